This is an optimization exercise on Yosys and OpenROAD, whose aim is small area and a short achievable clock period, not a production implementation.
At most, simulation tests tie the RTL to the original design; equivalence was not proved.
Order is by start time. A run may have started before the one above it ended, and the first run may already hold edits.
Not every run is shown, and edits may drop behaviour that the tests do not exercise.
No functional check of the RTL was part of runs 2, 5, 6, 8, 10, 15, 16 and 21.

<file path="design.v">
package dds_pkg;
  localparam logic [1:0] CFG_FREQ        = 2'd0;
  localparam logic [1:0] CFG_PHASE_OFS   = 2'd1;
  localparam logic [1:0] CFG_SWEEP_STEP  = 2'd2;
  localparam logic [1:0] CFG_SWEEP_LIMIT = 2'd3;
  function automatic int clog2(input int value);
    int v;
    clog2 = 0;
    for (v = value - 1; v > 0; v = v >> 1) begin
      clog2 = clog2 + 1;
    end
  endfunction
  function automatic int ch_width(input int num_ch);
    ch_width = (clog2(num_ch) < 1) ? 1 : clog2(num_ch);
  endfunction
endpackage
module dds_acc_channel #(
  parameter int ACC_W = 32,
  parameter int OUT_W = 12
) (
  input  logic             clock,
  input  logic             reset,
  input  logic             enable,
  input  logic             commit,
  input  logic             sync_clear,
  input  logic             sweep_en,
  input  logic [ACC_W-1:0] shadow_freq,
  input  logic [ACC_W-1:0] shadow_ofs,
  input  logic [ACC_W-1:0] shadow_step,
  input  logic [ACC_W-1:0] shadow_limit,
  output logic [OUT_W-1:0] phase,
  output logic             wrap,
  output logic             sweep_done
);
  logic [ACC_W-1:0] freq_act;
  logic [ACC_W-1:0] ofs_act;
  logic [ACC_W-1:0] step_act;
  logic [ACC_W-1:0] limit_act;
  logic [ACC_W-1:0] acc;
  logic [ACC_W:0]   acc_sum;
  logic [ACC_W:0]   sweep_sum;
  assign acc_sum   = {1'b0, acc} + {1'b0, freq_act};
  assign sweep_sum = {1'b0, freq_act} + {1'b0, step_act};
  always_ff @(posedge clock or posedge reset) begin
    if (reset) begin
      acc  <= '0;
      wrap <= 1'b0;
    end else if (sync_clear) begin
      acc  <= '0;
      wrap <= 1'b0;
    end else if (enable) begin
      acc  <= acc_sum[ACC_W-1:0];
      wrap <= acc_sum[ACC_W];
    end else begin
      wrap <= 1'b0;
    end
  end
  always_ff @(posedge clock or posedge reset) begin
    if (reset) begin
      phase <= '0;
    end else begin
      phase <= OUT_W'((acc + ofs_act) >> (ACC_W - OUT_W));
    end
  end
  always_ff @(posedge clock or posedge reset) begin
    if (reset) begin
      freq_act   <= '0;
      ofs_act    <= '0;
      step_act   <= '0;
      limit_act  <= '0;
      sweep_done <= 1'b0;
    end else if (commit) begin
      freq_act   <= shadow_freq;
      ofs_act    <= shadow_ofs;
      step_act   <= shadow_step;
      limit_act  <= shadow_limit;
      sweep_done <= 1'b0;
    end else if (!sweep_en) begin
      sweep_done <= 1'b0;
    end else if (enable && !sweep_done) begin
      if (sweep_sum > {1'b0, limit_act}) begin
        freq_act   <= limit_act;
        sweep_done <= 1'b1;
      end else begin
        freq_act <= sweep_sum[ACC_W-1:0];
      end
    end
  end
endmodule
module dds_phase_accumulator_mc #(
  parameter int NUM_CH = 4,
  parameter int ACC_W  = 32,
  parameter int OUT_W  = 12,
  localparam int CH_W  = dds_pkg::ch_width(NUM_CH)
) (
  input  logic                    clock,
  input  logic                    reset,
  input  logic                    enable,
  input  logic                    cfg_valid,
  output logic                    cfg_ready,
  input  logic [CH_W-1:0]         cfg_ch,
  input  logic [1:0]              cfg_sel,
  input  logic [ACC_W-1:0]        cfg_data,
  input  logic                    update,
  input  logic [NUM_CH-1:0]       sync_clear,
  input  logic [NUM_CH-1:0]       sweep_en,
  output logic [NUM_CH*OUT_W-1:0] phase_out,
  output logic [NUM_CH-1:0]       wrap,
  output logic [NUM_CH-1:0]       sweep_done
);
  logic commit_pending;
  assign cfg_ready = ~commit_pending;
  always_ff @(posedge clock or posedge reset) begin
    if (reset) begin
      commit_pending <= 1'b0;
    end else if (commit_pending) begin
      commit_pending <= 1'b0;
    end else if (update) begin
      commit_pending <= 1'b1;
    end
  end
  for (genvar c = 0; c < NUM_CH; c++) begin : g_ch
    logic [ACC_W-1:0] sh_freq;
    logic [ACC_W-1:0] sh_ofs;
    logic [ACC_W-1:0] sh_step;
    logic [ACC_W-1:0] sh_limit;
    logic             wr_hit;
    assign wr_hit = cfg_valid && cfg_ready && (cfg_ch == CH_W'(c));
    always_ff @(posedge clock or posedge reset) begin
      if (reset) begin
        sh_freq  <= '0;
        sh_ofs   <= '0;
        sh_step  <= '0;
        sh_limit <= '0;
      end else if (wr_hit) begin
        case (cfg_sel)
          dds_pkg::CFG_FREQ:        sh_freq  <= cfg_data;
          dds_pkg::CFG_PHASE_OFS:   sh_ofs   <= cfg_data;
          dds_pkg::CFG_SWEEP_STEP:  sh_step  <= cfg_data;
          dds_pkg::CFG_SWEEP_LIMIT: sh_limit <= cfg_data;
          default:         sh_freq  <= sh_freq;
        endcase
      end
    end
    dds_acc_channel #(
      .ACC_W(ACC_W),
      .OUT_W(OUT_W)
    ) u_ch (
      .clock       (clock),
      .reset       (reset),
      .enable      (enable),
      .commit      (commit_pending),
      .sync_clear  (sync_clear[c]),
      .sweep_en    (sweep_en[c]),
      .shadow_freq (sh_freq),
      .shadow_ofs  (sh_ofs),
      .shadow_step (sh_step),
      .shadow_limit(sh_limit),
      .phase       (phase_out[c*OUT_W +: OUT_W]),
      .wrap        (wrap[c]),
      .sweep_done  (sweep_done[c])
    );
  end
endmodule
</file>
<file path="run.sh">
#!/bin/bash
# synth_recipe.tcl (not shown) runs the flow's synth.tcl, then flattens the netlist and writes it again
# the make line also repeats each setting of config.mk as NAME=value (left out here)
make -C /OpenROAD-flow-scripts/flow DESIGN_CONFIG=/design/flow/config.mk WORK_HOME=/design/flow/orfs CLKGATE_MAP_FILE= SYNTH_SCRIPT=/design/flow/synth_recipe.tcl finish
</file>
<file path="config.mk">
export PLATFORM = sky130hd
export DESIGN_NAME = dds_phase_accumulator_mc
export DESIGN_NICKNAME = dds_phase_accumulator_mc
export VERILOG_FILES = /design/flow/design.v
export SDC_FILE = /design/flow/constraint.sdc
export NUM_CORES = 4
export LEC_CHECK = 0
export CAP_MARGIN = 20
export CORE_MARGIN = 2
export CORE_UTILIZATION = 40
export SLEW_MARGIN = 20
</file>
<file path="constraint.sdc">
create_clock -name core_clock -period 5.8 [get_ports {clock}]
set_input_delay 1.1600 -clock core_clock [delete_from_list [all_inputs] [get_ports {clock}]]
set_output_delay 1.1600 -clock core_clock [all_outputs]
set_load 0.01 [all_outputs]
</file>
==> results of run 1 <==
-- worst register-to-register path, stage by stage (launching register included) --
cell	delay (ns)
dfrtp_1	0.41
ha_1	0.24
fa_1	0.50
a211oi_1	0.33
o21ai_1	0.18
a31o_2	0.26
a21o_1	0.18
xor2_1	0.23
ha_1	0.30
a21oi_1	0.15
o21ai_0	0.13
a2111oi_1	0.39
a21oi_1	0.16
a211oi_1	0.39
o311ai_0	0.24
a211o_1	0.34
a221o_2	0.44
buf_12	0.22
nor3_1	0.24
a311oi_1	0.07
-- cells by family after synthesis --
family	synth area share
multiplexers	0.158
flip-flops	0.469
adder cells (fa/ha/maj)	0.100
buffers and inverters	0.0287
AO/OA/AOI/OAI	0.136
AND/OR/NAND/NOR	0.0749
XOR/XNOR	0.0329
-- what timing repair did --
action / CTS / global route
setup buffers: 0 / 2
setup endpoints to repair: 0 / 56
gates resized for setup: 0 / 7
-- flip-flops by register name, summed over array words and instances (netlist names) --
signal and flops:
g_ch.u_ch.phase 48, g_ch.u_ch.acc 128, g_ch.u_ch.limit_act 128, g_ch.u_ch.wrap 4, g_ch.sh_ofs 128, commit_pending 1, g_ch.u_ch.freq_act 128, g_ch.sh_step 128
g_ch.sh_limit 128, g_ch.u_ch.sweep_done 4, g_ch.sh_freq 128, g_ch.u_ch.ofs_act 128, g_ch.u_ch.step_act 128
-- worst min path at each step --
stage | start | to | slack (ns) | cells after the start
after floorplan | g_ch[2].sh_limit[28] | g_ch[2].u_ch.limit_act[28] | 0.45 | 2
final | g_ch[1].sh_limit[31] | g_ch[1].u_ch.limit_act[31] | 0.46 | 2
after global routing | g_ch[3].sh_limit[23] | g_ch[3].u_ch.limit_act[23] | 0.49 | 2
after detailed placement | g_ch[0].sh_limit[16] | g_ch[0].u_ch.limit_act[16] | 0.46 | 2
after global placement | g_ch[2].sh_limit[6] | g_ch[2].u_ch.limit_act[6] | 0.45 | 2
after CTS | g_ch[1].sh_limit[31] | g_ch[1].u_ch.limit_act[31] | 0.46 | 2
-- layout make-up --
class	count	area, um^2	share of cell area
Clock inverter	49	608	0.00833
Multi-Input combinational cell	4084	32400	0.444
Antenna cell	4	10.0	0.000137
Tap cell	2160	2700	0.0370
Inverter	209	791	0.0108
Sequential cell	1209	30300	0.415
Timing Repair Buffer	218	2110	0.0289
Clock buffer	197	4060	0.0556
-- stage by stage --
step	cells	instance area (um^2)	hold WS [ns]	setup WS (ns)	utilization
after floorplan	5763	64500	0.446	-12.06	-
after global placement	7877	68200	0.454	0.384	0.425
after detailed placement	7877	68200	0.463	0.277	0.425
after CTS	8123	72900	0.465	0.234	0.455
after global routing	8126	73000	0.489	0.0176	0.455
final	8130	73000	0.465	0.221	0.455
-- placed cells by master (no fill, tap or decap), types with 34 or more instances in the layout --
master and n:
a211oi_1 58, nor3_1 104, buf_4 92, a21o_1 141, a21oi_1 360, o21ai_0 307, mux2i_1 149, o21bai_1 35
xor2_1 86, mux2_2 773, a311oi_1 45, a22oi_1 38, o22ai_1 111, a31oi_1 34, inv_1 206, nor2b_1 39
nand2_1 279, dfrtp_1 1208, nor2_1 312, ha_1 504, clkbuf_16 142, nand3_1 74, nand2b_1 41, nand4_1 58
and3_1 35, o21a_1 44, xnor2_1 156, clkdlybuf4s50_1 97
-- routing by layer --
layer,share of wire,global-route usage,vias up
met5,0.00025,0,-
li1,-,-,21329
met3,0.058,0.0362,254
met2,0.42,0.313,1090
met1,0.49,0.315,22784
met4,0.027,0.0618,8
-- cells in the mapped netlist, drive strengths merged (14+ instances only) --
cell type / count / area [um^2]
nor2b: 40 / 250
xnor2: 156 / 1370
and2: 16 / 103
clkbuf: 197 / 739
a21oi: 361 / 1810
nand4: 58 / 363
nand2: 279 / 1050
xor2: 86 / 753
and3: 35 / 219
mux2i: 149 / 1490
a22oi: 38 / 285
a31oi: 34 / 213
dfrtp: 1209 / 30300
o21a: 44 / 330
o31ai: 18 / 149
o21bai: 35 / 263
nor2: 314 / 1180
ha: 504 / 6310
o22ai: 111 / 694
inv: 208 / 781
a31o: 14 / 123
a211oi: 60 / 468
mux2: 773 / 8700
o311ai: 16 / 140
a211o: 16 / 140
nand3: 74 / 370
a21o: 141 / 1060
buf: 64 / 327
or3: 16 / 100
nor3: 104 / 521
o21ai: 314 / 1570
a311oi: 45 / 394
o211ai: 24 / 180
nand2b: 41 / 257
==> summary.md, run 1 <==
| Metric | Value |
|---|---|
| Initial DRC Count | around 3,700 |
| Max transition margin | 0.308 |
| Asr flop ratio synth | 1.00 |
| Via/cell ratio | roughly 5.6 |
| DRC | 0 |
| Overall Global Routing Usage | 0.212 |
| Tcrit/Tclk final | 0.962 |
| CP Depth | 19 |
| H-tree depth | 4 |
| RSZ-0062 raised after global routing | false |
| Arr. time, crit path | 6.17 ns |
| CP bufs+invs | 1 |
| Area grow syn2layout | 13.2% |
| Seq cells post-synth | between 1,000 and 1,500 |
| Via Count | about 45,000 |
| GPL Wtd Cong | between 0.8 and 0.9 |
| Post-synth EDFFs | 0 |
| Worst r2r dst | g_ch[1].u_ch.freq_act[6] |
| Crit path from | g_ch[1].u_ch.freq_act[0] |
| Worst Reg-to-Reg Cells | 19 |
| Post-synthesis sequential area ratio | 0.469 |
| First-pass DRT Iterations | 6 |
| Grt ovf | 0 |
| Reg clk slew, reported paths | ~0.060 ns |
| Slowest CP cell | fa_1 |
| CTS tree | done |
| Max Root-Sink Buffers | 3 |
| Layout cell share with drive strength beyond 1 | 0.194 |
| Wirelength per Cell | 21.3 um |
| Critical Path Sink | g_ch[1].u_ch.freq_act[6] |
| Final hold vios | 0 |
| Die Span Y | 405 um |
| Clk_skew | 0.0269 ns |
| Die area | 164,000 um^2 |
| Rows | approximately 150 |
| Distinct cell type count after synthesis | 82 |
| Clock root buffer master | clkbuf_16 |
| Peak Freq | between 0.15 and 0.2 GHz |
| Starting Density | 0.402 |
| Vias in the first global route | 45,488 |
| Slowest stage delay, CP | around 0.5 ns |
| Worst slew pin tran | between 1 and 1.5 ns |
| Max_cap viols | 0 |
| TNS Setup | 0 ns |
| Synth Net Count | between 6,000 and 7,000 |
| FILL cells | roughly 15,000 |
| Clock Sinks | 1,209 |
| Antenna violations before repair | 21 |
| Final setup fails | 0 |
| Critical Path Sink Type | flip-flop |
| DRT Wirelength | around 170,000 um |
| Avg Cell Area, Syn | around 11 um^2 |
| Routed Antenna Nets | 0 |
| Largest net degree at the start of global routing | approximately 140 |
| Critical-path cell list | ha_1, fa_1, a211oi_1, o21ai_1, a31o_2, a21o_1, xor2_1, ha_1, a21oi_1, o21ai_0, a2111oi_1, a21oi_1, a211oi_1, o311ai_0, a211o_1, a221o_2, buf_12, nor3_1, a311oi_1 |
| Mapped Area | ~64,000 um^2 |
| CP Launch Type | flip-flop |
| Ys flop type | dfrtp_1 |
| CTS buffer count | roughly 140 |
| Post-layout nets | between 6,000 and 7,000 |
| Syn. warnings | 2 |
| Width of the die | roughly 410 um |
| IO Port Bufs | roughly 110 |
| Worst Path Max Fanout | 46 |
| IO Count | roughly 110 |
| CP Class | reg -> reg |
| Core area | 160,000 um^2 |
| Fin crit period | 5.58 ns |
| Post-Syn Instances | a little under 6,000 |
| Hpwl dp | approximately 120,000 um |
| Reg2reg setup slack | between 0.2 and 0.25 ns |
| Worst hold path type | reg -> reg |
| Final Slew Violations | 0 |
| Global-route wire length before repair | 271,000 um |
| Status | no timing/DRC/antenna violations |
| CP required | between 6 and 7 ns |
| Hold-fix buffers, CTS | 0 |
| Reg2reg start | g_ch[1].u_ch.freq_act[0] |
| Delay-heaviest family, CP | compound AO/OA/AOI/OAI gates |
| Insertion delay to the later sink of the worst-skew pair | 0.79 ns |
Power of run 1 is not shown: the default activity estimate is doubtful for this run.
==> run 2: changes to the inputs <==
==> design.v (replaced) <==
package dds_pkg;
  localparam logic [1:0] CFG_FREQ        = 2'd0;
  localparam logic [1:0] CFG_PHASE_OFS   = 2'd1;
  localparam logic [1:0] CFG_SWEEP_STEP  = 2'd2;
  localparam logic [1:0] CFG_SWEEP_LIMIT = 2'd3;
  function automatic int clog2(input int value);
    int v;
    clog2 = 0;
    for (v = value - 1; v > 0; v = v >> 1) begin
      clog2 = clog2 + 1;
    end
  endfunction
  function automatic int ch_width(input int num_ch);
    ch_width = (clog2(num_ch) < 1) ? 1 : clog2(num_ch);
  endfunction
endpackage
module dds_acc_channel #(
  parameter int ACC_W = 32,
  parameter int OUT_W = 12
) (
  input  logic             clock,
  input  logic             reset,
  input  logic             rst_q,
  input  logic             enable,
  input  logic             commit,
  input  logic             sync_clear,
  input  logic             sweep_en,
  input  logic [ACC_W-1:0] shadow_freq,
  input  logic [ACC_W-1:0] shadow_ofs,
  input  logic [ACC_W-1:0] shadow_step,
  input  logic [ACC_W-1:0] shadow_limit,
  output logic [OUT_W-1:0] phase,
  output logic             wrap,
  output logic             sweep_done
);
  logic [ACC_W-1:0] freq_act;
  logic [ACC_W-1:0] ofs_act;
  logic [ACC_W-1:0] step_act;
  logic [ACC_W-1:0] limit_act;
  logic [ACC_W-1:0] acc;
  logic [ACC_W:0]   acc_sum;
  logic [ACC_W-1:0] sweep_sum;
  logic [ACC_W-1:0] phase_sum;
  assign acc_sum   = {1'b0, acc} + {1'b0, freq_act};
  assign sweep_sum = freq_act + step_act;
  assign phase_sum = acc + ofs_act;
  logic [ACC_W-1:0] cs_x, cs_y, nlim;
  logic [ACC_W:0]   cs_sum;
  logic             over;
  assign nlim   = ~limit_act;
  assign cs_x   = freq_act ^ step_act ^ nlim;
  assign cs_y   = (freq_act & step_act) | (freq_act & nlim) | (step_act & nlim);
  assign cs_sum = {1'b0, cs_x} + {1'b0, cs_y[ACC_W-2:0], 1'b0};
  assign over   = cs_y[ACC_W-1] | cs_sum[ACC_W];
  logic live, acc_add, acc_hold, act_load, act_hold, sw_run, sw_hold;
  assign live     = ~rst_q;
  assign acc_add  = live & ~sync_clear & enable;
  assign acc_hold = live & ~sync_clear & ~enable;
  assign act_load = live & commit;
  assign act_hold = live & ~commit;
  assign sw_run   = act_hold & sweep_en & enable & ~sweep_done;
  assign sw_hold  = act_hold & ~(sweep_en & enable & ~sweep_done);
  logic [ACC_W-1:0] sweep_next;
  assign sweep_next = over ? limit_act : sweep_sum;
  always_ff @(posedge clock) begin
    acc       <= ({ACC_W{acc_add}} & acc_sum[ACC_W-1:0]) | ({ACC_W{acc_hold}} & acc);
    ofs_act   <= ({ACC_W{act_load}} & shadow_ofs)   | ({ACC_W{act_hold}} & ofs_act);
    step_act  <= ({ACC_W{act_load}} & shadow_step)  | ({ACC_W{act_hold}} & step_act);
    limit_act <= ({ACC_W{act_load}} & shadow_limit) | ({ACC_W{act_hold}} & limit_act);
    freq_act  <= ({ACC_W{act_load}} & shadow_freq) | ({ACC_W{sw_run}} & sweep_next) |
                 ({ACC_W{sw_hold}} & freq_act);
  end
  always_ff @(posedge clock or posedge reset) begin
    if (reset) begin
      phase      <= '0;
      wrap       <= 1'b0;
      sweep_done <= 1'b0;
    end else begin
      phase      <= {OUT_W{live}} & phase_sum[ACC_W-1 -: OUT_W];
      wrap       <= acc_add & acc_sum[ACC_W];
      sweep_done <= act_hold & sweep_en & (sweep_done | (enable & over));
    end
  end
endmodule
module dds_phase_accumulator_mc #(
  parameter int NUM_CH = 4,
  parameter int ACC_W  = 32,
  parameter int OUT_W  = 12,
  localparam int CH_W  = dds_pkg::ch_width(NUM_CH)
) (
  input  logic                    clock,
  input  logic                    reset,
  input  logic                    enable,
  input  logic                    cfg_valid,
  output logic                    cfg_ready,
  input  logic [CH_W-1:0]         cfg_ch,
  input  logic [1:0]              cfg_sel,
  input  logic [ACC_W-1:0]        cfg_data,
  input  logic                    update,
  input  logic [NUM_CH-1:0]       sync_clear,
  input  logic [NUM_CH-1:0]       sweep_en,
  output logic [NUM_CH*OUT_W-1:0] phase_out,
  output logic [NUM_CH-1:0]       wrap,
  output logic [NUM_CH-1:0]       sweep_done
);
  logic commit_pending;
  logic rst_q;
  assign cfg_ready = ~commit_pending;
  always_ff @(posedge clock or posedge reset) begin
    if (reset) begin
      commit_pending <= 1'b0;
    end else begin
      commit_pending <= ~commit_pending & update;
    end
  end
  always_ff @(posedge clock or posedge reset) begin
    if (reset) begin
      rst_q <= 1'b1;
    end else begin
      rst_q <= 1'b0;
    end
  end
  for (genvar c = 0; c < NUM_CH; c++) begin : g_ch
    logic [ACC_W-1:0] sh_freq;
    logic [ACC_W-1:0] sh_ofs;
    logic [ACC_W-1:0] sh_step;
    logic [ACC_W-1:0] sh_limit;
    logic             wr_hit;
    logic [3:0]       wr, hold;
    assign wr_hit = cfg_valid && cfg_ready && (cfg_ch == CH_W'(c));
    for (genvar s = 0; s < 4; s++) begin : g_sel
      assign wr[s]   = wr_hit & (cfg_sel == 2'(s));
      assign hold[s] = ~wr[s] & ~rst_q;
    end
    always_ff @(posedge clock) begin
      sh_freq  <= ({ACC_W{wr[dds_pkg::CFG_FREQ]}} & cfg_data) |
                  ({ACC_W{hold[dds_pkg::CFG_FREQ]}} & sh_freq);
      sh_ofs   <= ({ACC_W{wr[dds_pkg::CFG_PHASE_OFS]}} & cfg_data) |
                  ({ACC_W{hold[dds_pkg::CFG_PHASE_OFS]}} & sh_ofs);
      sh_step  <= ({ACC_W{wr[dds_pkg::CFG_SWEEP_STEP]}} & cfg_data) |
                  ({ACC_W{hold[dds_pkg::CFG_SWEEP_STEP]}} & sh_step);
      sh_limit <= ({ACC_W{wr[dds_pkg::CFG_SWEEP_LIMIT]}} & cfg_data) |
                  ({ACC_W{hold[dds_pkg::CFG_SWEEP_LIMIT]}} & sh_limit);
    end
    dds_acc_channel #(
      .ACC_W(ACC_W),
      .OUT_W(OUT_W)
    ) u_ch (
      .clock       (clock),
      .reset       (reset),
      .rst_q       (rst_q),
      .enable      (enable),
      .commit      (commit_pending),
      .sync_clear  (sync_clear[c]),
      .sweep_en    (sweep_en[c]),
      .shadow_freq (sh_freq),
      .shadow_ofs  (sh_ofs),
      .shadow_step (sh_step),
      .shadow_limit(sh_limit),
      .phase       (phase_out[c*OUT_W +: OUT_W]),
      .wrap        (wrap[c]),
      .sweep_done  (sweep_done[c])
    );
  end
endmodule
==> run 2 against run 1 <==
  * First-iteration DRC count decreased by 3.3%
  * Worst hold slack improved by 0.00050 ns
  * Synthesized area up 0.61%
  * Non-clock buffer count fell by 23
  * Clock skew rose by 0.0073 ns
  * Synthesized cell count increased by 28%
  * Utilization down 0.32 points
  * Global-route usage up 1.8 points
  * Via count is 13% higher
  * Cell count grew 18%
  * Sequential cell count is 1 higher
  * Critical path depth down 17
==> summary.md, run 2 <==
| Metric | Value |
|---|---|
| Peak Freq | 0.228 GHz (was 0.179 GHz) |
| Post-Syn Instances | 7,380 (was 5,763) |
| Antenna violations before repair | 13 (was 21) |
| Worst Path Max Fanout | 27 (was 46) |
| Status | no timing/DRC/antenna violations (unchanged) |
| Layout cell share with drive strength beyond 1 | 0.0528 (was 0.194) |
| Worst r2r dst | g_ch[2].u_ch.freq_act[20] (was g_ch[1].u_ch.freq_act[6]) |
| Synth top area share | 0.356 (was 0.469) |
| Final Slew Violations | 0 (unchanged) |
| IO Port Bufs | 105 (unchanged) |
| Rows | 147 (unchanged) |
| Max transition margin | 0.227 (was 0.308) |
| TNS Setup | 0 ns (unchanged) |
| CP Class | reg -> out (was reg -> reg) |
| Clock Sinks | 1,210 (was 1,209) |
| Vias in the first global route | 50,030 (was 45,488) |
| Worst slew pin tran | 1.16 ns (was 1.01 ns) |
| Width of the die | 407 um (was 405 um) |
| Grt ovf | 0 (unchanged) |
| Ys flop type | dfxtp_1 (was dfrtp_1) |
| IO Count | 106 (unchanged) |
| Post-layout nets | 7,973 (was 6,419) |
| Routed Antenna Nets | 0 (unchanged) |
| Via/cell ratio | 5.38 (was 5.59) |
| Die Span Y | 407 um (was 405 um) |
| Tcrit/Tclk final | 0.756 (was 0.962) |
| Via Count | 51,511 (was 45,465) |
| Largest net degree at the start of global routing | 253 (was 142) |
| Post-synth EDFFs | 0 (unchanged) |
| Syn. warnings | 2 (unchanged) |
| Reg clk slew, reported paths | 0.06 ns (about the same) |
| First-pass DRT Iterations | 6 (unchanged) |
| DRT Wirelength | 191,000 um (was 173,000 um) |
| RSZ-0062 raised after global routing | false (unchanged) |
| Worst Reg-to-Reg Cells | 14 (was 19) |
| Overall Global Routing Usage | 0.229 (was 0.212) |
| Reg2reg setup slack | 1.61 ns (was 0.22 ns) |
| Mapped Area | 64,900 um^2 (was 64,500 um^2) |
| Synth Net Count | 8,057 (was 6,324) |
| Avg Cell Area, Syn | 8.79 um^2 (was 11.2 um^2) |
| Post-DP Area | 67,900 um^2 (was 68,200 um^2) |
| CP required | 4.64 ns (was 6.39 ns) |
| Final hold vios | 0 (unchanged) |
| Critical Path Sink Type | output port (was flip-flop) |
| CP Launch Type | flip-flop (unchanged) |
| Hpwl dp | 128,000 um (was 117,000 um) |
| GPL Wtd Cong | 0.903 (was 0.899) |
| Hold-fix buffers, CTS | 0 (unchanged) |
| Starting Density | 0.404 (was 0.402) |
| Final setup fails | 0 (unchanged) |
| CTS tree | done (unchanged) |
| Reg2reg start | g_ch[2].u_ch.limit_act[21] (was g_ch[1].u_ch.freq_act[0]) |
| Max_cap viols | 0 (unchanged) |
| Die area | 165,000 um^2 (was 164,000 um^2) |
| Post-synthesis sequential area ratio | 0.378 (was 0.469) |
| Initial DRC Count | 3,621 (was 3,744) |
| Global-route wire length before repair | 295,000 um (was 271,000 um) |
| Commonest non-fill, non-tap cell in the layout | dfxtp_1 (was dfrtp_1) |
| Top cells by area, synth | dfxtp_1 (36%), ha_1 (9.6%), mux2i_1 (6.8%) (was dfrtp_1 (47%), mux2_2 (14%), ha_1 (9.8%)) |
| Hold path cells | 2 (unchanged) |
| Max Root-Sink Buffers | 3 (unchanged) |
| Clock root buffer master | clkbuf_16 (unchanged) |
| Count leader, synth | dfxtp_1 (was dfrtp_1) |
| Asr flop ratio synth | 0.0479 (was 1.00) |
| Most used cells in the layout excluding fill and tap cells | dfxtp_1 (1,152), nand2_1 (920), o21ai_0 (603) (was dfrtp_1 (1,208), mux2_2 (773), ha_1 (504)) |
| PostCTS Resize Cnt | 0 (unchanged) |
| Yosys top cell by area | dfxtp_1 (was dfrtp_1) |
| Area grow syn2layout | 11.9% (was 13.2%) |
| Wirelength per Cell | 20.0 um (was 21.3 um) |
| Core area | 161,000 um^2 (was 160,000 um^2) |
| Worst hold path type | reg -> reg (unchanged) |
| H-tree depth | 4 (unchanged) |
| Commonest cells post-synth | dfxtp_1 (1,152), nand2_1 (922), nor2_1 (604) (was dfrtp_1 (1,209), mux2_2 (773), ha_1 (504)) |
| Final Util | 0.452 (was 0.455) |
| DRC | 0 (unchanged) |
| CTS buffer count | 139 (was 136) |
| Fin crit period | 4.38 ns (was 5.58 ns) |
| Arr. time, crit path | 3.22 ns (was 6.17 ns) |
| Seq cells post-synth | 1,210 (was 1,209) |
| Post-route cell area | 72,600 um^2 (was 73,000 um^2) |
| Critical Path Sink | cfg_ready (was g_ch[1].u_ch.freq_act[6]) |
| Insertion delay to the later sink of the worst-skew pair | 0.80 ns (was 0.79 ns) |
| Distinct cell type count after synthesis | 91 (was 82) |
| Post-CTS Setup Inserts | 0 (unchanged) |
| Clk_skew | 0.0342 ns (was 0.0269 ns) |
| Crit path from | commit_pending (was g_ch[1].u_ch.freq_act[0]) |
run 2: cell types whose count changed in the layout (fill, tap and decap cells not counted), moves of 67 or more:
cell,before,now
mux2_2,773,3
inv_1,206,367
o21ai_0,307,603
dfxtp_1,0,1152
dfrtp_1,1208,56
o22ai_1,111,2
a22o_1,7,98
nand3b_1,6,196
mux2i_1,149,438
a21oi_1,360,293
nor2_1,312,586
nand2_1,279,920
fa_1,8,132
nand2b_1,41,361
run 2: worst max-delay path, stage by stage (launching register included):
cell and delay [ns]:
dfrtp_4 0.77, clkinv_1 0.83, clkdlybuf4s50_1 0.81
run 2: worst min-delay path by stage:
stage / startpoint / endpoint / slack, ns
6_report: g_ch[2].sh_freq[17] / g_ch[2].u_ch.freq_act[17] / 0.47
5_1_grt: g_ch[2].sh_freq[17] / g_ch[2].u_ch.freq_act[17] / 0.48
4_1_cts: g_ch[2].sh_freq[17] / g_ch[2].u_ch.freq_act[17] / 0.47
3_5_place_dp: g_ch[2].sh_freq[17] / g_ch[2].u_ch.freq_act[17] / 0.46
3_3_place_gp: g_ch[2].sh_freq[26] / g_ch[2].u_ch.freq_act[26] / 0.45
2_1_floorplan: g_ch[2].sh_freq[26] / g_ch[2].u_ch.freq_act[26] / 0.44
run 2: metal layers:
metal | up-vias | global-route usage | wire, um
li1 | 25321 | - | -
met1 | 24668 | 0.313 | 89300
met2 | 1219 | 0.371 | 85800
met3 | 293 | 0.0360 | 10900
met4 | 10 | 0.0700 | 5360
met5 | - | 0 | 63
run 2: cell families after synthesis:
| kind of cell | Yosys count | synth area share |
|---|---|---|
| buffers and inverters | 789 | 0.0463 |
| adders and majority gates | 628 | 0.136 |
| other | 1 | 0.0000578 |
| AOI/OAI and AO/OA | 1622 | 0.159 |
| DFF | 1210 | 0.378 |
| and+or+nand+nor | 2435 | 0.178 |
| xor gates and xnor gates | 254 | 0.0343 |
| muxes | 441 | 0.0681 |
run 2: per-stage QoR:
stage	instances	hold WS, ns	worst slack (ns)
3_5_place_dp	9315	0.458	1.73
2_1_floorplan	7380	0.439	2.59
5_1_grt	9569	0.478	1.40
6_report	9571	0.465	1.42
4_1_cts	9569	0.465	1.41
3_3_place_gp	9315	0.454	1.84
run 2: cell type report:
type	count	area, um^2
Fill cell	15466	88100
Multi-Input combinational cell	5381	37500
Sequential cell	1210	24500
Clock buffer	204	4070
Tap cell	2160	2700
Timing Repair Buffer	195	1740
Inverter	369	1390
Clock inverter	50	663
Antenna cell	2	5.00
Power of run 2 is not shown: the default activity estimate is doubtful for this run.
==> run 3: changes to the inputs <==
--- a/design.v
+++ b/design.v
@@ -22,7 +22,8 @@
   input  logic             reset,
   input  logic             rst_q,
   input  logic             enable,
-  input  logic             commit,
+  input  logic [3:0]       load,
+  input  logic             act_hold,
   input  logic             sync_clear,
   input  logic             sweep_en,
   input  logic [ACC_W-1:0] shadow_freq,
@@ -52,22 +53,20 @@
   assign cs_y   = (freq_act & step_act) | (freq_act & nlim) | (step_act & nlim);
   assign cs_sum = {1'b0, cs_x} + {1'b0, cs_y[ACC_W-2:0], 1'b0};
   assign over   = cs_y[ACC_W-1] | cs_sum[ACC_W];
-  logic live, acc_add, acc_hold, act_load, act_hold, sw_run, sw_hold;
+  logic live, acc_add, acc_hold, sw_run, sw_hold;
   assign live     = ~rst_q;
   assign acc_add  = live & ~sync_clear & enable;
   assign acc_hold = live & ~sync_clear & ~enable;
-  assign act_load = live & commit;
-  assign act_hold = live & ~commit;
   assign sw_run   = act_hold & sweep_en & enable & ~sweep_done;
   assign sw_hold  = act_hold & ~(sweep_en & enable & ~sweep_done);
   logic [ACC_W-1:0] sweep_next;
   assign sweep_next = over ? limit_act : sweep_sum;
   always_ff @(posedge clock) begin
     acc       <= ({ACC_W{acc_add}} & acc_sum[ACC_W-1:0]) | ({ACC_W{acc_hold}} & acc);
-    ofs_act   <= ({ACC_W{act_load}} & shadow_ofs)   | ({ACC_W{act_hold}} & ofs_act);
-    step_act  <= ({ACC_W{act_load}} & shadow_step)  | ({ACC_W{act_hold}} & step_act);
-    limit_act <= ({ACC_W{act_load}} & shadow_limit) | ({ACC_W{act_hold}} & limit_act);
-    freq_act  <= ({ACC_W{act_load}} & shadow_freq) | ({ACC_W{sw_run}} & sweep_next) |
+    ofs_act   <= ({ACC_W{load[1]}} & shadow_ofs)   | ({ACC_W{act_hold}} & ofs_act);
+    step_act  <= ({ACC_W{load[2]}} & shadow_step)  | ({ACC_W{act_hold}} & step_act);
+    limit_act <= ({ACC_W{load[3]}} & shadow_limit) | ({ACC_W{act_hold}} & limit_act);
+    freq_act  <= ({ACC_W{load[0]}} & shadow_freq) | ({ACC_W{sw_run}} & sweep_next) |
                  ({ACC_W{sw_hold}} & freq_act);
   end
   always_ff @(posedge clock or posedge reset) begin
@@ -105,12 +104,20 @@
 );
   logic commit_pending;
   logic rst_q;
+  logic act_hold;
   assign cfg_ready = ~commit_pending;
   always_ff @(posedge clock or posedge reset) begin
     if (reset) begin
       commit_pending <= 1'b0;
     end else begin
       commit_pending <= ~commit_pending & update;
+    end
+  end
+  always_ff @(posedge clock or posedge reset) begin
+    if (reset) begin
+      act_hold <= 1'b0;
+    end else begin
+      act_hold <= ~(~commit_pending & update);
     end
   end
   always_ff @(posedge clock or posedge reset) begin
@@ -126,22 +133,25 @@
     logic [ACC_W-1:0] sh_step;
     logic [ACC_W-1:0] sh_limit;
     logic             wr_hit;
-    logic [3:0]       wr, hold;
+    logic [3:0]       wr, sh_valid, load;
     assign wr_hit = cfg_valid && cfg_ready && (cfg_ch == CH_W'(c));
     for (genvar s = 0; s < 4; s++) begin : g_sel
       assign wr[s]   = wr_hit & (cfg_sel == 2'(s));
-      assign hold[s] = ~wr[s] & ~rst_q;
+    end
+    always_ff @(posedge clock or posedge reset) begin
+      if (reset) begin
+        sh_valid <= '0;
+      end else begin
+        sh_valid <= sh_valid | wr;
+      end
     end
     always_ff @(posedge clock) begin
-      sh_freq  <= ({ACC_W{wr[dds_pkg::CFG_FREQ]}} & cfg_data) |
-                  ({ACC_W{hold[dds_pkg::CFG_FREQ]}} & sh_freq);
-      sh_ofs   <= ({ACC_W{wr[dds_pkg::CFG_PHASE_OFS]}} & cfg_data) |
-                  ({ACC_W{hold[dds_pkg::CFG_PHASE_OFS]}} & sh_ofs);
-      sh_step  <= ({ACC_W{wr[dds_pkg::CFG_SWEEP_STEP]}} & cfg_data) |
-                  ({ACC_W{hold[dds_pkg::CFG_SWEEP_STEP]}} & sh_step);
-      sh_limit <= ({ACC_W{wr[dds_pkg::CFG_SWEEP_LIMIT]}} & cfg_data) |
-                  ({ACC_W{hold[dds_pkg::CFG_SWEEP_LIMIT]}} & sh_limit);
+      if (wr[dds_pkg::CFG_FREQ])        sh_freq  <= cfg_data;
+      if (wr[dds_pkg::CFG_PHASE_OFS])   sh_ofs   <= cfg_data;
+      if (wr[dds_pkg::CFG_SWEEP_STEP])  sh_step  <= cfg_data;
+      if (wr[dds_pkg::CFG_SWEEP_LIMIT]) sh_limit <= cfg_data;
     end
+    assign load = {4{commit_pending}} & sh_valid;
     dds_acc_channel #(
       .ACC_W(ACC_W),
       .OUT_W(OUT_W)
@@ -150,7 +160,8 @@
       .reset       (reset),
       .rst_q       (rst_q),
       .enable      (enable),
-      .commit      (commit_pending),
+      .load        (load),
+      .act_hold    (act_hold),
       .sync_clear  (sync_clear[c]),
       .sweep_en    (sweep_en[c]),
       .shadow_freq (sh_freq),
--- a/config.mk
+++ b/config.mk
@@ -7,5 +7,6 @@
 export LEC_CHECK = 0
 export CAP_MARGIN = 20
 export CORE_MARGIN = 2
-export CORE_UTILIZATION = 40
+export CORE_UTILIZATION = 55
+export SETUP_SLACK_MARGIN = 2.6
 export SLEW_MARGIN = 20
==> run 3 against run 2 <==
  * Still clean on timing, DRC and antenna
  * Sequential share of layout area increased by 9.1 points
  * Synthesized area decreased by 7.3%
  * Global-route usage increased by 7.4 points
  * Utilization increased by 20 points
  * Via count decreased by 17%
  * Fmax increased by 31%
  * Die area decreased by 32%
  * Synthesized cell count decreased by 29%
  * First-iteration DRC count decreased by 0.39%
==> summary.md, run 3 <==
| Metric | Value |
|---|---|
| Final hold vios | 0 (unchanged) |
| Seq cells post-synth | 1,227 (was 1,210) |
| Crit path from | g_ch[0].u_ch.freq_act[0] (was commit_pending) |
| Worst Reg-to-Reg Cells | 12 (was 14) |
| DRT Wirelength | 172,000 um (was 191,000 um) |
| Post-synthesis sequential area ratio | 0.500 (was 0.378) |
| RSZ-0062 raised after global routing | true (was false) |
| Die Span Y | 335 um (was 407 um) |
| Hold_sp | g_ch[0].sh_limit[22] (was g_ch[2].sh_freq[17]) |
| Overall Global Routing Usage | 0.303 (was 0.229) |
| Global-route wire length before repair | 256,000 um (was 295,000 um) |
| Fin crit period | 3.34 ns (was 4.38 ns) |
| Distinct cell type count after synthesis | 78 (was 91) |
| CTS tree | done (unchanged) |
| Asr flop ratio synth | 0.0611 (was 0.0479) |
| Count leader, synth | dfxtp_1 (unchanged) |
| Status | no timing/DRC/antenna violations (unchanged) |
| Max transition margin | 0.263 (was 0.227) |
| Final setup fails | 0 (unchanged) |
| Grt ovf | 0 (unchanged) |
| Post-layout nets | 6,169 (was 7,973) |
| Rows | 121 (was 147) |
| Reg2reg start | g_ch[0].u_ch.freq_act[0] (was g_ch[2].u_ch.limit_act[21]) |
| Reg clk slew, reported paths | 0.07 ns (was 0.06 ns) |
| Synth top area share | 0.256 (was 0.356) |
| H-tree depth | 4 (unchanged) |
| Hold path cells | 1 (was 2) |
| CP required | 6.42 ns (was 4.64 ns) |
| CP Launch Type | flip-flop (unchanged) |
| Worst hold path type | reg -> reg (unchanged) |
| Most used cells in the layout excluding fill and tap cells | dfxtp_1 (513), edfxtp_1 (512), a22o_1 (472), ha_1 (472), inv_1 (327) (was dfxtp_1 (1,152), nand2_1 (920), o21ai_0 (603)) |
| Worst Path Max Fanout | 5 (was 27) |
| Avg Cell Area, Syn | 11.5 um^2 (was 8.79 um^2) |
| Clock root buffer master | clkbuf_16 (unchanged) |
| Hpwl dp | 112,000 um (was 128,000 um) |
| Starting Density | 0.553 (was 0.404) |
| Core area | 109,000 um^2 (was 161,000 um^2) |
| Tcrit/Tclk final | 0.575 (was 0.756) |
| Die area | 112,000 um^2 (was 165,000 um^2) |
| Hold-fix buffers, CTS | 0 (unchanged) |
| First-pass DRT Iterations | 8 (was 6) |
| Clk_skew | 0.0178 ns (was 0.0342 ns) |
| Wirelength per Cell | 24.5 um (was 20.0 um) |
| Width of the die | 335 um (was 407 um) |
| Largest net degree at the start of global routing | 150 (was 253) |
| Mapped Area | 60,200 um^2 (was 64,900 um^2) |
| Insertion delay to the later sink of the worst-skew pair | 0.74 ns (was 0.80 ns) |
| Post-Syn Instances | 5,254 (was 7,380) |
| TNS Setup | 0 ns (unchanged) |
| Synth Net Count | 5,931 (was 8,057) |
| Critical Path Sink Type | flip-flop (was output port) |
| CTS buffer count | 135 (was 139) |
| Commonest cells post-synth | dfxtp_1 (640), edfxtp_1 (512), ha_1 (496) (was dfxtp_1 (1,152), nand2_1 (922), nor2_1 (604)) |
| Max_cap viols | 0 (unchanged) |
| Clock Sinks | 1,227 (was 1,210) |
| Arr. time, crit path | 3.95 ns (was 3.22 ns) |
| Initial DRC Count | 3,607 (was 3,621) |
| Syn. warnings | 2 (unchanged) |
| Worst slew pin tran | 1.10 ns (was 1.16 ns) |
| Top cells by area, synth | edfxtp_1 (26%), dfxtp_1 (21%), ha_1 (10%) (was dfxtp_1 (36%), ha_1 (9.6%), mux2i_1 (6.8%)) |
| DRC | 0 (unchanged) |
| IO Port Bufs | 105 (unchanged) |
| Via Count | 42,978 (was 51,511) |
| Antenna violations before repair | 23 (was 13) |
| Layout cell share with drive strength beyond 1 | 0.149 (was 0.0528) |
| Area grow syn2layout | 17.3% (was 11.9%) |
| GPL Wtd Cong | 0.898 (was 0.903) |
| Peak Freq | 0.300 GHz (was 0.228 GHz) |
| Via/cell ratio | 6.12 (was 5.38) |
| Commonest non-fill, non-tap cell in the layout | dfxtp_1 (unchanged) |
| Final Slew Violations | 0 (unchanged) |
| Post-synth EDFFs | 512 (was 0) |
| Routed Antenna Nets | 0 (unchanged) |
| IO Count | 106 (unchanged) |
| Max Root-Sink Buffers | 3 (unchanged) |
| CP Class | reg -> reg (was reg -> out) |
| Ys flop type | dfxtp_1 (unchanged) |
| Vias in the first global route | 41,775 (was 50,030) |
| Yosys top cell by area | edfxtp_1 (was dfxtp_1) |
[run 3: cell count changes after synthesis, moves of 324 or more]
cell	before	now
nand2_1	922	233
dfxtp_1	1152	640
edfxtp_1	0	512
nor2_1	604	186
a22o_1	98	472
mux2i_1	438	76
nand2b_1	361	37
[run 3: what timing repair did]
action / in CTS / in global routing
cloned: 7 / 5
gates resized for setup: 262 / 286
endpoints found under the setup margin: 189 / 161
setup buffers: 66 / 34
pin swaps: 99 / 111
[run 3: final timing paths]
path / to / slack [ns]
setup / recovery: g_ch[0].u_ch.acc[30] / 2.46
hold / removal: g_ch[0].u_ch.limit_act[22] / 0.44
setup reg to reg: g_ch[0].u_ch.acc[30] / 2.46
hold reg to reg: g_ch[0].u_ch.limit_act[22] / 0.44
max in group asynchronous: commit_pending / 3.81
min in group asynchronous: g_ch[2].u_ch.phase[9] / 0.80
[run 3: metrics by stage]
stage | util | hold WS, ns | setup slack [ns] | cells | cell area, um^2
3_5_place_dp | 0.581 | 0.438 | 1.77 | 6655 | 63100
2_1_floorplan | - | 0.430 | 2.35 | 5254 | 60200
6_report | 0.649 | 0.440 | 2.46 | 7020 | 70600
5_1_grt | 0.649 | 0.454 | 2.30 | 7015 | 70600
4_1_cts | 0.637 | 0.443 | 2.46 | 6974 | 69300
3_3_place_gp | 0.580 | 0.433 | 1.80 | 6651 | 63000
[run 3: logic make-up after synthesis]
group | share of synthesized area
xor gates and xnor gates | 0.0377
buffers and inverters | 0.0350
AOI/OAI and AO/OA | 0.204
other | 0.0000623
and+or+nand+nor | 0.0634
muxes | 0.0132
adders and majority gates | 0.147
DFF | 0.500
[run 3: cell type report]
cell class              instances  area, um^2
diodes                          5        12.5
clock buffers                 188        3940
clock inverters                58         604
fillers                      8494       38100
inverters                     347        1310
multi-input cells            3477       29600
flip-flops and latches       1227       30300
well taps                    1414        1770
repair buffers                304        3090
[run 3: metal layers]
layer,vias up,track usage,wire length (um)
li1,20201,-,-
met3,298,0.0526,11600
met5,-,0,67
met2,1294,0.477,78500
met1,21175,0.417,75400
met4,10,0.121,6480
[run 3: worst max-delay path, cell delays in order, from the launching register on]
cell	delay [ns]
dfxtp_2	0.35
ha_2	0.20
fa_2	0.36
a21o_1	0.20
a41oi_2	0.18
nand3_2	0.20
nand2_2	0.14
o41ai_4	0.13
a32o_2	0.33
a221o_2	0.43
o41ai_4	0.30
mux2i_1	0.13
a221o_1	0.27
Power of run 3 is not shown: the default activity estimate is doubtful for this run.
==> run 4: changes to the inputs <==
--- a/config.mk
+++ b/config.mk
@@ -8,5 +8,5 @@
 export CAP_MARGIN = 20
 export CORE_MARGIN = 2
 export CORE_UTILIZATION = 55
-export SETUP_SLACK_MARGIN = 2.6
+export SETUP_SLACK_MARGIN = 3.2
 export SLEW_MARGIN = 20
==> run 4 against run 3 <==
  * Still clean
  * Synthesized area is the same
  * Wire length grew 5.6%
  * Critical path depth grew 1
  * Clock-buffer cell count is the same
  * First-iteration DRC count shrank 6.8%
  * Non-clock buffer count grew 143
  * Worst setup slack lost 0.11 ns
  * Global-route usage grew 1.7 points
  * Die area is the same
==> summary.md, run 4 <==
| Metric | Value |
|---|---|
| Fin crit period | 3.45 ns (was 3.34 ns) |
| Mapped Area | 60,200 um^2 (unchanged) |
| Syn. warnings | 2 (unchanged) |
| Delay-heaviest family, CP | simple AND/OR/NAND/NOR gates (was compound AO/OA/AOI/OAI gates) |
| Max_cap viols | 0 (unchanged) |
| Clock Sinks | 1,227 (unchanged) |
| Antenna violations before repair | 12 (was 23) |
| Vias in the first global route | 43,582 (was 41,775) |
| Via/cell ratio | 6.19 (was 6.12) |
| RSZ-0062 raised after global routing | true (unchanged) |
| Post-synthesis xor/xnor area fraction | 0.0377 (unchanged) |
| Die area | 112,000 um^2 (unchanged) |
| Max Root-Sink Buffers | 3 (unchanged) |
| DRC | 0 (unchanged) |
| Starting Density | 0.553 (unchanged) |
| Mux share of post-synthesis cell area | 0.0132 (unchanged) |
| H-tree depth | 4 (unchanged) |
| Met2 wire len | 85,300 um (was 78,500 um) |
| CP Launch Type | flip-flop (unchanged) |
| Layout cell share with drive strength beyond 1 | 0.221 (was 0.149) |
| Overall Global Routing Usage | 0.320 (was 0.303) |
| Reg clk slew, reported paths | 0.06 ns (was 0.07 ns) |
| Post-Syn Instances | 5,254 (unchanged) |
| DRT Wirelength | 182,000 um (was 172,000 um) |
| Largest family of logic cells by synthesized area | compound AO/OA/AOI/OAI gates (unchanged) |
| Count leader, synth | dfxtp_1 (unchanged) |
| Initial DRC Count | 3,361 (was 3,607) |
| Worst slew pin tran | 1.11 ns (was 1.10 ns) |
| Wirelength per Cell | 25.3 um (was 24.5 um) |
| Slowest stage delay, CP | 0.46 ns (was 0.43 ns) |
| Post-synthesis sequential area ratio | 0.500 (unchanged) |
| Clock root buffer master | clkbuf_16 (unchanged) |
| Post-synth EDFFs | 512 (unchanged) |
| Commonest cells post-synth | dfxtp_1 (640), edfxtp_1 (512), ha_1 (496) (unchanged) |
| Distinct cell type count after synthesis | 78 (unchanged) |
| CP Class | reg -> reg (unchanged) |
| CP required | 6.44 ns (was 6.42 ns) |
| CTS buffer count | 136 (was 135) |
| Wire length on met3 | 11,200 um (was 11,600 um) |
| Final Slew Violations | 0 (unchanged) |
| Peak Freq | 0.290 GHz (was 0.300 GHz) |
| Die Span Y | 335 um (unchanged) |
| Hold-fix buffers, CTS | 0 (unchanged) |
| Largest net degree at the start of global routing | 81 (was 150) |
| GPL Wtd Cong | 0.900 (was 0.898) |
| Clk_skew | 0.0201 ns (was 0.0178 ns) |
| Core area | 109,000 um^2 (unchanged) |
| Asr flop ratio synth | 0.0611 (unchanged) |
| Fraction of the mapped netlist area in simple logic gates | 0.0634 (unchanged) |
| IO Count | 106 (unchanged) |
| Adder-cell share of the synthesized area | 0.147 (unchanged) |
| Final setup fails | 0 (unchanged) |
| Avg Cell Area, Syn | 11.5 um^2 (unchanged) |
| Most used cells in the layout excluding fill and tap cells | edfxtp_1 (512), a22o_1 (472), dfxtp_1 (460) (was dfxtp_1 (513), edfxtp_1 (512), a22o_1 (472), ha_1 (472), inv_1 (327)) |
| Worst Path Max Fanout | 6 (was 5) |
| CTS tree | done (unchanged) |
| Uppermost layer routed | met4 (was met5) |
| Status | no timing/DRC/antenna violations (unchanged) |
| CP bufs+invs | 2 (was 0) |
| Routed Antenna Nets | 0 (unchanged) |
| Width of the die | 335 um (unchanged) |
| Critical Path Sink Type | flip-flop (unchanged) |
| Rows | 121 (unchanged) |
| TNS Setup | 0 ns (unchanged) |
| Synth top area share | 0.256 (unchanged) |
| Compound-cell area share of the yosys netlist | 0.204 (unchanged) |
| WL met1 | 79,200 um (was 75,400 um) |
| Post-layout nets | 6,318 (was 6,169) |
| Insertion delay to the later sink of the worst-skew pair | 0.77 ns (was 0.74 ns) |
| Arr. time, crit path | 4.08 ns (was 3.95 ns) |
| Grt ovf | 0 (unchanged) |
| Synth Net Count | 5,931 (unchanged) |
| Critical-path cell list | fa_1, ha_1, nand4_1, or4_4, nor2_4, nor4_4, nand3_2, a21oi_4, buf_6, buf_12, nor2_1, a222oi_1, nand2_1 (was ha_2, fa_2, a21o_1, a41oi_2, nand3_2, nand2_2, o41ai_4, a32o_2, a221o_2, o41ai_4, mux2i_1, a221o_1) |
| Ys flop type | dfxtp_1 (unchanged) |
| Global-route wire length before repair | 271,000 um (was 256,000 um) |
| Tcrit/Tclk final | 0.594 (was 0.575) |
| Max transition margin | 0.260 (was 0.263) |
| Yosys top cell by area | edfxtp_1 (unchanged) |
| Commonest non-fill, non-tap cell in the layout | edfxtp_1 (was dfxtp_1) |
| Final hold vios | 0 (unchanged) |
| Slowest CP cell | fa_1 (was a221o_2) |
| Number of diodes | 0 (was 5) |
| Worst hold margin | 0.444 ns (was 0.440 ns) |
| Area grow syn2layout | 22.8% (was 17.3%) |
| Seq cells post-synth | 1,227 (unchanged) |
| IO Port Bufs | 105 (unchanged) |
| First-pass DRT Iterations | 6 (was 8) |
| Worst hold path type | reg -> reg (unchanged) |
| Via Count | 44,391 (was 42,978) |
| Top cells by area, synth | edfxtp_1 (26%), dfxtp_1 (21%), ha_1 (10%) (unchanged) |
| Hpwl dp | 115,000 um (was 112,000 um) |
==> run 4: cell count changes in the layout (fill, tap and decap cells not counted), sizes merged <==
cell           previous run  this run
clkinv                   38        33
clkdlybuf4s15             0        29
clkbuf                  192       191
diode                     5         0
dlygate4sd2               0        19
buf                     196       350
nor2                    186       192
clkinvlp                  8        13
clkdlybuf4s50           104        46
inv                     347       354
a21oi                   300       299
==> run 4: final cells by class <==
cell class                 instances  area [um^2]
tap                             1414         1770
sequential                      1227        30400
fill                            8188        34800
multi-input combinational       3482        31500
inverter                         347         1310
clock inverter                    65          687
clock buffer                     188         3860
timing repair buffer             447         4390
==> run 4: per-layer routing <==
layer	track usage	vias to the layer above
li1	-	20532
met1	0.437	22150
met2	0.524	1391
met3	0.0500	318
met4	0.0994	0
met5	0	-
==> run 4: metrics by stage <==
| step | setup slack (ns) | cell area, um^2 | util | std cells |
|---|---|---|---|---|
| CTS | 2.47 | 72000 | 0.663 | 7098 |
| finish | 2.35 | 73900 | 0.680 | 7170 |
| global placement | 1.25 | 63700 | 0.586 | 6655 |
| global route | 2.21 | 73900 | 0.680 | 7170 |
| detailed placement | 1.16 | 63700 | 0.586 | 6656 |
| floorplan | 2.82 | 61100 | - | 5254 |
==> run 4: cells by family after synthesis <==
| kind of cell | after synthesis |
|---|---|
| AOI/OAI and AO/OA | 1719 |
| adders and majority gates | 628 |
| muxes | 79 |
| DFF | 1227 |
| xor gates and xnor gates | 259 |
| other | 1 |
| buffers and inverters | 551 |
| and+or+nand+nor | 790 |
==> run 4: path summary, 6_finish.rpt <==
| kind | slack [ns] | startpoint | end | cells past startpoint |
|---|---|---|---|---|
| worst max-delay path | 2.35 | g_ch[3].u_ch.freq_act[31] | g_ch[3].u_ch.freq_act[30] | 13 |
| worst min-delay path | 0.44 | g_ch[1].sh_limit[5] | g_ch[1].u_ch.limit_act[5] | 1 |
| worst min register to register | 0.44 | g_ch[1].sh_limit[5] | g_ch[1].u_ch.limit_act[5] | 1 |
| max in group asynchronous | 4.06 | reset | g_ch[2].u_ch.sweep_done | 3 |
| min in group asynchronous | 0.70 | reset | g_ch[1].u_ch.phase[8] | 2 |
| worst max register to register | 2.35 | g_ch[3].u_ch.freq_act[31] | g_ch[3].u_ch.freq_act[30] | 13 |
==> run 4: timing repair <==
item                       CTS  global route
setup endpoints to repair  815           443
pin swaps                  215           188
resized for setup          607           308
setup buffers              172            71
cloned                      17             1
Power of run 4 is not shown: the default activity estimate is doubtful for this run.
==> run 5: changes to the inputs <==
--- a/design.v
+++ b/design.v
@@ -42,17 +42,21 @@
   logic [ACC_W:0]   acc_sum;
   logic [ACC_W-1:0] sweep_sum;
   logic [ACC_W-1:0] phase_sum;
-  assign acc_sum   = {1'b0, acc} + {1'b0, freq_act};
-  assign sweep_sum = freq_act + step_act;
-  assign phase_sum = acc + ofs_act;
+  dds_add #(.W(ACC_W)) u_acc_add (
+    .a(acc), .b(freq_act), .cin(1'b0), .sum(acc_sum[ACC_W-1:0]), .cout(acc_sum[ACC_W]));
+  dds_add #(.W(ACC_W)) u_sweep_add (
+    .a(freq_act), .b(step_act), .cin(1'b0), .sum(sweep_sum), .cout());
+  dds_add #(.W(ACC_W)) u_phase_add (
+    .a(acc), .b(ofs_act), .cin(1'b0), .sum(phase_sum), .cout());
   logic [ACC_W-1:0] cs_x, cs_y, nlim;
-  logic [ACC_W:0]   cs_sum;
+  logic             cs_cout;
   logic             over;
   assign nlim   = ~limit_act;
   assign cs_x   = freq_act ^ step_act ^ nlim;
   assign cs_y   = (freq_act & step_act) | (freq_act & nlim) | (step_act & nlim);
-  assign cs_sum = {1'b0, cs_x} + {1'b0, cs_y[ACC_W-2:0], 1'b0};
-  assign over   = cs_y[ACC_W-1] | cs_sum[ACC_W];
+  dds_add #(.W(ACC_W)) u_cmp_add (
+    .a(cs_x), .b({cs_y[ACC_W-2:0], 1'b0}), .cin(1'b0), .sum(), .cout(cs_cout));
+  assign over   = cs_y[ACC_W-1] | cs_cout;
   logic live, acc_add, acc_hold, sw_run, sw_hold;
   assign live     = ~rst_q;
   assign acc_add  = live & ~sync_clear & enable;
@@ -80,6 +84,37 @@
       sweep_done <= act_hold & sweep_en & (sweep_done | (enable & over));
     end
   end
+endmodule
+module dds_add #(
+  parameter int W = 32
+) (
+  input  logic [W-1:0] a,
+  input  logic [W-1:0] b,
+  input  logic         cin,
+  output logic [W-1:0] sum,
+  output logic         cout
+);
+  localparam int L = $clog2(W);
+  logic [W-1:0] p0;
+  logic [W-1:0] g [L+1];
+  logic [W-1:0] p [L+1];
+  assign p0   = a ^ b;
+  assign p[0] = p0;
+  assign g[0] = (a & b) | {{(W-1){1'b0}}, p0[0] & cin};
+  for (genvar l = 0; l < L; l++) begin : g_lvl
+    localparam int H = 1 << l;
+    for (genvar k = 0; k < W; k = k + 2 * H) begin : g_blk
+      localparam int N = (W - k - H < H) ? W - k - H : H;
+      assign g[l+1][k +: H] = g[l][k +: H];
+      assign p[l+1][k +: H] = p[l][k +: H];
+      if (N > 0) begin : g_up
+        assign g[l+1][k+H +: N] = g[l][k+H +: N] | (p[l][k+H +: N] & {N{g[l][k+H-1]}});
+        assign p[l+1][k+H +: N] = p[l][k+H +: N] & {N{p[l][k+H-1]}};
+      end
+    end
+  end
+  assign sum  = p0 ^ {g[L][W-2:0], cin};
+  assign cout = g[L][W-1];
 endmodule
 module dds_phase_accumulator_mc #(
   parameter int NUM_CH = 4,
--- a/config.mk
+++ b/config.mk
@@ -8,5 +8,6 @@
 export CAP_MARGIN = 20
 export CORE_MARGIN = 2
 export CORE_UTILIZATION = 55
-export SETUP_SLACK_MARGIN = 3.2
+export CTS_BUF_LIST = sky130_fd_sc_hd__clkbuf_4 sky130_fd_sc_hd__clkbuf_8
+export SETUP_SLACK_MARGIN = 2.6
 export SLEW_MARGIN = 20
==> run 5 against run 4 <==
  * Still clean on timing, DRC and antenna
  * Cell count down 6.3%
  * Worst hold slack worse by 0.016 ns
  * Register-to-register slack worse by 0.15 ns
  * Critical path depth up 2
  * Via count down 13%
==> summary.md, run 5 <==
| Metric | Value |
|---|---|
| Status | no timing/DRC/antenna violations (unchanged) |
| Post-synthesis sequential area ratio | 0.523 (was 0.500) |
| Max transition margin | 0.240 (was 0.260) |
| Post-Syn Instances | 4,830 (was 5,254) |
| Top cells by area, synth | edfxtp_1 (27%), dfxtp_1 (22%), ha_1 (11%) (was edfxtp_1 (26%), dfxtp_1 (21%), ha_1 (10%)) |
| Routed Antenna Nets | 0 (unchanged) |
| Tcrit/Tclk final | 0.619 (was 0.594) |
| Commonest cells post-synth | dfxtp_1 (640), edfxtp_1 (512), ha_1 (488) (was dfxtp_1 (640), edfxtp_1 (512), ha_1 (496)) |
| CP required | 6.53 ns (was 6.44 ns) |
| Largest net degree at the start of global routing | 178 (was 81) |
| Vias in the first global route | 39,353 (was 43,582) |
| CTS buffer count | 201 (was 136) |
| IO Count | 106 (unchanged) |
| Worst hold path type | reg -> reg (unchanged) |
| Via/cell ratio | 5.74 (was 6.19) |
| Synth top area share | 0.267 (was 0.256) |
| Mapped Area | 57,500 um^2 (was 60,200 um^2) |
| Post-route cell area | 67,700 um^2 (was 73,900 um^2) |
| Critical Path Sink Type | flip-flop (unchanged) |
| Placed cell count | 6,210 (was 6,656) |
| Post-layout nets | 5,856 (was 6,318) |
| CP Class | reg -> reg (unchanged) |
| Count leader, synth | dfxtp_1 (unchanged) |
| Max_cap viols | 0 (unchanged) |
| Clk_skew | 0.0313 ns (was 0.0201 ns) |
| Reg clk slew, reported paths | 0.06 ns (about the same) |
| Asr flop ratio synth | 0.0611 (unchanged) |
| Insertion delay to the later sink of the worst-skew pair | 0.88 ns (was 0.77 ns) |
| DRC | 0 (unchanged) |
| Via Count | 38,590 (was 44,391) |
| Critical-path cell list | ha_1, inv_1, fa_2, nor2b_1, o21ai_1, a21boi_2, o41a_1, a31oi_4, o31ai_4, a31o_4, a22o_4, or4_4, nand3_2, mux2i_1, o221ai_1 (was fa_1, ha_1, nand4_1, or4_4, nor2_4, nor4_4, nand3_2, a21oi_4, buf_6, buf_12, nor2_1, a222oi_1, nand2_1) |
| Die Span Y | 327 um (was 335 um) |
| Grt ovf | 0 (unchanged) |
| Final instance count without filler cells | 6,718 (was 7,170) |
| Hpwl dp | 95,800 um (was 115,000 um) |
| GPL Wtd Cong | 0.854 (was 0.900) |
| Worst Path Max Fanout | 4 (was 6) |
| Post-DP Area | 60,400 um^2 (was 63,700 um^2) |
| Starting Density | 0.555 (was 0.553) |
| Seq cells post-synth | 1,227 (unchanged) |
| Avg Cell Area, Syn | 11.9 um^2 (was 11.5 um^2) |
| Slowest CP cell | o41a_1 (was fa_1) |
| Syn. warnings | 5 (was 2) |
| Die area | 107,000 um^2 (was 112,000 um^2) |
| H-tree depth | 4 (unchanged) |
| Rows | 118 (was 121) |
| First-pass DRT Iterations | 6 (unchanged) |
| Core area | 104,000 um^2 (was 109,000 um^2) |
| Ys flop type | dfxtp_1 (unchanged) |
| Width of the die | 327 um (was 335 um) |
| Final hold vios | 0 (unchanged) |
| TNS Setup | 0 ns (unchanged) |
| CTS tree | done (unchanged) |
| Post-synth EDFFs | 512 (unchanged) |
| Hold path cells | 1 (unchanged) |
| Max Root-Sink Buffers | 3 (unchanged) |
| Initial DRC Count | 2,367 (was 3,361) |
| Peak Freq | 0.278 GHz (was 0.290 GHz) |
| RSZ-0062 raised after global routing | true (unchanged) |
| Yosys top cell by area | edfxtp_1 (unchanged) |
| Final setup fails | 0 (unchanged) |
| DRT Wirelength | 155,000 um (was 182,000 um) |
| Commonest non-fill, non-tap cell in the layout | dfxtp_1 (was edfxtp_1) |
| Synth Net Count | 5,531 (was 5,931) |
| Overall Global Routing Usage | 0.288 (was 0.320) |
| Wirelength per Cell | 23.1 um (was 25.3 um) |
| CP Launch Type | flip-flop (unchanged) |
| Arr. time, crit path | 4.32 ns (was 4.08 ns) |
| Distinct cell type count after synthesis | 76 (was 78) |
| Final Slew Violations | 0 (unchanged) |
| Clock root buffer master | clkbuf_8 (was clkbuf_16) |
| Worst slew pin tran | 1.14 ns (was 1.11 ns) |
| Layout cell share with drive strength beyond 1 | 0.173 (was 0.221) |
| Antenna violations before repair | 19 (was 12) |
| Slowest stage delay, CP | 0.47 ns (was 0.46 ns) |
| IO Port Bufs | 105 (unchanged) |
| Area grow syn2layout | 17.7% (was 22.8%) |
| Clock Sinks | 1,227 (unchanged) |
| Fin crit period | 3.59 ns (was 3.45 ns) |
| Global-route wire length before repair | 233,000 um (was 271,000 um) |
| Worst Reg-to-Reg Cells | 15 (was 13) |
| Most used cells in the layout excluding fill and tap cells | dfxtp_1 (571), edfxtp_1 (512), ha_1 (473) (was edfxtp_1 (512), a22o_1 (472), dfxtp_1 (460)) |
[run 5: stage by stage]
step / utilization / setup WS, ns / hold WS [ns]
global route: 0.653 / 2.02 / 0.458
CTS: 0.637 / 2.17 / 0.431
floorplan: - / 2.35 / 0.430
finish: 0.653 / 2.21 / 0.428
detailed placement: 0.582 / 1.71 / 0.440
global placement: 0.582 / 1.78 / 0.433
[run 5: path summary, 6_finish.rpt]
path,end,slack (ns),startpoint
worst max-delay path,g_ch[1].u_ch.freq_act[31],2.21,g_ch[1].u_ch.step_act[0]
worst min-delay path,g_ch[2].u_ch.limit_act[24],0.43,g_ch[2].sh_limit[24]
worst max register to register,g_ch[1].u_ch.freq_act[31],2.21,g_ch[1].u_ch.step_act[0]
worst min register to register,g_ch[2].u_ch.limit_act[24],0.43,g_ch[2].sh_limit[24]
max in group asynchronous,act_hold,3.89,reset
min in group asynchronous,g_ch[0].u_ch.phase[2],0.66,reset
[run 5: area by class of cell]
| cell class | instances | area [um^2] |
|---|---|---|
| fill | 8066 | 36000 |
| clock buffer | 309 | 3830 |
| inverter | 416 | 1570 |
| antenna | 4 | 10.0 |
| timing repair buffer | 306 | 2970 |
| sequential | 1227 | 30200 |
| multi-input combinational | 3003 | 26800 |
| clock inverter | 73 | 548 |
| tap | 1380 | 1730 |
[run 5: routing by layer]
metal	track usage	up-vias	share of wire
li1	-	18374	-
met1	0.367	19045	0.42
met2	0.490	910	0.49
met3	0.0555	249	0.058
met4	0.105	12	0.032
met5	0	-	0.00052
[run 5: what timing repair did]
| item | CTS | global route |
|---|---|---|
| resized for setup | 200 | 308 |
| pin swaps | 72 | 133 |
| setup buffers | 47 | 60 |
| setup endpoints to repair | 193 | 164 |
| hold endpoints to repair | 0 | 0 |
| hold buffers | 0 | 0 |
| cloned | 5 | 8 |
[run 5: logic make-up after synthesis]
logic type / after synthesis / share of synthesized area
mux: 62 / 0.0109
compound gates: 1389 / 0.172
flops: 1227 / 0.523
fa+ha+maj: 652 / 0.163
other cells: 1 / 0.0000652
simple gates: 666 / 0.0558
buf+inv: 603 / 0.0401
xor+xnor: 230 / 0.0350
[run 5: critical path, delay by kind of cell (launching register included)]
family | cells | cell delay [ns]
AOI/OAI and AO/OA | 8 | 1.86
and+or+nand+nor | 3 | 0.57
adders and majority gates | 2 | 0.40
DFF | 1 | 0.33
muxes | 1 | 0.19
buffers and inverters | 1 | 0.09
Power of run 5 is not shown: the default activity estimate is doubtful for this run.
==> run 6: changes to the inputs <==
--- a/config.mk
+++ b/config.mk
@@ -7,7 +7,7 @@
 export LEC_CHECK = 0
 export CAP_MARGIN = 20
 export CORE_MARGIN = 2
-export CORE_UTILIZATION = 55
+export CORE_UTILIZATION = 65
 export CTS_BUF_LIST = sky130_fd_sc_hd__clkbuf_4 sky130_fd_sc_hd__clkbuf_8
-export SETUP_SLACK_MARGIN = 2.6
+export SETUP_SLACK_MARGIN = 2.8
 export SLEW_MARGIN = 20
==> run 6 against run 5 <==
  * Still clean
  * Die area down 15%
  * Register-to-register slack about the same
  * Wire length down 0.94%
  * Design area up 0.99%
  * Critical path depth up 1
  * Critical path type unchanged
  * Highest routed layer unchanged
==> summary.md, run 6 <==
| Metric | Value |
|---|---|
| Status | no timing/DRC/antenna violations (unchanged) |
| Max_cap viols | 0 (unchanged) |
| Antenna violations before repair | 19 (unchanged) |
| Synth top area share | 0.267 (unchanged) |
| IO Port Bufs | 105 (unchanged) |
| Post-synthesis sequential area ratio | 0.523 (unchanged) |
| Most used cell, CP | a21o_1 |
| Fin crit period | 3.59 ns (about the same) |
| CTS tree | done (unchanged) |
| Clk_skew | 0.0318 ns (was 0.0313 ns) |
| Final setup fails | 0 (unchanged) |
| CP Launch Type | flip-flop (unchanged) |
| Initial DRC Count | 3,342 (was 2,367) |
| Asr flop ratio synth | 0.0611 (unchanged) |
| Insertion delay to the later sink of the worst-skew pair | 0.87 ns (was 0.88 ns) |
| Syn. warnings | 5 (unchanged) |
| Routed Antenna Nets | 0 (unchanged) |
| Global-route wire length before repair | 230,000 um (was 233,000 um) |
| First-pass DRT Iterations | 8 (was 6) |
| DRC | 0 (unchanged) |
| GPL Wtd Cong | 0.889 (was 0.854) |
| Hold-fix buffers, CTS | 0 (unchanged) |
| Reg2reg setup slack | 2.21 ns (about the same) |
| Grt ovf | 0 (unchanged) |
| Avg Cell Area, Syn | 11.9 um^2 (unchanged) |
| Die area | 90,900 um^2 (was 107,000 um^2) |
| Ys flop type | dfxtp_1 (unchanged) |
| Slowest stage delay, CP | 0.54 ns (was 0.47 ns) |
| Max Root-Sink Buffers | 3 (unchanged) |
| Clock Sinks | 1,227 (unchanged) |
| Distinct cell type count after synthesis | 76 (unchanged) |
| Seq cells post-synth | 1,227 (unchanged) |
| Layout cell share with drive strength beyond 1 | 0.201 (was 0.173) |
| Hold path cells | 1 (unchanged) |
| Overall Global Routing Usage | 0.333 (was 0.288) |
| CP Class | reg -> reg (unchanged) |
| Arr. time, crit path | 4.31 ns (was 4.32 ns) |
| DRT Wirelength | 154,000 um (was 155,000 um) |
| Top cells by area, synth | edfxtp_1 (27%), dfxtp_1 (22%), ha_1 (11%) (unchanged) |
| RSZ-0062 raised after global routing | true (unchanged) |
| Delay-heaviest family, CP | compound AO/OA/AOI/OAI gates (unchanged) |
| Clock root buffer master | clkbuf_8 (unchanged) |
| IO Count | 106 (unchanged) |
| Most used cells in the layout excluding fill and tap cells | dfxtp_1 (559), edfxtp_1 (512), ha_1 (467) (was dfxtp_1 (571), edfxtp_1 (512), ha_1 (473)) |
| Post-layout nets | 5,913 (was 5,856) |
| Yosys top cell by area | edfxtp_1 (unchanged) |
| CP required | 6.52 ns (was 6.53 ns) |
| Commonest cells post-synth | dfxtp_1 (640), edfxtp_1 (512), ha_1 (488) (unchanged) |
| Worst Reg-to-Reg Cells | 16 (was 15) |
| Wirelength per Cell | 23.5 um (was 23.1 um) |
| Peak Freq | 0.278 GHz (about the same) |
| TNS Setup | 0 ns (unchanged) |
| CP bufs+invs | 2 (was 1) |
| Worst hold path type | reg -> reg (unchanged) |
| Via Count | 40,119 (was 38,590) |
| Via/cell ratio | 6.13 (was 5.74) |
| Slowest CP cell | fa_1 (was o41a_1) |
| Width of the die | 301 um (was 327 um) |
| Mapped Area | 57,500 um^2 (unchanged) |
| Core area | 88,000 um^2 (was 104,000 um^2) |
| Critical Path Sink Type | flip-flop (unchanged) |
| H-tree depth | 4 (unchanged) |
| Final Slew Violations | 0 (unchanged) |
| CTS buffer count | 193 (was 201) |
| Hpwl dp | 93,900 um (was 95,800 um) |
| Final hold vios | 0 (unchanged) |
| Count leader, synth | dfxtp_1 (unchanged) |
| Critical-path cell list | fa_1, inv_2, ha_4, a21o_1, a21o_1, a21o_1, a21oi_2, nor2_1, a2111oi_2, a21oi_1, a2111o_1, a41oi_4, buf_6, nor2_4, a222oi_1, o21ai_1 (was ha_1, inv_1, fa_2, nor2b_1, o21ai_1, a21boi_2, o41a_1, a31oi_4, o31ai_4, a31o_4, a22o_4, or4_4, nand3_2, mux2i_1, o221ai_1) |
| Synth Net Count | 5,531 (unchanged) |
| Tcrit/Tclk final | 0.620 (was 0.619) |
| Max transition margin | 0.195 (was 0.240) |
| CP Depth | 16 (was 15) |
| Post-synth EDFFs | 512 (unchanged) |
| Starting Density | 0.654 (was 0.555) |
| Worst slew pin tran | 1.20 ns (was 1.14 ns) |
| Vias in the first global route | 39,989 (was 39,353) |
| Rows | 109 (was 118) |
| Reg clk slew, reported paths | 0.06 ns (about the same) |
| Placed cell count | 5,993 (was 6,210) |
| Die Span Y | 301 um (was 327 um) |
| Worst Path Max Fanout | 7 (was 4) |
| Final instance count without filler cells | 6,550 (was 6,718) |
| Area grow syn2layout | 18.9% (was 17.7%) |
| Largest net degree at the start of global routing | 66 (was 178) |
| Commonest non-fill, non-tap cell in the layout | dfxtp_1 (unchanged) |
| Post-Syn Instances | 4,830 (unchanged) |
run 6: cells by family after synthesis:
logic type      after synthesis  synth area share
xor+xnor                    230            0.0350
other cells                   1         0.0000652
compound gates             1389             0.172
simple gates                666            0.0558
fa+ha+maj                   652             0.163
buf+inv                     603            0.0401
flops                      1227             0.523
mux                          62            0.0109
run 6: stage by stage:
stage          hold WS [ns]  instance area [um^2]   util  worst slack, ns
4_1_cts               0.434                 66600  0.757             2.19
2_1_floorplan         0.430                 57600      -             2.37
5_1_grt               0.455                 68300  0.777             2.05
3_3_place_gp          0.433                 60100  0.683             1.46
6_report              0.439                 68400  0.777             2.21
3_5_place_dp          0.438                 60100  0.683             1.41
run 6: path summary, 6_finish.rpt:
check | startpoint | end
min in group asynchronous | reset | g_ch[0].u_ch.phase[3]
setup reg to reg | g_ch[1].u_ch.limit_act[17] | g_ch[1].u_ch.freq_act[29]
setup / recovery | g_ch[1].u_ch.limit_act[17] | g_ch[1].u_ch.freq_act[29]
hold reg to reg | g_ch[2].sh_limit[25] | g_ch[2].u_ch.limit_act[25]
max in group asynchronous | reset | g_ch[3].u_ch.phase[11]
hold / removal | g_ch[2].sh_limit[25] | g_ch[2].u_ch.limit_act[25]
run 6: timing repair:
action | in CTS | in global routing
setup buffers | 108 | 63
setup endpoints to repair | 239 | 200
pin swaps | 151 | 185
gates cloned | 9 | 7
gates resized for setup | 396 | 315
run 6: area by class of cell:
type | instances | area (um^2)
flip-flops and latches | 1227 | 30200
inverters | 416 | 1580
diodes | 5 | 12.5
fillers | 5619 | 19600
repair buffers | 369 | 3610
well taps | 1165 | 1460
multi-input cells | 3005 | 27300
clock inverters | 54 | 463
clock buffers | 309 | 3690
run 6: routing by layer:
layer  up-vias  track usage  routed length [um]
li1      18447            -                   -
met1     19907        0.440               62000
met2      1434        0.555               74300
met3       323       0.0525               11900
met4         8        0.126                5420
met5         -            0                  52
run 6: worst register-to-register path: stages, from the launching register on:
cell and delay, ns:
dfxtp_2 0.33, fa_1 0.54, inv_2 0.05, ha_4 0.21
a21o_1 0.15, a21o_1 0.20, a21o_1 0.17, a21oi_2 0.12
nor2_1 0.06, a2111oi_2 0.20, a21oi_1 0.14, a2111o_1 0.36
a41oi_4 0.22, buf_6 0.17, nor2_4 0.08, a222oi_1 0.36
o21ai_1 0.10
Power of run 6 is not shown: the default activity estimate is doubtful for this run.
==> run 7: changes to the inputs <==
--- a/design.v
+++ b/design.v
@@ -42,21 +42,17 @@
   logic [ACC_W:0]   acc_sum;
   logic [ACC_W-1:0] sweep_sum;
   logic [ACC_W-1:0] phase_sum;
-  dds_add #(.W(ACC_W)) u_acc_add (
-    .a(acc), .b(freq_act), .cin(1'b0), .sum(acc_sum[ACC_W-1:0]), .cout(acc_sum[ACC_W]));
-  dds_add #(.W(ACC_W)) u_sweep_add (
-    .a(freq_act), .b(step_act), .cin(1'b0), .sum(sweep_sum), .cout());
-  dds_add #(.W(ACC_W)) u_phase_add (
-    .a(acc), .b(ofs_act), .cin(1'b0), .sum(phase_sum), .cout());
+  assign acc_sum   = {1'b0, acc} + {1'b0, freq_act};
+  assign sweep_sum = freq_act + step_act;
+  assign phase_sum = acc + ofs_act;
   logic [ACC_W-1:0] cs_x, cs_y, nlim;
-  logic             cs_cout;
+  logic [ACC_W:0]   cs_sum;
   logic             over;
   assign nlim   = ~limit_act;
   assign cs_x   = freq_act ^ step_act ^ nlim;
   assign cs_y   = (freq_act & step_act) | (freq_act & nlim) | (step_act & nlim);
-  dds_add #(.W(ACC_W)) u_cmp_add (
-    .a(cs_x), .b({cs_y[ACC_W-2:0], 1'b0}), .cin(1'b0), .sum(), .cout(cs_cout));
-  assign over   = cs_y[ACC_W-1] | cs_cout;
+  assign cs_sum = {1'b0, cs_x} + {1'b0, cs_y[ACC_W-2:0], 1'b0};
+  assign over   = cs_y[ACC_W-1] | cs_sum[ACC_W];
   logic live, acc_add, acc_hold, sw_run, sw_hold;
   assign live     = ~rst_q;
   assign acc_add  = live & ~sync_clear & enable;
@@ -84,37 +80,6 @@
       sweep_done <= act_hold & sweep_en & (sweep_done | (enable & over));
     end
   end
-endmodule
-module dds_add #(
-  parameter int W = 32
-) (
-  input  logic [W-1:0] a,
-  input  logic [W-1:0] b,
-  input  logic         cin,
-  output logic [W-1:0] sum,
-  output logic         cout
-);
-  localparam int L = $clog2(W);
-  logic [W-1:0] p0;
-  logic [W-1:0] g [L+1];
-  logic [W-1:0] p [L+1];
-  assign p0   = a ^ b;
-  assign p[0] = p0;
-  assign g[0] = (a & b) | {{(W-1){1'b0}}, p0[0] & cin};
-  for (genvar l = 0; l < L; l++) begin : g_lvl
-    localparam int H = 1 << l;
-    for (genvar k = 0; k < W; k = k + 2 * H) begin : g_blk
-      localparam int N = (W - k - H < H) ? W - k - H : H;
-      assign g[l+1][k +: H] = g[l][k +: H];
-      assign p[l+1][k +: H] = p[l][k +: H];
-      if (N > 0) begin : g_up
-        assign g[l+1][k+H +: N] = g[l][k+H +: N] | (p[l][k+H +: N] & {N{g[l][k+H-1]}});
-        assign p[l+1][k+H +: N] = p[l][k+H +: N] & {N{p[l][k+H-1]}};
-      end
-    end
-  end
-  assign sum  = p0 ^ {g[L][W-2:0], cin};
-  assign cout = g[L][W-1];
 endmodule
 module dds_phase_accumulator_mc #(
   parameter int NUM_CH = 4,
--- a/config.mk
+++ b/config.mk
@@ -7,7 +7,7 @@
 export LEC_CHECK = 0
 export CAP_MARGIN = 20
 export CORE_MARGIN = 2
-export CORE_UTILIZATION = 65
+export CORE_UTILIZATION = 55
 export CTS_BUF_LIST = sky130_fd_sc_hd__clkbuf_4 sky130_fd_sc_hd__clkbuf_8
-export SETUP_SLACK_MARGIN = 2.8
+export SETUP_SLACK_MARGIN = 2.6
 export SLEW_MARGIN = 20
==> run 7 against run 6 <==
  * Still clean on timing, DRC and antenna
  * Non-clock buffer count shrank 81
  * Cell count grew 8.9%
  * Utilization shrank 13 points
  * Clock skew shrank 0.0051 ns
  * Critical path type unchanged
  * Highest routed layer unchanged
==> summary.md, run 7 <==
| Metric | Value |
|---|---|
| Wirelength per Cell | 24.0 um (was 23.5 um) |
| Vias in the first global route | 42,176 (was 39,989) |
| CP Class | reg -> reg (unchanged) |
| Max_cap viols | 0 (unchanged) |
| Area grow syn2layout | 16.6% (was 18.9%) |
| Max transition margin | 0.259 (was 0.195) |
| Worst Path Max Fanout | 5 (was 7) |
| Synth top area share | 0.256 (was 0.267) |
| Ys flop type | dfxtp_1 (unchanged) |
| Critical Path Sink Type | flip-flop (unchanged) |
| Overall Global Routing Usage | 0.302 (was 0.333) |
| Most used cells in the layout excluding fill and tap cells | edfxtp_1 (512), dfxtp_1 (511), a22o_1 (472) (was dfxtp_1 (559), edfxtp_1 (512), ha_1 (467)) |
| DRC | 0 (unchanged) |
| Global-route wire length before repair | 256,000 um (was 230,000 um) |
| Mapped Area | 60,200 um^2 (was 57,500 um^2) |
| Arr. time, crit path | 4.07 ns (was 4.31 ns) |
| Peak Freq | 0.301 GHz (was 0.278 GHz) |
| Rows | 121 (was 109) |
| Final Slew Violations | 0 (unchanged) |
| Layout cell share with drive strength beyond 1 | 0.173 (was 0.201) |
| Syn. warnings | 2 (was 5) |
| Clk_skew | 0.0267 ns (was 0.0318 ns) |
| H-tree depth | 4 (unchanged) |
| Max Root-Sink Buffers | 3 (unchanged) |
| Final setup fails | 0 (unchanged) |
| Clock Sinks | 1,227 (unchanged) |
| CTS buffer count | 199 (was 193) |
| Commonest cells post-synth | dfxtp_1 (640), edfxtp_1 (512), ha_1 (496) (was dfxtp_1 (640), edfxtp_1 (512), ha_1 (488)) |
| Core area | 109,000 um^2 (was 88,000 um^2) |
| Antenna violations before repair | 28 (was 19) |
| Via/cell ratio | 6.06 (was 6.13) |
| WL met1 | 75,100 um (was 62,000 um) |
| Asr flop ratio synth | 0.0611 (unchanged) |
| Distinct cell type count after synthesis | 78 (was 76) |
| CP Launch Type | flip-flop (unchanged) |
| Via Count | 43,247 (was 40,119) |
| Met2 wire len | 78,100 um (was 74,300 um) |
| CP required | 6.55 ns (was 6.52 ns) |
| IO Port Bufs | 105 (unchanged) |
| Tcrit/Tclk final | 0.572 (was 0.620) |
| Reg clk slew, reported paths | 0.06 ns (about the same) |
| Wire length on met3 | 12,200 um (was 11,900 um) |
| Yosys top cell by area | edfxtp_1 (unchanged) |
| Status | no timing/DRC/antenna violations (unchanged) |
| First-pass DRT Iterations | 6 (was 8) |
| Count leader, synth | dfxtp_1 (unchanged) |
| Final hold vios | 0 (unchanged) |
| Uppermost layer routed | met5 (unchanged) |
| RSZ-0062 raised after global routing | true (unchanged) |
| Largest net degree at the start of global routing | 150 (was 66) |
| IO Count | 106 (unchanged) |
| Commonest non-fill, non-tap cell in the layout | edfxtp_1 (was dfxtp_1) |
| Hpwl dp | 112,000 um (was 93,900 um) |
| Routed Antenna Nets | 0 (unchanged) |
| Die Span Y | 335 um (was 301 um) |
| Die area | 112,000 um^2 (was 90,900 um^2) |
| Seq cells post-synth | 1,227 (unchanged) |
| Post-Syn Instances | 5,254 (was 4,830) |
| Grt ovf | 0 (unchanged) |
| Worst slew pin tran | 1.11 ns (was 1.20 ns) |
| TNS Setup | 0 ns (unchanged) |
| Synth Net Count | 5,931 (was 5,531) |
| Insertion delay to the later sink of the worst-skew pair | 0.88 ns (was 0.87 ns) |
| Starting Density | 0.553 (was 0.654) |
| Clock root buffer master | clkbuf_8 (unchanged) |
| Initial DRC Count | 3,474 (was 3,342) |
| GPL Wtd Cong | 0.898 (was 0.889) |
| Post-layout nets | 6,217 (was 5,913) |
| Width of the die | 335 um (was 301 um) |
| DRT Wirelength | 172,000 um (was 154,000 um) |
| Fin crit period | 3.32 ns (was 3.59 ns) |
| Worst hold path type | reg -> reg (unchanged) |
| Post-synth EDFFs | 512 (unchanged) |
| Avg Cell Area, Syn | 11.5 um^2 (was 11.9 um^2) |
| Post-synthesis sequential area ratio | 0.500 (was 0.523) |
| Top cells by area, synth | edfxtp_1 (26%), dfxtp_1 (21%), ha_1 (10%) (was edfxtp_1 (27%), dfxtp_1 (22%), ha_1 (11%)) |
| CTS tree | done (unchanged) |
-- run 7: worst max-delay path: stages (launching register included) --
cell and delay [ns]:
dfxtp_2 0.35, ha_2 0.20, fa_2 0.36, a21o_1 0.20
a41oi_2 0.19, nand3_2 0.20, nand2_2 0.13, o41ai_4 0.13
a32o_2 0.33, a221o_2 0.43, o41ai_4 0.28, mux2i_1 0.12
a221o_1 0.27
-- run 7: metal layers --
layer	GRT usage	vias to the layer above
met5	0	-
met4	0.103	10
met3	0.0467	307
met2	0.485	1337
met1	0.418	21210
li1	-	20383
-- run 7: timing repair --
| item | in CTS | in global routing |
|---|---|---|
| gates resized for setup | 228 | 312 |
| hold buffers | 0 | 0 |
| pin swaps | 78 | 149 |
| gates cloned | 5 | 4 |
| setup endpoints to repair | 189 | 161 |
| setup buffers | 52 | 35 |
-- run 7: final timing paths --
path,startpoint,to,slack [ns],cells past startpoint
worst max-delay path,g_ch[0].u_ch.freq_act[0],g_ch[0].u_ch.acc[30],2.48,12
worst min-delay path,g_ch[3].sh_step[4],g_ch[3].u_ch.step_act[4],0.44,1
worst max register to register,g_ch[0].u_ch.freq_act[0],g_ch[0].u_ch.acc[30],2.48,12
worst min register to register,g_ch[3].sh_step[4],g_ch[3].u_ch.step_act[4],0.44,1
max in group asynchronous,reset,commit_pending,3.95,3
min in group asynchronous,reset,g_ch[0].u_ch.phase[6],0.67,2
-- run 7: cells by family (layout without fill, tap and decap cells) --
group	count (synthesis)	after routing	share of synthesized area
simple gates	790	790	0.0634
flops	1227	1227	0.500
compound gates	1719	1720	0.204
buf+inv	551	1011	0.0350
mux	79	79	0.0132
fa+ha+maj	628	628	0.147
xor+xnor	259	259	0.0377
other cells	1	8	0.0000623
-- run 7: area by class of cell --
class	count	area, um^2
Timing Repair Buffer	288	2870
Antenna cell	7	17.5
Clock inverter	54	448
Tap cell	1414	1770
Fill cell	8619	38600
Multi-Input combinational cell	3477	29600
Sequential cell	1227	30300
Inverter	347	1310
Clock buffer	322	3860
-- run 7: through the flow --
stage                     hold slack [ns]  std cells  worst slack, ns  utilization  area (um^2)
final                               0.442       7136             2.48        0.645        70100
after global routing                0.452       7133             2.36        0.645        70100
after CTS                           0.444       7088             2.50        0.633        68800
after detailed placement            0.438       6655             1.77        0.581        63100
after global placement              0.433       6651             1.80        0.580        63000
after floorplan                     0.430       5254             2.35            -        60200
Power of run 7 is not shown: the default activity estimate is doubtful for this run.
==> run 8: changes to the inputs <==
--- a/design.v
+++ b/design.v
@@ -22,6 +22,8 @@
   input  logic             reset,
   input  logic             rst_q,
   input  logic             enable,
+  input  logic             commit,
+  input  logic [3:0]       sh_valid,
   input  logic [3:0]       load,
   input  logic             act_hold,
   input  logic             sync_clear,
@@ -41,18 +43,22 @@
   logic [ACC_W-1:0] acc;
   logic [ACC_W:0]   acc_sum;
   logic [ACC_W-1:0] sweep_sum;
-  logic [ACC_W-1:0] phase_sum;
-  assign acc_sum   = {1'b0, acc} + {1'b0, freq_act};
-  assign sweep_sum = freq_act + step_act;
-  assign phase_sum = acc + ofs_act;
-  logic [ACC_W-1:0] cs_x, cs_y, nlim;
-  logic [ACC_W:0]   cs_sum;
-  logic             over;
-  assign nlim   = ~limit_act;
-  assign cs_x   = freq_act ^ step_act ^ nlim;
-  assign cs_y   = (freq_act & step_act) | (freq_act & nlim) | (step_act & nlim);
-  assign cs_sum = {1'b0, cs_x} + {1'b0, cs_y[ACC_W-2:0], 1'b0};
-  assign over   = cs_y[ACC_W-1] | cs_sum[ACC_W];
+  logic [OUT_W-1:0] phase_top;
+  dds_add_full u_acc_add (
+    .a(acc), .b(freq_act), .sum(acc_sum[ACC_W-1:0]), .cout(acc_sum[ACC_W]));
+  dds_add_sum u_sweep_add (
+    .a(freq_act), .b(step_act), .sum(sweep_sum));
+  dds_add_top u_phase_add (
+    .a(acc), .b(ofs_act), .sum(phase_top));
+  logic [ACC_W-1:0] dist_act, dist_next;
+  logic             dist_neg, dist_nb;
+  logic             gt, over;
+  dds_sub_mask u_dist_sub (
+    .a(shadow_limit), .va(sh_valid[3]), .b(shadow_step), .vb(sh_valid[2]),
+    .sum(dist_next), .cout(dist_nb));
+  dds_cmp_gt u_cmp (
+    .a(freq_act), .b(dist_act), .cout(gt));
+  assign over = dist_neg | gt;
   logic live, acc_add, acc_hold, sw_run, sw_hold;
   assign live     = ~rst_q;
   assign acc_add  = live & ~sync_clear & enable;
@@ -66,6 +72,8 @@
     ofs_act   <= ({ACC_W{load[1]}} & shadow_ofs)   | ({ACC_W{act_hold}} & ofs_act);
     step_act  <= ({ACC_W{load[2]}} & shadow_step)  | ({ACC_W{act_hold}} & step_act);
     limit_act <= ({ACC_W{load[3]}} & shadow_limit) | ({ACC_W{act_hold}} & limit_act);
+    dist_act  <= ({ACC_W{commit}} & dist_next) | ({ACC_W{act_hold}} & dist_act);
+    dist_neg  <= (commit & ~dist_nb) | (act_hold & dist_neg);
     freq_act  <= ({ACC_W{load[0]}} & shadow_freq) | ({ACC_W{sw_run}} & sweep_next) |
                  ({ACC_W{sw_hold}} & freq_act);
   end
@@ -75,12 +83,1177 @@
       wrap       <= 1'b0;
       sweep_done <= 1'b0;
     end else begin
-      phase      <= {OUT_W{live}} & phase_sum[ACC_W-1 -: OUT_W];
+      phase      <= {OUT_W{live}} & phase_top;
       wrap       <= acc_add & acc_sum[ACC_W];
       sweep_done <= act_hold & sweep_en & (sweep_done | (enable & over));
     end
   end
 endmodule
+module dds_add_full (
+  input  logic [31:0] a,
+  input  logic [31:0] b,
+  output logic [31:0] sum,
+  output logic cout
+);
+  logic [31:0] g0, t0, x;
+  dds_l0 u_l0 [31:0] (.a(a), .b(b), .gn(g0), .tn(t0));
+  dds_xor u_x [31:0] (.a(a), .b(b), .x(x));
+  logic g1_1;
+  logic g1_2, t1_2;
+  logic n_g0_0;
+  logic g2_2;
+  logic g1_3, t1_3;
+  logic g2_3;
+  logic g1_4, t1_4;
+  logic g2_4, t2_4;
+  logic g3_4;
+  logic g1_5, t1_5;
+  logic g2_5, t2_5;
+  logic n_g1_1;
+  logic g3_5;
+  logic g1_6, t1_6;
+  logic g2_6, t2_6;
+  logic g3_6;
+  logic g1_7, t1_7;
+  logic g2_7, t2_7;
+  logic g3_7;
+  logic g1_8, t1_8;
+  logic g2_8, t2_8;
+  logic g3_8, t3_8;
+  logic g4_8;
+  logic g1_9, t1_9;
+  logic g2_9, t2_9;
+  logic g3_9, t3_9;
+  logic g4_9;
+  logic g1_10, t1_10;
+  logic g2_10, t2_10;
+  logic g3_10, t3_10;
+  logic n_g2_2;
+  logic g4_10;
+  logic g1_11, t1_11;
+  logic g2_11, t2_11;
+  logic g3_11, t3_11;
+  logic n_g2_3;
+  logic g4_11;
+  logic g1_12, t1_12;
+  logic g2_12, t2_12;
+  logic g3_12, t3_12;
+  logic g4_12;
+  logic g1_13, t1_13;
+  logic g2_13, t2_13;
+  logic g3_13, t3_13;
+  logic g4_13;
+  logic g1_14, t1_14;
+  logic g2_14, t2_14;
+  logic g3_14, t3_14;
+  logic g4_14;
+  logic g1_15, t1_15;
+  logic g2_15, t2_15;
+  logic g3_15, t3_15;
+  logic g4_15;
+  logic g1_16, t1_16;
+  logic g2_16, t2_16;
+  logic g3_16, t3_16;
+  logic g4_16, t4_16;
+  logic g5_16;
+  logic g1_17, t1_17;
+  logic g2_17, t2_17;
+  logic g3_17, t3_17;
+  logic g4_17, t4_17;
+  logic g5_17;
+  logic g1_18, t1_18;
+  logic g2_18, t2_18;
+  logic g3_18, t3_18;
+  logic g4_18, t4_18;
+  logic g5_18;
+  logic g1_19, t1_19;
+  logic g2_19, t2_19;
+  logic g3_19, t3_19;
+  logic g4_19, t4_19;
+  logic g5_19;
+  logic g1_20, t1_20;
+  logic g2_20, t2_20;
+  logic g3_20, t3_20;
+  logic g4_20, t4_20;
+  logic n_g3_4;
+  logic g5_20;
+  logic g1_21, t1_21;
+  logic g2_21, t2_21;
+  logic g3_21, t3_21;
+  logic g4_21, t4_21;
+  logic n_g3_5;
+  logic g5_21;
+  logic g1_22, t1_22;
+  logic g2_22, t2_22;
+  logic g3_22, t3_22;
+  logic g4_22, t4_22;
+  logic n_g3_6;
+  logic g5_22;
+  logic g1_23, t1_23;
+  logic g2_23, t2_23;
+  logic g3_23, t3_23;
+  logic g4_23, t4_23;
+  logic n_g3_7;
+  logic g5_23;
+  logic g1_24, t1_24;
+  logic g2_24, t2_24;
+  logic g3_24, t3_24;
+  logic g4_24, t4_24;
+  logic g5_24;
+  logic g1_25, t1_25;
+  logic g2_25, t2_25;
+  logic g3_25, t3_25;
+  logic g4_25, t4_25;
+  logic g5_25;
+  logic g1_26, t1_26;
+  logic g2_26, t2_26;
+  logic g3_26, t3_26;
+  logic g4_26, t4_26;
+  logic g5_26;
+  logic g1_27, t1_27;
+  logic g2_27, t2_27;
+  logic g3_27, t3_27;
+  logic g4_27, t4_27;
+  logic g5_27;
+  logic g1_28, t1_28;
+  logic g2_28, t2_28;
+  logic g3_28, t3_28;
+  logic g4_28, t4_28;
+  logic g5_28;
+  logic g1_29, t1_29;
+  logic g2_29, t2_29;
+  logic g3_29, t3_29;
+  logic g4_29, t4_29;
+  logic g5_29;
+  logic g1_30, t1_30;
+  logic g2_30, t2_30;
+  logic g3_30, t3_30;
+  logic g4_30, t4_30;
+  logic g5_30;
+  logic g1_31, t1_31;
+  logic g2_31, t2_31;
+  logic g3_31, t3_31;
+  logic g4_31, t4_31;
+  logic g5_31;
+  dds_g_p u1_1 (.gh(g0[1]), .ph(t0[1]), .gl(g0[0]), .g(g1_1));
+  dds_pg_p u1_2 (.gh(g0[2]), .ph(t0[2]), .gl(g0[1]), .pl(t0[1]), .g(g1_2), .p(t1_2));
+  assign n_g0_0 = ~g0[0];
+  dds_g_n u2_2 (.gh(g1_2), .ph(t1_2), .gl(n_g0_0), .g(g2_2));
+  dds_pg_p u1_3 (.gh(g0[3]), .ph(t0[3]), .gl(g0[2]), .pl(t0[2]), .g(g1_3), .p(t1_3));
+  dds_g_n u2_3 (.gh(g1_3), .ph(t1_3), .gl(g1_1), .g(g2_3));
+  dds_pg_p u1_4 (.gh(g0[4]), .ph(t0[4]), .gl(g0[3]), .pl(t0[3]), .g(g1_4), .p(t1_4));
+  dds_pg_n u2_4 (.gh(g1_4), .ph(t1_4), .gl(g1_2), .pl(t1_2), .g(g2_4), .p(t2_4));
+  dds_g_p u3_4 (.gh(g2_4), .ph(t2_4), .gl(g0[0]), .g(g3_4));
+  dds_pg_p u1_5 (.gh(g0[5]), .ph(t0[5]), .gl(g0[4]), .pl(t0[4]), .g(g1_5), .p(t1_5));
+  dds_pg_n u2_5 (.gh(g1_5), .ph(t1_5), .gl(g1_3), .pl(t1_3), .g(g2_5), .p(t2_5));
+  assign n_g1_1 = ~g1_1;
+  dds_g_p u3_5 (.gh(g2_5), .ph(t2_5), .gl(n_g1_1), .g(g3_5));
+  dds_pg_p u1_6 (.gh(g0[6]), .ph(t0[6]), .gl(g0[5]), .pl(t0[5]), .g(g1_6), .p(t1_6));
+  dds_pg_n u2_6 (.gh(g1_6), .ph(t1_6), .gl(g1_4), .pl(t1_4), .g(g2_6), .p(t2_6));
+  dds_g_p u3_6 (.gh(g2_6), .ph(t2_6), .gl(g2_2), .g(g3_6));
+  dds_pg_p u1_7 (.gh(g0[7]), .ph(t0[7]), .gl(g0[6]), .pl(t0[6]), .g(g1_7), .p(t1_7));
+  dds_pg_n u2_7 (.gh(g1_7), .ph(t1_7), .gl(g1_5), .pl(t1_5), .g(g2_7), .p(t2_7));
+  dds_g_p u3_7 (.gh(g2_7), .ph(t2_7), .gl(g2_3), .g(g3_7));
+  dds_pg_p u1_8 (.gh(g0[8]), .ph(t0[8]), .gl(g0[7]), .pl(t0[7]), .g(g1_8), .p(t1_8));
+  dds_pg_n u2_8 (.gh(g1_8), .ph(t1_8), .gl(g1_6), .pl(t1_6), .g(g2_8), .p(t2_8));
+  dds_pg_p u3_8 (.gh(g2_8), .ph(t2_8), .gl(g2_4), .pl(t2_4), .g(g3_8), .p(t3_8));
+  dds_g_n u4_8 (.gh(g3_8), .ph(t3_8), .gl(n_g0_0), .g(g4_8));
+  dds_pg_p u1_9 (.gh(g0[9]), .ph(t0[9]), .gl(g0[8]), .pl(t0[8]), .g(g1_9), .p(t1_9));
+  dds_pg_n u2_9 (.gh(g1_9), .ph(t1_9), .gl(g1_7), .pl(t1_7), .g(g2_9), .p(t2_9));
+  dds_pg_p u3_9 (.gh(g2_9), .ph(t2_9), .gl(g2_5), .pl(t2_5), .g(g3_9), .p(t3_9));
+  dds_g_n u4_9 (.gh(g3_9), .ph(t3_9), .gl(g1_1), .g(g4_9));
+  dds_pg_p u1_10 (.gh(g0[10]), .ph(t0[10]), .gl(g0[9]), .pl(t0[9]), .g(g1_10), .p(t1_10));
+  dds_pg_n u2_10 (.gh(g1_10), .ph(t1_10), .gl(g1_8), .pl(t1_8), .g(g2_10), .p(t2_10));
+  dds_pg_p u3_10 (.gh(g2_10), .ph(t2_10), .gl(g2_6), .pl(t2_6), .g(g3_10), .p(t3_10));
+  assign n_g2_2 = ~g2_2;
+  dds_g_n u4_10 (.gh(g3_10), .ph(t3_10), .gl(n_g2_2), .g(g4_10));
+  dds_pg_p u1_11 (.gh(g0[11]), .ph(t0[11]), .gl(g0[10]), .pl(t0[10]), .g(g1_11), .p(t1_11));
+  dds_pg_n u2_11 (.gh(g1_11), .ph(t1_11), .gl(g1_9), .pl(t1_9), .g(g2_11), .p(t2_11));
+  dds_pg_p u3_11 (.gh(g2_11), .ph(t2_11), .gl(g2_7), .pl(t2_7), .g(g3_11), .p(t3_11));
+  assign n_g2_3 = ~g2_3;
+  dds_g_n u4_11 (.gh(g3_11), .ph(t3_11), .gl(n_g2_3), .g(g4_11));
+  dds_pg_p u1_12 (.gh(g0[12]), .ph(t0[12]), .gl(g0[11]), .pl(t0[11]), .g(g1_12), .p(t1_12));
+  dds_pg_n u2_12 (.gh(g1_12), .ph(t1_12), .gl(g1_10), .pl(t1_10), .g(g2_12), .p(t2_12));
+  dds_pg_p u3_12 (.gh(g2_12), .ph(t2_12), .gl(g2_8), .pl(t2_8), .g(g3_12), .p(t3_12));
+  dds_g_n u4_12 (.gh(g3_12), .ph(t3_12), .gl(g3_4), .g(g4_12));
+  dds_pg_p u1_13 (.gh(g0[13]), .ph(t0[13]), .gl(g0[12]), .pl(t0[12]), .g(g1_13), .p(t1_13));
+  dds_pg_n u2_13 (.gh(g1_13), .ph(t1_13), .gl(g1_11), .pl(t1_11), .g(g2_13), .p(t2_13));
+  dds_pg_p u3_13 (.gh(g2_13), .ph(t2_13), .gl(g2_9), .pl(t2_9), .g(g3_13), .p(t3_13));
+  dds_g_n u4_13 (.gh(g3_13), .ph(t3_13), .gl(g3_5), .g(g4_13));
+  dds_pg_p u1_14 (.gh(g0[14]), .ph(t0[14]), .gl(g0[13]), .pl(t0[13]), .g(g1_14), .p(t1_14));
+  dds_pg_n u2_14 (.gh(g1_14), .ph(t1_14), .gl(g1_12), .pl(t1_12), .g(g2_14), .p(t2_14));
+  dds_pg_p u3_14 (.gh(g2_14), .ph(t2_14), .gl(g2_10), .pl(t2_10), .g(g3_14), .p(t3_14));
+  dds_g_n u4_14 (.gh(g3_14), .ph(t3_14), .gl(g3_6), .g(g4_14));
+  dds_pg_p u1_15 (.gh(g0[15]), .ph(t0[15]), .gl(g0[14]), .pl(t0[14]), .g(g1_15), .p(t1_15));
+  dds_pg_n u2_15 (.gh(g1_15), .ph(t1_15), .gl(g1_13), .pl(t1_13), .g(g2_15), .p(t2_15));
+  dds_pg_p u3_15 (.gh(g2_15), .ph(t2_15), .gl(g2_11), .pl(t2_11), .g(g3_15), .p(t3_15));
+  dds_g_n u4_15 (.gh(g3_15), .ph(t3_15), .gl(g3_7), .g(g4_15));
+  dds_pg_p u1_16 (.gh(g0[16]), .ph(t0[16]), .gl(g0[15]), .pl(t0[15]), .g(g1_16), .p(t1_16));
+  dds_pg_n u2_16 (.gh(g1_16), .ph(t1_16), .gl(g1_14), .pl(t1_14), .g(g2_16), .p(t2_16));
+  dds_pg_p u3_16 (.gh(g2_16), .ph(t2_16), .gl(g2_12), .pl(t2_12), .g(g3_16), .p(t3_16));
+  dds_pg_n u4_16 (.gh(g3_16), .ph(t3_16), .gl(g3_8), .pl(t3_8), .g(g4_16), .p(t4_16));
+  dds_g_p u5_16 (.gh(g4_16), .ph(t4_16), .gl(g0[0]), .g(g5_16));
+  dds_pg_p u1_17 (.gh(g0[17]), .ph(t0[17]), .gl(g0[16]), .pl(t0[16]), .g(g1_17), .p(t1_17));
+  dds_pg_n u2_17 (.gh(g1_17), .ph(t1_17), .gl(g1_15), .pl(t1_15), .g(g2_17), .p(t2_17));
+  dds_pg_p u3_17 (.gh(g2_17), .ph(t2_17), .gl(g2_13), .pl(t2_13), .g(g3_17), .p(t3_17));
+  dds_pg_n u4_17 (.gh(g3_17), .ph(t3_17), .gl(g3_9), .pl(t3_9), .g(g4_17), .p(t4_17));
+  dds_g_p u5_17 (.gh(g4_17), .ph(t4_17), .gl(n_g1_1), .g(g5_17));
+  dds_pg_p u1_18 (.gh(g0[18]), .ph(t0[18]), .gl(g0[17]), .pl(t0[17]), .g(g1_18), .p(t1_18));
+  dds_pg_n u2_18 (.gh(g1_18), .ph(t1_18), .gl(g1_16), .pl(t1_16), .g(g2_18), .p(t2_18));
+  dds_pg_p u3_18 (.gh(g2_18), .ph(t2_18), .gl(g2_14), .pl(t2_14), .g(g3_18), .p(t3_18));
+  dds_pg_n u4_18 (.gh(g3_18), .ph(t3_18), .gl(g3_10), .pl(t3_10), .g(g4_18), .p(t4_18));
+  dds_g_p u5_18 (.gh(g4_18), .ph(t4_18), .gl(g2_2), .g(g5_18));
+  dds_pg_p u1_19 (.gh(g0[19]), .ph(t0[19]), .gl(g0[18]), .pl(t0[18]), .g(g1_19), .p(t1_19));
+  dds_pg_n u2_19 (.gh(g1_19), .ph(t1_19), .gl(g1_17), .pl(t1_17), .g(g2_19), .p(t2_19));
+  dds_pg_p u3_19 (.gh(g2_19), .ph(t2_19), .gl(g2_15), .pl(t2_15), .g(g3_19), .p(t3_19));
+  dds_pg_n u4_19 (.gh(g3_19), .ph(t3_19), .gl(g3_11), .pl(t3_11), .g(g4_19), .p(t4_19));
+  dds_g_p u5_19 (.gh(g4_19), .ph(t4_19), .gl(g2_3), .g(g5_19));
+  dds_pg_p u1_20 (.gh(g0[20]), .ph(t0[20]), .gl(g0[19]), .pl(t0[19]), .g(g1_20), .p(t1_20));
+  dds_pg_n u2_20 (.gh(g1_20), .ph(t1_20), .gl(g1_18), .pl(t1_18), .g(g2_20), .p(t2_20));
+  dds_pg_p u3_20 (.gh(g2_20), .ph(t2_20), .gl(g2_16), .pl(t2_16), .g(g3_20), .p(t3_20));
+  dds_pg_n u4_20 (.gh(g3_20), .ph(t3_20), .gl(g3_12), .pl(t3_12), .g(g4_20), .p(t4_20));
+  assign n_g3_4 = ~g3_4;
+  dds_g_p u5_20 (.gh(g4_20), .ph(t4_20), .gl(n_g3_4), .g(g5_20));
+  dds_pg_p u1_21 (.gh(g0[21]), .ph(t0[21]), .gl(g0[20]), .pl(t0[20]), .g(g1_21), .p(t1_21));
+  dds_pg_n u2_21 (.gh(g1_21), .ph(t1_21), .gl(g1_19), .pl(t1_19), .g(g2_21), .p(t2_21));
+  dds_pg_p u3_21 (.gh(g2_21), .ph(t2_21), .gl(g2_17), .pl(t2_17), .g(g3_21), .p(t3_21));
+  dds_pg_n u4_21 (.gh(g3_21), .ph(t3_21), .gl(g3_13), .pl(t3_13), .g(g4_21), .p(t4_21));
+  assign n_g3_5 = ~g3_5;
+  dds_g_p u5_21 (.gh(g4_21), .ph(t4_21), .gl(n_g3_5), .g(g5_21));
+  dds_pg_p u1_22 (.gh(g0[22]), .ph(t0[22]), .gl(g0[21]), .pl(t0[21]), .g(g1_22), .p(t1_22));
+  dds_pg_n u2_22 (.gh(g1_22), .ph(t1_22), .gl(g1_20), .pl(t1_20), .g(g2_22), .p(t2_22));
+  dds_pg_p u3_22 (.gh(g2_22), .ph(t2_22), .gl(g2_18), .pl(t2_18), .g(g3_22), .p(t3_22));
+  dds_pg_n u4_22 (.gh(g3_22), .ph(t3_22), .gl(g3_14), .pl(t3_14), .g(g4_22), .p(t4_22));
+  assign n_g3_6 = ~g3_6;
+  dds_g_p u5_22 (.gh(g4_22), .ph(t4_22), .gl(n_g3_6), .g(g5_22));
+  dds_pg_p u1_23 (.gh(g0[23]), .ph(t0[23]), .gl(g0[22]), .pl(t0[22]), .g(g1_23), .p(t1_23));
+  dds_pg_n u2_23 (.gh(g1_23), .ph(t1_23), .gl(g1_21), .pl(t1_21), .g(g2_23), .p(t2_23));
+  dds_pg_p u3_23 (.gh(g2_23), .ph(t2_23), .gl(g2_19), .pl(t2_19), .g(g3_23), .p(t3_23));
+  dds_pg_n u4_23 (.gh(g3_23), .ph(t3_23), .gl(g3_15), .pl(t3_15), .g(g4_23), .p(t4_23));
+  assign n_g3_7 = ~g3_7;
+  dds_g_p u5_23 (.gh(g4_23), .ph(t4_23), .gl(n_g3_7), .g(g5_23));
+  dds_pg_p u1_24 (.gh(g0[24]), .ph(t0[24]), .gl(g0[23]), .pl(t0[23]), .g(g1_24), .p(t1_24));
+  dds_pg_n u2_24 (.gh(g1_24), .ph(t1_24), .gl(g1_22), .pl(t1_22), .g(g2_24), .p(t2_24));
+  dds_pg_p u3_24 (.gh(g2_24), .ph(t2_24), .gl(g2_20), .pl(t2_20), .g(g3_24), .p(t3_24));
+  dds_pg_n u4_24 (.gh(g3_24), .ph(t3_24), .gl(g3_16), .pl(t3_16), .g(g4_24), .p(t4_24));
+  dds_g_p u5_24 (.gh(g4_24), .ph(t4_24), .gl(g4_8), .g(g5_24));
+  dds_pg_p u1_25 (.gh(g0[25]), .ph(t0[25]), .gl(g0[24]), .pl(t0[24]), .g(g1_25), .p(t1_25));
+  dds_pg_n u2_25 (.gh(g1_25), .ph(t1_25), .gl(g1_23), .pl(t1_23), .g(g2_25), .p(t2_25));
+  dds_pg_p u3_25 (.gh(g2_25), .ph(t2_25), .gl(g2_21), .pl(t2_21), .g(g3_25), .p(t3_25));
+  dds_pg_n u4_25 (.gh(g3_25), .ph(t3_25), .gl(g3_17), .pl(t3_17), .g(g4_25), .p(t4_25));
+  dds_g_p u5_25 (.gh(g4_25), .ph(t4_25), .gl(g4_9), .g(g5_25));
+  dds_pg_p u1_26 (.gh(g0[26]), .ph(t0[26]), .gl(g0[25]), .pl(t0[25]), .g(g1_26), .p(t1_26));
+  dds_pg_n u2_26 (.gh(g1_26), .ph(t1_26), .gl(g1_24), .pl(t1_24), .g(g2_26), .p(t2_26));
+  dds_pg_p u3_26 (.gh(g2_26), .ph(t2_26), .gl(g2_22), .pl(t2_22), .g(g3_26), .p(t3_26));
+  dds_pg_n u4_26 (.gh(g3_26), .ph(t3_26), .gl(g3_18), .pl(t3_18), .g(g4_26), .p(t4_26));
+  dds_g_p u5_26 (.gh(g4_26), .ph(t4_26), .gl(g4_10), .g(g5_26));
+  dds_pg_p u1_27 (.gh(g0[27]), .ph(t0[27]), .gl(g0[26]), .pl(t0[26]), .g(g1_27), .p(t1_27));
+  dds_pg_n u2_27 (.gh(g1_27), .ph(t1_27), .gl(g1_25), .pl(t1_25), .g(g2_27), .p(t2_27));
+  dds_pg_p u3_27 (.gh(g2_27), .ph(t2_27), .gl(g2_23), .pl(t2_23), .g(g3_27), .p(t3_27));
+  dds_pg_n u4_27 (.gh(g3_27), .ph(t3_27), .gl(g3_19), .pl(t3_19), .g(g4_27), .p(t4_27));
+  dds_g_p u5_27 (.gh(g4_27), .ph(t4_27), .gl(g4_11), .g(g5_27));
+  dds_pg_p u1_28 (.gh(g0[28]), .ph(t0[28]), .gl(g0[27]), .pl(t0[27]), .g(g1_28), .p(t1_28));
+  dds_pg_n u2_28 (.gh(g1_28), .ph(t1_28), .gl(g1_26), .pl(t1_26), .g(g2_28), .p(t2_28));
+  dds_pg_p u3_28 (.gh(g2_28), .ph(t2_28), .gl(g2_24), .pl(t2_24), .g(g3_28), .p(t3_28));
+  dds_pg_n u4_28 (.gh(g3_28), .ph(t3_28), .gl(g3_20), .pl(t3_20), .g(g4_28), .p(t4_28));
+  dds_g_p u5_28 (.gh(g4_28), .ph(t4_28), .gl(g4_12), .g(g5_28));
+  dds_pg_p u1_29 (.gh(g0[29]), .ph(t0[29]), .gl(g0[28]), .pl(t0[28]), .g(g1_29), .p(t1_29));
+  dds_pg_n u2_29 (.gh(g1_29), .ph(t1_29), .gl(g1_27), .pl(t1_27), .g(g2_29), .p(t2_29));
+  dds_pg_p u3_29 (.gh(g2_29), .ph(t2_29), .gl(g2_25), .pl(t2_25), .g(g3_29), .p(t3_29));
+  dds_pg_n u4_29 (.gh(g3_29), .ph(t3_29), .gl(g3_21), .pl(t3_21), .g(g4_29), .p(t4_29));
+  dds_g_p u5_29 (.gh(g4_29), .ph(t4_29), .gl(g4_13), .g(g5_29));
+  dds_pg_p u1_30 (.gh(g0[30]), .ph(t0[30]), .gl(g0[29]), .pl(t0[29]), .g(g1_30), .p(t1_30));
+  dds_pg_n u2_30 (.gh(g1_30), .ph(t1_30), .gl(g1_28), .pl(t1_28), .g(g2_30), .p(t2_30));
+  dds_pg_p u3_30 (.gh(g2_30), .ph(t2_30), .gl(g2_26), .pl(t2_26), .g(g3_30), .p(t3_30));
+  dds_pg_n u4_30 (.gh(g3_30), .ph(t3_30), .gl(g3_22), .pl(t3_22), .g(g4_30), .p(t4_30));
+  dds_g_p u5_30 (.gh(g4_30), .ph(t4_30), .gl(g4_14), .g(g5_30));
+  dds_pg_p u1_31 (.gh(g0[31]), .ph(t0[31]), .gl(g0[30]), .pl(t0[30]), .g(g1_31), .p(t1_31));
+  dds_pg_n u2_31 (.gh(g1_31), .ph(t1_31), .gl(g1_29), .pl(t1_29), .g(g2_31), .p(t2_31));
+  dds_pg_p u3_31 (.gh(g2_31), .ph(t2_31), .gl(g2_27), .pl(t2_27), .g(g3_31), .p(t3_31));
+  dds_pg_n u4_31 (.gh(g3_31), .ph(t3_31), .gl(g3_23), .pl(t3_23), .g(g4_31), .p(t4_31));
+  dds_g_p u5_31 (.gh(g4_31), .ph(t4_31), .gl(g4_15), .g(g5_31));
+  assign sum[0] = x[0];
+  assign sum[1] = ~(x[1] ^ g0[0]);
+  assign sum[2] = (x[2] ^ g1_1);
+  assign sum[3] = ~(x[3] ^ g2_2);
+  assign sum[4] = ~(x[4] ^ g2_3);
+  assign sum[5] = (x[5] ^ g3_4);
+  assign sum[6] = (x[6] ^ g3_5);
+  assign sum[7] = (x[7] ^ g3_6);
+  assign sum[8] = (x[8] ^ g3_7);
+  assign sum[9] = ~(x[9] ^ g4_8);
+  assign sum[10] = ~(x[10] ^ g4_9);
+  assign sum[11] = ~(x[11] ^ g4_10);
+  assign sum[12] = ~(x[12] ^ g4_11);
+  assign sum[13] = ~(x[13] ^ g4_12);
+  assign sum[14] = ~(x[14] ^ g4_13);
+  assign sum[15] = ~(x[15] ^ g4_14);
+  assign sum[16] = ~(x[16] ^ g4_15);
+  assign sum[17] = (x[17] ^ g5_16);
+  assign sum[18] = (x[18] ^ g5_17);
+  assign sum[19] = (x[19] ^ g5_18);
+  assign sum[20] = (x[20] ^ g5_19);
+  assign sum[21] = (x[21] ^ g5_20);
+  assign sum[22] = (x[22] ^ g5_21);
+  assign sum[23] = (x[23] ^ g5_22);
+  assign sum[24] = (x[24] ^ g5_23);
+  assign sum[25] = (x[25] ^ g5_24);
+  assign sum[26] = (x[26] ^ g5_25);
+  assign sum[27] = (x[27] ^ g5_26);
+  assign sum[28] = (x[28] ^ g5_27);
+  assign sum[29] = (x[29] ^ g5_28);
+  assign sum[30] = (x[30] ^ g5_29);
+  assign sum[31] = (x[31] ^ g5_30);
+  assign cout = g5_31;
+endmodule
+module dds_add_sum (
+  input  logic [31:0] a,
+  input  logic [31:0] b,
+  output logic [31:0] sum
+);
+  logic [31:0] g0, t0, x;
+  dds_l0 u_l0 [31:0] (.a(a), .b(b), .gn(g0), .tn(t0));
+  dds_xor u_x [31:0] (.a(a), .b(b), .x(x));
+  logic g1_1;
+  logic g1_2, t1_2;
+  logic n_g0_0;
+  logic g2_2;
+  logic g1_3, t1_3;
+  logic g2_3;
+  logic g1_4, t1_4;
+  logic g2_4, t2_4;
+  logic g3_4;
+  logic g1_5, t1_5;
+  logic g2_5, t2_5;
+  logic n_g1_1;
+  logic g3_5;
+  logic g1_6, t1_6;
+  logic g2_6, t2_6;
+  logic g3_6;
+  logic g1_7, t1_7;
+  logic g2_7, t2_7;
+  logic g3_7;
+  logic g1_8, t1_8;
+  logic g2_8, t2_8;
+  logic g3_8, t3_8;
+  logic g4_8;
+  logic g1_9, t1_9;
+  logic g2_9, t2_9;
+  logic g3_9, t3_9;
+  logic g4_9;
+  logic g1_10, t1_10;
+  logic g2_10, t2_10;
+  logic g3_10, t3_10;
+  logic n_g2_2;
+  logic g4_10;
+  logic g1_11, t1_11;
+  logic g2_11, t2_11;
+  logic g3_11, t3_11;
+  logic n_g2_3;
+  logic g4_11;
+  logic g1_12, t1_12;
+  logic g2_12, t2_12;
+  logic g3_12, t3_12;
+  logic g4_12;
+  logic g1_13, t1_13;
+  logic g2_13, t2_13;
+  logic g3_13, t3_13;
+  logic g4_13;
+  logic g1_14, t1_14;
+  logic g2_14, t2_14;
+  logic g3_14, t3_14;
+  logic g4_14;
+  logic g1_15, t1_15;
+  logic g2_15, t2_15;
+  logic g3_15, t3_15;
+  logic g4_15;
+  logic g1_16, t1_16;
+  logic g2_16, t2_16;
+  logic g3_16, t3_16;
+  logic g4_16, t4_16;
+  logic g5_16;
+  logic g1_17, t1_17;
+  logic g2_17, t2_17;
+  logic g3_17, t3_17;
+  logic g4_17, t4_17;
+  logic g5_17;
+  logic g1_18, t1_18;
+  logic g2_18, t2_18;
+  logic g3_18, t3_18;
+  logic g4_18, t4_18;
+  logic g5_18;
+  logic g1_19, t1_19;
+  logic g2_19, t2_19;
+  logic g3_19, t3_19;
+  logic g4_19, t4_19;
+  logic g5_19;
+  logic g1_20, t1_20;
+  logic g2_20, t2_20;
+  logic g3_20, t3_20;
+  logic g4_20, t4_20;
+  logic n_g3_4;
+  logic g5_20;
+  logic g1_21, t1_21;
+  logic g2_21, t2_21;
+  logic g3_21, t3_21;
+  logic g4_21, t4_21;
+  logic n_g3_5;
+  logic g5_21;
+  logic g1_22, t1_22;
+  logic g2_22, t2_22;
+  logic g3_22, t3_22;
+  logic g4_22, t4_22;
+  logic n_g3_6;
+  logic g5_22;
+  logic g1_23, t1_23;
+  logic g2_23, t2_23;
+  logic g3_23, t3_23;
+  logic g4_23, t4_23;
+  logic n_g3_7;
+  logic g5_23;
+  logic g1_24, t1_24;
+  logic g2_24, t2_24;
+  logic g3_24, t3_24;
+  logic g4_24, t4_24;
+  logic g5_24;
+  logic g1_25, t1_25;
+  logic g2_25, t2_25;
+  logic g3_25, t3_25;
+  logic g4_25, t4_25;
+  logic g5_25;
+  logic g1_26, t1_26;
+  logic g2_26, t2_26;
+  logic g3_26, t3_26;
+  logic g4_26, t4_26;
+  logic g5_26;
+  logic g1_27, t1_27;
+  logic g2_27, t2_27;
+  logic g3_27, t3_27;
+  logic g4_27, t4_27;
+  logic g5_27;
+  logic g1_28, t1_28;
+  logic g2_28, t2_28;
+  logic g3_28, t3_28;
+  logic g4_28, t4_28;
+  logic g5_28;
+  logic g1_29, t1_29;
+  logic g2_29, t2_29;
+  logic g3_29, t3_29;
+  logic g4_29, t4_29;
+  logic g5_29;
+  logic g1_30, t1_30;
+  logic g2_30, t2_30;
+  logic g3_30, t3_30;
+  logic g4_30, t4_30;
+  logic g5_30;
+  dds_g_p u1_1 (.gh(g0[1]), .ph(t0[1]), .gl(g0[0]), .g(g1_1));
+  dds_pg_p u1_2 (.gh(g0[2]), .ph(t0[2]), .gl(g0[1]), .pl(t0[1]), .g(g1_2), .p(t1_2));
+  assign n_g0_0 = ~g0[0];
+  dds_g_n u2_2 (.gh(g1_2), .ph(t1_2), .gl(n_g0_0), .g(g2_2));
+  dds_pg_p u1_3 (.gh(g0[3]), .ph(t0[3]), .gl(g0[2]), .pl(t0[2]), .g(g1_3), .p(t1_3));
+  dds_g_n u2_3 (.gh(g1_3), .ph(t1_3), .gl(g1_1), .g(g2_3));
+  dds_pg_p u1_4 (.gh(g0[4]), .ph(t0[4]), .gl(g0[3]), .pl(t0[3]), .g(g1_4), .p(t1_4));
+  dds_pg_n u2_4 (.gh(g1_4), .ph(t1_4), .gl(g1_2), .pl(t1_2), .g(g2_4), .p(t2_4));
+  dds_g_p u3_4 (.gh(g2_4), .ph(t2_4), .gl(g0[0]), .g(g3_4));
+  dds_pg_p u1_5 (.gh(g0[5]), .ph(t0[5]), .gl(g0[4]), .pl(t0[4]), .g(g1_5), .p(t1_5));
+  dds_pg_n u2_5 (.gh(g1_5), .ph(t1_5), .gl(g1_3), .pl(t1_3), .g(g2_5), .p(t2_5));
+  assign n_g1_1 = ~g1_1;
+  dds_g_p u3_5 (.gh(g2_5), .ph(t2_5), .gl(n_g1_1), .g(g3_5));
+  dds_pg_p u1_6 (.gh(g0[6]), .ph(t0[6]), .gl(g0[5]), .pl(t0[5]), .g(g1_6), .p(t1_6));
+  dds_pg_n u2_6 (.gh(g1_6), .ph(t1_6), .gl(g1_4), .pl(t1_4), .g(g2_6), .p(t2_6));
+  dds_g_p u3_6 (.gh(g2_6), .ph(t2_6), .gl(g2_2), .g(g3_6));
+  dds_pg_p u1_7 (.gh(g0[7]), .ph(t0[7]), .gl(g0[6]), .pl(t0[6]), .g(g1_7), .p(t1_7));
+  dds_pg_n u2_7 (.gh(g1_7), .ph(t1_7), .gl(g1_5), .pl(t1_5), .g(g2_7), .p(t2_7));
+  dds_g_p u3_7 (.gh(g2_7), .ph(t2_7), .gl(g2_3), .g(g3_7));
+  dds_pg_p u1_8 (.gh(g0[8]), .ph(t0[8]), .gl(g0[7]), .pl(t0[7]), .g(g1_8), .p(t1_8));
+  dds_pg_n u2_8 (.gh(g1_8), .ph(t1_8), .gl(g1_6), .pl(t1_6), .g(g2_8), .p(t2_8));
+  dds_pg_p u3_8 (.gh(g2_8), .ph(t2_8), .gl(g2_4), .pl(t2_4), .g(g3_8), .p(t3_8));
+  dds_g_n u4_8 (.gh(g3_8), .ph(t3_8), .gl(n_g0_0), .g(g4_8));
+  dds_pg_p u1_9 (.gh(g0[9]), .ph(t0[9]), .gl(g0[8]), .pl(t0[8]), .g(g1_9), .p(t1_9));
+  dds_pg_n u2_9 (.gh(g1_9), .ph(t1_9), .gl(g1_7), .pl(t1_7), .g(g2_9), .p(t2_9));
+  dds_pg_p u3_9 (.gh(g2_9), .ph(t2_9), .gl(g2_5), .pl(t2_5), .g(g3_9), .p(t3_9));
+  dds_g_n u4_9 (.gh(g3_9), .ph(t3_9), .gl(g1_1), .g(g4_9));
+  dds_pg_p u1_10 (.gh(g0[10]), .ph(t0[10]), .gl(g0[9]), .pl(t0[9]), .g(g1_10), .p(t1_10));
+  dds_pg_n u2_10 (.gh(g1_10), .ph(t1_10), .gl(g1_8), .pl(t1_8), .g(g2_10), .p(t2_10));
+  dds_pg_p u3_10 (.gh(g2_10), .ph(t2_10), .gl(g2_6), .pl(t2_6), .g(g3_10), .p(t3_10));
+  assign n_g2_2 = ~g2_2;
+  dds_g_n u4_10 (.gh(g3_10), .ph(t3_10), .gl(n_g2_2), .g(g4_10));
+  dds_pg_p u1_11 (.gh(g0[11]), .ph(t0[11]), .gl(g0[10]), .pl(t0[10]), .g(g1_11), .p(t1_11));
+  dds_pg_n u2_11 (.gh(g1_11), .ph(t1_11), .gl(g1_9), .pl(t1_9), .g(g2_11), .p(t2_11));
+  dds_pg_p u3_11 (.gh(g2_11), .ph(t2_11), .gl(g2_7), .pl(t2_7), .g(g3_11), .p(t3_11));
+  assign n_g2_3 = ~g2_3;
+  dds_g_n u4_11 (.gh(g3_11), .ph(t3_11), .gl(n_g2_3), .g(g4_11));
+  dds_pg_p u1_12 (.gh(g0[12]), .ph(t0[12]), .gl(g0[11]), .pl(t0[11]), .g(g1_12), .p(t1_12));
+  dds_pg_n u2_12 (.gh(g1_12), .ph(t1_12), .gl(g1_10), .pl(t1_10), .g(g2_12), .p(t2_12));
+  dds_pg_p u3_12 (.gh(g2_12), .ph(t2_12), .gl(g2_8), .pl(t2_8), .g(g3_12), .p(t3_12));
+  dds_g_n u4_12 (.gh(g3_12), .ph(t3_12), .gl(g3_4), .g(g4_12));
+  dds_pg_p u1_13 (.gh(g0[13]), .ph(t0[13]), .gl(g0[12]), .pl(t0[12]), .g(g1_13), .p(t1_13));
+  dds_pg_n u2_13 (.gh(g1_13), .ph(t1_13), .gl(g1_11), .pl(t1_11), .g(g2_13), .p(t2_13));
+  dds_pg_p u3_13 (.gh(g2_13), .ph(t2_13), .gl(g2_9), .pl(t2_9), .g(g3_13), .p(t3_13));
+  dds_g_n u4_13 (.gh(g3_13), .ph(t3_13), .gl(g3_5), .g(g4_13));
+  dds_pg_p u1_14 (.gh(g0[14]), .ph(t0[14]), .gl(g0[13]), .pl(t0[13]), .g(g1_14), .p(t1_14));
+  dds_pg_n u2_14 (.gh(g1_14), .ph(t1_14), .gl(g1_12), .pl(t1_12), .g(g2_14), .p(t2_14));
+  dds_pg_p u3_14 (.gh(g2_14), .ph(t2_14), .gl(g2_10), .pl(t2_10), .g(g3_14), .p(t3_14));
+  dds_g_n u4_14 (.gh(g3_14), .ph(t3_14), .gl(g3_6), .g(g4_14));
+  dds_pg_p u1_15 (.gh(g0[15]), .ph(t0[15]), .gl(g0[14]), .pl(t0[14]), .g(g1_15), .p(t1_15));
+  dds_pg_n u2_15 (.gh(g1_15), .ph(t1_15), .gl(g1_13), .pl(t1_13), .g(g2_15), .p(t2_15));
+  dds_pg_p u3_15 (.gh(g2_15), .ph(t2_15), .gl(g2_11), .pl(t2_11), .g(g3_15), .p(t3_15));
+  dds_g_n u4_15 (.gh(g3_15), .ph(t3_15), .gl(g3_7), .g(g4_15));
+  dds_pg_p u1_16 (.gh(g0[16]), .ph(t0[16]), .gl(g0[15]), .pl(t0[15]), .g(g1_16), .p(t1_16));
+  dds_pg_n u2_16 (.gh(g1_16), .ph(t1_16), .gl(g1_14), .pl(t1_14), .g(g2_16), .p(t2_16));
+  dds_pg_p u3_16 (.gh(g2_16), .ph(t2_16), .gl(g2_12), .pl(t2_12), .g(g3_16), .p(t3_16));
+  dds_pg_n u4_16 (.gh(g3_16), .ph(t3_16), .gl(g3_8), .pl(t3_8), .g(g4_16), .p(t4_16));
+  dds_g_p u5_16 (.gh(g4_16), .ph(t4_16), .gl(g0[0]), .g(g5_16));
+  dds_pg_p u1_17 (.gh(g0[17]), .ph(t0[17]), .gl(g0[16]), .pl(t0[16]), .g(g1_17), .p(t1_17));
+  dds_pg_n u2_17 (.gh(g1_17), .ph(t1_17), .gl(g1_15), .pl(t1_15), .g(g2_17), .p(t2_17));
+  dds_pg_p u3_17 (.gh(g2_17), .ph(t2_17), .gl(g2_13), .pl(t2_13), .g(g3_17), .p(t3_17));
+  dds_pg_n u4_17 (.gh(g3_17), .ph(t3_17), .gl(g3_9), .pl(t3_9), .g(g4_17), .p(t4_17));
+  dds_g_p u5_17 (.gh(g4_17), .ph(t4_17), .gl(n_g1_1), .g(g5_17));
+  dds_pg_p u1_18 (.gh(g0[18]), .ph(t0[18]), .gl(g0[17]), .pl(t0[17]), .g(g1_18), .p(t1_18));
+  dds_pg_n u2_18 (.gh(g1_18), .ph(t1_18), .gl(g1_16), .pl(t1_16), .g(g2_18), .p(t2_18));
+  dds_pg_p u3_18 (.gh(g2_18), .ph(t2_18), .gl(g2_14), .pl(t2_14), .g(g3_18), .p(t3_18));
+  dds_pg_n u4_18 (.gh(g3_18), .ph(t3_18), .gl(g3_10), .pl(t3_10), .g(g4_18), .p(t4_18));
+  dds_g_p u5_18 (.gh(g4_18), .ph(t4_18), .gl(g2_2), .g(g5_18));
+  dds_pg_p u1_19 (.gh(g0[19]), .ph(t0[19]), .gl(g0[18]), .pl(t0[18]), .g(g1_19), .p(t1_19));
+  dds_pg_n u2_19 (.gh(g1_19), .ph(t1_19), .gl(g1_17), .pl(t1_17), .g(g2_19), .p(t2_19));
+  dds_pg_p u3_19 (.gh(g2_19), .ph(t2_19), .gl(g2_15), .pl(t2_15), .g(g3_19), .p(t3_19));
+  dds_pg_n u4_19 (.gh(g3_19), .ph(t3_19), .gl(g3_11), .pl(t3_11), .g(g4_19), .p(t4_19));
+  dds_g_p u5_19 (.gh(g4_19), .ph(t4_19), .gl(g2_3), .g(g5_19));
+  dds_pg_p u1_20 (.gh(g0[20]), .ph(t0[20]), .gl(g0[19]), .pl(t0[19]), .g(g1_20), .p(t1_20));
+  dds_pg_n u2_20 (.gh(g1_20), .ph(t1_20), .gl(g1_18), .pl(t1_18), .g(g2_20), .p(t2_20));
+  dds_pg_p u3_20 (.gh(g2_20), .ph(t2_20), .gl(g2_16), .pl(t2_16), .g(g3_20), .p(t3_20));
+  dds_pg_n u4_20 (.gh(g3_20), .ph(t3_20), .gl(g3_12), .pl(t3_12), .g(g4_20), .p(t4_20));
+  assign n_g3_4 = ~g3_4;
+  dds_g_p u5_20 (.gh(g4_20), .ph(t4_20), .gl(n_g3_4), .g(g5_20));
+  dds_pg_p u1_21 (.gh(g0[21]), .ph(t0[21]), .gl(g0[20]), .pl(t0[20]), .g(g1_21), .p(t1_21));
+  dds_pg_n u2_21 (.gh(g1_21), .ph(t1_21), .gl(g1_19), .pl(t1_19), .g(g2_21), .p(t2_21));
+  dds_pg_p u3_21 (.gh(g2_21), .ph(t2_21), .gl(g2_17), .pl(t2_17), .g(g3_21), .p(t3_21));
+  dds_pg_n u4_21 (.gh(g3_21), .ph(t3_21), .gl(g3_13), .pl(t3_13), .g(g4_21), .p(t4_21));
+  assign n_g3_5 = ~g3_5;
+  dds_g_p u5_21 (.gh(g4_21), .ph(t4_21), .gl(n_g3_5), .g(g5_21));
+  dds_pg_p u1_22 (.gh(g0[22]), .ph(t0[22]), .gl(g0[21]), .pl(t0[21]), .g(g1_22), .p(t1_22));
+  dds_pg_n u2_22 (.gh(g1_22), .ph(t1_22), .gl(g1_20), .pl(t1_20), .g(g2_22), .p(t2_22));
+  dds_pg_p u3_22 (.gh(g2_22), .ph(t2_22), .gl(g2_18), .pl(t2_18), .g(g3_22), .p(t3_22));
+  dds_pg_n u4_22 (.gh(g3_22), .ph(t3_22), .gl(g3_14), .pl(t3_14), .g(g4_22), .p(t4_22));
+  assign n_g3_6 = ~g3_6;
+  dds_g_p u5_22 (.gh(g4_22), .ph(t4_22), .gl(n_g3_6), .g(g5_22));
+  dds_pg_p u1_23 (.gh(g0[23]), .ph(t0[23]), .gl(g0[22]), .pl(t0[22]), .g(g1_23), .p(t1_23));
+  dds_pg_n u2_23 (.gh(g1_23), .ph(t1_23), .gl(g1_21), .pl(t1_21), .g(g2_23), .p(t2_23));
+  dds_pg_p u3_23 (.gh(g2_23), .ph(t2_23), .gl(g2_19), .pl(t2_19), .g(g3_23), .p(t3_23));
+  dds_pg_n u4_23 (.gh(g3_23), .ph(t3_23), .gl(g3_15), .pl(t3_15), .g(g4_23), .p(t4_23));
+  assign n_g3_7 = ~g3_7;
+  dds_g_p u5_23 (.gh(g4_23), .ph(t4_23), .gl(n_g3_7), .g(g5_23));
+  dds_pg_p u1_24 (.gh(g0[24]), .ph(t0[24]), .gl(g0[23]), .pl(t0[23]), .g(g1_24), .p(t1_24));
+  dds_pg_n u2_24 (.gh(g1_24), .ph(t1_24), .gl(g1_22), .pl(t1_22), .g(g2_24), .p(t2_24));
+  dds_pg_p u3_24 (.gh(g2_24), .ph(t2_24), .gl(g2_20), .pl(t2_20), .g(g3_24), .p(t3_24));
+  dds_pg_n u4_24 (.gh(g3_24), .ph(t3_24), .gl(g3_16), .pl(t3_16), .g(g4_24), .p(t4_24));
+  dds_g_p u5_24 (.gh(g4_24), .ph(t4_24), .gl(g4_8), .g(g5_24));
+  dds_pg_p u1_25 (.gh(g0[25]), .ph(t0[25]), .gl(g0[24]), .pl(t0[24]), .g(g1_25), .p(t1_25));
+  dds_pg_n u2_25 (.gh(g1_25), .ph(t1_25), .gl(g1_23), .pl(t1_23), .g(g2_25), .p(t2_25));
+  dds_pg_p u3_25 (.gh(g2_25), .ph(t2_25), .gl(g2_21), .pl(t2_21), .g(g3_25), .p(t3_25));
+  dds_pg_n u4_25 (.gh(g3_25), .ph(t3_25), .gl(g3_17), .pl(t3_17), .g(g4_25), .p(t4_25));
+  dds_g_p u5_25 (.gh(g4_25), .ph(t4_25), .gl(g4_9), .g(g5_25));
+  dds_pg_p u1_26 (.gh(g0[26]), .ph(t0[26]), .gl(g0[25]), .pl(t0[25]), .g(g1_26), .p(t1_26));
+  dds_pg_n u2_26 (.gh(g1_26), .ph(t1_26), .gl(g1_24), .pl(t1_24), .g(g2_26), .p(t2_26));
+  dds_pg_p u3_26 (.gh(g2_26), .ph(t2_26), .gl(g2_22), .pl(t2_22), .g(g3_26), .p(t3_26));
+  dds_pg_n u4_26 (.gh(g3_26), .ph(t3_26), .gl(g3_18), .pl(t3_18), .g(g4_26), .p(t4_26));
+  dds_g_p u5_26 (.gh(g4_26), .ph(t4_26), .gl(g4_10), .g(g5_26));
+  dds_pg_p u1_27 (.gh(g0[27]), .ph(t0[27]), .gl(g0[26]), .pl(t0[26]), .g(g1_27), .p(t1_27));
+  dds_pg_n u2_27 (.gh(g1_27), .ph(t1_27), .gl(g1_25), .pl(t1_25), .g(g2_27), .p(t2_27));
+  dds_pg_p u3_27 (.gh(g2_27), .ph(t2_27), .gl(g2_23), .pl(t2_23), .g(g3_27), .p(t3_27));
+  dds_pg_n u4_27 (.gh(g3_27), .ph(t3_27), .gl(g3_19), .pl(t3_19), .g(g4_27), .p(t4_27));
+  dds_g_p u5_27 (.gh(g4_27), .ph(t4_27), .gl(g4_11), .g(g5_27));
+  dds_pg_p u1_28 (.gh(g0[28]), .ph(t0[28]), .gl(g0[27]), .pl(t0[27]), .g(g1_28), .p(t1_28));
+  dds_pg_n u2_28 (.gh(g1_28), .ph(t1_28), .gl(g1_26), .pl(t1_26), .g(g2_28), .p(t2_28));
+  dds_pg_p u3_28 (.gh(g2_28), .ph(t2_28), .gl(g2_24), .pl(t2_24), .g(g3_28), .p(t3_28));
+  dds_pg_n u4_28 (.gh(g3_28), .ph(t3_28), .gl(g3_20), .pl(t3_20), .g(g4_28), .p(t4_28));
+  dds_g_p u5_28 (.gh(g4_28), .ph(t4_28), .gl(g4_12), .g(g5_28));
+  dds_pg_p u1_29 (.gh(g0[29]), .ph(t0[29]), .gl(g0[28]), .pl(t0[28]), .g(g1_29), .p(t1_29));
+  dds_pg_n u2_29 (.gh(g1_29), .ph(t1_29), .gl(g1_27), .pl(t1_27), .g(g2_29), .p(t2_29));
+  dds_pg_p u3_29 (.gh(g2_29), .ph(t2_29), .gl(g2_25), .pl(t2_25), .g(g3_29), .p(t3_29));
+  dds_pg_n u4_29 (.gh(g3_29), .ph(t3_29), .gl(g3_21), .pl(t3_21), .g(g4_29), .p(t4_29));
+  dds_g_p u5_29 (.gh(g4_29), .ph(t4_29), .gl(g4_13), .g(g5_29));
+  dds_pg_p u1_30 (.gh(g0[30]), .ph(t0[30]), .gl(g0[29]), .pl(t0[29]), .g(g1_30), .p(t1_30));
+  dds_pg_n u2_30 (.gh(g1_30), .ph(t1_30), .gl(g1_28), .pl(t1_28), .g(g2_30), .p(t2_30));
+  dds_pg_p u3_30 (.gh(g2_30), .ph(t2_30), .gl(g2_26), .pl(t2_26), .g(g3_30), .p(t3_30));
+  dds_pg_n u4_30 (.gh(g3_30), .ph(t3_30), .gl(g3_22), .pl(t3_22), .g(g4_30), .p(t4_30));
+  dds_g_p u5_30 (.gh(g4_30), .ph(t4_30), .gl(g4_14), .g(g5_30));
+  assign sum[0] = x[0];
+  assign sum[1] = ~(x[1] ^ g0[0]);
+  assign sum[2] = (x[2] ^ g1_1);
+  assign sum[3] = ~(x[3] ^ g2_2);
+  assign sum[4] = ~(x[4] ^ g2_3);
+  assign sum[5] = (x[5] ^ g3_4);
+  assign sum[6] = (x[6] ^ g3_5);
+  assign sum[7] = (x[7] ^ g3_6);
+  assign sum[8] = (x[8] ^ g3_7);
+  assign sum[9] = ~(x[9] ^ g4_8);
+  assign sum[10] = ~(x[10] ^ g4_9);
+  assign sum[11] = ~(x[11] ^ g4_10);
+  assign sum[12] = ~(x[12] ^ g4_11);
+  assign sum[13] = ~(x[13] ^ g4_12);
+  assign sum[14] = ~(x[14] ^ g4_13);
+  assign sum[15] = ~(x[15] ^ g4_14);
+  assign sum[16] = ~(x[16] ^ g4_15);
+  assign sum[17] = (x[17] ^ g5_16);
+  assign sum[18] = (x[18] ^ g5_17);
+  assign sum[19] = (x[19] ^ g5_18);
+  assign sum[20] = (x[20] ^ g5_19);
+  assign sum[21] = (x[21] ^ g5_20);
+  assign sum[22] = (x[22] ^ g5_21);
+  assign sum[23] = (x[23] ^ g5_22);
+  assign sum[24] = (x[24] ^ g5_23);
+  assign sum[25] = (x[25] ^ g5_24);
+  assign sum[26] = (x[26] ^ g5_25);
+  assign sum[27] = (x[27] ^ g5_26);
+  assign sum[28] = (x[28] ^ g5_27);
+  assign sum[29] = (x[29] ^ g5_28);
+  assign sum[30] = (x[30] ^ g5_29);
+  assign sum[31] = (x[31] ^ g5_30);
+endmodule
+module dds_add_top (
+  input  logic [31:0] a,
+  input  logic [31:0] b,
+  output logic [31:20] sum
+);
+  logic [31:0] g0, t0, x;
+  dds_l0 u_l0 [31:0] (.a(a), .b(b), .gn(g0), .tn(t0));
+  dds_xor u_x [31:0] (.a(a), .b(b), .x(x));
+  logic g1_19, t1_19;
+  logic g1_17, t1_17;
+  logic g2_19, t2_19;
+  logic g1_15, t1_15;
+  logic g1_13, t1_13;
+  logic g2_15, t2_15;
+  logic g1_11, t1_11;
+  logic g1_9, t1_9;
+  logic g2_11, t2_11;
+  logic g3_15, t3_15;
+  logic g1_7, t1_7;
+  logic g1_5, t1_5;
+  logic g2_7, t2_7;
+  logic g1_3, t1_3;
+  logic g1_1;
+  logic g2_3;
+  logic g3_7;
+  logic g4_15;
+  logic g5_19;
+  logic g3_20, t3_20;
+  logic n_g4_15;
+  logic g5_20;
+  logic g1_21, t1_21;
+  logic n_g2_19;
+  logic n_t2_19;
+  logic g3_21, t3_21;
+  logic g5_21;
+  logic n_g1_21;
+  logic n_t1_21;
+  logic g2_22, t2_22;
+  logic g3_22, t3_22;
+  logic g5_22;
+  logic g1_23, t1_23;
+  logic g2_23, t2_23;
+  logic g3_23, t3_23;
+  logic g5_23;
+  logic n_g3_23;
+  logic n_t3_23;
+  logic g4_24, t4_24;
+  logic g5_24;
+  logic g1_25, t1_25;
+  logic g4_25, t4_25;
+  logic g5_25;
+  logic n_g1_25;
+  logic n_t1_25;
+  logic g2_26, t2_26;
+  logic g4_26, t4_26;
+  logic g5_26;
+  logic g1_27, t1_27;
+  logic g2_27, t2_27;
+  logic g4_27, t4_27;
+  logic g5_27;
+  logic g3_28, t3_28;
+  logic g4_28, t4_28;
+  logic g5_28;
+  logic g1_29, t1_29;
+  logic n_g2_27;
+  logic n_t2_27;
+  logic g3_29, t3_29;
+  logic g4_29, t4_29;
+  logic g5_29;
+  logic n_g1_29;
+  logic n_t1_29;
+  logic g2_30, t2_30;
+  logic g3_30, t3_30;
+  logic g4_30, t4_30;
+  logic g5_30;
+  dds_pg_p u1_19 (.gh(g0[19]), .ph(t0[19]), .gl(g0[18]), .pl(t0[18]), .g(g1_19), .p(t1_19));
+  dds_pg_p u1_17 (.gh(g0[17]), .ph(t0[17]), .gl(g0[16]), .pl(t0[16]), .g(g1_17), .p(t1_17));
+  dds_pg_n u2_19 (.gh(g1_19), .ph(t1_19), .gl(g1_17), .pl(t1_17), .g(g2_19), .p(t2_19));
+  dds_pg_p u1_15 (.gh(g0[15]), .ph(t0[15]), .gl(g0[14]), .pl(t0[14]), .g(g1_15), .p(t1_15));
+  dds_pg_p u1_13 (.gh(g0[13]), .ph(t0[13]), .gl(g0[12]), .pl(t0[12]), .g(g1_13), .p(t1_13));
+  dds_pg_n u2_15 (.gh(g1_15), .ph(t1_15), .gl(g1_13), .pl(t1_13), .g(g2_15), .p(t2_15));
+  dds_pg_p u1_11 (.gh(g0[11]), .ph(t0[11]), .gl(g0[10]), .pl(t0[10]), .g(g1_11), .p(t1_11));
+  dds_pg_p u1_9 (.gh(g0[9]), .ph(t0[9]), .gl(g0[8]), .pl(t0[8]), .g(g1_9), .p(t1_9));
+  dds_pg_n u2_11 (.gh(g1_11), .ph(t1_11), .gl(g1_9), .pl(t1_9), .g(g2_11), .p(t2_11));
+  dds_pg_p u3_15 (.gh(g2_15), .ph(t2_15), .gl(g2_11), .pl(t2_11), .g(g3_15), .p(t3_15));
+  dds_pg_p u1_7 (.gh(g0[7]), .ph(t0[7]), .gl(g0[6]), .pl(t0[6]), .g(g1_7), .p(t1_7));
+  dds_pg_p u1_5 (.gh(g0[5]), .ph(t0[5]), .gl(g0[4]), .pl(t0[4]), .g(g1_5), .p(t1_5));
+  dds_pg_n u2_7 (.gh(g1_7), .ph(t1_7), .gl(g1_5), .pl(t1_5), .g(g2_7), .p(t2_7));
+  dds_pg_p u1_3 (.gh(g0[3]), .ph(t0[3]), .gl(g0[2]), .pl(t0[2]), .g(g1_3), .p(t1_3));
+  dds_g_p u1_1 (.gh(g0[1]), .ph(t0[1]), .gl(g0[0]), .g(g1_1));
+  dds_g_n u2_3 (.gh(g1_3), .ph(t1_3), .gl(g1_1), .g(g2_3));
+  dds_g_p u3_7 (.gh(g2_7), .ph(t2_7), .gl(g2_3), .g(g3_7));
+  dds_g_n u4_15 (.gh(g3_15), .ph(t3_15), .gl(g3_7), .g(g4_15));
+  dds_g_p u5_19 (.gh(g2_19), .ph(t2_19), .gl(g4_15), .g(g5_19));
+  dds_pg_p u3_20 (.gh(g0[20]), .ph(t0[20]), .gl(g2_19), .pl(t2_19), .g(g3_20), .p(t3_20));
+  assign n_g4_15 = ~g4_15;
+  dds_g_n u5_20 (.gh(g3_20), .ph(t3_20), .gl(n_g4_15), .g(g5_20));
+  dds_pg_p u1_21 (.gh(g0[21]), .ph(t0[21]), .gl(g0[20]), .pl(t0[20]), .g(g1_21), .p(t1_21));
+  assign n_g2_19 = ~g2_19;
+  assign n_t2_19 = ~t2_19;
+  dds_pg_n u3_21 (.gh(g1_21), .ph(t1_21), .gl(n_g2_19), .pl(n_t2_19), .g(g3_21), .p(t3_21));
+  dds_g_p u5_21 (.gh(g3_21), .ph(t3_21), .gl(g4_15), .g(g5_21));
+  assign n_g1_21 = ~g1_21;
+  assign n_t1_21 = ~t1_21;
+  dds_pg_p u2_22 (.gh(g0[22]), .ph(t0[22]), .gl(n_g1_21), .pl(n_t1_21), .g(g2_22), .p(t2_22));
+  dds_pg_n u3_22 (.gh(g2_22), .ph(t2_22), .gl(n_g2_19), .pl(n_t2_19), .g(g3_22), .p(t3_22));
+  dds_g_p u5_22 (.gh(g3_22), .ph(t3_22), .gl(g4_15), .g(g5_22));
+  dds_pg_p u1_23 (.gh(g0[23]), .ph(t0[23]), .gl(g0[22]), .pl(t0[22]), .g(g1_23), .p(t1_23));
+  dds_pg_n u2_23 (.gh(g1_23), .ph(t1_23), .gl(g1_21), .pl(t1_21), .g(g2_23), .p(t2_23));
+  dds_pg_p u3_23 (.gh(g2_23), .ph(t2_23), .gl(g2_19), .pl(t2_19), .g(g3_23), .p(t3_23));
+  dds_g_n u5_23 (.gh(g3_23), .ph(t3_23), .gl(n_g4_15), .g(g5_23));
+  assign n_g3_23 = ~g3_23;
+  assign n_t3_23 = ~t3_23;
+  dds_pg_p u4_24 (.gh(g0[24]), .ph(t0[24]), .gl(n_g3_23), .pl(n_t3_23), .g(g4_24), .p(t4_24));
+  dds_g_n u5_24 (.gh(g4_24), .ph(t4_24), .gl(n_g4_15), .g(g5_24));
+  dds_pg_p u1_25 (.gh(g0[25]), .ph(t0[25]), .gl(g0[24]), .pl(t0[24]), .g(g1_25), .p(t1_25));
+  dds_pg_n u4_25 (.gh(g1_25), .ph(t1_25), .gl(g3_23), .pl(t3_23), .g(g4_25), .p(t4_25));
+  dds_g_p u5_25 (.gh(g4_25), .ph(t4_25), .gl(g4_15), .g(g5_25));
+  assign n_g1_25 = ~g1_25;
+  assign n_t1_25 = ~t1_25;
+  dds_pg_p u2_26 (.gh(g0[26]), .ph(t0[26]), .gl(n_g1_25), .pl(n_t1_25), .g(g2_26), .p(t2_26));
+  dds_pg_n u4_26 (.gh(g2_26), .ph(t2_26), .gl(g3_23), .pl(t3_23), .g(g4_26), .p(t4_26));
+  dds_g_p u5_26 (.gh(g4_26), .ph(t4_26), .gl(g4_15), .g(g5_26));
+  dds_pg_p u1_27 (.gh(g0[27]), .ph(t0[27]), .gl(g0[26]), .pl(t0[26]), .g(g1_27), .p(t1_27));
+  dds_pg_n u2_27 (.gh(g1_27), .ph(t1_27), .gl(g1_25), .pl(t1_25), .g(g2_27), .p(t2_27));
+  dds_pg_p u4_27 (.gh(g2_27), .ph(t2_27), .gl(n_g3_23), .pl(n_t3_23), .g(g4_27), .p(t4_27));
+  dds_g_n u5_27 (.gh(g4_27), .ph(t4_27), .gl(n_g4_15), .g(g5_27));
+  dds_pg_p u3_28 (.gh(g0[28]), .ph(t0[28]), .gl(g2_27), .pl(t2_27), .g(g3_28), .p(t3_28));
+  dds_pg_n u4_28 (.gh(g3_28), .ph(t3_28), .gl(g3_23), .pl(t3_23), .g(g4_28), .p(t4_28));
+  dds_g_p u5_28 (.gh(g4_28), .ph(t4_28), .gl(g4_15), .g(g5_28));
+  dds_pg_p u1_29 (.gh(g0[29]), .ph(t0[29]), .gl(g0[28]), .pl(t0[28]), .g(g1_29), .p(t1_29));
+  assign n_g2_27 = ~g2_27;
+  assign n_t2_27 = ~t2_27;
+  dds_pg_n u3_29 (.gh(g1_29), .ph(t1_29), .gl(n_g2_27), .pl(n_t2_27), .g(g3_29), .p(t3_29));
+  dds_pg_p u4_29 (.gh(g3_29), .ph(t3_29), .gl(n_g3_23), .pl(n_t3_23), .g(g4_29), .p(t4_29));
+  dds_g_n u5_29 (.gh(g4_29), .ph(t4_29), .gl(n_g4_15), .g(g5_29));
+  assign n_g1_29 = ~g1_29;
+  assign n_t1_29 = ~t1_29;
+  dds_pg_p u2_30 (.gh(g0[30]), .ph(t0[30]), .gl(n_g1_29), .pl(n_t1_29), .g(g2_30), .p(t2_30));
+  dds_pg_n u3_30 (.gh(g2_30), .ph(t2_30), .gl(n_g2_27), .pl(n_t2_27), .g(g3_30), .p(t3_30));
+  dds_pg_p u4_30 (.gh(g3_30), .ph(t3_30), .gl(n_g3_23), .pl(n_t3_23), .g(g4_30), .p(t4_30));
+  dds_g_n u5_30 (.gh(g4_30), .ph(t4_30), .gl(n_g4_15), .g(g5_30));
+  assign sum[20] = (x[20] ^ g5_19);
+  assign sum[21] = ~(x[21] ^ g5_20);
+  assign sum[22] = (x[22] ^ g5_21);
+  assign sum[23] = (x[23] ^ g5_22);
+  assign sum[24] = ~(x[24] ^ g5_23);
+  assign sum[25] = ~(x[25] ^ g5_24);
+  assign sum[26] = (x[26] ^ g5_25);
+  assign sum[27] = (x[27] ^ g5_26);
+  assign sum[28] = ~(x[28] ^ g5_27);
+  assign sum[29] = (x[29] ^ g5_28);
+  assign sum[30] = ~(x[30] ^ g5_29);
+  assign sum[31] = ~(x[31] ^ g5_30);
+endmodule
+module dds_cmp_gt (
+  input  logic [31:0] a,
+  input  logic [31:0] b,
+  output logic cout
+);
+  logic [31:0] g0, t0, x;
+  dds_l0 u_l0 [31:0] (.a(a), .b(~b), .gn(g0), .tn(t0));
+  assign x = '0;
+  logic g1_31, t1_31;
+  logic g1_29, t1_29;
+  logic g2_31, t2_31;
+  logic g1_27, t1_27;
+  logic g1_25, t1_25;
+  logic g2_27, t2_27;
+  logic g3_31, t3_31;
+  logic g1_23, t1_23;
+  logic g1_21, t1_21;
+  logic g2_23, t2_23;
+  logic g1_19, t1_19;
+  logic g1_17, t1_17;
+  logic g2_19, t2_19;
+  logic g3_23, t3_23;
+  logic g4_31, t4_31;
+  logic g1_15, t1_15;
+  logic g1_13, t1_13;
+  logic g2_15, t2_15;
+  logic g1_11, t1_11;
+  logic g1_9, t1_9;
+  logic g2_11, t2_11;
+  logic g3_15, t3_15;
+  logic g1_7, t1_7;
+  logic g1_5, t1_5;
+  logic g2_7, t2_7;
+  logic g1_3, t1_3;
+  logic g1_1;
+  logic g2_3;
+  logic g3_7;
+  logic g4_15;
+  logic g5_31;
+  dds_pg_p u1_31 (.gh(g0[31]), .ph(t0[31]), .gl(g0[30]), .pl(t0[30]), .g(g1_31), .p(t1_31));
+  dds_pg_p u1_29 (.gh(g0[29]), .ph(t0[29]), .gl(g0[28]), .pl(t0[28]), .g(g1_29), .p(t1_29));
+  dds_pg_n u2_31 (.gh(g1_31), .ph(t1_31), .gl(g1_29), .pl(t1_29), .g(g2_31), .p(t2_31));
+  dds_pg_p u1_27 (.gh(g0[27]), .ph(t0[27]), .gl(g0[26]), .pl(t0[26]), .g(g1_27), .p(t1_27));
+  dds_pg_p u1_25 (.gh(g0[25]), .ph(t0[25]), .gl(g0[24]), .pl(t0[24]), .g(g1_25), .p(t1_25));
+  dds_pg_n u2_27 (.gh(g1_27), .ph(t1_27), .gl(g1_25), .pl(t1_25), .g(g2_27), .p(t2_27));
+  dds_pg_p u3_31 (.gh(g2_31), .ph(t2_31), .gl(g2_27), .pl(t2_27), .g(g3_31), .p(t3_31));
+  dds_pg_p u1_23 (.gh(g0[23]), .ph(t0[23]), .gl(g0[22]), .pl(t0[22]), .g(g1_23), .p(t1_23));
+  dds_pg_p u1_21 (.gh(g0[21]), .ph(t0[21]), .gl(g0[20]), .pl(t0[20]), .g(g1_21), .p(t1_21));
+  dds_pg_n u2_23 (.gh(g1_23), .ph(t1_23), .gl(g1_21), .pl(t1_21), .g(g2_23), .p(t2_23));
+  dds_pg_p u1_19 (.gh(g0[19]), .ph(t0[19]), .gl(g0[18]), .pl(t0[18]), .g(g1_19), .p(t1_19));
+  dds_pg_p u1_17 (.gh(g0[17]), .ph(t0[17]), .gl(g0[16]), .pl(t0[16]), .g(g1_17), .p(t1_17));
+  dds_pg_n u2_19 (.gh(g1_19), .ph(t1_19), .gl(g1_17), .pl(t1_17), .g(g2_19), .p(t2_19));
+  dds_pg_p u3_23 (.gh(g2_23), .ph(t2_23), .gl(g2_19), .pl(t2_19), .g(g3_23), .p(t3_23));
+  dds_pg_n u4_31 (.gh(g3_31), .ph(t3_31), .gl(g3_23), .pl(t3_23), .g(g4_31), .p(t4_31));
+  dds_pg_p u1_15 (.gh(g0[15]), .ph(t0[15]), .gl(g0[14]), .pl(t0[14]), .g(g1_15), .p(t1_15));
+  dds_pg_p u1_13 (.gh(g0[13]), .ph(t0[13]), .gl(g0[12]), .pl(t0[12]), .g(g1_13), .p(t1_13));
+  dds_pg_n u2_15 (.gh(g1_15), .ph(t1_15), .gl(g1_13), .pl(t1_13), .g(g2_15), .p(t2_15));
+  dds_pg_p u1_11 (.gh(g0[11]), .ph(t0[11]), .gl(g0[10]), .pl(t0[10]), .g(g1_11), .p(t1_11));
+  dds_pg_p u1_9 (.gh(g0[9]), .ph(t0[9]), .gl(g0[8]), .pl(t0[8]), .g(g1_9), .p(t1_9));
+  dds_pg_n u2_11 (.gh(g1_11), .ph(t1_11), .gl(g1_9), .pl(t1_9), .g(g2_11), .p(t2_11));
+  dds_pg_p u3_15 (.gh(g2_15), .ph(t2_15), .gl(g2_11), .pl(t2_11), .g(g3_15), .p(t3_15));
+  dds_pg_p u1_7 (.gh(g0[7]), .ph(t0[7]), .gl(g0[6]), .pl(t0[6]), .g(g1_7), .p(t1_7));
+  dds_pg_p u1_5 (.gh(g0[5]), .ph(t0[5]), .gl(g0[4]), .pl(t0[4]), .g(g1_5), .p(t1_5));
+  dds_pg_n u2_7 (.gh(g1_7), .ph(t1_7), .gl(g1_5), .pl(t1_5), .g(g2_7), .p(t2_7));
+  dds_pg_p u1_3 (.gh(g0[3]), .ph(t0[3]), .gl(g0[2]), .pl(t0[2]), .g(g1_3), .p(t1_3));
+  dds_g_p u1_1 (.gh(g0[1]), .ph(t0[1]), .gl(g0[0]), .g(g1_1));
+  dds_g_n u2_3 (.gh(g1_3), .ph(t1_3), .gl(g1_1), .g(g2_3));
+  dds_g_p u3_7 (.gh(g2_7), .ph(t2_7), .gl(g2_3), .g(g3_7));
+  dds_g_n u4_15 (.gh(g3_15), .ph(t3_15), .gl(g3_7), .g(g4_15));
+  dds_g_p u5_31 (.gh(g4_31), .ph(t4_31), .gl(g4_15), .g(g5_31));
+  assign cout = g5_31;
+endmodule
+module dds_sub_mask (
+  input  logic [31:0] a,
+  input  logic va,
+  input  logic [31:0] b,
+  input  logic vb,
+  output logic [31:0] sum,
+  output logic cout
+);
+  logic [31:0] g0, t0, x;
+  logic [31:0] am, bn;
+  logic g00;
+  assign am = a & {32{va}};
+  assign bn = ~(b & {32{vb}});
+  dds_l0 u_l0 [31:0] (.a(am), .b(bn), .gn({g0[31:1], g00}), .tn(t0));
+  assign g0[0] = t0[0];
+  dds_xor u_x [31:0] (.a(am), .b(bn), .x(x));
+  logic g1_1;
+  logic n_g1_1;
+  logic g2_2;
+  logic g1_3, t1_3;
+  logic g2_3;
+  logic g3_4;
+  logic g1_5, t1_5;
+  logic n_g2_3;
+  logic g3_5;
+  logic n_g1_5;
+  logic n_t1_5;
+  logic g2_6, t2_6;
+  logic g3_6;
+  logic g1_7, t1_7;
+  logic g2_7, t2_7;
+  logic g3_7;
+  logic n_g3_7;
+  logic g4_8;
+  logic g1_9, t1_9;
+  logic g4_9;
+  logic n_g1_9;
+  logic n_t1_9;
+  logic g2_10, t2_10;
+  logic g4_10;
+  logic g1_11, t1_11;
+  logic g2_11, t2_11;
+  logic g4_11;
+  logic g3_12, t3_12;
+  logic g4_12;
+  logic g1_13, t1_13;
+  logic n_g2_11;
+  logic n_t2_11;
+  logic g3_13, t3_13;
+  logic g4_13;
+  logic n_g1_13;
+  logic n_t1_13;
+  logic g2_14, t2_14;
+  logic g3_14, t3_14;
+  logic g4_14;
+  logic g1_15, t1_15;
+  logic g2_15, t2_15;
+  logic g3_15, t3_15;
+  logic g4_15;
+  logic g5_16;
+  logic g1_17, t1_17;
+  logic n_g4_15;
+  logic g5_17;
+  logic n_g1_17;
+  logic n_t1_17;
+  logic g2_18, t2_18;
+  logic g5_18;
+  logic g1_19, t1_19;
+  logic g2_19, t2_19;
+  logic g5_19;
+  logic g3_20, t3_20;
+  logic g5_20;
+  logic g1_21, t1_21;
+  logic n_g2_19;
+  logic n_t2_19;
+  logic g3_21, t3_21;
+  logic g5_21;
+  logic n_g1_21;
+  logic n_t1_21;
+  logic g2_22, t2_22;
+  logic g3_22, t3_22;
+  logic g5_22;
+  logic g1_23, t1_23;
+  logic g2_23, t2_23;
+  logic g3_23, t3_23;
+  logic g5_23;
+  logic n_g3_23;
+  logic n_t3_23;
+  logic g4_24, t4_24;
+  logic g5_24;
+  logic g1_25, t1_25;
+  logic g4_25, t4_25;
+  logic g5_25;
+  logic n_g1_25;
+  logic n_t1_25;
+  logic g2_26, t2_26;
+  logic g4_26, t4_26;
+  logic g5_26;
+  logic g1_27, t1_27;
+  logic g2_27, t2_27;
+  logic g4_27, t4_27;
+  logic g5_27;
+  logic g3_28, t3_28;
+  logic g4_28, t4_28;
+  logic g5_28;
+  logic g1_29, t1_29;
+  logic n_g2_27;
+  logic n_t2_27;
+  logic g3_29, t3_29;
+  logic g4_29, t4_29;
+  logic g5_29;
+  logic n_g1_29;
+  logic n_t1_29;
+  logic g2_30, t2_30;
+  logic g3_30, t3_30;
+  logic g4_30, t4_30;
+  logic g5_30;
+  logic g1_31, t1_31;
+  logic g2_31, t2_31;
+  logic g3_31, t3_31;
+  logic g4_31, t4_31;
+  logic g5_31;
+  dds_g_p u1_1 (.gh(g0[1]), .ph(t0[1]), .gl(g0[0]), .g(g1_1));
+  assign n_g1_1 = ~g1_1;
+  dds_g_p u2_2 (.gh(g0[2]), .ph(t0[2]), .gl(n_g1_1), .g(g2_2));
+  dds_pg_p u1_3 (.gh(g0[3]), .ph(t0[3]), .gl(g0[2]), .pl(t0[2]), .g(g1_3), .p(t1_3));
+  dds_g_n u2_3 (.gh(g1_3), .ph(t1_3), .gl(g1_1), .g(g2_3));
+  dds_g_p u3_4 (.gh(g0[4]), .ph(t0[4]), .gl(g2_3), .g(g3_4));
+  dds_pg_p u1_5 (.gh(g0[5]), .ph(t0[5]), .gl(g0[4]), .pl(t0[4]), .g(g1_5), .p(t1_5));
+  assign n_g2_3 = ~g2_3;
+  dds_g_n u3_5 (.gh(g1_5), .ph(t1_5), .gl(n_g2_3), .g(g3_5));
+  assign n_g1_5 = ~g1_5;
+  assign n_t1_5 = ~t1_5;
+  dds_pg_p u2_6 (.gh(g0[6]), .ph(t0[6]), .gl(n_g1_5), .pl(n_t1_5), .g(g2_6), .p(t2_6));
+  dds_g_n u3_6 (.gh(g2_6), .ph(t2_6), .gl(n_g2_3), .g(g3_6));
+  dds_pg_p u1_7 (.gh(g0[7]), .ph(t0[7]), .gl(g0[6]), .pl(t0[6]), .g(g1_7), .p(t1_7));
+  dds_pg_n u2_7 (.gh(g1_7), .ph(t1_7), .gl(g1_5), .pl(t1_5), .g(g2_7), .p(t2_7));
+  dds_g_p u3_7 (.gh(g2_7), .ph(t2_7), .gl(g2_3), .g(g3_7));
+  assign n_g3_7 = ~g3_7;
+  dds_g_p u4_8 (.gh(g0[8]), .ph(t0[8]), .gl(n_g3_7), .g(g4_8));
+  dds_pg_p u1_9 (.gh(g0[9]), .ph(t0[9]), .gl(g0[8]), .pl(t0[8]), .g(g1_9), .p(t1_9));
+  dds_g_n u4_9 (.gh(g1_9), .ph(t1_9), .gl(g3_7), .g(g4_9));
+  assign n_g1_9 = ~g1_9;
+  assign n_t1_9 = ~t1_9;
+  dds_pg_p u2_10 (.gh(g0[10]), .ph(t0[10]), .gl(n_g1_9), .pl(n_t1_9), .g(g2_10), .p(t2_10));
+  dds_g_n u4_10 (.gh(g2_10), .ph(t2_10), .gl(g3_7), .g(g4_10));
+  dds_pg_p u1_11 (.gh(g0[11]), .ph(t0[11]), .gl(g0[10]), .pl(t0[10]), .g(g1_11), .p(t1_11));
+  dds_pg_n u2_11 (.gh(g1_11), .ph(t1_11), .gl(g1_9), .pl(t1_9), .g(g2_11), .p(t2_11));
+  dds_g_p u4_11 (.gh(g2_11), .ph(t2_11), .gl(n_g3_7), .g(g4_11));
+  dds_pg_p u3_12 (.gh(g0[12]), .ph(t0[12]), .gl(g2_11), .pl(t2_11), .g(g3_12), .p(t3_12));
+  dds_g_n u4_12 (.gh(g3_12), .ph(t3_12), .gl(g3_7), .g(g4_12));
+  dds_pg_p u1_13 (.gh(g0[13]), .ph(t0[13]), .gl(g0[12]), .pl(t0[12]), .g(g1_13), .p(t1_13));
+  assign n_g2_11 = ~g2_11;
+  assign n_t2_11 = ~t2_11;
+  dds_pg_n u3_13 (.gh(g1_13), .ph(t1_13), .gl(n_g2_11), .pl(n_t2_11), .g(g3_13), .p(t3_13));
+  dds_g_p u4_13 (.gh(g3_13), .ph(t3_13), .gl(n_g3_7), .g(g4_13));
+  assign n_g1_13 = ~g1_13;
+  assign n_t1_13 = ~t1_13;
+  dds_pg_p u2_14 (.gh(g0[14]), .ph(t0[14]), .gl(n_g1_13), .pl(n_t1_13), .g(g2_14), .p(t2_14));
+  dds_pg_n u3_14 (.gh(g2_14), .ph(t2_14), .gl(n_g2_11), .pl(n_t2_11), .g(g3_14), .p(t3_14));
+  dds_g_p u4_14 (.gh(g3_14), .ph(t3_14), .gl(n_g3_7), .g(g4_14));
+  dds_pg_p u1_15 (.gh(g0[15]), .ph(t0[15]), .gl(g0[14]), .pl(t0[14]), .g(g1_15), .p(t1_15));
+  dds_pg_n u2_15 (.gh(g1_15), .ph(t1_15), .gl(g1_13), .pl(t1_13), .g(g2_15), .p(t2_15));
+  dds_pg_p u3_15 (.gh(g2_15), .ph(t2_15), .gl(g2_11), .pl(t2_11), .g(g3_15), .p(t3_15));
+  dds_g_n u4_15 (.gh(g3_15), .ph(t3_15), .gl(g3_7), .g(g4_15));
+  dds_g_p u5_16 (.gh(g0[16]), .ph(t0[16]), .gl(g4_15), .g(g5_16));
+  dds_pg_p u1_17 (.gh(g0[17]), .ph(t0[17]), .gl(g0[16]), .pl(t0[16]), .g(g1_17), .p(t1_17));
+  assign n_g4_15 = ~g4_15;
+  dds_g_n u5_17 (.gh(g1_17), .ph(t1_17), .gl(n_g4_15), .g(g5_17));
+  assign n_g1_17 = ~g1_17;
+  assign n_t1_17 = ~t1_17;
+  dds_pg_p u2_18 (.gh(g0[18]), .ph(t0[18]), .gl(n_g1_17), .pl(n_t1_17), .g(g2_18), .p(t2_18));
+  dds_g_n u5_18 (.gh(g2_18), .ph(t2_18), .gl(n_g4_15), .g(g5_18));
+  dds_pg_p u1_19 (.gh(g0[19]), .ph(t0[19]), .gl(g0[18]), .pl(t0[18]), .g(g1_19), .p(t1_19));
+  dds_pg_n u2_19 (.gh(g1_19), .ph(t1_19), .gl(g1_17), .pl(t1_17), .g(g2_19), .p(t2_19));
+  dds_g_p u5_19 (.gh(g2_19), .ph(t2_19), .gl(g4_15), .g(g5_19));
+  dds_pg_p u3_20 (.gh(g0[20]), .ph(t0[20]), .gl(g2_19), .pl(t2_19), .g(g3_20), .p(t3_20));
+  dds_g_n u5_20 (.gh(g3_20), .ph(t3_20), .gl(n_g4_15), .g(g5_20));
+  dds_pg_p u1_21 (.gh(g0[21]), .ph(t0[21]), .gl(g0[20]), .pl(t0[20]), .g(g1_21), .p(t1_21));
+  assign n_g2_19 = ~g2_19;
+  assign n_t2_19 = ~t2_19;
+  dds_pg_n u3_21 (.gh(g1_21), .ph(t1_21), .gl(n_g2_19), .pl(n_t2_19), .g(g3_21), .p(t3_21));
+  dds_g_p u5_21 (.gh(g3_21), .ph(t3_21), .gl(g4_15), .g(g5_21));
+  assign n_g1_21 = ~g1_21;
+  assign n_t1_21 = ~t1_21;
+  dds_pg_p u2_22 (.gh(g0[22]), .ph(t0[22]), .gl(n_g1_21), .pl(n_t1_21), .g(g2_22), .p(t2_22));
+  dds_pg_n u3_22 (.gh(g2_22), .ph(t2_22), .gl(n_g2_19), .pl(n_t2_19), .g(g3_22), .p(t3_22));
+  dds_g_p u5_22 (.gh(g3_22), .ph(t3_22), .gl(g4_15), .g(g5_22));
+  dds_pg_p u1_23 (.gh(g0[23]), .ph(t0[23]), .gl(g0[22]), .pl(t0[22]), .g(g1_23), .p(t1_23));
+  dds_pg_n u2_23 (.gh(g1_23), .ph(t1_23), .gl(g1_21), .pl(t1_21), .g(g2_23), .p(t2_23));
+  dds_pg_p u3_23 (.gh(g2_23), .ph(t2_23), .gl(g2_19), .pl(t2_19), .g(g3_23), .p(t3_23));
+  dds_g_n u5_23 (.gh(g3_23), .ph(t3_23), .gl(n_g4_15), .g(g5_23));
+  assign n_g3_23 = ~g3_23;
+  assign n_t3_23 = ~t3_23;
+  dds_pg_p u4_24 (.gh(g0[24]), .ph(t0[24]), .gl(n_g3_23), .pl(n_t3_23), .g(g4_24), .p(t4_24));
+  dds_g_n u5_24 (.gh(g4_24), .ph(t4_24), .gl(n_g4_15), .g(g5_24));
+  dds_pg_p u1_25 (.gh(g0[25]), .ph(t0[25]), .gl(g0[24]), .pl(t0[24]), .g(g1_25), .p(t1_25));
+  dds_pg_n u4_25 (.gh(g1_25), .ph(t1_25), .gl(g3_23), .pl(t3_23), .g(g4_25), .p(t4_25));
+  dds_g_p u5_25 (.gh(g4_25), .ph(t4_25), .gl(g4_15), .g(g5_25));
+  assign n_g1_25 = ~g1_25;
+  assign n_t1_25 = ~t1_25;
+  dds_pg_p u2_26 (.gh(g0[26]), .ph(t0[26]), .gl(n_g1_25), .pl(n_t1_25), .g(g2_26), .p(t2_26));
+  dds_pg_n u4_26 (.gh(g2_26), .ph(t2_26), .gl(g3_23), .pl(t3_23), .g(g4_26), .p(t4_26));
+  dds_g_p u5_26 (.gh(g4_26), .ph(t4_26), .gl(g4_15), .g(g5_26));
+  dds_pg_p u1_27 (.gh(g0[27]), .ph(t0[27]), .gl(g0[26]), .pl(t0[26]), .g(g1_27), .p(t1_27));
+  dds_pg_n u2_27 (.gh(g1_27), .ph(t1_27), .gl(g1_25), .pl(t1_25), .g(g2_27), .p(t2_27));
+  dds_pg_p u4_27 (.gh(g2_27), .ph(t2_27), .gl(n_g3_23), .pl(n_t3_23), .g(g4_27), .p(t4_27));
+  dds_g_n u5_27 (.gh(g4_27), .ph(t4_27), .gl(n_g4_15), .g(g5_27));
+  dds_pg_p u3_28 (.gh(g0[28]), .ph(t0[28]), .gl(g2_27), .pl(t2_27), .g(g3_28), .p(t3_28));
+  dds_pg_n u4_28 (.gh(g3_28), .ph(t3_28), .gl(g3_23), .pl(t3_23), .g(g4_28), .p(t4_28));
+  dds_g_p u5_28 (.gh(g4_28), .ph(t4_28), .gl(g4_15), .g(g5_28));
+  dds_pg_p u1_29 (.gh(g0[29]), .ph(t0[29]), .gl(g0[28]), .pl(t0[28]), .g(g1_29), .p(t1_29));
+  assign n_g2_27 = ~g2_27;
+  assign n_t2_27 = ~t2_27;
+  dds_pg_n u3_29 (.gh(g1_29), .ph(t1_29), .gl(n_g2_27), .pl(n_t2_27), .g(g3_29), .p(t3_29));
+  dds_pg_p u4_29 (.gh(g3_29), .ph(t3_29), .gl(n_g3_23), .pl(n_t3_23), .g(g4_29), .p(t4_29));
+  dds_g_n u5_29 (.gh(g4_29), .ph(t4_29), .gl(n_g4_15), .g(g5_29));
+  assign n_g1_29 = ~g1_29;
+  assign n_t1_29 = ~t1_29;
+  dds_pg_p u2_30 (.gh(g0[30]), .ph(t0[30]), .gl(n_g1_29), .pl(n_t1_29), .g(g2_30), .p(t2_30));
+  dds_pg_n u3_30 (.gh(g2_30), .ph(t2_30), .gl(n_g2_27), .pl(n_t2_27), .g(g3_30), .p(t3_30));
+  dds_pg_p u4_30 (.gh(g3_30), .ph(t3_30), .gl(n_g3_23), .pl(n_t3_23), .g(g4_30), .p(t4_30));
+  dds_g_n u5_30 (.gh(g4_30), .ph(t4_30), .gl(n_g4_15), .g(g5_30));
+  dds_pg_p u1_31 (.gh(g0[31]), .ph(t0[31]), .gl(g0[30]), .pl(t0[30]), .g(g1_31), .p(t1_31));
+  dds_pg_n u2_31 (.gh(g1_31), .ph(t1_31), .gl(g1_29), .pl(t1_29), .g(g2_31), .p(t2_31));
+  dds_pg_p u3_31 (.gh(g2_31), .ph(t2_31), .gl(g2_27), .pl(t2_27), .g(g3_31), .p(t3_31));
+  dds_pg_n u4_31 (.gh(g3_31), .ph(t3_31), .gl(g3_23), .pl(t3_23), .g(g4_31), .p(t4_31));
+  dds_g_p u5_31 (.gh(g4_31), .ph(t4_31), .gl(g4_15), .g(g5_31));
+  assign sum[0] = ~x[0];
+  assign sum[1] = ~(x[1] ^ g0[0]);
+  assign sum[2] = (x[2] ^ g1_1);
+  assign sum[3] = (x[3] ^ g2_2);
+  assign sum[4] = ~(x[4] ^ g2_3);
+  assign sum[5] = (x[5] ^ g3_4);
+  assign sum[6] = ~(x[6] ^ g3_5);
+  assign sum[7] = ~(x[7] ^ g3_6);
+  assign sum[8] = (x[8] ^ g3_7);
+  assign sum[9] = (x[9] ^ g4_8);
+  assign sum[10] = ~(x[10] ^ g4_9);
+  assign sum[11] = ~(x[11] ^ g4_10);
+  assign sum[12] = (x[12] ^ g4_11);
+  assign sum[13] = ~(x[13] ^ g4_12);
+  assign sum[14] = (x[14] ^ g4_13);
+  assign sum[15] = (x[15] ^ g4_14);
+  assign sum[16] = ~(x[16] ^ g4_15);
+  assign sum[17] = (x[17] ^ g5_16);
+  assign sum[18] = ~(x[18] ^ g5_17);
+  assign sum[19] = ~(x[19] ^ g5_18);
+  assign sum[20] = (x[20] ^ g5_19);
+  assign sum[21] = ~(x[21] ^ g5_20);
+  assign sum[22] = (x[22] ^ g5_21);
+  assign sum[23] = (x[23] ^ g5_22);
+  assign sum[24] = ~(x[24] ^ g5_23);
+  assign sum[25] = ~(x[25] ^ g5_24);
+  assign sum[26] = (x[26] ^ g5_25);
+  assign sum[27] = (x[27] ^ g5_26);
+  assign sum[28] = ~(x[28] ^ g5_27);
+  assign sum[29] = (x[29] ^ g5_28);
+  assign sum[30] = ~(x[30] ^ g5_29);
+  assign sum[31] = ~(x[31] ^ g5_30);
+  assign cout = g5_31;
+endmodule
+module dds_pg_n (
+  input  logic gh,
+  input  logic ph,
+  input  logic gl,
+  input  logic pl,
+  output logic g,
+  output logic p
+);
+  assign g = ~(gh | (ph & gl));
+  assign p = ~(ph & pl);
+endmodule
+module dds_pg_p (
+  input  logic gh,
+  input  logic ph,
+  input  logic gl,
+  input  logic pl,
+  output logic g,
+  output logic p
+);
+  assign g = ~(gh & (ph | gl));
+  assign p = ~(ph | pl);
+endmodule
+module dds_g_n (
+  input  logic gh,
+  input  logic ph,
+  input  logic gl,
+  output logic g
+);
+  assign g = ~(gh | (ph & gl));
+endmodule
+module dds_g_p (
+  input  logic gh,
+  input  logic ph,
+  input  logic gl,
+  output logic g
+);
+  assign g = ~(gh & (ph | gl));
+endmodule
+module dds_l0 (
+  input  logic a,
+  input  logic b,
+  output logic gn,
+  output logic tn
+);
+  assign gn = ~(a & b);
+  assign tn = ~(a | b);
+endmodule
+module dds_xor (
+  input  logic a,
+  input  logic b,
+  output logic x
+);
+  assign x = a ^ b;
+endmodule
 module dds_phase_accumulator_mc #(
   parameter int NUM_CH = 4,
   parameter int ACC_W  = 32,
@@ -105,7 +1278,13 @@
   logic commit_pending;
   logic rst_q;
   logic act_hold;
-  assign cfg_ready = ~commit_pending;
+  always_ff @(posedge clock or posedge reset) begin
+    if (reset) begin
+      cfg_ready <= 1'b1;
+    end else begin
+      cfg_ready <= ~(~commit_pending & update);
+    end
+  end
   always_ff @(posedge clock or posedge reset) begin
     if (reset) begin
       commit_pending <= 1'b0;
@@ -160,6 +1339,8 @@
       .reset       (reset),
       .rst_q       (rst_q),
       .enable      (enable),
+      .commit      (commit_pending),
+      .sh_valid    (sh_valid),
       .load        (load),
       .act_hold    (act_hold),
       .sync_clear  (sync_clear[c]),
--- a/config.mk
+++ b/config.mk
@@ -8,6 +8,6 @@
 export CAP_MARGIN = 20
 export CORE_MARGIN = 2
 export CORE_UTILIZATION = 55
-export CTS_BUF_LIST = sky130_fd_sc_hd__clkbuf_4 sky130_fd_sc_hd__clkbuf_8
-export SETUP_SLACK_MARGIN = 2.6
+export SETUP_SLACK_MARGIN = 3.3
 export SLEW_MARGIN = 20
+export SYNTH_HIERARCHICAL = 1
==> run 8 against run 7 <==
  * Utilization decreased by 0.74 points
  * Die area increased by 28%
  * First-iteration DRC count increased by 60%
  * Fmax increased by 27%
  * Worst hold slack got worse by 0.0037 ns
  * Still clean
  * Non-clock buffer count increased by 57
  * Highest routed layer is now met4
  * Critical path depth increased by 3
  * Via count increased by 45%
  * Design area increased by 27%
  * Wire length increased by 42%
  * Clock skew decreased by 0.0063 ns
==> summary.md, run 8 <==
| Metric | Value |
|---|---|
| Arr. time, crit path | 3.28 ns (was 4.07 ns) |
| TNS Setup | 0 ns (unchanged) |
| CP required | 6.46 ns (was 6.55 ns) |
| Insertion delay to the later sink of the worst-skew pair | 0.78 ns (was 0.88 ns) |
| RSZ-0062 raised after global routing | true (unchanged) |
| CTS buffer count | 152 (was 199) |
| Avg Cell Area, Syn | 9.09 um^2 (was 11.5 um^2) |
| Largest net degree at the start of global routing | 149 (was 150) |
| Core area | 140,000 um^2 (was 109,000 um^2) |
| Commonest non-fill, non-tap cell in the layout | nand2_1 (was edfxtp_1) |
| DRT Wirelength | 243,000 um (was 172,000 um) |
| Post-route setup slack | 3.18 ns (was 2.48 ns) |
| Hold-fix buffers, CTS | 0 (unchanged) |
| Dpl ws | 1.99 ns (was 1.77 ns) |
| Final hold vios | 0 (unchanged) |
| Via Count | 62,494 (was 43,247) |
| Worst slew pin tran | 1.19 ns (was 1.11 ns) |
| Layout cell share with drive strength beyond 1 | 0.300 (was 0.173) |
| Clk_skew | 0.0203 ns (was 0.0267 ns) |
| Syn. warnings | 8 (was 2) |
| Reg clk slew, reported paths | 0.07 ns (was 0.06 ns) |
| Antenna violations before repair | 23 (was 28) |
| DRC | 0 (unchanged) |
| Status | no timing/DRC/antenna violations (unchanged) |
| Worst hold margin | 0.438 ns (was 0.442 ns) |
| Vias in the first global route | 58,993 (was 42,176) |
| Global-route wire length before repair | 357,000 um (was 256,000 um) |
| Via/cell ratio | 5.79 (was 6.06) |
| Die area | 144,000 um^2 (was 112,000 um^2) |
| Max transition margin | 0.208 (was 0.259) |
| GPL Wtd Cong | 0.972 (was 0.898) |
| Clock root buffer master | clkbuf_16 (was clkbuf_8) |
| H-tree depth | 4 (unchanged) |
| Starting Density | 0.554 (was 0.553) |
| Max_cap viols | 0 (unchanged) |
| Width of the die | 379 um (was 335 um) |
| Worst hold path type | reg -> reg (unchanged) |
| Hold path cells | 2 (was 1) |
| IO Port Bufs | 105 (unchanged) |
| Fin crit period | 2.62 ns (was 3.32 ns) |
| Clock Sinks | 1,360 (was 1,227) |
| Area grow syn2layout | 15.2% (was 16.6%) |
| CTS tree | done (unchanged) |
| CP Launch Type | flip-flop (unchanged) |
| Die Span Y | 379 um (was 335 um) |
| Post-DP Area | 80,100 um^2 (was 63,100 um^2) |
| Final Slew Violations | 0 (unchanged) |
| Tcrit/Tclk final | 0.451 (was 0.572) |
| Post-layout nets | 8,832 (was 6,217) |
| Final setup fails | 0 (unchanged) |
| Grt ovf | 0 (unchanged) |
| Synth Net Count | 8,550 (was 5,931) |
| Worst Reg-to-Reg Cells | 15 (was 12) |
| Post-Syn Instances | 8,501 (was 5,254) |
| Routed Antenna Nets | 0 (unchanged) |
| Peak Freq | 0.382 GHz (was 0.301 GHz) |
| Max Root-Sink Buffers | 3 (unchanged) |
| Post-route cell area | 89,000 um^2 (was 70,100 um^2) |
| Hpwl dp | 168,000 um (was 112,000 um) |
| First-pass DRT Iterations | 6 (unchanged) |
| FILL cells | 11,714 (was 8,619) |
| Worst Path Max Fanout | 7 (was 5) |
| IO Count | 106 (unchanged) |
| Most used cells in the layout excluding fill and tap cells | nand2_1 (1,332), nor2_1 (1,199), o21ai_2 (757) (was edfxtp_1 (512), dfxtp_1 (511), a22o_1 (472)) |
| CP Class | reg -> reg (unchanged) |
| Overall Global Routing Usage | 0.328 (was 0.302) |
| Wirelength per Cell | 22.5 um (was 24.0 um) |
| Mapped Area | 77,300 um^2 (was 60,200 um^2) |
| Initial DRC Count | 5,542 (was 3,474) |
| Rows | 137 (was 121) |
| Critical Path Sink Type | flip-flop (unchanged) |
run 8: worst paths after layout:
| kind | start | to | slack [ns] |
|---|---|---|---|
| max | g_ch[2].sh_valid[2] | g_ch[2].u_ch.dist_act[24] | 3.18 |
| min | g_ch[1].sh_freq[23] | g_ch[1].u_ch.freq_act[23] | 0.44 |
| max reg2reg | g_ch[2].sh_valid[2] | g_ch[2].u_ch.dist_act[24] | 3.18 |
| min reg2reg | g_ch[1].sh_freq[23] | g_ch[1].u_ch.freq_act[23] | 0.44 |
| max in group asynchronous | reset | g_ch[0].sh_valid[3] | 3.91 |
| min in group asynchronous | reset | g_ch[3].u_ch.phase[8] | 0.94 |
run 8: area by class of cell:
type                       count  area (um^2)  area share
tap                         1876         2350      0.0264
antenna                        6         15.0    0.000169
inverter                     494         1870      0.0210
multi-input combinational   6430        43400       0.487
clock inverter                75          802     0.00901
clock buffer                 208         4300      0.0484
timing repair buffer         345         3380      0.0379
sequential                  1360        32900       0.370
run 8: worst max-delay path: stages, from the launching register on:
cell and delay, ns:
dfrtp_2 0.44, buf_6 0.13, buf_12 0.12, buf_16 0.17, nand2_8 0.07, nor2_4 0.17
o21ai_4 0.07, a21oi_4 0.19, o21ai_4 0.09, a21oi_2 0.16, buf_6 0.15, clkinvlp_4 0.11
buf_8 0.15, a21oi_2 0.14, xnor2_1 0.09, a22o_1 0.24
run 8: through the flow:
stage,std cells,utilization
final,10794,0.638
after detailed placement,10328,0.574
after CTS,10691,0.620
after global routing,10788,0.638
after floorplan,8501,-
after global placement,10326,0.574
run 8: layer usage:
layer,global-route usage,routed length (um)
met3,0.0459,17100
met1,0.451,106000
met4,0.115,8430
met2,0.530,112000
met5,0,0
run 8: repair_timing:
action | 4_1_cts | 5_1_grt
resized for setup | 465 | 429
setup buffers | 76 | 79
setup endpoints to repair | 876 | 687
cloned | 4 | 13
pin swaps | 63 | 105
Power of run 8 is not shown: the default activity estimate is doubtful for this run.
==> run 9: changes to the inputs <==
==> design.v (replaced) <==
package dds_pkg;
  localparam logic [1:0] CFG_FREQ        = 2'd0;
  localparam logic [1:0] CFG_PHASE_OFS   = 2'd1;
  localparam logic [1:0] CFG_SWEEP_STEP  = 2'd2;
  localparam logic [1:0] CFG_SWEEP_LIMIT = 2'd3;
  function automatic int clog2(input int value);
    int v;
    clog2 = 0;
    for (v = value - 1; v > 0; v = v >> 1) begin
      clog2 = clog2 + 1;
    end
  endfunction
  function automatic int ch_width(input int num_ch);
    ch_width = (clog2(num_ch) < 1) ? 1 : clog2(num_ch);
  endfunction
endpackage
module dds_acc_channel #(
  parameter int ACC_W = 32,
  parameter int OUT_W = 12
) (
  input  logic             clock,
  input  logic             reset,
  input  logic             rst_q,
  input  logic             enable,
  input  logic             commit,
  input  logic [3:0]       sh_valid,
  input  logic [3:0]       load,
  input  logic             act_hold,
  input  logic             sync_clear,
  input  logic             sweep_en,
  input  logic [ACC_W-1:0] shadow_freq,
  input  logic [ACC_W-1:0] shadow_ofs,
  input  logic [ACC_W-1:0] shadow_step,
  input  logic [ACC_W-1:0] shadow_limit,
  output logic [OUT_W-1:0] phase,
  output logic             wrap,
  output logic             sweep_done
);
  logic [ACC_W-1:0] freq_act;
  logic [ACC_W-1:0] ofs_act;
  logic [ACC_W-1:0] step_act;
  logic [ACC_W-1:0] limit_act;
  logic [ACC_W-1:0] acc;
  logic [ACC_W:0]   acc_sum;
  logic [ACC_W-1:0] sweep_sum;
  logic [OUT_W-1:0] phase_top;
  dds_add_full u_acc_add (
    .a(acc), .b(freq_act), .sum(acc_sum[ACC_W-1:0]), .cout(acc_sum[ACC_W]));
  dds_add_sum u_sweep_add (
    .a(freq_act), .b(step_act), .sum(sweep_sum));
  dds_add_top u_phase_add (
    .a(acc), .b(ofs_act), .sum(phase_top));
  logic [ACC_W-1:0] dist_act, dist_next;
  logic             dist_neg, dist_nb;
  logic             gt, over;
  dds_sub_mask u_dist_sub (
    .a(shadow_limit), .va(sh_valid[3]), .b(shadow_step), .vb(sh_valid[2]),
    .sum(dist_next), .cout(dist_nb));
  dds_cmp_gt u_cmp (
    .a(freq_act), .b(dist_act), .cout(gt));
  assign over = dist_neg | gt;
  logic live, acc_add, acc_hold, sw_run, sw_hold;
  assign live     = ~rst_q;
  assign acc_add  = live & ~sync_clear & enable;
  assign acc_hold = live & ~sync_clear & ~enable;
  assign sw_run   = act_hold & sweep_en & enable & ~sweep_done;
  assign sw_hold  = act_hold & ~(sweep_en & enable & ~sweep_done);
  logic [ACC_W-1:0] sweep_next;
  assign sweep_next = over ? limit_act : sweep_sum;
  always_ff @(posedge clock) begin
    acc       <= ({ACC_W{acc_add}} & acc_sum[ACC_W-1:0]) | ({ACC_W{acc_hold}} & acc);
    ofs_act   <= ({ACC_W{load[1]}} & shadow_ofs)   | ({ACC_W{act_hold}} & ofs_act);
    step_act  <= ({ACC_W{load[2]}} & shadow_step)  | ({ACC_W{act_hold}} & step_act);
    limit_act <= ({ACC_W{load[3]}} & shadow_limit) | ({ACC_W{act_hold}} & limit_act);
    dist_act  <= ({ACC_W{commit}} & dist_next) | ({ACC_W{act_hold}} & dist_act);
    dist_neg  <= (commit & ~dist_nb) | (act_hold & dist_neg);
    freq_act  <= ({ACC_W{load[0]}} & shadow_freq) | ({ACC_W{sw_run}} & sweep_next) |
                 ({ACC_W{sw_hold}} & freq_act);
  end
  always_ff @(posedge clock or posedge reset) begin
    if (reset) begin
      phase      <= '0;
      wrap       <= 1'b0;
      sweep_done <= 1'b0;
    end else begin
      phase      <= {OUT_W{live}} & phase_top;
      wrap       <= acc_add & acc_sum[ACC_W];
      sweep_done <= act_hold & sweep_en & (sweep_done | (enable & over));
    end
  end
endmodule
module dds_add_full (
  input  logic [31:0] a,
  input  logic [31:0] b,
  output logic [31:0] sum,
  output logic cout
);
  logic [31:0] g0, t0, x;
  assign g0 = a & b;
  assign x  = a ^ b;
  assign t0 = x;
  logic g1_1;
  logic n_g1_1;
  logic g2_2;
  logic g1_3, t1_3;
  logic g2_3;
  logic g3_4;
  logic g1_5, t1_5;
  logic n_g2_3;
  logic g3_5;
  logic n_g1_5;
  logic n_t1_5;
  logic g2_6, t2_6;
  logic g3_6;
  logic g1_7, t1_7;
  logic g2_7, t2_7;
  logic g3_7;
  logic n_g3_7;
  logic g4_8;
  logic g1_9, t1_9;
  logic g4_9;
  logic n_g1_9;
  logic n_t1_9;
  logic g2_10, t2_10;
  logic g4_10;
  logic g1_11, t1_11;
  logic g2_11, t2_11;
  logic g4_11;
  logic g3_12, t3_12;
  logic g4_12;
  logic g1_13, t1_13;
  logic n_g2_11;
  logic n_t2_11;
  logic g3_13, t3_13;
  logic g4_13;
  logic n_g1_13;
  logic n_t1_13;
  logic g2_14, t2_14;
  logic g3_14, t3_14;
  logic g4_14;
  logic g1_15, t1_15;
  logic g2_15, t2_15;
  logic g3_15, t3_15;
  logic g4_15;
  logic g5_16;
  logic g1_17, t1_17;
  logic n_g4_15;
  logic g5_17;
  logic n_g1_17;
  logic n_t1_17;
  logic g2_18, t2_18;
  logic g5_18;
  logic g1_19, t1_19;
  logic g2_19, t2_19;
  logic g5_19;
  logic g3_20, t3_20;
  logic g5_20;
  logic g1_21, t1_21;
  logic n_g2_19;
  logic n_t2_19;
  logic g3_21, t3_21;
  logic g5_21;
  logic n_g1_21;
  logic n_t1_21;
  logic g2_22, t2_22;
  logic g3_22, t3_22;
  logic g5_22;
  logic g1_23, t1_23;
  logic g2_23, t2_23;
  logic g3_23, t3_23;
  logic g5_23;
  logic n_g3_23;
  logic n_t3_23;
  logic g4_24, t4_24;
  logic g5_24;
  logic g1_25, t1_25;
  logic g4_25, t4_25;
  logic g5_25;
  logic n_g1_25;
  logic n_t1_25;
  logic g2_26, t2_26;
  logic g4_26, t4_26;
  logic g5_26;
  logic g1_27, t1_27;
  logic g2_27, t2_27;
  logic g4_27, t4_27;
  logic g5_27;
  logic g3_28, t3_28;
  logic g4_28, t4_28;
  logic g5_28;
  logic g1_29, t1_29;
  logic n_g2_27;
  logic n_t2_27;
  logic g3_29, t3_29;
  logic g4_29, t4_29;
  logic g5_29;
  logic n_g1_29;
  logic n_t1_29;
  logic g2_30, t2_30;
  logic g3_30, t3_30;
  logic g4_30, t4_30;
  logic g5_30;
  logic g1_31, t1_31;
  logic g2_31, t2_31;
  logic g3_31, t3_31;
  logic g4_31, t4_31;
  logic g5_31;
  dds_g_n u1_1 (.gh(g0[1]), .ph(t0[1]), .gl(g0[0]), .g(g1_1));
  assign n_g1_1 = ~g1_1;
  dds_g_n u2_2 (.gh(g0[2]), .ph(t0[2]), .gl(n_g1_1), .g(g2_2));
  dds_pg_n u1_3 (.gh(g0[3]), .ph(t0[3]), .gl(g0[2]), .pl(t0[2]), .g(g1_3), .p(t1_3));
  dds_g_p u2_3 (.gh(g1_3), .ph(t1_3), .gl(g1_1), .g(g2_3));
  dds_g_n u3_4 (.gh(g0[4]), .ph(t0[4]), .gl(g2_3), .g(g3_4));
  dds_pg_n u1_5 (.gh(g0[5]), .ph(t0[5]), .gl(g0[4]), .pl(t0[4]), .g(g1_5), .p(t1_5));
  assign n_g2_3 = ~g2_3;
  dds_g_p u3_5 (.gh(g1_5), .ph(t1_5), .gl(n_g2_3), .g(g3_5));
  assign n_g1_5 = ~g1_5;
  assign n_t1_5 = ~t1_5;
  dds_pg_n u2_6 (.gh(g0[6]), .ph(t0[6]), .gl(n_g1_5), .pl(n_t1_5), .g(g2_6), .p(t2_6));
  dds_g_p u3_6 (.gh(g2_6), .ph(t2_6), .gl(n_g2_3), .g(g3_6));
  dds_pg_n u1_7 (.gh(g0[7]), .ph(t0[7]), .gl(g0[6]), .pl(t0[6]), .g(g1_7), .p(t1_7));
  dds_pg_p u2_7 (.gh(g1_7), .ph(t1_7), .gl(g1_5), .pl(t1_5), .g(g2_7), .p(t2_7));
  dds_g_n u3_7 (.gh(g2_7), .ph(t2_7), .gl(g2_3), .g(g3_7));
  assign n_g3_7 = ~g3_7;
  dds_g_n u4_8 (.gh(g0[8]), .ph(t0[8]), .gl(n_g3_7), .g(g4_8));
  dds_pg_n u1_9 (.gh(g0[9]), .ph(t0[9]), .gl(g0[8]), .pl(t0[8]), .g(g1_9), .p(t1_9));
  dds_g_p u4_9 (.gh(g1_9), .ph(t1_9), .gl(g3_7), .g(g4_9));
  assign n_g1_9 = ~g1_9;
  assign n_t1_9 = ~t1_9;
  dds_pg_n u2_10 (.gh(g0[10]), .ph(t0[10]), .gl(n_g1_9), .pl(n_t1_9), .g(g2_10), .p(t2_10));
  dds_g_p u4_10 (.gh(g2_10), .ph(t2_10), .gl(g3_7), .g(g4_10));
  dds_pg_n u1_11 (.gh(g0[11]), .ph(t0[11]), .gl(g0[10]), .pl(t0[10]), .g(g1_11), .p(t1_11));
  dds_pg_p u2_11 (.gh(g1_11), .ph(t1_11), .gl(g1_9), .pl(t1_9), .g(g2_11), .p(t2_11));
  dds_g_n u4_11 (.gh(g2_11), .ph(t2_11), .gl(n_g3_7), .g(g4_11));
  dds_pg_n u3_12 (.gh(g0[12]), .ph(t0[12]), .gl(g2_11), .pl(t2_11), .g(g3_12), .p(t3_12));
  dds_g_p u4_12 (.gh(g3_12), .ph(t3_12), .gl(g3_7), .g(g4_12));
  dds_pg_n u1_13 (.gh(g0[13]), .ph(t0[13]), .gl(g0[12]), .pl(t0[12]), .g(g1_13), .p(t1_13));
  assign n_g2_11 = ~g2_11;
  assign n_t2_11 = ~t2_11;
  dds_pg_p u3_13 (.gh(g1_13), .ph(t1_13), .gl(n_g2_11), .pl(n_t2_11), .g(g3_13), .p(t3_13));
  dds_g_n u4_13 (.gh(g3_13), .ph(t3_13), .gl(n_g3_7), .g(g4_13));
  assign n_g1_13 = ~g1_13;
  assign n_t1_13 = ~t1_13;
  dds_pg_n u2_14 (.gh(g0[14]), .ph(t0[14]), .gl(n_g1_13), .pl(n_t1_13), .g(g2_14), .p(t2_14));
  dds_pg_p u3_14 (.gh(g2_14), .ph(t2_14), .gl(n_g2_11), .pl(n_t2_11), .g(g3_14), .p(t3_14));
  dds_g_n u4_14 (.gh(g3_14), .ph(t3_14), .gl(n_g3_7), .g(g4_14));
  dds_pg_n u1_15 (.gh(g0[15]), .ph(t0[15]), .gl(g0[14]), .pl(t0[14]), .g(g1_15), .p(t1_15));
  dds_pg_p u2_15 (.gh(g1_15), .ph(t1_15), .gl(g1_13), .pl(t1_13), .g(g2_15), .p(t2_15));
  dds_pg_n u3_15 (.gh(g2_15), .ph(t2_15), .gl(g2_11), .pl(t2_11), .g(g3_15), .p(t3_15));
  dds_g_p u4_15 (.gh(g3_15), .ph(t3_15), .gl(g3_7), .g(g4_15));
  dds_g_n u5_16 (.gh(g0[16]), .ph(t0[16]), .gl(g4_15), .g(g5_16));
  dds_pg_n u1_17 (.gh(g0[17]), .ph(t0[17]), .gl(g0[16]), .pl(t0[16]), .g(g1_17), .p(t1_17));
  assign n_g4_15 = ~g4_15;
  dds_g_p u5_17 (.gh(g1_17), .ph(t1_17), .gl(n_g4_15), .g(g5_17));
  assign n_g1_17 = ~g1_17;
  assign n_t1_17 = ~t1_17;
  dds_pg_n u2_18 (.gh(g0[18]), .ph(t0[18]), .gl(n_g1_17), .pl(n_t1_17), .g(g2_18), .p(t2_18));
  dds_g_p u5_18 (.gh(g2_18), .ph(t2_18), .gl(n_g4_15), .g(g5_18));
  dds_pg_n u1_19 (.gh(g0[19]), .ph(t0[19]), .gl(g0[18]), .pl(t0[18]), .g(g1_19), .p(t1_19));
  dds_pg_p u2_19 (.gh(g1_19), .ph(t1_19), .gl(g1_17), .pl(t1_17), .g(g2_19), .p(t2_19));
  dds_g_n u5_19 (.gh(g2_19), .ph(t2_19), .gl(g4_15), .g(g5_19));
  dds_pg_n u3_20 (.gh(g0[20]), .ph(t0[20]), .gl(g2_19), .pl(t2_19), .g(g3_20), .p(t3_20));
  dds_g_p u5_20 (.gh(g3_20), .ph(t3_20), .gl(n_g4_15), .g(g5_20));
  dds_pg_n u1_21 (.gh(g0[21]), .ph(t0[21]), .gl(g0[20]), .pl(t0[20]), .g(g1_21), .p(t1_21));
  assign n_g2_19 = ~g2_19;
  assign n_t2_19 = ~t2_19;
  dds_pg_p u3_21 (.gh(g1_21), .ph(t1_21), .gl(n_g2_19), .pl(n_t2_19), .g(g3_21), .p(t3_21));
  dds_g_n u5_21 (.gh(g3_21), .ph(t3_21), .gl(g4_15), .g(g5_21));
  assign n_g1_21 = ~g1_21;
  assign n_t1_21 = ~t1_21;
  dds_pg_n u2_22 (.gh(g0[22]), .ph(t0[22]), .gl(n_g1_21), .pl(n_t1_21), .g(g2_22), .p(t2_22));
  dds_pg_p u3_22 (.gh(g2_22), .ph(t2_22), .gl(n_g2_19), .pl(n_t2_19), .g(g3_22), .p(t3_22));
  dds_g_n u5_22 (.gh(g3_22), .ph(t3_22), .gl(g4_15), .g(g5_22));
  dds_pg_n u1_23 (.gh(g0[23]), .ph(t0[23]), .gl(g0[22]), .pl(t0[22]), .g(g1_23), .p(t1_23));
  dds_pg_p u2_23 (.gh(g1_23), .ph(t1_23), .gl(g1_21), .pl(t1_21), .g(g2_23), .p(t2_23));
  dds_pg_n u3_23 (.gh(g2_23), .ph(t2_23), .gl(g2_19), .pl(t2_19), .g(g3_23), .p(t3_23));
  dds_g_p u5_23 (.gh(g3_23), .ph(t3_23), .gl(n_g4_15), .g(g5_23));
  assign n_g3_23 = ~g3_23;
  assign n_t3_23 = ~t3_23;
  dds_pg_n u4_24 (.gh(g0[24]), .ph(t0[24]), .gl(n_g3_23), .pl(n_t3_23), .g(g4_24), .p(t4_24));
  dds_g_p u5_24 (.gh(g4_24), .ph(t4_24), .gl(n_g4_15), .g(g5_24));
  dds_pg_n u1_25 (.gh(g0[25]), .ph(t0[25]), .gl(g0[24]), .pl(t0[24]), .g(g1_25), .p(t1_25));
  dds_pg_p u4_25 (.gh(g1_25), .ph(t1_25), .gl(g3_23), .pl(t3_23), .g(g4_25), .p(t4_25));
  dds_g_n u5_25 (.gh(g4_25), .ph(t4_25), .gl(g4_15), .g(g5_25));
  assign n_g1_25 = ~g1_25;
  assign n_t1_25 = ~t1_25;
  dds_pg_n u2_26 (.gh(g0[26]), .ph(t0[26]), .gl(n_g1_25), .pl(n_t1_25), .g(g2_26), .p(t2_26));
  dds_pg_p u4_26 (.gh(g2_26), .ph(t2_26), .gl(g3_23), .pl(t3_23), .g(g4_26), .p(t4_26));
  dds_g_n u5_26 (.gh(g4_26), .ph(t4_26), .gl(g4_15), .g(g5_26));
  dds_pg_n u1_27 (.gh(g0[27]), .ph(t0[27]), .gl(g0[26]), .pl(t0[26]), .g(g1_27), .p(t1_27));
  dds_pg_p u2_27 (.gh(g1_27), .ph(t1_27), .gl(g1_25), .pl(t1_25), .g(g2_27), .p(t2_27));
  dds_pg_n u4_27 (.gh(g2_27), .ph(t2_27), .gl(n_g3_23), .pl(n_t3_23), .g(g4_27), .p(t4_27));
  dds_g_p u5_27 (.gh(g4_27), .ph(t4_27), .gl(n_g4_15), .g(g5_27));
  dds_pg_n u3_28 (.gh(g0[28]), .ph(t0[28]), .gl(g2_27), .pl(t2_27), .g(g3_28), .p(t3_28));
  dds_pg_p u4_28 (.gh(g3_28), .ph(t3_28), .gl(g3_23), .pl(t3_23), .g(g4_28), .p(t4_28));
  dds_g_n u5_28 (.gh(g4_28), .ph(t4_28), .gl(g4_15), .g(g5_28));
  dds_pg_n u1_29 (.gh(g0[29]), .ph(t0[29]), .gl(g0[28]), .pl(t0[28]), .g(g1_29), .p(t1_29));
  assign n_g2_27 = ~g2_27;
  assign n_t2_27 = ~t2_27;
  dds_pg_p u3_29 (.gh(g1_29), .ph(t1_29), .gl(n_g2_27), .pl(n_t2_27), .g(g3_29), .p(t3_29));
  dds_pg_n u4_29 (.gh(g3_29), .ph(t3_29), .gl(n_g3_23), .pl(n_t3_23), .g(g4_29), .p(t4_29));
  dds_g_p u5_29 (.gh(g4_29), .ph(t4_29), .gl(n_g4_15), .g(g5_29));
  assign n_g1_29 = ~g1_29;
  assign n_t1_29 = ~t1_29;
  dds_pg_n u2_30 (.gh(g0[30]), .ph(t0[30]), .gl(n_g1_29), .pl(n_t1_29), .g(g2_30), .p(t2_30));
  dds_pg_p u3_30 (.gh(g2_30), .ph(t2_30), .gl(n_g2_27), .pl(n_t2_27), .g(g3_30), .p(t3_30));
  dds_pg_n u4_30 (.gh(g3_30), .ph(t3_30), .gl(n_g3_23), .pl(n_t3_23), .g(g4_30), .p(t4_30));
  dds_g_p u5_30 (.gh(g4_30), .ph(t4_30), .gl(n_g4_15), .g(g5_30));
  dds_pg_n u1_31 (.gh(g0[31]), .ph(t0[31]), .gl(g0[30]), .pl(t0[30]), .g(g1_31), .p(t1_31));
  dds_pg_p u2_31 (.gh(g1_31), .ph(t1_31), .gl(g1_29), .pl(t1_29), .g(g2_31), .p(t2_31));
  dds_pg_n u3_31 (.gh(g2_31), .ph(t2_31), .gl(g2_27), .pl(t2_27), .g(g3_31), .p(t3_31));
  dds_pg_p u4_31 (.gh(g3_31), .ph(t3_31), .gl(g3_23), .pl(t3_23), .g(g4_31), .p(t4_31));
  dds_g_n u5_31 (.gh(g4_31), .ph(t4_31), .gl(g4_15), .g(g5_31));
  assign sum[0] = x[0];
  assign sum[1] = (x[1] ^ g0[0]);
  assign sum[2] = ~(x[2] ^ g1_1);
  assign sum[3] = ~(x[3] ^ g2_2);
  assign sum[4] = (x[4] ^ g2_3);
  assign sum[5] = ~(x[5] ^ g3_4);
  assign sum[6] = (x[6] ^ g3_5);
  assign sum[7] = (x[7] ^ g3_6);
  assign sum[8] = ~(x[8] ^ g3_7);
  assign sum[9] = ~(x[9] ^ g4_8);
  assign sum[10] = (x[10] ^ g4_9);
  assign sum[11] = (x[11] ^ g4_10);
  assign sum[12] = ~(x[12] ^ g4_11);
  assign sum[13] = (x[13] ^ g4_12);
  assign sum[14] = ~(x[14] ^ g4_13);
  assign sum[15] = ~(x[15] ^ g4_14);
  assign sum[16] = (x[16] ^ g4_15);
  assign sum[17] = ~(x[17] ^ g5_16);
  assign sum[18] = (x[18] ^ g5_17);
  assign sum[19] = (x[19] ^ g5_18);
  assign sum[20] = ~(x[20] ^ g5_19);
  assign sum[21] = (x[21] ^ g5_20);
  assign sum[22] = ~(x[22] ^ g5_21);
  assign sum[23] = ~(x[23] ^ g5_22);
  assign sum[24] = (x[24] ^ g5_23);
  assign sum[25] = (x[25] ^ g5_24);
  assign sum[26] = ~(x[26] ^ g5_25);
  assign sum[27] = ~(x[27] ^ g5_26);
  assign sum[28] = (x[28] ^ g5_27);
  assign sum[29] = ~(x[29] ^ g5_28);
  assign sum[30] = (x[30] ^ g5_29);
  assign sum[31] = (x[31] ^ g5_30);
  assign cout = ~g5_31;
endmodule
module dds_add_sum (
  input  logic [31:0] a,
  input  logic [31:0] b,
  output logic [31:0] sum
);
  logic [31:0] g0, t0, x;
  assign g0 = a & b;
  assign x  = a ^ b;
  assign t0 = x;
  logic g1_1;
  logic n_g1_1;
  logic g2_2;
  logic g1_3, t1_3;
  logic g2_3;
  logic g3_4;
  logic g1_5, t1_5;
  logic n_g2_3;
  logic g3_5;
  logic n_g1_5;
  logic n_t1_5;
  logic g2_6, t2_6;
  logic g3_6;
  logic g1_7, t1_7;
  logic g2_7, t2_7;
  logic g3_7;
  logic n_g3_7;
  logic g4_8;
  logic g1_9, t1_9;
  logic g4_9;
  logic n_g1_9;
  logic n_t1_9;
  logic g2_10, t2_10;
  logic g4_10;
  logic g1_11, t1_11;
  logic g2_11, t2_11;
  logic g4_11;
  logic g3_12, t3_12;
  logic g4_12;
  logic g1_13, t1_13;
  logic n_g2_11;
  logic n_t2_11;
  logic g3_13, t3_13;
  logic g4_13;
  logic n_g1_13;
  logic n_t1_13;
  logic g2_14, t2_14;
  logic g3_14, t3_14;
  logic g4_14;
  logic g1_15, t1_15;
  logic g2_15, t2_15;
  logic g3_15, t3_15;
  logic g4_15;
  logic g5_16;
  logic g1_17, t1_17;
  logic n_g4_15;
  logic g5_17;
  logic n_g1_17;
  logic n_t1_17;
  logic g2_18, t2_18;
  logic g5_18;
  logic g1_19, t1_19;
  logic g2_19, t2_19;
  logic g5_19;
  logic g3_20, t3_20;
  logic g5_20;
  logic g1_21, t1_21;
  logic n_g2_19;
  logic n_t2_19;
  logic g3_21, t3_21;
  logic g5_21;
  logic n_g1_21;
  logic n_t1_21;
  logic g2_22, t2_22;
  logic g3_22, t3_22;
  logic g5_22;
  logic g1_23, t1_23;
  logic g2_23, t2_23;
  logic g3_23, t3_23;
  logic g5_23;
  logic n_g3_23;
  logic n_t3_23;
  logic g4_24, t4_24;
  logic g5_24;
  logic g1_25, t1_25;
  logic g4_25, t4_25;
  logic g5_25;
  logic n_g1_25;
  logic n_t1_25;
  logic g2_26, t2_26;
  logic g4_26, t4_26;
  logic g5_26;
  logic g1_27, t1_27;
  logic g2_27, t2_27;
  logic g4_27, t4_27;
  logic g5_27;
  logic g3_28, t3_28;
  logic g4_28, t4_28;
  logic g5_28;
  logic g1_29, t1_29;
  logic n_g2_27;
  logic n_t2_27;
  logic g3_29, t3_29;
  logic g4_29, t4_29;
  logic g5_29;
  logic n_g1_29;
  logic n_t1_29;
  logic g2_30, t2_30;
  logic g3_30, t3_30;
  logic g4_30, t4_30;
  logic g5_30;
  dds_g_n u1_1 (.gh(g0[1]), .ph(t0[1]), .gl(g0[0]), .g(g1_1));
  assign n_g1_1 = ~g1_1;
  dds_g_n u2_2 (.gh(g0[2]), .ph(t0[2]), .gl(n_g1_1), .g(g2_2));
  dds_pg_n u1_3 (.gh(g0[3]), .ph(t0[3]), .gl(g0[2]), .pl(t0[2]), .g(g1_3), .p(t1_3));
  dds_g_p u2_3 (.gh(g1_3), .ph(t1_3), .gl(g1_1), .g(g2_3));
  dds_g_n u3_4 (.gh(g0[4]), .ph(t0[4]), .gl(g2_3), .g(g3_4));
  dds_pg_n u1_5 (.gh(g0[5]), .ph(t0[5]), .gl(g0[4]), .pl(t0[4]), .g(g1_5), .p(t1_5));
  assign n_g2_3 = ~g2_3;
  dds_g_p u3_5 (.gh(g1_5), .ph(t1_5), .gl(n_g2_3), .g(g3_5));
  assign n_g1_5 = ~g1_5;
  assign n_t1_5 = ~t1_5;
  dds_pg_n u2_6 (.gh(g0[6]), .ph(t0[6]), .gl(n_g1_5), .pl(n_t1_5), .g(g2_6), .p(t2_6));
  dds_g_p u3_6 (.gh(g2_6), .ph(t2_6), .gl(n_g2_3), .g(g3_6));
  dds_pg_n u1_7 (.gh(g0[7]), .ph(t0[7]), .gl(g0[6]), .pl(t0[6]), .g(g1_7), .p(t1_7));
  dds_pg_p u2_7 (.gh(g1_7), .ph(t1_7), .gl(g1_5), .pl(t1_5), .g(g2_7), .p(t2_7));
  dds_g_n u3_7 (.gh(g2_7), .ph(t2_7), .gl(g2_3), .g(g3_7));
  assign n_g3_7 = ~g3_7;
  dds_g_n u4_8 (.gh(g0[8]), .ph(t0[8]), .gl(n_g3_7), .g(g4_8));
  dds_pg_n u1_9 (.gh(g0[9]), .ph(t0[9]), .gl(g0[8]), .pl(t0[8]), .g(g1_9), .p(t1_9));
  dds_g_p u4_9 (.gh(g1_9), .ph(t1_9), .gl(g3_7), .g(g4_9));
  assign n_g1_9 = ~g1_9;
  assign n_t1_9 = ~t1_9;
  dds_pg_n u2_10 (.gh(g0[10]), .ph(t0[10]), .gl(n_g1_9), .pl(n_t1_9), .g(g2_10), .p(t2_10));
  dds_g_p u4_10 (.gh(g2_10), .ph(t2_10), .gl(g3_7), .g(g4_10));
  dds_pg_n u1_11 (.gh(g0[11]), .ph(t0[11]), .gl(g0[10]), .pl(t0[10]), .g(g1_11), .p(t1_11));
  dds_pg_p u2_11 (.gh(g1_11), .ph(t1_11), .gl(g1_9), .pl(t1_9), .g(g2_11), .p(t2_11));
  dds_g_n u4_11 (.gh(g2_11), .ph(t2_11), .gl(n_g3_7), .g(g4_11));
  dds_pg_n u3_12 (.gh(g0[12]), .ph(t0[12]), .gl(g2_11), .pl(t2_11), .g(g3_12), .p(t3_12));
  dds_g_p u4_12 (.gh(g3_12), .ph(t3_12), .gl(g3_7), .g(g4_12));
  dds_pg_n u1_13 (.gh(g0[13]), .ph(t0[13]), .gl(g0[12]), .pl(t0[12]), .g(g1_13), .p(t1_13));
  assign n_g2_11 = ~g2_11;
  assign n_t2_11 = ~t2_11;
  dds_pg_p u3_13 (.gh(g1_13), .ph(t1_13), .gl(n_g2_11), .pl(n_t2_11), .g(g3_13), .p(t3_13));
  dds_g_n u4_13 (.gh(g3_13), .ph(t3_13), .gl(n_g3_7), .g(g4_13));
  assign n_g1_13 = ~g1_13;
  assign n_t1_13 = ~t1_13;
  dds_pg_n u2_14 (.gh(g0[14]), .ph(t0[14]), .gl(n_g1_13), .pl(n_t1_13), .g(g2_14), .p(t2_14));
  dds_pg_p u3_14 (.gh(g2_14), .ph(t2_14), .gl(n_g2_11), .pl(n_t2_11), .g(g3_14), .p(t3_14));
  dds_g_n u4_14 (.gh(g3_14), .ph(t3_14), .gl(n_g3_7), .g(g4_14));
  dds_pg_n u1_15 (.gh(g0[15]), .ph(t0[15]), .gl(g0[14]), .pl(t0[14]), .g(g1_15), .p(t1_15));
  dds_pg_p u2_15 (.gh(g1_15), .ph(t1_15), .gl(g1_13), .pl(t1_13), .g(g2_15), .p(t2_15));
  dds_pg_n u3_15 (.gh(g2_15), .ph(t2_15), .gl(g2_11), .pl(t2_11), .g(g3_15), .p(t3_15));
  dds_g_p u4_15 (.gh(g3_15), .ph(t3_15), .gl(g3_7), .g(g4_15));
  dds_g_n u5_16 (.gh(g0[16]), .ph(t0[16]), .gl(g4_15), .g(g5_16));
  dds_pg_n u1_17 (.gh(g0[17]), .ph(t0[17]), .gl(g0[16]), .pl(t0[16]), .g(g1_17), .p(t1_17));
  assign n_g4_15 = ~g4_15;
  dds_g_p u5_17 (.gh(g1_17), .ph(t1_17), .gl(n_g4_15), .g(g5_17));
  assign n_g1_17 = ~g1_17;
  assign n_t1_17 = ~t1_17;
  dds_pg_n u2_18 (.gh(g0[18]), .ph(t0[18]), .gl(n_g1_17), .pl(n_t1_17), .g(g2_18), .p(t2_18));
  dds_g_p u5_18 (.gh(g2_18), .ph(t2_18), .gl(n_g4_15), .g(g5_18));
  dds_pg_n u1_19 (.gh(g0[19]), .ph(t0[19]), .gl(g0[18]), .pl(t0[18]), .g(g1_19), .p(t1_19));
  dds_pg_p u2_19 (.gh(g1_19), .ph(t1_19), .gl(g1_17), .pl(t1_17), .g(g2_19), .p(t2_19));
  dds_g_n u5_19 (.gh(g2_19), .ph(t2_19), .gl(g4_15), .g(g5_19));
  dds_pg_n u3_20 (.gh(g0[20]), .ph(t0[20]), .gl(g2_19), .pl(t2_19), .g(g3_20), .p(t3_20));
  dds_g_p u5_20 (.gh(g3_20), .ph(t3_20), .gl(n_g4_15), .g(g5_20));
  dds_pg_n u1_21 (.gh(g0[21]), .ph(t0[21]), .gl(g0[20]), .pl(t0[20]), .g(g1_21), .p(t1_21));
  assign n_g2_19 = ~g2_19;
  assign n_t2_19 = ~t2_19;
  dds_pg_p u3_21 (.gh(g1_21), .ph(t1_21), .gl(n_g2_19), .pl(n_t2_19), .g(g3_21), .p(t3_21));
  dds_g_n u5_21 (.gh(g3_21), .ph(t3_21), .gl(g4_15), .g(g5_21));
  assign n_g1_21 = ~g1_21;
  assign n_t1_21 = ~t1_21;
  dds_pg_n u2_22 (.gh(g0[22]), .ph(t0[22]), .gl(n_g1_21), .pl(n_t1_21), .g(g2_22), .p(t2_22));
  dds_pg_p u3_22 (.gh(g2_22), .ph(t2_22), .gl(n_g2_19), .pl(n_t2_19), .g(g3_22), .p(t3_22));
  dds_g_n u5_22 (.gh(g3_22), .ph(t3_22), .gl(g4_15), .g(g5_22));
  dds_pg_n u1_23 (.gh(g0[23]), .ph(t0[23]), .gl(g0[22]), .pl(t0[22]), .g(g1_23), .p(t1_23));
  dds_pg_p u2_23 (.gh(g1_23), .ph(t1_23), .gl(g1_21), .pl(t1_21), .g(g2_23), .p(t2_23));
  dds_pg_n u3_23 (.gh(g2_23), .ph(t2_23), .gl(g2_19), .pl(t2_19), .g(g3_23), .p(t3_23));
  dds_g_p u5_23 (.gh(g3_23), .ph(t3_23), .gl(n_g4_15), .g(g5_23));
  assign n_g3_23 = ~g3_23;
  assign n_t3_23 = ~t3_23;
  dds_pg_n u4_24 (.gh(g0[24]), .ph(t0[24]), .gl(n_g3_23), .pl(n_t3_23), .g(g4_24), .p(t4_24));
  dds_g_p u5_24 (.gh(g4_24), .ph(t4_24), .gl(n_g4_15), .g(g5_24));
  dds_pg_n u1_25 (.gh(g0[25]), .ph(t0[25]), .gl(g0[24]), .pl(t0[24]), .g(g1_25), .p(t1_25));
  dds_pg_p u4_25 (.gh(g1_25), .ph(t1_25), .gl(g3_23), .pl(t3_23), .g(g4_25), .p(t4_25));
  dds_g_n u5_25 (.gh(g4_25), .ph(t4_25), .gl(g4_15), .g(g5_25));
  assign n_g1_25 = ~g1_25;
  assign n_t1_25 = ~t1_25;
  dds_pg_n u2_26 (.gh(g0[26]), .ph(t0[26]), .gl(n_g1_25), .pl(n_t1_25), .g(g2_26), .p(t2_26));
  dds_pg_p u4_26 (.gh(g2_26), .ph(t2_26), .gl(g3_23), .pl(t3_23), .g(g4_26), .p(t4_26));
  dds_g_n u5_26 (.gh(g4_26), .ph(t4_26), .gl(g4_15), .g(g5_26));
  dds_pg_n u1_27 (.gh(g0[27]), .ph(t0[27]), .gl(g0[26]), .pl(t0[26]), .g(g1_27), .p(t1_27));
  dds_pg_p u2_27 (.gh(g1_27), .ph(t1_27), .gl(g1_25), .pl(t1_25), .g(g2_27), .p(t2_27));
  dds_pg_n u4_27 (.gh(g2_27), .ph(t2_27), .gl(n_g3_23), .pl(n_t3_23), .g(g4_27), .p(t4_27));
  dds_g_p u5_27 (.gh(g4_27), .ph(t4_27), .gl(n_g4_15), .g(g5_27));
  dds_pg_n u3_28 (.gh(g0[28]), .ph(t0[28]), .gl(g2_27), .pl(t2_27), .g(g3_28), .p(t3_28));
  dds_pg_p u4_28 (.gh(g3_28), .ph(t3_28), .gl(g3_23), .pl(t3_23), .g(g4_28), .p(t4_28));
  dds_g_n u5_28 (.gh(g4_28), .ph(t4_28), .gl(g4_15), .g(g5_28));
  dds_pg_n u1_29 (.gh(g0[29]), .ph(t0[29]), .gl(g0[28]), .pl(t0[28]), .g(g1_29), .p(t1_29));
  assign n_g2_27 = ~g2_27;
  assign n_t2_27 = ~t2_27;
  dds_pg_p u3_29 (.gh(g1_29), .ph(t1_29), .gl(n_g2_27), .pl(n_t2_27), .g(g3_29), .p(t3_29));
  dds_pg_n u4_29 (.gh(g3_29), .ph(t3_29), .gl(n_g3_23), .pl(n_t3_23), .g(g4_29), .p(t4_29));
  dds_g_p u5_29 (.gh(g4_29), .ph(t4_29), .gl(n_g4_15), .g(g5_29));
  assign n_g1_29 = ~g1_29;
  assign n_t1_29 = ~t1_29;
  dds_pg_n u2_30 (.gh(g0[30]), .ph(t0[30]), .gl(n_g1_29), .pl(n_t1_29), .g(g2_30), .p(t2_30));
  dds_pg_p u3_30 (.gh(g2_30), .ph(t2_30), .gl(n_g2_27), .pl(n_t2_27), .g(g3_30), .p(t3_30));
  dds_pg_n u4_30 (.gh(g3_30), .ph(t3_30), .gl(n_g3_23), .pl(n_t3_23), .g(g4_30), .p(t4_30));
  dds_g_p u5_30 (.gh(g4_30), .ph(t4_30), .gl(n_g4_15), .g(g5_30));
  assign sum[0] = x[0];
  assign sum[1] = (x[1] ^ g0[0]);
  assign sum[2] = ~(x[2] ^ g1_1);
  assign sum[3] = ~(x[3] ^ g2_2);
  assign sum[4] = (x[4] ^ g2_3);
  assign sum[5] = ~(x[5] ^ g3_4);
  assign sum[6] = (x[6] ^ g3_5);
  assign sum[7] = (x[7] ^ g3_6);
  assign sum[8] = ~(x[8] ^ g3_7);
  assign sum[9] = ~(x[9] ^ g4_8);
  assign sum[10] = (x[10] ^ g4_9);
  assign sum[11] = (x[11] ^ g4_10);
  assign sum[12] = ~(x[12] ^ g4_11);
  assign sum[13] = (x[13] ^ g4_12);
  assign sum[14] = ~(x[14] ^ g4_13);
  assign sum[15] = ~(x[15] ^ g4_14);
  assign sum[16] = (x[16] ^ g4_15);
  assign sum[17] = ~(x[17] ^ g5_16);
  assign sum[18] = (x[18] ^ g5_17);
  assign sum[19] = (x[19] ^ g5_18);
  assign sum[20] = ~(x[20] ^ g5_19);
  assign sum[21] = (x[21] ^ g5_20);
  assign sum[22] = ~(x[22] ^ g5_21);
  assign sum[23] = ~(x[23] ^ g5_22);
  assign sum[24] = (x[24] ^ g5_23);
  assign sum[25] = (x[25] ^ g5_24);
  assign sum[26] = ~(x[26] ^ g5_25);
  assign sum[27] = ~(x[27] ^ g5_26);
  assign sum[28] = (x[28] ^ g5_27);
  assign sum[29] = ~(x[29] ^ g5_28);
  assign sum[30] = (x[30] ^ g5_29);
  assign sum[31] = (x[31] ^ g5_30);
endmodule
module dds_add_top (
  input  logic [31:0] a,
  input  logic [31:0] b,
  output logic [31:20] sum
);
  logic [31:0] g0, t0, x;
  assign g0 = a & b;
  assign x  = a ^ b;
  assign t0 = x;
  logic g1_19, t1_19;
  logic g1_17, t1_17;
  logic g2_19, t2_19;
  logic g1_15, t1_15;
  logic g1_13, t1_13;
  logic g2_15, t2_15;
  logic g1_11, t1_11;
  logic g1_9, t1_9;
  logic g2_11, t2_11;
  logic g3_15, t3_15;
  logic g1_7, t1_7;
  logic g1_5, t1_5;
  logic g2_7, t2_7;
  logic g1_3, t1_3;
  logic g1_1;
  logic g2_3;
  logic g3_7;
  logic g4_15;
  logic g5_19;
  logic g3_20, t3_20;
  logic n_g4_15;
  logic g5_20;
  logic g1_21, t1_21;
  logic n_g2_19;
  logic n_t2_19;
  logic g3_21, t3_21;
  logic g5_21;
  logic n_g1_21;
  logic n_t1_21;
  logic g2_22, t2_22;
  logic g3_22, t3_22;
  logic g5_22;
  logic g1_23, t1_23;
  logic g2_23, t2_23;
  logic g3_23, t3_23;
  logic g5_23;
  logic n_g3_23;
  logic n_t3_23;
  logic g4_24, t4_24;
  logic g5_24;
  logic g1_25, t1_25;
  logic g4_25, t4_25;
  logic g5_25;
  logic n_g1_25;
  logic n_t1_25;
  logic g2_26, t2_26;
  logic g4_26, t4_26;
  logic g5_26;
  logic g1_27, t1_27;
  logic g2_27, t2_27;
  logic g4_27, t4_27;
  logic g5_27;
  logic g3_28, t3_28;
  logic g4_28, t4_28;
  logic g5_28;
  logic g1_29, t1_29;
  logic n_g2_27;
  logic n_t2_27;
  logic g3_29, t3_29;
  logic g4_29, t4_29;
  logic g5_29;
  logic n_g1_29;
  logic n_t1_29;
  logic g2_30, t2_30;
  logic g3_30, t3_30;
  logic g4_30, t4_30;
  logic g5_30;
  dds_pg_n u1_19 (.gh(g0[19]), .ph(t0[19]), .gl(g0[18]), .pl(t0[18]), .g(g1_19), .p(t1_19));
  dds_pg_n u1_17 (.gh(g0[17]), .ph(t0[17]), .gl(g0[16]), .pl(t0[16]), .g(g1_17), .p(t1_17));
  dds_pg_p u2_19 (.gh(g1_19), .ph(t1_19), .gl(g1_17), .pl(t1_17), .g(g2_19), .p(t2_19));
  dds_pg_n u1_15 (.gh(g0[15]), .ph(t0[15]), .gl(g0[14]), .pl(t0[14]), .g(g1_15), .p(t1_15));
  dds_pg_n u1_13 (.gh(g0[13]), .ph(t0[13]), .gl(g0[12]), .pl(t0[12]), .g(g1_13), .p(t1_13));
  dds_pg_p u2_15 (.gh(g1_15), .ph(t1_15), .gl(g1_13), .pl(t1_13), .g(g2_15), .p(t2_15));
  dds_pg_n u1_11 (.gh(g0[11]), .ph(t0[11]), .gl(g0[10]), .pl(t0[10]), .g(g1_11), .p(t1_11));
  dds_pg_n u1_9 (.gh(g0[9]), .ph(t0[9]), .gl(g0[8]), .pl(t0[8]), .g(g1_9), .p(t1_9));
  dds_pg_p u2_11 (.gh(g1_11), .ph(t1_11), .gl(g1_9), .pl(t1_9), .g(g2_11), .p(t2_11));
  dds_pg_n u3_15 (.gh(g2_15), .ph(t2_15), .gl(g2_11), .pl(t2_11), .g(g3_15), .p(t3_15));
  dds_pg_n u1_7 (.gh(g0[7]), .ph(t0[7]), .gl(g0[6]), .pl(t0[6]), .g(g1_7), .p(t1_7));
  dds_pg_n u1_5 (.gh(g0[5]), .ph(t0[5]), .gl(g0[4]), .pl(t0[4]), .g(g1_5), .p(t1_5));
  dds_pg_p u2_7 (.gh(g1_7), .ph(t1_7), .gl(g1_5), .pl(t1_5), .g(g2_7), .p(t2_7));
  dds_pg_n u1_3 (.gh(g0[3]), .ph(t0[3]), .gl(g0[2]), .pl(t0[2]), .g(g1_3), .p(t1_3));
  dds_g_n u1_1 (.gh(g0[1]), .ph(t0[1]), .gl(g0[0]), .g(g1_1));
  dds_g_p u2_3 (.gh(g1_3), .ph(t1_3), .gl(g1_1), .g(g2_3));
  dds_g_n u3_7 (.gh(g2_7), .ph(t2_7), .gl(g2_3), .g(g3_7));
  dds_g_p u4_15 (.gh(g3_15), .ph(t3_15), .gl(g3_7), .g(g4_15));
  dds_g_n u5_19 (.gh(g2_19), .ph(t2_19), .gl(g4_15), .g(g5_19));
  dds_pg_n u3_20 (.gh(g0[20]), .ph(t0[20]), .gl(g2_19), .pl(t2_19), .g(g3_20), .p(t3_20));
  assign n_g4_15 = ~g4_15;
  dds_g_p u5_20 (.gh(g3_20), .ph(t3_20), .gl(n_g4_15), .g(g5_20));
  dds_pg_n u1_21 (.gh(g0[21]), .ph(t0[21]), .gl(g0[20]), .pl(t0[20]), .g(g1_21), .p(t1_21));
  assign n_g2_19 = ~g2_19;
  assign n_t2_19 = ~t2_19;
  dds_pg_p u3_21 (.gh(g1_21), .ph(t1_21), .gl(n_g2_19), .pl(n_t2_19), .g(g3_21), .p(t3_21));
  dds_g_n u5_21 (.gh(g3_21), .ph(t3_21), .gl(g4_15), .g(g5_21));
  assign n_g1_21 = ~g1_21;
  assign n_t1_21 = ~t1_21;
  dds_pg_n u2_22 (.gh(g0[22]), .ph(t0[22]), .gl(n_g1_21), .pl(n_t1_21), .g(g2_22), .p(t2_22));
  dds_pg_p u3_22 (.gh(g2_22), .ph(t2_22), .gl(n_g2_19), .pl(n_t2_19), .g(g3_22), .p(t3_22));
  dds_g_n u5_22 (.gh(g3_22), .ph(t3_22), .gl(g4_15), .g(g5_22));
  dds_pg_n u1_23 (.gh(g0[23]), .ph(t0[23]), .gl(g0[22]), .pl(t0[22]), .g(g1_23), .p(t1_23));
  dds_pg_p u2_23 (.gh(g1_23), .ph(t1_23), .gl(g1_21), .pl(t1_21), .g(g2_23), .p(t2_23));
  dds_pg_n u3_23 (.gh(g2_23), .ph(t2_23), .gl(g2_19), .pl(t2_19), .g(g3_23), .p(t3_23));
  dds_g_p u5_23 (.gh(g3_23), .ph(t3_23), .gl(n_g4_15), .g(g5_23));
  assign n_g3_23 = ~g3_23;
  assign n_t3_23 = ~t3_23;
  dds_pg_n u4_24 (.gh(g0[24]), .ph(t0[24]), .gl(n_g3_23), .pl(n_t3_23), .g(g4_24), .p(t4_24));
  dds_g_p u5_24 (.gh(g4_24), .ph(t4_24), .gl(n_g4_15), .g(g5_24));
  dds_pg_n u1_25 (.gh(g0[25]), .ph(t0[25]), .gl(g0[24]), .pl(t0[24]), .g(g1_25), .p(t1_25));
  dds_pg_p u4_25 (.gh(g1_25), .ph(t1_25), .gl(g3_23), .pl(t3_23), .g(g4_25), .p(t4_25));
  dds_g_n u5_25 (.gh(g4_25), .ph(t4_25), .gl(g4_15), .g(g5_25));
  assign n_g1_25 = ~g1_25;
  assign n_t1_25 = ~t1_25;
  dds_pg_n u2_26 (.gh(g0[26]), .ph(t0[26]), .gl(n_g1_25), .pl(n_t1_25), .g(g2_26), .p(t2_26));
  dds_pg_p u4_26 (.gh(g2_26), .ph(t2_26), .gl(g3_23), .pl(t3_23), .g(g4_26), .p(t4_26));
  dds_g_n u5_26 (.gh(g4_26), .ph(t4_26), .gl(g4_15), .g(g5_26));
  dds_pg_n u1_27 (.gh(g0[27]), .ph(t0[27]), .gl(g0[26]), .pl(t0[26]), .g(g1_27), .p(t1_27));
  dds_pg_p u2_27 (.gh(g1_27), .ph(t1_27), .gl(g1_25), .pl(t1_25), .g(g2_27), .p(t2_27));
  dds_pg_n u4_27 (.gh(g2_27), .ph(t2_27), .gl(n_g3_23), .pl(n_t3_23), .g(g4_27), .p(t4_27));
  dds_g_p u5_27 (.gh(g4_27), .ph(t4_27), .gl(n_g4_15), .g(g5_27));
  dds_pg_n u3_28 (.gh(g0[28]), .ph(t0[28]), .gl(g2_27), .pl(t2_27), .g(g3_28), .p(t3_28));
  dds_pg_p u4_28 (.gh(g3_28), .ph(t3_28), .gl(g3_23), .pl(t3_23), .g(g4_28), .p(t4_28));
  dds_g_n u5_28 (.gh(g4_28), .ph(t4_28), .gl(g4_15), .g(g5_28));
  dds_pg_n u1_29 (.gh(g0[29]), .ph(t0[29]), .gl(g0[28]), .pl(t0[28]), .g(g1_29), .p(t1_29));
  assign n_g2_27 = ~g2_27;
  assign n_t2_27 = ~t2_27;
  dds_pg_p u3_29 (.gh(g1_29), .ph(t1_29), .gl(n_g2_27), .pl(n_t2_27), .g(g3_29), .p(t3_29));
  dds_pg_n u4_29 (.gh(g3_29), .ph(t3_29), .gl(n_g3_23), .pl(n_t3_23), .g(g4_29), .p(t4_29));
  dds_g_p u5_29 (.gh(g4_29), .ph(t4_29), .gl(n_g4_15), .g(g5_29));
  assign n_g1_29 = ~g1_29;
  assign n_t1_29 = ~t1_29;
  dds_pg_n u2_30 (.gh(g0[30]), .ph(t0[30]), .gl(n_g1_29), .pl(n_t1_29), .g(g2_30), .p(t2_30));
  dds_pg_p u3_30 (.gh(g2_30), .ph(t2_30), .gl(n_g2_27), .pl(n_t2_27), .g(g3_30), .p(t3_30));
  dds_pg_n u4_30 (.gh(g3_30), .ph(t3_30), .gl(n_g3_23), .pl(n_t3_23), .g(g4_30), .p(t4_30));
  dds_g_p u5_30 (.gh(g4_30), .ph(t4_30), .gl(n_g4_15), .g(g5_30));
  assign sum[20] = ~(x[20] ^ g5_19);
  assign sum[21] = (x[21] ^ g5_20);
  assign sum[22] = ~(x[22] ^ g5_21);
  assign sum[23] = ~(x[23] ^ g5_22);
  assign sum[24] = (x[24] ^ g5_23);
  assign sum[25] = (x[25] ^ g5_24);
  assign sum[26] = ~(x[26] ^ g5_25);
  assign sum[27] = ~(x[27] ^ g5_26);
  assign sum[28] = (x[28] ^ g5_27);
  assign sum[29] = ~(x[29] ^ g5_28);
  assign sum[30] = (x[30] ^ g5_29);
  assign sum[31] = (x[31] ^ g5_30);
endmodule
module dds_cmp_gt (
  input  logic [31:0] a,
  input  logic [31:0] b,
  output logic cout
);
  logic [31:0] g0, t0, x;
  assign g0 = a & ~b;
  assign t0 = a | ~b;
  assign x = '0;
  logic g1_31, t1_31;
  logic g1_29, t1_29;
  logic g2_31, t2_31;
  logic g1_27, t1_27;
  logic g1_25, t1_25;
  logic g2_27, t2_27;
  logic g3_31, t3_31;
  logic g1_23, t1_23;
  logic g1_21, t1_21;
  logic g2_23, t2_23;
  logic g1_19, t1_19;
  logic g1_17, t1_17;
  logic g2_19, t2_19;
  logic g3_23, t3_23;
  logic g4_31, t4_31;
  logic g1_15, t1_15;
  logic g1_13, t1_13;
  logic g2_15, t2_15;
  logic g1_11, t1_11;
  logic g1_9, t1_9;
  logic g2_11, t2_11;
  logic g3_15, t3_15;
  logic g1_7, t1_7;
  logic g1_5, t1_5;
  logic g2_7, t2_7;
  logic g1_3, t1_3;
  logic g1_1;
  logic g2_3;
  logic g3_7;
  logic g4_15;
  logic g5_31;
  dds_pg_n u1_31 (.gh(g0[31]), .ph(t0[31]), .gl(g0[30]), .pl(t0[30]), .g(g1_31), .p(t1_31));
  dds_pg_n u1_29 (.gh(g0[29]), .ph(t0[29]), .gl(g0[28]), .pl(t0[28]), .g(g1_29), .p(t1_29));
  dds_pg_p u2_31 (.gh(g1_31), .ph(t1_31), .gl(g1_29), .pl(t1_29), .g(g2_31), .p(t2_31));
  dds_pg_n u1_27 (.gh(g0[27]), .ph(t0[27]), .gl(g0[26]), .pl(t0[26]), .g(g1_27), .p(t1_27));
  dds_pg_n u1_25 (.gh(g0[25]), .ph(t0[25]), .gl(g0[24]), .pl(t0[24]), .g(g1_25), .p(t1_25));
  dds_pg_p u2_27 (.gh(g1_27), .ph(t1_27), .gl(g1_25), .pl(t1_25), .g(g2_27), .p(t2_27));
  dds_pg_n u3_31 (.gh(g2_31), .ph(t2_31), .gl(g2_27), .pl(t2_27), .g(g3_31), .p(t3_31));
  dds_pg_n u1_23 (.gh(g0[23]), .ph(t0[23]), .gl(g0[22]), .pl(t0[22]), .g(g1_23), .p(t1_23));
  dds_pg_n u1_21 (.gh(g0[21]), .ph(t0[21]), .gl(g0[20]), .pl(t0[20]), .g(g1_21), .p(t1_21));
  dds_pg_p u2_23 (.gh(g1_23), .ph(t1_23), .gl(g1_21), .pl(t1_21), .g(g2_23), .p(t2_23));
  dds_pg_n u1_19 (.gh(g0[19]), .ph(t0[19]), .gl(g0[18]), .pl(t0[18]), .g(g1_19), .p(t1_19));
  dds_pg_n u1_17 (.gh(g0[17]), .ph(t0[17]), .gl(g0[16]), .pl(t0[16]), .g(g1_17), .p(t1_17));
  dds_pg_p u2_19 (.gh(g1_19), .ph(t1_19), .gl(g1_17), .pl(t1_17), .g(g2_19), .p(t2_19));
  dds_pg_n u3_23 (.gh(g2_23), .ph(t2_23), .gl(g2_19), .pl(t2_19), .g(g3_23), .p(t3_23));
  dds_pg_p u4_31 (.gh(g3_31), .ph(t3_31), .gl(g3_23), .pl(t3_23), .g(g4_31), .p(t4_31));
  dds_pg_n u1_15 (.gh(g0[15]), .ph(t0[15]), .gl(g0[14]), .pl(t0[14]), .g(g1_15), .p(t1_15));
  dds_pg_n u1_13 (.gh(g0[13]), .ph(t0[13]), .gl(g0[12]), .pl(t0[12]), .g(g1_13), .p(t1_13));
  dds_pg_p u2_15 (.gh(g1_15), .ph(t1_15), .gl(g1_13), .pl(t1_13), .g(g2_15), .p(t2_15));
  dds_pg_n u1_11 (.gh(g0[11]), .ph(t0[11]), .gl(g0[10]), .pl(t0[10]), .g(g1_11), .p(t1_11));
  dds_pg_n u1_9 (.gh(g0[9]), .ph(t0[9]), .gl(g0[8]), .pl(t0[8]), .g(g1_9), .p(t1_9));
  dds_pg_p u2_11 (.gh(g1_11), .ph(t1_11), .gl(g1_9), .pl(t1_9), .g(g2_11), .p(t2_11));
  dds_pg_n u3_15 (.gh(g2_15), .ph(t2_15), .gl(g2_11), .pl(t2_11), .g(g3_15), .p(t3_15));
  dds_pg_n u1_7 (.gh(g0[7]), .ph(t0[7]), .gl(g0[6]), .pl(t0[6]), .g(g1_7), .p(t1_7));
  dds_pg_n u1_5 (.gh(g0[5]), .ph(t0[5]), .gl(g0[4]), .pl(t0[4]), .g(g1_5), .p(t1_5));
  dds_pg_p u2_7 (.gh(g1_7), .ph(t1_7), .gl(g1_5), .pl(t1_5), .g(g2_7), .p(t2_7));
  dds_pg_n u1_3 (.gh(g0[3]), .ph(t0[3]), .gl(g0[2]), .pl(t0[2]), .g(g1_3), .p(t1_3));
  dds_g_n u1_1 (.gh(g0[1]), .ph(t0[1]), .gl(g0[0]), .g(g1_1));
  dds_g_p u2_3 (.gh(g1_3), .ph(t1_3), .gl(g1_1), .g(g2_3));
  dds_g_n u3_7 (.gh(g2_7), .ph(t2_7), .gl(g2_3), .g(g3_7));
  dds_g_p u4_15 (.gh(g3_15), .ph(t3_15), .gl(g3_7), .g(g4_15));
  dds_g_n u5_31 (.gh(g4_31), .ph(t4_31), .gl(g4_15), .g(g5_31));
  assign cout = ~g5_31;
endmodule
module dds_sub_mask (
  input  logic [31:0] a,
  input  logic va,
  input  logic [31:0] b,
  input  logic vb,
  output logic [31:0] sum,
  output logic cout
);
  logic [31:0] g0, t0, x;
  logic [31:0] am, bn;
  assign am = a & {32{va}};
  assign bn = ~(b & {32{vb}});
  assign g0 = {am[31:1] & bn[31:1], am[0] | bn[0]};
  assign x  = am ^ bn;
  assign t0 = x;
  logic g1_1;
  logic n_g1_1;
  logic g2_2;
  logic g1_3, t1_3;
  logic g2_3;
  logic g3_4;
  logic g1_5, t1_5;
  logic n_g2_3;
  logic g3_5;
  logic n_g1_5;
  logic n_t1_5;
  logic g2_6, t2_6;
  logic g3_6;
  logic g1_7, t1_7;
  logic g2_7, t2_7;
  logic g3_7;
  logic n_g3_7;
  logic g4_8;
  logic g1_9, t1_9;
  logic g4_9;
  logic n_g1_9;
  logic n_t1_9;
  logic g2_10, t2_10;
  logic g4_10;
  logic g1_11, t1_11;
  logic g2_11, t2_11;
  logic g4_11;
  logic g3_12, t3_12;
  logic g4_12;
  logic g1_13, t1_13;
  logic n_g2_11;
  logic n_t2_11;
  logic g3_13, t3_13;
  logic g4_13;
  logic n_g1_13;
  logic n_t1_13;
  logic g2_14, t2_14;
  logic g3_14, t3_14;
  logic g4_14;
  logic g1_15, t1_15;
  logic g2_15, t2_15;
  logic g3_15, t3_15;
  logic g4_15;
  logic g5_16;
  logic g1_17, t1_17;
  logic n_g4_15;
  logic g5_17;
  logic n_g1_17;
  logic n_t1_17;
  logic g2_18, t2_18;
  logic g5_18;
  logic g1_19, t1_19;
  logic g2_19, t2_19;
  logic g5_19;
  logic g3_20, t3_20;
  logic g5_20;
  logic g1_21, t1_21;
  logic n_g2_19;
  logic n_t2_19;
  logic g3_21, t3_21;
  logic g5_21;
  logic n_g1_21;
  logic n_t1_21;
  logic g2_22, t2_22;
  logic g3_22, t3_22;
  logic g5_22;
  logic g1_23, t1_23;
  logic g2_23, t2_23;
  logic g3_23, t3_23;
  logic g5_23;
  logic n_g3_23;
  logic n_t3_23;
  logic g4_24, t4_24;
  logic g5_24;
  logic g1_25, t1_25;
  logic g4_25, t4_25;
  logic g5_25;
  logic n_g1_25;
  logic n_t1_25;
  logic g2_26, t2_26;
  logic g4_26, t4_26;
  logic g5_26;
  logic g1_27, t1_27;
  logic g2_27, t2_27;
  logic g4_27, t4_27;
  logic g5_27;
  logic g3_28, t3_28;
  logic g4_28, t4_28;
  logic g5_28;
  logic g1_29, t1_29;
  logic n_g2_27;
  logic n_t2_27;
  logic g3_29, t3_29;
  logic g4_29, t4_29;
  logic g5_29;
  logic n_g1_29;
  logic n_t1_29;
  logic g2_30, t2_30;
  logic g3_30, t3_30;
  logic g4_30, t4_30;
  logic g5_30;
  logic g1_31, t1_31;
  logic g2_31, t2_31;
  logic g3_31, t3_31;
  logic g4_31, t4_31;
  logic g5_31;
  dds_g_n u1_1 (.gh(g0[1]), .ph(t0[1]), .gl(g0[0]), .g(g1_1));
  assign n_g1_1 = ~g1_1;
  dds_g_n u2_2 (.gh(g0[2]), .ph(t0[2]), .gl(n_g1_1), .g(g2_2));
  dds_pg_n u1_3 (.gh(g0[3]), .ph(t0[3]), .gl(g0[2]), .pl(t0[2]), .g(g1_3), .p(t1_3));
  dds_g_p u2_3 (.gh(g1_3), .ph(t1_3), .gl(g1_1), .g(g2_3));
  dds_g_n u3_4 (.gh(g0[4]), .ph(t0[4]), .gl(g2_3), .g(g3_4));
  dds_pg_n u1_5 (.gh(g0[5]), .ph(t0[5]), .gl(g0[4]), .pl(t0[4]), .g(g1_5), .p(t1_5));
  assign n_g2_3 = ~g2_3;
  dds_g_p u3_5 (.gh(g1_5), .ph(t1_5), .gl(n_g2_3), .g(g3_5));
  assign n_g1_5 = ~g1_5;
  assign n_t1_5 = ~t1_5;
  dds_pg_n u2_6 (.gh(g0[6]), .ph(t0[6]), .gl(n_g1_5), .pl(n_t1_5), .g(g2_6), .p(t2_6));
  dds_g_p u3_6 (.gh(g2_6), .ph(t2_6), .gl(n_g2_3), .g(g3_6));
  dds_pg_n u1_7 (.gh(g0[7]), .ph(t0[7]), .gl(g0[6]), .pl(t0[6]), .g(g1_7), .p(t1_7));
  dds_pg_p u2_7 (.gh(g1_7), .ph(t1_7), .gl(g1_5), .pl(t1_5), .g(g2_7), .p(t2_7));
  dds_g_n u3_7 (.gh(g2_7), .ph(t2_7), .gl(g2_3), .g(g3_7));
  assign n_g3_7 = ~g3_7;
  dds_g_n u4_8 (.gh(g0[8]), .ph(t0[8]), .gl(n_g3_7), .g(g4_8));
  dds_pg_n u1_9 (.gh(g0[9]), .ph(t0[9]), .gl(g0[8]), .pl(t0[8]), .g(g1_9), .p(t1_9));
  dds_g_p u4_9 (.gh(g1_9), .ph(t1_9), .gl(g3_7), .g(g4_9));
  assign n_g1_9 = ~g1_9;
  assign n_t1_9 = ~t1_9;
  dds_pg_n u2_10 (.gh(g0[10]), .ph(t0[10]), .gl(n_g1_9), .pl(n_t1_9), .g(g2_10), .p(t2_10));
  dds_g_p u4_10 (.gh(g2_10), .ph(t2_10), .gl(g3_7), .g(g4_10));
  dds_pg_n u1_11 (.gh(g0[11]), .ph(t0[11]), .gl(g0[10]), .pl(t0[10]), .g(g1_11), .p(t1_11));
  dds_pg_p u2_11 (.gh(g1_11), .ph(t1_11), .gl(g1_9), .pl(t1_9), .g(g2_11), .p(t2_11));
  dds_g_n u4_11 (.gh(g2_11), .ph(t2_11), .gl(n_g3_7), .g(g4_11));
  dds_pg_n u3_12 (.gh(g0[12]), .ph(t0[12]), .gl(g2_11), .pl(t2_11), .g(g3_12), .p(t3_12));
  dds_g_p u4_12 (.gh(g3_12), .ph(t3_12), .gl(g3_7), .g(g4_12));
  dds_pg_n u1_13 (.gh(g0[13]), .ph(t0[13]), .gl(g0[12]), .pl(t0[12]), .g(g1_13), .p(t1_13));
  assign n_g2_11 = ~g2_11;
  assign n_t2_11 = ~t2_11;
  dds_pg_p u3_13 (.gh(g1_13), .ph(t1_13), .gl(n_g2_11), .pl(n_t2_11), .g(g3_13), .p(t3_13));
  dds_g_n u4_13 (.gh(g3_13), .ph(t3_13), .gl(n_g3_7), .g(g4_13));
  assign n_g1_13 = ~g1_13;
  assign n_t1_13 = ~t1_13;
  dds_pg_n u2_14 (.gh(g0[14]), .ph(t0[14]), .gl(n_g1_13), .pl(n_t1_13), .g(g2_14), .p(t2_14));
  dds_pg_p u3_14 (.gh(g2_14), .ph(t2_14), .gl(n_g2_11), .pl(n_t2_11), .g(g3_14), .p(t3_14));
  dds_g_n u4_14 (.gh(g3_14), .ph(t3_14), .gl(n_g3_7), .g(g4_14));
  dds_pg_n u1_15 (.gh(g0[15]), .ph(t0[15]), .gl(g0[14]), .pl(t0[14]), .g(g1_15), .p(t1_15));
  dds_pg_p u2_15 (.gh(g1_15), .ph(t1_15), .gl(g1_13), .pl(t1_13), .g(g2_15), .p(t2_15));
  dds_pg_n u3_15 (.gh(g2_15), .ph(t2_15), .gl(g2_11), .pl(t2_11), .g(g3_15), .p(t3_15));
  dds_g_p u4_15 (.gh(g3_15), .ph(t3_15), .gl(g3_7), .g(g4_15));
  dds_g_n u5_16 (.gh(g0[16]), .ph(t0[16]), .gl(g4_15), .g(g5_16));
  dds_pg_n u1_17 (.gh(g0[17]), .ph(t0[17]), .gl(g0[16]), .pl(t0[16]), .g(g1_17), .p(t1_17));
  assign n_g4_15 = ~g4_15;
  dds_g_p u5_17 (.gh(g1_17), .ph(t1_17), .gl(n_g4_15), .g(g5_17));
  assign n_g1_17 = ~g1_17;
  assign n_t1_17 = ~t1_17;
  dds_pg_n u2_18 (.gh(g0[18]), .ph(t0[18]), .gl(n_g1_17), .pl(n_t1_17), .g(g2_18), .p(t2_18));
  dds_g_p u5_18 (.gh(g2_18), .ph(t2_18), .gl(n_g4_15), .g(g5_18));
  dds_pg_n u1_19 (.gh(g0[19]), .ph(t0[19]), .gl(g0[18]), .pl(t0[18]), .g(g1_19), .p(t1_19));
  dds_pg_p u2_19 (.gh(g1_19), .ph(t1_19), .gl(g1_17), .pl(t1_17), .g(g2_19), .p(t2_19));
  dds_g_n u5_19 (.gh(g2_19), .ph(t2_19), .gl(g4_15), .g(g5_19));
  dds_pg_n u3_20 (.gh(g0[20]), .ph(t0[20]), .gl(g2_19), .pl(t2_19), .g(g3_20), .p(t3_20));
  dds_g_p u5_20 (.gh(g3_20), .ph(t3_20), .gl(n_g4_15), .g(g5_20));
  dds_pg_n u1_21 (.gh(g0[21]), .ph(t0[21]), .gl(g0[20]), .pl(t0[20]), .g(g1_21), .p(t1_21));
  assign n_g2_19 = ~g2_19;
  assign n_t2_19 = ~t2_19;
  dds_pg_p u3_21 (.gh(g1_21), .ph(t1_21), .gl(n_g2_19), .pl(n_t2_19), .g(g3_21), .p(t3_21));
  dds_g_n u5_21 (.gh(g3_21), .ph(t3_21), .gl(g4_15), .g(g5_21));
  assign n_g1_21 = ~g1_21;
  assign n_t1_21 = ~t1_21;
  dds_pg_n u2_22 (.gh(g0[22]), .ph(t0[22]), .gl(n_g1_21), .pl(n_t1_21), .g(g2_22), .p(t2_22));
  dds_pg_p u3_22 (.gh(g2_22), .ph(t2_22), .gl(n_g2_19), .pl(n_t2_19), .g(g3_22), .p(t3_22));
  dds_g_n u5_22 (.gh(g3_22), .ph(t3_22), .gl(g4_15), .g(g5_22));
  dds_pg_n u1_23 (.gh(g0[23]), .ph(t0[23]), .gl(g0[22]), .pl(t0[22]), .g(g1_23), .p(t1_23));
  dds_pg_p u2_23 (.gh(g1_23), .ph(t1_23), .gl(g1_21), .pl(t1_21), .g(g2_23), .p(t2_23));
  dds_pg_n u3_23 (.gh(g2_23), .ph(t2_23), .gl(g2_19), .pl(t2_19), .g(g3_23), .p(t3_23));
  dds_g_p u5_23 (.gh(g3_23), .ph(t3_23), .gl(n_g4_15), .g(g5_23));
  assign n_g3_23 = ~g3_23;
  assign n_t3_23 = ~t3_23;
  dds_pg_n u4_24 (.gh(g0[24]), .ph(t0[24]), .gl(n_g3_23), .pl(n_t3_23), .g(g4_24), .p(t4_24));
  dds_g_p u5_24 (.gh(g4_24), .ph(t4_24), .gl(n_g4_15), .g(g5_24));
  dds_pg_n u1_25 (.gh(g0[25]), .ph(t0[25]), .gl(g0[24]), .pl(t0[24]), .g(g1_25), .p(t1_25));
  dds_pg_p u4_25 (.gh(g1_25), .ph(t1_25), .gl(g3_23), .pl(t3_23), .g(g4_25), .p(t4_25));
  dds_g_n u5_25 (.gh(g4_25), .ph(t4_25), .gl(g4_15), .g(g5_25));
  assign n_g1_25 = ~g1_25;
  assign n_t1_25 = ~t1_25;
  dds_pg_n u2_26 (.gh(g0[26]), .ph(t0[26]), .gl(n_g1_25), .pl(n_t1_25), .g(g2_26), .p(t2_26));
  dds_pg_p u4_26 (.gh(g2_26), .ph(t2_26), .gl(g3_23), .pl(t3_23), .g(g4_26), .p(t4_26));
  dds_g_n u5_26 (.gh(g4_26), .ph(t4_26), .gl(g4_15), .g(g5_26));
  dds_pg_n u1_27 (.gh(g0[27]), .ph(t0[27]), .gl(g0[26]), .pl(t0[26]), .g(g1_27), .p(t1_27));
  dds_pg_p u2_27 (.gh(g1_27), .ph(t1_27), .gl(g1_25), .pl(t1_25), .g(g2_27), .p(t2_27));
  dds_pg_n u4_27 (.gh(g2_27), .ph(t2_27), .gl(n_g3_23), .pl(n_t3_23), .g(g4_27), .p(t4_27));
  dds_g_p u5_27 (.gh(g4_27), .ph(t4_27), .gl(n_g4_15), .g(g5_27));
  dds_pg_n u3_28 (.gh(g0[28]), .ph(t0[28]), .gl(g2_27), .pl(t2_27), .g(g3_28), .p(t3_28));
  dds_pg_p u4_28 (.gh(g3_28), .ph(t3_28), .gl(g3_23), .pl(t3_23), .g(g4_28), .p(t4_28));
  dds_g_n u5_28 (.gh(g4_28), .ph(t4_28), .gl(g4_15), .g(g5_28));
  dds_pg_n u1_29 (.gh(g0[29]), .ph(t0[29]), .gl(g0[28]), .pl(t0[28]), .g(g1_29), .p(t1_29));
  assign n_g2_27 = ~g2_27;
  assign n_t2_27 = ~t2_27;
  dds_pg_p u3_29 (.gh(g1_29), .ph(t1_29), .gl(n_g2_27), .pl(n_t2_27), .g(g3_29), .p(t3_29));
  dds_pg_n u4_29 (.gh(g3_29), .ph(t3_29), .gl(n_g3_23), .pl(n_t3_23), .g(g4_29), .p(t4_29));
  dds_g_p u5_29 (.gh(g4_29), .ph(t4_29), .gl(n_g4_15), .g(g5_29));
  assign n_g1_29 = ~g1_29;
  assign n_t1_29 = ~t1_29;
  dds_pg_n u2_30 (.gh(g0[30]), .ph(t0[30]), .gl(n_g1_29), .pl(n_t1_29), .g(g2_30), .p(t2_30));
  dds_pg_p u3_30 (.gh(g2_30), .ph(t2_30), .gl(n_g2_27), .pl(n_t2_27), .g(g3_30), .p(t3_30));
  dds_pg_n u4_30 (.gh(g3_30), .ph(t3_30), .gl(n_g3_23), .pl(n_t3_23), .g(g4_30), .p(t4_30));
  dds_g_p u5_30 (.gh(g4_30), .ph(t4_30), .gl(n_g4_15), .g(g5_30));
  dds_pg_n u1_31 (.gh(g0[31]), .ph(t0[31]), .gl(g0[30]), .pl(t0[30]), .g(g1_31), .p(t1_31));
  dds_pg_p u2_31 (.gh(g1_31), .ph(t1_31), .gl(g1_29), .pl(t1_29), .g(g2_31), .p(t2_31));
  dds_pg_n u3_31 (.gh(g2_31), .ph(t2_31), .gl(g2_27), .pl(t2_27), .g(g3_31), .p(t3_31));
  dds_pg_p u4_31 (.gh(g3_31), .ph(t3_31), .gl(g3_23), .pl(t3_23), .g(g4_31), .p(t4_31));
  dds_g_n u5_31 (.gh(g4_31), .ph(t4_31), .gl(g4_15), .g(g5_31));
  assign sum[0] = ~x[0];
  assign sum[1] = (x[1] ^ g0[0]);
  assign sum[2] = ~(x[2] ^ g1_1);
  assign sum[3] = ~(x[3] ^ g2_2);
  assign sum[4] = (x[4] ^ g2_3);
  assign sum[5] = ~(x[5] ^ g3_4);
  assign sum[6] = (x[6] ^ g3_5);
  assign sum[7] = (x[7] ^ g3_6);
  assign sum[8] = ~(x[8] ^ g3_7);
  assign sum[9] = ~(x[9] ^ g4_8);
  assign sum[10] = (x[10] ^ g4_9);
  assign sum[11] = (x[11] ^ g4_10);
  assign sum[12] = ~(x[12] ^ g4_11);
  assign sum[13] = (x[13] ^ g4_12);
  assign sum[14] = ~(x[14] ^ g4_13);
  assign sum[15] = ~(x[15] ^ g4_14);
  assign sum[16] = (x[16] ^ g4_15);
  assign sum[17] = ~(x[17] ^ g5_16);
  assign sum[18] = (x[18] ^ g5_17);
  assign sum[19] = (x[19] ^ g5_18);
  assign sum[20] = ~(x[20] ^ g5_19);
  assign sum[21] = (x[21] ^ g5_20);
  assign sum[22] = ~(x[22] ^ g5_21);
  assign sum[23] = ~(x[23] ^ g5_22);
  assign sum[24] = (x[24] ^ g5_23);
  assign sum[25] = (x[25] ^ g5_24);
  assign sum[26] = ~(x[26] ^ g5_25);
  assign sum[27] = ~(x[27] ^ g5_26);
  assign sum[28] = (x[28] ^ g5_27);
  assign sum[29] = ~(x[29] ^ g5_28);
  assign sum[30] = (x[30] ^ g5_29);
  assign sum[31] = (x[31] ^ g5_30);
  assign cout = ~g5_31;
endmodule
module dds_pg_n (
  input  logic gh,
  input  logic ph,
  input  logic gl,
  input  logic pl,
  output logic g,
  output logic p
);
  assign g = ~(gh | (ph & gl));
  assign p = ~(ph & pl);
endmodule
module dds_pg_p (
  input  logic gh,
  input  logic ph,
  input  logic gl,
  input  logic pl,
  output logic g,
  output logic p
);
  assign g = ~(gh & (ph | gl));
  assign p = ~(ph | pl);
endmodule
module dds_g_n (
  input  logic gh,
  input  logic ph,
  input  logic gl,
  output logic g
);
  assign g = ~(gh | (ph & gl));
endmodule
module dds_g_p (
  input  logic gh,
  input  logic ph,
  input  logic gl,
  output logic g
);
  assign g = ~(gh & (ph | gl));
endmodule
module dds_phase_accumulator_mc #(
  parameter int NUM_CH = 4,
  parameter int ACC_W  = 32,
  parameter int OUT_W  = 12,
  localparam int CH_W  = dds_pkg::ch_width(NUM_CH)
) (
  input  logic                    clock,
  input  logic                    reset,
  input  logic                    enable,
  input  logic                    cfg_valid,
  output logic                    cfg_ready,
  input  logic [CH_W-1:0]         cfg_ch,
  input  logic [1:0]              cfg_sel,
  input  logic [ACC_W-1:0]        cfg_data,
  input  logic                    update,
  input  logic [NUM_CH-1:0]       sync_clear,
  input  logic [NUM_CH-1:0]       sweep_en,
  output logic [NUM_CH*OUT_W-1:0] phase_out,
  output logic [NUM_CH-1:0]       wrap,
  output logic [NUM_CH-1:0]       sweep_done
);
  logic commit_pending;
  logic rst_q;
  logic act_hold;
  assign cfg_ready = ~commit_pending;
  always_ff @(posedge clock or posedge reset) begin
    if (reset) begin
      commit_pending <= 1'b0;
    end else begin
      commit_pending <= ~commit_pending & update;
    end
  end
  always_ff @(posedge clock or posedge reset) begin
    if (reset) begin
      act_hold <= 1'b0;
    end else begin
      act_hold <= ~(~commit_pending & update);
    end
  end
  always_ff @(posedge clock or posedge reset) begin
    if (reset) begin
      rst_q <= 1'b1;
    end else begin
      rst_q <= 1'b0;
    end
  end
  for (genvar c = 0; c < NUM_CH; c++) begin : g_ch
    logic [ACC_W-1:0] sh_freq;
    logic [ACC_W-1:0] sh_ofs;
    logic [ACC_W-1:0] sh_step;
    logic [ACC_W-1:0] sh_limit;
    logic             wr_hit;
    logic [3:0]       wr, sh_valid, load;
    assign wr_hit = cfg_valid && cfg_ready && (cfg_ch == CH_W'(c));
    for (genvar s = 0; s < 4; s++) begin : g_sel
      assign wr[s]   = wr_hit & (cfg_sel == 2'(s));
    end
    always_ff @(posedge clock or posedge reset) begin
      if (reset) begin
        sh_valid <= '0;
      end else begin
        sh_valid <= sh_valid | wr;
      end
    end
    always_ff @(posedge clock) begin
      if (wr[dds_pkg::CFG_FREQ])        sh_freq  <= cfg_data;
      if (wr[dds_pkg::CFG_PHASE_OFS])   sh_ofs   <= cfg_data;
      if (wr[dds_pkg::CFG_SWEEP_STEP])  sh_step  <= cfg_data;
      if (wr[dds_pkg::CFG_SWEEP_LIMIT]) sh_limit <= cfg_data;
    end
    assign load = {4{commit_pending}} & sh_valid;
    dds_acc_channel #(
      .ACC_W(ACC_W),
      .OUT_W(OUT_W)
    ) u_ch (
      .clock       (clock),
      .reset       (reset),
      .rst_q       (rst_q),
      .enable      (enable),
      .commit      (commit_pending),
      .sh_valid    (sh_valid),
      .load        (load),
      .act_hold    (act_hold),
      .sync_clear  (sync_clear[c]),
      .sweep_en    (sweep_en[c]),
      .shadow_freq (sh_freq),
      .shadow_ofs  (sh_ofs),
      .shadow_step (sh_step),
      .shadow_limit(sh_limit),
      .phase       (phase_out[c*OUT_W +: OUT_W]),
      .wrap        (wrap[c]),
      .sweep_done  (sweep_done[c])
    );
  end
endmodule
==> run 9 against run 8 <==
  * Still clean on timing, DRC and antenna
  * Worst setup slack got worse by 0.043 ns
  * Global-route usage fell by 2.7 points
  * Sequential cell count fell by 1
  * Non-clock buffer count rose by 100
  * Register-to-register slack got worse by 0.02 ns
  * Worst hold slack improved by 0.00060 ns
  * Sequential share of layout area rose by 0.56 points
  * Design area fell by 1.7%
  * Utilization rose by 3.0 points
==> summary.md, run 9 <==
| Metric | Value |
|---|---|
| Routed Antenna Nets | 0 (unchanged) |
| Adder-cell share of the synthesized area | 0.0865 |
| Worst slew pin tran | 1.07 ns (was 1.19 ns) |
| Area grow syn2layout | 20.9% (was 15.2%) |
| Width of the die | 367 um (was 379 um) |
| CP required | 4.64 ns (was 6.46 ns) |
| Post-synthesis xor/xnor area fraction | 0.0525 |
| CP bufs+invs | 2 (was 6) |
| CP Class | reg -> out (was reg -> reg) |
| Layout cell share with drive strength beyond 1 | 0.346 (was 0.300) |
| Final hold vios | 0 (unchanged) |
| Post-layout nets | 7,767 (was 8,832) |
| Clock root buffer master | clkbuf_16 (unchanged) |
| CTS tree | done (unchanged) |
| Post-DP Area | 75,300 um^2 (was 80,100 um^2) |
| Peak Freq | 0.376 GHz (was 0.382 GHz) |
| Wirelength per Cell | 23.0 um (was 22.5 um) |
| Starting Density | 0.552 (was 0.554) |
| Slowest CP cell | dfrtp_4 (was dfrtp_2) |
| Post-route cell area | 87,500 um^2 (was 89,000 um^2) |
| GPL Wtd Cong | 0.871 (was 0.972) |
| Reg clk slew, reported paths | 0.06 ns (was 0.07 ns) |
| Fin crit period | 2.66 ns (was 2.62 ns) |
| Max transition margin | 0.288 (was 0.208) |
| Yosys top cell by area | dfxtp_1 |
| M2 GR Usage | 0.520 (was 0.530) |
| Synth top area share | 0.214 |
| Compound-cell area share of the yosys netlist | 0.241 |
| Distinct cell type count after synthesis | 43 |
| Post-synthesis sequential area ratio | 0.452 |
| Syn. warnings | 8 (unchanged) |
| Via Count | 52,531 (was 62,494) |
| Fraction of the mapped netlist area in simple logic gates | 0.105 |
| Rows | 133 (was 137) |
| Arr. time, crit path | 1.50 ns (was 3.28 ns) |
| Mux share of post-synthesis cell area | 0.0177 |
| Seq cells post-synth | ~1,400 |
| Mapped Area | 72,400 um^2 (was 77,300 um^2) |
| Top cells by area, synth | dfxtp_1 (21%), edfxtp_1 (21%), a21oi_2 (9.4%) |
| Final Slew Violations | 0 (unchanged) |
| First-pass DRT Iterations | 6 (unchanged) |
| Die area | 134,000 um^2 (was 144,000 um^2) |
| Most used cells in the layout excluding fill and tap cells | nand2_1 (748), dfxtp_1 (704), a21oi_2 (696) (was nand2_1 (1,332), nor2_1 (1,199), o21ai_2 (757)) |
| Global-route wire length before repair | 311,000 um (was 357,000 um) |
| TNS Setup | 0 ns (unchanged) |
| Max Root-Sink Buffers | 3 (unchanged) |
| Final instance count without filler cells | 9,110 (was 10,794) |
| Delay-heaviest family, CP | flip-flops (was compound AO/OA/AOI/OAI gates) |
| Slowest stage delay, CP | 0.54 ns (was 0.44 ns) |
| CTS buffer count | 153 (was 152) |
| Clock Sinks | 1,359 (was 1,360) |
| Core area | 131,000 um^2 (was 140,000 um^2) |
| Largest net degree at the start of global routing | 125 (was 149) |
| Initial DRC Count | 3,330 (was 5,542) |
| Asr flop ratio synth | 0.0552 |
| GRT met3 Usage | 0.0405 (was 0.0459) |
| Worst Path Max Fanout | 3 (was 7) |
| Die Span Y | 367 um (was 379 um) |
| Hold-fix buffers, CTS | 0 (unchanged) |
| Post-synth EDFFs | 512 |
| Count leader, synth | nand2_1 |
| Status | no timing/DRC/antenna violations (unchanged) |
| RSZ-0062 raised after global routing | true (unchanged) |
| Via/cell ratio | 5.77 (was 5.79) |
| Hpwl dp | 129,000 um (was 168,000 um) |
| CP Launch Type | flip-flop (unchanged) |
| Critical-path cell list | inv_2, buf_6 (was buf_6, buf_12, buf_16, nand2_8, nor2_4, o21ai_4, a21oi_4, o21ai_4, a21oi_2, buf_6, clkinvlp_4, buf_8, a21oi_2, xnor2_1, a22o_1) |
| Synth Net Count | 7,381 (was 8,550) |
| GR Layer Usage met1 | 0.385 (was 0.451) |
| Worst hold path type | reg -> reg (unchanged) |
| DRC | 0 (unchanged) |
| Critical Path Sink Type | output port (was flip-flop) |
| Clk_skew | 0.0226 ns (was 0.0203 ns) |
| Tcrit/Tclk final | 0.459 (was 0.451) |
| Antenna violations before repair | 23 (unchanged) |
| IO Port Bufs | 105 (unchanged) |
| Final setup fails | 0 (unchanged) |
| Top Usage Layer GRT | met2 (unchanged) |
| DRT Wirelength | 209,000 um (was 243,000 um) |
| Placed cell count | 8,543 (was 10,328) |
| Max_cap viols | 0 (unchanged) |
| Grt ovf | 0 (unchanged) |
| Commonest cells post-synth | nand2_1 (817), a21oi_2 (780), dfxtp_1 (772) |
| Insertion delay to the later sink of the worst-skew pair | 0.80 ns (was 0.78 ns) |
| H-tree depth | 4 (unchanged) |
| Vias in the first global route | 51,759 (was 58,993) |
| Overall Global Routing Usage | 0.301 (was 0.328) |
| Avg Cell Area, Syn | 10.6 um^2 (was 9.09 um^2) |
| Ys flop type | dfxtp_1 |
| Post-Syn Instances | 6,832 (was 8,501) |
| Commonest non-fill, non-tap cell in the layout | nand2_1 (unchanged) |
| IO Count | 106 (unchanged) |
| Largest family of logic cells by synthesized area | compound AO/OA/AOI/OAI gates |
run 9: cells by family (layout without fill, tap and decap cells):
logic type | after synthesis | after routing
compound gates | 2076 | 2076
xor+xnor | 420 | 420
fa+ha+maj | 500 | 500
buf+inv | 755 | 1259
flops | 1359 | 1359
mux | 128 | 128
other cells | 1 | 6
simple gates | 1593 | 1607
run 9: final timing paths:
path                                     startpoint                         to  slack [ns]  depth (start not counted)
worst min-delay path            g_ch[1].sh_freq[13]  g_ch[1].u_ch.freq_act[13]        0.44                          2
max in group asynchronous                     reset        g_ch[2].sh_valid[2]        4.07                          3
worst min register to register  g_ch[1].sh_freq[13]  g_ch[1].u_ch.freq_act[13]        0.44                          2
worst max register to register  g_ch[0].sh_valid[3]  g_ch[0].u_ch.dist_act[10]        3.16                         13
min in group asynchronous                     reset      g_ch[3].u_ch.phase[5]        1.04                          3
worst max-delay path                 commit_pending                  cfg_ready        3.14                          2
run 9: area by class of cell:
cell class / count / area, um^2
sequential: 1359 / 32900
timing repair buffer: 445 / 4250
antenna: 5 / 12.5
fill: 10027 / 43500
tap: 1755 / 2200
clock inverter: 72 / 764
multi-input combinational: 4732 / 40900
clock buffer: 215 / 4480
inverter: 527 / 2040
run 9: modules after synthesis (local to each module, per instance), a selection:
module | cell area, um^2 | cells | flops+latches | copies in the design
dds_add_full | 781 | 91 | 0 | 4
dds_pg_n | 12.5 | 2 | 0 | 548
dds_cmp_gt | 475 | 64 | 0 | 4
dds_add_sum | 779 | 89 | 0 | 4
dds_phase_accumulator_mc | 16300 | 600 | 531 | 1
dds_sub_mask | 1140 | 162 | 0 | 4
dds_pg_p | 12.5 | 2 | 0 | 280
dds_g_p | 5.00 | 1 | 0 | 220
dds_g_n | 8.76 | 1 | 0 | 232
dds_add_top | 551 | 56 | 0 | 4
run 9: metrics by stage:
| stage | hold WS, ns | util | setup slack [ns] |
|---|---|---|---|
| floorplan | 0.425 | - | 3.08 |
| global placement | 0.431 | 0.575 | 1.89 |
| detailed placement | 0.436 | 0.575 | 1.89 |
| CTS | 0.442 | 0.643 | 3.07 |
| global route | 0.462 | 0.668 | 3.10 |
| finish | 0.439 | 0.668 | 3.14 |
run 9: metal layers:
metal / wire length, um / share of wire
met1: 89100 / 0.43
met2: 102000 / 0.49
met3: 10400 / 0.050
met4: 7730 / 0.037
met5: 39 / 0.00019
run 9: worst min-delay path: cells and delay by family (launching register included):
| family | cells | cell delay, ns |
|---|---|---|
| AO/OA/AOI/OAI | 1 | 0.05 |
| flip-flops | 1 | 0.32 |
| AND/OR/NAND/NOR | 1 | 0.05 |
run 9: repair_timing:
item | 4_1_cts | 5_1_grt
gates resized for setup | 614 | 451
setup endpoints to repair | 1116 | 366
gates cloned | 17 | 6
setup buffers | 145 | 107
pin swaps | 102 | 165
Power of run 9 is not shown: the default activity estimate is doubtful for this run.
==> run 10: changes to the inputs <==
==> design.v (replaced) <==
package dds_pkg;
  localparam logic [1:0] CFG_FREQ        = 2'd0;
  localparam logic [1:0] CFG_PHASE_OFS   = 2'd1;
  localparam logic [1:0] CFG_SWEEP_STEP  = 2'd2;
  localparam logic [1:0] CFG_SWEEP_LIMIT = 2'd3;
  function automatic int clog2(input int value);
    int v;
    clog2 = 0;
    for (v = value - 1; v > 0; v = v >> 1) begin
      clog2 = clog2 + 1;
    end
  endfunction
  function automatic int ch_width(input int num_ch);
    ch_width = (clog2(num_ch) < 1) ? 1 : clog2(num_ch);
  endfunction
endpackage
module dds_acc_channel #(
  parameter int ACC_W = 32,
  parameter int OUT_W = 12
) (
  input  logic             clock,
  input  logic             reset,
  input  logic             rst_q,
  input  logic             enable,
  input  logic [3:0]       load,
  input  logic             act_hold,
  input  logic             sync_clear,
  input  logic             sweep_en,
  input  logic [ACC_W-1:0] shadow_freq,
  input  logic [ACC_W-1:0] shadow_ofs,
  input  logic [ACC_W-1:0] shadow_step,
  input  logic [ACC_W-1:0] shadow_limit,
  output logic [OUT_W-1:0] phase,
  output logic             wrap,
  output logic             sweep_done
);
  logic [ACC_W-1:0] freq_act;
  logic [ACC_W-1:0] ofs_act;
  logic [ACC_W-1:0] step_act;
  logic [ACC_W-1:0] limit_act;
  logic [ACC_W-1:0] acc;
  logic [ACC_W:0]   acc_sum;
  logic [ACC_W-1:0] sweep_sum;
  logic [OUT_W-1:0] phase_top;
  dds_add_full u_acc_add (
    .a(acc), .b(freq_act), .sum(acc_sum[ACC_W-1:0]), .cout(acc_sum[ACC_W]));
  dds_add_sum u_sweep_add (
    .a(freq_act), .b(step_act), .sum(sweep_sum));
  dds_add_top u_phase_add (
    .a(acc), .b(ofs_act), .sum(phase_top));
  logic [ACC_W-1:0] cs_x, cs_y, nlim;
  logic             cs_cout;
  logic             over;
  assign nlim   = ~limit_act;
  assign cs_x   = freq_act ^ step_act ^ nlim;
  assign cs_y   = (freq_act & step_act) | (freq_act & nlim) | (step_act & nlim);
  dds_add_cout u_cmp_add (
    .a(cs_x), .b({cs_y[ACC_W-2:0], 1'b0}), .cout(cs_cout));
  assign over   = cs_y[ACC_W-1] | cs_cout;
  logic live, acc_add, acc_hold, sw_run, sw_hold;
  assign live     = ~rst_q;
  assign acc_add  = live & ~sync_clear & enable;
  assign acc_hold = live & ~sync_clear & ~enable;
  assign sw_run   = act_hold & sweep_en & enable & ~sweep_done;
  assign sw_hold  = act_hold & ~(sweep_en & enable & ~sweep_done);
  logic [ACC_W-1:0] sweep_next;
  assign sweep_next = over ? limit_act : sweep_sum;
  always_ff @(posedge clock) begin
    acc       <= ({ACC_W{acc_add}} & acc_sum[ACC_W-1:0]) | ({ACC_W{acc_hold}} & acc);
    ofs_act   <= ({ACC_W{load[1]}} & shadow_ofs)   | ({ACC_W{act_hold}} & ofs_act);
    step_act  <= ({ACC_W{load[2]}} & shadow_step)  | ({ACC_W{act_hold}} & step_act);
    limit_act <= ({ACC_W{load[3]}} & shadow_limit) | ({ACC_W{act_hold}} & limit_act);
    freq_act  <= ({ACC_W{load[0]}} & shadow_freq) | ({ACC_W{sw_run}} & sweep_next) |
                 ({ACC_W{sw_hold}} & freq_act);
  end
  always_ff @(posedge clock or posedge reset) begin
    if (reset) begin
      phase      <= '0;
      wrap       <= 1'b0;
      sweep_done <= 1'b0;
    end else begin
      phase      <= {OUT_W{live}} & phase_top;
      wrap       <= acc_add & acc_sum[ACC_W];
      sweep_done <= act_hold & sweep_en & (sweep_done | (enable & over));
    end
  end
endmodule
module dds_add_full (
  input  logic [31:0] a,
  input  logic [31:0] b,
  output logic [31:0] sum,
  output logic cout
);
  logic [31:0] g0, t0, x;
  dds_l0 u_l0 [31:0] (.a(a), .b(b), .gn(g0), .tn(t0));
  dds_xor u_x [31:0] (.a(a), .b(b), .x(x));
  logic g1_1;
  logic n_g1_1;
  logic g2_2;
  logic g1_3, t1_3;
  logic g2_3;
  logic g3_4;
  logic g1_5, t1_5;
  logic n_g2_3;
  logic g3_5;
  logic n_g1_5;
  logic n_t1_5;
  logic g2_6, t2_6;
  logic g3_6;
  logic g1_7, t1_7;
  logic g2_7, t2_7;
  logic g3_7;
  logic n_g3_7;
  logic g4_8;
  logic g1_9, t1_9;
  logic g4_9;
  logic n_g1_9;
  logic n_t1_9;
  logic g2_10, t2_10;
  logic g4_10;
  logic g1_11, t1_11;
  logic g2_11, t2_11;
  logic g4_11;
  logic g3_12, t3_12;
  logic g4_12;
  logic g1_13, t1_13;
  logic n_g2_11;
  logic n_t2_11;
  logic g3_13, t3_13;
  logic g4_13;
  logic n_g1_13;
  logic n_t1_13;
  logic g2_14, t2_14;
  logic g3_14, t3_14;
  logic g4_14;
  logic g1_15, t1_15;
  logic g2_15, t2_15;
  logic g3_15, t3_15;
  logic g4_15;
  logic g5_16;
  logic g1_17, t1_17;
  logic n_g4_15;
  logic g5_17;
  logic n_g1_17;
  logic n_t1_17;
  logic g2_18, t2_18;
  logic g5_18;
  logic g1_19, t1_19;
  logic g2_19, t2_19;
  logic g5_19;
  logic g3_20, t3_20;
  logic g5_20;
  logic g1_21, t1_21;
  logic n_g2_19;
  logic n_t2_19;
  logic g3_21, t3_21;
  logic g5_21;
  logic n_g1_21;
  logic n_t1_21;
  logic g2_22, t2_22;
  logic g3_22, t3_22;
  logic g5_22;
  logic g1_23, t1_23;
  logic g2_23, t2_23;
  logic g3_23, t3_23;
  logic g5_23;
  logic n_g3_23;
  logic n_t3_23;
  logic g4_24, t4_24;
  logic g5_24;
  logic g1_25, t1_25;
  logic g4_25, t4_25;
  logic g5_25;
  logic n_g1_25;
  logic n_t1_25;
  logic g2_26, t2_26;
  logic g4_26, t4_26;
  logic g5_26;
  logic g1_27, t1_27;
  logic g2_27, t2_27;
  logic g4_27, t4_27;
  logic g5_27;
  logic g3_28, t3_28;
  logic g4_28, t4_28;
  logic g5_28;
  logic g1_29, t1_29;
  logic n_g2_27;
  logic n_t2_27;
  logic g3_29, t3_29;
  logic g4_29, t4_29;
  logic g5_29;
  logic n_g1_29;
  logic n_t1_29;
  logic g2_30, t2_30;
  logic g3_30, t3_30;
  logic g4_30, t4_30;
  logic g5_30;
  logic g1_31, t1_31;
  logic g2_31, t2_31;
  logic g3_31, t3_31;
  logic g4_31, t4_31;
  logic g5_31;
  dds_g_p u1_1 (.gh(g0[1]), .ph(t0[1]), .gl(g0[0]), .g(g1_1));
  assign n_g1_1 = ~g1_1;
  dds_g_p u2_2 (.gh(g0[2]), .ph(t0[2]), .gl(n_g1_1), .g(g2_2));
  dds_pg_p u1_3 (.gh(g0[3]), .ph(t0[3]), .gl(g0[2]), .pl(t0[2]), .g(g1_3), .p(t1_3));
  dds_g_n u2_3 (.gh(g1_3), .ph(t1_3), .gl(g1_1), .g(g2_3));
  dds_g_p u3_4 (.gh(g0[4]), .ph(t0[4]), .gl(g2_3), .g(g3_4));
  dds_pg_p u1_5 (.gh(g0[5]), .ph(t0[5]), .gl(g0[4]), .pl(t0[4]), .g(g1_5), .p(t1_5));
  assign n_g2_3 = ~g2_3;
  dds_g_n u3_5 (.gh(g1_5), .ph(t1_5), .gl(n_g2_3), .g(g3_5));
  assign n_g1_5 = ~g1_5;
  assign n_t1_5 = ~t1_5;
  dds_pg_p u2_6 (.gh(g0[6]), .ph(t0[6]), .gl(n_g1_5), .pl(n_t1_5), .g(g2_6), .p(t2_6));
  dds_g_n u3_6 (.gh(g2_6), .ph(t2_6), .gl(n_g2_3), .g(g3_6));
  dds_pg_p u1_7 (.gh(g0[7]), .ph(t0[7]), .gl(g0[6]), .pl(t0[6]), .g(g1_7), .p(t1_7));
  dds_pg_n u2_7 (.gh(g1_7), .ph(t1_7), .gl(g1_5), .pl(t1_5), .g(g2_7), .p(t2_7));
  dds_g_p u3_7 (.gh(g2_7), .ph(t2_7), .gl(g2_3), .g(g3_7));
  assign n_g3_7 = ~g3_7;
  dds_g_p u4_8 (.gh(g0[8]), .ph(t0[8]), .gl(n_g3_7), .g(g4_8));
  dds_pg_p u1_9 (.gh(g0[9]), .ph(t0[9]), .gl(g0[8]), .pl(t0[8]), .g(g1_9), .p(t1_9));
  dds_g_n u4_9 (.gh(g1_9), .ph(t1_9), .gl(g3_7), .g(g4_9));
  assign n_g1_9 = ~g1_9;
  assign n_t1_9 = ~t1_9;
  dds_pg_p u2_10 (.gh(g0[10]), .ph(t0[10]), .gl(n_g1_9), .pl(n_t1_9), .g(g2_10), .p(t2_10));
  dds_g_n u4_10 (.gh(g2_10), .ph(t2_10), .gl(g3_7), .g(g4_10));
  dds_pg_p u1_11 (.gh(g0[11]), .ph(t0[11]), .gl(g0[10]), .pl(t0[10]), .g(g1_11), .p(t1_11));
  dds_pg_n u2_11 (.gh(g1_11), .ph(t1_11), .gl(g1_9), .pl(t1_9), .g(g2_11), .p(t2_11));
  dds_g_p u4_11 (.gh(g2_11), .ph(t2_11), .gl(n_g3_7), .g(g4_11));
  dds_pg_p u3_12 (.gh(g0[12]), .ph(t0[12]), .gl(g2_11), .pl(t2_11), .g(g3_12), .p(t3_12));
  dds_g_n u4_12 (.gh(g3_12), .ph(t3_12), .gl(g3_7), .g(g4_12));
  dds_pg_p u1_13 (.gh(g0[13]), .ph(t0[13]), .gl(g0[12]), .pl(t0[12]), .g(g1_13), .p(t1_13));
  assign n_g2_11 = ~g2_11;
  assign n_t2_11 = ~t2_11;
  dds_pg_n u3_13 (.gh(g1_13), .ph(t1_13), .gl(n_g2_11), .pl(n_t2_11), .g(g3_13), .p(t3_13));
  dds_g_p u4_13 (.gh(g3_13), .ph(t3_13), .gl(n_g3_7), .g(g4_13));
  assign n_g1_13 = ~g1_13;
  assign n_t1_13 = ~t1_13;
  dds_pg_p u2_14 (.gh(g0[14]), .ph(t0[14]), .gl(n_g1_13), .pl(n_t1_13), .g(g2_14), .p(t2_14));
  dds_pg_n u3_14 (.gh(g2_14), .ph(t2_14), .gl(n_g2_11), .pl(n_t2_11), .g(g3_14), .p(t3_14));
  dds_g_p u4_14 (.gh(g3_14), .ph(t3_14), .gl(n_g3_7), .g(g4_14));
  dds_pg_p u1_15 (.gh(g0[15]), .ph(t0[15]), .gl(g0[14]), .pl(t0[14]), .g(g1_15), .p(t1_15));
  dds_pg_n u2_15 (.gh(g1_15), .ph(t1_15), .gl(g1_13), .pl(t1_13), .g(g2_15), .p(t2_15));
  dds_pg_p u3_15 (.gh(g2_15), .ph(t2_15), .gl(g2_11), .pl(t2_11), .g(g3_15), .p(t3_15));
  dds_g_n u4_15 (.gh(g3_15), .ph(t3_15), .gl(g3_7), .g(g4_15));
  dds_g_p u5_16 (.gh(g0[16]), .ph(t0[16]), .gl(g4_15), .g(g5_16));
  dds_pg_p u1_17 (.gh(g0[17]), .ph(t0[17]), .gl(g0[16]), .pl(t0[16]), .g(g1_17), .p(t1_17));
  assign n_g4_15 = ~g4_15;
  dds_g_n u5_17 (.gh(g1_17), .ph(t1_17), .gl(n_g4_15), .g(g5_17));
  assign n_g1_17 = ~g1_17;
  assign n_t1_17 = ~t1_17;
  dds_pg_p u2_18 (.gh(g0[18]), .ph(t0[18]), .gl(n_g1_17), .pl(n_t1_17), .g(g2_18), .p(t2_18));
  dds_g_n u5_18 (.gh(g2_18), .ph(t2_18), .gl(n_g4_15), .g(g5_18));
  dds_pg_p u1_19 (.gh(g0[19]), .ph(t0[19]), .gl(g0[18]), .pl(t0[18]), .g(g1_19), .p(t1_19));
  dds_pg_n u2_19 (.gh(g1_19), .ph(t1_19), .gl(g1_17), .pl(t1_17), .g(g2_19), .p(t2_19));
  dds_g_p u5_19 (.gh(g2_19), .ph(t2_19), .gl(g4_15), .g(g5_19));
  dds_pg_p u3_20 (.gh(g0[20]), .ph(t0[20]), .gl(g2_19), .pl(t2_19), .g(g3_20), .p(t3_20));
  dds_g_n u5_20 (.gh(g3_20), .ph(t3_20), .gl(n_g4_15), .g(g5_20));
  dds_pg_p u1_21 (.gh(g0[21]), .ph(t0[21]), .gl(g0[20]), .pl(t0[20]), .g(g1_21), .p(t1_21));
  assign n_g2_19 = ~g2_19;
  assign n_t2_19 = ~t2_19;
  dds_pg_n u3_21 (.gh(g1_21), .ph(t1_21), .gl(n_g2_19), .pl(n_t2_19), .g(g3_21), .p(t3_21));
  dds_g_p u5_21 (.gh(g3_21), .ph(t3_21), .gl(g4_15), .g(g5_21));
  assign n_g1_21 = ~g1_21;
  assign n_t1_21 = ~t1_21;
  dds_pg_p u2_22 (.gh(g0[22]), .ph(t0[22]), .gl(n_g1_21), .pl(n_t1_21), .g(g2_22), .p(t2_22));
  dds_pg_n u3_22 (.gh(g2_22), .ph(t2_22), .gl(n_g2_19), .pl(n_t2_19), .g(g3_22), .p(t3_22));
  dds_g_p u5_22 (.gh(g3_22), .ph(t3_22), .gl(g4_15), .g(g5_22));
  dds_pg_p u1_23 (.gh(g0[23]), .ph(t0[23]), .gl(g0[22]), .pl(t0[22]), .g(g1_23), .p(t1_23));
  dds_pg_n u2_23 (.gh(g1_23), .ph(t1_23), .gl(g1_21), .pl(t1_21), .g(g2_23), .p(t2_23));
  dds_pg_p u3_23 (.gh(g2_23), .ph(t2_23), .gl(g2_19), .pl(t2_19), .g(g3_23), .p(t3_23));
  dds_g_n u5_23 (.gh(g3_23), .ph(t3_23), .gl(n_g4_15), .g(g5_23));
  assign n_g3_23 = ~g3_23;
  assign n_t3_23 = ~t3_23;
  dds_pg_p u4_24 (.gh(g0[24]), .ph(t0[24]), .gl(n_g3_23), .pl(n_t3_23), .g(g4_24), .p(t4_24));
  dds_g_n u5_24 (.gh(g4_24), .ph(t4_24), .gl(n_g4_15), .g(g5_24));
  dds_pg_p u1_25 (.gh(g0[25]), .ph(t0[25]), .gl(g0[24]), .pl(t0[24]), .g(g1_25), .p(t1_25));
  dds_pg_n u4_25 (.gh(g1_25), .ph(t1_25), .gl(g3_23), .pl(t3_23), .g(g4_25), .p(t4_25));
  dds_g_p u5_25 (.gh(g4_25), .ph(t4_25), .gl(g4_15), .g(g5_25));
  assign n_g1_25 = ~g1_25;
  assign n_t1_25 = ~t1_25;
  dds_pg_p u2_26 (.gh(g0[26]), .ph(t0[26]), .gl(n_g1_25), .pl(n_t1_25), .g(g2_26), .p(t2_26));
  dds_pg_n u4_26 (.gh(g2_26), .ph(t2_26), .gl(g3_23), .pl(t3_23), .g(g4_26), .p(t4_26));
  dds_g_p u5_26 (.gh(g4_26), .ph(t4_26), .gl(g4_15), .g(g5_26));
  dds_pg_p u1_27 (.gh(g0[27]), .ph(t0[27]), .gl(g0[26]), .pl(t0[26]), .g(g1_27), .p(t1_27));
  dds_pg_n u2_27 (.gh(g1_27), .ph(t1_27), .gl(g1_25), .pl(t1_25), .g(g2_27), .p(t2_27));
  dds_pg_p u4_27 (.gh(g2_27), .ph(t2_27), .gl(n_g3_23), .pl(n_t3_23), .g(g4_27), .p(t4_27));
  dds_g_n u5_27 (.gh(g4_27), .ph(t4_27), .gl(n_g4_15), .g(g5_27));
  dds_pg_p u3_28 (.gh(g0[28]), .ph(t0[28]), .gl(g2_27), .pl(t2_27), .g(g3_28), .p(t3_28));
  dds_pg_n u4_28 (.gh(g3_28), .ph(t3_28), .gl(g3_23), .pl(t3_23), .g(g4_28), .p(t4_28));
  dds_g_p u5_28 (.gh(g4_28), .ph(t4_28), .gl(g4_15), .g(g5_28));
  dds_pg_p u1_29 (.gh(g0[29]), .ph(t0[29]), .gl(g0[28]), .pl(t0[28]), .g(g1_29), .p(t1_29));
  assign n_g2_27 = ~g2_27;
  assign n_t2_27 = ~t2_27;
  dds_pg_n u3_29 (.gh(g1_29), .ph(t1_29), .gl(n_g2_27), .pl(n_t2_27), .g(g3_29), .p(t3_29));
  dds_pg_p u4_29 (.gh(g3_29), .ph(t3_29), .gl(n_g3_23), .pl(n_t3_23), .g(g4_29), .p(t4_29));
  dds_g_n u5_29 (.gh(g4_29), .ph(t4_29), .gl(n_g4_15), .g(g5_29));
  assign n_g1_29 = ~g1_29;
  assign n_t1_29 = ~t1_29;
  dds_pg_p u2_30 (.gh(g0[30]), .ph(t0[30]), .gl(n_g1_29), .pl(n_t1_29), .g(g2_30), .p(t2_30));
  dds_pg_n u3_30 (.gh(g2_30), .ph(t2_30), .gl(n_g2_27), .pl(n_t2_27), .g(g3_30), .p(t3_30));
  dds_pg_p u4_30 (.gh(g3_30), .ph(t3_30), .gl(n_g3_23), .pl(n_t3_23), .g(g4_30), .p(t4_30));
  dds_g_n u5_30 (.gh(g4_30), .ph(t4_30), .gl(n_g4_15), .g(g5_30));
  dds_pg_p u1_31 (.gh(g0[31]), .ph(t0[31]), .gl(g0[30]), .pl(t0[30]), .g(g1_31), .p(t1_31));
  dds_pg_n u2_31 (.gh(g1_31), .ph(t1_31), .gl(g1_29), .pl(t1_29), .g(g2_31), .p(t2_31));
  dds_pg_p u3_31 (.gh(g2_31), .ph(t2_31), .gl(g2_27), .pl(t2_27), .g(g3_31), .p(t3_31));
  dds_pg_n u4_31 (.gh(g3_31), .ph(t3_31), .gl(g3_23), .pl(t3_23), .g(g4_31), .p(t4_31));
  dds_g_p u5_31 (.gh(g4_31), .ph(t4_31), .gl(g4_15), .g(g5_31));
  assign sum[0] = x[0];
  assign sum[1] = ~(x[1] ^ g0[0]);
  assign sum[2] = (x[2] ^ g1_1);
  assign sum[3] = (x[3] ^ g2_2);
  assign sum[4] = ~(x[4] ^ g2_3);
  assign sum[5] = (x[5] ^ g3_4);
  assign sum[6] = ~(x[6] ^ g3_5);
  assign sum[7] = ~(x[7] ^ g3_6);
  assign sum[8] = (x[8] ^ g3_7);
  assign sum[9] = (x[9] ^ g4_8);
  assign sum[10] = ~(x[10] ^ g4_9);
  assign sum[11] = ~(x[11] ^ g4_10);
  assign sum[12] = (x[12] ^ g4_11);
  assign sum[13] = ~(x[13] ^ g4_12);
  assign sum[14] = (x[14] ^ g4_13);
  assign sum[15] = (x[15] ^ g4_14);
  assign sum[16] = ~(x[16] ^ g4_15);
  assign sum[17] = (x[17] ^ g5_16);
  assign sum[18] = ~(x[18] ^ g5_17);
  assign sum[19] = ~(x[19] ^ g5_18);
  assign sum[20] = (x[20] ^ g5_19);
  assign sum[21] = ~(x[21] ^ g5_20);
  assign sum[22] = (x[22] ^ g5_21);
  assign sum[23] = (x[23] ^ g5_22);
  assign sum[24] = ~(x[24] ^ g5_23);
  assign sum[25] = ~(x[25] ^ g5_24);
  assign sum[26] = (x[26] ^ g5_25);
  assign sum[27] = (x[27] ^ g5_26);
  assign sum[28] = ~(x[28] ^ g5_27);
  assign sum[29] = (x[29] ^ g5_28);
  assign sum[30] = ~(x[30] ^ g5_29);
  assign sum[31] = ~(x[31] ^ g5_30);
  assign cout = g5_31;
endmodule
module dds_add_sum (
  input  logic [31:0] a,
  input  logic [31:0] b,
  output logic [31:0] sum
);
  logic [31:0] g0, t0, x;
  dds_l0 u_l0 [31:0] (.a(a), .b(b), .gn(g0), .tn(t0));
  dds_xor u_x [31:0] (.a(a), .b(b), .x(x));
  logic g1_1;
  logic n_g1_1;
  logic g2_2;
  logic g1_3, t1_3;
  logic g2_3;
  logic g3_4;
  logic g1_5, t1_5;
  logic n_g2_3;
  logic g3_5;
  logic n_g1_5;
  logic n_t1_5;
  logic g2_6, t2_6;
  logic g3_6;
  logic g1_7, t1_7;
  logic g2_7, t2_7;
  logic g3_7;
  logic n_g3_7;
  logic g4_8;
  logic g1_9, t1_9;
  logic g4_9;
  logic n_g1_9;
  logic n_t1_9;
  logic g2_10, t2_10;
  logic g4_10;
  logic g1_11, t1_11;
  logic g2_11, t2_11;
  logic g4_11;
  logic g3_12, t3_12;
  logic g4_12;
  logic g1_13, t1_13;
  logic n_g2_11;
  logic n_t2_11;
  logic g3_13, t3_13;
  logic g4_13;
  logic n_g1_13;
  logic n_t1_13;
  logic g2_14, t2_14;
  logic g3_14, t3_14;
  logic g4_14;
  logic g1_15, t1_15;
  logic g2_15, t2_15;
  logic g3_15, t3_15;
  logic g4_15;
  logic g5_16;
  logic g1_17, t1_17;
  logic n_g4_15;
  logic g5_17;
  logic n_g1_17;
  logic n_t1_17;
  logic g2_18, t2_18;
  logic g5_18;
  logic g1_19, t1_19;
  logic g2_19, t2_19;
  logic g5_19;
  logic g3_20, t3_20;
  logic g5_20;
  logic g1_21, t1_21;
  logic n_g2_19;
  logic n_t2_19;
  logic g3_21, t3_21;
  logic g5_21;
  logic n_g1_21;
  logic n_t1_21;
  logic g2_22, t2_22;
  logic g3_22, t3_22;
  logic g5_22;
  logic g1_23, t1_23;
  logic g2_23, t2_23;
  logic g3_23, t3_23;
  logic g5_23;
  logic n_g3_23;
  logic n_t3_23;
  logic g4_24, t4_24;
  logic g5_24;
  logic g1_25, t1_25;
  logic g4_25, t4_25;
  logic g5_25;
  logic n_g1_25;
  logic n_t1_25;
  logic g2_26, t2_26;
  logic g4_26, t4_26;
  logic g5_26;
  logic g1_27, t1_27;
  logic g2_27, t2_27;
  logic g4_27, t4_27;
  logic g5_27;
  logic g3_28, t3_28;
  logic g4_28, t4_28;
  logic g5_28;
  logic g1_29, t1_29;
  logic n_g2_27;
  logic n_t2_27;
  logic g3_29, t3_29;
  logic g4_29, t4_29;
  logic g5_29;
  logic n_g1_29;
  logic n_t1_29;
  logic g2_30, t2_30;
  logic g3_30, t3_30;
  logic g4_30, t4_30;
  logic g5_30;
  dds_g_p u1_1 (.gh(g0[1]), .ph(t0[1]), .gl(g0[0]), .g(g1_1));
  assign n_g1_1 = ~g1_1;
  dds_g_p u2_2 (.gh(g0[2]), .ph(t0[2]), .gl(n_g1_1), .g(g2_2));
  dds_pg_p u1_3 (.gh(g0[3]), .ph(t0[3]), .gl(g0[2]), .pl(t0[2]), .g(g1_3), .p(t1_3));
  dds_g_n u2_3 (.gh(g1_3), .ph(t1_3), .gl(g1_1), .g(g2_3));
  dds_g_p u3_4 (.gh(g0[4]), .ph(t0[4]), .gl(g2_3), .g(g3_4));
  dds_pg_p u1_5 (.gh(g0[5]), .ph(t0[5]), .gl(g0[4]), .pl(t0[4]), .g(g1_5), .p(t1_5));
  assign n_g2_3 = ~g2_3;
  dds_g_n u3_5 (.gh(g1_5), .ph(t1_5), .gl(n_g2_3), .g(g3_5));
  assign n_g1_5 = ~g1_5;
  assign n_t1_5 = ~t1_5;
  dds_pg_p u2_6 (.gh(g0[6]), .ph(t0[6]), .gl(n_g1_5), .pl(n_t1_5), .g(g2_6), .p(t2_6));
  dds_g_n u3_6 (.gh(g2_6), .ph(t2_6), .gl(n_g2_3), .g(g3_6));
  dds_pg_p u1_7 (.gh(g0[7]), .ph(t0[7]), .gl(g0[6]), .pl(t0[6]), .g(g1_7), .p(t1_7));
  dds_pg_n u2_7 (.gh(g1_7), .ph(t1_7), .gl(g1_5), .pl(t1_5), .g(g2_7), .p(t2_7));
  dds_g_p u3_7 (.gh(g2_7), .ph(t2_7), .gl(g2_3), .g(g3_7));
  assign n_g3_7 = ~g3_7;
  dds_g_p u4_8 (.gh(g0[8]), .ph(t0[8]), .gl(n_g3_7), .g(g4_8));
  dds_pg_p u1_9 (.gh(g0[9]), .ph(t0[9]), .gl(g0[8]), .pl(t0[8]), .g(g1_9), .p(t1_9));
  dds_g_n u4_9 (.gh(g1_9), .ph(t1_9), .gl(g3_7), .g(g4_9));
  assign n_g1_9 = ~g1_9;
  assign n_t1_9 = ~t1_9;
  dds_pg_p u2_10 (.gh(g0[10]), .ph(t0[10]), .gl(n_g1_9), .pl(n_t1_9), .g(g2_10), .p(t2_10));
  dds_g_n u4_10 (.gh(g2_10), .ph(t2_10), .gl(g3_7), .g(g4_10));
  dds_pg_p u1_11 (.gh(g0[11]), .ph(t0[11]), .gl(g0[10]), .pl(t0[10]), .g(g1_11), .p(t1_11));
  dds_pg_n u2_11 (.gh(g1_11), .ph(t1_11), .gl(g1_9), .pl(t1_9), .g(g2_11), .p(t2_11));
  dds_g_p u4_11 (.gh(g2_11), .ph(t2_11), .gl(n_g3_7), .g(g4_11));
  dds_pg_p u3_12 (.gh(g0[12]), .ph(t0[12]), .gl(g2_11), .pl(t2_11), .g(g3_12), .p(t3_12));
  dds_g_n u4_12 (.gh(g3_12), .ph(t3_12), .gl(g3_7), .g(g4_12));
  dds_pg_p u1_13 (.gh(g0[13]), .ph(t0[13]), .gl(g0[12]), .pl(t0[12]), .g(g1_13), .p(t1_13));
  assign n_g2_11 = ~g2_11;
  assign n_t2_11 = ~t2_11;
  dds_pg_n u3_13 (.gh(g1_13), .ph(t1_13), .gl(n_g2_11), .pl(n_t2_11), .g(g3_13), .p(t3_13));
  dds_g_p u4_13 (.gh(g3_13), .ph(t3_13), .gl(n_g3_7), .g(g4_13));
  assign n_g1_13 = ~g1_13;
  assign n_t1_13 = ~t1_13;
  dds_pg_p u2_14 (.gh(g0[14]), .ph(t0[14]), .gl(n_g1_13), .pl(n_t1_13), .g(g2_14), .p(t2_14));
  dds_pg_n u3_14 (.gh(g2_14), .ph(t2_14), .gl(n_g2_11), .pl(n_t2_11), .g(g3_14), .p(t3_14));
  dds_g_p u4_14 (.gh(g3_14), .ph(t3_14), .gl(n_g3_7), .g(g4_14));
  dds_pg_p u1_15 (.gh(g0[15]), .ph(t0[15]), .gl(g0[14]), .pl(t0[14]), .g(g1_15), .p(t1_15));
  dds_pg_n u2_15 (.gh(g1_15), .ph(t1_15), .gl(g1_13), .pl(t1_13), .g(g2_15), .p(t2_15));
  dds_pg_p u3_15 (.gh(g2_15), .ph(t2_15), .gl(g2_11), .pl(t2_11), .g(g3_15), .p(t3_15));
  dds_g_n u4_15 (.gh(g3_15), .ph(t3_15), .gl(g3_7), .g(g4_15));
  dds_g_p u5_16 (.gh(g0[16]), .ph(t0[16]), .gl(g4_15), .g(g5_16));
  dds_pg_p u1_17 (.gh(g0[17]), .ph(t0[17]), .gl(g0[16]), .pl(t0[16]), .g(g1_17), .p(t1_17));
  assign n_g4_15 = ~g4_15;
  dds_g_n u5_17 (.gh(g1_17), .ph(t1_17), .gl(n_g4_15), .g(g5_17));
  assign n_g1_17 = ~g1_17;
  assign n_t1_17 = ~t1_17;
  dds_pg_p u2_18 (.gh(g0[18]), .ph(t0[18]), .gl(n_g1_17), .pl(n_t1_17), .g(g2_18), .p(t2_18));
  dds_g_n u5_18 (.gh(g2_18), .ph(t2_18), .gl(n_g4_15), .g(g5_18));
  dds_pg_p u1_19 (.gh(g0[19]), .ph(t0[19]), .gl(g0[18]), .pl(t0[18]), .g(g1_19), .p(t1_19));
  dds_pg_n u2_19 (.gh(g1_19), .ph(t1_19), .gl(g1_17), .pl(t1_17), .g(g2_19), .p(t2_19));
  dds_g_p u5_19 (.gh(g2_19), .ph(t2_19), .gl(g4_15), .g(g5_19));
  dds_pg_p u3_20 (.gh(g0[20]), .ph(t0[20]), .gl(g2_19), .pl(t2_19), .g(g3_20), .p(t3_20));
  dds_g_n u5_20 (.gh(g3_20), .ph(t3_20), .gl(n_g4_15), .g(g5_20));
  dds_pg_p u1_21 (.gh(g0[21]), .ph(t0[21]), .gl(g0[20]), .pl(t0[20]), .g(g1_21), .p(t1_21));
  assign n_g2_19 = ~g2_19;
  assign n_t2_19 = ~t2_19;
  dds_pg_n u3_21 (.gh(g1_21), .ph(t1_21), .gl(n_g2_19), .pl(n_t2_19), .g(g3_21), .p(t3_21));
  dds_g_p u5_21 (.gh(g3_21), .ph(t3_21), .gl(g4_15), .g(g5_21));
  assign n_g1_21 = ~g1_21;
  assign n_t1_21 = ~t1_21;
  dds_pg_p u2_22 (.gh(g0[22]), .ph(t0[22]), .gl(n_g1_21), .pl(n_t1_21), .g(g2_22), .p(t2_22));
  dds_pg_n u3_22 (.gh(g2_22), .ph(t2_22), .gl(n_g2_19), .pl(n_t2_19), .g(g3_22), .p(t3_22));
  dds_g_p u5_22 (.gh(g3_22), .ph(t3_22), .gl(g4_15), .g(g5_22));
  dds_pg_p u1_23 (.gh(g0[23]), .ph(t0[23]), .gl(g0[22]), .pl(t0[22]), .g(g1_23), .p(t1_23));
  dds_pg_n u2_23 (.gh(g1_23), .ph(t1_23), .gl(g1_21), .pl(t1_21), .g(g2_23), .p(t2_23));
  dds_pg_p u3_23 (.gh(g2_23), .ph(t2_23), .gl(g2_19), .pl(t2_19), .g(g3_23), .p(t3_23));
  dds_g_n u5_23 (.gh(g3_23), .ph(t3_23), .gl(n_g4_15), .g(g5_23));
  assign n_g3_23 = ~g3_23;
  assign n_t3_23 = ~t3_23;
  dds_pg_p u4_24 (.gh(g0[24]), .ph(t0[24]), .gl(n_g3_23), .pl(n_t3_23), .g(g4_24), .p(t4_24));
  dds_g_n u5_24 (.gh(g4_24), .ph(t4_24), .gl(n_g4_15), .g(g5_24));
  dds_pg_p u1_25 (.gh(g0[25]), .ph(t0[25]), .gl(g0[24]), .pl(t0[24]), .g(g1_25), .p(t1_25));
  dds_pg_n u4_25 (.gh(g1_25), .ph(t1_25), .gl(g3_23), .pl(t3_23), .g(g4_25), .p(t4_25));
  dds_g_p u5_25 (.gh(g4_25), .ph(t4_25), .gl(g4_15), .g(g5_25));
  assign n_g1_25 = ~g1_25;
  assign n_t1_25 = ~t1_25;
  dds_pg_p u2_26 (.gh(g0[26]), .ph(t0[26]), .gl(n_g1_25), .pl(n_t1_25), .g(g2_26), .p(t2_26));
  dds_pg_n u4_26 (.gh(g2_26), .ph(t2_26), .gl(g3_23), .pl(t3_23), .g(g4_26), .p(t4_26));
  dds_g_p u5_26 (.gh(g4_26), .ph(t4_26), .gl(g4_15), .g(g5_26));
  dds_pg_p u1_27 (.gh(g0[27]), .ph(t0[27]), .gl(g0[26]), .pl(t0[26]), .g(g1_27), .p(t1_27));
  dds_pg_n u2_27 (.gh(g1_27), .ph(t1_27), .gl(g1_25), .pl(t1_25), .g(g2_27), .p(t2_27));
  dds_pg_p u4_27 (.gh(g2_27), .ph(t2_27), .gl(n_g3_23), .pl(n_t3_23), .g(g4_27), .p(t4_27));
  dds_g_n u5_27 (.gh(g4_27), .ph(t4_27), .gl(n_g4_15), .g(g5_27));
  dds_pg_p u3_28 (.gh(g0[28]), .ph(t0[28]), .gl(g2_27), .pl(t2_27), .g(g3_28), .p(t3_28));
  dds_pg_n u4_28 (.gh(g3_28), .ph(t3_28), .gl(g3_23), .pl(t3_23), .g(g4_28), .p(t4_28));
  dds_g_p u5_28 (.gh(g4_28), .ph(t4_28), .gl(g4_15), .g(g5_28));
  dds_pg_p u1_29 (.gh(g0[29]), .ph(t0[29]), .gl(g0[28]), .pl(t0[28]), .g(g1_29), .p(t1_29));
  assign n_g2_27 = ~g2_27;
  assign n_t2_27 = ~t2_27;
  dds_pg_n u3_29 (.gh(g1_29), .ph(t1_29), .gl(n_g2_27), .pl(n_t2_27), .g(g3_29), .p(t3_29));
  dds_pg_p u4_29 (.gh(g3_29), .ph(t3_29), .gl(n_g3_23), .pl(n_t3_23), .g(g4_29), .p(t4_29));
  dds_g_n u5_29 (.gh(g4_29), .ph(t4_29), .gl(n_g4_15), .g(g5_29));
  assign n_g1_29 = ~g1_29;
  assign n_t1_29 = ~t1_29;
  dds_pg_p u2_30 (.gh(g0[30]), .ph(t0[30]), .gl(n_g1_29), .pl(n_t1_29), .g(g2_30), .p(t2_30));
  dds_pg_n u3_30 (.gh(g2_30), .ph(t2_30), .gl(n_g2_27), .pl(n_t2_27), .g(g3_30), .p(t3_30));
  dds_pg_p u4_30 (.gh(g3_30), .ph(t3_30), .gl(n_g3_23), .pl(n_t3_23), .g(g4_30), .p(t4_30));
  dds_g_n u5_30 (.gh(g4_30), .ph(t4_30), .gl(n_g4_15), .g(g5_30));
  assign sum[0] = x[0];
  assign sum[1] = ~(x[1] ^ g0[0]);
  assign sum[2] = (x[2] ^ g1_1);
  assign sum[3] = (x[3] ^ g2_2);
  assign sum[4] = ~(x[4] ^ g2_3);
  assign sum[5] = (x[5] ^ g3_4);
  assign sum[6] = ~(x[6] ^ g3_5);
  assign sum[7] = ~(x[7] ^ g3_6);
  assign sum[8] = (x[8] ^ g3_7);
  assign sum[9] = (x[9] ^ g4_8);
  assign sum[10] = ~(x[10] ^ g4_9);
  assign sum[11] = ~(x[11] ^ g4_10);
  assign sum[12] = (x[12] ^ g4_11);
  assign sum[13] = ~(x[13] ^ g4_12);
  assign sum[14] = (x[14] ^ g4_13);
  assign sum[15] = (x[15] ^ g4_14);
  assign sum[16] = ~(x[16] ^ g4_15);
  assign sum[17] = (x[17] ^ g5_16);
  assign sum[18] = ~(x[18] ^ g5_17);
  assign sum[19] = ~(x[19] ^ g5_18);
  assign sum[20] = (x[20] ^ g5_19);
  assign sum[21] = ~(x[21] ^ g5_20);
  assign sum[22] = (x[22] ^ g5_21);
  assign sum[23] = (x[23] ^ g5_22);
  assign sum[24] = ~(x[24] ^ g5_23);
  assign sum[25] = ~(x[25] ^ g5_24);
  assign sum[26] = (x[26] ^ g5_25);
  assign sum[27] = (x[27] ^ g5_26);
  assign sum[28] = ~(x[28] ^ g5_27);
  assign sum[29] = (x[29] ^ g5_28);
  assign sum[30] = ~(x[30] ^ g5_29);
  assign sum[31] = ~(x[31] ^ g5_30);
endmodule
module dds_add_top (
  input  logic [31:0] a,
  input  logic [31:0] b,
  output logic [31:20] sum
);
  logic [31:0] g0, t0, x;
  assign g0 = a & b;
  assign x  = a ^ b;
  assign t0 = x;
  logic g1_19, t1_19;
  logic g1_17, t1_17;
  logic g2_19, t2_19;
  logic g1_15, t1_15;
  logic g1_13, t1_13;
  logic g2_15, t2_15;
  logic g1_11, t1_11;
  logic g1_9, t1_9;
  logic g2_11, t2_11;
  logic g3_15, t3_15;
  logic g1_7, t1_7;
  logic g1_5, t1_5;
  logic g2_7, t2_7;
  logic g1_3, t1_3;
  logic g1_1;
  logic g2_3;
  logic g3_7;
  logic g4_15;
  logic g5_19;
  logic g3_20, t3_20;
  logic n_g4_15;
  logic g5_20;
  logic g1_21, t1_21;
  logic n_g2_19;
  logic n_t2_19;
  logic g3_21, t3_21;
  logic g5_21;
  logic n_g1_21;
  logic n_t1_21;
  logic g2_22, t2_22;
  logic g3_22, t3_22;
  logic g5_22;
  logic g1_23, t1_23;
  logic g2_23, t2_23;
  logic g3_23, t3_23;
  logic g5_23;
  logic n_g3_23;
  logic n_t3_23;
  logic g4_24, t4_24;
  logic g5_24;
  logic g1_25, t1_25;
  logic g4_25, t4_25;
  logic g5_25;
  logic n_g1_25;
  logic n_t1_25;
  logic g2_26, t2_26;
  logic g4_26, t4_26;
  logic g5_26;
  logic g1_27, t1_27;
  logic g2_27, t2_27;
  logic g4_27, t4_27;
  logic g5_27;
  logic g3_28, t3_28;
  logic g4_28, t4_28;
  logic g5_28;
  logic g1_29, t1_29;
  logic n_g2_27;
  logic n_t2_27;
  logic g3_29, t3_29;
  logic g4_29, t4_29;
  logic g5_29;
  logic n_g1_29;
  logic n_t1_29;
  logic g2_30, t2_30;
  logic g3_30, t3_30;
  logic g4_30, t4_30;
  logic g5_30;
  dds_pg_n u1_19 (.gh(g0[19]), .ph(t0[19]), .gl(g0[18]), .pl(t0[18]), .g(g1_19), .p(t1_19));
  dds_pg_n u1_17 (.gh(g0[17]), .ph(t0[17]), .gl(g0[16]), .pl(t0[16]), .g(g1_17), .p(t1_17));
  dds_pg_p u2_19 (.gh(g1_19), .ph(t1_19), .gl(g1_17), .pl(t1_17), .g(g2_19), .p(t2_19));
  dds_pg_n u1_15 (.gh(g0[15]), .ph(t0[15]), .gl(g0[14]), .pl(t0[14]), .g(g1_15), .p(t1_15));
  dds_pg_n u1_13 (.gh(g0[13]), .ph(t0[13]), .gl(g0[12]), .pl(t0[12]), .g(g1_13), .p(t1_13));
  dds_pg_p u2_15 (.gh(g1_15), .ph(t1_15), .gl(g1_13), .pl(t1_13), .g(g2_15), .p(t2_15));
  dds_pg_n u1_11 (.gh(g0[11]), .ph(t0[11]), .gl(g0[10]), .pl(t0[10]), .g(g1_11), .p(t1_11));
  dds_pg_n u1_9 (.gh(g0[9]), .ph(t0[9]), .gl(g0[8]), .pl(t0[8]), .g(g1_9), .p(t1_9));
  dds_pg_p u2_11 (.gh(g1_11), .ph(t1_11), .gl(g1_9), .pl(t1_9), .g(g2_11), .p(t2_11));
  dds_pg_n u3_15 (.gh(g2_15), .ph(t2_15), .gl(g2_11), .pl(t2_11), .g(g3_15), .p(t3_15));
  dds_pg_n u1_7 (.gh(g0[7]), .ph(t0[7]), .gl(g0[6]), .pl(t0[6]), .g(g1_7), .p(t1_7));
  dds_pg_n u1_5 (.gh(g0[5]), .ph(t0[5]), .gl(g0[4]), .pl(t0[4]), .g(g1_5), .p(t1_5));
  dds_pg_p u2_7 (.gh(g1_7), .ph(t1_7), .gl(g1_5), .pl(t1_5), .g(g2_7), .p(t2_7));
  dds_pg_n u1_3 (.gh(g0[3]), .ph(t0[3]), .gl(g0[2]), .pl(t0[2]), .g(g1_3), .p(t1_3));
  dds_g_n u1_1 (.gh(g0[1]), .ph(t0[1]), .gl(g0[0]), .g(g1_1));
  dds_g_p u2_3 (.gh(g1_3), .ph(t1_3), .gl(g1_1), .g(g2_3));
  dds_g_n u3_7 (.gh(g2_7), .ph(t2_7), .gl(g2_3), .g(g3_7));
  dds_g_p u4_15 (.gh(g3_15), .ph(t3_15), .gl(g3_7), .g(g4_15));
  dds_g_n u5_19 (.gh(g2_19), .ph(t2_19), .gl(g4_15), .g(g5_19));
  dds_pg_n u3_20 (.gh(g0[20]), .ph(t0[20]), .gl(g2_19), .pl(t2_19), .g(g3_20), .p(t3_20));
  assign n_g4_15 = ~g4_15;
  dds_g_p u5_20 (.gh(g3_20), .ph(t3_20), .gl(n_g4_15), .g(g5_20));
  dds_pg_n u1_21 (.gh(g0[21]), .ph(t0[21]), .gl(g0[20]), .pl(t0[20]), .g(g1_21), .p(t1_21));
  assign n_g2_19 = ~g2_19;
  assign n_t2_19 = ~t2_19;
  dds_pg_p u3_21 (.gh(g1_21), .ph(t1_21), .gl(n_g2_19), .pl(n_t2_19), .g(g3_21), .p(t3_21));
  dds_g_n u5_21 (.gh(g3_21), .ph(t3_21), .gl(g4_15), .g(g5_21));
  assign n_g1_21 = ~g1_21;
  assign n_t1_21 = ~t1_21;
  dds_pg_n u2_22 (.gh(g0[22]), .ph(t0[22]), .gl(n_g1_21), .pl(n_t1_21), .g(g2_22), .p(t2_22));
  dds_pg_p u3_22 (.gh(g2_22), .ph(t2_22), .gl(n_g2_19), .pl(n_t2_19), .g(g3_22), .p(t3_22));
  dds_g_n u5_22 (.gh(g3_22), .ph(t3_22), .gl(g4_15), .g(g5_22));
  dds_pg_n u1_23 (.gh(g0[23]), .ph(t0[23]), .gl(g0[22]), .pl(t0[22]), .g(g1_23), .p(t1_23));
  dds_pg_p u2_23 (.gh(g1_23), .ph(t1_23), .gl(g1_21), .pl(t1_21), .g(g2_23), .p(t2_23));
  dds_pg_n u3_23 (.gh(g2_23), .ph(t2_23), .gl(g2_19), .pl(t2_19), .g(g3_23), .p(t3_23));
  dds_g_p u5_23 (.gh(g3_23), .ph(t3_23), .gl(n_g4_15), .g(g5_23));
  assign n_g3_23 = ~g3_23;
  assign n_t3_23 = ~t3_23;
  dds_pg_n u4_24 (.gh(g0[24]), .ph(t0[24]), .gl(n_g3_23), .pl(n_t3_23), .g(g4_24), .p(t4_24));
  dds_g_p u5_24 (.gh(g4_24), .ph(t4_24), .gl(n_g4_15), .g(g5_24));
  dds_pg_n u1_25 (.gh(g0[25]), .ph(t0[25]), .gl(g0[24]), .pl(t0[24]), .g(g1_25), .p(t1_25));
  dds_pg_p u4_25 (.gh(g1_25), .ph(t1_25), .gl(g3_23), .pl(t3_23), .g(g4_25), .p(t4_25));
  dds_g_n u5_25 (.gh(g4_25), .ph(t4_25), .gl(g4_15), .g(g5_25));
  assign n_g1_25 = ~g1_25;
  assign n_t1_25 = ~t1_25;
  dds_pg_n u2_26 (.gh(g0[26]), .ph(t0[26]), .gl(n_g1_25), .pl(n_t1_25), .g(g2_26), .p(t2_26));
  dds_pg_p u4_26 (.gh(g2_26), .ph(t2_26), .gl(g3_23), .pl(t3_23), .g(g4_26), .p(t4_26));
  dds_g_n u5_26 (.gh(g4_26), .ph(t4_26), .gl(g4_15), .g(g5_26));
  dds_pg_n u1_27 (.gh(g0[27]), .ph(t0[27]), .gl(g0[26]), .pl(t0[26]), .g(g1_27), .p(t1_27));
  dds_pg_p u2_27 (.gh(g1_27), .ph(t1_27), .gl(g1_25), .pl(t1_25), .g(g2_27), .p(t2_27));
  dds_pg_n u4_27 (.gh(g2_27), .ph(t2_27), .gl(n_g3_23), .pl(n_t3_23), .g(g4_27), .p(t4_27));
  dds_g_p u5_27 (.gh(g4_27), .ph(t4_27), .gl(n_g4_15), .g(g5_27));
  dds_pg_n u3_28 (.gh(g0[28]), .ph(t0[28]), .gl(g2_27), .pl(t2_27), .g(g3_28), .p(t3_28));
  dds_pg_p u4_28 (.gh(g3_28), .ph(t3_28), .gl(g3_23), .pl(t3_23), .g(g4_28), .p(t4_28));
  dds_g_n u5_28 (.gh(g4_28), .ph(t4_28), .gl(g4_15), .g(g5_28));
  dds_pg_n u1_29 (.gh(g0[29]), .ph(t0[29]), .gl(g0[28]), .pl(t0[28]), .g(g1_29), .p(t1_29));
  assign n_g2_27 = ~g2_27;
  assign n_t2_27 = ~t2_27;
  dds_pg_p u3_29 (.gh(g1_29), .ph(t1_29), .gl(n_g2_27), .pl(n_t2_27), .g(g3_29), .p(t3_29));
  dds_pg_n u4_29 (.gh(g3_29), .ph(t3_29), .gl(n_g3_23), .pl(n_t3_23), .g(g4_29), .p(t4_29));
  dds_g_p u5_29 (.gh(g4_29), .ph(t4_29), .gl(n_g4_15), .g(g5_29));
  assign n_g1_29 = ~g1_29;
  assign n_t1_29 = ~t1_29;
  dds_pg_n u2_30 (.gh(g0[30]), .ph(t0[30]), .gl(n_g1_29), .pl(n_t1_29), .g(g2_30), .p(t2_30));
  dds_pg_p u3_30 (.gh(g2_30), .ph(t2_30), .gl(n_g2_27), .pl(n_t2_27), .g(g3_30), .p(t3_30));
  dds_pg_n u4_30 (.gh(g3_30), .ph(t3_30), .gl(n_g3_23), .pl(n_t3_23), .g(g4_30), .p(t4_30));
  dds_g_p u5_30 (.gh(g4_30), .ph(t4_30), .gl(n_g4_15), .g(g5_30));
  assign sum[20] = ~(x[20] ^ g5_19);
  assign sum[21] = (x[21] ^ g5_20);
  assign sum[22] = ~(x[22] ^ g5_21);
  assign sum[23] = ~(x[23] ^ g5_22);
  assign sum[24] = (x[24] ^ g5_23);
  assign sum[25] = (x[25] ^ g5_24);
  assign sum[26] = ~(x[26] ^ g5_25);
  assign sum[27] = ~(x[27] ^ g5_26);
  assign sum[28] = (x[28] ^ g5_27);
  assign sum[29] = ~(x[29] ^ g5_28);
  assign sum[30] = (x[30] ^ g5_29);
  assign sum[31] = (x[31] ^ g5_30);
endmodule
module dds_add_cout (
  input  logic [31:0] a,
  input  logic [31:0] b,
  output logic cout
);
  logic [31:0] g0, t0, x;
  dds_l0 u_l0 [31:0] (.a(a), .b(b), .gn(g0), .tn(t0));
  assign x = '0;
  logic g1_31, t1_31;
  logic g1_29, t1_29;
  logic g2_31, t2_31;
  logic g1_27, t1_27;
  logic g1_25, t1_25;
  logic g2_27, t2_27;
  logic g3_31, t3_31;
  logic g1_23, t1_23;
  logic g1_21, t1_21;
  logic g2_23, t2_23;
  logic g1_19, t1_19;
  logic g1_17, t1_17;
  logic g2_19, t2_19;
  logic g3_23, t3_23;
  logic g4_31, t4_31;
  logic g1_15, t1_15;
  logic g1_13, t1_13;
  logic g2_15, t2_15;
  logic g1_11, t1_11;
  logic g1_9, t1_9;
  logic g2_11, t2_11;
  logic g3_15, t3_15;
  logic g1_7, t1_7;
  logic g1_5, t1_5;
  logic g2_7, t2_7;
  logic g1_3, t1_3;
  logic g1_1;
  logic g2_3;
  logic g3_7;
  logic g4_15;
  logic g5_31;
  dds_pg_p u1_31 (.gh(g0[31]), .ph(t0[31]), .gl(g0[30]), .pl(t0[30]), .g(g1_31), .p(t1_31));
  dds_pg_p u1_29 (.gh(g0[29]), .ph(t0[29]), .gl(g0[28]), .pl(t0[28]), .g(g1_29), .p(t1_29));
  dds_pg_n u2_31 (.gh(g1_31), .ph(t1_31), .gl(g1_29), .pl(t1_29), .g(g2_31), .p(t2_31));
  dds_pg_p u1_27 (.gh(g0[27]), .ph(t0[27]), .gl(g0[26]), .pl(t0[26]), .g(g1_27), .p(t1_27));
  dds_pg_p u1_25 (.gh(g0[25]), .ph(t0[25]), .gl(g0[24]), .pl(t0[24]), .g(g1_25), .p(t1_25));
  dds_pg_n u2_27 (.gh(g1_27), .ph(t1_27), .gl(g1_25), .pl(t1_25), .g(g2_27), .p(t2_27));
  dds_pg_p u3_31 (.gh(g2_31), .ph(t2_31), .gl(g2_27), .pl(t2_27), .g(g3_31), .p(t3_31));
  dds_pg_p u1_23 (.gh(g0[23]), .ph(t0[23]), .gl(g0[22]), .pl(t0[22]), .g(g1_23), .p(t1_23));
  dds_pg_p u1_21 (.gh(g0[21]), .ph(t0[21]), .gl(g0[20]), .pl(t0[20]), .g(g1_21), .p(t1_21));
  dds_pg_n u2_23 (.gh(g1_23), .ph(t1_23), .gl(g1_21), .pl(t1_21), .g(g2_23), .p(t2_23));
  dds_pg_p u1_19 (.gh(g0[19]), .ph(t0[19]), .gl(g0[18]), .pl(t0[18]), .g(g1_19), .p(t1_19));
  dds_pg_p u1_17 (.gh(g0[17]), .ph(t0[17]), .gl(g0[16]), .pl(t0[16]), .g(g1_17), .p(t1_17));
  dds_pg_n u2_19 (.gh(g1_19), .ph(t1_19), .gl(g1_17), .pl(t1_17), .g(g2_19), .p(t2_19));
  dds_pg_p u3_23 (.gh(g2_23), .ph(t2_23), .gl(g2_19), .pl(t2_19), .g(g3_23), .p(t3_23));
  dds_pg_n u4_31 (.gh(g3_31), .ph(t3_31), .gl(g3_23), .pl(t3_23), .g(g4_31), .p(t4_31));
  dds_pg_p u1_15 (.gh(g0[15]), .ph(t0[15]), .gl(g0[14]), .pl(t0[14]), .g(g1_15), .p(t1_15));
  dds_pg_p u1_13 (.gh(g0[13]), .ph(t0[13]), .gl(g0[12]), .pl(t0[12]), .g(g1_13), .p(t1_13));
  dds_pg_n u2_15 (.gh(g1_15), .ph(t1_15), .gl(g1_13), .pl(t1_13), .g(g2_15), .p(t2_15));
  dds_pg_p u1_11 (.gh(g0[11]), .ph(t0[11]), .gl(g0[10]), .pl(t0[10]), .g(g1_11), .p(t1_11));
  dds_pg_p u1_9 (.gh(g0[9]), .ph(t0[9]), .gl(g0[8]), .pl(t0[8]), .g(g1_9), .p(t1_9));
  dds_pg_n u2_11 (.gh(g1_11), .ph(t1_11), .gl(g1_9), .pl(t1_9), .g(g2_11), .p(t2_11));
  dds_pg_p u3_15 (.gh(g2_15), .ph(t2_15), .gl(g2_11), .pl(t2_11), .g(g3_15), .p(t3_15));
  dds_pg_p u1_7 (.gh(g0[7]), .ph(t0[7]), .gl(g0[6]), .pl(t0[6]), .g(g1_7), .p(t1_7));
  dds_pg_p u1_5 (.gh(g0[5]), .ph(t0[5]), .gl(g0[4]), .pl(t0[4]), .g(g1_5), .p(t1_5));
  dds_pg_n u2_7 (.gh(g1_7), .ph(t1_7), .gl(g1_5), .pl(t1_5), .g(g2_7), .p(t2_7));
  dds_pg_p u1_3 (.gh(g0[3]), .ph(t0[3]), .gl(g0[2]), .pl(t0[2]), .g(g1_3), .p(t1_3));
  dds_g_p u1_1 (.gh(g0[1]), .ph(t0[1]), .gl(g0[0]), .g(g1_1));
  dds_g_n u2_3 (.gh(g1_3), .ph(t1_3), .gl(g1_1), .g(g2_3));
  dds_g_p u3_7 (.gh(g2_7), .ph(t2_7), .gl(g2_3), .g(g3_7));
  dds_g_n u4_15 (.gh(g3_15), .ph(t3_15), .gl(g3_7), .g(g4_15));
  dds_g_p u5_31 (.gh(g4_31), .ph(t4_31), .gl(g4_15), .g(g5_31));
  assign cout = g5_31;
endmodule
module dds_pg_n (
  input  logic gh,
  input  logic ph,
  input  logic gl,
  input  logic pl,
  output logic g,
  output logic p
);
  assign g = ~(gh | (ph & gl));
  assign p = ~(ph & pl);
endmodule
module dds_pg_p (
  input  logic gh,
  input  logic ph,
  input  logic gl,
  input  logic pl,
  output logic g,
  output logic p
);
  assign g = ~(gh & (ph | gl));
  assign p = ~(ph | pl);
endmodule
module dds_g_n (
  input  logic gh,
  input  logic ph,
  input  logic gl,
  output logic g
);
  assign g = ~(gh | (ph & gl));
endmodule
module dds_g_p (
  input  logic gh,
  input  logic ph,
  input  logic gl,
  output logic g
);
  assign g = ~(gh & (ph | gl));
endmodule
module dds_l0 (
  input  logic a,
  input  logic b,
  output logic gn,
  output logic tn
);
  assign gn = ~(a & b);
  assign tn = ~(a | b);
endmodule
module dds_xor (
  input  logic a,
  input  logic b,
  output logic x
);
  assign x = a ^ b;
endmodule
module dds_phase_accumulator_mc #(
  parameter int NUM_CH = 4,
  parameter int ACC_W  = 32,
  parameter int OUT_W  = 12,
  localparam int CH_W  = dds_pkg::ch_width(NUM_CH)
) (
  input  logic                    clock,
  input  logic                    reset,
  input  logic                    enable,
  input  logic                    cfg_valid,
  output logic                    cfg_ready,
  input  logic [CH_W-1:0]         cfg_ch,
  input  logic [1:0]              cfg_sel,
  input  logic [ACC_W-1:0]        cfg_data,
  input  logic                    update,
  input  logic [NUM_CH-1:0]       sync_clear,
  input  logic [NUM_CH-1:0]       sweep_en,
  output logic [NUM_CH*OUT_W-1:0] phase_out,
  output logic [NUM_CH-1:0]       wrap,
  output logic [NUM_CH-1:0]       sweep_done
);
  logic commit_pending;
  logic rst_q;
  logic act_hold;
  assign cfg_ready = ~commit_pending;
  always_ff @(posedge clock or posedge reset) begin
    if (reset) begin
      commit_pending <= 1'b0;
    end else begin
      commit_pending <= ~commit_pending & update;
    end
  end
  always_ff @(posedge clock or posedge reset) begin
    if (reset) begin
      act_hold <= 1'b0;
    end else begin
      act_hold <= ~(~commit_pending & update);
    end
  end
  always_ff @(posedge clock or posedge reset) begin
    if (reset) begin
      rst_q <= 1'b1;
    end else begin
      rst_q <= 1'b0;
    end
  end
  for (genvar c = 0; c < NUM_CH; c++) begin : g_ch
    logic [ACC_W-1:0] sh_freq;
    logic [ACC_W-1:0] sh_ofs;
    logic [ACC_W-1:0] sh_step;
    logic [ACC_W-1:0] sh_limit;
    logic             wr_hit;
    logic [3:0]       wr, sh_valid, load;
    assign wr_hit = cfg_valid && cfg_ready && (cfg_ch == CH_W'(c));
    for (genvar s = 0; s < 4; s++) begin : g_sel
      assign wr[s]   = wr_hit & (cfg_sel == 2'(s));
    end
    always_ff @(posedge clock or posedge reset) begin
      if (reset) begin
        sh_valid <= '0;
      end else begin
        sh_valid <= sh_valid | wr;
      end
    end
    always_ff @(posedge clock) begin
      if (wr[dds_pkg::CFG_FREQ])        sh_freq  <= cfg_data;
      if (wr[dds_pkg::CFG_PHASE_OFS])   sh_ofs   <= cfg_data;
      if (wr[dds_pkg::CFG_SWEEP_STEP])  sh_step  <= cfg_data;
      if (wr[dds_pkg::CFG_SWEEP_LIMIT]) sh_limit <= cfg_data;
    end
    assign load = {4{commit_pending}} & sh_valid;
    dds_acc_channel #(
      .ACC_W(ACC_W),
      .OUT_W(OUT_W)
    ) u_ch (
      .clock       (clock),
      .reset       (reset),
      .rst_q       (rst_q),
      .enable      (enable),
      .load        (load),
      .act_hold    (act_hold),
      .sync_clear  (sync_clear[c]),
      .sweep_en    (sweep_en[c]),
      .shadow_freq (sh_freq),
      .shadow_ofs  (sh_ofs),
      .shadow_step (sh_step),
      .shadow_limit(sh_limit),
      .phase       (phase_out[c*OUT_W +: OUT_W]),
      .wrap        (wrap[c]),
      .sweep_done  (sweep_done[c])
    );
  end
endmodule
--- a/config.mk
+++ b/config.mk
@@ -8,6 +8,6 @@
 export CAP_MARGIN = 20
 export CORE_MARGIN = 2
 export CORE_UTILIZATION = 55
-export SETUP_SLACK_MARGIN = 3.3
+export SETUP_SLACK_MARGIN = 3.0
 export SLEW_MARGIN = 20
 export SYNTH_HIERARCHICAL = 1
==> run 10 against run 9 <==
  * Worst setup slack got worse by 0.46 ns
  * Wire length decreased by 21%
  * Worst hold slack got worse by 0.0015 ns
  * Die area decreased by 11%
  * Critical path depth increased by 2
  * Synthesized area decreased by 11%
  * First-iteration DRC count decreased by 4.3%
  * Global-route usage decreased by 2.9 points
  * Clock skew increased by 0.0011 ns
  * Non-clock buffer count decreased by 196
  * Fmax decreased by 15%
  * Via count decreased by 13%
==> summary.md, run 10 <==
| Metric | Value |
|---|---|
| H-tree depth | 4 (unchanged) |
| CTS tree | done (unchanged) |
| Clock root buffer master | clkbuf_16 (unchanged) |
| Global-route wire length before repair | 254,000 um (was 311,000 um) |
| Core area | 116,000 um^2 (was 131,000 um^2) |
| Starting Density | 0.555 (was 0.552) |
| Mapped Area | 64,400 um^2 (was 72,400 um^2) |
| Multi-input gate area | 30,900 um^2 (was 40,900 um^2) |
| Insertion delay to the later sink of the worst-skew pair | 0.76 ns (was 0.80 ns) |
| Sequential standard cell area | 30,400 um^2 (was 32,900 um^2) |
| Worst Reg-to-Reg Cells | 4 (was 13) |
| Arr. time, crit path | 3.57 ns (was 1.50 ns) |
| Status | no timing/DRC/antenna violations (unchanged) |
| Hold_sp | g_ch[3].sh_limit[5] (was g_ch[1].sh_freq[13]) |
| Slowest CP cell | nor2_4 (was dfrtp_4) |
| TNS Setup | 0 ns (unchanged) |
| Reg2reg setup slack | 2.97 ns (was 3.16 ns) |
| Area grow syn2layout | 13.4% (was 20.9%) |
| Die Span Y | 346 um (was 367 um) |
| Final Slew Violations | 0 (unchanged) |
| Reg2reg start | commit_pending (was g_ch[0].sh_valid[3]) |
| CP required | 6.25 ns (was 4.64 ns) |
| Worst r2r dst | g_ch[3].sh_limit[17] (was g_ch[0].u_ch.dist_act[10]) |
| Via Count | 45,560 (was 52,531) |
| Hold path cells | 1 (was 2) |
| Post-DP Area | 67,200 um^2 (was 75,300 um^2) |
| Hold-fix buffers, CTS | 0 (unchanged) |
| Avg Cell Area, Syn | 10.1 um^2 (was 10.6 um^2) |
| Max transition margin | 0.262 (was 0.288) |
| Antenna violations before repair | 23 (unchanged) |
| Syn. warnings | 8 (unchanged) |
| Critical-path cell list | clkdlybuf4s50_1, nand4bb_1, nor2_4, buf_4 (was inv_2, buf_6) |
| FILL cells | 9,553 (was 10,027) |
| Hpwl dp | 105,000 um (was 129,000 um) |
| IO Count | 106 (unchanged) |
| Reg clk slew, reported paths | 0.06 ns (about the same) |
| IO Port Bufs | 105 (unchanged) |
| Most used cells in the layout excluding fill and tap cells | inv_1 (766), nor2_1 (711), nand2_1 (641) (was nand2_1 (748), dfxtp_1 (704), a21oi_2 (696)) |
| Vias in the first global route | 43,732 (was 51,759) |
| RSZ-0062 raised after global routing | true (unchanged) |
| Via/cell ratio | 5.54 (was 5.77) |
| Post-Syn Instances | 6,376 (was 6,832) |
| Grt ovf | 0 (unchanged) |
| Width of the die | 346 um (was 367 um) |
| Post-route cell area | 73,000 um^2 (was 87,500 um^2) |
| First-pass DRT Iterations | 5 (was 6) |
| Delay-heaviest family, CP | simple AND/OR/NAND/NOR gates (was flip-flops) |
| Post-layout nets | 6,875 (was 7,767) |
| Max Root-Sink Buffers | 3 (unchanged) |
| Hold endpoint | g_ch[3].u_ch.limit_act[5] (was g_ch[1].u_ch.freq_act[13]) |
| GPL Wtd Cong | 0.814 (was 0.871) |
| Initial DRC Count | 3,187 (was 3,330) |
| Final setup fails | 0 (unchanged) |
| DRC | 0 (unchanged) |
| Worst hold path type | reg -> reg (unchanged) |
| Commonest non-fill, non-tap cell in the layout | inv_1 (was nand2_1) |
| Clk_skew | 0.0237 ns (was 0.0226 ns) |
| Peak Freq | 0.321 GHz (was 0.376 GHz) |
| Largest net degree at the start of global routing | 173 (was 125) |
| Worst slew pin tran | 1.10 ns (was 1.07 ns) |
| Clock Sinks | 1,227 (was 1,359) |
| Worst Path Max Fanout | 24 (was 3) |
| Final hold vios | 0 (unchanged) |
| Fin crit period | 3.12 ns (was 2.66 ns) |
| Routed Antenna Nets | 0 (unchanged) |
| Slowest stage delay, CP | 0.97 ns (was 0.54 ns) |
| CTS buffer count | 137 (was 153) |
| Layout cell share with drive strength beyond 1 | 0.206 (was 0.346) |
| CP Launch Type | primary input (was flip-flop) |
| Critical Path Sink Type | flip-flop (was output port) |
| Overall Global Routing Usage | 0.273 (was 0.301) |
| Final Util | 0.629 (was 0.668) |
| CP Class | in -> reg (was reg -> out) |
| Synth Net Count | 6,673 (was 7,381) |
| Wirelength per Cell | 20.1 um (was 23.0 um) |
| CP bufs+invs | 2 (unchanged) |
| Tcrit/Tclk final | 0.538 (was 0.459) |
| Max_cap viols | 0 (unchanged) |
| Die area | 120,000 um^2 (was 134,000 um^2) |
| Rows | 125 (was 133) |
| DRT Wirelength | 165,000 um (was 209,000 um) |
-- run 10: metal layers --
layer / vias up / GRT usage / share of wire
met4: 0 / 0.0879 / 0.029
met2: 1053 / 0.448 / 0.47
met5: - / 0 / 0
met3: 242 / 0.0377 / 0.058
met1: 22022 / 0.373 / 0.45
li1: 22243 / - / -
-- run 10: worst max-delay path by stage --
| stage | endpoint | from | cells past startpoint |
|---|---|---|---|
| final | g_ch[1].sh_step[12] | cfg_ch[1] | 4 |
| after floorplan | g_ch[1].sh_limit[0] | cfg_ch[1] | 3 |
| after global placement | g_ch[0].sh_freq[4] | cfg_ch[1] | 4 |
| after global routing | g_ch[1].sh_step[12] | cfg_ch[1] | 4 |
| after detailed placement | g_ch[0].sh_freq[4] | cfg_ch[1] | 4 |
| after CTS | g_ch[1].sh_step[12] | cfg_ch[1] | 4 |
-- run 10: repair_timing --
item	4_1_cts	5_1_grt
pin swaps	12	17
endpoints found under the setup margin	616	423
gates cloned	2	4
setup buffers	20	28
resized for setup	131	209
-- run 10: per-stage QoR --
step / hold slack (ns) / setup WS [ns] / std cells
2_1_floorplan: 0.425 / 2.48 / 6376
3_3_place_gp: 0.429 / 1.84 / 7902
3_5_place_dp: 0.437 / 1.79 / 7903
4_1_cts: 0.440 / 2.71 / 8180
5_1_grt: 0.454 / 2.62 / 8218
6_report: 0.438 / 2.68 / 8226
-- run 10: final cells by class --
class | instances | share of cell area
Antenna cell | 8 | 0.000274
Inverter | 775 | 0.0403
Multi-Input combinational cell | 4188 | 0.423
Tap cell | 1524 | 0.0261
Clock inverter | 50 | 0.00657
Sequential cell | 1227 | 0.416
Timing Repair Buffer | 249 | 0.0336
Clock buffer | 205 | 0.0543
Power of run 10 is not shown: the default activity estimate is doubtful for this run.
==> run 11: changes to the inputs <==
--- a/design.v
+++ b/design.v
@@ -23,7 +23,8 @@
   input  logic             rst_q,
   input  logic             enable,
   input  logic [3:0]       load,
-  input  logic             act_hold,
+  input  logic             commit,
+  input  logic             update,
   input  logic             sync_clear,
   input  logic             sweep_en,
   input  logic [ACC_W-1:0] shadow_freq,
@@ -37,7 +38,7 @@
   logic [ACC_W-1:0] freq_act;
   logic [ACC_W-1:0] ofs_act;
   logic [ACC_W-1:0] step_act;
-  logic [ACC_W-1:0] limit_act;
+  logic [ACC_W-1:0] nlim_act;    
   logic [ACC_W-1:0] acc;
   logic [ACC_W:0]   acc_sum;
   logic [ACC_W-1:0] sweep_sum;
@@ -48,15 +49,22 @@
     .a(freq_act), .b(step_act), .sum(sweep_sum));
   dds_add_top u_phase_add (
     .a(acc), .b(ofs_act), .sum(phase_top));
-  logic [ACC_W-1:0] cs_x, cs_y, nlim;
+  logic [ACC_W-1:0] cs_x, cs_y;
   logic             cs_cout;
   logic             over;
-  assign nlim   = ~limit_act;
-  assign cs_x   = freq_act ^ step_act ^ nlim;
-  assign cs_y   = (freq_act & step_act) | (freq_act & nlim) | (step_act & nlim);
+  assign cs_x   = freq_act ^ step_act ^ nlim_act;
+  assign cs_y   = (freq_act & step_act) | (freq_act & nlim_act) | (step_act & nlim_act);
   dds_add_cout u_cmp_add (
     .a(cs_x), .b({cs_y[ACC_W-2:0], 1'b0}), .cout(cs_cout));
   assign over   = cs_y[ACC_W-1] | cs_cout;
+  logic act_hold;
+  always_ff @(posedge clock or posedge reset) begin
+    if (reset) begin
+      act_hold <= 1'b0;
+    end else begin
+      act_hold <= ~(~commit & update);
+    end
+  end
   logic live, acc_add, acc_hold, sw_run, sw_hold;
   assign live     = ~rst_q;
   assign acc_add  = live & ~sync_clear & enable;
@@ -64,12 +72,12 @@
   assign sw_run   = act_hold & sweep_en & enable & ~sweep_done;
   assign sw_hold  = act_hold & ~(sweep_en & enable & ~sweep_done);
   logic [ACC_W-1:0] sweep_next;
-  assign sweep_next = over ? limit_act : sweep_sum;
+  assign sweep_next = over ? ~nlim_act : sweep_sum;
   always_ff @(posedge clock) begin
     acc       <= ({ACC_W{acc_add}} & acc_sum[ACC_W-1:0]) | ({ACC_W{acc_hold}} & acc);
     ofs_act   <= ({ACC_W{load[1]}} & shadow_ofs)   | ({ACC_W{act_hold}} & ofs_act);
     step_act  <= ({ACC_W{load[2]}} & shadow_step)  | ({ACC_W{act_hold}} & step_act);
-    limit_act <= ({ACC_W{load[3]}} & shadow_limit) | ({ACC_W{act_hold}} & limit_act);
+    nlim_act  <= ~(({ACC_W{load[3]}} & shadow_limit) | ({ACC_W{act_hold}} & ~nlim_act));
     freq_act  <= ({ACC_W{load[0]}} & shadow_freq) | ({ACC_W{sw_run}} & sweep_next) |
                  ({ACC_W{sw_hold}} & freq_act);
   end
@@ -888,7 +896,6 @@
 );
   logic commit_pending;
   logic rst_q;
-  logic act_hold;
   assign cfg_ready = ~commit_pending;
   always_ff @(posedge clock or posedge reset) begin
     if (reset) begin
@@ -899,13 +906,6 @@
   end
   always_ff @(posedge clock or posedge reset) begin
     if (reset) begin
-      act_hold <= 1'b0;
-    end else begin
-      act_hold <= ~(~commit_pending & update);
-    end
-  end
-  always_ff @(posedge clock or posedge reset) begin
-    if (reset) begin
       rst_q <= 1'b1;
     end else begin
       rst_q <= 1'b0;
@@ -945,7 +945,8 @@
       .rst_q       (rst_q),
       .enable      (enable),
       .load        (load),
-      .act_hold    (act_hold),
+      .commit      (commit_pending),
+      .update      (update),
       .sync_clear  (sync_clear[c]),
       .sweep_en    (sweep_en[c]),
       .shadow_freq (sh_freq),
--- a/config.mk
+++ b/config.mk
@@ -7,7 +7,7 @@
 export LEC_CHECK = 0
 export CAP_MARGIN = 20
 export CORE_MARGIN = 2
-export CORE_UTILIZATION = 55
-export SETUP_SLACK_MARGIN = 3.0
+export CORE_UTILIZATION = 60
+export SETUP_SLACK_MARGIN = 2.8
 export SLEW_MARGIN = 20
 export SYNTH_HIERARCHICAL = 1
==> run 11 against run 10 <==
  * Still clean on timing, DRC and antenna
  * Fmax increased by 2.2%
  * Die area decreased by 10%
  * Register-to-register slack got worse by 0.05 ns
  * Clock-buffer cell count decreased by 17
  * Synthesized cell count decreased by 7.5%
  * Sequential share of layout area increased by 0.67 points
  * Largest cell class unchanged
==> summary.md, run 11 <==
| Metric | Value |
|---|---|
| CP Class | in -> reg (unchanged) |
| Max_cap viols | 0 (unchanged) |
| Commonest non-fill, non-tap cell in the layout | nor2_1 (was inv_1) |
| Routed Antenna Nets | 0 (unchanged) |
| Syn. warnings | 8 (unchanged) |
| TNS Setup | 0 ns (unchanged) |
| Status | no timing/DRC/antenna violations (unchanged) |
| Hold path cells | 1 (unchanged) |
| Core area | 104,000 um^2 (was 116,000 um^2) |
| Clk_skew | 0.0313 ns (was 0.0237 ns) |
| Insertion delay to the later sink of the worst-skew pair | 0.76 ns (about the same) |
| Grt ovf | 0 (unchanged) |
| Worst hold path type | reg -> reg (unchanged) |
| IO Port Bufs | 105 (unchanged) |
| Wirelength per Cell | 21.8 um (was 20.1 um) |
| Worst slew pin tran | 1.21 ns (was 1.10 ns) |
| Rows | 118 (was 125) |
| Arr. time, crit path | 3.41 ns (was 3.57 ns) |
| Hpwl dp | 105,000 um (about the same) |
| Post-Syn Instances | 5,898 (was 6,376) |
| Post-layout nets | 6,370 (was 6,875) |
| CTS buffer count | 136 (was 137) |
| Antenna violations before repair | 17 (was 23) |
| Width of the die | 328 um (was 346 um) |
| Max Root-Sink Buffers | 3 (unchanged) |
| Initial DRC Count | 3,352 (was 3,187) |
| Area grow syn2layout | 13.3% (was 13.4%) |
| Final Util | 0.687 (was 0.629) |
| Final setup fails | 0 (unchanged) |
| Via Count | 45,058 (was 45,560) |
| Vias in the first global route | 43,359 (was 43,732) |
| Post-DP Area | 65,800 um^2 (was 67,200 um^2) |
| Overall Global Routing Usage | 0.304 (was 0.273) |
| Via/cell ratio | 5.95 (was 5.54) |
| Tcrit/Tclk final | 0.526 (was 0.538) |
| Fin crit period | 3.05 ns (was 3.12 ns) |
| Most used cells in the layout excluding fill and tap cells | nor2_1 (741), nand2_1 (645), dfxtp_1 (627) (was inv_1 (766), nor2_1 (711), nand2_1 (641)) |
| Die Span Y | 328 um (was 346 um) |
| Mapped Area | 63,000 um^2 (was 64,400 um^2) |
| Critical Path Sink Type | flip-flop (unchanged) |
| Final hold vios | 0 (unchanged) |
| Clock Sinks | 1,230 (was 1,227) |
| Reg clk slew, reported paths | 0.06 ns (about the same) |
| Layout cell share with drive strength beyond 1 | 0.217 (was 0.206) |
| GPL Wtd Cong | 0.856 (was 0.814) |
| Die area | 108,000 um^2 (was 120,000 um^2) |
| Synth Net Count | 6,195 (was 6,673) |
| Largest net degree at the start of global routing | 68 (was 173) |
| CTS tree | done (unchanged) |
| Clock root buffer master | clkbuf_16 (unchanged) |
| First-pass DRT Iterations | 5 (unchanged) |
| H-tree depth | 4 (unchanged) |
| CP Launch Type | primary input (unchanged) |
| Starting Density | 0.607 (was 0.555) |
| Post-route setup slack | 2.75 ns (was 2.68 ns) |
| Avg Cell Area, Syn | 10.7 um^2 (was 10.1 um^2) |
| CP required | 6.16 ns (was 6.25 ns) |
| Hold-fix buffers, CTS | 0 (unchanged) |
| RSZ-0062 raised after global routing | true (unchanged) |
| Global-route wire length before repair | 253,000 um (was 254,000 um) |
| IO Count | 106 (unchanged) |
| DRC | 0 (unchanged) |
| Worst Path Max Fanout | 32 (was 24) |
| Max transition margin | 0.191 (was 0.262) |
| Dpl ws | 1.94 ns (was 1.79 ns) |
| Peak Freq | 0.328 GHz (was 0.321 GHz) |
| Worst Reg-to-Reg Cells | 13 (was 4) |
| Final Slew Violations | 0 (unchanged) |
| Post-route cell area | 71,400 um^2 (was 73,000 um^2) |
| DRT Wirelength | 165,000 um (about the same) |
run 11: final timing paths:
path	startpoint	endpoint	slack (ns)
hold reg to reg	g_ch[3].sh_limit[23]	g_ch[3].u_ch.nlim_act[23]	0.42
setup reg to reg	g_ch[0].u_ch.freq_act[1]	g_ch[0].u_ch.freq_act[24]	2.92
max in group asynchronous	reset	g_ch[0].u_ch.act_hold	3.84
min in group asynchronous	reset	g_ch[3].sh_valid[3]	1.26
setup / recovery	cfg_ch[0]	g_ch[2].sh_limit[31]	2.75
hold / removal	g_ch[3].sh_limit[23]	g_ch[3].u_ch.nlim_act[23]	0.42
run 11: cell type report:
type / instances / area (um^2)
flip-flops and latches: 1230 / 30200
repair buffers: 234 / 2440
diodes: 2 / 5.00
well taps: 1380 / 1730
multi-input cells: 4197 / 31300
fillers: 7814 / 32400
clock buffers: 188 / 3820
inverters: 274 / 1040
clock inverters: 64 / 808
run 11: critical path, stage by stage:
cell and delay (ns):
clkdlybuf4s50_1 0.45, nand4bb_1 0.67, nor2_4 1.10
run 11: timing repair:
| item | CTS | global route |
|---|---|---|
| resized for setup | 33 | 43 |
| endpoints found under the setup margin | 358 | 287 |
| pin swaps | 5 | 14 |
| gates cloned | 6 | 1 |
| setup buffers | 6 | 32 |
run 11: per-layer routing:
metal	global-route usage	vias up	share of wire
met5	0	-	0.00033
met4	0.114	8	0.035
met3	0.0400	278	0.060
met2	0.495	1320	0.47
met1	0.417	22054	0.44
li1	-	21398	-
run 11: stage by stage:
step	cells	hold WS [ns]
floorplan	5898	0.404
CTS	7526	0.418
global route	7568	0.425
global placement	7256	0.404
finish	7569	0.417
detailed placement	7262	0.408
Power of run 11 is not shown: the default activity estimate is doubtful for this run.
==> run 12: changes to the inputs <==
--- a/config.mk
+++ b/config.mk
@@ -7,7 +7,7 @@
 export LEC_CHECK = 0
 export CAP_MARGIN = 20
 export CORE_MARGIN = 2
-export CORE_UTILIZATION = 60
-export SETUP_SLACK_MARGIN = 2.8
+export CORE_UTILIZATION = 55
+export SETUP_SLACK_MARGIN = 3.1
 export SLEW_MARGIN = 20
 export SYNTH_HIERARCHICAL = 1
==> run 12 against run 11 <==
  * Largest cell class unchanged
  * Sequential cell count is the same
  * Sequential share of layout area shrank 0.86 points
  * First-iteration DRC count grew 4.0%
  * Synthesized cell count is the same
  * Clock-buffer cell count shrank 4
==> summary.md, run 12 <==
| Metric | Value |
|---|---|
| Status | no timing/DRC/antenna violations (unchanged) |
| Mapped Area | 63,000 um^2 (unchanged) |
| Hpwl dp | 108,000 um (was 105,000 um) |
| Area grow syn2layout | 17.3% (was 13.3%) |
| Largest net degree at the start of global routing | 67 (was 68) |
| CP Class | reg -> reg (was in -> reg) |
| Tcrit/Tclk final | 0.478 (was 0.526) |
| Post-route cell area | 73,900 um^2 (was 71,400 um^2) |
| CTS tree | done (unchanged) |
| Final Slew Violations | 0 (unchanged) |
| Clock Sinks | 1,230 (unchanged) |
| Vias in the first global route | 43,079 (was 43,359) |
| Die area | 117,000 um^2 (was 108,000 um^2) |
| Core area | 114,000 um^2 (was 104,000 um^2) |
| IO Port Bufs | 105 (unchanged) |
| Grt ovf | 0 (unchanged) |
| Initial DRC Count | 3,485 (was 3,352) |
| Global-route wire length before repair | 261,000 um (was 253,000 um) |
| Final setup fails | 0 (unchanged) |
| Peak Freq | 0.361 GHz (was 0.328 GHz) |
| CP Launch Type | flip-flop (was primary input) |
| Slowest stage delay, CP | 0.51 ns (was 1.10 ns) |
| Syn. warnings | 8 (unchanged) |
| CTS buffer count | 139 (was 136) |
| Rows | 124 (was 118) |
| Max transition margin | 0.383 (was 0.191) |
| Post-DP Area | 66,000 um^2 (was 65,800 um^2) |
| Post-Syn Instances | 5,898 (unchanged) |
| Commonest non-fill, non-tap cell in the layout | nor2_1 (unchanged) |
| Hold-fix buffers, CTS | 0 (unchanged) |
| Die Span Y | 342 um (was 328 um) |
| Final hold vios | 0 (unchanged) |
| Clk_skew | 0.0239 ns (was 0.0313 ns) |
| IO Count | 106 (unchanged) |
| Layout cell share with drive strength beyond 1 | 0.292 (was 0.217) |
| Width of the die | 342 um (was 328 um) |
| Fin crit period | 2.77 ns (was 3.05 ns) |
| Worst slew pin tran | 0.924 ns (was 1.21 ns) |
| TNS Setup | 0 ns (unchanged) |
| Routed Antenna Nets | 0 (unchanged) |
| DRC | 0 (unchanged) |
| Antenna violations before repair | 28 (was 17) |
| Insertion delay to the later sink of the worst-skew pair | 0.75 ns (was 0.76 ns) |
| Wirelength per Cell | 22.4 um (was 21.8 um) |
| Avg Cell Area, Syn | 10.7 um^2 (unchanged) |
| RSZ-0062 raised after global routing | true (unchanged) |
| First-pass DRT Iterations | 6 (was 5) |
| Delay-heaviest family, CP | compound AO/OA/AOI/OAI gates (was simple AND/OR/NAND/NOR gates) |
| Max Root-Sink Buffers | 3 (unchanged) |
| CP required | 6.48 ns (was 6.16 ns) |
| Via Count | 45,618 (was 45,058) |
| Starting Density | 0.553 (was 0.607) |
| Worst hold path type | reg -> reg (unchanged) |
| Arr. time, crit path | 3.45 ns (was 3.41 ns) |
| Max_cap viols | 0 (unchanged) |
| Overall Global Routing Usage | 0.292 (was 0.304) |
| H-tree depth | 4 (unchanged) |
| Slowest CP cell | fa_1 (was nor2_4) |
| Most used cells in the layout excluding fill and tap cells | nor2_1 (648), nand2_1 (632), edfxtp_1 (512) (was nor2_1 (741), nand2_1 (645), dfxtp_1 (627)) |
| Clock root buffer master | clkbuf_16 (unchanged) |
| Critical Path Sink Type | flip-flop (unchanged) |
| Most used cell, CP | o21ai_2 |
| Reg clk slew, reported paths | 0.06 ns (about the same) |
| GPL Wtd Cong | 0.835 (was 0.856) |
| Critical-path cell list | fa_1, nor2_2, o21ai_2, a21oi_2, o21ai_2, a21oi_2, o21ai_2, buf_12, or2_4, buf_6, buf_12, a211oi_4, a221o_1 (was clkdlybuf4s50_1, nand4bb_1, nor2_4) |
| Via/cell ratio | 5.84 (was 5.95) |
| DRT Wirelength | 175,000 um (was 165,000 um) |
| Synth Net Count | 6,195 (unchanged) |
| CP bufs+invs | 3 (was 1) |
| Post-layout nets | 6,478 (was 6,370) |
| Worst Path Max Fanout | 7 (was 32) |
run 12: repair_timing:
action / in CTS / in global routing
resized for setup: 283 / 370
endpoints found under the setup margin: 622 / 468
setup buffers: 62 / 52
cloned: 11 / 13
pin swaps: 54 / 164
run 12: worst paths after layout:
kind	from	endpoint	slack (ns)	cells past startpoint
setup / recovery	g_ch[3].u_ch.nlim_act[3]	g_ch[3].u_ch.freq_act[7]	3.03	13
hold reg to reg	g_ch[0].sh_limit[23]	g_ch[0].u_ch.nlim_act[23]	0.41	1
hold / removal	g_ch[0].sh_limit[23]	g_ch[0].u_ch.nlim_act[23]	0.41	1
max in group asynchronous	reset	g_ch[1].u_ch.sweep_done	3.83	2
min in group asynchronous	reset	g_ch[0].sh_valid[1]	1.26	2
setup reg to reg	g_ch[3].u_ch.nlim_act[3]	g_ch[3].u_ch.freq_act[7]	3.03	13
run 12: final cells by class:
cell class              count  area (um^2)
repair buffers            338         3580
well taps                1512         1890
clock buffers             184         3880
inverters                 274         1060
flip-flops and latches   1230        30600
clock inverters            74          679
fillers                  8959        40000
multi-input cells        4198        32200
diodes                      7         17.5
run 12: per-stage QoR:
stage | utilization | instances | hold WS [ns] | setup slack (ns)
after CTS | 0.632 | 7741 | 0.399 | 2.75
after global placement | 0.579 | 7406 | 0.404 | 1.88
after floorplan | - | 5898 | 0.404 | 2.84
after detailed placement | 0.580 | 7410 | 0.408 | 1.82
final | 0.649 | 7817 | 0.406 | 3.03
after global routing | 0.648 | 7810 | 0.402 | 2.92
run 12: routing by layer:
layer | global-route usage | part of all wire
met5 | 0 | 0.00047
met1 | 0.400 | 0.44
met4 | 0.0797 | 0.026
met2 | 0.484 | 0.48
met3 | 0.0422 | 0.058
run 12: worst reg2reg max path: stages, from the launching register on:
cell and delay (ns):
dfxtp_2 0.34, fa_1 0.51, nor2_2 0.18, o21ai_2 0.08
a21oi_2 0.17, o21ai_2 0.11, a21oi_2 0.14, o21ai_2 0.09
buf_12 0.13, or2_4 0.29, buf_6 0.15, buf_12 0.15
a211oi_4 0.22, a221o_1 0.14
Power of run 12 is not shown: the default activity estimate is doubtful for this run.
==> run 13: changes to the inputs <==
--- a/config.mk
+++ b/config.mk
@@ -8,6 +8,6 @@
 export CAP_MARGIN = 20
 export CORE_MARGIN = 2
 export CORE_UTILIZATION = 55
-export SETUP_SLACK_MARGIN = 3.1
+export SETUP_SLACK_MARGIN = 3.3
 export SLEW_MARGIN = 20
 export SYNTH_HIERARCHICAL = 1
==> run 13 against run 12 <==
  * Still clean on timing, DRC and antenna
  * Non-clock buffer count rose by 99
  * Cell count is 1.2% higher
  * Critical path depth did not move
  * Die area unchanged
  * Worst setup slack worse by 0.0063 ns
  * Via count up 1.0%
  * Global-route usage is 1.3 points higher
  * Worst hold slack gained 0.0051 ns
  * Synthesized cell count stayed put
  * Fmax is 0.23% lower
  * Synthesized area unchanged
  * Register-to-register slack hardly changed
  * Largest cell class unchanged
==> summary.md, run 13 <==
| Metric | Value |
|---|---|
| Status | no timing/DRC/antenna violations (unchanged) |
| Critical Path Sink Type | flip-flop (unchanged) |
| Synth Net Count | 6,195 (unchanged) |
| Tcrit/Tclk final | 0.479 (was 0.478) |
| Layout cell share with drive strength beyond 1 | 0.324 (was 0.292) |
| Mapped Area | 63,000 um^2 (unchanged) |
| Critical-path cell list | fa_1, nor2_1, o21ai_2, a21oi_2, o21ai_2, a21oi_4, o21ai_4, buf_12, or2_4, buf_12, buf_8, a211oi_2, a221o_1 (was fa_1, nor2_2, o21ai_2, a21oi_2, o21ai_2, a21oi_2, o21ai_2, buf_12, or2_4, buf_6, buf_12, a211oi_4, a221o_1) |
| Final hold vios | 0 (unchanged) |
| Core area | 114,000 um^2 (unchanged) |
| Die Span Y | 342 um (unchanged) |
| Arr. time, crit path | 3.45 ns (about the same) |
| CTS tree | done (unchanged) |
| Hpwl dp | 107,000 um (was 108,000 um) |
| Clock root buffer master | clkbuf_16 (unchanged) |
| TNS Setup | 0 ns (unchanged) |
| Rows | 124 (unchanged) |
| Worst hold path type | reg -> reg (unchanged) |
| CTS buffer count | 138 (was 139) |
| Clk_skew | 0.0183 ns (was 0.0239 ns) |
| Avg Cell Area, Syn | 10.7 um^2 (unchanged) |
| Area grow syn2layout | 19.7% (was 17.3%) |
| Via/cell ratio | 5.83 (was 5.84) |
| Wirelength per Cell | 22.7 um (was 22.4 um) |
| Hold-fix buffers, CTS | 0 (unchanged) |
| GPL Wtd Cong | 0.841 (was 0.835) |
| Worst slew pin tran | 0.932 ns (was 0.924 ns) |
| Commonest non-fill, non-tap cell in the layout | nor2_1 (unchanged) |
| Post-layout nets | 6,580 (was 6,478) |
| Final Slew Violations | 0 (unchanged) |
| Insertion delay to the later sink of the worst-skew pair | 0.74 ns (was 0.75 ns) |
| Max Root-Sink Buffers | 3 (unchanged) |
| First-pass DRT Iterations | 5 (was 6) |
| IO Count | 106 (unchanged) |
| Peak Freq | 0.360 GHz (was 0.361 GHz) |
| CP Class | reg -> reg (unchanged) |
| CP Launch Type | flip-flop (unchanged) |
| Clock Sinks | 1,230 (unchanged) |
| CP required | 6.47 ns (was 6.48 ns) |
| Global-route wire length before repair | 272,000 um (was 261,000 um) |
| Met2 wire len | 87,600 um (was 83,200 um) |
| H-tree depth | 4 (unchanged) |
| Die area | 117,000 um^2 (unchanged) |
| Max transition margin | 0.378 (was 0.383) |
| Via Count | 46,072 (was 45,618) |
| Max_cap viols | 0 (unchanged) |
| Vias in the first global route | 44,780 (was 43,079) |
| Initial DRC Count | 3,123 (was 3,485) |
| Slowest stage delay, CP | 0.52 ns (was 0.51 ns) |
| Post-Syn Instances | 5,898 (unchanged) |
| Largest net degree at the start of global routing | 68 (was 67) |
| Reg clk slew, reported paths | 0.06 ns (about the same) |
| Starting Density | 0.553 (unchanged) |
| Worst Path Max Fanout | 8 (was 7) |
| Final setup fails | 0 (unchanged) |
| DRC | 0 (unchanged) |
| Grt ovf | 0 (unchanged) |
| Most used cells in the layout excluding fill and tap cells | nor2_1 (657), nand2_1 (627), edfxtp_1 (512) (was nor2_1 (648), nand2_1 (632), edfxtp_1 (512)) |
| FILL cells | 8,881 (was 8,959) |
| Wire length on met3 | 10,700 um (was 10,200 um) |
| DRT Wirelength | 180,000 um (was 175,000 um) |
| Overall Global Routing Usage | 0.305 (was 0.292) |
| Width of the die | 342 um (unchanged) |
| Uppermost layer routed | met5 (unchanged) |
| Slowest CP cell | fa_1 (unchanged) |
| Fin crit period | 2.78 ns (was 2.77 ns) |
| Antenna violations before repair | 19 (was 28) |
| Routed Antenna Nets | 0 (unchanged) |
| IO Port Bufs | 105 (unchanged) |
| WL met1 | 74,400 um (was 77,100 um) |
| RSZ-0062 raised after global routing | true (unchanged) |
| Syn. warnings | 8 (unchanged) |
-- run 13: worst paths after layout --
check | slack, ns | end | startpoint | cells past startpoint
max | 3.02 | g_ch[2].u_ch.freq_act[9] | g_ch[2].u_ch.freq_act[13] | 13
min | 0.41 | g_ch[3].u_ch.nlim_act[1] | g_ch[3].sh_limit[1] | 1
max reg2reg | 3.02 | g_ch[2].u_ch.freq_act[9] | g_ch[2].u_ch.freq_act[13] | 13
min reg2reg | 0.41 | g_ch[3].u_ch.nlim_act[1] | g_ch[3].sh_limit[1] | 1
max in group asynchronous | 3.89 | g_ch[3].u_ch.act_hold | reset | 2
min in group asynchronous | 1.21 | g_ch[0].sh_valid[3] | reset | 2
-- run 13: critical path, delay by kind of cell (launching register included) --
family | cells | cell delay (ns)
and+or+nand+nor | 2 | 0.45
AOI/OAI and AO/OA | 7 | 0.95
DFF | 1 | 0.38
buffers and inverters | 3 | 0.40
adders and majority gates | 1 | 0.52
-- run 13: area by class of cell --
| cell class | instances | area, um^2 | share of cell area |
|---|---|---|---|
| tap | 1512 | 1890 | 0.0251 |
| antenna | 3 | 7.51 | 0.0000995 |
| sequential | 1230 | 30600 | 0.406 |
| clock buffer | 197 | 3990 | 0.0530 |
| multi-input combinational | 4202 | 32900 | 0.437 |
| inverter | 274 | 1060 | 0.0141 |
| timing repair buffer | 437 | 4340 | 0.0576 |
| clock inverter | 52 | 542 | 0.00718 |
-- run 13: what timing repair did --
item	4_1_cts	5_1_grt
pin swaps	223	124
gates cloned	33	1
gates resized for setup	860	157
setup endpoints to repair	800	420
setup buffers	167	51
hold endpoints to repair	0	0
-- run 13: per-stage QoR --
stage / cells / instance area (um^2) / utilization / setup WS, ns / hold WS, ns
floorplan: 5898 / 63100 / - / 3.08 / 0.404
global placement: 7401 / 65900 / 0.579 / 1.94 / 0.404
detailed placement: 7403 / 65900 / 0.579 / 1.92 / 0.409
CTS: 7852 / 74400 / 0.653 / 3.04 / 0.411
global route: 7904 / 75400 / 0.662 / 2.92 / 0.418
finish: 7907 / 75400 / 0.662 / 3.02 / 0.411
-- run 13: per-layer routing --
metal,global-route usage,vias up
li1,-,21844
met1,0.389,22680
met2,0.523,1200
met3,0.0452,340
met4,0.119,8
met5,0,-
Power of run 13 is not shown: the default activity estimate is doubtful for this run.
==> run 14: changes to the inputs <==
--- a/config.mk
+++ b/config.mk
@@ -8,6 +8,8 @@
 export CAP_MARGIN = 20
 export CORE_MARGIN = 2
 export CORE_UTILIZATION = 55
-export SETUP_SLACK_MARGIN = 3.3
+export CTS_CLUSTER_DIAMETER = 100
+export CTS_CLUSTER_SIZE = 30
+export SETUP_SLACK_MARGIN = 3.1
 export SLEW_MARGIN = 20
 export SYNTH_HIERARCHICAL = 1
==> run 14 against run 13 <==
  * Still clean
  * Utilization is 3.8 points lower
  * Wire length fell by 3.9%
  * First-iteration DRC count increased by 7.2%
  * Cell count shrank 2.8%
  * Global-route usage fell by 1.8 points
  * Clock-buffer cell count fell by 120
  * Design area is 5.8% lower
==> summary.md, run 14 <==
| Metric | Value |
|---|---|
| Critical Path Sink Type | flip-flop (unchanged) |
| Final Slew Violations | 0 (unchanged) |
| RSZ-0062 raised after global routing | true (unchanged) |
| Core area | 114,000 um^2 (unchanged) |
| Final setup fails | 0 (unchanged) |
| Worst Reg-to-Reg Cells | 13 (unchanged) |
| First-pass DRT Iterations | 5 (unchanged) |
| Worst r2r dst | g_ch[3].u_ch.freq_act[9] (was g_ch[2].u_ch.freq_act[9]) |
| Grt ovf | 0 (unchanged) |
| Worst hold path type | reg -> reg (unchanged) |
| Hold-fix buffers, CTS | 0 (unchanged) |
| Max Root-Sink Buffers | 3 (unchanged) |
| Initial DRC Count | 3,349 (was 3,123) |
| CTS buffer count | 50 (was 138) |
| Layout cell share with drive strength beyond 1 | 0.274 (was 0.324) |
| Tcrit/Tclk final | 0.488 (was 0.479) |
| Max_cap viols | 0 (unchanged) |
| Overall Global Routing Usage | 0.287 (was 0.305) |
| Area grow syn2layout | 12.9% (was 19.7%) |
| Hpwl dp | 108,000 um (was 107,000 um) |
| Peak Freq | 0.354 GHz (was 0.360 GHz) |
| CTS tree | done (unchanged) |
| Die Span Y | 342 um (unchanged) |
| TNS Setup | 0 ns (unchanged) |
| Wirelength per Cell | 22.5 um (was 22.7 um) |
| Syn. warnings | 8 (unchanged) |
| Routed Antenna Nets | 0 (unchanged) |
| GPL Wtd Cong | 0.835 (was 0.841) |
| Clock Sinks | 1,230 (unchanged) |
| Via/cell ratio | 5.86 (was 5.83) |
| Die area | 117,000 um^2 (unchanged) |
| DRC | 0 (unchanged) |
| Vias in the first global route | 42,155 (was 44,780) |
| Insertion delay to the later sink of the worst-skew pair | 0.70 ns (was 0.74 ns) |
| Synth Net Count | 6,195 (unchanged) |
| Reg clk slew, reported paths | 0.12 ns (was 0.06 ns) |
| Fin crit period | 2.83 ns (was 2.78 ns) |
| H-tree depth | 2 (was 4) |
| Most used cells in the layout excluding fill and tap cells | nor2_1 (659), nand2_1 (636), edfxtp_1 (512) (was nor2_1 (657), nand2_1 (627), edfxtp_1 (512)) |
| Largest net degree at the start of global routing | 67 (was 68) |
| IO Port Bufs | 105 (unchanged) |
| CP required | 6.38 ns (was 6.47 ns) |
| Arr. time, crit path | 3.41 ns (was 3.45 ns) |
| Final hold vios | 0 (unchanged) |
| Starting Density | 0.553 (unchanged) |
| Post-layout nets | 6,429 (was 6,580) |
| Reg2reg start | g_ch[3].u_ch.step_act[7] (was g_ch[2].u_ch.freq_act[13]) |
| Hold endpoint | g_ch[1].u_ch.nlim_act[5] (was g_ch[3].u_ch.nlim_act[1]) |
| Clock root buffer master | clkbuf_16 (unchanged) |
| Avg Cell Area, Syn | 10.7 um^2 (unchanged) |
| Reg2reg setup slack | 2.97 ns (was 3.02 ns) |
| Hold_sp | g_ch[1].sh_limit[5] (was g_ch[3].sh_limit[1]) |
| Commonest non-fill, non-tap cell in the layout | nor2_1 (unchanged) |
| Mapped Area | 63,000 um^2 (unchanged) |
| Hold path cells | 1 (unchanged) |
| Status | no timing/DRC/antenna violations (unchanged) |
| Via Count | 45,019 (was 46,072) |
| Global-route wire length before repair | 258,000 um (was 272,000 um) |
| Rows | 124 (unchanged) |
| Post-Syn Instances | 5,898 (unchanged) |
| Clk_skew | 0.0266 ns (was 0.0183 ns) |
| Worst Path Max Fanout | 7 (was 8) |
| DRT Wirelength | 173,000 um (was 180,000 um) |
| Width of the die | 342 um (unchanged) |
| Worst slew pin tran | 0.915 ns (was 0.932 ns) |
| Antenna violations before repair | 26 (was 19) |
| CP Launch Type | flip-flop (unchanged) |
| IO Count | 106 (unchanged) |
| Max transition margin | 0.389 (was 0.378) |
| CP Class | reg -> reg (unchanged) |
==> run 14: worst max-delay path by stage <==
stage	startpoint	end	slack (ns)	cells after the start
2_1_floorplan	cfg_sel[1]	g_ch[1].sh_freq[0]	2.84	3
3_3_place_gp	cfg_ch[0]	g_ch[2].sh_ofs[6]	1.88	4
3_5_place_dp	cfg_ch[0]	g_ch[2].sh_ofs[5]	1.82	4
4_1_cts	cfg_ch[1]	g_ch[3].sh_step[2]	2.72	4
5_1_grt	g_ch[3].u_ch.freq_act[29]	g_ch[3].u_ch.freq_act[4]	2.85	12
6_report	g_ch[3].u_ch.step_act[7]	g_ch[3].u_ch.freq_act[9]	2.97	13
==> run 14: area by class of cell <==
type                            instances  area [um^2]
Fill cell                            9224        42800
Timing Repair Buffer                  378         3890
Inverter                              274         1060
Sequential cell                      1230        30600
Antenna cell                            1         2.50
Multi-Input combinational cell       4198        32000
Tap cell                             1512         1890
Clock inverter                         16          174
Clock buffer                           77         1420
==> run 14: worst max-delay path, cell delays in order, from the launching register on <==
cell and delay [ns]:
dfxtp_4 0.38, fa_1 0.59, nor2_2 0.06, nor2_2 0.14, nand2_1 0.08, o21ai_2 0.20
a21oi_2 0.09, o21ai_2 0.20, buf_12 0.13, or2_4 0.17, buf_6 0.15, buf_12 0.15
a211oi_2 0.07, a221o_1 0.29
==> run 14: routing by layer <==
layer  GRT usage  wire length (um)
met1       0.398             76800
met2       0.481             82200
met3      0.0328              9120
met4      0.0719              4750
met5           0                59
==> run 14: repair_timing <==
item	4_1_cts	5_1_grt
setup buffers	70	86
resized for setup	299	318
gates cloned	11	11
endpoints found under the setup margin	637	494
pin swaps	60	154
==> run 14: stage by stage <==
stage	setup WS (ns)	hold slack [ns]	area, um^2	instances	util
floorplan	2.84	0.404	63100	5898	-
global route	2.85	0.423	71100	7685	0.624
finish	2.97	0.405	71100	7686	0.624
CTS	2.72	0.419	69100	7584	0.607
detailed placement	1.82	0.408	66000	7410	0.580
global placement	1.88	0.404	65900	7406	0.579
Power of run 14 is not shown: the default activity estimate is doubtful for this run.
==> run 15: changes to the inputs <==
--- a/design.v
+++ b/design.v
@@ -42,17 +42,18 @@
   logic [ACC_W-1:0] acc;
   logic [ACC_W:0]   acc_sum;
   logic [ACC_W-1:0] sweep_sum;
+  logic [ACC_W-1:0] sweep_px;    
   logic [OUT_W-1:0] phase_top;
   dds_add_full u_acc_add (
     .a(acc), .b(freq_act), .sum(acc_sum[ACC_W-1:0]), .cout(acc_sum[ACC_W]));
   dds_add_sum u_sweep_add (
-    .a(freq_act), .b(step_act), .sum(sweep_sum));
+    .a(freq_act), .b(step_act), .sum(sweep_sum), .px(sweep_px));
   dds_add_top u_phase_add (
     .a(acc), .b(ofs_act), .sum(phase_top));
   logic [ACC_W-1:0] cs_x, cs_y;
   logic             cs_cout;
   logic             over;
-  assign cs_x   = freq_act ^ step_act ^ nlim_act;
+  assign cs_x   = sweep_px ^ nlim_act;
   assign cs_y   = (freq_act & step_act) | (freq_act & nlim_act) | (step_act & nlim_act);
   dds_add_cout u_cmp_add (
     .a(cs_x), .b({cs_y[ACC_W-2:0], 1'b0}), .cout(cs_cout));
@@ -351,11 +352,13 @@
 module dds_add_sum (
   input  logic [31:0] a,
   input  logic [31:0] b,
-  output logic [31:0] sum
+  output logic [31:0] sum,
+  output logic [31:0] px
 );
   logic [31:0] g0, t0, x;
   dds_l0 u_l0 [31:0] (.a(a), .b(b), .gn(g0), .tn(t0));
   dds_xor u_x [31:0] (.a(a), .b(b), .x(x));
+  assign px = x;
   logic g1_1;
   logic n_g1_1;
   logic g2_2;
--- a/config.mk
+++ b/config.mk
@@ -8,8 +8,6 @@
 export CAP_MARGIN = 20
 export CORE_MARGIN = 2
 export CORE_UTILIZATION = 55
-export CTS_CLUSTER_DIAMETER = 100
-export CTS_CLUSTER_SIZE = 30
 export SETUP_SLACK_MARGIN = 3.1
 export SLEW_MARGIN = 20
 export SYNTH_HIERARCHICAL = 1
==> run 15 against run 14 <==
  * Synthesized area is 1.4% higher
  * Critical path type is now in -> reg
  * Critical endpoint is now g_ch[3].sh_step[28]
  * Synthesized cell count is 6.9% higher
  * Clock-buffer cell count is 110 higher
  * Still clean
==> summary.md, run 15 <==
| Metric | Value |
|---|---|
| Reg2reg start | g_ch[3].u_ch.step_act[14] (was g_ch[3].u_ch.step_act[7]) |
| Die Span Y | 345 um (was 342 um) |
| Clk_skew | 0.0255 ns (was 0.0266 ns) |
| Hold-fix buffers, CTS | 0 (unchanged) |
| Via/cell ratio | 5.81 (was 5.86) |
| CP Launch Type | primary input (was flip-flop) |
| Overall Global Routing Usage | 0.294 (was 0.287) |
| Vias in the first global route | 45,841 (was 42,155) |
| Worst Path Max Fanout | 18 (was 7) |
| Largest net degree at the start of global routing | 83 (was 67) |
| Width of the die | 345 um (was 342 um) |
| Initial DRC Count | 3,285 (was 3,349) |
| Hold path cells | 1 (unchanged) |
| CP Class | in -> reg (was reg -> reg) |
| Arr. time, crit path | 3.15 ns (was 3.41 ns) |
| Hold_sp | g_ch[0].sh_limit[31] (was g_ch[1].sh_limit[5]) |
| GPL Wtd Cong | 0.850 (was 0.835) |
| Wirelength per Cell | 22.0 um (was 22.5 um) |
| Die area | 119,000 um^2 (was 117,000 um^2) |
| Peak Freq | 0.365 GHz (was 0.354 GHz) |
| Reg2reg setup slack | 3.12 ns (was 2.97 ns) |
| Syn. warnings | 8 (unchanged) |
| Post-Syn Instances | 6,306 (was 5,898) |
| Final Slew Violations | 0 (unchanged) |
| DRT Wirelength | 180,000 um (was 173,000 um) |
| Area grow syn2layout | 18.5% (was 12.9%) |
| Clock root buffer master | clkbuf_16 (unchanged) |
| TNS Setup | 0 ns (unchanged) |
| Critical-path cell list | clkdlybuf4s50_1, nand4b_1, nor2_4, buf_4 (was fa_1, nor2_2, nor2_2, nand2_1, o21ai_2, a21oi_2, o21ai_2, buf_12, or2_4, buf_6, buf_12, a211oi_2, a221o_1) |
| CP required | 6.21 ns (was 6.38 ns) |
| First-pass DRT Iterations | 6 (was 5) |
| Fin crit period | 2.74 ns (was 2.83 ns) |
| CTS tree | done (unchanged) |
| Starting Density | 0.557 (was 0.553) |
| Final setup fails | 0 (unchanged) |
| Via Count | 47,564 (was 45,019) |
| Multi-input gate area | 33,800 um^2 (was 32,000 um^2) |
| H-tree depth | 4 (was 2) |
| RSZ-0062 raised after global routing | true (unchanged) |
| Worst slew pin tran | 1.14 ns (was 0.915 ns) |
| Delay-heaviest family, CP | simple AND/OR/NAND/NOR gates (was compound AO/OA/AOI/OAI gates) |
| Max Root-Sink Buffers | 3 (unchanged) |
| Core area | 115,000 um^2 (was 114,000 um^2) |
| Final hold vios | 0 (unchanged) |
| Hold endpoint | g_ch[0].u_ch.nlim_act[31] (was g_ch[1].u_ch.nlim_act[5]) |
| IO Port Bufs | 105 (unchanged) |
| Slowest CP cell | nand4b_1 (was fa_1) |
| Worst r2r dst | g_ch[3].u_ch.freq_act[12] (was g_ch[3].u_ch.freq_act[9]) |
| Sequential standard cell area | 30,800 um^2 (was 30,600 um^2) |
| Hpwl dp | 110,000 um (was 108,000 um) |
| Commonest non-fill, non-tap cell in the layout | nor2_1 (unchanged) |
| IO Count | 106 (unchanged) |
| Most used cells in the layout excluding fill and tap cells | nor2_1 (685), nand2_1 (641), edfxtp_1 (512) (was nor2_1 (659), nand2_1 (636), edfxtp_1 (512)) |
| Status | no timing/DRC/antenna violations (unchanged) |
| Routed Antenna Nets | 0 (unchanged) |
| CTS buffer count | 138 (was 50) |
| Clock Sinks | 1,230 (unchanged) |
| Worst Reg-to-Reg Cells | 13 (unchanged) |
| Max_cap viols | 0 (unchanged) |
| Grt ovf | 0 (unchanged) |
| Global-route wire length before repair | 268,000 um (was 258,000 um) |
| Max transition margin | 0.237 (was 0.389) |
| DRC | 0 (unchanged) |
| Post-layout nets | 6,725 (was 6,429) |
| Mapped Area | 63,800 um^2 (was 63,000 um^2) |
| Layout cell share with drive strength beyond 1 | 0.273 (was 0.274) |
| Tcrit/Tclk final | 0.472 (was 0.488) |
| Slowest stage delay, CP | 0.64 ns (was 0.59 ns) |
| Avg Cell Area, Syn | 10.1 um^2 (was 10.7 um^2) |
| Antenna violations before repair | 21 (was 26) |
| FILL cells | 9,009 (was 9,224) |
| Reg clk slew, reported paths | 0.06 ns (was 0.12 ns) |
| Insertion delay to the later sink of the worst-skew pair | 0.75 ns (was 0.70 ns) |
| Rows | 124 (unchanged) |
| Worst hold path type | reg -> reg (unchanged) |
| CP bufs+invs | 2 (was 3) |
| Critical Path Sink Type | flip-flop (unchanged) |
| Synth Net Count | 6,475 (was 6,195) |
run 15: cell type report:
| type | instances | area share |
|---|---|---|
| multi-input combinational | 4460 | 0.446 |
| sequential | 1230 | 0.407 |
| clock buffer | 187 | 0.0514 |
| timing repair buffer | 328 | 0.0414 |
| tap | 1512 | 0.0250 |
| inverter | 398 | 0.0201 |
| clock inverter | 63 | 0.00906 |
| antenna | 4 | 0.000132 |
run 15: metal layers:
metal | global-route usage | up-vias | routed length [um]
met4 | 0.109 | 10 | 6100
li1 | - | 22792 | -
met1 | 0.379 | 23287 | 76300
met3 | 0.0369 | 292 | 9360
met2 | 0.505 | 1183 | 88100
met5 | 0 | - | 67
run 15: worst reg2reg max path, stage by stage (launching register included):
cell and delay [ns]:
dfxtp_4 0.37, maj3_1 0.38, nor2_2 0.17, nor2_2 0.08, a21oi_2 0.23, o21ai_4 0.10, a21oi_4 0.20, o21ai_4 0.08
buf_12 0.14, a211oi_4 0.15, buf_4 0.22, buf_6 0.23, o32ai_2 0.10, o21ai_1 0.14
run 15: what timing repair did:
action | CTS | global route
setup buffers | 48 | 63
pin swaps | 21 | 90
setup endpoints to repair | 506 | 293
gates resized for setup | 282 | 526
hold endpoints to repair | 0 | 0
cloned | 5 | 9
run 15: how the worst max path moves through the flow:
stage | cells past startpoint | startpoint | slack [ns] | endpoint
3_5_place_dp | 4 | cfg_ch[0] | 1.91 | g_ch[2].sh_step[11]
6_report | 4 | cfg_valid | 3.06 | g_ch[3].sh_step[28]
4_1_cts | 3 | cfg_sel[1] | 2.86 | g_ch[3].sh_limit[11]
2_1_floorplan | 3 | cfg_sel[1] | 2.84 | g_ch[1].sh_freq[0]
3_3_place_gp | 4 | cfg_ch[0] | 1.95 | g_ch[2].sh_step[15]
5_1_grt | 12 | g_ch[1].u_ch.step_act[15] | 3.00 | g_ch[1].u_ch.freq_act[2]
run 15: stage by stage:
stage	std cells	hold WS, ns	instance area, um^2	util	setup WS, ns
after detailed placement	7801	0.416	66700	0.581	1.91
after global routing	8178	0.428	75600	0.660	3.00
after CTS	8104	0.418	72400	0.631	2.86
after global placement	7798	0.411	66600	0.581	1.95
final	8182	0.418	75600	0.660	3.06
after floorplan	6306	0.407	63900	-	2.84
Power of run 15 is not shown: the default activity estimate is doubtful for this run.
==> run 16: changes to the inputs <==
--- a/design.v
+++ b/design.v
@@ -42,22 +42,21 @@
   logic [ACC_W-1:0] acc;
   logic [ACC_W:0]   acc_sum;
   logic [ACC_W-1:0] sweep_sum;
-  logic [ACC_W-1:0] sweep_px;    
   logic [OUT_W-1:0] phase_top;
   dds_add_full u_acc_add (
     .a(acc), .b(freq_act), .sum(acc_sum[ACC_W-1:0]), .cout(acc_sum[ACC_W]));
   dds_add_sum u_sweep_add (
-    .a(freq_act), .b(step_act), .sum(sweep_sum), .px(sweep_px));
+    .a(freq_act), .b(step_act), .sum(sweep_sum));
   dds_add_top u_phase_add (
     .a(acc), .b(ofs_act), .sum(phase_top));
   logic [ACC_W-1:0] cs_x, cs_y;
-  logic             cs_cout;
   logic             over;
-  assign cs_x   = sweep_px ^ nlim_act;
+  assign cs_x   = freq_act ^ step_act ^ nlim_act;
   assign cs_y   = (freq_act & step_act) | (freq_act & nlim_act) | (step_act & nlim_act);
+  logic [3:0]       over_q;
   dds_add_cout u_cmp_add (
-    .a(cs_x), .b({cs_y[ACC_W-2:0], 1'b0}), .cout(cs_cout));
-  assign over   = cs_y[ACC_W-1] | cs_cout;
+    .a(cs_x), .b({cs_y[ACC_W-2:0], 1'b0}), .e(cs_y[ACC_W-1]), .cout(over_q));
+  assign over   = over_q[0];
   logic act_hold;
   always_ff @(posedge clock or posedge reset) begin
     if (reset) begin
@@ -73,7 +72,9 @@
   assign sw_run   = act_hold & sweep_en & enable & ~sweep_done;
   assign sw_hold  = act_hold & ~(sweep_en & enable & ~sweep_done);
   logic [ACC_W-1:0] sweep_next;
-  assign sweep_next = over ? ~nlim_act : sweep_sum;
+  for (genvar q = 0; q < 4; q++) begin : g_q
+    assign sweep_next[q*8 +: 8] = over_q[q] ? ~nlim_act[q*8 +: 8] : sweep_sum[q*8 +: 8];
+  end
   always_ff @(posedge clock) begin
     acc       <= ({ACC_W{acc_add}} & acc_sum[ACC_W-1:0]) | ({ACC_W{acc_hold}} & acc);
     ofs_act   <= ({ACC_W{load[1]}} & shadow_ofs)   | ({ACC_W{act_hold}} & ofs_act);
@@ -352,13 +353,11 @@
 module dds_add_sum (
   input  logic [31:0] a,
   input  logic [31:0] b,
-  output logic [31:0] sum,
-  output logic [31:0] px
+  output logic [31:0] sum
 );
   logic [31:0] g0, t0, x;
   dds_l0 u_l0 [31:0] (.a(a), .b(b), .gn(g0), .tn(t0));
   dds_xor u_x [31:0] (.a(a), .b(b), .x(x));
-  assign px = x;
   logic g1_1;
   logic n_g1_1;
   logic g2_2;
@@ -753,7 +752,8 @@
 module dds_add_cout (
   input  logic [31:0] a,
   input  logic [31:0] b,
-  output logic cout
+  input  logic e,
+  output logic [3:0] cout
 );
   logic [31:0] g0, t0, x;
   dds_l0 u_l0 [31:0] (.a(a), .b(b), .gn(g0), .tn(t0));
@@ -788,7 +788,6 @@
   logic g2_3;
   logic g3_7;
   logic g4_15;
-  logic g5_31;
   dds_pg_p u1_31 (.gh(g0[31]), .ph(t0[31]), .gl(g0[30]), .pl(t0[30]), .g(g1_31), .p(t1_31));
   dds_pg_p u1_29 (.gh(g0[29]), .ph(t0[29]), .gl(g0[28]), .pl(t0[28]), .g(g1_29), .p(t1_29));
   dds_pg_n u2_31 (.gh(g1_31), .ph(t1_31), .gl(g1_29), .pl(t1_29), .g(g2_31), .p(t2_31));
@@ -819,8 +818,10 @@
   dds_g_n u2_3 (.gh(g1_3), .ph(t1_3), .gl(g1_1), .g(g2_3));
   dds_g_p u3_7 (.gh(g2_7), .ph(t2_7), .gl(g2_3), .g(g3_7));
   dds_g_n u4_15 (.gh(g3_15), .ph(t3_15), .gl(g3_7), .g(g4_15));
-  dds_g_p u5_31 (.gh(g4_31), .ph(t4_31), .gl(g4_15), .g(g5_31));
-  assign cout = g5_31;
+  dds_g_p_or u5_31_0 (.e(e), .gh(g4_31), .ph(t4_31), .gl(g4_15), .g(cout[0]));
+  dds_g_p_or u5_31_1 (.e(e), .gh(g4_31), .ph(t4_31), .gl(g4_15), .g(cout[1]));
+  dds_g_p_or u5_31_2 (.e(e), .gh(g4_31), .ph(t4_31), .gl(g4_15), .g(cout[2]));
+  dds_g_p_or u5_31_3 (.e(e), .gh(g4_31), .ph(t4_31), .gl(g4_15), .g(cout[3]));
 endmodule
 module dds_pg_n (
   input  logic gh,
@@ -860,6 +861,15 @@
 );
   assign g = ~(gh & (ph | gl));
 endmodule
+module dds_g_p_or (
+  input  logic e,
+  input  logic gh,
+  input  logic ph,
+  input  logic gl,
+  output logic g
+);
+  assign g = e | ~(gh & (ph | gl));
+endmodule
 module dds_l0 (
   input  logic a,
   input  logic b,
==> run 16 against run 15 <==
  * Wire length fell by 4.8%
  * Cell count fell by 2.3%
  * Utilization fell by 0.26 points
  * Clock skew fell by 0.0047 ns
  * Sequential cell count did not move
  * Worst setup slack lost 0.062 ns
  * Critical endpoint is now g_ch[0].u_ch.freq_act[8]
==> summary.md, run 16 <==
| Metric | Value |
|---|---|
| Overall Global Routing Usage | 0.286 (was 0.294) |
| CP required | 6.42 ns (was 6.21 ns) |
| Tcrit/Tclk final | 0.483 (was 0.472) |
| Reg2reg setup slack | 3.00 ns (was 3.12 ns) |
| Post-DP Area | 66,100 um^2 (was 66,700 um^2) |
| Hold_sp | g_ch[3].sh_limit[14] (was g_ch[0].sh_limit[31]) |
| CP Class | reg -> reg (was in -> reg) |
| Worst r2r dst | g_ch[0].u_ch.freq_act[8] (was g_ch[3].u_ch.freq_act[12]) |
| Final Slew Violations | 0 (unchanged) |
| Vias in the first global route | 43,686 (was 45,841) |
| Worst Reg-to-Reg Cells | 13 (unchanged) |
| Reg2reg start | g_ch[0].u_ch.nlim_act[15] (was g_ch[3].u_ch.step_act[14]) |
| Hpwl dp | 105,000 um (was 110,000 um) |
| Worst hold margin | 0.411 ns (was 0.418 ns) |
| Worst Path Max Fanout | 8 (was 18) |
| H-tree depth | 4 (unchanged) |
| Reg clk slew, reported paths | 0.06 ns (about the same) |
| Largest net degree at the start of global routing | 68 (was 83) |
| Clock root buffer master | clkbuf_16 (unchanged) |
| Max transition margin | 0.214 (was 0.237) |
| Avg Cell Area, Syn | 10.5 um^2 (was 10.1 um^2) |
| Core area | 114,000 um^2 (was 115,000 um^2) |
| Synth Net Count | 6,315 (was 6,475) |
| Via/cell ratio | 5.71 (was 5.81) |
| Fin crit period | 2.80 ns (was 2.74 ns) |
| Placed cell count | 7,545 (was 7,801) |
| Wirelength per Cell | 21.4 um (was 22.0 um) |
| Max Root-Sink Buffers | 3 (unchanged) |
| Hold endpoint | g_ch[3].u_ch.nlim_act[14] (was g_ch[0].u_ch.nlim_act[31]) |
| CTS tree | done (unchanged) |
| Syn. warnings | 8 (unchanged) |
| Rows | 124 (unchanged) |
| Peak Freq | 0.357 GHz (was 0.365 GHz) |
| Arr. time, crit path | 3.43 ns (was 3.15 ns) |
| Post-Syn Instances | 6,018 (was 6,306) |
| Max_cap viols | 0 (unchanged) |
| Hold path cells | 1 (unchanged) |
| Critical Path Sink Type | flip-flop (unchanged) |
| Initial DRC Count | 3,194 (was 3,285) |
| RSZ-0062 raised after global routing | true (unchanged) |
| Routed Antenna Nets | 0 (unchanged) |
| Final setup fails | 0 (unchanged) |
| Starting Density | 0.553 (was 0.557) |
| Worst slew pin tran | 1.18 ns (was 1.14 ns) |
| First-pass DRT Iterations | 5 (was 6) |
| Status | no timing/DRC/antenna violations (unchanged) |
| Global-route wire length before repair | 258,000 um (was 268,000 um) |
| Worst hold path type | reg -> reg (unchanged) |
| Clk_skew | 0.0208 ns (was 0.0255 ns) |
| Final instance count without filler cells | 7,990 (was 8,182) |
| Insertion delay to the later sink of the worst-skew pair | 0.76 ns (was 0.75 ns) |
| Most used cells in the layout excluding fill and tap cells | nor2_1 (673), nand2_1 (631), edfxtp_1 (512) (was nor2_1 (685), nand2_1 (641), edfxtp_1 (512)) |
| DRC | 0 (unchanged) |
| Commonest non-fill, non-tap cell in the layout | nor2_1 (unchanged) |
| GPL Wtd Cong | 0.846 (was 0.850) |
| Width of the die | 343 um (was 345 um) |
| Grt ovf | 0 (unchanged) |
| Antenna violations before repair | 17 (was 21) |
| Die Span Y | 343 um (was 345 um) |
| TNS Setup | 0 ns (unchanged) |
| CP Launch Type | flip-flop (was primary input) |
| Final hold vios | 0 (unchanged) |
| Area grow syn2layout | 18.8% (was 18.5%) |
| Clock Sinks | 1,230 (unchanged) |
| Via Count | 45,622 (was 47,564) |
| Layout cell share with drive strength beyond 1 | 0.276 (was 0.273) |
| Mapped Area | 63,100 um^2 (was 63,800 um^2) |
| IO Count | 106 (unchanged) |
| IO Port Bufs | 105 (unchanged) |
| Die area | 117,000 um^2 (was 119,000 um^2) |
| Post-route cell area | 74,900 um^2 (was 75,600 um^2) |
| Hold-fix buffers, CTS | 0 (unchanged) |
| Post-layout nets | 6,656 (was 6,725) |
| Crit path from | g_ch[0].u_ch.nlim_act[15] (was cfg_valid) |
| DRT Wirelength | 171,000 um (was 180,000 um) |
| CTS buffer count | 137 (was 138) |
## run 16: changes by cell type in the layout (fill, tap and decap cells not counted), sizes merged, moves of 128 or more
cell	before	now
nand2b	6	262
maj3	128	0
a221o	0	128
a32oi	128	0
fa	0	128
o21ai	672	536
a22oi	128	0
xor2	524	396
## run 16: worst max-delay path by stage
| stage | slack, ns | end |
|---|---|---|
| finish | 3.00 | g_ch[0].u_ch.freq_act[8] |
| global route | 2.90 | g_ch[0].u_ch.freq_act[8] |
| CTS | 2.79 | g_ch[2].sh_step[11] |
| detailed placement | 1.95 | g_ch[1].sh_ofs[25] |
| global placement | 1.96 | g_ch[1].sh_ofs[25] |
| floorplan | 2.84 | g_ch[1].sh_freq[0] |
## run 16: final cells by class
| class | instances | area (um^2) |
|---|---|---|
| well taps | 1512 | 1890 |
| clock buffers | 199 | 3990 |
| flip-flops and latches | 1230 | 30600 |
| inverters | 290 | 1120 |
| multi-input cells | 4335 | 33100 |
| diodes | 4 | 10.0 |
| fillers | 8963 | 39100 |
| clock inverters | 55 | 588 |
| repair buffers | 365 | 3680 |
## run 16: metal layers
| metal | vias to the layer above | GRT usage | routed length [um] |
|---|---|---|---|
| met5 | - | 0 | 53 |
| met4 | 8 | 0.0968 | 5890 |
| met3 | 297 | 0.0361 | 8980 |
| met2 | 1131 | 0.475 | 81300 |
| met1 | 22262 | 0.386 | 75000 |
| li1 | 21924 | - | - |
## run 16: through the flow
| stage | utilization | worst slack (ns) |
|---|---|---|
| after detailed placement | 0.580 | 1.95 |
| after global placement | 0.580 | 1.96 |
| after global routing | 0.657 | 2.90 |
| after floorplan | - | 2.84 |
| after CTS | 0.638 | 2.79 |
| final | 0.657 | 3.00 |
## run 16: timing repair
action                     in CTS  in global routing
setup endpoints to repair     679                389
cloned                          9                  5
gates resized for setup       343                342
pin swaps                      89                140
setup buffers                  99                 68
## run 16: worst max-delay path, stage by stage, from the launching register on
cell and delay, ns:
dfxtp_2 0.33, fa_1 0.57, nor2_2 0.07, nor2_2 0.17, nand2_2 0.13, o21ai_4 0.22, a21oi_4 0.06, buf_12 0.14
buf_12 0.13, o211ai_4 0.23, buf_12 0.17, nand2b_4 0.12, a21oi_2 0.05, a221o_1 0.28
Power of run 16 is not shown: the default activity estimate is doubtful for this run.
==> run 17: changes to the inputs <==
==> design.v: back to that of run 11 <==
--- a/config.mk
+++ b/config.mk
@@ -8,6 +8,8 @@
 export CAP_MARGIN = 20
 export CORE_MARGIN = 2
 export CORE_UTILIZATION = 55
+export CTS_CLUSTER_DIAMETER = 80
+export CTS_CLUSTER_SIZE = 20
 export SETUP_SLACK_MARGIN = 3.1
 export SLEW_MARGIN = 20
 export SYNTH_HIERARCHICAL = 1
==> run 17 against run 16 <==
  * Critical endpoint is now g_ch[3].u_ch.freq_act[2]
  * Sequential share of layout area increased by 1.7 points
  * Still clean
  * Cell count decreased by 3.4%
  * Clock-buffer cell count decreased by 78
==> summary.md, run 17 <==
| Metric | Value |
|---|---|
| Mapped Area | 63,000 um^2 (was 63,100 um^2) |
| CTS buffer count | 75 (was 137) |
| Final setup fails | 0 (unchanged) |
| Grt ovf | 0 (unchanged) |
| Initial DRC Count | 3,442 (was 3,194) |
| Hpwl dp | 108,000 um (was 105,000 um) |
| Area grow syn2layout | 14.5% (was 18.8%) |
| Final hold vios | 0 (unchanged) |
| Via Count | 45,179 (was 45,622) |
| Max Root-Sink Buffers | 3 (unchanged) |
| Post-Syn Instances | 5,898 (was 6,018) |
| Antenna violations before repair | 25 (was 17) |
| Worst slew pin tran | 0.929 ns (was 1.18 ns) |
| Global-route wire length before repair | 258,000 um (about the same) |
| Vias in the first global route | 42,376 (was 43,686) |
| DRC | 0 (unchanged) |
| RSZ-0062 raised after global routing | true (unchanged) |
| Syn. warnings | 8 (unchanged) |
| Worst Path Max Fanout | 8 (unchanged) |
| IO Port Bufs | 105 (unchanged) |
| Routed Antenna Nets | 0 (unchanged) |
| H-tree depth | 3 (was 4) |
| Avg Cell Area, Syn | 10.7 um^2 (was 10.5 um^2) |
| CP Class | reg -> reg (unchanged) |
| Critical Path Sink Type | flip-flop (unchanged) |
| CTS tree | done (unchanged) |
| Arr. time, crit path | 3.47 ns (was 3.43 ns) |
| Rows | 124 (unchanged) |
| Die Span Y | 342 um (was 343 um) |
| CP required | 6.43 ns (was 6.42 ns) |
| Worst hold path type | reg -> reg (unchanged) |
| First-pass DRT Iterations | 5 (unchanged) |
| Final Slew Violations | 0 (unchanged) |
| Core area | 114,000 um^2 (about the same) |
| DRT Wirelength | 174,000 um (was 171,000 um) |
| Post-layout nets | 6,444 (was 6,656) |
| Max_cap viols | 0 (unchanged) |
| Overall Global Routing Usage | 0.289 (was 0.286) |
| Width of the die | 342 um (was 343 um) |
| Max transition margin | 0.381 (was 0.214) |
| Hold_sp | g_ch[0].sh_limit[3] (was g_ch[3].sh_limit[14]) |
| IO Count | 106 (unchanged) |
| Layout cell share with drive strength beyond 1 | 0.286 (was 0.276) |
| Via/cell ratio | 5.85 (was 5.71) |
| Commonest non-fill, non-tap cell in the layout | nor2_1 (unchanged) |
| CP Launch Type | flip-flop (unchanged) |
| Most used cells in the layout excluding fill and tap cells | nor2_1 (645), nand2_1 (632), edfxtp_1 (512) (was nor2_1 (673), nand2_1 (631), edfxtp_1 (512)) |
| Wirelength per Cell | 22.6 um (was 21.4 um) |
| Crit path from | g_ch[3].u_ch.freq_act[19] (was g_ch[0].u_ch.nlim_act[15]) |
| Tcrit/Tclk final | 0.490 (was 0.483) |
| TNS Setup | 0 ns (unchanged) |
| Reg2reg start | g_ch[3].u_ch.freq_act[19] (was g_ch[0].u_ch.nlim_act[15]) |
| Clock root buffer master | clkbuf_16 (unchanged) |
| Clk_skew | 0.0210 ns (was 0.0208 ns) |
| Reg clk slew, reported paths | 0.09 ns (was 0.06 ns) |
| Largest net degree at the start of global routing | 67 (was 68) |
| Starting Density | 0.553 (about the same) |
| Clock Sinks | 1,230 (unchanged) |
| Number of diodes | 0 (was 4) |
| Die area | 117,000 um^2 (about the same) |
| Status | no timing/DRC/antenna violations (unchanged) |
| Peak Freq | 0.352 GHz (was 0.357 GHz) |
| Insertion delay to the later sink of the worst-skew pair | 0.68 ns (was 0.76 ns) |
| Fin crit period | 2.84 ns (was 2.80 ns) |
| Hold-fix buffers, CTS | 0 (unchanged) |
| Synth Net Count | 6,195 (was 6,315) |
| GPL Wtd Cong | 0.835 (was 0.846) |
## run 17: area by class of cell
type / count / area [um^2]
tap: 1512 / 1890
clock inverter: 15 / 191
inverter: 274 / 1060
timing repair buffer: 368 / 3840
fill: 9143 / 41800
clock buffer: 121 / 2170
multi-input combinational: 4198 / 32300
sequential: 1230 / 30600
## run 17: final timing paths
kind / to / slack [ns] / cells after the start
max: g_ch[3].u_ch.freq_act[2] / 2.96 / 13
min: g_ch[0].u_ch.nlim_act[3] / 0.41 / 1
max reg2reg: g_ch[3].u_ch.freq_act[2] / 2.96 / 13
min reg2reg: g_ch[0].u_ch.nlim_act[3] / 0.41 / 1
max in group asynchronous: g_ch[1].u_ch.sweep_done / 3.81 / 2
min in group asynchronous: g_ch[3].sh_valid[2] / 1.32 / 2
## run 17: critical path, cell delays in order (launching register included)
cell      delay [ns]
dfxtp_2         0.43
fa_1            0.48
nor2_2          0.16
nor2_2          0.07
a21oi_2         0.18
o21ai_2         0.10
a21oi_2         0.13
o21ai_2         0.09
buf_12          0.13
or2_4           0.32
buf_12          0.16
buf_16          0.14
a211oi_2        0.22
a221o_1         0.13
## run 17: through the flow
step / setup slack [ns] / std cells / util / hold slack (ns) / area [um^2]
floorplan: 2.84 / 5898 / - / 0.404 / 63100
global placement: 1.88 / 7406 / 0.579 / 0.404 / 65900
detailed placement: 1.82 / 7410 / 0.580 / 0.408 / 66000
CTS: 2.72 / 7622 / 0.613 / 0.417 / 69800
global route: 2.87 / 7718 / 0.633 / 0.426 / 72100
finish: 2.96 / 7718 / 0.633 / 0.413 / 72100
## run 17: repair_timing
item                                    CTS  global route
pin swaps                                43           172
setup buffers                            67            76
endpoints found under the setup margin  657           440
gates resized for setup                 305           401
cloned                                    9            16
## run 17: metal layers
| metal | GRT usage | wire length, um | part of all wire |
|---|---|---|---|
| met1 | 0.399 | 76800 | 0.44 |
| met2 | 0.482 | 82500 | 0.47 |
| met3 | 0.0350 | 9820 | 0.056 |
| met4 | 0.0760 | 4940 | 0.028 |
| met5 | 0 | 69 | 0.00040 |
Power of run 17 is not shown: the default activity estimate is doubtful for this run.
==> run 18: changes to the inputs <==
--- a/config.mk
+++ b/config.mk
@@ -7,9 +7,9 @@
 export LEC_CHECK = 0
 export CAP_MARGIN = 20
 export CORE_MARGIN = 2
-export CORE_UTILIZATION = 55
+export CORE_UTILIZATION = 60
 export CTS_CLUSTER_DIAMETER = 80
 export CTS_CLUSTER_SIZE = 20
-export SETUP_SLACK_MARGIN = 3.1
+export SETUP_SLACK_MARGIN = 2.95
 export SLEW_MARGIN = 20
 export SYNTH_HIERARCHICAL = 1
==> run 18 against run 17 <==
  * Global-route usage up 1.7 points
  * Largest cell class unchanged
  * Synthesized area unchanged
  * Non-clock buffer count down 92
  * Clock skew up 0.0050 ns
==> summary.md, run 18 <==
| Metric | Value |
|---|---|
| Width of the die | 328 um (was 342 um) |
| Antenna violations before repair | 15 (was 25) |
| Mapped Area | 63,000 um^2 (unchanged) |
| Status | no timing/DRC/antenna violations (unchanged) |
| Die Span Y | 328 um (was 342 um) |
| H-tree depth | 3 (unchanged) |
| CP bufs+invs | 1 (was 3) |
| Delay-heaviest family, CP | simple AND/OR/NAND/NOR gates (was compound AO/OA/AOI/OAI gates) |
| Tcrit/Tclk final | 0.532 (was 0.490) |
| IO Port Bufs | 105 (unchanged) |
| DRT Wirelength | 166,000 um (was 174,000 um) |
| Final hold vios | 0 (unchanged) |
| Clk_skew | 0.0260 ns (was 0.0210 ns) |
| Final setup fails | 0 (unchanged) |
| Via/cell ratio | 5.97 (was 5.85) |
| CTS buffer count | 74 (was 75) |
| Most used cells in the layout excluding fill and tap cells | nor2_1 (721), nand2_1 (644), dfxtp_1 (521) (was nor2_1 (645), nand2_1 (632), edfxtp_1 (512)) |
| Hold-fix buffers, CTS | 0 (unchanged) |
| Overall Global Routing Usage | 0.306 (was 0.289) |
| Routed Antenna Nets | 0 (unchanged) |
| Worst hold path type | reg -> reg (unchanged) |
| TNS Setup | 0 ns (unchanged) |
| Clock root buffer master | clkbuf_16 (unchanged) |
| Critical-path cell list | clkdlybuf4s50_1, nand4bb_1, nor2_2 (was fa_1, nor2_2, nor2_2, a21oi_2, o21ai_2, a21oi_2, o21ai_2, buf_12, or2_4, buf_12, buf_16, a211oi_2, a221o_1) |
| Largest net degree at the start of global routing | 68 (was 67) |
| Slowest CP cell | nor2_2 (was fa_1) |
| Max_cap viols | 0 (unchanged) |
| Reg2reg start | g_ch[1].u_ch.freq_act[26] (was g_ch[3].u_ch.freq_act[19]) |
| Area grow syn2layout | 10.6% (was 14.5%) |
| Crit path from | cfg_ch[1] (was g_ch[3].u_ch.freq_act[19]) |
| Syn. warnings | 8 (unchanged) |
| Post-layout nets | 6,354 (was 6,444) |
| Initial DRC Count | 3,257 (was 3,442) |
| Vias in the first global route | 43,299 (was 42,376) |
| RSZ-0062 raised after global routing | true (unchanged) |
| Insertion delay to the later sink of the worst-skew pair | 0.68 ns (about the same) |
| Layout cell share with drive strength beyond 1 | 0.229 (was 0.286) |
| Peak Freq | 0.324 GHz (was 0.352 GHz) |
| Worst slew pin tran | 1.24 ns (was 0.929 ns) |
| Reg clk slew, reported paths | 0.09 ns (about the same) |
| Global-route wire length before repair | 254,000 um (was 258,000 um) |
| GPL Wtd Cong | 0.854 (was 0.835) |
| Wirelength per Cell | 22.2 um (was 22.6 um) |
| IO Count | 106 (unchanged) |
| Core area | 104,000 um^2 (was 114,000 um^2) |
| First-pass DRT Iterations | 5 (unchanged) |
| Max transition margin | 0.171 (was 0.381) |
| CP required | 6.10 ns (was 6.43 ns) |
| CP Launch Type | primary input (was flip-flop) |
| FILL cells | 8,010 (was 9,143) |
| Worst Path Max Fanout | 10 (was 8) |
| Critical Path Sink Type | flip-flop (unchanged) |
| Avg Cell Area, Syn | 10.7 um^2 (unchanged) |
| Post-Syn Instances | 5,898 (unchanged) |
| Rows | 118 (was 124) |
| Max Root-Sink Buffers | 3 (unchanged) |
| Via Count | 44,769 (was 45,179) |
| Slowest stage delay, CP | 0.96 ns (was 0.48 ns) |
| Hpwl dp | 105,000 um (was 108,000 um) |
| Arr. time, crit path | 3.38 ns (was 3.47 ns) |
| Commonest non-fill, non-tap cell in the layout | nor2_1 (unchanged) |
| Synth Net Count | 6,195 (unchanged) |
| Grt ovf | 0 (unchanged) |
| Die area | 108,000 um^2 (was 117,000 um^2) |
| Clock Sinks | 1,230 (unchanged) |
| Final Slew Violations | 0 (unchanged) |
| CP Class | in -> reg (was reg -> reg) |
| Fin crit period | 3.08 ns (was 2.84 ns) |
| Hold_sp | g_ch[3].sh_limit[1] (was g_ch[0].sh_limit[3]) |
| Starting Density | 0.607 (was 0.553) |
| CTS tree | done (unchanged) |
| DRC | 0 (unchanged) |
==> run 18: worst register-to-register path, cell delays in order (launching register included) <==
cell	delay, ns
dfxtp_1	0.44
fa_1	0.60
nor2_1	0.04
nor2_1	0.16
nand2_1	0.10
nor2_2	0.17
nand2_1	0.13
o21ai_4	0.29
or2_4	0.24
buf_12	0.15
a211oi_2	0.08
a221o_1	0.28
==> run 18: per-layer routing <==
layer	GRT usage	part of all wire	up-vias
li1	-	-	21297
met1	0.407	0.43	22024
met2	0.508	0.47	1162
met3	0.0435	0.058	278
met4	0.118	0.039	8
met5	0	0.00029	-
==> run 18: stage by stage <==
stage / utilization / cell area, um^2 / hold slack, ns / setup slack, ns / cells
after global routing: 0.671 / 69700 / 0.423 / 2.72 / 7498
after detailed placement: 0.634 / 65800 / 0.408 / 1.78 / 7274
after global placement: 0.633 / 65700 / 0.404 / 1.80 / 7272
after CTS: 0.663 / 68800 / 0.417 / 2.62 / 7463
final: 0.671 / 69700 / 0.417 / 2.72 / 7499
after floorplan: - / 63000 / 0.404 / 2.48 / 5898
==> run 18: final timing paths <==
kind | to | depth (start not counted) | slack (ns)
worst max-delay path | g_ch[1].sh_step[25] | 3 | 2.72
worst min-delay path | g_ch[3].u_ch.nlim_act[1] | 1 | 0.42
worst max register to register | g_ch[1].u_ch.freq_act[21] | 11 | 3.00
worst min register to register | g_ch[3].u_ch.nlim_act[1] | 1 | 0.42
max in group asynchronous | g_ch[3].u_ch.act_hold | 2 | 3.74
min in group asynchronous | g_ch[3].sh_valid[3] | 2 | 1.26
==> run 18: final cells by class <==
type	instances	area, um^2	area share
multi-input cells	4201	31500	0.452
flip-flops and latches	1230	30300	0.435
repair buffers	276	2820	0.0405
clock buffers	124	2180	0.0312
well taps	1380	1730	0.0248
inverters	274	1040	0.0150
clock inverters	13	123	0.00176
diodes	1	2.50	0.0000359
==> run 18: repair_timing <==
action,4_1_cts,5_1_grt
setup endpoints to repair,508,527
gates cloned,8,6
pin swaps,14,17
resized for setup,58,167
setup buffers,44,27
Power of run 18 is not shown: the default activity estimate is doubtful for this run.
==> run 19: changes to the inputs <==
--- a/config.mk
+++ b/config.mk
@@ -7,9 +7,9 @@
 export LEC_CHECK = 0
 export CAP_MARGIN = 20
 export CORE_MARGIN = 2
-export CORE_UTILIZATION = 60
+export CORE_UTILIZATION = 45
 export CTS_CLUSTER_DIAMETER = 80
 export CTS_CLUSTER_SIZE = 20
-export SETUP_SLACK_MARGIN = 2.95
+export SETUP_SLACK_MARGIN = 3.1
 export SLEW_MARGIN = 20
 export SYNTH_HIERARCHICAL = 1
==> run 19 against run 18 <==
  * Die area up 33%
  * Utilization down 15 points
  * Largest cell class unchanged
  * Clock skew up 0.013 ns
  * First-iteration DRC count down 2.9%
  * Worst setup slack better by 0.27 ns
  * Clock-buffer cell count down 7
  * Worst hold slack worse by 0.010 ns
  * Still clean
  * Non-clock buffer count up 58
==> summary.md, run 19 <==
| Metric | Value |
|---|---|
| Clk_skew | 0.0391 ns (was 0.0260 ns) |
| CTS tree | done (unchanged) |
| Most used cells in the layout excluding fill and tap cells | nor2_1 (654), nand2_1 (633), edfxtp_1 (512) (was nor2_1 (721), nand2_1 (644), dfxtp_1 (521)) |
| Critical Path Sink Type | flip-flop (unchanged) |
| RSZ-0062 raised after global routing | true (unchanged) |
| Sequential standard cell area | 30,600 um^2 (was 30,300 um^2) |
| Post-DP Area | 66,500 um^2 (was 65,800 um^2) |
| H-tree depth | 3 (unchanged) |
| Area grow syn2layout | 14.1% (was 10.6%) |
| Starting Density | 0.452 (was 0.607) |
| DRT Wirelength | 174,000 um (was 166,000 um) |
| Global-route wire length before repair | 262,000 um (was 254,000 um) |
| Worst hold margin | 0.407 ns (was 0.417 ns) |
| Slowest CP cell | nand2b_1 (was nor2_2) |
| Multi-input gate area | 32,000 um^2 (was 31,500 um^2) |
| Final Slew Violations | 0 (unchanged) |
| Via Count | 44,864 (was 44,769) |
| Post-route cell area | 71,900 um^2 (was 69,700 um^2) |
| Rows | 137 (was 118) |
| Avg Cell Area, Syn | 10.7 um^2 (unchanged) |
| Layout cell share with drive strength beyond 1 | 0.275 (was 0.229) |
| Max Root-Sink Buffers | 3 (unchanged) |
| Arr. time, crit path | 3.19 ns (was 3.38 ns) |
| IO Count | 106 (unchanged) |
| Width of the die | 378 um (was 328 um) |
| Clock Sinks | 1,230 (unchanged) |
| Max_cap viols | 0 (unchanged) |
| Overall Global Routing Usage | 0.238 (was 0.306) |
| CP Launch Type | primary input (unchanged) |
| Routed Antenna Nets | 0 (unchanged) |
| Worst slew pin tran | 1.18 ns (was 1.24 ns) |
| Initial DRC Count | 3,163 (was 3,257) |
| IO Port Bufs | 105 (unchanged) |
| Post-Syn Instances | 5,898 (unchanged) |
| CP Class | in -> reg (unchanged) |
| FILL cells | 12,436 (was 8,010) |
| Hold-fix buffers, CTS | 0 (unchanged) |
| Insertion delay to the later sink of the worst-skew pair | 0.71 ns (was 0.68 ns) |
| Synth Net Count | 6,195 (unchanged) |
| Reg clk slew, reported paths | 0.09 ns (about the same) |
| First-pass DRT Iterations | 5 (unchanged) |
| Critical-path cell list | clkdlybuf4s50_1, nand2b_1, nor2_4, buf_12, buf_4 (was clkdlybuf4s50_1, nand4bb_1, nor2_2) |
| Syn. warnings | 8 (unchanged) |
| Max transition margin | 0.211 (was 0.171) |
| Slowest stage delay, CP | 0.72 ns (was 0.96 ns) |
| Core area | 139,000 um^2 (was 104,000 um^2) |
| Peak Freq | 0.355 GHz (was 0.324 GHz) |
| Status | no timing/DRC/antenna violations (unchanged) |
| Mapped Area | 63,000 um^2 (unchanged) |
| Tcrit/Tclk final | 0.486 (was 0.532) |
| Final hold vios | 0 (unchanged) |
| Vias in the first global route | 43,019 (was 43,299) |
| Commonest non-fill, non-tap cell in the layout | nor2_1 (unchanged) |
| Hpwl dp | 108,000 um (was 105,000 um) |
| Clock root buffer master | clkbuf_16 (unchanged) |
| Die Span Y | 378 um (was 328 um) |
| CP required | 6.17 ns (was 6.10 ns) |
| CTS buffer count | 80 (was 74) |
| Worst Path Max Fanout | 17 (was 10) |
| TNS Setup | 0 ns (unchanged) |
| Grt ovf | 0 (unchanged) |
| Fin crit period | 2.82 ns (was 3.08 ns) |
| Die area | 143,000 um^2 (was 108,000 um^2) |
| Post-layout nets | 6,414 (was 6,354) |
| Wirelength per Cell | 21.6 um (was 22.2 um) |
| Largest net degree at the start of global routing | 67 (was 68) |
| GPL Wtd Cong | 0.841 (was 0.854) |
| Final setup fails | 0 (unchanged) |
| Antenna violations before repair | 21 (was 15) |
| DRC | 0 (unchanged) |
| Via/cell ratio | 5.57 (was 5.97) |
| Worst hold path type | reg -> reg (unchanged) |
-- run 19: layout make-up --
type	instances	share of cell area
flip-flops and latches	1230	0.425
inverters	274	0.0148
clock buffers	117	0.0317
multi-input cells	4197	0.446
well taps	1876	0.0327
clock inverters	30	0.00426
diodes	2	0.0000696
repair buffers	334	0.0454
-- run 19: what timing repair did --
action,in CTS,in global routing
setup buffers,55,64
endpoints found under the setup margin,607,361
pin swaps,42,140
resized for setup,271,334
gates cloned,6,12
-- run 19: layer usage --
metal,routed length [um],track usage,vias to the layer above
met1,77700,0.324,22257
met4,5060,0.0595,8
li1,-,-,21420
met2,82700,0.405,932
met3,8460,0.0268,247
met5,40,0,-
-- run 19: worst max-delay path, delay by kind of cell --
| kind | cells | cell delay (ns) |
|---|---|---|
| and+or+nand+nor | 2 | 1.07 |
| buffers and inverters | 3 | 0.93 |
-- run 19: stage by stage --
step,utilization,std cells,setup WS [ns]
floorplan,-,5898,2.84
global placement,0.477,7769,1.95
detailed placement,0.477,7773,1.92
CTS,0.504,7981,2.76
global route,0.516,8058,2.93
finish,0.516,8060,2.98
-- run 19: final timing paths --
path | startpoint | end | slack, ns | depth (start not counted)
max | cfg_sel[1] | g_ch[1].sh_ofs[18] | 2.98 | 5
min | g_ch[3].sh_limit[17] | g_ch[3].u_ch.nlim_act[17] | 0.41 | 1
max reg2reg | g_ch[1].u_ch.freq_act[14] | g_ch[1].u_ch.freq_act[13] | 3.03 | 12
min reg2reg | g_ch[3].sh_limit[17] | g_ch[3].u_ch.nlim_act[17] | 0.41 | 1
max in group asynchronous | reset | g_ch[1].u_ch.act_hold | 3.69 | 2
min in group asynchronous | reset | g_ch[0].u_ch.sweep_done | 1.27 | 2
Power of run 19 is not shown: the default activity estimate is doubtful for this run.
==> run 20: changes to the inputs <==
--- a/config.mk
+++ b/config.mk
@@ -7,9 +7,9 @@
 export LEC_CHECK = 0
 export CAP_MARGIN = 20
 export CORE_MARGIN = 2
-export CORE_UTILIZATION = 45
+export CORE_UTILIZATION = 40
 export CTS_CLUSTER_DIAMETER = 80
 export CTS_CLUSTER_SIZE = 20
-export SETUP_SLACK_MARGIN = 3.1
+export SETUP_SLACK_MARGIN = 3.2
 export SLEW_MARGIN = 20
 export SYNTH_HIERARCHICAL = 1
==> run 20 against run 19 <==
  * Via count is 1.5% higher
  * Register-to-register slack worse by 0.11 ns
  * Worst setup slack worse by 0.064 ns
  * First-iteration DRC count is 2.9% higher
  * Critical path depth is 8 higher
  * Utilization is 4.3 points lower
  * Cell count is 3.3% higher
  * Sequential share of layout area is 1.1 points lower
==> summary.md, run 20 <==
| Metric | Value |
|---|---|
| Arr. time, crit path | 3.49 ns (was 3.19 ns) |
| DRT Wirelength | 179,000 um (was 174,000 um) |
| Max_cap viols | 0 (unchanged) |
| Post-layout nets | 6,482 (was 6,414) |
| Worst slew pin tran | 1.05 ns (was 1.18 ns) |
| Width of the die | 401 um (was 378 um) |
| IO Count | 106 (unchanged) |
| Hold-fix buffers, CTS | 0 (unchanged) |
| Crit path from | g_ch[0].u_ch.freq_act[31] (was cfg_sel[1]) |
| Via Count | 45,518 (was 44,864) |
| Worst Path Max Fanout | 6 (was 17) |
| Reg2reg setup slack | 2.92 ns (was 3.03 ns) |
| Critical Path Sink Type | flip-flop (unchanged) |
| CTS buffer count | 84 (was 80) |
| Overall Global Routing Usage | 0.216 (was 0.238) |
| Most used cells in the layout excluding fill and tap cells | nor2_1 (666), nand2_1 (632), edfxtp_1 (512) (was nor2_1 (654), nand2_1 (633), edfxtp_1 (512)) |
| Wirelength per Cell | 21.4 um (was 21.6 um) |
| Core area | 156,000 um^2 (was 139,000 um^2) |
| Worst r2r dst | g_ch[0].u_ch.freq_act[27] (was g_ch[1].u_ch.freq_act[13]) |
| Syn. warnings | 8 (unchanged) |
| Hpwl dp | 110,000 um (was 108,000 um) |
| Slowest stage delay, CP | 0.84 ns (was 0.72 ns) |
| Mapped Area | 63,000 um^2 (unchanged) |
| RSZ-0062 raised after global routing | true (unchanged) |
| CP required | 6.41 ns (was 6.17 ns) |
| CP Launch Type | flip-flop (was primary input) |
| Die Span Y | 401 um (was 378 um) |
| Worst Reg-to-Reg Cells | 13 (was 12) |
| Worst hold path type | reg -> reg (unchanged) |
| Most used cell, CP | nor2_4 |
| TNS Setup | 0 ns (unchanged) |
| DRC | 0 (unchanged) |
| H-tree depth | 3 (unchanged) |
| Routed Antenna Nets | 0 (unchanged) |
| Final Slew Violations | 0 (unchanged) |
| Initial DRC Count | 3,256 (was 3,163) |
| Largest net degree at the start of global routing | 68 (was 67) |
| Clk_skew | 0.0444 ns (was 0.0391 ns) |
| Rows | 145 (was 137) |
| Max transition margin | 0.301 (was 0.211) |
| CP Class | reg -> reg (was in -> reg) |
| Peak Freq | 0.347 GHz (was 0.355 GHz) |
| Final hold vios | 0 (unchanged) |
| Final Util | 0.474 (was 0.516) |
| Worst hold margin | 0.407 ns (about the same) |
| Clock Sinks | 1,230 (unchanged) |
| Status | no timing/DRC/antenna violations (unchanged) |
| Starting Density | 0.403 (was 0.452) |
| Reg clk slew, reported paths | 0.08 ns (was 0.09 ns) |
| Synth Net Count | 6,195 (unchanged) |
| GPL Wtd Cong | 0.840 (was 0.841) |
| Post-Syn Instances | 5,898 (unchanged) |
| Avg Cell Area, Syn | 10.7 um^2 (unchanged) |
| Final setup fails | 0 (unchanged) |
| Max Root-Sink Buffers | 3 (unchanged) |
| Grt ovf | 0 (unchanged) |
| Area grow syn2layout | 17.5% (was 14.1%) |
| Antenna violations before repair | 20 (was 21) |
| Insertion delay to the later sink of the worst-skew pair | 0.74 ns (was 0.71 ns) |
| First-pass DRT Iterations | 7 (was 5) |
| Clock root buffer master | clkbuf_16 (unchanged) |
| Critical-path cell list | fa_4, nor2_4, nor2_4, nand2_4, nor2_4, nand2_2, o21ai_4, buf_12, or2_4, buf_4, buf_12, a211oi_4, a221o_1 (was clkdlybuf4s50_1, nand2b_1, nor2_4, buf_12, buf_4) |
| Reg2reg start | g_ch[0].u_ch.freq_act[31] (was g_ch[1].u_ch.freq_act[14]) |
| Fin crit period | 2.88 ns (was 2.82 ns) |
| Layout cell share with drive strength beyond 1 | 0.297 (was 0.275) |
| CTS tree | done (unchanged) |
| Critical Path Sink | g_ch[0].u_ch.freq_act[27] (was g_ch[1].sh_ofs[18]) |
| Global-route wire length before repair | 270,000 um (was 262,000 um) |
| Commonest non-fill, non-tap cell in the layout | nor2_1 (unchanged) |
| Die area | 161,000 um^2 (was 143,000 um^2) |
| Slowest CP cell | fa_4 (was nand2b_1) |
| IO Port Bufs | 105 (unchanged) |
| Vias in the first global route | 44,848 (was 43,019) |
| Via/cell ratio | 5.47 (was 5.57) |
| Tcrit/Tclk final | 0.497 (was 0.486) |
-- run 20: critical path: cells and delay by family (launching register included) --
kind                     cells  cell delay [ns]
adder cells (fa/ha/maj)      1             0.84
AND/OR/NAND/NOR              6             0.67
flip-flops                   1             0.35
AO/OA/AOI/OAI                3             0.51
buffers and inverters        3             0.39
-- run 20: layer usage --
layer / vias to the layer above / GRT usage / share of wire
met1: 22664 / 0.283 / 0.44
met2: 1023 / 0.365 / 0.48
li1: 21574 / - / -
met4: 12 / 0.0707 / 0.033
met3: 245 / 0.0317 / 0.050
met5: - / 0 / 0.00043
-- run 20: repair_timing --
item / in CTS / in global routing
pin swaps: 158 / 142
endpoints found under the setup margin: 755 / 556
cloned: 20 / 6
resized for setup: 558 / 248
hold endpoints to repair: 0 / 0
setup buffers: 117 / 64
-- run 20: layout make-up --
class / instances / area, um^2
fill: 14033 / 82200
multi-input combinational: 4200 / 32800
sequential: 1230 / 30600
timing repair buffer: 395 / 4150
tap: 2058 / 2570
clock buffer: 115 / 2260
inverter: 274 / 1070
clock inverter: 42 / 450
antenna: 9 / 22.5
-- run 20: worst min path at each step --
stage / start / end / slack, ns / depth (start not counted)
2_1_floorplan: g_ch[0].sh_limit[0] / g_ch[0].u_ch.nlim_act[0] / 0.40 / 1
4_1_cts: g_ch[3].sh_limit[9] / g_ch[3].u_ch.nlim_act[9] / 0.40 / 1
6_report: g_ch[1].sh_limit[20] / g_ch[1].u_ch.nlim_act[20] / 0.41 / 1
3_5_place_dp: g_ch[2].sh_limit[20] / g_ch[2].u_ch.nlim_act[20] / 0.41 / 1
5_1_grt: g_ch[0].sh_limit[20] / g_ch[0].u_ch.nlim_act[20] / 0.42 / 1
3_3_place_gp: g_ch[1].sh_limit[18] / g_ch[1].u_ch.nlim_act[18] / 0.40 / 1
-- run 20: per-stage QoR --
stage | area (um^2) | cells | setup WS, ns
floorplan | 63100 | 5898 | 2.93
global placement | 66500 | 7939 | 1.86
detailed placement | 66600 | 7944 | 1.90
CTS | 72300 | 8238 | 2.75
global route | 74000 | 8315 | 2.82
finish | 74000 | 8323 | 2.92
Power of run 20 is not shown: the default activity estimate is doubtful for this run.
==> run 21: changes to the inputs <==
--- a/design.v
+++ b/design.v
@@ -896,7 +896,15 @@
 );
   logic commit_pending;
   logic rst_q;
-  assign cfg_ready = ~commit_pending;
+  always_ff @(posedge clock or posedge reset) begin
+    if (reset) begin
+      cfg_ready <= 1'b1;
+    end else begin
+      cfg_ready <= ~(~commit_pending & update);
+    end
+  end
+  logic wr_ok;
+  assign wr_ok = cfg_valid & cfg_ready;
   always_ff @(posedge clock or posedge reset) begin
     if (reset) begin
       commit_pending <= 1'b0;
@@ -918,9 +926,9 @@
     logic [ACC_W-1:0] sh_limit;
     logic             wr_hit;
     logic [3:0]       wr, sh_valid, load;
-    assign wr_hit = cfg_valid && cfg_ready && (cfg_ch == CH_W'(c));
+    assign wr_hit = cfg_ch == CH_W'(c);
     for (genvar s = 0; s < 4; s++) begin : g_sel
-      assign wr[s]   = wr_hit & (cfg_sel == 2'(s));
+      assign wr[s]   = wr_ok & (wr_hit & (cfg_sel == 2'(s)));
     end
     always_ff @(posedge clock or posedge reset) begin
       if (reset) begin
--- a/config.mk
+++ b/config.mk
@@ -7,9 +7,9 @@
 export LEC_CHECK = 0
 export CAP_MARGIN = 20
 export CORE_MARGIN = 2
-export CORE_UTILIZATION = 40
+export CORE_UTILIZATION = 45
 export CTS_CLUSTER_DIAMETER = 80
 export CTS_CLUSTER_SIZE = 20
-export SETUP_SLACK_MARGIN = 3.2
+export SETUP_SLACK_MARGIN = 3.1
 export SLEW_MARGIN = 20
 export SYNTH_HIERARCHICAL = 1
==> run 21 against run 20 <==
  * Fmax decreased by 2.9%
  * Wire length decreased by 2.3%
  * Via count decreased by 1.7%
  * Sequential cell count increased by 1
  * Synthesized area about the same
  * Synthesized cell count about the same
  * Clock skew decreased by 0.014 ns
  * Critical endpoint is now g_ch[2].sh_limit[3]
  * Largest cell class unchanged
==> summary.md, run 21 <==
| Metric | Value |
|---|---|
| Mapped Area | 63,000 um^2 (about the same) |
| CTS buffer count | 83 (was 84) |
| Area grow syn2layout | 14.8% (was 17.5%) |
| Post-route cell area | 72,300 um^2 (was 74,000 um^2) |
| Syn. warnings | 8 (unchanged) |
| Slowest CP cell | nand4b_2 (was fa_4) |
| Slowest stage delay, CP | 0.68 ns (was 0.84 ns) |
| CP Class | in -> reg (was reg -> reg) |
| Final setup fails | 0 (unchanged) |
| Die Span Y | 378 um (was 401 um) |
| CP required | 6.21 ns (was 6.41 ns) |
| Via/cell ratio | 5.54 (was 5.47) |
| Post-Syn Instances | 5,896 (was 5,898) |
| IO Count | 106 (unchanged) |
| Final instance count without filler cells | 8,083 (was 8,323) |
| Placed cell count | 7,767 (was 7,944) |
| Starting Density | 0.453 (was 0.403) |
| Die area | 143,000 um^2 (was 161,000 um^2) |
| Rows | 137 (was 145) |
| Hpwl dp | 109,000 um (was 110,000 um) |
| Grt ovf | 0 (unchanged) |
| Overall Global Routing Usage | 0.238 (was 0.216) |
| Synth Net Count | 6,193 (was 6,195) |
| GPL Wtd Cong | 0.833 (was 0.840) |
| RSZ-0062 raised after global routing | true (unchanged) |
| Arr. time, crit path | 3.38 ns (was 3.49 ns) |
| Antenna violations before repair | 21 (was 20) |
| CTS tree | done (unchanged) |
| Peak Freq | 0.337 GHz (was 0.347 GHz) |
| Routed Antenna Nets | 0 (unchanged) |
| Via Count | 44,766 (was 45,518) |
| DRC | 0 (unchanged) |
| Largest net degree at the start of global routing | 68 (unchanged) |
| Core area | 139,000 um^2 (was 156,000 um^2) |
| Reg clk slew, reported paths | 0.09 ns (was 0.08 ns) |
| Vias in the first global route | 42,591 (was 44,848) |
| Post-DP Area | 66,400 um^2 (was 66,600 um^2) |
| IO Port Bufs | 105 (unchanged) |
| Hold-fix buffers, CTS | 0 (unchanged) |
| First-pass DRT Iterations | 7 (unchanged) |
| Max Root-Sink Buffers | 3 (unchanged) |
| Global-route wire length before repair | 260,000 um (was 270,000 um) |
| Worst Path Max Fanout | 23 (was 6) |
| Fin crit period | 2.97 ns (was 2.88 ns) |
| Initial DRC Count | 2,951 (was 3,256) |
| Wirelength per Cell | 21.6 um (was 21.4 um) |
| Critical Path Sink Type | flip-flop (unchanged) |
| Critical-path cell list | clkdlybuf4s50_1, nand4b_2, nor2_4, buf_12 (was fa_4, nor2_4, nor2_4, nand2_4, nor2_4, nand2_2, o21ai_4, buf_12, or2_4, buf_4, buf_12, a211oi_4, a221o_1) |
| Worst slew pin tran | 1.23 ns (was 1.05 ns) |
| Layout cell share with drive strength beyond 1 | 0.279 (was 0.297) |
| TNS Setup | 0 ns (unchanged) |
| Final hold vios | 0 (unchanged) |
| H-tree depth | 3 (unchanged) |
| Most used cells in the layout excluding fill and tap cells | nor2_1 (666), nand2_1 (637), edfxtp_1 (512) (was nor2_1 (666), nand2_1 (632), edfxtp_1 (512)) |
| Avg Cell Area, Syn | 10.7 um^2 (about the same) |
| Width of the die | 378 um (was 401 um) |
| Clock Sinks | 1,231 (was 1,230) |
| Worst hold path type | reg -> reg (unchanged) |
| Max_cap viols | 0 (unchanged) |
| Max transition margin | 0.181 (was 0.301) |
| DRT Wirelength | 174,000 um (was 179,000 um) |
| Post-layout nets | 6,432 (was 6,482) |
| Tcrit/Tclk final | 0.512 (was 0.497) |
| CP Launch Type | primary input (was flip-flop) |
| Clk_skew | 0.0300 ns (was 0.0444 ns) |
| Status | no timing/DRC/antenna violations (unchanged) |
| Insertion delay to the later sink of the worst-skew pair | 0.72 ns (was 0.74 ns) |
| Final Slew Violations | 0 (unchanged) |
| Clock root buffer master | clkbuf_16 (unchanged) |
| Commonest non-fill, non-tap cell in the layout | nor2_1 (unchanged) |
==> run 21: through the flow <==
stage	hold WS, ns	setup slack, ns	utilization
after floorplan	0.404	2.93	-
after global placement	0.404	1.98	0.476
after detailed placement	0.409	1.96	0.477
after CTS	0.415	2.72	0.503
after global routing	0.429	2.81	0.520
final	0.409	2.83	0.520
==> run 21: layout make-up <==
type                            count  area [um^2]
Antenna cell                        6         15.0
Clock buffer                      118         2310
Clock inverter                     33          397
Fill cell                       12211        66900
Inverter                          274         1060
Multi-Input combinational cell   4200        32200
Sequential cell                  1231        30600
Tap cell                         1876         2350
Timing Repair Buffer              345         3410
==> run 21: repair_timing <==
action	4_1_cts	5_1_grt
resized for setup	234	370
setup buffers	43	92
cloned	7	11
pin swaps	31	187
endpoints found under the setup margin	663	390
==> run 21: worst paths after layout <==
| path | startpoint | end | slack [ns] | cells past startpoint |
|---|---|---|---|---|
| worst max-delay path | cfg_valid | g_ch[2].sh_limit[3] | 2.83 | 4 |
| worst min-delay path | g_ch[1].sh_limit[6] | g_ch[1].u_ch.nlim_act[6] | 0.41 | 1 |
| worst max register to register | g_ch[0].u_ch.freq_act[3] | g_ch[0].u_ch.freq_act[11] | 3.03 | 11 |
| worst min register to register | g_ch[1].sh_limit[6] | g_ch[1].u_ch.nlim_act[6] | 0.41 | 1 |
| max in group asynchronous | reset | g_ch[0].u_ch.sweep_done | 3.76 | 2 |
| min in group asynchronous | reset | g_ch[2].u_ch.act_hold | 1.26 | 2 |
==> run 21: critical path: cells and delay by family <==
kind | cells | cell delay (ns)
buffers and inverters | 2 | 0.85
AND/OR/NAND/NOR | 2 | 1.32
==> run 21: metal layers <==
metal  GRT usage  up-vias  routed length [um]
met2       0.401     1005               82800
met4      0.0796        6                6540
met3      0.0271      283                8330
met1       0.317    21980               76700
met5           0        -                  37
li1            -    21492                   -
Power of run 21 is not shown: the default activity estimate is doubtful for this run.
==> run 22: changes to the inputs <==
--- a/design.v
+++ b/design.v
@@ -896,15 +896,7 @@
 );
   logic commit_pending;
   logic rst_q;
-  always_ff @(posedge clock or posedge reset) begin
-    if (reset) begin
-      cfg_ready <= 1'b1;
-    end else begin
-      cfg_ready <= ~(~commit_pending & update);
-    end
-  end
-  logic wr_ok;
-  assign wr_ok = cfg_valid & cfg_ready;
+  assign cfg_ready = ~commit_pending;
   always_ff @(posedge clock or posedge reset) begin
     if (reset) begin
       commit_pending <= 1'b0;
@@ -926,9 +918,9 @@
     logic [ACC_W-1:0] sh_limit;
     logic             wr_hit;
     logic [3:0]       wr, sh_valid, load;
-    assign wr_hit = cfg_ch == CH_W'(c);
+    assign wr_hit = cfg_valid && cfg_ready && (cfg_ch == CH_W'(c));
     for (genvar s = 0; s < 4; s++) begin : g_sel
-      assign wr[s]   = wr_ok & (wr_hit & (cfg_sel == 2'(s)));
+      assign wr[s]   = wr_hit & (cfg_sel == 2'(s));
     end
     always_ff @(posedge clock or posedge reset) begin
       if (reset) begin
--- a/config.mk
+++ b/config.mk
@@ -7,9 +7,9 @@
 export LEC_CHECK = 0
 export CAP_MARGIN = 20
 export CORE_MARGIN = 2
-export CORE_UTILIZATION = 45
+export CORE_UTILIZATION = 48
 export CTS_CLUSTER_DIAMETER = 80
 export CTS_CLUSTER_SIZE = 20
-export SETUP_SLACK_MARGIN = 3.1
+export SETUP_SLACK_MARGIN = 3.0
 export SLEW_MARGIN = 20
 export SYNTH_HIERARCHICAL = 1
==> run 22 against run 21 <==
  * Critical path type unchanged
  * Synthesized area about the same
  * Via count decreased by 1.0%
  * Highest routed layer unchanged
  * Critical endpoint is now g_ch[0].sh_limit[22]
  * Clock skew increased by 0.0044 ns
  * Still clean on timing, DRC and antenna
  * Wire length decreased by 2.4%
  * Die area decreased by 6.3%
  * Synthesized cell count about the same
==> summary.md, run 22 <==
| Metric | Value |
|---|---|
| Avg Cell Area, Syn | 10.7 um^2 (about the same) |
| Hold_sp | g_ch[2].sh_limit[10] (was g_ch[1].sh_limit[6]) |
| Post-layout nets | 6,363 (was 6,432) |
| Layout cell share with drive strength beyond 1 | 0.247 (was 0.279) |
| Insertion delay to the later sink of the worst-skew pair | 0.71 ns (was 0.72 ns) |
| Rows | 132 (was 137) |
| Syn. warnings | 8 (unchanged) |
| Via Count | 44,301 (was 44,766) |
| Clock root buffer master | clkbuf_16 (unchanged) |
| Largest net degree at the start of global routing | 68 (unchanged) |
| Initial DRC Count | 2,798 (was 2,951) |
| Final hold vios | 0 (unchanged) |
| TNS Setup | 0 ns (unchanged) |
| Clock Sinks | 1,230 (was 1,231) |
| Reg clk slew, reported paths | 0.09 ns (about the same) |
| Core area | 130,000 um^2 (was 139,000 um^2) |
| Synth Net Count | 6,195 (was 6,193) |
| DRT Wirelength | 170,000 um (was 174,000 um) |
| Most used cells in the layout excluding fill and tap cells | nor2_1 (702), nand2_1 (641), edfxtp_1 (512) (was nor2_1 (666), nand2_1 (637), edfxtp_1 (512)) |
| Routed Antenna Nets | 0 (unchanged) |
| Mapped Area | 63,000 um^2 (about the same) |
| Max_cap viols | 0 (unchanged) |
| Final Slew Violations | 0 (unchanged) |
| Starting Density | 0.485 (was 0.453) |
| Slowest CP cell | nor2_4 (was nand4b_2) |
| Area grow syn2layout | 12.2% (was 14.8%) |
| Status | no timing/DRC/antenna violations (unchanged) |
| Fin crit period | 3.09 ns (was 2.97 ns) |
| DRC | 0 (unchanged) |
| Die area | 134,000 um^2 (was 143,000 um^2) |
| Slowest stage delay, CP | 0.91 ns (was 0.68 ns) |
| Arr. time, crit path | 3.41 ns (was 3.38 ns) |
| Tcrit/Tclk final | 0.533 (was 0.512) |
| Commonest non-fill, non-tap cell in the layout | nor2_1 (unchanged) |
| Vias in the first global route | 43,148 (was 42,591) |
| H-tree depth | 3 (unchanged) |
| Global-route wire length before repair | 260,000 um (about the same) |
| CP required | 6.12 ns (was 6.21 ns) |
| Post-Syn Instances | 5,898 (was 5,896) |
| Die Span Y | 366 um (was 378 um) |
| Worst hold margin | 0.412 ns (was 0.409 ns) |
| GPL Wtd Cong | 0.839 (was 0.833) |
| CTS buffer count | 77 (was 83) |
| Wirelength per Cell | 21.6 um (about the same) |
| Reg2reg start | g_ch[3].u_ch.step_act[3] (was g_ch[0].u_ch.freq_act[3]) |
| RSZ-0062 raised after global routing | true (unchanged) |
| Post-route cell area | 70,700 um^2 (was 72,300 um^2) |
| Peak Freq | 0.324 GHz (was 0.337 GHz) |
| Hpwl dp | 108,000 um (was 109,000 um) |
| IO Port Bufs | 105 (unchanged) |
| Crit path from | cfg_ch[1] (was cfg_valid) |
| Width of the die | 366 um (was 378 um) |
| Grt ovf | 0 (unchanged) |
| Max transition margin | 0.294 (was 0.181) |
| Worst hold path type | reg -> reg (unchanged) |
| CTS tree | done (unchanged) |
| CP Launch Type | primary input (unchanged) |
| Final setup fails | 0 (unchanged) |
| CP Class | in -> reg (unchanged) |
| First-pass DRT Iterations | 5 (was 7) |
| Critical Path Sink Type | flip-flop (unchanged) |
| Via/cell ratio | 5.63 (was 5.54) |
| Overall Global Routing Usage | 0.249 (was 0.238) |
| Antenna violations before repair | 21 (unchanged) |
| Hold-fix buffers, CTS | 0 (unchanged) |
| Worst Path Max Fanout | 32 (was 23) |
| Max Root-Sink Buffers | 3 (unchanged) |
| Clk_skew | 0.0344 ns (was 0.0300 ns) |
| Worst slew pin tran | 1.06 ns (was 1.23 ns) |
| Post-DP Area | 66,200 um^2 (was 66,400 um^2) |
| Critical-path cell list | clkdlybuf4s50_1, or4b_1, nor2_4 (was clkdlybuf4s50_1, nand4b_2, nor2_4, buf_12) |
| IO Count | 106 (unchanged) |
-- run 22: cell count changes in the layout (fill, tap and decap cells not counted), moves of 15 or more --
cell and delta:
nor2_2 -34, dfxtp_2 +15, nor2_1 +36, dfxtp_1 +33, nor3_2 -40, dlygate4sd2_1 -47
clkdlybuf4s50_1 +45, buf_4 -50, nor3_1 +48, dfxtp_4 -48
-- run 22: layout make-up --
type,instances,area [um^2]
Clock buffer,117,2180
Fill cell,11352,59100
Inverter,274,1050
Multi-Input combinational cell,4197,31600
Timing Repair Buffer,286,2970
Antenna cell,4,10.0
Clock inverter,22,263
Sequential cell,1230,30400
Tap cell,1742,2180
-- run 22: routing by layer --
layer / share of wire / wire length [um] / track usage
met3: 0.046 / 7900 / 0.0311
met1: 0.43 / 73700 / 0.325
met5: 0.00015 / 26 / 0
met4: 0.034 / 5790 / 0.0833
met2: 0.49 / 82800 / 0.427
-- run 22: critical path: cells and delay by family --
family / cells / cell delay [ns]
buffers and inverters: 1 / 0.47
and+or+nand+nor: 2 / 1.75
-- run 22: repair_timing --
action                                 in CTS  in global routing
resized for setup                          96                256
endpoints found under the hold margin       0                  0
setup endpoints to repair                 524                504
pin swaps                                  18                 37
gates cloned                                8                  2
setup buffers                              45                 35
-- run 22: metrics by stage --
stage / worst slack [ns] / utilization / cells
floorplan: 2.48 / - / 5898
global placement: 1.94 / 0.510 / 7632
detailed placement: 1.94 / 0.510 / 7635
CTS: 2.71 / 0.536 / 7827
global route: 2.66 / 0.544 / 7868
finish: 2.71 / 0.544 / 7872
-- run 22: final timing paths --
kind	depth (start not counted)	to	slack, ns
worst max-delay path	3	g_ch[0].sh_limit[22]	2.71
worst max register to register	12	g_ch[3].u_ch.freq_act[13]	3.02
worst min-delay path	1	g_ch[2].u_ch.nlim_act[10]	0.41
worst min register to register	1	g_ch[2].u_ch.nlim_act[10]	0.41
min in group asynchronous	2	g_ch[0].sh_valid[1]	1.24
max in group asynchronous	2	g_ch[0].u_ch.act_hold	3.89
Power of run 22 is not shown: the default activity estimate is doubtful for this run.
==> run 23: changes to the inputs <==
--- a/config.mk
+++ b/config.mk
@@ -7,9 +7,9 @@
 export LEC_CHECK = 0
 export CAP_MARGIN = 20
 export CORE_MARGIN = 2
-export CORE_UTILIZATION = 48
-export CTS_CLUSTER_DIAMETER = 80
-export CTS_CLUSTER_SIZE = 20
-export SETUP_SLACK_MARGIN = 3.0
+export CORE_UTILIZATION = 45
+export CTS_CLUSTER_DIAMETER = 60
+export CTS_CLUSTER_SIZE = 16
+export SETUP_SLACK_MARGIN = 3.15
 export SLEW_MARGIN = 20
 export SYNTH_HIERARCHICAL = 1
==> run 23 against run 22 <==
  * Still clean
  * Sequential cell count unchanged
  * Critical path depth stayed put
  * Sequential share of layout area decreased by 1.9 points
  * Clock skew rose by 0.0082 ns
  * Register-to-register slack worse by 0.02 ns
  * Design area grew 5.3%
  * Worst setup slack improved by 0.20 ns
  * Critical path type unchanged
==> summary.md, run 23 <==
| Metric | Value |
|---|---|
| Routed Antenna Nets | 0 (unchanged) |
| Reg2reg setup slack | 3.00 ns (was 3.02 ns) |
| Multi-input gate area | 32,600 um^2 (was 31,600 um^2) |
| Post-DP Area | 66,500 um^2 (was 66,200 um^2) |
| Area grow syn2layout | 18.2% (was 12.2%) |
| Status | no timing/DRC/antenna violations (unchanged) |
| Final Slew Violations | 0 (unchanged) |
| Die area | 143,000 um^2 (was 134,000 um^2) |
| Peak Freq | 0.346 GHz (was 0.324 GHz) |
| Hpwl dp | 107,000 um (was 108,000 um) |
| Critical Path Sink Type | flip-flop (unchanged) |
| Critical Path Sink | g_ch[1].sh_limit[3] (was g_ch[0].sh_limit[22]) |
| Hold_sp | g_ch[0].sh_limit[9] (was g_ch[2].sh_limit[10]) |
| Initial DRC Count | 3,082 (was 2,798) |
| Post-route setup slack | 2.91 ns (was 2.71 ns) |
| CTS tree | done (unchanged) |
| Post-Syn Instances | 5,898 (unchanged) |
| Worst Reg-to-Reg Cells | 13 (was 12) |
| Worst slew pin tran | 1.36 ns (was 1.06 ns) |
| Via/cell ratio | 5.54 (was 5.63) |
| Die Span Y | 378 um (was 366 um) |
| Overall Global Routing Usage | 0.239 (was 0.249) |
| Vias in the first global route | 44,257 (was 43,148) |
| Arr. time, crit path | 3.28 ns (was 3.41 ns) |
| Tcrit/Tclk final | 0.498 (was 0.533) |
| TNS Setup | 0 ns (unchanged) |
| Core area | 139,000 um^2 (was 130,000 um^2) |
| Final hold vios | 0 (unchanged) |
| Global-route wire length before repair | 263,000 um (was 260,000 um) |
| CP Class | in -> reg (unchanged) |
| GPL Wtd Cong | 0.824 (was 0.839) |
| Width of the die | 378 um (was 366 um) |
| Worst r2r dst | g_ch[2].u_ch.freq_act[3] (was g_ch[3].u_ch.freq_act[13]) |
| Fin crit period | 2.89 ns (was 3.09 ns) |
| Delay-heaviest family, CP | simple AND/OR/NAND/NOR gates (unchanged) |
| Slowest stage delay, CP | 0.83 ns (was 0.91 ns) |
| Crit path from | cfg_sel[0] (was cfg_ch[1]) |
| Reg2reg start | g_ch[2].u_ch.step_act[11] (was g_ch[3].u_ch.step_act[3]) |
| Max Root-Sink Buffers | 3 (unchanged) |
| Avg Cell Area, Syn | 10.7 um^2 (unchanged) |
| RSZ-0062 raised after global routing | true (unchanged) |
| CP required | 6.19 ns (was 6.12 ns) |
| Grt ovf | 0 (unchanged) |
| Hold-fix buffers, CTS | 0 (unchanged) |
| CP Launch Type | primary input (unchanged) |
| H-tree depth | 3 (unchanged) |
| Dpl ws | 1.91 ns (was 1.94 ns) |
| Post-route cell area | 74,400 um^2 (was 70,700 um^2) |
| Largest net degree at the start of global routing | 68 (unchanged) |
| Sequential standard cell area | 30,600 um^2 (was 30,400 um^2) |
| CP bufs+invs | 1 (unchanged) |
| Syn. warnings | 8 (unchanged) |
| Synth Net Count | 6,195 (unchanged) |
| DRC | 0 (unchanged) |
| First-pass DRT Iterations | 6 (was 5) |
| CTS buffer count | 120 (was 77) |
| IO Port Bufs | 105 (unchanged) |
| Wirelength per Cell | 21.3 um (was 21.6 um) |
| Max_cap viols | 0 (unchanged) |
| Antenna violations before repair | 22 (was 21) |
| Final setup fails | 0 (unchanged) |
| FILL cells | 12,127 (was 11,352) |
| Reg clk slew, reported paths | 0.07 ns (was 0.09 ns) |
| CP Depth | 3 (unchanged) |
| Mapped Area | 63,000 um^2 (unchanged) |
| Clock Sinks | 1,230 (unchanged) |
| Via Count | 45,307 (was 44,301) |
| Clk_skew | 0.0426 ns (was 0.0344 ns) |
| Slowest CP cell | nor2_4 (unchanged) |
| Worst Path Max Fanout | 16 (was 32) |
| Post-layout nets | 6,479 (was 6,363) |
| Commonest non-fill, non-tap cell in the layout | nor2_1 (unchanged) |
| IO Count | 106 (unchanged) |
| Max transition margin | 0.0931 (was 0.294) |
| Critical-path cell list | clkdlybuf4s50_1, nand2_1, nor2_4 (was clkdlybuf4s50_1, or4b_1, nor2_4) |
| Clock root buffer master | clkbuf_16 (unchanged) |
| DRT Wirelength | 174,000 um (was 170,000 um) |
| Most used cells in the layout excluding fill and tap cells | nor2_1 (660), nand2_1 (636), edfxtp_1 (512) (was nor2_1 (702), nand2_1 (641), edfxtp_1 (512)) |
| Insertion delay to the later sink of the worst-skew pair | 0.76 ns (was 0.71 ns) |
| Starting Density | 0.452 (was 0.485) |
| Worst hold path type | reg -> reg (unchanged) |
| Rows | 137 (was 132) |
| Layout cell share with drive strength beyond 1 | 0.297 (was 0.247) |
run 23: per-layer routing:
| layer | GRT usage | routed length (um) | up-vias |
|---|---|---|---|
| li1 | - | - | 21666 |
| met4 | 0.0770 | 5180 | 10 |
| met3 | 0.0306 | 9900 | 270 |
| met1 | 0.317 | 75700 | 22285 |
| met2 | 0.403 | 83200 | 1076 |
| met5 | 0 | 52 | - |
run 23: through the flow:
stage | util | hold WS, ns | instances
floorplan | - | 0.404 | 5898
finish | 0.535 | 0.399 | 8172
CTS | 0.521 | 0.404 | 8090
detailed placement | 0.478 | 0.408 | 7770
global route | 0.535 | 0.410 | 8167
global placement | 0.476 | 0.406 | 7762
run 23: worst register-to-register path, stage by stage, from the launching register on:
cell,delay [ns]
dfxtp_4,0.36
fa_1,0.52
nor2_2,0.18
nor2_2,0.07
a21oi_2,0.17
o21ai_2,0.08
a21oi_2,0.21
o21ai_4,0.09
buf_12,0.13
or2_4,0.30
buf_6,0.15
buf_16,0.14
a211oi_2,0.21
a221o_1,0.15
run 23: worst min path at each step:
stage                     slack, ns                   endpoint  cells after the start
after floorplan                0.40   g_ch[0].u_ch.nlim_act[0]                      1
after global placement         0.41  g_ch[1].u_ch.nlim_act[14]                      1
after detailed placement       0.41  g_ch[1].u_ch.nlim_act[30]                      1
after CTS                      0.40   g_ch[0].u_ch.nlim_act[9]                      1
after global routing           0.41  g_ch[3].u_ch.nlim_act[27]                      1
final                          0.40   g_ch[0].u_ch.nlim_act[9]                      1
run 23: layout make-up:
cell class	instances	area share
Multi-Input combinational cell	4202	0.438
Sequential cell	1230	0.411
Timing Repair Buffer	354	0.0497
Clock buffer	150	0.0432
Tap cell	1876	0.0315
Inverter	274	0.0143
Clock inverter	80	0.0120
Antenna cell	6	0.000202
run 23: what timing repair did:
| item | CTS | global route |
|---|---|---|
| pin swaps | 115 | 112 |
| setup endpoints to repair | 552 | 366 |
| gates resized for setup | 411 | 311 |
| gates cloned | 17 | 9 |
| setup buffers | 73 | 67 |
| hold endpoints to repair | 0 | 0 |
Power of run 23 is not shown: the default activity estimate is doubtful for this run.
==> run 24: changes to the inputs <==
--- a/config.mk
+++ b/config.mk
@@ -7,9 +7,9 @@
 export LEC_CHECK = 0
 export CAP_MARGIN = 20
 export CORE_MARGIN = 2
-export CORE_UTILIZATION = 45
-export CTS_CLUSTER_DIAMETER = 60
-export CTS_CLUSTER_SIZE = 16
-export SETUP_SLACK_MARGIN = 3.15
+export CORE_UTILIZATION = 42
+export CTS_CLUSTER_DIAMETER = 80
+export CTS_CLUSTER_SIZE = 20
+export SETUP_SLACK_MARGIN = 3.1
 export SLEW_MARGIN = 20
 export SYNTH_HIERARCHICAL = 1
==> run 24 against run 23 <==
  * Synthesized cell count is the same
  * Sequential share of layout area increased by 1.2 points
  * Worst setup slack gained 0.13 ns
  * Critical path type is now reg -> reg
  * Largest cell class unchanged
  * Highest routed layer unchanged
==> summary.md, run 24 <==
| Metric | Value |
|---|---|
| Hpwl dp | 110,000 um (was 107,000 um) |
| IO Count | 106 (unchanged) |
| Global-route wire length before repair | 266,000 um (was 263,000 um) |
| CTS buffer count | 84 (was 120) |
| M2 GR Usage | 0.380 (was 0.403) |
| Antenna violations before repair | 24 (was 22) |
| Insertion delay to the later sink of the worst-skew pair | 0.72 ns (was 0.76 ns) |
| CTS tree | done (unchanged) |
| Reg2reg start | g_ch[2].u_ch.freq_act[3] (was g_ch[2].u_ch.step_act[11]) |
| First-pass DRT Iterations | 5 (was 6) |
| Final Slew Violations | 0 (unchanged) |
| Post-layout nets | 6,429 (was 6,479) |
| Worst r2r dst | g_ch[2].u_ch.freq_act[5] (was g_ch[2].u_ch.freq_act[3]) |
| Arr. time, crit path | 3.40 ns (was 3.28 ns) |
| Mapped Area | 63,000 um^2 (unchanged) |
| Wirelength per Cell | 21.5 um (was 21.3 um) |
| Area grow syn2layout | 15.0% (was 18.2%) |
| TNS Setup | 0 ns (unchanged) |
| Multi-input gate area | 32,000 um^2 (was 32,600 um^2) |
| Hold-fix buffers, CTS | 0 (unchanged) |
| Width of the die | 391 um (was 378 um) |
| Status | no timing/DRC/antenna violations (unchanged) |
| RSZ-0062 raised after global routing | true (unchanged) |
| Sequential standard cell area | 30,600 um^2 (about the same) |
| Core area | 149,000 um^2 (was 139,000 um^2) |
| Starting Density | 0.421 (was 0.452) |
| Routed Antenna Nets | 0 (unchanged) |
| Final setup fails | 0 (unchanged) |
| Clock root buffer master | clkbuf_16 (unchanged) |
| Peak Freq | 0.362 GHz (was 0.346 GHz) |
| H-tree depth | 3 (unchanged) |
| Commonest non-fill, non-tap cell in the layout | nor2_1 (unchanged) |
| IO Port Bufs | 105 (unchanged) |
| Post-Syn Instances | 5,898 (unchanged) |
| Most used cells in the layout excluding fill and tap cells | nor2_1 (658), nand2_1 (634), edfxtp_1 (512) (was nor2_1 (660), nand2_1 (636), edfxtp_1 (512)) |
| Rows | 142 (was 137) |
| GPL Wtd Cong | 0.852 (was 0.824) |
| Avg Cell Area, Syn | 10.7 um^2 (unchanged) |
| CP Class | reg -> reg (was in -> reg) |
| Critical Path Sink Type | flip-flop (unchanged) |
| CP required | 6.44 ns (was 6.19 ns) |
| DRC | 0 (unchanged) |
| Via/cell ratio | 5.48 (was 5.54) |
| Die area | 153,000 um^2 (was 143,000 um^2) |
| CP Launch Type | flip-flop (was primary input) |
| Synth Net Count | 6,195 (unchanged) |
| Overall Global Routing Usage | 0.226 (was 0.239) |
| Top Usage Layer GRT | met2 (unchanged) |
| Hold path cells | 1 (unchanged) |
| Syn. warnings | 8 (unchanged) |
| Max transition margin | 0.294 (was 0.0931) |
| Final hold vios | 0 (unchanged) |
| Die Span Y | 391 um (was 378 um) |
| Clock Sinks | 1,230 (unchanged) |
| Worst Path Max Fanout | 7 (was 16) |
| Tcrit/Tclk final | 0.476 (was 0.498) |
| Max_cap viols | 0 (unchanged) |
| Worst slew pin tran | 1.06 ns (was 1.36 ns) |
| Via Count | 45,040 (was 45,307) |
| Reg2reg setup slack | 3.04 ns (was 3.00 ns) |
| Worst hold path type | reg -> reg (unchanged) |
| GR Layer Usage met1 | 0.306 (was 0.317) |
| Reg clk slew, reported paths | 0.08 ns (was 0.07 ns) |
| Largest net degree at the start of global routing | 66 (was 68) |
| Clk_skew | 0.0385 ns (was 0.0426 ns) |
| Max Root-Sink Buffers | 3 (unchanged) |
| Hold endpoint | g_ch[2].u_ch.nlim_act[16] (was g_ch[0].u_ch.nlim_act[9]) |
| Initial DRC Count | 3,127 (was 3,082) |
| Grt ovf | 0 (unchanged) |
| Hold_sp | g_ch[2].sh_limit[16] (was g_ch[0].sh_limit[9]) |
| DRT Wirelength | 176,000 um (was 174,000 um) |
| Vias in the first global route | 43,678 (was 44,257) |
| Layout cell share with drive strength beyond 1 | 0.281 (was 0.297) |
| GRT met3 Usage | 0.0265 (was 0.0306) |
| Worst Reg-to-Reg Cells | 13 (unchanged) |
| FILL cells | 13,458 (was 12,127) |
| Fin crit period | 2.76 ns (was 2.89 ns) |
run 24: how the worst max path moves through the flow:
stage,startpoint,endpoint,cells past startpoint
2_1_floorplan,cfg_sel[1],g_ch[1].sh_freq[0],3
3_3_place_gp,cfg_ch[0],g_ch[2].sh_ofs[23],3
3_5_place_dp,cfg_ch[1],g_ch[1].sh_step[12],4
4_1_cts,commit_pending,cfg_ready,2
5_1_grt,g_ch[2].u_ch.freq_act[3],g_ch[2].u_ch.freq_act[6],13
6_report,g_ch[2].u_ch.freq_act[3],g_ch[2].u_ch.freq_act[5],13
run 24: critical path, cell delays in order, from the launching register on:
cell and delay [ns]:
dfxtp_4 0.37, fa_1 0.51, nor2_2 0.18, o21ai_2 0.07, a21oi_2 0.17, o21ai_2 0.10
a21oi_2 0.20, o21ai_2 0.10, or2_4 0.26, buf_6 0.14, buf_6 0.11, buf_12 0.14
a211oi_2 0.21, a221o_1 0.13
run 24: layout make-up:
type                    instances  area share
flip-flops and latches       1230       0.422
diodes                          1   0.0000345
multi-input cells            4195       0.442
clock inverters                37     0.00527
repair buffers                347      0.0487
well taps                    2016      0.0348
inverters                     274      0.0146
clock buffers                 120      0.0324
run 24: repair_timing:
item                                    4_1_cts  5_1_grt
cloned                                        7       13
endpoints found under the setup margin      719      425
gates resized for setup                     255      352
setup buffers                                59       65
pin swaps                                    48      152
run 24: per-stage QoR:
step,utilization,instance area [um^2],cells,worst slack (ns),hold slack (ns)
2_1_floorplan,-,63100,5898,2.84,0.404
3_3_place_gp,0.445,66500,7911,1.77,0.405
3_5_place_dp,0.446,66700,7916,1.76,0.409
4_1_cts,0.472,70600,8139,2.70,0.403
5_1_grt,0.485,72400,8219,2.93,0.413
6_report,0.485,72400,8220,3.04,0.399
run 24: metal layers:
layer | wire (um) | vias to the layer above | share of wire
li1 | - | 21484 | -
met4 | 5160 | 6 | 0.029
met1 | 78300 | 22189 | 0.44
met2 | 83100 | 1108 | 0.47
met5 | 33 | - | 0.00019
met3 | 9870 | 253 | 0.056
Power of run 24 is not shown: the default activity estimate is doubtful for this run.
==> run 25: changes to the inputs <==
--- a/config.mk
+++ b/config.mk
@@ -7,9 +7,9 @@
 export LEC_CHECK = 0
 export CAP_MARGIN = 20
 export CORE_MARGIN = 2
-export CORE_UTILIZATION = 42
-export CTS_CLUSTER_DIAMETER = 80
-export CTS_CLUSTER_SIZE = 20
-export SETUP_SLACK_MARGIN = 3.1
+export CORE_UTILIZATION = 40
+export CTS_CLUSTER_DIAMETER = 90
+export CTS_CLUSTER_SIZE = 24
+export SETUP_SLACK_MARGIN = 3.0
 export SLEW_MARGIN = 20
 export SYNTH_HIERARCHICAL = 1
==> run 25 against run 24 <==
  * Still clean on timing, DRC and antenna
  * Non-clock buffer count fell by 67
  * Design area down 2.9%
  * Clock-buffer cell count decreased by 22
  * Sequential share of layout area up 1.0 points
  * Highest routed layer unchanged
  * Clock skew shrank 0.0045 ns
  * Die area up 4.9%
  * Synthesized cell count stayed put
  * Register-to-register slack hardly changed
  * First-iteration DRC count increased by 16%
  * Synthesized area is the same
  * Critical endpoint is now g_ch[0].sh_limit[30]
==> summary.md, run 25 <==
| Metric | Value |
|---|---|
| Status | no timing/DRC/antenna violations (unchanged) |
| Final hold vios | 0 (unchanged) |
| Worst slew pin tran | 1.03 ns (was 1.06 ns) |
| CTS buffer count | 61 (was 84) |
| FILL cells | 14,452 (was 13,458) |
| Post-Syn Instances | 5,898 (unchanged) |
| Arr. time, crit path | 3.32 ns (was 3.40 ns) |
| Clock Sinks | 1,230 (unchanged) |
| Via/cell ratio | 5.42 (was 5.48) |
| Mapped Area | 63,000 um^2 (unchanged) |
| Starting Density | 0.403 (was 0.421) |
| Synth Net Count | 6,195 (unchanged) |
| Die area | 161,000 um^2 (was 153,000 um^2) |
| Global-route wire length before repair | 260,000 um (was 266,000 um) |
| Grt ovf | 0 (unchanged) |
| CTS tree | done (unchanged) |
| Overall Global Routing Usage | 0.207 (was 0.226) |
| Initial DRC Count | 3,620 (was 3,127) |
| Max_cap viols | 0 (unchanged) |
| Dpl ws | 1.95 ns (was 1.76 ns) |
| Delay-heaviest family, CP | simple AND/OR/NAND/NOR gates (was compound AO/OA/AOI/OAI gates) |
| Avg Cell Area, Syn | 10.7 um^2 (unchanged) |
| TNS Setup | 0 ns (unchanged) |
| Reg clk slew, reported paths | 0.10 ns (was 0.08 ns) |
| Max transition margin | 0.309 (was 0.294) |
| Final Slew Violations | 0 (unchanged) |
| Largest net degree at the start of global routing | 58 (was 66) |
| Commonest non-fill, non-tap cell in the layout | nor2_1 (unchanged) |
| Slowest CP cell | or4b_1 (was fa_1) |
| Insertion delay to the later sink of the worst-skew pair | 0.75 ns (was 0.72 ns) |
| Clk_skew | 0.0340 ns (was 0.0385 ns) |
| Fin crit period | 2.95 ns (was 2.76 ns) |
| CP Class | in -> reg (was reg -> reg) |
| Hpwl dp | 109,000 um (was 110,000 um) |
| Clock root buffer master | clkbuf_16 (unchanged) |
| First-pass DRT Iterations | 5 (unchanged) |
| IO Count | 106 (unchanged) |
| Post-route setup slack | 2.85 ns (was 3.04 ns) |
| Core area | 156,000 um^2 (was 149,000 um^2) |
| RSZ-0062 raised after global routing | true (unchanged) |
| Layout cell share with drive strength beyond 1 | 0.241 (was 0.281) |
| Syn. warnings | 8 (unchanged) |
| Vias in the first global route | 43,228 (was 43,678) |
| Final setup fails | 0 (unchanged) |
| Max Root-Sink Buffers | 3 (unchanged) |
| Die Span Y | 401 um (was 391 um) |
| Worst Path Max Fanout | 32 (was 7) |
| Critical Path Sink Type | flip-flop (unchanged) |
| Via Count | 44,199 (was 45,040) |
| Rows | 145 (was 142) |
| Critical-path cell list | clkdlybuf4s50_1, or4b_1, nor2_2, buf_4 (was fa_1, nor2_2, o21ai_2, a21oi_2, o21ai_2, a21oi_2, o21ai_2, or2_4, buf_6, buf_6, buf_12, a211oi_2, a221o_1) |
| CP required | 6.17 ns (was 6.44 ns) |
| Hold-fix buffers, CTS | 0 (unchanged) |
| Tcrit/Tclk final | 0.509 (was 0.476) |
| Width of the die | 401 um (was 391 um) |
| Worst hold path type | reg -> reg (unchanged) |
| Wirelength per Cell | 20.9 um (was 21.5 um) |
| Most used cells in the layout excluding fill and tap cells | nor2_1 (710), nand2_1 (640), edfxtp_1 (512) (was nor2_1 (658), nand2_1 (634), edfxtp_1 (512)) |
| CP bufs+invs | 2 (was 3) |
| Post-layout nets | 6,339 (was 6,429) |
| IO Port Bufs | 105 (unchanged) |
| Peak Freq | 0.339 GHz (was 0.362 GHz) |
| Antenna violations before repair | 25 (was 24) |
| Area grow syn2layout | 11.7% (was 15.0%) |
| CP Launch Type | primary input (was flip-flop) |
| DRC | 0 (unchanged) |
| Slowest stage delay, CP | 0.89 ns (was 0.51 ns) |
| DRT Wirelength | 170,000 um (was 176,000 um) |
| Routed Antenna Nets | 0 (unchanged) |
| GPL Wtd Cong | 0.835 (was 0.852) |
| H-tree depth | 2 (was 3) |
## run 25: area by class of cell
cell class,instances,area (um^2),area share
Timing Repair Buffer,280,2780,0.0395
Antenna cell,3,7.51,0.000107
Sequential cell,1230,30400,0.432
Multi-Input combinational cell,4195,31600,0.449
Inverter,274,1050,0.0150
Clock buffer,98,1700,0.0241
Tap cell,2058,2570,0.0366
Clock inverter,17,245,0.00349
## run 25: worst paths after layout
path | start | to | slack [ns] | depth (start not counted)
min in group asynchronous | reset | g_ch[1].sh_valid[1] | 1.21 | 2
worst max-delay path | cfg_valid | g_ch[0].sh_limit[30] | 2.85 | 4
worst max register to register | g_ch[3].u_ch.freq_act[6] | g_ch[3].u_ch.freq_act[18] | 3.03 | 11
max in group asynchronous | reset | g_ch[1].u_ch.act_hold | 3.92 | 2
worst min-delay path | g_ch[3].sh_limit[3] | g_ch[3].u_ch.nlim_act[3] | 0.41 | 1
worst min register to register | g_ch[3].sh_limit[3] | g_ch[3].u_ch.nlim_act[3] | 0.41 | 1
## run 25: timing repair
item,CTS,global route
resized for setup,123,265
pin swaps,10,37
cloned,4,7
setup endpoints to repair,510,427
setup buffers,37,35
## run 25: metrics by stage
| step | cells | util | hold slack, ns | instance area, um^2 |
|---|---|---|---|---|
| floorplan | 5898 | - | 0.404 | 63000 |
| global placement | 7947 | 0.426 | 0.404 | 66500 |
| detailed placement | 7951 | 0.427 | 0.408 | 66600 |
| CTS | 8107 | 0.443 | 0.406 | 69200 |
| global route | 8152 | 0.450 | 0.409 | 70300 |
| finish | 8155 | 0.450 | 0.409 | 70300 |
## run 25: worst register-to-register path, cell delays in order, from the launching register on
cell and delay [ns]:
dfxtp_4 0.39, fa_1 0.57, nor2_1 0.06, nor2_2 0.15
nand2_2 0.08, o21ai_4 0.22, a21oi_2 0.11, o21ai_4 0.23
or2_4 0.27, clkbuf_16 0.21, a211oi_2 0.08, a221o_1 0.29
## run 25: per-layer routing
metal / GRT usage / vias up / wire length (um)
met5: 0 / - / 11
met4: 0.0530 / 2 / 4830
met3: 0.0230 / 191 / 7760
met2: 0.353 / 892 / 80700
met1: 0.279 / 21877 / 77000
li1: - / 21237 / -
Power of run 25 is not shown: the default activity estimate is doubtful for this run.
==> run 26: changes to the inputs <==
--- a/config.mk
+++ b/config.mk
@@ -7,9 +7,9 @@
 export LEC_CHECK = 0
 export CAP_MARGIN = 20
 export CORE_MARGIN = 2
-export CORE_UTILIZATION = 40
-export CTS_CLUSTER_DIAMETER = 90
-export CTS_CLUSTER_SIZE = 24
-export SETUP_SLACK_MARGIN = 3.0
+export CORE_UTILIZATION = 44
+export CTS_CLUSTER_DIAMETER = 85
+export CTS_CLUSTER_SIZE = 22
+export SETUP_SLACK_MARGIN = 3.05
 export SLEW_MARGIN = 20
 export SYNTH_HIERARCHICAL = 1
==> run 26 against run 25 <==
  * Sequential cell count unchanged
  * Die area decreased by 9.0%
  * Worst hold slack got worse by 0.0044 ns
  * Wire length increased by 2.8%
  * Non-clock buffer count increased by 55
  * Synthesized area unchanged
  * Cell count decreased by 1.2%
  * Largest cell class unchanged
==> summary.md, run 26 <==
| Metric | Value |
|---|---|
| Wirelength per Cell | 21.7 um (was 20.9 um) |
| FILL cells | 12,655 (was 14,452) |
| Slowest stage delay, CP | 0.86 ns (was 0.89 ns) |
| Max Root-Sink Buffers | 3 (unchanged) |
| IO Port Bufs | 105 (unchanged) |
| Initial DRC Count | 2,839 (was 3,620) |
| CP required | 6.13 ns (was 6.17 ns) |
| Clock root buffer master | clkbuf_16 (unchanged) |
| Critical Path Sink Type | flip-flop (unchanged) |
| Antenna violations before repair | 19 (was 25) |
| Via Count | 44,784 (was 44,199) |
| Mapped Area | 63,000 um^2 (unchanged) |
| Fin crit period | 2.99 ns (was 2.95 ns) |
| GPL Wtd Cong | 0.834 (was 0.835) |
| Insertion delay to the later sink of the worst-skew pair | 0.70 ns (was 0.75 ns) |
| Routed Antenna Nets | 0 (unchanged) |
| Rows | 138 (was 145) |
| Worst Path Max Fanout | 32 (unchanged) |
| Grt ovf | 0 (unchanged) |
| Arr. time, crit path | 3.32 ns (about the same) |
| CTS tree | done (unchanged) |
| Synth Net Count | 6,195 (unchanged) |
| Most used cells in the layout excluding fill and tap cells | nor2_1 (674), nand2_1 (637), edfxtp_1 (512) (was nor2_1 (710), nand2_1 (640), edfxtp_1 (512)) |
| Tcrit/Tclk final | 0.515 (was 0.509) |
| Hold_sp | g_ch[3].sh_limit[20] (was g_ch[3].sh_limit[3]) |
| Commonest non-fill, non-tap cell in the layout | nor2_1 (unchanged) |
| RSZ-0062 raised after global routing | true (unchanged) |
| Critical-path cell list | clkdlybuf4s50_1, nand4bb_1, nor2_4, buf_4 (was clkdlybuf4s50_1, or4b_1, nor2_2, buf_4) |
| CTS buffer count | 71 (was 61) |
| Layout cell share with drive strength beyond 1 | 0.270 (was 0.241) |
| Post-Syn Instances | 5,898 (unchanged) |
| Final Slew Violations | 0 (unchanged) |
| Worst hold path type | reg -> reg (unchanged) |
| Hpwl dp | 109,000 um (about the same) |
| H-tree depth | 3 (was 2) |
| CP Launch Type | primary input (unchanged) |
| DRT Wirelength | 175,000 um (was 170,000 um) |
| Final setup fails | 0 (unchanged) |
| Worst slew pin tran | 1.22 ns (was 1.03 ns) |
| Clock Sinks | 1,230 (unchanged) |
| Reg clk slew, reported paths | 0.10 ns (about the same) |
| Die area | 146,000 um^2 (was 161,000 um^2) |
| Status | no timing/DRC/antenna violations (unchanged) |
| Vias in the first global route | 43,351 (was 43,228) |
| TNS Setup | 0 ns (unchanged) |
| Peak Freq | 0.335 GHz (was 0.339 GHz) |
| Via/cell ratio | 5.56 (was 5.42) |
| Overall Global Routing Usage | 0.233 (was 0.207) |
| Area grow syn2layout | 13.6% (was 11.7%) |
| IO Count | 106 (unchanged) |
| Core area | 142,000 um^2 (was 156,000 um^2) |
| Width of the die | 382 um (was 401 um) |
| Starting Density | 0.444 (was 0.403) |
| Reg2reg start | g_ch[2].u_ch.freq_act[2] (was g_ch[3].u_ch.freq_act[6]) |
| Slowest CP cell | nand4bb_1 (was or4b_1) |
| Max transition margin | 0.183 (was 0.309) |
| Syn. warnings | 8 (unchanged) |
| Global-route wire length before repair | 263,000 um (was 260,000 um) |
| CP Class | in -> reg (unchanged) |
| Avg Cell Area, Syn | 10.7 um^2 (unchanged) |
| Clk_skew | 0.0317 ns (was 0.0340 ns) |
| First-pass DRT Iterations | 6 (was 5) |
| Final hold vios | 0 (unchanged) |
| Max_cap viols | 0 (unchanged) |
| Crit path from | cfg_ch[1] (was cfg_valid) |
| Largest net degree at the start of global routing | 67 (was 58) |
| Die Span Y | 382 um (was 401 um) |
| Post-layout nets | 6,407 (was 6,339) |
| DRC | 0 (unchanged) |
[run 26: worst paths after layout]
| kind | endpoint | slack (ns) | cells past startpoint |
|---|---|---|---|
| hold / removal | g_ch[3].u_ch.nlim_act[20] | 0.41 | 1 |
| setup reg to reg | g_ch[2].u_ch.freq_act[17] | 3.01 | 12 |
| max in group asynchronous | g_ch[1].u_ch.act_hold | 3.70 | 2 |
| hold reg to reg | g_ch[3].u_ch.nlim_act[20] | 0.41 | 1 |
| min in group asynchronous | g_ch[0].u_ch.phase[11] | 1.25 | 2 |
| setup / recovery | g_ch[1].sh_ofs[17] | 2.81 | 4 |
[run 26: timing repair]
item / CTS / global route
setup buffers: 47 / 70
gates resized for setup: 254 / 317
gates cloned: 7 / 11
endpoints found under the setup margin: 558 / 447
pin swaps: 25 / 116
hold buffers: 0 / 0
[run 26: critical path: cells and delay by family]
kind | cells | cell delay, ns
and+or+nand+nor | 2 | 1.14
buffers and inverters | 2 | 0.99
[run 26: per-layer routing]
layer	global-route usage	routed length, um	vias up
met1	0.309	77500	22195
met5	0	46	-
met2	0.395	83400	958
li1	-	-	21387
met4	0.0659	5270	8
met3	0.0325	8990	236
[run 26: layout make-up]
cell class,instances,area (um^2),area share
diodes,1,2.50,0.0000350
clock buffers,111,2000,0.0279
clock inverters,20,215,0.00301
inverters,274,1050,0.0147
multi-input cells,4198,32100,0.448
flip-flops and latches,1230,30500,0.427
well taps,1890,2360,0.0330
repair buffers,335,3300,0.0461
[run 26: per-stage QoR]
step           instance area (um^2)  worst slack [ns]  utilization  std cells  hold WS [ns]
2_1_floorplan                 63100              2.71            -       5898         0.404
3_3_place_gp                  66400              1.87        0.468       7787         0.405
3_5_place_dp                  66500              1.85        0.469       7791         0.408
4_1_cts                       69800              2.63        0.492       7976         0.410
5_1_grt                       71600              2.75        0.505       8058         0.416
6_report                      71600              2.81        0.505       8059         0.405
Power of run 26 is not shown: the default activity estimate is doubtful for this run.
==> run 27: changes to the inputs <==
--- a/config.mk
+++ b/config.mk
@@ -7,9 +7,9 @@
 export LEC_CHECK = 0
 export CAP_MARGIN = 20
 export CORE_MARGIN = 2
-export CORE_UTILIZATION = 44
-export CTS_CLUSTER_DIAMETER = 85
-export CTS_CLUSTER_SIZE = 22
-export SETUP_SLACK_MARGIN = 3.05
+export CORE_UTILIZATION = 43
+export CTS_CLUSTER_DIAMETER = 75
+export CTS_CLUSTER_SIZE = 18
+export SETUP_SLACK_MARGIN = 3.1
 export SLEW_MARGIN = 20
 export SYNTH_HIERARCHICAL = 1
==> run 27 against run 26 <==
  * Largest cell class unchanged
  * Critical endpoint is now g_ch[2].sh_freq[18]
  * Critical path type unchanged
  * Design area increased by 1.6%
  * Register-to-register slack improved by 0.08 ns
  * Sequential cell count stayed put
  * Utilization fell by 0.54 points
  * Cell count grew 0.87%
  * Worst hold slack improved by 0.0071 ns
  * Highest routed layer unchanged
  * Synthesized area is the same
  * Still clean
  * First-iteration DRC count rose by 9.4%
  * Clock skew fell by 0.0030 ns
  * Global-route usage shrank 0.46 points
  * Clock-buffer cell count is 23 higher
==> summary.md, run 27 <==
| Metric | Value |
|---|---|
| Grt ovf | 0 (unchanged) |
| Area grow syn2layout | 15.4% (was 13.6%) |
| Via/cell ratio | 5.55 (was 5.56) |
| Width of the die | 387 um (was 382 um) |
| FILL cells | 13,009 (was 12,655) |
| DRT Wirelength | 175,000 um (about the same) |
| CP Class | in -> reg (unchanged) |
| Status | no timing/DRC/antenna violations (unchanged) |
| Slowest CP cell | nand4bb_2 (was nand4bb_1) |
| Antenna violations before repair | 26 (was 19) |
| CTS tree | done (unchanged) |
| Mapped Area | 63,000 um^2 (unchanged) |
| Reg2reg start | g_ch[3].u_ch.step_act[6] (was g_ch[2].u_ch.freq_act[2]) |
| Most used cells in the layout excluding fill and tap cells | nor2_1 (658), nand2_1 (633), edfxtp_1 (512) (was nor2_1 (674), nand2_1 (637), edfxtp_1 (512)) |
| Peak Freq | 0.362 GHz (was 0.335 GHz) |
| Routed Antenna Nets | 0 (unchanged) |
| Arr. time, crit path | 3.11 ns (was 3.32 ns) |
| Critical-path cell list | clkdlybuf4s50_1, nand4bb_2, nor2_4, buf_4 (was clkdlybuf4s50_1, nand4bb_1, nor2_4, buf_4) |
| Post-layout nets | 6,430 (was 6,407) |
| Initial DRC Count | 3,107 (was 2,839) |
| Insertion delay to the later sink of the worst-skew pair | 0.72 ns (was 0.70 ns) |
| IO Count | 106 (unchanged) |
| IO Port Bufs | 105 (unchanged) |
| Critical Path Sink Type | flip-flop (unchanged) |
| Max transition margin | 0.317 (was 0.183) |
| Slowest stage delay, CP | 0.70 ns (was 0.86 ns) |
| Worst hold path type | reg -> reg (unchanged) |
| CP Launch Type | primary input (unchanged) |
| Die Span Y | 387 um (was 382 um) |
| Clock Sinks | 1,230 (unchanged) |
| Clock root buffer master | clkbuf_16 (unchanged) |
| Vias in the first global route | 43,721 (was 43,351) |
| RSZ-0062 raised after global routing | true (unchanged) |
| Final hold vios | 0 (unchanged) |
| Tcrit/Tclk final | 0.477 (was 0.515) |
| Overall Global Routing Usage | 0.228 (was 0.233) |
| DRC | 0 (unchanged) |
| Via Count | 45,135 (was 44,784) |
| Reg clk slew, reported paths | 0.07 ns (was 0.10 ns) |
| Post-Syn Instances | 5,898 (unchanged) |
| Hold_sp | g_ch[0].sh_limit[21] (was g_ch[3].sh_limit[20]) |
| Largest net degree at the start of global routing | 66 (was 67) |
| First-pass DRT Iterations | 8 (was 6) |
| Clk_skew | 0.0287 ns (was 0.0317 ns) |
| Synth Net Count | 6,195 (unchanged) |
| Crit path from | cfg_ch[0] (was cfg_ch[1]) |
| CP required | 6.15 ns (was 6.13 ns) |
| Worst Path Max Fanout | 32 (unchanged) |
| Final Slew Violations | 0 (unchanged) |
| GPL Wtd Cong | 0.839 (was 0.834) |
| H-tree depth | 3 (unchanged) |
| Core area | 146,000 um^2 (was 142,000 um^2) |
| Fin crit period | 2.76 ns (was 2.99 ns) |
| Max_cap viols | 0 (unchanged) |
| Hpwl dp | 110,000 um (was 109,000 um) |
| CTS buffer count | 91 (was 71) |
| Global-route wire length before repair | 265,000 um (was 263,000 um) |
| Commonest non-fill, non-tap cell in the layout | nor2_1 (unchanged) |
| TNS Setup | 0 ns (unchanged) |
| Avg Cell Area, Syn | 10.7 um^2 (unchanged) |
| Layout cell share with drive strength beyond 1 | 0.282 (was 0.270) |
| Final setup fails | 0 (unchanged) |
| Wirelength per Cell | 21.6 um (was 21.7 um) |
| Syn. warnings | 8 (unchanged) |
| Rows | 140 (was 138) |
| Starting Density | 0.433 (was 0.444) |
| Max Root-Sink Buffers | 3 (unchanged) |
| Die area | 150,000 um^2 (was 146,000 um^2) |
| Worst slew pin tran | 1.02 ns (was 1.22 ns) |
| Reg2reg setup slack | 3.09 ns (was 3.01 ns) |
run 27: area by class of cell:
| cell class | instances | area (um^2) | area share |
|---|---|---|---|
| clock buffers | 134 | 2630 | 0.0361 |
| clock inverters | 35 | 347 | 0.00477 |
| flip-flops and latches | 1230 | 30600 | 0.420 |
| multi-input cells | 4199 | 32300 | 0.444 |
| diodes | 3 | 7.51 | 0.000103 |
| repair buffers | 337 | 3420 | 0.0471 |
| well taps | 1917 | 2400 | 0.0330 |
| inverters | 274 | 1060 | 0.0146 |
run 27: worst paths after layout:
kind,end,cells past startpoint
max in group asynchronous,g_ch[1].u_ch.act_hold,2
worst min-delay path,g_ch[0].u_ch.nlim_act[21],1
min in group asynchronous,g_ch[0].u_ch.phase[11],2
worst max register to register,g_ch[3].u_ch.freq_act[7],12
worst max-delay path,g_ch[2].sh_freq[18],4
worst min register to register,g_ch[0].u_ch.nlim_act[21],1
run 27: metrics by stage:
stage / cells / utilization / hold slack (ns) / worst slack [ns] / instance area, um^2
floorplan: 5898 / - / 0.404 / 2.84 / 63100
global placement: 7821 / 0.457 / 0.404 / 1.97 / 66500
detailed placement: 7828 / 0.458 / 0.408 / 1.92 / 66700
CTS: 8049 / 0.486 / 0.415 / 2.75 / 70700
global route: 8126 / 0.499 / 0.424 / 2.99 / 72700
finish: 8129 / 0.499 / 0.412 / 3.04 / 72700
run 27: worst max-delay path: cells and delay by family:
family	cells	cell delay, ns
simple gates	2	0.92
buf+inv	2	0.98
run 27: what timing repair did:
action / CTS / global route
endpoints found under the hold margin: 0 / 0
hold buffers: 0 / 0
setup endpoints to repair: 605 / 335
setup buffers: 44 / 63
gates cloned: 8 / 12
pin swaps: 41 / 172
resized for setup: 292 / 355
run 27: layer usage:
layer  GRT usage  routed length [um]  vias to the layer above
met5           0                  61                        -
met4      0.0610                4690                       10
met3      0.0304                9860                      244
met2       0.383               83300                     1000
met1       0.309               77600                    22385
li1            -                   -                    21496
Power of run 27 is not shown: the default activity estimate is doubtful for this run.
==> run 28: changes to the inputs <==
--- a/config.mk
+++ b/config.mk
@@ -7,9 +7,9 @@
 export LEC_CHECK = 0
 export CAP_MARGIN = 20
 export CORE_MARGIN = 2
-export CORE_UTILIZATION = 43
-export CTS_CLUSTER_DIAMETER = 75
-export CTS_CLUSTER_SIZE = 18
-export SETUP_SLACK_MARGIN = 3.1
+export CORE_UTILIZATION = 42
+export CTS_CLUSTER_DIAMETER = 80
+export CTS_CLUSTER_SIZE = 20
+export SETUP_SLACK_MARGIN = 3.15
 export SLEW_MARGIN = 20
 export SYNTH_HIERARCHICAL = 1
==> run 28 against run 27 <==
  * Register-to-register slack got worse by 0.02 ns
  * Worst setup slack improved by 0.037 ns
  * Critical path type is now reg -> reg
  * Non-clock buffer count rose by 28
  * Largest cell class unchanged
  * Fmax rose by 1.3%
  * Die area rose by 2.4%
  * Cell count rose by 1.5%
  * Utilization fell by 1.1 points
  * Critical endpoint is now g_ch[3].u_ch.freq_act[9]
==> summary.md, run 28 <==
| Metric | Value |
|---|---|
| Status | no timing/DRC/antenna violations (unchanged) |
| Peak Freq | 0.367 GHz (was 0.362 GHz) |
| Multi-input gate area | 32,200 um^2 (was 32,300 um^2) |
| Wirelength per Cell | 21.6 um (about the same) |
| Final Slew Violations | 0 (unchanged) |
| Hold path cells | 1 (unchanged) |
| GPL Wtd Cong | 0.830 (was 0.839) |
| Syn. warnings | 8 (unchanged) |
| Starting Density | 0.421 (was 0.433) |
| Fin crit period | 2.73 ns (was 2.76 ns) |
| Initial DRC Count | 3,191 (was 3,107) |
| Worst hold path type | reg -> reg (unchanged) |
| DRC | 0 (unchanged) |
| Die area | 153,000 um^2 (was 150,000 um^2) |
| Mapped Area | 63,000 um^2 (unchanged) |
| Reg clk slew, reported paths | 0.09 ns (was 0.07 ns) |
| Sequential standard cell area | 30,600 um^2 (about the same) |
| CP required | 6.39 ns (was 6.15 ns) |
| RSZ-0062 raised after global routing | true (unchanged) |
| CP Class | reg -> reg (was in -> reg) |
| Synth Net Count | 6,195 (unchanged) |
| Clock Sinks | 1,230 (unchanged) |
| TNS Setup | 0 ns (unchanged) |
| Clk_skew | 0.0352 ns (was 0.0287 ns) |
| Area grow syn2layout | 15.9% (was 15.4%) |
| Most used cells in the layout excluding fill and tap cells | nor2_1 (653), nand2_1 (636), edfxtp_1 (512) (was nor2_1 (658), nand2_1 (633), edfxtp_1 (512)) |
| Max_cap viols | 0 (unchanged) |
| Post-layout nets | 6,454 (was 6,430) |
| Clock root buffer master | clkbuf_16 (unchanged) |
| Final setup fails | 0 (unchanged) |
| Routed Antenna Nets | 0 (unchanged) |
| Arr. time, crit path | 3.31 ns (was 3.11 ns) |
| IO Count | 106 (unchanged) |
| Via Count | 45,397 (was 45,135) |
| Worst Reg-to-Reg Cells | 11 (was 12) |
| Post-Syn Instances | 5,898 (unchanged) |
| CP Launch Type | flip-flop (was primary input) |
| Hold endpoint | g_ch[0].u_ch.nlim_act[11] (was g_ch[0].u_ch.nlim_act[21]) |
| Largest net degree at the start of global routing | 57 (was 66) |
| Grt ovf | 0 (unchanged) |
| CTS tree | done (unchanged) |
| Rows | 142 (was 140) |
| Worst slew pin tran | 1.41 ns (was 1.02 ns) |
| IO Port Bufs | 105 (unchanged) |
| Global-route wire length before repair | 268,000 um (was 265,000 um) |
| Worst r2r dst | g_ch[3].u_ch.freq_act[9] (was g_ch[3].u_ch.freq_act[7]) |
| Max Root-Sink Buffers | 3 (unchanged) |
| Hold_sp | g_ch[0].sh_limit[11] (was g_ch[0].sh_limit[21]) |
| Final hold vios | 0 (unchanged) |
| Via/cell ratio | 5.50 (was 5.55) |
| Max transition margin | 0.0597 (was 0.317) |
| Hpwl dp | 109,000 um (was 110,000 um) |
| Critical Path Sink Type | flip-flop (unchanged) |
| Dpl ws | 1.92 ns (about the same) |
| Insertion delay to the later sink of the worst-skew pair | 0.71 ns (was 0.72 ns) |
| Avg Cell Area, Syn | 10.7 um^2 (unchanged) |
| Worst Path Max Fanout | 8 (was 32) |
| Core area | 149,000 um^2 (was 146,000 um^2) |
| Commonest non-fill, non-tap cell in the layout | nor2_1 (unchanged) |
| Post-route setup slack | 3.07 ns (was 3.04 ns) |
| H-tree depth | 3 (unchanged) |
| Antenna violations before repair | 27 (was 26) |
| Tcrit/Tclk final | 0.470 (was 0.477) |
| Reg2reg setup slack | 3.07 ns (was 3.09 ns) |
| Overall Global Routing Usage | 0.228 (about the same) |
| Die Span Y | 391 um (was 387 um) |
| Width of the die | 391 um (was 387 um) |
| DRT Wirelength | 178,000 um (was 175,000 um) |
| Vias in the first global route | 43,923 (was 43,721) |
| CTS buffer count | 84 (was 91) |
| FILL cells | 13,371 (was 13,009) |
| Reg2reg start | g_ch[3].u_ch.freq_act[13] (was g_ch[3].u_ch.step_act[6]) |
| Layout cell share with drive strength beyond 1 | 0.286 (was 0.282) |
| First-pass DRT Iterations | 7 (was 8) |
## run 28: what timing repair did
item                       4_1_cts  5_1_grt
pin swaps                       90      183
hold buffers                     0        0
gates resized for setup        356      300
setup buffers                  110       39
gates cloned                    16       11
setup endpoints to repair      705      262
## run 28: worst max-delay path by stage
| stage | start | to | slack, ns | cells past startpoint |
|---|---|---|---|---|
| CTS | cfg_sel[0] | g_ch[0].sh_limit[28] | 2.89 | 4 |
| finish | g_ch[3].u_ch.freq_act[13] | g_ch[3].u_ch.freq_act[9] | 3.07 | 11 |
| global placement | cfg_ch[0] | g_ch[2].sh_freq[17] | 1.95 | 3 |
| floorplan | cfg_sel[1] | g_ch[1].sh_freq[0] | 2.84 | 3 |
| detailed placement | cfg_ch[0] | g_ch[2].sh_ofs[16] | 1.92 | 3 |
| global route | g_ch[0].u_ch.step_act[17] | g_ch[0].u_ch.freq_act[18] | 2.96 | 11 |
## run 28: area by class of cell
class	instances	area share
Multi-Input combinational cell	4202	0.442
Sequential cell	1230	0.419
Timing Repair Buffer	365	0.0514
Tap cell	2016	0.0346
Clock buffer	116	0.0320
Inverter	274	0.0146
Clock inverter	38	0.00610
Antenna cell	8	0.000274
## run 28: through the flow
stage	hold slack, ns	util	cell area [um^2]	instances
final	0.407	0.488	73000	8249
after global routing	0.416	0.488	72900	8242
after CTS	0.411	0.478	71400	8190
after detailed placement	0.408	0.446	66600	7910
after global placement	0.404	0.445	66500	7905
after floorplan	0.404	-	63100	5898
## run 28: critical path, cell delays in order, from the launching register on
cell and delay (ns):
dfxtp_2 0.39, fa_1 0.58, nor2_1 0.07, nor2_1 0.16, nand2_2 0.10, o21ai_2 0.18
a21oi_2 0.08, o21ai_2 0.21, or2_4 0.28, clkbuf_16 0.21, a211oi_2 0.07, a221o_1 0.26
## run 28: layer usage
layer / global-route usage / vias to the layer above / share of wire
met4: 0.0781 / 10 / 0.034
met2: 0.376 / 1111 / 0.47
met3: 0.0332 / 257 / 0.057
met5: 0 / - / 0.00034
li1: - / 21518 / -
met1: 0.307 / 22501 / 0.44
Power of run 28 is not shown: the default activity estimate is doubtful for this run.

[static timing again, ports no longer ideal]
The flow's constraints put no driver on any port. The routed layouts listed below were extracted and timed again, unchanged, in two steps.
Step 1, drivers: a clkbuf_16 drives clock and a buf_2 each remaining input, both assumed.
Step 2 times the ports against the registers' clock, not the clock port: input delays grow and output delays shrink by t, the midpoint of the rising clock arrivals with the driver on.
Slacks: ideal ports / drivers / drivers and shift; pairs: ideal ports / drivers.
| run | t, ns | slack for setup (ns) | hold WS [ns] | worst setup path at the end |
|---|---|---|---|---|
| run 1 | 0.853 | 0.221 / 0.221 / 0.221 | 0.465 / 0.465 / 0.465 | register to register |
| run 2 | 0.868 | 1.415 / 1.330 / 1.613 | 0.465 / 0.465 / 0.465 | register to register |
| run 3 | 0.809 | 2.464 / 2.464 / 1.927 | 0.440 / 0.440 / 0.440 | input to register |
| run 4 | 0.826 | 2.353 / 2.353 / 2.213 | 0.444 / 0.444 / 0.444 | input to register |
| run 5 | 0.942 | 2.207 / 2.207 / 1.757 | 0.428 / 0.428 / 0.428 | input to register |
| run 6 | 0.928 | 2.206 / 2.206 / 1.739 | 0.439 / 0.439 / 0.439 | input to register |
| run 7 | 0.933 | 2.480 / 2.480 / 1.974 | 0.442 / 0.442 / 0.442 | input to register |
| run 8 | 0.857 | 3.183 / 3.134 / 2.471 | 0.438 / 0.438 / 0.438 | input to register |
| run 9 | 0.857 | 3.141 / 3.065 / 2.324 | 0.439 / 0.439 / 0.439 | input to register |
| run 10 | 0.818 | 2.681 / 2.581 / 1.763 | 0.438 / 0.438 / 0.438 | input to register |
| run 11 | 0.817 | 2.750 / 2.705 / 1.888 | 0.417 / 0.417 / 0.417 | input to register |
| run 12 | 0.820 | 3.029 / 3.029 / 2.325 | 0.406 / 0.406 / 0.406 | input to register |
| run 13 | 0.814 | 3.023 / 3.023 / 2.397 | 0.411 / 0.411 / 0.411 | input to register |
| run 14 | 0.768 | 2.971 / 2.971 / 2.280 | 0.405 / 0.405 / 0.405 | input to register |
| run 15 | 0.814 | 3.060 / 3.048 / 2.234 | 0.418 / 0.418 / 0.418 | input to register |
| run 16 | 0.823 | 2.998 / 2.998 / 2.219 | 0.411 / 0.411 / 0.411 | input to register |
| run 17 | 0.747 | 2.959 / 2.959 / 2.398 | 0.413 / 0.413 / 0.413 | input to register |
| run 18 | 0.738 | 2.717 / 2.708 / 1.969 | 0.417 / 0.417 / 0.417 | input to register |
| run 19 | 0.770 | 2.984 / 2.959 / 2.189 | 0.407 / 0.407 / 0.407 | input to register |
| run 20 | 0.800 | 2.919 / 2.919 / 2.317 | 0.407 / 0.407 / 0.407 | input to register |
| run 21 | 0.790 | 2.832 / 2.823 / 2.033 | 0.409 / 0.409 / 0.409 | input to register |
| run 22 | 0.770 | 2.711 / 2.631 / 1.861 | 0.412 / 0.412 / 0.412 | input to register |
| run 23 | 0.824 | 2.911 / 2.841 / 2.017 | 0.399 / 0.399 / 0.399 | input to register |
| run 24 | 0.788 | 3.040 / 3.040 / 2.332 | 0.399 / 0.399 / 0.399 | input to register |
| run 25 | 0.810 | 2.849 / 2.779 / 1.969 | 0.409 / 0.409 / 0.409 | input to register |
| run 26 | 0.764 | 2.814 / 2.762 / 1.998 | 0.405 / 0.405 / 0.405 | input to register |
| run 27 | 0.776 | 3.036 / 3.018 / 2.243 | 0.412 / 0.412 / 0.412 | input to register |
| run 28 | 0.782 | 3.073 / 3.011 / 2.229 | 0.407 / 0.407 / 0.407 | input to register |
After both steps every run listed still meets setup and hold. The setup slack of run 10, which loses most, moves by -0.100 ns with the drivers and by -0.918 ns with both steps.
